Background: an optimization exercise with open tools, aiming at small area, a short achievable clock period and few clock cycles. Do not read the settings as production practice. Function was checked by simulation only, so behaviour that the tests miss may differ from the original. Runs are listed by start time; runs that overlapped did not see each other's results, and the first one shown may already differ from the original design. Some runs may be left out. An edit can pass the tests and still lose a function that they never use. Power and IR drop assume default switching activity.

==> flow/design.v <==
package gru_cell_pkg;
    localparam int FRAC_BITS = 16;
    localparam logic signed [31:0] ONE     = 32'sh0001_0000;
    localparam logic signed [31:0] HALF    = 32'sh0000_8000;
    localparam logic signed [31:0] MAX_POS = 32'sh7FFF_FFFF;
    localparam logic signed [31:0] MAX_NEG = 32'sh8000_0000;
    localparam logic [2:0] S_IDLE  = 3'd0;
    localparam logic [2:0] S_MAC_R = 3'd1;
    localparam logic [2:0] S_MAC_Z = 3'd2;
    localparam logic [2:0] S_MAC_H = 3'd3;
    localparam logic [2:0] S_BLEND = 3'd4;
    localparam logic [2:0] S_DONE  = 3'd5;
endpackage
import gru_cell_pkg::*;
module multiplier #(
    parameter int DATA_WIDTH = 32,
    parameter int FRAC_BITS  = 16
) (
    input  logic                         clk,
    input  logic                         rst,
    input  logic                         start,
    output logic                         done,
    input  logic signed [DATA_WIDTH-1:0] w,
    input  logic signed [DATA_WIDTH-1:0] x,
    output logic signed [DATA_WIDTH-1:0] mult_result
);
    localparam int DW = DATA_WIDTH;
    function automatic logic signed [127:0] clamp(input logic signed [127:0] v,
                                                  input logic signed [127:0] lo,
                                                  input logic signed [127:0] hi);
        clamp = (v < lo) ? lo : (v > hi) ? hi : v;
    endfunction
    function automatic logic signed [127:0] sat(input logic signed [127:0] v, input int w);
        logic signed [127:0] mx;
        mx = (128'sd1 <<< (w - 1)) - 128'sd1;
        sat = clamp(v, -mx - 128'sd1, mx);
    endfunction
    localparam logic [1:0] M_IDLE = 2'd0, M_MUL = 2'd1, M_RES = 2'd2, M_DONE = 2'd3;
    logic [1:0] st_q, st_d;
    logic signed [DW-1:0] w_q, w_d, x_q, x_d, res_q, res_d;
    logic signed [2*DW-1:0] prod_q, prod_d;
    logic signed [127:0] prod_sh, prod_sat;
    logic done_q, done_d;
    assign prod_sh  = prod_q >>> FRAC_BITS;
    assign prod_sat = sat(prod_sh, DW);
    always_comb begin
        st_d   = st_q;
        w_d    = w_q;
        x_d    = x_q;
        prod_d = prod_q;
        res_d  = res_q;
        done_d = done_q;
        if (st_q == M_IDLE && start) begin
            w_d  = w;
            x_d  = x;
            st_d = M_MUL;
        end
        if (st_q == M_MUL) begin
            prod_d = $signed({{DW{w_q[DW-1]}}, w_q}) * $signed({{DW{x_q[DW-1]}}, x_q});
            st_d   = M_RES;
        end
        if (st_q == M_RES) begin
            res_d  = prod_sat[DW-1:0];
            done_d = 1'b1;
            st_d   = M_DONE;
        end
        if (st_q == M_DONE && !start) begin
            done_d = 1'b0;
            st_d   = M_IDLE;
        end
    end
    always_ff @(posedge clk) begin
        if (rst) begin
            st_q   <= M_IDLE;
            w_q    <= '0;
            x_q    <= '0;
            prod_q <= '0;
            res_q  <= '0;
            done_q <= 1'b0;
        end else begin
            st_q   <= st_d;
            w_q    <= w_d;
            x_q    <= x_d;
            prod_q <= prod_d;
            res_q  <= res_d;
            done_q <= done_d;
        end
    end
    assign done        = done_q;
    assign mult_result = res_q;
endmodule
import gru_cell_pkg::*;
module gru_cell #(
    parameter int DATA_WIDTH     = 32,
    parameter int FRAC_BITS      = 16,
    parameter int GRU_UNITS      = 3,
    parameter int INPUT_FEATURES = 3,
    parameter int CELL_INDEX     = 0
) (
    input  logic                                   clk,
    input  logic                                   rst,
    input  logic                                   i_start_cell,
    output logic                                   o_done_cell,
    input  logic                                   i_computation_phase,
    input  logic [INPUT_FEATURES*DATA_WIDTH-1:0]   i_input_vector_flat,
    input  logic [GRU_UNITS*DATA_WIDTH-1:0]        i_prev_hidden_state_flat,
    input  logic [GRU_UNITS*DATA_WIDTH-1:0]        i_r_modified_hidden_flat,
    input  logic [INPUT_FEATURES*DATA_WIDTH-1:0]   i_Wr_flat,
    input  logic [INPUT_FEATURES*DATA_WIDTH-1:0]   i_Wz_flat,
    input  logic [INPUT_FEATURES*DATA_WIDTH-1:0]   i_Wh_flat,
    input  logic [GRU_UNITS*DATA_WIDTH-1:0]        i_Ur_flat,
    input  logic [GRU_UNITS*DATA_WIDTH-1:0]        i_Uz_flat,
    input  logic [GRU_UNITS*DATA_WIDTH-1:0]        i_Uh_flat,
    input  logic signed [DATA_WIDTH-1:0]           i_br,
    input  logic signed [DATA_WIDTH-1:0]           i_bz,
    input  logic signed [DATA_WIDTH-1:0]           i_bh,
    output logic signed [DATA_WIDTH-1:0]           o_new_hidden_state
);
    localparam int DW = DATA_WIDTH;
    localparam int AW = DW + 8;
    localparam int N  = INPUT_FEATURES + GRU_UNITS;
    localparam int IW = $clog2(N + 1);
    localparam logic signed [127:0] ONE_W  = 128'sd1 <<< FRAC_BITS;
    localparam logic signed [127:0] HALF_W = ONE_W >>> 1;
    function automatic logic signed [127:0] clamp(input logic signed [127:0] v,
                                                  input logic signed [127:0] lo,
                                                  input logic signed [127:0] hi);
        clamp = (v < lo) ? lo : (v > hi) ? hi : v;
    endfunction
    function automatic logic signed [127:0] sat(input logic signed [127:0] v, input int w);
        logic signed [127:0] mx;
        mx = (128'sd1 <<< (w - 1)) - 128'sd1;
        sat = clamp(v, -mx - 128'sd1, mx);
    endfunction
    logic [2:0] state_q, state_d;
    logic [IW-1:0] idx_q, idx_d;
    logic signed [AW-1:0] acc_q, acc_d, acc_sum;
    logic signed [DW-1:0] z_q, z_d, hc_q, hc_d, out_q, out_d;
    logic done_q, done_d, armed_q, armed_d;
    logic mult_start, mult_done, mac, last;
    logic signed [DW-1:0] mult_w, mult_x, mult_result, bias, h_cell, sig_v, tnh_v, blend_v;
    logic [INPUT_FEATURES*DW-1:0] w_row;
    logic [GRU_UNITS*DW-1:0] u_row, h_vec;
    logic signed [127:0] dot, acc_w, bias_w, omz_w, sig_w, tnh_w, blend_w;
    assign h_cell     = i_prev_hidden_state_flat[CELL_INDEX*DW +: DW];
    assign mac        = state_q == S_MAC_R || state_q == S_MAC_Z || state_q == S_MAC_H || state_q == S_BLEND;
    assign mult_start = mac && !mult_done;
    assign omz_w = ONE_W - z_q;
    always_comb begin
        w_row  = (state_q == S_MAC_R) ? i_Wr_flat : (state_q == S_MAC_Z) ? i_Wz_flat : i_Wh_flat;
        u_row  = (state_q == S_MAC_R) ? i_Ur_flat : (state_q == S_MAC_Z) ? i_Uz_flat : i_Uh_flat;
        h_vec  = (state_q == S_MAC_H) ? i_r_modified_hidden_flat : i_prev_hidden_state_flat;
        bias   = (state_q == S_MAC_R) ? i_br : (state_q == S_MAC_Z) ? i_bz : i_bh;
        mult_w = '0;
        mult_x = '0;
        for (int k = 0; k < INPUT_FEATURES; k++)
            if (idx_q == k) begin
                mult_w = w_row[k*DW +: DW];
                mult_x = i_input_vector_flat[k*DW +: DW];
            end
        for (int j = 0; j < GRU_UNITS; j++)
            if (idx_q == INPUT_FEATURES + j) begin
                mult_w = u_row[j*DW +: DW];
                mult_x = h_vec[j*DW +: DW];
            end
        if (state_q == S_BLEND) begin
            mult_w = (idx_q == '0) ? omz_w[DW-1:0] : z_q;
            mult_x = (idx_q == '0) ? hc_q : h_cell;
        end
    end
    always_comb begin
        acc_sum = acc_q + {{(AW-DW){mult_result[DW-1]}}, mult_result};
        acc_w   = acc_sum;
        bias_w  = bias;
        dot     = sat(acc_w + bias_w, DW);
        sig_w   = clamp((dot >>> 2) + HALF_W, 128'sd0, ONE_W);
        sig_v   = sig_w[DW-1:0];
        tnh_w   = clamp(dot, -ONE_W, ONE_W);
        tnh_v   = tnh_w[DW-1:0];
        blend_w = sat(acc_w, DW);
        blend_v = blend_w[DW-1:0];
        last    = (state_q == S_BLEND) ? (idx_q == 1) : (idx_q == N - 1);
        state_d = state_q;
        idx_d   = idx_q;
        acc_d   = acc_q;
        z_d     = z_q;
        hc_d    = hc_q;
        out_d   = out_q;
        done_d  = done_q;
        armed_d = armed_q | !i_start_cell;
        if (state_q == S_IDLE && i_start_cell && armed_q) begin
            state_d = i_computation_phase ? S_MAC_Z : S_MAC_R;
            idx_d   = '0;
            acc_d   = '0;
            armed_d = 1'b0;
        end
        if (mac && mult_done) begin
            acc_d = last ? '0 : acc_sum;
            idx_d = last ? '0 : idx_q + 1'b1;
            if (last) begin
                state_d = (state_q == S_MAC_Z) ? S_MAC_H : (state_q == S_MAC_H) ? S_BLEND : S_DONE;
                z_d     = (state_q == S_MAC_Z) ? sig_v : z_q;
                hc_d    = (state_q == S_MAC_H) ? tnh_v : hc_q;
                out_d   = (state_q == S_MAC_R) ? sig_v : (state_q == S_BLEND) ? blend_v : out_q;
                done_d  = state_q == S_MAC_R || state_q == S_BLEND;
            end
        end
        if (state_q == S_DONE && !i_start_cell) begin
            state_d = S_IDLE;
            done_d  = 1'b0;
        end
    end
    always_ff @(posedge clk) begin
        if (rst) begin
            state_q <= S_IDLE;
            idx_q   <= '0;
            acc_q   <= '0;
            z_q     <= '0;
            hc_q    <= '0;
            out_q   <= '0;
            done_q  <= 1'b0;
            armed_q <= 1'b0;
        end else begin
            state_q <= state_d;
            idx_q   <= idx_d;
            acc_q   <= acc_d;
            z_q     <= z_d;
            hc_q    <= hc_d;
            out_q   <= out_d;
            done_q  <= done_d;
            armed_q <= armed_d;
        end
    end
    multiplier #(.DATA_WIDTH(DW), .FRAC_BITS(FRAC_BITS)) u_mult (
        .clk(clk), .rst(rst), .start(mult_start), .done(mult_done),
        .w(mult_w), .x(mult_x), .mult_result(mult_result)
    );
    assign o_done_cell        = done_q;
    assign o_new_hidden_state = out_q;
endmodule
==> flow/run.sh <==
#!/bin/bash
# synth_recipe.tcl (not shown) runs the flow's synth.tcl, then flattens the netlist and writes it again
# the make line also repeats each setting of config.mk as NAME=value (left out here)
make -C /OpenROAD-flow-scripts/flow DESIGN_CONFIG=/design/flow/config.mk WORK_HOME=/design/flow/orfs CLKGATE_MAP_FILE= SYNTH_SCRIPT=/design/flow/synth_recipe.tcl finish
==> flow/config.mk <==
export PLATFORM = sky130hd
export DESIGN_NAME = gru_cell
export DESIGN_NICKNAME = gru_cell
export VERILOG_FILES = /design/flow/design.v
export SDC_FILE = /design/flow/constraint.sdc
export NUM_CORES = 4
export LEC_CHECK = 0
export CAP_MARGIN = 20
export CORE_MARGIN = 2
export CORE_UTILIZATION = 40
export SLEW_MARGIN = 20
==> flow/constraint.sdc <==
create_clock -name core_clock -period 10.0 [get_ports {clk}]
set_input_delay 2.0000 -clock core_clock [delete_from_list [all_inputs] [get_ports {clk}]]
set_output_delay 2.0000 -clock core_clock [all_outputs]
set_load 0.01 [all_outputs]
==> key figures, run 1 <==
Synth
  • Post-Syn Instances: about 7500
  • Synthesis warning total: 2
  • Unique cell type count in the Yosys netlist: 92
  • Post-Syn Area per Cell: 8.126 µm²
  • Most common cell in the synthesized netlist: nand2_1
  • Top cells by count, synth: 1341 x nand2_1, 1170 x inv_1, 1083 x fa_1, 466 x clkbuf_1, 465 x nor2_1
  • Yosys top cell area share: approximately 36%
  • Register area share after synthesis: 9.615%
  • Top_reg_cell synth: dfxtp_1
  • Seq cells post-synth: roughly 290
  • Yosys top cell by area: fa_1
  • Mapped Area: between 0.06 and 0.07 mm²
  • Area contributors post-synth: fa_1 36%, dfxtp_1 9.6%, nand2_1 8.3%, inv_1 7.2%, ha_1 6.0%
  • Asr flop ratio synth: 0%
  • Synth Net Count: 9795
  • Post-synth EDFFs: 0

Placed design
  • Placed Area: 0.07482 mm²
  • Buffers added on ports: 996
  • Post-place setup slack: -0.5368 ns
  • Hpwl dp: about 250000 µm
  • Placed insts: 10392
  • RD Place Congestion: 1.080

Setup path
  • Worst r2r path cells: 44
  • Reg-to-Reg End: out_q[10]
  • Worst EP arrival: 10.24 ns
  • Required time of the worst setup path: 10.56 ns
  • Crit Path Max Fanout: 12
  • Worst path depth: 44
  • CP dominant cell by count: a21oi_2
  • RR Startpoint: u_mult.res_q[0]
  • CP Capture Type: flip-flop
  • Worst R2R Setup Slack: 0.32 ns
  • Crit path launch: u_mult.res_q[0]
  • Crit path kind: flip-flop to flip-flop
  • Crit path max-delay family: compound AO/OA/AOI/OAI gates
  • Startpoint type of the worst setup path: flip-flop
  • Slowest cell on crit path: or4_4
  • Crit path buf inv count: 5
  • Worst Setup EP: out_q[10]
  • Critical path's largest stage delay: 0.64 ns

Timing
  • Setup violators final: 0
  • Slack of the critical path: 0.3193 ns
  • Max frequency: 103.3 MHz
  • Least-Margin Pin Slew: 1.237 ns
  • Clk_skew: around 0.021 ns
  • Final hold vios: 0
  • Final Max Slew Viols: 0
  • Period utilisation layout: a little over nine tenths
  • Post-layout min period: 9.681 ns
  • TNS Setup: 0 ns
  • Rel. slew slack: 16.96%

CTS
  • Inserted Clock Buffers: 41
  • CTS root buffer: clkbuf_16
  • CTS tree: built
  • Clock latency on the worst-skew pair: 0.64 ns
  • Cts-stage hold buffer count: 0
  • H-tree Lvls: 2
  • CTS Buffer Depth: 3
  • Sinks on Clock Net: around 290
  • Register clock-pin slew on the reported worst setup and hold paths: 0.06 ns

Route
  • Final WL: 299000 µm
  • Routed length per instance: 28.39 µm
  • Vias/cell: 5.617
  • TritonRoute pass-1 iters: 7
  • Initial DRC count: between 5000 and 6000
  • Via count: 59156
  • DRC violations left: 0
  • Final ANT Viol Nets: 0

Die
  • Starting Density: 40.36%
  • Io pins: 997
  • Total die area: 0.1546 mm²
  • Die height: 393.2 µm
  • Core area: 0.1501 mm²
  • FP Rows: roughly 140
  • Die Wd: 393.2 µm

Layout
  • Share of cells above drive strength 1: 8.302%
  • Area delta synth->final: 27.11%
  • # nets final: between 10000 and 15000
  • Cell area after layout: 0.07701 mm²
  • Sequential cell area: between 0.005 and 0.006 mm²
  • Fillers: 14639
  • Post-Layout Cell Count: 10531
  • Multi-input gate area in the final layout: approximately 0.049 mm²
  • Post-layout util: 51.29%

Power
  • Worst IR Drop VDD: 0.1699 mV
  • P_leak: 36.13 nW
  • Power Density: about 100 mW/mm²

Job
  • Max Cap Viol: 0

Global routing
  • Largest net degree at the start of global routing: 140
  • Congestion Overflow GR: 0
  • Number of global-route vias before repair: 59114
  • Initial antenna violation count: between 60 and 70
  • Gr usage total: between 30% and 40%
  • Global-route wire length before repair: 419900 µm

Run status
  • Outcome: finished clean

Hold path
  • Min-delay worst type: flip-flop to flip-flop
[metal layers]
layer | vias to the layer above | wire (µm) | track usage, %
met5 | - | 279 | 0.6699
met4 | 30 | 28040 | 31.19
met3 | 643 | 27380 | 10.66
met2 | 2746 | 134100 | 58.10
met1 | 29801 | 109200 | 45.31
li1 | 25936 | - | -
[worst min-delay path, delay by kind of cell, from the launching register on]
family | cells | cell delay (ns)
AND/OR/NAND/NOR | 1 | 0.05
AO/OA/AOI/OAI | 1 | 0.05
flip-flops | 1 | 0.31
[how the worst min path moves through the flow]
stage | slack [ns] | depth (start not counted) | from | end
6_report | 0.45 | 2 | out_q[18] | out_q[18]
5_1_grt | 0.48 | 1 | hc_q[18] | hc_q[18]
4_1_cts | 0.45 | 2 | out_q[31] | out_q[31]
3_5_place_dp | 0.45 | 2 | out_q[31] | out_q[31]
3_3_place_gp | 0.44 | 2 | out_q[29] | out_q[29]
2_1_floorplan | 0.44 | 1 | hc_q[17] | hc_q[17]
[flip-flops by register name, summed over array words and instances (netlist names)]
| register | flops |
|---|---|
| idx_q | 3 |
| z_q | 32 |
| hc_q | 32 |
| acc_q | 40 |
| state_q | 3 |
| out_q | 32 |
| u_mult.prod_q | 48 |
| u_mult.st_q | 2 |
| done_q | 1 |
| u_mult.res_q | 32 |
| u_mult.x_q | 32 |
| u_mult.w_q | 32 |
| armed_q | 1 |
| u_mult.done_q | 1 |
[final cells by class]
cell class                 instances  share of cell area [%]
tap                             2016                   3.276
sequential                       291                   7.586
timing repair buffer            1448                   17.65
clock inverter                    26                  0.4176
antenna                           47                  0.1527
inverter                        1173                   5.718
clock buffer                      50                   1.467
multi-input combinational       5480                   63.73
[where the power goes]
| part | internal, mW | leakage [nW] | switching [mW] |
|---|---|---|---|
| clock | 0.926 | 0.705 | 0.686 |
| sequential | 1.24 | 2.36 | 0.176 |
| combinational | 1.78 | 33.1 | 2.90 |
[cells by family (layout without fill, tap and decap cells)]
family / Yosys count / count (layout) / synth area share [%]
adder cells (fa/ha/maj): 1375 / 1375 / 41.82
AND/OR/NAND/NOR: 2489 / 2489 / 18.09
AO/OA/AOI/OAI: 1230 / 1230 / 13.89
multiplexers: 210 / 210 / 3.536
XOR/XNOR: 176 / 176 / 2.557
buffers and inverters: 1685 / 2697 / 10.50
other: 0 / 47 / 0
flip-flops: 291 / 291 / 9.615
[through the flow]
step,hold slack [ns],power [mW]
finish,0.4549,7.712
global route,0.4764,8.020
CTS,0.4537,7.488
detailed placement,0.4468,5.842
global placement,0.4411,5.841
floorplan,0.4406,3.655
[cell usage in the layout (no fill, tap or decap), drive strengths merged, types with 44 or more instances in the layout]
cell           instances
inv                 1175
nand4                 62
dfxtp                291
a21oi                362
a211oi                49
fa                  1083
mux2i                178
and2                 269
buf                  450
a311oi               118
o21ai                183
xnor2                119
a21o                  57
nor2                 465
xor2                  57
clkdlybuf4s50        995
nand2               1341
a221oi                64
diode                 47
nor3                  64
a22oi                 44
nand3                 93
nand2b                84
o211ai                45
clkbuf                53
a31oi                 60
ha                   292
[what timing repair did]
| action | in CTS | in global routing |
|---|---|---|
| gates resized for setup | 15 | 75 |
| endpoints found under the setup margin | 34 | 36 |
| cloned | 0 | 2 |
| setup buffers | 0 | 11 |
| pin swaps | 0 | 43 |
| hold endpoints to repair | 0 | 0 |
Testbench counts, summed over its fixed seeds: cycles 40,312.
==> inputs of run 2 (changes only) <==
==> flow/design.v (replaced) <==
package gru_cell_pkg;
    localparam int FRAC_BITS = 16;
    localparam logic signed [31:0] ONE     = 32'sh0001_0000;
    localparam logic signed [31:0] HALF    = 32'sh0000_8000;
    localparam logic signed [31:0] MAX_POS = 32'sh7FFF_FFFF;
    localparam logic signed [31:0] MAX_NEG = 32'sh8000_0000;
    localparam logic [2:0] S_IDLE  = 3'd0;
    localparam logic [2:0] S_MAC_R = 3'd1;
    localparam logic [2:0] S_MAC_Z = 3'd2;
    localparam logic [2:0] S_MAC_H = 3'd3;
    localparam logic [2:0] S_BLEND = 3'd4;
    localparam logic [2:0] S_DONE  = 3'd5;
endpackage
module gru_cell_mul_cs (
    input  logic [31:0] a,
    input  logic [15:0] bone,
    input  logic [15:0] btwo,
    input  logic [15:0] bneg,
    output logic [63:0] s,
    output logic [63:0] c
);
    logic [32:0] ax;
    logic [33:0] ax2;
    assign ax  = {a[31], a};
    assign ax2 = {ax, 1'b0};
    logic [32:0] pp0;
    assign pp0 = (({33{bone[0]}} & ax) | ({33{btwo[0]}} & ax2[32:0])) ^ {33{bneg[0]}};
    logic [32:0] pp1;
    assign pp1 = (({33{bone[1]}} & ax) | ({33{btwo[1]}} & ax2[32:0])) ^ {33{bneg[1]}};
    logic [32:0] pp2;
    assign pp2 = (({33{bone[2]}} & ax) | ({33{btwo[2]}} & ax2[32:0])) ^ {33{bneg[2]}};
    logic [32:0] pp3;
    assign pp3 = (({33{bone[3]}} & ax) | ({33{btwo[3]}} & ax2[32:0])) ^ {33{bneg[3]}};
    logic [32:0] pp4;
    assign pp4 = (({33{bone[4]}} & ax) | ({33{btwo[4]}} & ax2[32:0])) ^ {33{bneg[4]}};
    logic [32:0] pp5;
    assign pp5 = (({33{bone[5]}} & ax) | ({33{btwo[5]}} & ax2[32:0])) ^ {33{bneg[5]}};
    logic [32:0] pp6;
    assign pp6 = (({33{bone[6]}} & ax) | ({33{btwo[6]}} & ax2[32:0])) ^ {33{bneg[6]}};
    logic [32:0] pp7;
    assign pp7 = (({33{bone[7]}} & ax) | ({33{btwo[7]}} & ax2[32:0])) ^ {33{bneg[7]}};
    logic [32:0] pp8;
    assign pp8 = (({33{bone[8]}} & ax) | ({33{btwo[8]}} & ax2[32:0])) ^ {33{bneg[8]}};
    logic [32:0] pp9;
    assign pp9 = (({33{bone[9]}} & ax) | ({33{btwo[9]}} & ax2[32:0])) ^ {33{bneg[9]}};
    logic [32:0] pp10;
    assign pp10 = (({33{bone[10]}} & ax) | ({33{btwo[10]}} & ax2[32:0])) ^ {33{bneg[10]}};
    logic [32:0] pp11;
    assign pp11 = (({33{bone[11]}} & ax) | ({33{btwo[11]}} & ax2[32:0])) ^ {33{bneg[11]}};
    logic [32:0] pp12;
    assign pp12 = (({33{bone[12]}} & ax) | ({33{btwo[12]}} & ax2[32:0])) ^ {33{bneg[12]}};
    logic [32:0] pp13;
    assign pp13 = (({33{bone[13]}} & ax) | ({33{btwo[13]}} & ax2[32:0])) ^ {33{bneg[13]}};
    logic [32:0] pp14;
    assign pp14 = (({33{bone[14]}} & ax) | ({33{btwo[14]}} & ax2[32:0])) ^ {33{bneg[14]}};
    logic [32:0] pp15;
    assign pp15 = (({33{bone[15]}} & ax) | ({33{btwo[15]}} & ax2[32:0])) ^ {33{bneg[15]}};
    logic h0s, h0c;
    logic h1s, h1c;
    logic f0s, f0c;
    logic h2s, h2c;
    logic f1s, f1c;
    logic h3s, h3c;
    logic f2s, f2c;
    logic f3s, f3c;
    logic h4s, h4c;
    logic f4s, f4c;
    logic f5s, f5c;
    logic h5s, h5c;
    logic f6s, f6c;
    logic f7s, f7c;
    logic f8s, f8c;
    logic h6s, h6c;
    logic f9s, f9c;
    logic f10s, f10c;
    logic f11s, f11c;
    logic h7s, h7c;
    logic f12s, f12c;
    logic f13s, f13c;
    logic f14s, f14c;
    logic f15s, f15c;
    logic f16s, f16c;
    logic f17s, f17c;
    logic f18s, f18c;
    logic h8s, h8c;
    logic f19s, f19c;
    logic f20s, f20c;
    logic f21s, f21c;
    logic f22s, f22c;
    logic f23s, f23c;
    logic h9s, h9c;
    logic f24s, f24c;
    logic f25s, f25c;
    logic f26s, f26c;
    logic h10s, h10c;
    logic f27s, f27c;
    logic h11s, h11c;
    logic h12s, h12c;
    logic h13s, h13c;
    logic f28s, f28c;
    logic h14s, h14c;
    logic f29s, f29c;
    logic h15s, h15c;
    logic f30s, f30c;
    logic f31s, f31c;
    logic h16s, h16c;
    logic f32s, f32c;
    logic f33s, f33c;
    logic h17s, h17c;
    logic f34s, f34c;
    logic f35s, f35c;
    logic f36s, f36c;
    logic h18s, h18c;
    logic f37s, f37c;
    logic f38s, f38c;
    logic f39s, f39c;
    logic h19s, h19c;
    logic f40s, f40c;
    logic f41s, f41c;
    logic f42s, f42c;
    logic f43s, f43c;
    logic f44s, f44c;
    logic f45s, f45c;
    logic f46s, f46c;
    logic f47s, f47c;
    logic f48s, f48c;
    logic f49s, f49c;
    logic f50s, f50c;
    logic f51s, f51c;
    logic f52s, f52c;
    logic f53s, f53c;
    logic f54s, f54c;
    logic f55s, f55c;
    logic f56s, f56c;
    logic f57s, f57c;
    logic f58s, f58c;
    logic f59s, f59c;
    logic f60s, f60c;
    logic f61s, f61c;
    logic f62s, f62c;
    logic f63s, f63c;
    logic f64s, f64c;
    logic f65s, f65c;
    logic f66s, f66c;
    logic f67s, f67c;
    logic f68s, f68c;
    logic f69s, f69c;
    logic f70s, f70c;
    logic f71s, f71c;
    logic f72s, f72c;
    logic f73s, f73c;
    logic f74s, f74c;
    logic f75s, f75c;
    logic f76s, f76c;
    logic f77s, f77c;
    logic f78s, f78c;
    logic f79s, f79c;
    logic f80s, f80c;
    logic f81s, f81c;
    logic f82s, f82c;
    logic f83s, f83c;
    logic f84s, f84c;
    logic f85s, f85c;
    logic f86s, f86c;
    logic f87s, f87c;
    logic f88s, f88c;
    logic f89s, f89c;
    logic f90s, f90c;
    logic f91s, f91c;
    logic f92s, f92c;
    logic f93s, f93c;
    logic f94s, f94c;
    logic f95s, f95c;
    logic f96s, f96c;
    logic f97s, f97c;
    logic f98s, f98c;
    logic f99s, f99c;
    logic f100s, f100c;
    logic f101s, f101c;
    logic f102s, f102c;
    logic f103s, f103c;
    logic f104s, f104c;
    logic f105s, f105c;
    logic f106s, f106c;
    logic f107s, f107c;
    logic f108s, f108c;
    logic f109s, f109c;
    logic f110s, f110c;
    logic h20s, h20c;
    logic f111s, f111c;
    logic f112s, f112c;
    logic f113s, f113c;
    logic f114s, f114c;
    logic f115s, f115c;
    logic h21s, h21c;
    logic f116s, f116c;
    logic f117s, f117c;
    logic f118s, f118c;
    logic h22s, h22c;
    logic f119s, f119c;
    logic h23s, h23c;
    logic h24s, h24c;
    logic h25s, h25c;
    logic f120s, f120c;
    logic h26s, h26c;
    logic f121s, f121c;
    logic h27s, h27c;
    logic f122s, f122c;
    logic f123s, f123c;
    logic h28s, h28c;
    logic f124s, f124c;
    logic f125s, f125c;
    logic h29s, h29c;
    logic f126s, f126c;
    logic f127s, f127c;
    logic f128s, f128c;
    logic f129s, f129c;
    logic f130s, f130c;
    logic f131s, f131c;
    logic f132s, f132c;
    logic f133s, f133c;
    logic f134s, f134c;
    logic f135s, f135c;
    logic f136s, f136c;
    logic f137s, f137c;
    logic f138s, f138c;
    logic f139s, f139c;
    logic f140s, f140c;
    logic f141s, f141c;
    logic f142s, f142c;
    logic f143s, f143c;
    logic f144s, f144c;
    logic f145s, f145c;
    logic f146s, f146c;
    logic f147s, f147c;
    logic f148s, f148c;
    logic f149s, f149c;
    logic f150s, f150c;
    logic f151s, f151c;
    logic f152s, f152c;
    logic f153s, f153c;
    logic f154s, f154c;
    logic f155s, f155c;
    logic f156s, f156c;
    logic f157s, f157c;
    logic f158s, f158c;
    logic f159s, f159c;
    logic f160s, f160c;
    logic f161s, f161c;
    logic f162s, f162c;
    logic f163s, f163c;
    logic f164s, f164c;
    logic f165s, f165c;
    logic f166s, f166c;
    logic f167s, f167c;
    logic f168s, f168c;
    logic f169s, f169c;
    logic f170s, f170c;
    logic f171s, f171c;
    logic f172s, f172c;
    logic f173s, f173c;
    logic f174s, f174c;
    logic f175s, f175c;
    logic f176s, f176c;
    logic f177s, f177c;
    logic f178s, f178c;
    logic f179s, f179c;
    logic f180s, f180c;
    logic f181s, f181c;
    logic f182s, f182c;
    logic f183s, f183c;
    logic f184s, f184c;
    logic f185s, f185c;
    logic f186s, f186c;
    logic f187s, f187c;
    logic f188s, f188c;
    logic f189s, f189c;
    logic f190s, f190c;
    logic f191s, f191c;
    logic f192s, f192c;
    logic f193s, f193c;
    logic f194s, f194c;
    logic f195s, f195c;
    logic f196s, f196c;
    logic f197s, f197c;
    logic f198s, f198c;
    logic f199s, f199c;
    logic f200s, f200c;
    logic f201s, f201c;
    logic f202s, f202c;
    logic f203s, f203c;
    logic f204s, f204c;
    logic f205s, f205c;
    logic f206s, f206c;
    logic f207s, f207c;
    logic f208s, f208c;
    logic f209s, f209c;
    logic f210s, f210c;
    logic f211s, f211c;
    logic f212s, f212c;
    logic f213s, f213c;
    logic f214s, f214c;
    logic f215s, f215c;
    logic f216s, f216c;
    logic f217s, f217c;
    logic f218s, f218c;
    logic f219s, f219c;
    logic f220s, f220c;
    logic f221s, f221c;
    logic f222s, f222c;
    logic f223s, f223c;
    logic f224s, f224c;
    logic f225s, f225c;
    logic f226s, f226c;
    logic h30s, h30c;
    logic f227s, f227c;
    logic f228s, f228c;
    logic f229s, f229c;
    logic h31s, h31c;
    logic f230s, f230c;
    logic h32s, h32c;
    logic h33s, h33c;
    logic h34s, h34c;
    logic f231s, f231c;
    logic h35s, h35c;
    logic f232s, f232c;
    logic h36s, h36c;
    logic f233s, f233c;
    logic f234s, f234c;
    logic f235s, f235c;
    logic f236s, f236c;
    logic f237s, f237c;
    logic f238s, f238c;
    logic f239s, f239c;
    logic f240s, f240c;
    logic f241s, f241c;
    logic f242s, f242c;
    logic f243s, f243c;
    logic f244s, f244c;
    logic f245s, f245c;
    logic f246s, f246c;
    logic f247s, f247c;
    logic f248s, f248c;
    logic f249s, f249c;
    logic f250s, f250c;
    logic f251s, f251c;
    logic f252s, f252c;
    logic f253s, f253c;
    logic f254s, f254c;
    logic f255s, f255c;
    logic f256s, f256c;
    logic f257s, f257c;
    logic f258s, f258c;
    logic f259s, f259c;
    logic f260s, f260c;
    logic f261s, f261c;
    logic f262s, f262c;
    logic f263s, f263c;
    logic f264s, f264c;
    logic f265s, f265c;
    logic f266s, f266c;
    logic f267s, f267c;
    logic f268s, f268c;
    logic f269s, f269c;
    logic f270s, f270c;
    logic f271s, f271c;
    logic f272s, f272c;
    logic f273s, f273c;
    logic f274s, f274c;
    logic f275s, f275c;
    logic f276s, f276c;
    logic f277s, f277c;
    logic f278s, f278c;
    logic f279s, f279c;
    logic f280s, f280c;
    logic f281s, f281c;
    logic f282s, f282c;
    logic f283s, f283c;
    logic f284s, f284c;
    logic f285s, f285c;
    logic f286s, f286c;
    logic f287s, f287c;
    logic f288s, f288c;
    logic f289s, f289c;
    logic f290s, f290c;
    logic f291s, f291c;
    logic f292s, f292c;
    logic f293s, f293c;
    logic f294s, f294c;
    logic f295s, f295c;
    logic f296s, f296c;
    logic f297s, f297c;
    logic f298s, f298c;
    logic f299s, f299c;
    logic f300s, f300c;
    logic f301s, f301c;
    logic f302s, f302c;
    logic f303s, f303c;
    logic f304s, f304c;
    logic f305s, f305c;
    logic f306s, f306c;
    logic f307s, f307c;
    logic f308s, f308c;
    logic f309s, f309c;
    logic f310s, f310c;
    logic f311s, f311c;
    logic f312s, f312c;
    logic f313s, f313c;
    logic f314s, f314c;
    logic f315s, f315c;
    logic f316s, f316c;
    logic f317s, f317c;
    logic f318s, f318c;
    logic f319s, f319c;
    logic f320s, f320c;
    logic f321s, f321c;
    logic f322s, f322c;
    logic f323s, f323c;
    logic h37s, h37c;
    logic f324s, f324c;
    logic h38s, h38c;
    logic h39s, h39c;
    logic h40s, h40c;
    logic f325s, f325c;
    logic f326s, f326c;
    logic f327s, f327c;
    logic f328s, f328c;
    logic f329s, f329c;
    logic f330s, f330c;
    logic f331s, f331c;
    logic f332s, f332c;
    logic f333s, f333c;
    logic f334s, f334c;
    logic f335s, f335c;
    logic f336s, f336c;
    logic f337s, f337c;
    logic f338s, f338c;
    logic f339s, f339c;
    logic f340s, f340c;
    logic f341s, f341c;
    logic f342s, f342c;
    logic f343s, f343c;
    logic f344s, f344c;
    logic f345s, f345c;
    logic f346s, f346c;
    logic f347s, f347c;
    logic f348s, f348c;
    logic f349s, f349c;
    logic f350s, f350c;
    logic f351s, f351c;
    logic f352s, f352c;
    logic f353s, f353c;
    logic f354s, f354c;
    logic f355s, f355c;
    logic f356s, f356c;
    logic f357s, f357c;
    logic f358s, f358c;
    logic f359s, f359c;
    logic f360s, f360c;
    logic f361s, f361c;
    logic f362s, f362c;
    logic f363s, f363c;
    logic f364s, f364c;
    logic f365s, f365c;
    logic f366s, f366c;
    logic f367s, f367c;
    logic f368s, f368c;
    logic f369s, f369c;
    logic f370s, f370c;
    logic f371s, f371c;
    logic f372s, f372c;
    logic f373s, f373c;
    logic f374s, f374c;
    logic f375s, f375c;
    logic f376s, f376c;
    logic f377s, f377c;
    logic h41s, h41c;
    logic h42s, h42c;
    logic h43s, h43c;
    logic f378s, f378c;
    logic f379s, f379c;
    logic f380s, f380c;
    logic f381s, f381c;
    logic f382s, f382c;
    logic f383s, f383c;
    logic f384s, f384c;
    logic f385s, f385c;
    logic f386s, f386c;
    logic f387s, f387c;
    logic f388s, f388c;
    logic f389s, f389c;
    logic f390s, f390c;
    logic f391s, f391c;
    logic f392s, f392c;
    logic f393s, f393c;
    logic f394s, f394c;
    logic f395s, f395c;
    logic f396s, f396c;
    logic f397s, f397c;
    logic f398s, f398c;
    logic f399s, f399c;
    logic f400s, f400c;
    logic f401s, f401c;
    logic f402s, f402c;
    logic f403s, f403c;
    logic f404s, f404c;
    logic f405s, f405c;
    logic f406s, f406c;
    logic f407s, f407c;
    logic f408s, f408c;
    logic f409s, f409c;
    logic f410s, f410c;
    logic f411s, f411c;
    logic f412s, f412c;
    logic f413s, f413c;
    logic f414s, f414c;
    logic f415s, f415c;
    logic f416s, f416c;
    logic f417s, f417c;
    logic f418s, f418c;
    logic f419s, f419c;
    logic f420s, f420c;
    logic f421s, f421c;
    logic f422s, f422c;
    logic f423s, f423c;
    logic f424s, f424c;
    logic f425s, f425c;
    logic f426s, f426c;
    logic f427s, f427c;
    logic f428s, f428c;
    logic f429s, f429c;
    logic f430s, f430c;
    logic f431s, f431c;
    logic f432s, f432c;
    logic f433s, f433c;
    logic f434s, f434c;
    logic h44s, h44c;
    assign {h0c, h0s} = {1'b0, bneg[12]} + {1'b0, pp0[24]};
    assign {h1c, h1s} = {1'b0, pp0[25]} + {1'b0, pp1[23]};
    assign {f0c, f0s} = {1'b0, bneg[13]} + {1'b0, pp0[26]} + {1'b0, pp1[24]};
    assign {h2c, h2s} = {1'b0, pp2[22]} + {1'b0, pp3[20]};
    assign {f1c, f1s} = {1'b0, pp0[27]} + {1'b0, pp1[25]} + {1'b0, pp2[23]};
    assign {h3c, h3s} = {1'b0, pp3[21]} + {1'b0, pp4[19]};
    assign {f2c, f2s} = {1'b0, bneg[14]} + {1'b0, pp0[28]} + {1'b0, pp1[26]};
    assign {f3c, f3s} = {1'b0, pp2[24]} + {1'b0, pp3[22]} + {1'b0, pp4[20]};
    assign {h4c, h4s} = {1'b0, pp5[18]} + {1'b0, pp6[16]};
    assign {f4c, f4s} = {1'b0, pp0[29]} + {1'b0, pp1[27]} + {1'b0, pp2[25]};
    assign {f5c, f5s} = {1'b0, pp3[23]} + {1'b0, pp4[21]} + {1'b0, pp5[19]};
    assign {h5c, h5s} = {1'b0, pp6[17]} + {1'b0, pp7[15]};
    assign {f6c, f6s} = {1'b0, bneg[15]} + {1'b0, pp0[30]} + {1'b0, pp1[28]};
    assign {f7c, f7s} = {1'b0, pp2[26]} + {1'b0, pp3[24]} + {1'b0, pp4[22]};
    assign {f8c, f8s} = {1'b0, pp5[20]} + {1'b0, pp6[18]} + {1'b0, pp7[16]};
    assign {h6c, h6s} = {1'b0, pp8[14]} + {1'b0, pp9[12]};
    assign {f9c, f9s} = {1'b0, pp0[31]} + {1'b0, pp1[29]} + {1'b0, pp2[27]};
    assign {f10c, f10s} = {1'b0, pp3[25]} + {1'b0, pp4[23]} + {1'b0, pp5[21]};
    assign {f11c, f11s} = {1'b0, pp6[19]} + {1'b0, pp7[17]} + {1'b0, pp8[15]};
    assign {h7c, h7s} = {1'b0, pp9[13]} + {1'b0, pp10[11]};
    assign {f12c, f12s} = {1'b0, 1'b1} + {1'b0, ~pp0[32]} + {1'b0, pp1[30]};
    assign {f13c, f13s} = {1'b0, pp2[28]} + {1'b0, pp3[26]} + {1'b0, pp4[24]};
    assign {f14c, f14s} = {1'b0, pp5[22]} + {1'b0, pp6[20]} + {1'b0, pp7[18]};
    assign {f15c, f15s} = {1'b0, pp8[16]} + {1'b0, pp9[14]} + {1'b0, pp10[12]};
    assign {f16c, f16s} = {1'b0, 1'b1} + {1'b0, pp1[31]} + {1'b0, pp2[29]};
    assign {f17c, f17s} = {1'b0, pp3[27]} + {1'b0, pp4[25]} + {1'b0, pp5[23]};
    assign {f18c, f18s} = {1'b0, pp6[21]} + {1'b0, pp7[19]} + {1'b0, pp8[17]};
    assign {h8c, h8s} = {1'b0, pp9[15]} + {1'b0, pp10[13]};
    assign {f19c, f19s} = {1'b0, ~pp1[32]} + {1'b0, pp2[30]} + {1'b0, pp3[28]};
    assign {f20c, f20s} = {1'b0, pp4[26]} + {1'b0, pp5[24]} + {1'b0, pp6[22]};
    assign {f21c, f21s} = {1'b0, pp7[20]} + {1'b0, pp8[18]} + {1'b0, pp9[16]};
    assign {f22c, f22s} = {1'b0, 1'b1} + {1'b0, pp2[31]} + {1'b0, pp3[29]};
    assign {f23c, f23s} = {1'b0, pp4[27]} + {1'b0, pp5[25]} + {1'b0, pp6[23]};
    assign {h9c, h9s} = {1'b0, pp7[21]} + {1'b0, pp8[19]};
    assign {f24c, f24s} = {1'b0, ~pp2[32]} + {1'b0, pp3[30]} + {1'b0, pp4[28]};
    assign {f25c, f25s} = {1'b0, pp5[26]} + {1'b0, pp6[24]} + {1'b0, pp7[22]};
    assign {f26c, f26s} = {1'b0, 1'b1} + {1'b0, pp3[31]} + {1'b0, pp4[29]};
    assign {h10c, h10s} = {1'b0, pp5[27]} + {1'b0, pp6[25]};
    assign {f27c, f27s} = {1'b0, ~pp3[32]} + {1'b0, pp4[30]} + {1'b0, pp5[28]};
    assign {h11c, h11s} = {1'b0, 1'b1} + {1'b0, pp4[31]};
    assign {h12c, h12s} = {1'b0, bneg[8]} + {1'b0, pp0[16]};
    assign {h13c, h13s} = {1'b0, pp0[17]} + {1'b0, pp1[15]};
    assign {f28c, f28s} = {1'b0, bneg[9]} + {1'b0, pp0[18]} + {1'b0, pp1[16]};
    assign {h14c, h14s} = {1'b0, pp2[14]} + {1'b0, pp3[12]};
    assign {f29c, f29s} = {1'b0, pp0[19]} + {1'b0, pp1[17]} + {1'b0, pp2[15]};
    assign {h15c, h15s} = {1'b0, pp3[13]} + {1'b0, pp4[11]};
    assign {f30c, f30s} = {1'b0, bneg[10]} + {1'b0, pp0[20]} + {1'b0, pp1[18]};
    assign {f31c, f31s} = {1'b0, pp2[16]} + {1'b0, pp3[14]} + {1'b0, pp4[12]};
    assign {h16c, h16s} = {1'b0, pp5[10]} + {1'b0, pp6[8]};
    assign {f32c, f32s} = {1'b0, pp0[21]} + {1'b0, pp1[19]} + {1'b0, pp2[17]};
    assign {f33c, f33s} = {1'b0, pp3[15]} + {1'b0, pp4[13]} + {1'b0, pp5[11]};
    assign {h17c, h17s} = {1'b0, pp6[9]} + {1'b0, pp7[7]};
    assign {f34c, f34s} = {1'b0, bneg[11]} + {1'b0, pp0[22]} + {1'b0, pp1[20]};
    assign {f35c, f35s} = {1'b0, pp2[18]} + {1'b0, pp3[16]} + {1'b0, pp4[14]};
    assign {f36c, f36s} = {1'b0, pp5[12]} + {1'b0, pp6[10]} + {1'b0, pp7[8]};
    assign {h18c, h18s} = {1'b0, pp8[6]} + {1'b0, pp9[4]};
    assign {f37c, f37s} = {1'b0, pp0[23]} + {1'b0, pp1[21]} + {1'b0, pp2[19]};
    assign {f38c, f38s} = {1'b0, pp3[17]} + {1'b0, pp4[15]} + {1'b0, pp5[13]};
    assign {f39c, f39s} = {1'b0, pp6[11]} + {1'b0, pp7[9]} + {1'b0, pp8[7]};
    assign {h19c, h19s} = {1'b0, pp9[5]} + {1'b0, pp10[3]};
    assign {f40c, f40s} = {1'b0, pp1[22]} + {1'b0, pp2[20]} + {1'b0, pp3[18]};
    assign {f41c, f41s} = {1'b0, pp4[16]} + {1'b0, pp5[14]} + {1'b0, pp6[12]};
    assign {f42c, f42s} = {1'b0, pp7[10]} + {1'b0, pp8[8]} + {1'b0, pp9[6]};
    assign {f43c, f43s} = {1'b0, pp10[4]} + {1'b0, pp11[2]} + {1'b0, pp12[0]};
    assign {f44c, f44s} = {1'b0, pp2[21]} + {1'b0, pp3[19]} + {1'b0, pp4[17]};
    assign {f45c, f45s} = {1'b0, pp5[15]} + {1'b0, pp6[13]} + {1'b0, pp7[11]};
    assign {f46c, f46s} = {1'b0, pp8[9]} + {1'b0, pp9[7]} + {1'b0, pp10[5]};
    assign {f47c, f47s} = {1'b0, pp11[3]} + {1'b0, pp12[1]} + {1'b0, h0c};
    assign {f48c, f48s} = {1'b0, pp4[18]} + {1'b0, pp5[16]} + {1'b0, pp6[14]};
    assign {f49c, f49s} = {1'b0, pp7[12]} + {1'b0, pp8[10]} + {1'b0, pp9[8]};
    assign {f50c, f50s} = {1'b0, pp10[6]} + {1'b0, pp11[4]} + {1'b0, pp12[2]};
    assign {f51c, f51s} = {1'b0, pp13[0]} + {1'b0, h1c} + {1'b0, h2s};
    assign {f52c, f52s} = {1'b0, pp5[17]} + {1'b0, pp6[15]} + {1'b0, pp7[13]};
    assign {f53c, f53s} = {1'b0, pp8[11]} + {1'b0, pp9[9]} + {1'b0, pp10[7]};
    assign {f54c, f54s} = {1'b0, pp11[5]} + {1'b0, pp12[3]} + {1'b0, pp13[1]};
    assign {f55c, f55s} = {1'b0, h2c} + {1'b0, h3s} + {1'b0, f0c};
    assign {f56c, f56s} = {1'b0, pp7[14]} + {1'b0, pp8[12]} + {1'b0, pp9[10]};
    assign {f57c, f57s} = {1'b0, pp10[8]} + {1'b0, pp11[6]} + {1'b0, pp12[4]};
    assign {f58c, f58s} = {1'b0, pp13[2]} + {1'b0, pp14[0]} + {1'b0, h3c};
    assign {f59c, f59s} = {1'b0, h4s} + {1'b0, f1c} + {1'b0, f2s};
    assign {f60c, f60s} = {1'b0, pp8[13]} + {1'b0, pp9[11]} + {1'b0, pp10[9]};
    assign {f61c, f61s} = {1'b0, pp11[7]} + {1'b0, pp12[5]} + {1'b0, pp13[3]};
    assign {f62c, f62s} = {1'b0, pp14[1]} + {1'b0, h4c} + {1'b0, h5s};
    assign {f63c, f63s} = {1'b0, f2c} + {1'b0, f3c} + {1'b0, f4s};
    assign {f64c, f64s} = {1'b0, pp10[10]} + {1'b0, pp11[8]} + {1'b0, pp12[6]};
    assign {f65c, f65s} = {1'b0, pp13[4]} + {1'b0, pp14[2]} + {1'b0, pp15[0]};
    assign {f66c, f66s} = {1'b0, h5c} + {1'b0, h6s} + {1'b0, f4c};
    assign {f67c, f67s} = {1'b0, f5c} + {1'b0, f6s} + {1'b0, f7s};
    assign {f68c, f68s} = {1'b0, pp11[9]} + {1'b0, pp12[7]} + {1'b0, pp13[5]};
    assign {f69c, f69s} = {1'b0, pp14[3]} + {1'b0, pp15[1]} + {1'b0, h6c};
    assign {f70c, f70s} = {1'b0, h7s} + {1'b0, f6c} + {1'b0, f7c};
    assign {f71c, f71s} = {1'b0, f8c} + {1'b0, f9s} + {1'b0, f10s};
    assign {f72c, f72s} = {1'b0, pp11[10]} + {1'b0, pp12[8]} + {1'b0, pp13[6]};
    assign {f73c, f73s} = {1'b0, pp14[4]} + {1'b0, pp15[2]} + {1'b0, h7c};
    assign {f74c, f74s} = {1'b0, f9c} + {1'b0, f10c} + {1'b0, f11c};
    assign {f75c, f75s} = {1'b0, f12s} + {1'b0, f13s} + {1'b0, f14s};
    assign {f76c, f76s} = {1'b0, pp11[11]} + {1'b0, pp12[9]} + {1'b0, pp13[7]};
    assign {f77c, f77s} = {1'b0, pp14[5]} + {1'b0, pp15[3]} + {1'b0, h8s};
    assign {f78c, f78s} = {1'b0, f12c} + {1'b0, f13c} + {1'b0, f14c};
    assign {f79c, f79s} = {1'b0, f15c} + {1'b0, f16s} + {1'b0, f17s};
    assign {f80c, f80s} = {1'b0, pp10[14]} + {1'b0, pp11[12]} + {1'b0, pp12[10]};
    assign {f81c, f81s} = {1'b0, pp13[8]} + {1'b0, pp14[6]} + {1'b0, pp15[4]};
    assign {f82c, f82s} = {1'b0, h8c} + {1'b0, f16c} + {1'b0, f17c};
    assign {f83c, f83s} = {1'b0, f18c} + {1'b0, f19s} + {1'b0, f20s};
    assign {f84c, f84s} = {1'b0, pp9[17]} + {1'b0, pp10[15]} + {1'b0, pp11[13]};
    assign {f85c, f85s} = {1'b0, pp12[11]} + {1'b0, pp13[9]} + {1'b0, pp14[7]};
    assign {f86c, f86s} = {1'b0, pp15[5]} + {1'b0, h9s} + {1'b0, f19c};
    assign {f87c, f87s} = {1'b0, f20c} + {1'b0, f21c} + {1'b0, f22s};
    assign {f88c, f88s} = {1'b0, pp8[20]} + {1'b0, pp9[18]} + {1'b0, pp10[16]};
    assign {f89c, f89s} = {1'b0, pp11[14]} + {1'b0, pp12[12]} + {1'b0, pp13[10]};
    assign {f90c, f90s} = {1'b0, pp14[8]} + {1'b0, pp15[6]} + {1'b0, h9c};
    assign {f91c, f91s} = {1'b0, f22c} + {1'b0, f23c} + {1'b0, f24s};
    assign {f92c, f92s} = {1'b0, pp7[23]} + {1'b0, pp8[21]} + {1'b0, pp9[19]};
    assign {f93c, f93s} = {1'b0, pp10[17]} + {1'b0, pp11[15]} + {1'b0, pp12[13]};
    assign {f94c, f94s} = {1'b0, pp13[11]} + {1'b0, pp14[9]} + {1'b0, pp15[7]};
    assign {f95c, f95s} = {1'b0, h10s} + {1'b0, f24c} + {1'b0, f25c};
    assign {f96c, f96s} = {1'b0, pp6[26]} + {1'b0, pp7[24]} + {1'b0, pp8[22]};
    assign {f97c, f97s} = {1'b0, pp9[20]} + {1'b0, pp10[18]} + {1'b0, pp11[16]};
    assign {f98c, f98s} = {1'b0, pp12[14]} + {1'b0, pp13[12]} + {1'b0, pp14[10]};
    assign {f99c, f99s} = {1'b0, pp15[8]} + {1'b0, h10c} + {1'b0, f26c};
    assign {f100c, f100s} = {1'b0, pp5[29]} + {1'b0, pp6[27]} + {1'b0, pp7[25]};
    assign {f101c, f101s} = {1'b0, pp8[23]} + {1'b0, pp9[21]} + {1'b0, pp10[19]};
    assign {f102c, f102s} = {1'b0, pp11[17]} + {1'b0, pp12[15]} + {1'b0, pp13[13]};
    assign {f103c, f103s} = {1'b0, pp14[11]} + {1'b0, pp15[9]} + {1'b0, h11s};
    assign {f104c, f104s} = {1'b0, ~pp4[32]} + {1'b0, pp5[30]} + {1'b0, pp6[28]};
    assign {f105c, f105s} = {1'b0, pp7[26]} + {1'b0, pp8[24]} + {1'b0, pp9[22]};
    assign {f106c, f106s} = {1'b0, pp10[20]} + {1'b0, pp11[18]} + {1'b0, pp12[16]};
    assign {f107c, f107s} = {1'b0, pp13[14]} + {1'b0, pp14[12]} + {1'b0, pp15[10]};
    assign {f108c, f108s} = {1'b0, 1'b1} + {1'b0, pp5[31]} + {1'b0, pp6[29]};
    assign {f109c, f109s} = {1'b0, pp7[27]} + {1'b0, pp8[25]} + {1'b0, pp9[23]};
    assign {f110c, f110s} = {1'b0, pp10[21]} + {1'b0, pp11[19]} + {1'b0, pp12[17]};
    assign {h20c, h20s} = {1'b0, pp13[15]} + {1'b0, pp14[13]};
    assign {f111c, f111s} = {1'b0, ~pp5[32]} + {1'b0, pp6[30]} + {1'b0, pp7[28]};
    assign {f112c, f112s} = {1'b0, pp8[26]} + {1'b0, pp9[24]} + {1'b0, pp10[22]};
    assign {f113c, f113s} = {1'b0, pp11[20]} + {1'b0, pp12[18]} + {1'b0, pp13[16]};
    assign {f114c, f114s} = {1'b0, 1'b1} + {1'b0, pp6[31]} + {1'b0, pp7[29]};
    assign {f115c, f115s} = {1'b0, pp8[27]} + {1'b0, pp9[25]} + {1'b0, pp10[23]};
    assign {h21c, h21s} = {1'b0, pp11[21]} + {1'b0, pp12[19]};
    assign {f116c, f116s} = {1'b0, ~pp6[32]} + {1'b0, pp7[30]} + {1'b0, pp8[28]};
    assign {f117c, f117s} = {1'b0, pp9[26]} + {1'b0, pp10[24]} + {1'b0, pp11[22]};
    assign {f118c, f118s} = {1'b0, 1'b1} + {1'b0, pp7[31]} + {1'b0, pp8[29]};
    assign {h22c, h22s} = {1'b0, pp9[27]} + {1'b0, pp10[25]};
    assign {f119c, f119s} = {1'b0, ~pp7[32]} + {1'b0, pp8[30]} + {1'b0, pp9[28]};
    assign {h23c, h23s} = {1'b0, 1'b1} + {1'b0, pp8[31]};
    assign {h24c, h24s} = {1'b0, bneg[5]} + {1'b0, pp0[10]};
    assign {h25c, h25s} = {1'b0, pp0[11]} + {1'b0, pp1[9]};
    assign {f120c, f120s} = {1'b0, bneg[6]} + {1'b0, pp0[12]} + {1'b0, pp1[10]};
    assign {h26c, h26s} = {1'b0, pp2[8]} + {1'b0, pp3[6]};
    assign {f121c, f121s} = {1'b0, pp0[13]} + {1'b0, pp1[11]} + {1'b0, pp2[9]};
    assign {h27c, h27s} = {1'b0, pp3[7]} + {1'b0, pp4[5]};
    assign {f122c, f122s} = {1'b0, bneg[7]} + {1'b0, pp0[14]} + {1'b0, pp1[12]};
    assign {f123c, f123s} = {1'b0, pp2[10]} + {1'b0, pp3[8]} + {1'b0, pp4[6]};
    assign {h28c, h28s} = {1'b0, pp5[4]} + {1'b0, pp6[2]};
    assign {f124c, f124s} = {1'b0, pp0[15]} + {1'b0, pp1[13]} + {1'b0, pp2[11]};
    assign {f125c, f125s} = {1'b0, pp3[9]} + {1'b0, pp4[7]} + {1'b0, pp5[5]};
    assign {h29c, h29s} = {1'b0, pp6[3]} + {1'b0, pp7[1]};
    assign {f126c, f126s} = {1'b0, pp1[14]} + {1'b0, pp2[12]} + {1'b0, pp3[10]};
    assign {f127c, f127s} = {1'b0, pp4[8]} + {1'b0, pp5[6]} + {1'b0, pp6[4]};
    assign {f128c, f128s} = {1'b0, pp7[2]} + {1'b0, pp8[0]} + {1'b0, h12s};
    assign {f129c, f129s} = {1'b0, pp2[13]} + {1'b0, pp3[11]} + {1'b0, pp4[9]};
    assign {f130c, f130s} = {1'b0, pp5[7]} + {1'b0, pp6[5]} + {1'b0, pp7[3]};
    assign {f131c, f131s} = {1'b0, pp8[1]} + {1'b0, h12c} + {1'b0, h13s};
    assign {f132c, f132s} = {1'b0, pp4[10]} + {1'b0, pp5[8]} + {1'b0, pp6[6]};
    assign {f133c, f133s} = {1'b0, pp7[4]} + {1'b0, pp8[2]} + {1'b0, pp9[0]};
    assign {f134c, f134s} = {1'b0, h13c} + {1'b0, h14s} + {1'b0, f28s};
    assign {f135c, f135s} = {1'b0, pp5[9]} + {1'b0, pp6[7]} + {1'b0, pp7[5]};
    assign {f136c, f136s} = {1'b0, pp8[3]} + {1'b0, pp9[1]} + {1'b0, h14c};
    assign {f137c, f137s} = {1'b0, h15s} + {1'b0, f28c} + {1'b0, f29s};
    assign {f138c, f138s} = {1'b0, pp7[6]} + {1'b0, pp8[4]} + {1'b0, pp9[2]};
    assign {f139c, f139s} = {1'b0, pp10[0]} + {1'b0, h15c} + {1'b0, h16s};
    assign {f140c, f140s} = {1'b0, f29c} + {1'b0, f30s} + {1'b0, f31s};
    assign {f141c, f141s} = {1'b0, pp8[5]} + {1'b0, pp9[3]} + {1'b0, pp10[1]};
    assign {f142c, f142s} = {1'b0, h16c} + {1'b0, h17s} + {1'b0, f30c};
    assign {f143c, f143s} = {1'b0, f31c} + {1'b0, f32s} + {1'b0, f33s};
    assign {f144c, f144s} = {1'b0, pp10[2]} + {1'b0, pp11[0]} + {1'b0, h17c};
    assign {f145c, f145s} = {1'b0, h18s} + {1'b0, f32c} + {1'b0, f33c};
    assign {f146c, f146s} = {1'b0, f34s} + {1'b0, f35s} + {1'b0, f36s};
    assign {f147c, f147s} = {1'b0, pp11[1]} + {1'b0, h18c} + {1'b0, h19s};
    assign {f148c, f148s} = {1'b0, f34c} + {1'b0, f35c} + {1'b0, f36c};
    assign {f149c, f149s} = {1'b0, f37s} + {1'b0, f38s} + {1'b0, f39s};
    assign {f150c, f150s} = {1'b0, h19c} + {1'b0, h0s} + {1'b0, f37c};
    assign {f151c, f151s} = {1'b0, f38c} + {1'b0, f39c} + {1'b0, f40s};
    assign {f152c, f152s} = {1'b0, f41s} + {1'b0, f42s} + {1'b0, f43s};
    assign {f153c, f153s} = {1'b0, h1s} + {1'b0, f40c} + {1'b0, f41c};
    assign {f154c, f154s} = {1'b0, f42c} + {1'b0, f43c} + {1'b0, f44s};
    assign {f155c, f155s} = {1'b0, f45s} + {1'b0, f46s} + {1'b0, f47s};
    assign {f156c, f156s} = {1'b0, f44c} + {1'b0, f45c} + {1'b0, f46c};
    assign {f157c, f157s} = {1'b0, f48s} + {1'b0, f49s} + {1'b0, f50s};
    assign {f158c, f158s} = {1'b0, f0s} + {1'b0, f47c} + {1'b0, f51s};
    assign {f159c, f159s} = {1'b0, f48c} + {1'b0, f49c} + {1'b0, f50c};
    assign {f160c, f160s} = {1'b0, f52s} + {1'b0, f53s} + {1'b0, f54s};
    assign {f161c, f161s} = {1'b0, f1s} + {1'b0, f51c} + {1'b0, f55s};
    assign {f162c, f162s} = {1'b0, f52c} + {1'b0, f53c} + {1'b0, f54c};
    assign {f163c, f163s} = {1'b0, f56s} + {1'b0, f57s} + {1'b0, f3s};
    assign {f164c, f164s} = {1'b0, f58s} + {1'b0, f55c} + {1'b0, f59s};
    assign {f165c, f165s} = {1'b0, f56c} + {1'b0, f57c} + {1'b0, f60s};
    assign {f166c, f166s} = {1'b0, f61s} + {1'b0, f5s} + {1'b0, f58c};
    assign {f167c, f167s} = {1'b0, f62s} + {1'b0, f59c} + {1'b0, f63s};
    assign {f168c, f168s} = {1'b0, f60c} + {1'b0, f61c} + {1'b0, f64s};
    assign {f169c, f169s} = {1'b0, f65s} + {1'b0, f8s} + {1'b0, f62c};
    assign {f170c, f170s} = {1'b0, f66s} + {1'b0, f63c} + {1'b0, f67s};
    assign {f171c, f171s} = {1'b0, f64c} + {1'b0, f65c} + {1'b0, f68s};
    assign {f172c, f172s} = {1'b0, f11s} + {1'b0, f69s} + {1'b0, f66c};
    assign {f173c, f173s} = {1'b0, f70s} + {1'b0, f67c} + {1'b0, f71s};
    assign {f174c, f174s} = {1'b0, f68c} + {1'b0, f72s} + {1'b0, f15s};
    assign {f175c, f175s} = {1'b0, f69c} + {1'b0, f73s} + {1'b0, f70c};
    assign {f176c, f176s} = {1'b0, f74s} + {1'b0, f71c} + {1'b0, f75s};
    assign {f177c, f177s} = {1'b0, f72c} + {1'b0, f76s} + {1'b0, f18s};
    assign {f178c, f178s} = {1'b0, f73c} + {1'b0, f77s} + {1'b0, f74c};
    assign {f179c, f179s} = {1'b0, f78s} + {1'b0, f75c} + {1'b0, f79s};
    assign {f180c, f180s} = {1'b0, f76c} + {1'b0, f80s} + {1'b0, f81s};
    assign {f181c, f181s} = {1'b0, f21s} + {1'b0, f77c} + {1'b0, f78c};
    assign {f182c, f182s} = {1'b0, f82s} + {1'b0, f79c} + {1'b0, f83s};
    assign {f183c, f183s} = {1'b0, f80c} + {1'b0, f81c} + {1'b0, f84s};
    assign {f184c, f184s} = {1'b0, f85s} + {1'b0, f23s} + {1'b0, f82c};
    assign {f185c, f185s} = {1'b0, f86s} + {1'b0, f83c} + {1'b0, f87s};
    assign {f186c, f186s} = {1'b0, f84c} + {1'b0, f85c} + {1'b0, f88s};
    assign {f187c, f187s} = {1'b0, f89s} + {1'b0, f25s} + {1'b0, f90s};
    assign {f188c, f188s} = {1'b0, f86c} + {1'b0, f87c} + {1'b0, f91s};
    assign {f189c, f189s} = {1'b0, f88c} + {1'b0, f89c} + {1'b0, f92s};
    assign {f190c, f190s} = {1'b0, f93s} + {1'b0, f94s} + {1'b0, f26s};
    assign {f191c, f191s} = {1'b0, f90c} + {1'b0, f95s} + {1'b0, f91c};
    assign {f192c, f192s} = {1'b0, f92c} + {1'b0, f93c} + {1'b0, f94c};
    assign {f193c, f193s} = {1'b0, f96s} + {1'b0, f97s} + {1'b0, f98s};
    assign {f194c, f194s} = {1'b0, f27s} + {1'b0, f95c} + {1'b0, f99s};
    assign {f195c, f195s} = {1'b0, f96c} + {1'b0, f97c} + {1'b0, f98c};
    assign {f196c, f196s} = {1'b0, f27c} + {1'b0, f100s} + {1'b0, f101s};
    assign {f197c, f197s} = {1'b0, f102s} + {1'b0, f103s} + {1'b0, f99c};
    assign {f198c, f198s} = {1'b0, h11c} + {1'b0, f100c} + {1'b0, f101c};
    assign {f199c, f199s} = {1'b0, f102c} + {1'b0, f104s} + {1'b0, f105s};
    assign {f200c, f200s} = {1'b0, f106s} + {1'b0, f107s} + {1'b0, f103c};
    assign {f201c, f201s} = {1'b0, pp15[11]} + {1'b0, h20s} + {1'b0, f104c};
    assign {f202c, f202s} = {1'b0, f105c} + {1'b0, f106c} + {1'b0, f107c};
    assign {f203c, f203s} = {1'b0, f108s} + {1'b0, f109s} + {1'b0, f110s};
    assign {f204c, f204s} = {1'b0, pp14[14]} + {1'b0, pp15[12]} + {1'b0, h20c};
    assign {f205c, f205s} = {1'b0, f108c} + {1'b0, f109c} + {1'b0, f110c};
    assign {f206c, f206s} = {1'b0, f111s} + {1'b0, f112s} + {1'b0, f113s};
    assign {f207c, f207s} = {1'b0, pp13[17]} + {1'b0, pp14[15]} + {1'b0, pp15[13]};
    assign {f208c, f208s} = {1'b0, h21s} + {1'b0, f111c} + {1'b0, f112c};
    assign {f209c, f209s} = {1'b0, f113c} + {1'b0, f114s} + {1'b0, f115s};
    assign {f210c, f210s} = {1'b0, pp12[20]} + {1'b0, pp13[18]} + {1'b0, pp14[16]};
    assign {f211c, f211s} = {1'b0, pp15[14]} + {1'b0, h21c} + {1'b0, f114c};
    assign {f212c, f212s} = {1'b0, f115c} + {1'b0, f116s} + {1'b0, f117s};
    assign {f213c, f213s} = {1'b0, pp11[23]} + {1'b0, pp12[21]} + {1'b0, pp13[19]};
    assign {f214c, f214s} = {1'b0, pp14[17]} + {1'b0, pp15[15]} + {1'b0, h22s};
    assign {f215c, f215s} = {1'b0, f116c} + {1'b0, f117c} + {1'b0, f118s};
    assign {f216c, f216s} = {1'b0, pp10[26]} + {1'b0, pp11[24]} + {1'b0, pp12[22]};
    assign {f217c, f217s} = {1'b0, pp13[20]} + {1'b0, pp14[18]} + {1'b0, pp15[16]};
    assign {f218c, f218s} = {1'b0, h22c} + {1'b0, f118c} + {1'b0, f119s};
    assign {f219c, f219s} = {1'b0, pp9[29]} + {1'b0, pp10[27]} + {1'b0, pp11[25]};
    assign {f220c, f220s} = {1'b0, pp12[23]} + {1'b0, pp13[21]} + {1'b0, pp14[19]};
    assign {f221c, f221s} = {1'b0, pp15[17]} + {1'b0, h23s} + {1'b0, f119c};
    assign {f222c, f222s} = {1'b0, ~pp8[32]} + {1'b0, pp9[30]} + {1'b0, pp10[28]};
    assign {f223c, f223s} = {1'b0, pp11[26]} + {1'b0, pp12[24]} + {1'b0, pp13[22]};
    assign {f224c, f224s} = {1'b0, pp14[20]} + {1'b0, pp15[18]} + {1'b0, h23c};
    assign {f225c, f225s} = {1'b0, 1'b1} + {1'b0, pp9[31]} + {1'b0, pp10[29]};
    assign {f226c, f226s} = {1'b0, pp11[27]} + {1'b0, pp12[25]} + {1'b0, pp13[23]};
    assign {h30c, h30s} = {1'b0, pp14[21]} + {1'b0, pp15[19]};
    assign {f227c, f227s} = {1'b0, ~pp9[32]} + {1'b0, pp10[30]} + {1'b0, pp11[28]};
    assign {f228c, f228s} = {1'b0, pp12[26]} + {1'b0, pp13[24]} + {1'b0, pp14[22]};
    assign {f229c, f229s} = {1'b0, 1'b1} + {1'b0, pp10[31]} + {1'b0, pp11[29]};
    assign {h31c, h31s} = {1'b0, pp12[27]} + {1'b0, pp13[25]};
    assign {f230c, f230s} = {1'b0, ~pp10[32]} + {1'b0, pp11[30]} + {1'b0, pp12[28]};
    assign {h32c, h32s} = {1'b0, 1'b1} + {1'b0, pp11[31]};
    assign {h33c, h33s} = {1'b0, bneg[3]} + {1'b0, pp0[6]};
    assign {h34c, h34s} = {1'b0, pp0[7]} + {1'b0, pp1[5]};
    assign {f231c, f231s} = {1'b0, bneg[4]} + {1'b0, pp0[8]} + {1'b0, pp1[6]};
    assign {h35c, h35s} = {1'b0, pp2[4]} + {1'b0, pp3[2]};
    assign {f232c, f232s} = {1'b0, pp0[9]} + {1'b0, pp1[7]} + {1'b0, pp2[5]};
    assign {h36c, h36s} = {1'b0, pp3[3]} + {1'b0, pp4[1]};
    assign {f233c, f233s} = {1'b0, pp1[8]} + {1'b0, pp2[6]} + {1'b0, pp3[4]};
    assign {f234c, f234s} = {1'b0, pp4[2]} + {1'b0, pp5[0]} + {1'b0, h24s};
    assign {f235c, f235s} = {1'b0, pp2[7]} + {1'b0, pp3[5]} + {1'b0, pp4[3]};
    assign {f236c, f236s} = {1'b0, pp5[1]} + {1'b0, h24c} + {1'b0, h25s};
    assign {f237c, f237s} = {1'b0, pp4[4]} + {1'b0, pp5[2]} + {1'b0, pp6[0]};
    assign {f238c, f238s} = {1'b0, h25c} + {1'b0, h26s} + {1'b0, f120s};
    assign {f239c, f239s} = {1'b0, pp5[3]} + {1'b0, pp6[1]} + {1'b0, h26c};
    assign {f240c, f240s} = {1'b0, h27s} + {1'b0, f120c} + {1'b0, f121s};
    assign {f241c, f241s} = {1'b0, pp7[0]} + {1'b0, h27c} + {1'b0, h28s};
    assign {f242c, f242s} = {1'b0, f121c} + {1'b0, f122s} + {1'b0, f123s};
    assign {f243c, f243s} = {1'b0, h28c} + {1'b0, h29s} + {1'b0, f122c};
    assign {f244c, f244s} = {1'b0, f123c} + {1'b0, f124s} + {1'b0, f125s};
    assign {f245c, f245s} = {1'b0, h29c} + {1'b0, f124c} + {1'b0, f125c};
    assign {f246c, f246s} = {1'b0, f126s} + {1'b0, f127s} + {1'b0, f128s};
    assign {f247c, f247s} = {1'b0, f126c} + {1'b0, f127c} + {1'b0, f129s};
    assign {f248c, f248s} = {1'b0, f130s} + {1'b0, f128c} + {1'b0, f131s};
    assign {f249c, f249s} = {1'b0, f129c} + {1'b0, f130c} + {1'b0, f132s};
    assign {f250c, f250s} = {1'b0, f133s} + {1'b0, f131c} + {1'b0, f134s};
    assign {f251c, f251s} = {1'b0, f132c} + {1'b0, f133c} + {1'b0, f135s};
    assign {f252c, f252s} = {1'b0, f136s} + {1'b0, f134c} + {1'b0, f137s};
    assign {f253c, f253s} = {1'b0, f135c} + {1'b0, f138s} + {1'b0, f136c};
    assign {f254c, f254s} = {1'b0, f139s} + {1'b0, f137c} + {1'b0, f140s};
    assign {f255c, f255s} = {1'b0, f138c} + {1'b0, f141s} + {1'b0, f139c};
    assign {f256c, f256s} = {1'b0, f142s} + {1'b0, f140c} + {1'b0, f143s};
    assign {f257c, f257s} = {1'b0, f141c} + {1'b0, f144s} + {1'b0, f142c};
    assign {f258c, f258s} = {1'b0, f145s} + {1'b0, f143c} + {1'b0, f146s};
    assign {f259c, f259s} = {1'b0, f144c} + {1'b0, f147s} + {1'b0, f145c};
    assign {f260c, f260s} = {1'b0, f148s} + {1'b0, f146c} + {1'b0, f149s};
    assign {f261c, f261s} = {1'b0, f147c} + {1'b0, f148c} + {1'b0, f150s};
    assign {f262c, f262s} = {1'b0, f149c} + {1'b0, f151s} + {1'b0, f152s};
    assign {f263c, f263s} = {1'b0, f150c} + {1'b0, f153s} + {1'b0, f151c};
    assign {f264c, f264s} = {1'b0, f152c} + {1'b0, f154s} + {1'b0, f155s};
    assign {f265c, f265s} = {1'b0, f153c} + {1'b0, f156s} + {1'b0, f154c};
    assign {f266c, f266s} = {1'b0, f157s} + {1'b0, f155c} + {1'b0, f158s};
    assign {f267c, f267s} = {1'b0, f156c} + {1'b0, f159s} + {1'b0, f157c};
    assign {f268c, f268s} = {1'b0, f160s} + {1'b0, f158c} + {1'b0, f161s};
    assign {f269c, f269s} = {1'b0, f159c} + {1'b0, f162s} + {1'b0, f160c};
    assign {f270c, f270s} = {1'b0, f163s} + {1'b0, f161c} + {1'b0, f164s};
    assign {f271c, f271s} = {1'b0, f162c} + {1'b0, f163c} + {1'b0, f165s};
    assign {f272c, f272s} = {1'b0, f166s} + {1'b0, f164c} + {1'b0, f167s};
    assign {f273c, f273s} = {1'b0, f165c} + {1'b0, f168s} + {1'b0, f166c};
    assign {f274c, f274s} = {1'b0, f169s} + {1'b0, f167c} + {1'b0, f170s};
    assign {f275c, f275s} = {1'b0, f168c} + {1'b0, f171s} + {1'b0, f169c};
    assign {f276c, f276s} = {1'b0, f172s} + {1'b0, f170c} + {1'b0, f173s};
    assign {f277c, f277s} = {1'b0, f171c} + {1'b0, f174s} + {1'b0, f172c};
    assign {f278c, f278s} = {1'b0, f175s} + {1'b0, f173c} + {1'b0, f176s};
    assign {f279c, f279s} = {1'b0, f174c} + {1'b0, f177s} + {1'b0, f175c};
    assign {f280c, f280s} = {1'b0, f178s} + {1'b0, f176c} + {1'b0, f179s};
    assign {f281c, f281s} = {1'b0, f177c} + {1'b0, f180s} + {1'b0, f178c};
    assign {f282c, f282s} = {1'b0, f181s} + {1'b0, f179c} + {1'b0, f182s};
    assign {f283c, f283s} = {1'b0, f180c} + {1'b0, f183s} + {1'b0, f181c};
    assign {f284c, f284s} = {1'b0, f184s} + {1'b0, f182c} + {1'b0, f185s};
    assign {f285c, f285s} = {1'b0, f183c} + {1'b0, f186s} + {1'b0, f187s};
    assign {f286c, f286s} = {1'b0, f184c} + {1'b0, f185c} + {1'b0, f188s};
    assign {f287c, f287s} = {1'b0, f186c} + {1'b0, f189s} + {1'b0, f190s};
    assign {f288c, f288s} = {1'b0, f187c} + {1'b0, f188c} + {1'b0, f191s};
    assign {f289c, f289s} = {1'b0, f192s} + {1'b0, f189c} + {1'b0, f190c};
    assign {f290c, f290s} = {1'b0, f193s} + {1'b0, f191c} + {1'b0, f194s};
    assign {f291c, f291s} = {1'b0, f192c} + {1'b0, f195s} + {1'b0, f193c};
    assign {f292c, f292s} = {1'b0, f196s} + {1'b0, f194c} + {1'b0, f197s};
    assign {f293c, f293s} = {1'b0, f195c} + {1'b0, f198s} + {1'b0, f196c};
    assign {f294c, f294s} = {1'b0, f199s} + {1'b0, f200s} + {1'b0, f197c};
    assign {f295c, f295s} = {1'b0, f198c} + {1'b0, f201s} + {1'b0, f202s};
    assign {f296c, f296s} = {1'b0, f199c} + {1'b0, f203s} + {1'b0, f200c};
    assign {f297c, f297s} = {1'b0, f204s} + {1'b0, f201c} + {1'b0, f202c};
    assign {f298c, f298s} = {1'b0, f205s} + {1'b0, f203c} + {1'b0, f206s};
    assign {f299c, f299s} = {1'b0, f207s} + {1'b0, f204c} + {1'b0, f205c};
    assign {f300c, f300s} = {1'b0, f208s} + {1'b0, f206c} + {1'b0, f209s};
    assign {f301c, f301s} = {1'b0, f207c} + {1'b0, f210s} + {1'b0, f208c};
    assign {f302c, f302s} = {1'b0, f211s} + {1'b0, f209c} + {1'b0, f212s};
    assign {f303c, f303s} = {1'b0, f210c} + {1'b0, f213s} + {1'b0, f214s};
    assign {f304c, f304s} = {1'b0, f211c} + {1'b0, f212c} + {1'b0, f215s};
    assign {f305c, f305s} = {1'b0, f213c} + {1'b0, f216s} + {1'b0, f217s};
    assign {f306c, f306s} = {1'b0, f214c} + {1'b0, f215c} + {1'b0, f218s};
    assign {f307c, f307s} = {1'b0, f216c} + {1'b0, f217c} + {1'b0, f219s};
    assign {f308c, f308s} = {1'b0, f220s} + {1'b0, f221s} + {1'b0, f218c};
    assign {f309c, f309s} = {1'b0, f219c} + {1'b0, f220c} + {1'b0, f222s};
    assign {f310c, f310s} = {1'b0, f223s} + {1'b0, f224s} + {1'b0, f221c};
    assign {f311c, f311s} = {1'b0, h30s} + {1'b0, f222c} + {1'b0, f223c};
    assign {f312c, f312s} = {1'b0, f225s} + {1'b0, f226s} + {1'b0, f224c};
    assign {f313c, f313s} = {1'b0, pp15[20]} + {1'b0, h30c} + {1'b0, f225c};
    assign {f314c, f314s} = {1'b0, f226c} + {1'b0, f227s} + {1'b0, f228s};
    assign {f315c, f315s} = {1'b0, pp14[23]} + {1'b0, pp15[21]} + {1'b0, h31s};
    assign {f316c, f316s} = {1'b0, f227c} + {1'b0, f228c} + {1'b0, f229s};
    assign {f317c, f317s} = {1'b0, pp13[26]} + {1'b0, pp14[24]} + {1'b0, pp15[22]};
    assign {f318c, f318s} = {1'b0, h31c} + {1'b0, f229c} + {1'b0, f230s};
    assign {f319c, f319s} = {1'b0, pp12[29]} + {1'b0, pp13[27]} + {1'b0, pp14[25]};
    assign {f320c, f320s} = {1'b0, pp15[23]} + {1'b0, h32s} + {1'b0, f230c};
    assign {f321c, f321s} = {1'b0, ~pp11[32]} + {1'b0, pp12[30]} + {1'b0, pp13[28]};
    assign {f322c, f322s} = {1'b0, pp14[26]} + {1'b0, pp15[24]} + {1'b0, h32c};
    assign {f323c, f323s} = {1'b0, 1'b1} + {1'b0, pp12[31]} + {1'b0, pp13[29]};
    assign {h37c, h37s} = {1'b0, pp14[27]} + {1'b0, pp15[25]};
    assign {f324c, f324s} = {1'b0, ~pp12[32]} + {1'b0, pp13[30]} + {1'b0, pp14[28]};
    assign {h38c, h38s} = {1'b0, 1'b1} + {1'b0, pp13[31]};
    assign {h39c, h39s} = {1'b0, bneg[2]} + {1'b0, pp0[4]};
    assign {h40c, h40s} = {1'b0, pp0[5]} + {1'b0, pp1[3]};
    assign {f325c, f325s} = {1'b0, pp1[4]} + {1'b0, pp2[2]} + {1'b0, pp3[0]};
    assign {f326c, f326s} = {1'b0, pp2[3]} + {1'b0, pp3[1]} + {1'b0, h33c};
    assign {f327c, f327s} = {1'b0, pp4[0]} + {1'b0, h34c} + {1'b0, h35s};
    assign {f328c, f328s} = {1'b0, h35c} + {1'b0, h36s} + {1'b0, f231c};
    assign {f329c, f329s} = {1'b0, h36c} + {1'b0, f232c} + {1'b0, f233s};
    assign {f330c, f330s} = {1'b0, f233c} + {1'b0, f235s} + {1'b0, f234c};
    assign {f331c, f331s} = {1'b0, f235c} + {1'b0, f237s} + {1'b0, f236c};
    assign {f332c, f332s} = {1'b0, f237c} + {1'b0, f239s} + {1'b0, f238c};
    assign {f333c, f333s} = {1'b0, f239c} + {1'b0, f241s} + {1'b0, f240c};
    assign {f334c, f334s} = {1'b0, f241c} + {1'b0, f243s} + {1'b0, f242c};
    assign {f335c, f335s} = {1'b0, f243c} + {1'b0, f245s} + {1'b0, f244c};
    assign {f336c, f336s} = {1'b0, f245c} + {1'b0, f247s} + {1'b0, f246c};
    assign {f337c, f337s} = {1'b0, f247c} + {1'b0, f249s} + {1'b0, f248c};
    assign {f338c, f338s} = {1'b0, f249c} + {1'b0, f251s} + {1'b0, f250c};
    assign {f339c, f339s} = {1'b0, f251c} + {1'b0, f253s} + {1'b0, f252c};
    assign {f340c, f340s} = {1'b0, f253c} + {1'b0, f255s} + {1'b0, f254c};
    assign {f341c, f341s} = {1'b0, f255c} + {1'b0, f257s} + {1'b0, f256c};
    assign {f342c, f342s} = {1'b0, f257c} + {1'b0, f259s} + {1'b0, f258c};
    assign {f343c, f343s} = {1'b0, f259c} + {1'b0, f260c} + {1'b0, f261s};
    assign {f344c, f344s} = {1'b0, f261c} + {1'b0, f262c} + {1'b0, f263s};
    assign {f345c, f345s} = {1'b0, f263c} + {1'b0, f265s} + {1'b0, f264c};
    assign {f346c, f346s} = {1'b0, f265c} + {1'b0, f267s} + {1'b0, f266c};
    assign {f347c, f347s} = {1'b0, f267c} + {1'b0, f269s} + {1'b0, f268c};
    assign {f348c, f348s} = {1'b0, f269c} + {1'b0, f271s} + {1'b0, f270c};
    assign {f349c, f349s} = {1'b0, f271c} + {1'b0, f273s} + {1'b0, f272c};
    assign {f350c, f350s} = {1'b0, f273c} + {1'b0, f275s} + {1'b0, f274c};
    assign {f351c, f351s} = {1'b0, f275c} + {1'b0, f277s} + {1'b0, f276c};
    assign {f352c, f352s} = {1'b0, f277c} + {1'b0, f279s} + {1'b0, f278c};
    assign {f353c, f353s} = {1'b0, f279c} + {1'b0, f281s} + {1'b0, f280c};
    assign {f354c, f354s} = {1'b0, f281c} + {1'b0, f283s} + {1'b0, f282c};
    assign {f355c, f355s} = {1'b0, f283c} + {1'b0, f285s} + {1'b0, f284c};
    assign {f356c, f356s} = {1'b0, f287s} + {1'b0, f285c} + {1'b0, f286c};
    assign {f357c, f357s} = {1'b0, f287c} + {1'b0, f289s} + {1'b0, f288c};
    assign {f358c, f358s} = {1'b0, f289c} + {1'b0, f291s} + {1'b0, f290c};
    assign {f359c, f359s} = {1'b0, f291c} + {1'b0, f293s} + {1'b0, f292c};
    assign {f360c, f360s} = {1'b0, f293c} + {1'b0, f295s} + {1'b0, f296s};
    assign {f361c, f361s} = {1'b0, f295c} + {1'b0, f297s} + {1'b0, f298s};
    assign {f362c, f362s} = {1'b0, f297c} + {1'b0, f299s} + {1'b0, f298c};
    assign {f363c, f363s} = {1'b0, f299c} + {1'b0, f301s} + {1'b0, f300c};
    assign {f364c, f364s} = {1'b0, f301c} + {1'b0, f303s} + {1'b0, f302c};
    assign {f365c, f365s} = {1'b0, f305s} + {1'b0, f303c} + {1'b0, f304c};
    assign {f366c, f366s} = {1'b0, f305c} + {1'b0, f307s} + {1'b0, f306c};
    assign {f367c, f367s} = {1'b0, f307c} + {1'b0, f309s} + {1'b0, f308c};
    assign {f368c, f368s} = {1'b0, f311s} + {1'b0, f309c} + {1'b0, f312s};
    assign {f369c, f369s} = {1'b0, f311c} + {1'b0, f313s} + {1'b0, f314s};
    assign {f370c, f370s} = {1'b0, f315s} + {1'b0, f313c} + {1'b0, f314c};
    assign {f371c, f371s} = {1'b0, f317s} + {1'b0, f315c} + {1'b0, f316c};
    assign {f372c, f372s} = {1'b0, f317c} + {1'b0, f319s} + {1'b0, f320s};
    assign {f373c, f373s} = {1'b0, f319c} + {1'b0, f321s} + {1'b0, f322s};
    assign {f374c, f374s} = {1'b0, h37s} + {1'b0, f321c} + {1'b0, f323s};
    assign {f375c, f375s} = {1'b0, pp15[26]} + {1'b0, h37c} + {1'b0, f323c};
    assign {f376c, f376s} = {1'b0, pp14[29]} + {1'b0, pp15[27]} + {1'b0, h38s};
    assign {f377c, f377s} = {1'b0, ~pp13[32]} + {1'b0, pp14[30]} + {1'b0, pp15[28]};
    assign {h41c, h41s} = {1'b0, 1'b1} + {1'b0, pp14[31]};
    assign {h42c, h42s} = {1'b0, bneg[1]} + {1'b0, pp0[2]};
    assign {h43c, h43s} = {1'b0, pp0[3]} + {1'b0, pp1[1]};
    assign {f378c, f378s} = {1'b0, pp1[2]} + {1'b0, pp2[0]} + {1'b0, h39s};
    assign {f379c, f379s} = {1'b0, pp2[1]} + {1'b0, h39c} + {1'b0, h40s};
    assign {f380c, f380s} = {1'b0, h40c} + {1'b0, h33s} + {1'b0, f325s};
    assign {f381c, f381s} = {1'b0, h34s} + {1'b0, f325c} + {1'b0, f326s};
    assign {f382c, f382s} = {1'b0, f231s} + {1'b0, f326c} + {1'b0, f327s};
    assign {f383c, f383s} = {1'b0, f232s} + {1'b0, f327c} + {1'b0, f328s};
    assign {f384c, f384s} = {1'b0, f234s} + {1'b0, f328c} + {1'b0, f329s};
    assign {f385c, f385s} = {1'b0, f236s} + {1'b0, f329c} + {1'b0, f330s};
    assign {f386c, f386s} = {1'b0, f238s} + {1'b0, f330c} + {1'b0, f331s};
    assign {f387c, f387s} = {1'b0, f240s} + {1'b0, f331c} + {1'b0, f332s};
    assign {f388c, f388s} = {1'b0, f242s} + {1'b0, f332c} + {1'b0, f333s};
    assign {f389c, f389s} = {1'b0, f244s} + {1'b0, f333c} + {1'b0, f334s};
    assign {f390c, f390s} = {1'b0, f246s} + {1'b0, f334c} + {1'b0, f335s};
    assign {f391c, f391s} = {1'b0, f248s} + {1'b0, f335c} + {1'b0, f336s};
    assign {f392c, f392s} = {1'b0, f250s} + {1'b0, f336c} + {1'b0, f337s};
    assign {f393c, f393s} = {1'b0, f252s} + {1'b0, f337c} + {1'b0, f338s};
    assign {f394c, f394s} = {1'b0, f254s} + {1'b0, f338c} + {1'b0, f339s};
    assign {f395c, f395s} = {1'b0, f256s} + {1'b0, f339c} + {1'b0, f340s};
    assign {f396c, f396s} = {1'b0, f258s} + {1'b0, f340c} + {1'b0, f341s};
    assign {f397c, f397s} = {1'b0, f260s} + {1'b0, f341c} + {1'b0, f342s};
    assign {f398c, f398s} = {1'b0, f262s} + {1'b0, f342c} + {1'b0, f343s};
    assign {f399c, f399s} = {1'b0, f264s} + {1'b0, f343c} + {1'b0, f344s};
    assign {f400c, f400s} = {1'b0, f266s} + {1'b0, f344c} + {1'b0, f345s};
    assign {f401c, f401s} = {1'b0, f268s} + {1'b0, f345c} + {1'b0, f346s};
    assign {f402c, f402s} = {1'b0, f270s} + {1'b0, f346c} + {1'b0, f347s};
    assign {f403c, f403s} = {1'b0, f272s} + {1'b0, f347c} + {1'b0, f348s};
    assign {f404c, f404s} = {1'b0, f274s} + {1'b0, f348c} + {1'b0, f349s};
    assign {f405c, f405s} = {1'b0, f276s} + {1'b0, f349c} + {1'b0, f350s};
    assign {f406c, f406s} = {1'b0, f278s} + {1'b0, f350c} + {1'b0, f351s};
    assign {f407c, f407s} = {1'b0, f280s} + {1'b0, f351c} + {1'b0, f352s};
    assign {f408c, f408s} = {1'b0, f282s} + {1'b0, f352c} + {1'b0, f353s};
    assign {f409c, f409s} = {1'b0, f284s} + {1'b0, f353c} + {1'b0, f354s};
    assign {f410c, f410s} = {1'b0, f286s} + {1'b0, f354c} + {1'b0, f355s};
    assign {f411c, f411s} = {1'b0, f288s} + {1'b0, f355c} + {1'b0, f356s};
    assign {f412c, f412s} = {1'b0, f290s} + {1'b0, f356c} + {1'b0, f357s};
    assign {f413c, f413s} = {1'b0, f292s} + {1'b0, f357c} + {1'b0, f358s};
    assign {f414c, f414s} = {1'b0, f294s} + {1'b0, f358c} + {1'b0, f359s};
    assign {f415c, f415s} = {1'b0, f294c} + {1'b0, f360s} + {1'b0, f359c};
    assign {f416c, f416s} = {1'b0, f296c} + {1'b0, f361s} + {1'b0, f360c};
    assign {f417c, f417s} = {1'b0, f300s} + {1'b0, f361c} + {1'b0, f362s};
    assign {f418c, f418s} = {1'b0, f302s} + {1'b0, f362c} + {1'b0, f363s};
    assign {f419c, f419s} = {1'b0, f304s} + {1'b0, f363c} + {1'b0, f364s};
    assign {f420c, f420s} = {1'b0, f306s} + {1'b0, f364c} + {1'b0, f365s};
    assign {f421c, f421s} = {1'b0, f308s} + {1'b0, f365c} + {1'b0, f366s};
    assign {f422c, f422s} = {1'b0, f310s} + {1'b0, f366c} + {1'b0, f367s};
    assign {f423c, f423s} = {1'b0, f310c} + {1'b0, f368s} + {1'b0, f367c};
    assign {f424c, f424s} = {1'b0, f312c} + {1'b0, f369s} + {1'b0, f368c};
    assign {f425c, f425s} = {1'b0, f316s} + {1'b0, f369c} + {1'b0, f370s};
    assign {f426c, f426s} = {1'b0, f318s} + {1'b0, f370c} + {1'b0, f371s};
    assign {f427c, f427s} = {1'b0, f318c} + {1'b0, f371c} + {1'b0, f372s};
    assign {f428c, f428s} = {1'b0, f320c} + {1'b0, f373s} + {1'b0, f372c};
    assign {f429c, f429s} = {1'b0, f322c} + {1'b0, f374s} + {1'b0, f373c};
    assign {f430c, f430s} = {1'b0, f324s} + {1'b0, f375s} + {1'b0, f374c};
    assign {f431c, f431s} = {1'b0, f324c} + {1'b0, f376s} + {1'b0, f375c};
    assign {f432c, f432s} = {1'b0, h38c} + {1'b0, f377s} + {1'b0, f376c};
    assign {f433c, f433s} = {1'b0, pp15[29]} + {1'b0, h41s} + {1'b0, f377c};
    assign {f434c, f434s} = {1'b0, ~pp14[32]} + {1'b0, pp15[30]} + {1'b0, h41c};
    assign {h44c, h44s} = {1'b0, 1'b1} + {1'b0, pp15[31]};
    assign s[0] = bneg[0];
    assign c[0] = pp0[0];
    assign s[1] = pp0[1];
    assign c[1] = 1'b0;
    assign s[2] = h42s;
    assign c[2] = pp1[0];
    assign s[3] = h42c;
    assign c[3] = h43s;
    assign s[4] = h43c;
    assign c[4] = f378s;
    assign s[5] = f378c;
    assign c[5] = f379s;
    assign s[6] = f379c;
    assign c[6] = f380s;
    assign s[7] = f380c;
    assign c[7] = f381s;
    assign s[8] = f381c;
    assign c[8] = f382s;
    assign s[9] = f382c;
    assign c[9] = f383s;
    assign s[10] = f383c;
    assign c[10] = f384s;
    assign s[11] = f384c;
    assign c[11] = f385s;
    assign s[12] = f385c;
    assign c[12] = f386s;
    assign s[13] = f386c;
    assign c[13] = f387s;
    assign s[14] = f387c;
    assign c[14] = f388s;
    assign s[15] = f388c;
    assign c[15] = f389s;
    assign s[16] = f389c;
    assign c[16] = f390s;
    assign s[17] = f390c;
    assign c[17] = f391s;
    assign s[18] = f391c;
    assign c[18] = f392s;
    assign s[19] = f392c;
    assign c[19] = f393s;
    assign s[20] = f393c;
    assign c[20] = f394s;
    assign s[21] = f394c;
    assign c[21] = f395s;
    assign s[22] = f395c;
    assign c[22] = f396s;
    assign s[23] = f396c;
    assign c[23] = f397s;
    assign s[24] = f397c;
    assign c[24] = f398s;
    assign s[25] = f398c;
    assign c[25] = f399s;
    assign s[26] = f399c;
    assign c[26] = f400s;
    assign s[27] = f400c;
    assign c[27] = f401s;
    assign s[28] = f401c;
    assign c[28] = f402s;
    assign s[29] = f402c;
    assign c[29] = f403s;
    assign s[30] = f403c;
    assign c[30] = f404s;
    assign s[31] = f404c;
    assign c[31] = f405s;
    assign s[32] = f405c;
    assign c[32] = f406s;
    assign s[33] = f406c;
    assign c[33] = f407s;
    assign s[34] = f407c;
    assign c[34] = f408s;
    assign s[35] = f408c;
    assign c[35] = f409s;
    assign s[36] = f409c;
    assign c[36] = f410s;
    assign s[37] = f410c;
    assign c[37] = f411s;
    assign s[38] = f411c;
    assign c[38] = f412s;
    assign s[39] = f412c;
    assign c[39] = f413s;
    assign s[40] = f413c;
    assign c[40] = f414s;
    assign s[41] = f414c;
    assign c[41] = f415s;
    assign s[42] = f415c;
    assign c[42] = f416s;
    assign s[43] = f416c;
    assign c[43] = f417s;
    assign s[44] = f417c;
    assign c[44] = f418s;
    assign s[45] = f418c;
    assign c[45] = f419s;
    assign s[46] = f419c;
    assign c[46] = f420s;
    assign s[47] = f420c;
    assign c[47] = f421s;
    assign s[48] = f421c;
    assign c[48] = f422s;
    assign s[49] = f422c;
    assign c[49] = f423s;
    assign s[50] = f423c;
    assign c[50] = f424s;
    assign s[51] = f424c;
    assign c[51] = f425s;
    assign s[52] = f425c;
    assign c[52] = f426s;
    assign s[53] = f426c;
    assign c[53] = f427s;
    assign s[54] = f427c;
    assign c[54] = f428s;
    assign s[55] = f428c;
    assign c[55] = f429s;
    assign s[56] = f429c;
    assign c[56] = f430s;
    assign s[57] = f430c;
    assign c[57] = f431s;
    assign s[58] = f431c;
    assign c[58] = f432s;
    assign s[59] = f432c;
    assign c[59] = f433s;
    assign s[60] = f433c;
    assign c[60] = f434s;
    assign s[61] = f434c;
    assign c[61] = h44s;
    assign s[62] = h44c;
    assign c[62] = ~pp15[32];
    assign s[63] = 1'b1;
    assign c[63] = 1'b0;
endmodule
import gru_cell_pkg::*;
module gru_cell #(
    parameter int DATA_WIDTH     = 32,
    parameter int FRAC_BITS      = 16,
    parameter int GRU_UNITS      = 3,
    parameter int INPUT_FEATURES = 3,
    parameter int CELL_INDEX     = 0
) (
    input  logic                                   clk,
    input  logic                                   rst,
    input  logic                                   i_start_cell,
    output logic                                   o_done_cell,
    input  logic                                   i_computation_phase,
    input  logic [INPUT_FEATURES*DATA_WIDTH-1:0]   i_input_vector_flat,
    input  logic [GRU_UNITS*DATA_WIDTH-1:0]        i_prev_hidden_state_flat,
    input  logic [GRU_UNITS*DATA_WIDTH-1:0]        i_r_modified_hidden_flat,
    input  logic [INPUT_FEATURES*DATA_WIDTH-1:0]   i_Wr_flat,
    input  logic [INPUT_FEATURES*DATA_WIDTH-1:0]   i_Wz_flat,
    input  logic [INPUT_FEATURES*DATA_WIDTH-1:0]   i_Wh_flat,
    input  logic [GRU_UNITS*DATA_WIDTH-1:0]        i_Ur_flat,
    input  logic [GRU_UNITS*DATA_WIDTH-1:0]        i_Uz_flat,
    input  logic [GRU_UNITS*DATA_WIDTH-1:0]        i_Uh_flat,
    input  logic signed [DATA_WIDTH-1:0]           i_br,
    input  logic signed [DATA_WIDTH-1:0]           i_bz,
    input  logic signed [DATA_WIDTH-1:0]           i_bh,
    output logic signed [DATA_WIDTH-1:0]           o_new_hidden_state
);
    localparam logic [1:0] ST_IDLE = 2'd0, ST_RUN = 2'd1, ST_DONE = 2'd2;
    logic [1:0]  state_q, state_d;
    logic [4:0]  cnt_q, cnt_d;
    logic        done_q, done_d, armed_q, armed_d, ph_q;
    logic        begin_req, last;
    logic        f_bias_q, f_zero_q, f_sig_q, f_hold_q, f_fin_q;
    logic [31:0] w_sel, x_sel, w_q;
    logic [32:0] bx;
    logic [15:0] one_d, two_d, neg_d, one_q, two_q, neg_q;
    logic [63:0] ps, pc;
    logic [16:0] lo_sum;
    logic [47:0] s_q, c_q;
    logic        cy_q;
    logic [48:0] q49;
    logic [47:0] q48;
    logic        ovf;
    logic [34:0] csa_s, csa_c, acc_p, acc_m;
    logic [35:0] acc_n;
    logic [34:0] acc_q, acc_d, base;
    logic [31:0] out_q, out_d, bias_sel;
    logic [34:0] sig_t;
    logic [16:0] sig_v;       
    logic [17:0] tnh_v;       
    logic [16:0] omz;         
    assign begin_req = (state_q == ST_IDLE) && i_start_cell && armed_q;
    assign sig_t = {{2{acc_q[34]}}, acc_q[34:2]} + 35'sd32768;
    assign sig_v = sig_t[34] ? 17'd0 : (sig_t[33:16] != 18'd0) ? 17'h10000 : sig_t[16:0];
    assign tnh_v = ($signed(acc_q) < -35'sd65536) ? -18'sd65536 :
                   ($signed(acc_q) >  35'sd65536) ?  18'sd65536 : acc_q[17:0];
    assign omz   = 17'h10000 - out_q[16:0];
    always_comb begin
        w_sel = '0;
        x_sel = '0;
        case (cnt_q)
            5'd0: begin
                w_sel = i_computation_phase ? i_Wz_flat[0 +: 32] : i_Wr_flat[0 +: 32];
                x_sel = i_input_vector_flat[0 +: 32];
            end
            5'd1, 5'd2: begin
                w_sel = ph_q ? i_Wz_flat[cnt_q[1:0]*32 +: 32] : i_Wr_flat[cnt_q[1:0]*32 +: 32];
                x_sel = i_input_vector_flat[cnt_q[1:0]*32 +: 32];
            end
            5'd3: begin
                w_sel = ph_q ? i_Uz_flat[0 +: 32] : i_Ur_flat[0 +: 32];
                x_sel = i_prev_hidden_state_flat[0 +: 32];
            end
            5'd4: begin
                w_sel = ph_q ? i_Uz_flat[32 +: 32] : i_Ur_flat[32 +: 32];
                x_sel = i_prev_hidden_state_flat[32 +: 32];
            end
            5'd5: begin
                w_sel = ph_q ? i_Uz_flat[64 +: 32] : i_Ur_flat[64 +: 32];
                x_sel = i_prev_hidden_state_flat[64 +: 32];
            end
            5'd6: begin w_sel = i_Wh_flat[0 +: 32];  x_sel = i_input_vector_flat[0 +: 32];  end
            5'd7: begin w_sel = i_Wh_flat[32 +: 32]; x_sel = i_input_vector_flat[32 +: 32]; end
            5'd8: begin w_sel = i_Wh_flat[64 +: 32]; x_sel = i_input_vector_flat[64 +: 32]; end
            5'd9:  begin w_sel = i_Uh_flat[0 +: 32];  x_sel = i_r_modified_hidden_flat[0 +: 32];  end
            5'd10: begin w_sel = i_Uh_flat[32 +: 32]; x_sel = i_r_modified_hidden_flat[32 +: 32]; end
            5'd11: begin w_sel = i_Uh_flat[64 +: 32]; x_sel = i_r_modified_hidden_flat[64 +: 32]; end
            5'd12: begin w_sel = i_prev_hidden_state_flat[0 +: 32]; x_sel = {15'd0, out_q[16:0]}; end
            5'd14: begin w_sel = {{14{tnh_v[17]}}, tnh_v}; x_sel = {15'd0, omz}; end
            default: begin w_sel = '0; x_sel = '0; end
        endcase
    end
    assign bx = {x_sel, 1'b0};
    always_comb begin
        for (int i = 0; i < 16; i++) begin
            one_d[i] = bx[2*i+1] ^ bx[2*i];
            two_d[i] = (bx[2*i+2] & ~bx[2*i+1] & ~bx[2*i]) | (~bx[2*i+2] & bx[2*i+1] & bx[2*i]);
            neg_d[i] = bx[2*i+2];
        end
    end
    gru_cell_mul_cs u_mul (
        .a(w_q), .bone(one_q), .btwo(two_q), .bneg(neg_q), .s(ps), .c(pc)
    );
    assign lo_sum = {1'b0, ps[15:0]} + {1'b0, pc[15:0]};
    assign q49  = {s_q, 1'b1} + {c_q, cy_q};
    assign q48  = q49[48:1];
    assign ovf  = !(q48[47:31] == 17'h00000 || q48[47:31] == 17'h1FFFF);
    always_comb begin
        if (f_bias_q)
            base = {{3{out_q[31]}}, out_q};
        else if (f_zero_q)
            base = '0;
        else
            base = acc_q;
    end
    assign csa_s = base ^ s_q[34:0] ^ c_q[34:0];
    assign csa_c = (base & s_q[34:0]) | (base & c_q[34:0]) | (s_q[34:0] & c_q[34:0]);
    assign acc_n = {csa_s, 1'b1} + {csa_c[33:0], 1'b0, cy_q};
    assign acc_p = base + 35'h0_7FFF_FFFF;
    assign acc_m = base - 35'h0_8000_0000;
    assign acc_d = !ovf ? acc_n[35:1] : q48[47] ? acc_m : acc_p;
    assign bias_sel = ph_q ? ((cnt_q == 5'd0 || cnt_q == 5'd1) ? i_bz : i_bh) : i_br;
    assign last     = ph_q ? (cnt_q == 5'd16) : (cnt_q == 5'd8);
    assign out_d = f_sig_q ? {15'd0, sig_v} : f_fin_q ? acc_d[31:0] : f_hold_q ? out_q : bias_sel;
    always_comb begin
        state_d = state_q;
        cnt_d   = cnt_q;
        done_d  = done_q;
        armed_d = armed_q | !i_start_cell;
        if (begin_req) begin
            state_d = ST_RUN;
            cnt_d   = 5'd1;
            armed_d = 1'b0;
        end
        if (state_q == ST_RUN) begin
            cnt_d = cnt_q + 5'd1;
            if (last) begin
                state_d = ST_DONE;
                cnt_d   = 5'd0;
                done_d  = 1'b1;
            end
        end
        if (state_q == ST_DONE) begin
            if (!i_start_cell) begin
                state_d = ST_IDLE;
                done_d  = 1'b0;
            end
        end
    end
    always_ff @(posedge clk) begin
        f_bias_q <= (cnt_d == 5'd2) || (ph_q && cnt_d == 5'd8);
        f_zero_q <= ph_q && cnt_d == 5'd14;
        f_sig_q  <= state_d == ST_RUN && cnt_d == 5'd8;
        f_hold_q <= state_d == ST_DONE || (state_d == ST_RUN && ph_q && cnt_d > 5'd8 && cnt_d < 5'd16);
        f_fin_q  <= state_d == ST_RUN && ph_q && cnt_d == 5'd16;
    end
    always_ff @(posedge clk) begin
        if (rst) begin
            state_q <= ST_IDLE;
            cnt_q   <= '0;
            done_q  <= 1'b0;
            armed_q <= 1'b0;
        end else begin
            state_q <= state_d;
            cnt_q   <= cnt_d;
            done_q  <= done_d;
            armed_q <= armed_d;
        end
    end
    always_ff @(posedge clk) begin
        ph_q  <= i_computation_phase;
        w_q   <= w_sel;
        one_q <= one_d;
        two_q <= two_d;
        neg_q <= neg_d;
        s_q   <= ps[63:16];
        c_q   <= pc[63:16];
        cy_q  <= lo_sum[16];
        acc_q <= acc_d;
        out_q <= out_d;
    end
    assign o_done_cell        = done_q;
    assign o_new_hidden_state = out_q;
endmodule
==> run 2 against run 1 <==
Still clean. Die area shrank 31%. Critical path depth fell by 26. Clock skew is 0.0074 ns higher. Hold slack better by 0.073 ns. Core utilization is 0.92 points higher. Cell count is 35% lower. Cell area shrank 30%. Wire length down 3.9%. Critical path type unchanged. Highest routed layer unchanged.
==> key figures, run 2 <==
Timing
  • Least-Margin Pin Slew: 1.264 ns
  • Clk_skew: 0.02882 ns
  • RSZ-0062 raised after global routing: false
  • Final hold slack: ~0.53 ns
  • Period utilisation layout: 58.15%
  • Max frequency: 172.0 MHz
  • Post-layout min period: 5.815 ns
  • Rel. slew slack: approximately 15%
  • Setup violators final: 0
  • Final Max Slew Viols: 0
  • TNS Setup: 0 ns
  • Final hold vios: 0

Hold path
  • Hold endpoint: armed_q
  • Min-delay worst type: flip-flop to flip-flop
  • WHS Path Cells: 2
  • Hold Startpoint: armed_q

Synth
  • Area contributors post-synth: fa_1 22%, dfxtp_1 12%, a22oi_1 11%, xor2_1 8.8%, mux2i_1 4.9%
  • Unique cell type count in the Yosys netlist: between 80 and 90
  • Top cells by count, synth: 612 x a22oi_1, 459 x fa_1, 417 x xor2_1, 382 x inv_1, 375 x clkbuf_1
  • Post-Syn Area per Cell: between 8 and 9 µm²
  • Asr flop ratio synth: 0%
  • Yosys top cell by area: fa_1
  • Synth Net Count: 6266
  • Post-synth EDFFs: 17
  • Seq cells post-synth: 257
  • Most common cell in the synthesized netlist: a22oi_1
  • Top_reg_cell synth: dfxtp_1
  • Mapped Area: 0.04161 mm²
  • Post-Syn Instances: about 4700
  • Yosys top cell area share: 22.08%
  • Register area share after synthesis: between 10% and 20%
  • Synthesis warning total: 1

CTS
  • Sinks on Clock Net: 257
  • CTS tree: built
  • Register clock-pin slew on the reported worst setup and hold paths: 0.07 ns
  • CTS root buffer: clkbuf_16
  • Setup bufs post-CTS: 0
  • H-tree Lvls: 2
  • Inserted Clock Buffers: 35
  • CTS Buffer Depth: 3
  • Post_cts resized: 0
  • Cts-stage hold buffer count: 0
  • Clock latency on the worst-skew pair: 0.59 ns

Route
  • Final ANT Viol Nets: 0
  • Metal3 WL: 41870 µm
  • Via count: 46591
  • Final WL: 287300 µm
  • Met2 routed WL: 114600 µm
  • TritonRoute pass-1 iters: 10
  • Initial DRC count: between 7000 and 8000
  • DRC violations left: 0
  • Routed length per instance: 41.90 µm
  • Vias/cell: 6.794
  • Top routing layer in use: met5
  • WL met1: 102000 µm

Die
  • Io pins: 997
  • Starting Density: 40.26%
  • Die height: 326.5 µm
  • FP Rows: 118
  • Total die area: 0.1066 mm²
  • Die Wd: approximately 330 µm
  • Core area: 0.1033 mm²

Layout
  • Commonest non-fill, non-tap cell in the layout: clkdlybuf4s50_1
  • Share of cells above drive strength 1: 6.363%
  • Area delta synth->final: 29.68%
  • # nets final: 6958
  • Most frequent cells in the layout: 995 x clkdlybuf4s50_1, 612 x a22oi_1, 459 x fa_1
  • Regs by FF count: c_q: 47 flops, s_q: 47 flops, acc_q: 35 flops
  • Post-layout util: 52.21%

Setup path
  • Worst EP arrival: around 6.3 ns
  • Slowest cell on crit path: a2111oi_0
  • CP Capture Type: flip-flop
  • Worst R2R Setup Slack: 4.19 ns
  • Crit path kind: flip-flop to flip-flop
  • Crit path buf inv count: 3
  • CP cell instances: buf_4 > nor2_2 > buf_4 > a22oi_1 > fa_1 > inv_1 > ha_1 > a21oi_1 > nand4b_1 > a2111oi_0 > or4b_2 > a41oi_1 > o31ai_1 > a21o_1 > a21oi_1 > xnor2_1 > mux2_2 > o21a_1
  • Critical path's largest stage delay: 0.75 ns
  • Reg-to-Reg End: out_q[29]
  • Crit Path Max Fanout: 49
  • Crit path max-delay family: compound AO/OA/AOI/OAI gates
  • Worst path depth: 18
  • RR Startpoint: f_bias_q
  • Startpoint type of the worst setup path: flip-flop
  • Worst r2r path cells: 18
  • Required time of the worst setup path: 10.46 ns

Placed design
  • Hpwl dp: 223400 µm
  • Buffers added on ports: around 1000
  • RD Place Congestion: 1.083

Run status
  • Outcome: finished clean

Global routing
  • Global-route wire length before repair: about 380000 µm
  • Number of global-route vias before repair: 44194
  • Gr usage total: 52.28%
  • Congestion Overflow GR: 0
  • Initial antenna violation count: 107
  • Largest net degree at the start of global routing: 136

Job
  • Max Cap Viol: 0
run 2: worst register-to-register path: stages, from the launching register on:
cell       delay [ns]
dfxtp_1          0.31
buf_4            0.43
nor2_2           0.05
buf_4            0.26
a22oi_1          0.59
fa_1             0.57
inv_1            0.07
ha_1             0.17
a21oi_1          0.11
nand4b_1         0.24
a2111oi_0        0.75
or4b_2           0.31
a41oi_1          0.19
o31ai_1          0.73
a21o_1           0.22
a21oi_1          0.08
xnor2_1          0.16
mux2_2           0.29
o21a_1           0.16
run 2: worst max-delay path by stage:
stage               startpoint   endpoint  slack, ns
detailed placement    f_bias_q  out_q[29]       4.48
floorplan             f_bias_q  acc_q[33]       4.63
global placement      f_bias_q  out_q[29]       4.52
CTS                   f_bias_q  out_q[29]       4.43
global route          f_bias_q  out_q[31]       3.99
finish                f_bias_q  out_q[29]       4.19
run 2: final cells by class:
type | instances | area (µm²)
clock buffers | 47 | 982.2
repair buffers | 1103 | 10780
inverters | 385 | 1445
flip-flops and latches | 257 | 5421
diodes | 72 | 180.2
multi-input cells | 3598 | 33260
clock inverters | 16 | 162.7
fillers | 9918 | 49390
well taps | 1380 | 1727
run 2: cell families after synthesis:
family                     count (synthesis)  synth area share [%]
xor gates and xnor gates                 633                 13.32
AOI/OAI and AO/OA                       1381                 24.09
buffers and inverters                    833                 7.577
adders and majority gates                614                 26.74
muxes                                    262                 7.358
and+or+nand+nor                          708                 8.134
DFF                                      257                 12.77
run 2: through the flow:
stage / cells / worst slack, ns / instance area, µm²
after floorplan: 4688 / 4.633 / 41610
after detailed placement: 6723 / 4.482 / 52630
final: 6858 / 4.185 / 53960
after global routing: 6819 / 3.987 / 53860
after global placement: 6723 / 4.519 / 52630
after CTS: 6786 / 4.430 / 53780
run 2: routing by layer:
layer / global-route usage [%] / vias up
li1: - / 18298
met1: 62.44 / 22901
met2: 72.68 / 4336
met3: 23.53 / 1006
met4: 40.65 / 50
met5: 0.1775 / -
Testbench counts for the RTL of run 2, summed over its fixed seeds: cycles 13,432.
Power of run 2 is not shown: the default activity estimate is doubtful for this run.
==> inputs of run 3 (changes only) <==
==> flow/flow/run.sh (new file) <==
#!/bin/bash
set -euo pipefail
export BUFFER_PORTS_ARGS="-buffer_cell sky130_fd_sc_hd__buf_1"
bash standard.sh > standard.log 2>&1
==> flow/standard.sh (new file) <==
#!/bin/bash
# synth_recipe.tcl (not shown) runs the flow's synth.tcl, then flattens the netlist and writes it again
# the make line also repeats each setting of config.mk as NAME=value (left out here)
make -C /OpenROAD-flow-scripts/flow DESIGN_CONFIG=/design/flow/config.mk WORK_HOME=/design/flow/orfs CLKGATE_MAP_FILE= SYNTH_SCRIPT=/design/flow/synth_recipe.tcl "${@:-finish}"
removed: flow/run.sh
==> run 3 against run 2 <==
Clock skew increased by 0.024 ns. Cell count hardly changed. Sequential cell count unchanged. Wire length is 3.4% higher. Cell area down 11%. Fmax shrank 1.1%. Worst setup slack worse by 0.064 ns. Still clean on timing, DRC and antenna. Non-clock buffer count down 4. Count of clock-buffer cells in the layout shrank 5. Synthesized cell count is the same. Via count rose by 1.6%.
==> key figures, run 3 <==
Placed design
  • Hpwl dp: 230300 µm
  • Buffers added on ports: 996
  • RD Place Congestion: about 1.1

Layout
  • Most frequent cells in the layout: 993 x buf_1, 612 x a22oi_1, 459 x fa_1
  • Fillers: approximately 10000
  • Share of cells above drive strength 1: 6.640%
  • # nets final: 6956
  • Regs by FF count: c_q: 47 flops, s_q: 47 flops, acc_q: 35 flops
  • Commonest non-fill, non-tap cell in the layout: buf_1
  • Area delta synth->final: 15.31%

Synth
  • Synthesis warning total: 1
  • Synth Net Count: 6266
  • Post-Syn Area per Cell: 8.876 µm²
  • Asr flop ratio synth: 0%
  • Post-Syn Instances: 4688
  • Register area share after synthesis: around an eighth
  • Area contributors post-synth: fa_1 22%, dfxtp_1 12%, a22oi_1 11%, xor2_1 8.8%, mux2i_1 4.9%
  • Mapped Area: between 0.04 and 0.05 mm²
  • Top cells by count, synth: 612 x a22oi_1, 459 x fa_1, 417 x xor2_1, 382 x inv_1, 375 x clkbuf_1
  • Seq cells post-synth: 257
  • Yosys top cell by area: fa_1
  • Most common cell in the synthesized netlist: a22oi_1
  • Post-synth EDFFs: 17
  • Top_reg_cell synth: dfxtp_1
  • Unique cell type count in the Yosys netlist: 89
  • Yosys top cell area share: 22.08%

Timing
  • Final Max Slew Viols: 0
  • Post-layout min period: 5.879 ns
  • TNS Setup: 0 ns
  • Setup violators final: 0
  • Final hold vios: 0
  • Rel. slew slack: 13.81%
  • Period utilisation layout: 58.79%
  • Clk_skew: 0.05280 ns
  • Least-Margin Pin Slew: roughly 1.3 ns
  • Max frequency: 170.1 MHz
  • RSZ-0062 raised after global routing: false

Die
  • Core area: 0.1033 mm²
  • Starting Density: 40.26%
  • Io pins: between 900 and 1000
  • FP Rows: 118
  • Die height: 326.5 µm
  • Total die area: 0.1066 mm²
  • Die Wd: about 330 µm

CTS
  • CTS root buffer: clkbuf_16
  • Cts-stage hold buffer count: 0
  • Inserted Clock Buffers: 37
  • Clock latency on the worst-skew pair: 0.63 ns
  • Setup bufs post-CTS: 0
  • Register clock-pin slew on the reported worst setup and hold paths: around 0.070 ns
  • Post_cts resized: 0
  • H-tree Lvls: 2
  • Sinks on Clock Net: 257
  • CTS Buffer Depth: 3
  • CTS tree: built

Global routing
  • Largest net degree at the start of global routing: 135
  • Number of global-route vias before repair: around 44000
  • Congestion Overflow GR: 0
  • Global-route wire length before repair: slightly below 400000 µm
  • Gr usage total: a little over half
  • Initial antenna violation count: 110

Setup path
  • Critical path's largest stage delay: around 0.95 ns
  • Required time of the worst setup path: 10.51 ns
  • CP cell instances: buf_4 > nor2_2 > buf_4 > a22oi_1 > fa_1 > inv_1 > ha_1 > a21oi_1 > nand4b_1 > a2111oi_0 > or4b_2 > a41oi_1 > o31ai_1 > a21o_1 > a21oi_1 > xnor2_1 > mux2_2 > o21a_1
  • Crit path kind: flip-flop to flip-flop
  • Worst EP arrival: 6.39 ns
  • Crit Path Max Fanout: just under 50
  • CP Capture Type: flip-flop
  • Startpoint type of the worst setup path: flip-flop
  • Slowest cell on crit path: a2111oi_0

Route
  • DRC violations left: 0
  • Routed length per instance: 43.34 µm
  • Via count: between 40000 and 50000
  • Initial DRC count: 7877
  • TritonRoute pass-1 iters: 9
  • Final WL: approximately 300000 µm
  • Final ANT Viol Nets: 0
  • Vias/cell: ~7

Run status
  • Outcome: finished clean

Job
  • Max Cap Viol: 0

Hold path
  • Min-delay worst type: flip-flop to flip-flop
run 3: area by class of cell:
cell class	instances	area (µm²)	share of cell area, %
sequential	257	5421	11.30
clock buffer	42	994.7	2.073
multi-input combinational	3598	33300	69.40
inverter	385	1445	3.012
antenna	66	165.2	0.3442
tap	1380	1727	3.599
timing repair buffer	1099	4543	9.469
clock inverter	26	386.6	0.8058
run 3: critical path, delay by kind of cell (launching register included):
family,cells,cell delay [ns]
compound gates,8,2.79
xor+xnor,1,0.14
fa+ha+maj,2,0.72
buf+inv,3,0.84
flops,1,0.32
mux,1,0.28
simple gates,3,0.63
run 3: per-layer routing:
layer,global-route usage [%],wire [µm]
met1,64.10,104800
met4,44.42,31660
met5,3.372,771
met2,72.01,113600
met3,28.70,46110
run 3: logic make-up after synthesis:
| group | Yosys count | share of synthesized area [%] |
|---|---|---|
| AO/OA/AOI/OAI | 1381 | 24.09 |
| buffers and inverters | 833 | 7.577 |
| AND/OR/NAND/NOR | 708 | 8.134 |
| XOR/XNOR | 633 | 13.32 |
| adder cells (fa/ha/maj) | 614 | 26.74 |
| multiplexers | 262 | 7.358 |
| flip-flops | 257 | 12.77 |
run 3: path summary, 6_finish.rpt:
path	slack (ns)	cells after the start	end	startpoint
worst min register to register	0.54	2	armed_q	armed_q
worst max-delay path	4.12	18	out_q[29]	f_bias_q
worst min-delay path	0.54	2	armed_q	armed_q
worst max register to register	4.12	18	out_q[29]	f_bias_q
run 3: through the flow:
stage               util (%)  hold WS (ns)  worst slack [ns]  std cells  instance area (µm²)
floorplan                  -        0.4608             4.633       4688                41610
global placement       44.85        0.5012             4.235       6716                46350
detailed placement     44.85        0.5129             4.285       6716                46350
CTS                    46.19        0.5284             4.266       6784                47740
global route           46.32        0.5454             3.956       6809                47870
finish                 46.42        0.5446             4.121       6853                47980
Power of run 3 is left out: the tool's default activity adds up to more than one toggle a clock period on the data nets, which glitch-free logic cannot reach.
==> inputs of run 4 (changes only) <==
--- a/flow/design.v
+++ b/flow/design.v
@@ -1267,7 +1267,7 @@
     assign acc_d = !ovf ? acc_n[35:1] : q48[47] ? acc_m : acc_p;
     assign bias_sel = ph_q ? ((cnt_q == 5'd0 || cnt_q == 5'd1) ? i_bz : i_bh) : i_br;
     assign last     = ph_q ? (cnt_q == 5'd16) : (cnt_q == 5'd8);
-    assign out_d = f_sig_q ? {15'd0, sig_v} : f_fin_q ? acc_d[31:0] : f_hold_q ? out_q : bias_sel;
+    assign out_d = f_sig_q ? {15'd0, sig_v} : f_fin_q ? acc_n[32:1] : f_hold_q ? out_q : bias_sel;
     always_comb begin
         state_d = state_q;
         cnt_d   = cnt_q;
==> flow/run.sh (new file) <==
#!/bin/bash
# synth_recipe.tcl (not shown) runs the flow's synth.tcl, then flattens the netlist and writes it again
# the make line also repeats each setting of config.mk as NAME=value (left out here)
make -C /OpenROAD-flow-scripts/flow DESIGN_CONFIG=/design/flow/config.mk WORK_HOME=/design/flow/orfs CLKGATE_MAP_FILE= SYNTH_SCRIPT=/design/flow/synth_recipe.tcl finish
--- a/flow/config.mk
+++ b/flow/config.mk
@@ -8,4 +8,6 @@
 export CAP_MARGIN = 20
 export CORE_MARGIN = 2
 export CORE_UTILIZATION = 40
+export SETUP_SLACK_MARGIN = 5
 export SLEW_MARGIN = 20
+export TNS_END_PERCENT = 100
removed: flow/flow/run.sh
removed: flow/standard.sh
==> run 4 against run 3 <==
Wire length shrank 3.3%. First-iteration DRC count grew 1.3%. Non-clock buffer count grew 10. Critical endpoint is now one_q[7]. Largest cell class unchanged. Via count shrank 0.37%. Hold slack lost 0.013 ns. Synthesized area grew 0.94%. Critical path depth shrank 9. Cell count grew 1.2%.
==> key figures, run 4 <==
Synth
  • Asr flop ratio synth: 0%
  • Synthesis warning total: 1
  • Adder-cell share of the synthesized area: 26.50%
  • Mux contribution to synthesized area: 7.314%
  • Top_reg_cell synth: dfxtp_1
  • Top cells by count, synth: 582 x a22oi_1, 459 x fa_1, 415 x inv_1, 407 x xor2_1, 377 x clkbuf_1
  • Xor/xnor share of the synthesized area: 13.16%
  • Mapped Area: 0.04200 mm²
  • Post-Syn Instances: 4777
  • Register area share after synthesis: between 10 and 15%
  • Yosys top cell by area: fa_1
  • Post-synthesis simple-gate area fraction: 8.705%
  • Seq cells post-synth: approximately 260
  • Post-synth EDFFs: 17
  • Post-Syn Area per Cell: 8.792 µm²
  • Most common cell in the synthesized netlist: a22oi_1
  • Synth Net Count: 6355
  • Main combinational cell family by area after synthesis: adder cells
  • Unique cell type count in the Yosys netlist: 86
  • Fraction of the mapped netlist area in compound gates: 23.83%
  • Area contributors post-synth: fa_1 22%, dfxtp_1 11%, a22oi_1 10%, xor2_1 8.5%, xnor2_1 4.7%
  • Yosys top cell area share: 21.88%

Global routing
  • Congestion Overflow GR: 0
  • Largest net degree at the start of global routing: between 80 and 90
  • Gr usage total: 51.56%
  • Initial antenna violation count: 71
  • Number of global-route vias before repair: approximately 44000
  • Global-route wire length before repair: ~380000 µm

Route
  • DRC violations left: 0
  • Final WL: 287300 µm
  • Final ANT Viol Nets: 0
  • TritonRoute pass-1 iters: 8
  • Vias/cell: 6.802
  • Routed length per instance: between 40 and 50 µm
  • Initial DRC count: 7976
  • Via count: 47148

CTS
  • Sinks on Clock Net: 257
  • CTS tree: built
  • H-tree Lvls: 2
  • Clock latency on the worst-skew pair: 0.61 ns
  • Inserted Clock Buffers: 37
  • Cts-stage hold buffer count: 0
  • Register clock-pin slew on the reported worst setup and hold paths: 0.07 ns
  • CTS Buffer Depth: 3
  • CTS root buffer: clkbuf_16

Setup path
  • CP cell instances: clkinvlp_4 > ha_1 > and2_4 > a222oi_1 > nand3_1 > a221o_1 > a221oi_1 > inv_1 > xnor2_1
  • Worst R2R Setup Slack: 4.93 ns
  • Worst r2r path cells: 9
  • Crit path kind: flip-flop to flip-flop
  • CP Capture Type: flip-flop
  • Required time of the worst setup path: 10.44 ns
  • Worst EP arrival: 5.52 ns
  • Crit Path Max Fanout: 28
  • Critical path's largest stage delay: 1.02 ns
  • Slowest cell on crit path: a222oi_1
  • RR Startpoint: cnt_q[1]
  • Reg-to-Reg End: one_q[7]
  • Startpoint type of the worst setup path: flip-flop

Die
  • FP Rows: 118
  • Die Wd: 328.0 µm
  • Core area: 0.1038 mm²
  • Io pins: 997
  • Total die area: 0.1076 mm²
  • Die height: 328.0 µm
  • Starting Density: roughly 40%

Timing
  • TNS Setup: 0 ns
  • RSZ-0062 raised after global routing: false
  • Period utilisation layout: 50.74%
  • Clk_skew: 0.03876 ns
  • Max frequency: a little under 200 MHz
  • Final hold vios: 0
  • Setup violators final: 0
  • Rel. slew slack: roughly 11%
  • Final Max Slew Viols: 0
  • Least-Margin Pin Slew: 1.292 ns
  • Post-layout min period: 5.074 ns

Job
  • Max Cap Viol: 0

Placed design
  • Hpwl dp: 223300 µm
  • Buffers added on ports: 996
  • RD Place Congestion: 1.078

Run status
  • Outcome: finished clean

Layout
  • Area delta synth->final: 29.71%
  • Most frequent cells in the layout: 995 x clkdlybuf4s50_1, 581 x a22oi_1, 459 x fa_1
  • Share of cells above drive strength 1: under 10%
  • Commonest non-fill, non-tap cell in the layout: clkdlybuf4s50_1
  • Regs by FF count: c_q: 47 flops, s_q: 47 flops, acc_q: 35 flops
  • Fillers: 9833
  • # nets final: just over 7000

Hold path
  • Min-delay worst type: flip-flop to flip-flop
  • WHS Path Cells: 2
  • Hold endpoint: armed_q
  • Hold Startpoint: armed_q
==> run 4: cells by family (layout without fill, tap and decap cells) <==
kind of cell / after synthesis / after routing
compound gates: 1381 / 1381
buf+inv: 869 / 1595
simple gates: 763 / 763
xor+xnor: 631 / 631
fa+ha+maj: 614 / 614
mux: 262 / 262
flops: 257 / 257
other cells: 0 / 49
==> run 4: worst max-delay path by stage <==
stage	to	slack, ns	start
final	one_q[7]	4.93	cnt_q[1]
after global routing	out_q[22]	5.00	f_bias_q
after CTS	acc_q[34]	5.00	f_bias_q
after detailed placement	acc_q[34]	4.46	f_bias_q
after global placement	acc_q[33]	4.54	f_bias_q
after floorplan	acc_q[34]	5.25	f_zero_q
==> run 4: repair_timing <==
| action | CTS | global route |
|---|---|---|
| endpoints found under the setup margin | 14 | 26 |
| gates resized for setup | 12 | 16 |
| pin swaps | 1 | 3 |
| setup buffers | 0 | 4 |
| gates cloned | 0 | 1 |
==> run 4: critical path: cells and delay by family (launching register included) <==
kind / cells / cell delay (ns)
AO/OA/AOI/OAI: 3 / 1.90
AND/OR/NAND/NOR: 2 / 0.86
buffers and inverters: 2 / 0.78
flip-flops: 1 / 0.65
adder cells (fa/ha/maj): 1 / 0.49
XOR/XNOR: 1 / 0.17
==> run 4: cell type report <==
| type | count | area [µm²] | area share (%) |
|---|---|---|---|
| clock buffer | 44 | 982.2 | 1.803 |
| tap | 1380 | 1727 | 3.169 |
| clock inverter | 23 | 256.5 | 0.4708 |
| antenna | 49 | 122.6 | 0.2251 |
| multi-input combinational | 3651 | 33540 | 61.56 |
| inverter | 419 | 1579 | 2.898 |
| timing repair buffer | 1109 | 10850 | 19.91 |
| sequential | 257 | 5425 | 9.958 |
==> run 4: per-stage QoR <==
stage / area (µm²) / cells / hold WS (ns) / util [%] / worst slack, ns
floorplan: 42000 / 4777 / 0.4523 / - / 5.246
global placement: 52940 / 6809 / 0.4979 / 51.01 / 4.540
detailed placement: 52950 / 6810 / 0.5149 / 51.01 / 4.465
CTS: 54230 / 6877 / 0.5227 / 52.25 / 4.995
global route: 54410 / 6903 / 0.5505 / 52.42 / 4.998
finish: 54480 / 6932 / 0.5312 / 52.49 / 4.926
==> run 4: per-layer routing <==
metal | GRT usage [%] | up-vias | part of all wire (%)
li1 | - | 18569 | -
met5 | 0 | - | 0.10
met3 | 25.26 | 945 | 17
met4 | 35.38 | 42 | 8.7
met1 | 62.10 | 23150 | 35
met2 | 71.64 | 4442 | 39
Testbench counts for the RTL of run 4, summed over its fixed seeds: cycles 13,432.
Power of run 4 is left out for the same reason.
==> inputs of run 5 (changes only) <==
--- a/flow/design.v
+++ b/flow/design.v
@@ -1176,7 +1176,9 @@
     logic [4:0]  cnt_q, cnt_d;
     logic        done_q, done_d, armed_q, armed_d, ph_q;
     logic        begin_req, last;
-    logic        f_bias_q, f_zero_q, f_sig_q, f_hold_q, f_fin_q;
+    logic [15:0] sl_q, sl_d;          
+    logic [5:1]  slr_q, slz_q;        
+    logic        f_b01_q, f_bh_q, f_init_q, f_sig_q, f_fin_q, f_hold_q;
     logic [31:0] w_sel, x_sel, w_q;
     logic [32:0] bx;
     logic [15:0] one_d, two_d, neg_d, one_q, two_q, neg_q;
@@ -1187,54 +1189,43 @@
     logic [48:0] q49;
     logic [47:0] q48;
     logic        ovf;
-    logic [34:0] csa_s, csa_c, acc_p, acc_m;
+    logic [34:0] acc_q, acc_d, dot_q, binit, csa_s, csa_c, acc_p, acc_m;
     logic [35:0] acc_n;
-    logic [34:0] acc_q, acc_d, base;
-    logic [31:0] out_q, out_d, bias_sel;
+    logic [31:0] out_q, out_d;
     logic [34:0] sig_t;
     logic [16:0] sig_v;       
     logic [17:0] tnh_v;       
     logic [16:0] omz;         
     assign begin_req = (state_q == ST_IDLE) && i_start_cell && armed_q;
-    assign sig_t = {{2{acc_q[34]}}, acc_q[34:2]} + 35'sd32768;
+    assign sig_t = {{2{dot_q[34]}}, dot_q[34:2]} + 35'sd32768;
     assign sig_v = sig_t[34] ? 17'd0 : (sig_t[33:16] != 18'd0) ? 17'h10000 : sig_t[16:0];
-    assign tnh_v = ($signed(acc_q) < -35'sd65536) ? -18'sd65536 :
-                   ($signed(acc_q) >  35'sd65536) ?  18'sd65536 : acc_q[17:0];
+    assign tnh_v = ($signed(dot_q) < -35'sd65536) ? -18'sd65536 :
+                   ($signed(dot_q) >  35'sd65536) ?  18'sd65536 : dot_q[17:0];
     assign omz   = 17'h10000 - out_q[16:0];
     always_comb begin
-        w_sel = '0;
-        x_sel = '0;
-        case (cnt_q)
-            5'd0: begin
-                w_sel = i_computation_phase ? i_Wz_flat[0 +: 32] : i_Wr_flat[0 +: 32];
-                x_sel = i_input_vector_flat[0 +: 32];
-            end
-            5'd1, 5'd2: begin
-                w_sel = ph_q ? i_Wz_flat[cnt_q[1:0]*32 +: 32] : i_Wr_flat[cnt_q[1:0]*32 +: 32];
-                x_sel = i_input_vector_flat[cnt_q[1:0]*32 +: 32];
-            end
-            5'd3: begin
-                w_sel = ph_q ? i_Uz_flat[0 +: 32] : i_Ur_flat[0 +: 32];
-                x_sel = i_prev_hidden_state_flat[0 +: 32];
-            end
-            5'd4: begin
-                w_sel = ph_q ? i_Uz_flat[32 +: 32] : i_Ur_flat[32 +: 32];
-                x_sel = i_prev_hidden_state_flat[32 +: 32];
-            end
-            5'd5: begin
-                w_sel = ph_q ? i_Uz_flat[64 +: 32] : i_Ur_flat[64 +: 32];
-                x_sel = i_prev_hidden_state_flat[64 +: 32];
-            end
-            5'd6: begin w_sel = i_Wh_flat[0 +: 32];  x_sel = i_input_vector_flat[0 +: 32];  end
-            5'd7: begin w_sel = i_Wh_flat[32 +: 32]; x_sel = i_input_vector_flat[32 +: 32]; end
-            5'd8: begin w_sel = i_Wh_flat[64 +: 32]; x_sel = i_input_vector_flat[64 +: 32]; end
-            5'd9:  begin w_sel = i_Uh_flat[0 +: 32];  x_sel = i_r_modified_hidden_flat[0 +: 32];  end
-            5'd10: begin w_sel = i_Uh_flat[32 +: 32]; x_sel = i_r_modified_hidden_flat[32 +: 32]; end
-            5'd11: begin w_sel = i_Uh_flat[64 +: 32]; x_sel = i_r_modified_hidden_flat[64 +: 32]; end
-            5'd12: begin w_sel = i_prev_hidden_state_flat[0 +: 32]; x_sel = {15'd0, out_q[16:0]}; end
-            5'd14: begin w_sel = {{14{tnh_v[17]}}, tnh_v}; x_sel = {15'd0, omz}; end
-            default: begin w_sel = '0; x_sel = '0; end
-        endcase
+        w_sel = ({32{sl_q[0]}} & (i_computation_phase ? i_Wz_flat[0 +: 32] : i_Wr_flat[0 +: 32]))
+              | ({32{slr_q[1]}} & i_Wr_flat[32 +: 32]) | ({32{slz_q[1]}} & i_Wz_flat[32 +: 32])
+              | ({32{slr_q[2]}} & i_Wr_flat[64 +: 32]) | ({32{slz_q[2]}} & i_Wz_flat[64 +: 32])
+              | ({32{slr_q[3]}} & i_Ur_flat[0 +: 32])  | ({32{slz_q[3]}} & i_Uz_flat[0 +: 32])
+              | ({32{slr_q[4]}} & i_Ur_flat[32 +: 32]) | ({32{slz_q[4]}} & i_Uz_flat[32 +: 32])
+              | ({32{slr_q[5]}} & i_Ur_flat[64 +: 32]) | ({32{slz_q[5]}} & i_Uz_flat[64 +: 32])
+              | ({32{sl_q[6]}}  & i_Wh_flat[0 +: 32])  | ({32{sl_q[7]}}  & i_Wh_flat[32 +: 32])
+              | ({32{sl_q[8]}}  & i_Wh_flat[64 +: 32])
+              | ({32{sl_q[9]}}  & i_Uh_flat[0 +: 32])  | ({32{sl_q[10]}} & i_Uh_flat[32 +: 32])
+              | ({32{sl_q[11]}} & i_Uh_flat[64 +: 32])
+              | ({32{sl_q[12]}} & i_prev_hidden_state_flat[0 +: 32])
+              | ({32{sl_q[14]}} & {{14{tnh_v[17]}}, tnh_v});
+        x_sel = ({32{sl_q[0] | sl_q[6]}} & i_input_vector_flat[0 +: 32])
+              | ({32{sl_q[1] | sl_q[7]}} & i_input_vector_flat[32 +: 32])
+              | ({32{sl_q[2] | sl_q[8]}} & i_input_vector_flat[64 +: 32])
+              | ({32{sl_q[3]}}  & i_prev_hidden_state_flat[0 +: 32])
+              | ({32{sl_q[4]}}  & i_prev_hidden_state_flat[32 +: 32])
+              | ({32{sl_q[5]}}  & i_prev_hidden_state_flat[64 +: 32])
+              | ({32{sl_q[9]}}  & i_r_modified_hidden_flat[0 +: 32])
+              | ({32{sl_q[10]}} & i_r_modified_hidden_flat[32 +: 32])
+              | ({32{sl_q[11]}} & i_r_modified_hidden_flat[64 +: 32])
+              | ({32{sl_q[12]}} & {15'd0, out_q[16:0]})
+              | ({32{sl_q[14]}} & {15'd0, omz});
     end
     assign bx = {x_sel, 1'b0};
     always_comb begin
@@ -1248,26 +1239,19 @@
         .a(w_q), .bone(one_q), .btwo(two_q), .bneg(neg_q), .s(ps), .c(pc)
     );
     assign lo_sum = {1'b0, ps[15:0]} + {1'b0, pc[15:0]};
-    assign q49  = {s_q, 1'b1} + {c_q, cy_q};
-    assign q48  = q49[48:1];
-    assign ovf  = !(q48[47:31] == 17'h00000 || q48[47:31] == 17'h1FFFF);
-    always_comb begin
-        if (f_bias_q)
-            base = {{3{out_q[31]}}, out_q};
-        else if (f_zero_q)
-            base = '0;
-        else
-            base = acc_q;
-    end
-    assign csa_s = base ^ s_q[34:0] ^ c_q[34:0];
-    assign csa_c = (base & s_q[34:0]) | (base & c_q[34:0]) | (s_q[34:0] & c_q[34:0]);
+    assign q49   = {s_q, 1'b1} + {c_q, cy_q};
+    assign q48   = q49[48:1];
+    assign ovf   = !(q48[47:31] == 17'h00000 || q48[47:31] == 17'h1FFFF);
+    assign csa_s = acc_q ^ s_q[34:0] ^ c_q[34:0];
+    assign csa_c = (acc_q & s_q[34:0]) | (acc_q & c_q[34:0]) | (s_q[34:0] & c_q[34:0]);
     assign acc_n = {csa_s, 1'b1} + {csa_c[33:0], 1'b0, cy_q};
-    assign acc_p = base + 35'h0_7FFF_FFFF;
-    assign acc_m = base - 35'h0_8000_0000;
+    assign acc_p = acc_q + 35'h0_7FFF_FFFF;
+    assign acc_m = acc_q - 35'h0_8000_0000;
     assign acc_d = !ovf ? acc_n[35:1] : q48[47] ? acc_m : acc_p;
-    assign bias_sel = ph_q ? ((cnt_q == 5'd0 || cnt_q == 5'd1) ? i_bz : i_bh) : i_br;
-    assign last     = ph_q ? (cnt_q == 5'd16) : (cnt_q == 5'd8);
-    assign out_d = f_sig_q ? {15'd0, sig_v} : f_fin_q ? acc_n[32:1] : f_hold_q ? out_q : bias_sel;
+    assign binit = f_b01_q ? (i_computation_phase ? {{3{i_bz[31]}}, i_bz} : {{3{i_br[31]}}, i_br}) :
+                   f_bh_q  ? {{3{i_bh[31]}}, i_bh} : 35'd0;
+    assign out_d = f_sig_q ? {15'd0, sig_v} : f_fin_q ? acc_n[32:1] : out_q;
+    assign last = ph_q ? (cnt_q == 5'd16) : (cnt_q == 5'd8);
     always_comb begin
         state_d = state_q;
         cnt_d   = cnt_q;
@@ -1293,11 +1277,19 @@
             end
         end
     end
+    always_comb begin
+        sl_d = '0;
+        for (int k = 0; k < 16; k++)
+            sl_d[k] = cnt_d == k;
+    end
     always_ff @(posedge clk) begin
-        f_bias_q <= (cnt_d == 5'd2) || (ph_q && cnt_d == 5'd8);
-        f_zero_q <= ph_q && cnt_d == 5'd14;
+        sl_q     <= sl_d;
+        slr_q    <= sl_d[5:1] & {5{!i_computation_phase}};
+        slz_q    <= sl_d[5:1] & {5{i_computation_phase}};
+        f_b01_q  <= cnt_d == 5'd0 || cnt_d == 5'd1;
+        f_bh_q   <= ph_q && cnt_d == 5'd7;
+        f_init_q <= cnt_d == 5'd0 || cnt_d == 5'd1 || (ph_q && (cnt_d == 5'd7 || cnt_d == 5'd13));
         f_sig_q  <= state_d == ST_RUN && cnt_d == 5'd8;
-        f_hold_q <= state_d == ST_DONE || (state_d == ST_RUN && ph_q && cnt_d > 5'd8 && cnt_d < 5'd16);
         f_fin_q  <= state_d == ST_RUN && ph_q && cnt_d == 5'd16;
     end
     always_ff @(posedge clk) begin
@@ -1322,7 +1314,8 @@
         s_q   <= ps[63:16];
         c_q   <= pc[63:16];
         cy_q  <= lo_sum[16];
-        acc_q <= acc_d;
+        acc_q <= f_init_q ? binit : acc_d;
+        dot_q <= acc_d;
         out_q <= out_d;
     end
     assign o_done_cell        = done_q;
==> flow/flow/run.sh (new file) <==
#!/bin/bash
set -euo pipefail
export BUFFER_PORTS_ARGS="-buffer_cell sky130_fd_sc_hd__buf_1"
bash standard.sh > standard.log 2>&1
==> flow/standard.sh (new file) <==
#!/bin/bash
# synth_recipe.tcl (not shown) runs the flow's synth.tcl, then flattens the netlist and writes it again
# the make line also repeats each setting of config.mk as NAME=value (left out here)
make -C /OpenROAD-flow-scripts/flow DESIGN_CONFIG=/design/flow/config.mk WORK_HOME=/design/flow/orfs CLKGATE_MAP_FILE= SYNTH_SCRIPT=/design/flow/synth_recipe.tcl "${@:-finish}"
--- a/flow/config.mk
+++ b/flow/config.mk
@@ -8,6 +8,4 @@
 export CAP_MARGIN = 20
 export CORE_MARGIN = 2
 export CORE_UTILIZATION = 40
-export SETUP_SLACK_MARGIN = 5
 export SLEW_MARGIN = 20
-export TNS_END_PERCENT = 100
removed: flow/run.sh
==> run 5 against run 4 <==
Hold slack worse by 0.039 ns. Clock skew rose by 0.0036 ns. Count of clock-buffer cells in the layout up 6. Wire length increased by 0.45%. Still clean on timing, DRC and antenna. Critical path type unchanged. Sequential share of layout area rose by 4.1 points.
==> key figures, run 5 <==
Timing
  • Rel. slew slack: 3.736%
  • Final Max Slew Viols: 0
  • RSZ-0062 raised after global routing: false
  • Slack of the critical path: 4.646 ns
  • Post-layout min period: 5.354 ns
  • Setup violators final: 0
  • Clk_skew: 0.04241 ns
  • Max frequency: about 190 MHz
  • TNS Setup: 0 ns
  • Least-Margin Pin Slew: 1.444 ns
  • Period utilisation layout: between 50% and 60%
  • Final hold vios: 0

Route
  • TritonRoute pass-1 iters: 13
  • Final WL: between 200000 and 300000 µm
  • Vias/cell: 6.895
  • DRC violations left: 0
  • Final ANT Viol Nets: 0
  • Via count: 44830
  • Routed length per instance: roughly 44 µm
  • Initial DRC count: 7889

Die
  • Die height: 320.4 µm
  • Io pins: around 1000
  • Core area: 0.09971 mm²
  • FP Rows: between 100 and 150
  • Total die area: 0.1026 mm²
  • Starting Density: approximately two fifths
  • Die Wd: 320.4 µm

Synth
  • Asr flop ratio synth: 0%
  • Post-Syn Instances: about 4300
  • Yosys top cell by area: fa_1
  • Top_reg_cell synth: dfxtp_1
  • Yosys top cell area share: 22.95%
  • Unique cell type count in the Yosys netlist: 82
  • Register area share after synthesis: 16.23%
  • Synthesis warning total: 1
  • Area contributors post-synth: fa_1 23%, dfxtp_1 15%, a22oi_1 11%, xor2_1 9.3%, ha_1 4.8%
  • Seq cells post-synth: about 320
  • Post-Syn Area per Cell: 9.342 µm²
  • Top cells by count, synth: 589 x a22oi_1, 459 x fa_1, 423 x xor2_1, 353 x clkbuf_1, 333 x inv_1
  • Most common cell in the synthesized netlist: a22oi_1
  • Post-synth EDFFs: 17
  • Mapped Area: 0.04004 mm²
  • Synth Net Count: 5862

Layout
  • # nets final: 6625
  • Share of cells above drive strength 1: 7.441%
  • Area delta synth->final: 16.68%
  • Regs by FF count: c_q: 47 flops, s_q: 47 flops
  • Commonest non-fill, non-tap cell in the layout: buf_1
  • Fillers: 10012
  • Most frequent cells in the layout: 994 x buf_1, 589 x a22oi_1, 459 x fa_1
  • Cell area after layout: 0.04672 mm²

Job
  • Max Cap Viol: 0

Setup path
  • Required time of the worst setup path: between 10 and 15 ns
  • CP cell instances: ha_1 > and4_1 > nand3_1 > nor3_2 > o2111ai_1 > o31ai_1 > o31a_1 > o21ai_2 > a31oi_2 > a31o_2 > nor4_2 > o22ai_1 > nand3_4 > mux2_1 > o21a_1
  • Worst path depth: 15
  • Worst EP arrival: 5.86 ns
  • Critical path's largest stage delay: 0.61 ns
  • Slowest cell on crit path: o31ai_1
  • Crit path buf inv count: 0
  • Startpoint type of the worst setup path: flip-flop
  • Crit path kind: flip-flop to flip-flop
  • Crit Path Max Fanout: 44
  • CP Capture Type: flip-flop
  • Worst r2r path cells: 15
  • Crit path max-delay family: compound AO/OA/AOI/OAI gates

Global routing
  • Congestion Overflow GR: 0
  • Initial antenna violation count: roughly 150
  • Number of global-route vias before repair: 41588
  • Largest net degree at the start of global routing: 46
  • Gr usage total: between 50% and 60%
  • Global-route wire length before repair: 381300 µm

Hold path
  • Min-delay worst type: flip-flop to flip-flop
  • WHS Path Cells: 2

CTS
  • Register clock-pin slew on the reported worst setup and hold paths: 0.06 ns
  • H-tree Lvls: 2
  • Post_cts resized: 0
  • CTS Buffer Depth: 3
  • CTS tree: built
  • Inserted Clock Buffers: 40
  • Sinks on Clock Net: 316
  • Clock latency on the worst-skew pair: ~0.63 ns
  • Cts-stage hold buffer count: 0
  • CTS root buffer: clkbuf_16
  • Setup bufs post-CTS: 0

Placed design
  • RD Place Congestion: approximately 1.1
  • Post-place setup slack: around 4.8 ns
  • Placed Area: 0.04488 mm²
  • Hpwl dp: roughly 230000 µm
  • Buffers added on ports: about 1000

Run status
  • Outcome: finished clean
==> run 5: changes by cell type after synthesis, moves of 25 or more <==
cell,previous run,this run
a211oi_1,72,10
a21oi_1,182,73
a221oi_1,64,111
a22o_1,8,107
dfxtp_1,240,299
inv_1,415,333
mux2_2,31,79
mux2i_1,191,35
mux4_2,32,0
nand2_1,244,159
nand4_1,34,59
nor2_1,171,91
o21a_1,14,44
o21ai_0,170,100
==> run 5: cells by family (layout without fill, tap and decap cells) <==
logic type | after synthesis | in the layout | share of synthesized area [%]
compound gates | 1279 | 1279 | 24.47
buf+inv | 747 | 1541 | 7.069
xor+xnor | 634 | 634 | 13.87
fa+ha+maj | 612 | 612 | 27.73
simple gates | 583 | 583 | 7.506
flops | 316 | 316 | 16.22
mux | 115 | 115 | 3.125
other cells | 0 | 124 | 0
==> run 5: worst reg2reg max path, stage by stage, from the launching register on <==
cell and delay (ns):
dfxtp_1 0.33, ha_1 0.47, and4_1 0.27, nand3_1 0.16, nor3_2 0.25, o2111ai_1 0.37, o31ai_1 0.61, o31a_1 0.28
o21ai_2 0.10, a31oi_2 0.32, a31o_2 0.35, nor4_2 0.10, o22ai_1 0.25, nand3_4 0.58, mux2_1 0.62, o21a_1 0.18
==> run 5: cell type report <==
cell class / instances / area, µm² / share of cell area, %
repair buffers: 1133 / 4788 / 10.25
well taps: 1298 / 1624 / 3.476
multi-input cells: 3223 / 30750 / 65.82
inverters: 335 / 1257 / 2.692
clock buffers: 50 / 1089 / 2.330
diodes: 124 / 310.3 / 0.6642
clock inverters: 23 / 327.8 / 0.7017
flip-flops and latches: 316 / 6574 / 14.07
==> run 5: routing by layer <==
metal | track usage [%] | share of wire, %
met1 | 62.23 | 35
met2 | 69.89 | 38
met3 | 36.43 | 17
met4 | 47.97 | 10
met5 | 10.97 | 0.58
==> run 5: through the flow <==
step	utilization, %	std cells	hold slack, ns
after floorplan	-	4286	0.4364
after global placement	44.98	6291	0.4791
after detailed placement	45.01	6293	0.4857
after CTS	46.43	6366	0.4939
after global routing	46.70	6440	0.5301
final	46.85	6502	0.4922
==> run 5: worst paths after layout <==
check | end | slack (ns) | start
worst max register to register | acc_q[28] | 4.65 | c_q[30]
worst min register to register | out_q[22] | 0.49 | out_q[22]
worst min-delay path | out_q[22] | 0.49 | out_q[22]
worst max-delay path | acc_q[28] | 4.65 | c_q[30]
Testbench counts for the RTL of run 5, summed over its fixed seeds: cycles 13,432.
Power of run 5 is left out for the same reason.
==> inputs of run 6 (changes only) <==
==> flow/design.v (replaced) <==
package gru_cell_pkg;
    localparam int FRAC_BITS = 16;
    localparam logic signed [31:0] ONE     = 32'sh0001_0000;
    localparam logic signed [31:0] HALF    = 32'sh0000_8000;
    localparam logic signed [31:0] MAX_POS = 32'sh7FFF_FFFF;
    localparam logic signed [31:0] MAX_NEG = 32'sh8000_0000;
    localparam logic [2:0] S_IDLE  = 3'd0;
    localparam logic [2:0] S_MAC_R = 3'd1;
    localparam logic [2:0] S_MAC_Z = 3'd2;
    localparam logic [2:0] S_MAC_H = 3'd3;
    localparam logic [2:0] S_BLEND = 3'd4;
    localparam logic [2:0] S_DONE  = 3'd5;
endpackage
module gru_cell_mul_cs (
    input  logic [31:0] a,
    input  logic [8:0]  bone,
    input  logic [8:0]  btwo,
    input  logic [8:0]  bneg,
    input  logic [31:0] t,
    output logic [50:0] s,
    output logic [50:0] c
);
    logic [32:0] ax;
    logic [33:0] ax2;
    assign ax  = {a[31], a};
    assign ax2 = {ax, 1'b0};
    logic [32:0] pp0;
    assign pp0 = (({33{bone[0]}} & ax) | ({33{btwo[0]}} & ax2[32:0])) ^ {33{bneg[0]}};
    logic [32:0] pp1;
    assign pp1 = (({33{bone[1]}} & ax) | ({33{btwo[1]}} & ax2[32:0])) ^ {33{bneg[1]}};
    logic [32:0] pp2;
    assign pp2 = (({33{bone[2]}} & ax) | ({33{btwo[2]}} & ax2[32:0])) ^ {33{bneg[2]}};
    logic [32:0] pp3;
    assign pp3 = (({33{bone[3]}} & ax) | ({33{btwo[3]}} & ax2[32:0])) ^ {33{bneg[3]}};
    logic [32:0] pp4;
    assign pp4 = (({33{bone[4]}} & ax) | ({33{btwo[4]}} & ax2[32:0])) ^ {33{bneg[4]}};
    logic [32:0] pp5;
    assign pp5 = (({33{bone[5]}} & ax) | ({33{btwo[5]}} & ax2[32:0])) ^ {33{bneg[5]}};
    logic [32:0] pp6;
    assign pp6 = (({33{bone[6]}} & ax) | ({33{btwo[6]}} & ax2[32:0])) ^ {33{bneg[6]}};
    logic [32:0] pp7;
    assign pp7 = (({33{bone[7]}} & ax) | ({33{btwo[7]}} & ax2[32:0])) ^ {33{bneg[7]}};
    logic [32:0] pp8;
    assign pp8 = (({33{bone[8]}} & ax) | ({33{btwo[8]}} & ax2[32:0])) ^ {33{bneg[8]}};
    logic h0s, h0c;
    logic h1s, h1c;
    logic f0s, f0c;
    logic h2s, h2c;
    logic f1s, f1c;
    logic h3s, h3c;
    logic f2s, f2c;
    logic h4s, h4c;
    logic f3s, f3c;
    logic h5s, h5c;
    logic f4s, f4c;
    logic h6s, h6c;
    logic f5s, f5c;
    logic h7s, h7c;
    logic f6s, f6c;
    logic h8s, h8c;
    logic f7s, f7c;
    logic h9s, h9c;
    logic f8s, f8c;
    logic h10s, h10c;
    logic f9s, f9c;
    logic h11s, h11c;
    logic f10s, f10c;
    logic h12s, h12c;
    logic f11s, f11c;
    logic h13s, h13c;
    logic f12s, f12c;
    logic h14s, h14c;
    logic f13s, f13c;
    logic h15s, h15c;
    logic f14s, f14c;
    logic h16s, h16c;
    logic f15s, f15c;
    logic h17s, h17c;
    logic f16s, f16c;
    logic f17s, f17c;
    logic f18s, f18c;
    logic h18s, h18c;
    logic f19s, f19c;
    logic h19s, h19c;
    logic h20s, h20c;
    logic h21s, h21c;
    logic f20s, f20c;
    logic h22s, h22c;
    logic f21s, f21c;
    logic h23s, h23c;
    logic f22s, f22c;
    logic f23s, f23c;
    logic h24s, h24c;
    logic f24s, f24c;
    logic f25s, f25c;
    logic h25s, h25c;
    logic f26s, f26c;
    logic f27s, f27c;
    logic f28s, f28c;
    logic f29s, f29c;
    logic f30s, f30c;
    logic f31s, f31c;
    logic f32s, f32c;
    logic f33s, f33c;
    logic f34s, f34c;
    logic f35s, f35c;
    logic f36s, f36c;
    logic f37s, f37c;
    logic f38s, f38c;
    logic f39s, f39c;
    logic f40s, f40c;
    logic f41s, f41c;
    logic f42s, f42c;
    logic f43s, f43c;
    logic f44s, f44c;
    logic f45s, f45c;
    logic f46s, f46c;
    logic f47s, f47c;
    logic f48s, f48c;
    logic f49s, f49c;
    logic f50s, f50c;
    logic f51s, f51c;
    logic f52s, f52c;
    logic f53s, f53c;
    logic f54s, f54c;
    logic f55s, f55c;
    logic f56s, f56c;
    logic f57s, f57c;
    logic f58s, f58c;
    logic f59s, f59c;
    logic f60s, f60c;
    logic f61s, f61c;
    logic f62s, f62c;
    logic f63s, f63c;
    logic f64s, f64c;
    logic f65s, f65c;
    logic f66s, f66c;
    logic f67s, f67c;
    logic f68s, f68c;
    logic f69s, f69c;
    logic f70s, f70c;
    logic f71s, f71c;
    logic f72s, f72c;
    logic f73s, f73c;
    logic f74s, f74c;
    logic f75s, f75c;
    logic f76s, f76c;
    logic f77s, f77c;
    logic f78s, f78c;
    logic f79s, f79c;
    logic f80s, f80c;
    logic f81s, f81c;
    logic f82s, f82c;
    logic f83s, f83c;
    logic f84s, f84c;
    logic f85s, f85c;
    logic f86s, f86c;
    logic f87s, f87c;
    logic f88s, f88c;
    logic f89s, f89c;
    logic f90s, f90c;
    logic f91s, f91c;
    logic f92s, f92c;
    logic f93s, f93c;
    logic f94s, f94c;
    logic f95s, f95c;
    logic f96s, f96c;
    logic h26s, h26c;
    logic f97s, f97c;
    logic f98s, f98c;
    logic f99s, f99c;
    logic h27s, h27c;
    logic f100s, f100c;
    logic h28s, h28c;
    logic h29s, h29c;
    logic h30s, h30c;
    logic f101s, f101c;
    logic h31s, h31c;
    logic f102s, f102c;
    logic h32s, h32c;
    logic f103s, f103c;
    logic f104s, f104c;
    logic f105s, f105c;
    logic f106s, f106c;
    logic f107s, f107c;
    logic f108s, f108c;
    logic f109s, f109c;
    logic f110s, f110c;
    logic f111s, f111c;
    logic f112s, f112c;
    logic f113s, f113c;
    logic f114s, f114c;
    logic f115s, f115c;
    logic f116s, f116c;
    logic f117s, f117c;
    logic f118s, f118c;
    logic f119s, f119c;
    logic f120s, f120c;
    logic f121s, f121c;
    logic f122s, f122c;
    logic f123s, f123c;
    logic f124s, f124c;
    logic f125s, f125c;
    logic f126s, f126c;
    logic f127s, f127c;
    logic f128s, f128c;
    logic f129s, f129c;
    logic f130s, f130c;
    logic f131s, f131c;
    logic f132s, f132c;
    logic f133s, f133c;
    logic f134s, f134c;
    logic f135s, f135c;
    logic f136s, f136c;
    logic f137s, f137c;
    logic f138s, f138c;
    logic f139s, f139c;
    logic f140s, f140c;
    logic f141s, f141c;
    logic f142s, f142c;
    logic f143s, f143c;
    logic f144s, f144c;
    logic f145s, f145c;
    logic f146s, f146c;
    logic f147s, f147c;
    logic f148s, f148c;
    logic f149s, f149c;
    logic f150s, f150c;
    logic f151s, f151c;
    logic f152s, f152c;
    logic f153s, f153c;
    logic f154s, f154c;
    logic f155s, f155c;
    logic f156s, f156c;
    logic f157s, f157c;
    logic f158s, f158c;
    logic f159s, f159c;
    logic f160s, f160c;
    logic f161s, f161c;
    logic f162s, f162c;
    logic f163s, f163c;
    logic f164s, f164c;
    logic f165s, f165c;
    logic f166s, f166c;
    logic f167s, f167c;
    logic f168s, f168c;
    logic f169s, f169c;
    logic f170s, f170c;
    logic f171s, f171c;
    logic f172s, f172c;
    logic f173s, f173c;
    logic h33s, h33c;
    logic f174s, f174c;
    logic h34s, h34c;
    logic h35s, h35c;
    logic h36s, h36c;
    logic f175s, f175c;
    logic f176s, f176c;
    logic f177s, f177c;
    logic f178s, f178c;
    logic f179s, f179c;
    logic f180s, f180c;
    logic f181s, f181c;
    logic f182s, f182c;
    logic f183s, f183c;
    logic f184s, f184c;
    logic f185s, f185c;
    logic f186s, f186c;
    logic f187s, f187c;
    logic f188s, f188c;
    logic f189s, f189c;
    logic f190s, f190c;
    logic f191s, f191c;
    logic f192s, f192c;
    logic f193s, f193c;
    logic f194s, f194c;
    logic f195s, f195c;
    logic f196s, f196c;
    logic f197s, f197c;
    logic f198s, f198c;
    logic f199s, f199c;
    logic f200s, f200c;
    logic f201s, f201c;
    logic f202s, f202c;
    logic f203s, f203c;
    logic f204s, f204c;
    logic f205s, f205c;
    logic f206s, f206c;
    logic f207s, f207c;
    logic f208s, f208c;
    logic f209s, f209c;
    logic f210s, f210c;
    logic f211s, f211c;
    logic f212s, f212c;
    logic f213s, f213c;
    logic f214s, f214c;
    logic f215s, f215c;
    logic f216s, f216c;
    logic f217s, f217c;
    logic h37s, h37c;
    logic h38s, h38c;
    logic h39s, h39c;
    logic f218s, f218c;
    logic f219s, f219c;
    logic f220s, f220c;
    logic f221s, f221c;
    logic f222s, f222c;
    logic f223s, f223c;
    logic f224s, f224c;
    logic f225s, f225c;
    logic f226s, f226c;
    logic f227s, f227c;
    logic f228s, f228c;
    logic f229s, f229c;
    logic f230s, f230c;
    logic f231s, f231c;
    logic f232s, f232c;
    logic f233s, f233c;
    logic f234s, f234c;
    logic f235s, f235c;
    logic f236s, f236c;
    logic f237s, f237c;
    logic f238s, f238c;
    logic f239s, f239c;
    logic f240s, f240c;
    logic f241s, f241c;
    logic f242s, f242c;
    logic f243s, f243c;
    logic f244s, f244c;
    logic f245s, f245c;
    logic f246s, f246c;
    logic f247s, f247c;
    logic f248s, f248c;
    logic f249s, f249c;
    logic f250s, f250c;
    logic f251s, f251c;
    logic f252s, f252c;
    logic f253s, f253c;
    logic f254s, f254c;
    logic f255s, f255c;
    logic f256s, f256c;
    logic f257s, f257c;
    logic f258s, f258c;
    logic f259s, f259c;
    logic f260s, f260c;
    logic f261s, f261c;
    logic f262s, f262c;
    logic f263s, f263c;
    logic h40s, h40c;
    assign {h0c, h0s} = {1'b0, bneg[7]} + {1'b0, t[14]};
    assign {h1c, h1s} = {1'b0, t[15]} + {1'b0, pp0[15]};
    assign {f0c, f0s} = {1'b0, bneg[8]} + {1'b0, t[16]} + {1'b0, pp0[16]};
    assign {h2c, h2s} = {1'b0, pp1[14]} + {1'b0, pp2[12]};
    assign {f1c, f1s} = {1'b0, t[17]} + {1'b0, pp0[17]} + {1'b0, pp1[15]};
    assign {h3c, h3s} = {1'b0, pp2[13]} + {1'b0, pp3[11]};
    assign {f2c, f2s} = {1'b0, t[18]} + {1'b0, pp0[18]} + {1'b0, pp1[16]};
    assign {h4c, h4s} = {1'b0, pp2[14]} + {1'b0, pp3[12]};
    assign {f3c, f3s} = {1'b0, t[19]} + {1'b0, pp0[19]} + {1'b0, pp1[17]};
    assign {h5c, h5s} = {1'b0, pp2[15]} + {1'b0, pp3[13]};
    assign {f4c, f4s} = {1'b0, t[20]} + {1'b0, pp0[20]} + {1'b0, pp1[18]};
    assign {h6c, h6s} = {1'b0, pp2[16]} + {1'b0, pp3[14]};
    assign {f5c, f5s} = {1'b0, t[21]} + {1'b0, pp0[21]} + {1'b0, pp1[19]};
    assign {h7c, h7s} = {1'b0, pp2[17]} + {1'b0, pp3[15]};
    assign {f6c, f6s} = {1'b0, t[22]} + {1'b0, pp0[22]} + {1'b0, pp1[20]};
    assign {h8c, h8s} = {1'b0, pp2[18]} + {1'b0, pp3[16]};
    assign {f7c, f7s} = {1'b0, t[23]} + {1'b0, pp0[23]} + {1'b0, pp1[21]};
    assign {h9c, h9s} = {1'b0, pp2[19]} + {1'b0, pp3[17]};
    assign {f8c, f8s} = {1'b0, t[24]} + {1'b0, pp0[24]} + {1'b0, pp1[22]};
    assign {h10c, h10s} = {1'b0, pp2[20]} + {1'b0, pp3[18]};
    assign {f9c, f9s} = {1'b0, t[25]} + {1'b0, pp0[25]} + {1'b0, pp1[23]};
    assign {h11c, h11s} = {1'b0, pp2[21]} + {1'b0, pp3[19]};
    assign {f10c, f10s} = {1'b0, t[26]} + {1'b0, pp0[26]} + {1'b0, pp1[24]};
    assign {h12c, h12s} = {1'b0, pp2[22]} + {1'b0, pp3[20]};
    assign {f11c, f11s} = {1'b0, t[27]} + {1'b0, pp0[27]} + {1'b0, pp1[25]};
    assign {h13c, h13s} = {1'b0, pp2[23]} + {1'b0, pp3[21]};
    assign {f12c, f12s} = {1'b0, t[28]} + {1'b0, pp0[28]} + {1'b0, pp1[26]};
    assign {h14c, h14s} = {1'b0, pp2[24]} + {1'b0, pp3[22]};
    assign {f13c, f13s} = {1'b0, t[29]} + {1'b0, pp0[29]} + {1'b0, pp1[27]};
    assign {h15c, h15s} = {1'b0, pp2[25]} + {1'b0, pp3[23]};
    assign {f14c, f14s} = {1'b0, t[30]} + {1'b0, pp0[30]} + {1'b0, pp1[28]};
    assign {h16c, h16s} = {1'b0, pp2[26]} + {1'b0, pp3[24]};
    assign {f15c, f15s} = {1'b0, t[31]} + {1'b0, pp0[31]} + {1'b0, pp1[29]};
    assign {h17c, h17s} = {1'b0, pp2[27]} + {1'b0, pp3[25]};
    assign {f16c, f16s} = {1'b0, 1'b1} + {1'b0, t[31]} + {1'b0, ~pp0[32]};
    assign {f17c, f17s} = {1'b0, pp1[30]} + {1'b0, pp2[28]} + {1'b0, pp3[26]};
    assign {f18c, f18s} = {1'b0, 1'b1} + {1'b0, t[31]} + {1'b0, pp1[31]};
    assign {h18c, h18s} = {1'b0, pp2[29]} + {1'b0, pp3[27]};
    assign {f19c, f19s} = {1'b0, t[31]} + {1'b0, ~pp1[32]} + {1'b0, pp2[30]};
    assign {h19c, h19s} = {1'b0, 1'b1} + {1'b0, t[31]};
    assign {h20c, h20s} = {1'b0, bneg[4]} + {1'b0, t[8]};
    assign {h21c, h21s} = {1'b0, t[9]} + {1'b0, pp0[9]};
    assign {f20c, f20s} = {1'b0, bneg[5]} + {1'b0, t[10]} + {1'b0, pp0[10]};
    assign {h22c, h22s} = {1'b0, pp1[8]} + {1'b0, pp2[6]};
    assign {f21c, f21s} = {1'b0, t[11]} + {1'b0, pp0[11]} + {1'b0, pp1[9]};
    assign {h23c, h23s} = {1'b0, pp2[7]} + {1'b0, pp3[5]};
    assign {f22c, f22s} = {1'b0, bneg[6]} + {1'b0, t[12]} + {1'b0, pp0[12]};
    assign {f23c, f23s} = {1'b0, pp1[10]} + {1'b0, pp2[8]} + {1'b0, pp3[6]};
    assign {h24c, h24s} = {1'b0, pp4[4]} + {1'b0, pp5[2]};
    assign {f24c, f24s} = {1'b0, t[13]} + {1'b0, pp0[13]} + {1'b0, pp1[11]};
    assign {f25c, f25s} = {1'b0, pp2[9]} + {1'b0, pp3[7]} + {1'b0, pp4[5]};
    assign {h25c, h25s} = {1'b0, pp5[3]} + {1'b0, pp6[1]};
    assign {f26c, f26s} = {1'b0, h0s} + {1'b0, pp0[14]} + {1'b0, pp1[12]};
    assign {f27c, f27s} = {1'b0, pp2[10]} + {1'b0, pp3[8]} + {1'b0, pp4[6]};
    assign {f28c, f28s} = {1'b0, pp5[4]} + {1'b0, pp6[2]} + {1'b0, pp7[0]};
    assign {f29c, f29s} = {1'b0, h0c} + {1'b0, pp1[13]} + {1'b0, pp2[11]};
    assign {f30c, f30s} = {1'b0, pp3[9]} + {1'b0, pp4[7]} + {1'b0, pp5[5]};
    assign {f31c, f31s} = {1'b0, pp6[3]} + {1'b0, pp7[1]} + {1'b0, h1s};
    assign {f32c, f32s} = {1'b0, pp3[10]} + {1'b0, pp4[8]} + {1'b0, pp5[6]};
    assign {f33c, f33s} = {1'b0, pp6[4]} + {1'b0, pp7[2]} + {1'b0, pp8[0]};
    assign {f34c, f34s} = {1'b0, h1c} + {1'b0, h2s} + {1'b0, f0s};
    assign {f35c, f35s} = {1'b0, pp4[9]} + {1'b0, pp5[7]} + {1'b0, pp6[5]};
    assign {f36c, f36s} = {1'b0, pp7[3]} + {1'b0, pp8[1]} + {1'b0, h2c};
    assign {f37c, f37s} = {1'b0, h3s} + {1'b0, f0c} + {1'b0, f1s};
    assign {f38c, f38s} = {1'b0, pp4[10]} + {1'b0, pp5[8]} + {1'b0, pp6[6]};
    assign {f39c, f39s} = {1'b0, pp7[4]} + {1'b0, pp8[2]} + {1'b0, h3c};
    assign {f40c, f40s} = {1'b0, h4s} + {1'b0, f1c} + {1'b0, f2s};
    assign {f41c, f41s} = {1'b0, pp4[11]} + {1'b0, pp5[9]} + {1'b0, pp6[7]};
    assign {f42c, f42s} = {1'b0, pp7[5]} + {1'b0, pp8[3]} + {1'b0, h4c};
    assign {f43c, f43s} = {1'b0, h5s} + {1'b0, f2c} + {1'b0, f3s};
    assign {f44c, f44s} = {1'b0, pp4[12]} + {1'b0, pp5[10]} + {1'b0, pp6[8]};
    assign {f45c, f45s} = {1'b0, pp7[6]} + {1'b0, pp8[4]} + {1'b0, h5c};
    assign {f46c, f46s} = {1'b0, h6s} + {1'b0, f3c} + {1'b0, f4s};
    assign {f47c, f47s} = {1'b0, pp4[13]} + {1'b0, pp5[11]} + {1'b0, pp6[9]};
    assign {f48c, f48s} = {1'b0, pp7[7]} + {1'b0, pp8[5]} + {1'b0, h6c};
    assign {f49c, f49s} = {1'b0, h7s} + {1'b0, f4c} + {1'b0, f5s};
    assign {f50c, f50s} = {1'b0, pp4[14]} + {1'b0, pp5[12]} + {1'b0, pp6[10]};
    assign {f51c, f51s} = {1'b0, pp7[8]} + {1'b0, pp8[6]} + {1'b0, h7c};
    assign {f52c, f52s} = {1'b0, h8s} + {1'b0, f5c} + {1'b0, f6s};
    assign {f53c, f53s} = {1'b0, pp4[15]} + {1'b0, pp5[13]} + {1'b0, pp6[11]};
    assign {f54c, f54s} = {1'b0, pp7[9]} + {1'b0, pp8[7]} + {1'b0, h8c};
    assign {f55c, f55s} = {1'b0, h9s} + {1'b0, f6c} + {1'b0, f7s};
    assign {f56c, f56s} = {1'b0, pp4[16]} + {1'b0, pp5[14]} + {1'b0, pp6[12]};
    assign {f57c, f57s} = {1'b0, pp7[10]} + {1'b0, pp8[8]} + {1'b0, h9c};
    assign {f58c, f58s} = {1'b0, h10s} + {1'b0, f7c} + {1'b0, f8s};
    assign {f59c, f59s} = {1'b0, pp4[17]} + {1'b0, pp5[15]} + {1'b0, pp6[13]};
    assign {f60c, f60s} = {1'b0, pp7[11]} + {1'b0, pp8[9]} + {1'b0, h10c};
    assign {f61c, f61s} = {1'b0, h11s} + {1'b0, f8c} + {1'b0, f9s};
    assign {f62c, f62s} = {1'b0, pp4[18]} + {1'b0, pp5[16]} + {1'b0, pp6[14]};
    assign {f63c, f63s} = {1'b0, pp7[12]} + {1'b0, pp8[10]} + {1'b0, h11c};
    assign {f64c, f64s} = {1'b0, h12s} + {1'b0, f9c} + {1'b0, f10s};
    assign {f65c, f65s} = {1'b0, pp4[19]} + {1'b0, pp5[17]} + {1'b0, pp6[15]};
    assign {f66c, f66s} = {1'b0, pp7[13]} + {1'b0, pp8[11]} + {1'b0, h12c};
    assign {f67c, f67s} = {1'b0, h13s} + {1'b0, f10c} + {1'b0, f11s};
    assign {f68c, f68s} = {1'b0, pp4[20]} + {1'b0, pp5[18]} + {1'b0, pp6[16]};
    assign {f69c, f69s} = {1'b0, pp7[14]} + {1'b0, pp8[12]} + {1'b0, h13c};
    assign {f70c, f70s} = {1'b0, h14s} + {1'b0, f11c} + {1'b0, f12s};
    assign {f71c, f71s} = {1'b0, pp4[21]} + {1'b0, pp5[19]} + {1'b0, pp6[17]};
    assign {f72c, f72s} = {1'b0, pp7[15]} + {1'b0, pp8[13]} + {1'b0, h14c};
    assign {f73c, f73s} = {1'b0, h15s} + {1'b0, f12c} + {1'b0, f13s};
    assign {f74c, f74s} = {1'b0, pp4[22]} + {1'b0, pp5[20]} + {1'b0, pp6[18]};
    assign {f75c, f75s} = {1'b0, pp7[16]} + {1'b0, pp8[14]} + {1'b0, h15c};
    assign {f76c, f76s} = {1'b0, h16s} + {1'b0, f13c} + {1'b0, f14s};
    assign {f77c, f77s} = {1'b0, pp4[23]} + {1'b0, pp5[21]} + {1'b0, pp6[19]};
    assign {f78c, f78s} = {1'b0, pp7[17]} + {1'b0, pp8[15]} + {1'b0, h16c};
    assign {f79c, f79s} = {1'b0, h17s} + {1'b0, f14c} + {1'b0, f15s};
    assign {f80c, f80s} = {1'b0, pp4[24]} + {1'b0, pp5[22]} + {1'b0, pp6[20]};
    assign {f81c, f81s} = {1'b0, pp7[18]} + {1'b0, pp8[16]} + {1'b0, h17c};
    assign {f82c, f82s} = {1'b0, f15c} + {1'b0, f16s} + {1'b0, f17s};
    assign {f83c, f83s} = {1'b0, pp4[25]} + {1'b0, pp5[23]} + {1'b0, pp6[21]};
    assign {f84c, f84s} = {1'b0, pp7[19]} + {1'b0, pp8[17]} + {1'b0, h18s};
    assign {f85c, f85s} = {1'b0, f16c} + {1'b0, f17c} + {1'b0, f18s};
    assign {f86c, f86s} = {1'b0, pp3[28]} + {1'b0, pp4[26]} + {1'b0, pp5[24]};
    assign {f87c, f87s} = {1'b0, pp6[22]} + {1'b0, pp7[20]} + {1'b0, pp8[18]};
    assign {f88c, f88s} = {1'b0, h18c} + {1'b0, f18c} + {1'b0, f19s};
    assign {f89c, f89s} = {1'b0, h19s} + {1'b0, pp2[31]} + {1'b0, pp3[29]};
    assign {f90c, f90s} = {1'b0, pp4[27]} + {1'b0, pp5[25]} + {1'b0, pp6[23]};
    assign {f91c, f91s} = {1'b0, pp7[21]} + {1'b0, pp8[19]} + {1'b0, f19c};
    assign {f92c, f92s} = {1'b0, t[31]} + {1'b0, h19c} + {1'b0, ~pp2[32]};
    assign {f93c, f93s} = {1'b0, pp3[30]} + {1'b0, pp4[28]} + {1'b0, pp5[26]};
    assign {f94c, f94s} = {1'b0, pp6[24]} + {1'b0, pp7[22]} + {1'b0, pp8[20]};
    assign {f95c, f95s} = {1'b0, 1'b1} + {1'b0, t[31]} + {1'b0, pp3[31]};
    assign {f96c, f96s} = {1'b0, pp4[29]} + {1'b0, pp5[27]} + {1'b0, pp6[25]};
    assign {h26c, h26s} = {1'b0, pp7[23]} + {1'b0, pp8[21]};
    assign {f97c, f97s} = {1'b0, t[31]} + {1'b0, ~pp3[32]} + {1'b0, pp4[30]};
    assign {f98c, f98s} = {1'b0, pp5[28]} + {1'b0, pp6[26]} + {1'b0, pp7[24]};
    assign {f99c, f99s} = {1'b0, 1'b1} + {1'b0, t[31]} + {1'b0, pp4[31]};
    assign {h27c, h27s} = {1'b0, pp5[29]} + {1'b0, pp6[27]};
    assign {f100c, f100s} = {1'b0, t[31]} + {1'b0, ~pp4[32]} + {1'b0, pp5[30]};
    assign {h28c, h28s} = {1'b0, 1'b1} + {1'b0, t[31]};
    assign {h29c, h29s} = {1'b0, bneg[2]} + {1'b0, t[4]};
    assign {h30c, h30s} = {1'b0, t[5]} + {1'b0, pp0[5]};
    assign {f101c, f101s} = {1'b0, bneg[3]} + {1'b0, t[6]} + {1'b0, pp0[6]};
    assign {h31c, h31s} = {1'b0, pp1[4]} + {1'b0, pp2[2]};
    assign {f102c, f102s} = {1'b0, t[7]} + {1'b0, pp0[7]} + {1'b0, pp1[5]};
    assign {h32c, h32s} = {1'b0, pp2[3]} + {1'b0, pp3[1]};
    assign {f103c, f103s} = {1'b0, h20s} + {1'b0, pp0[8]} + {1'b0, pp1[6]};
    assign {f104c, f104s} = {1'b0, pp2[4]} + {1'b0, pp3[2]} + {1'b0, pp4[0]};
    assign {f105c, f105s} = {1'b0, h20c} + {1'b0, pp1[7]} + {1'b0, pp2[5]};
    assign {f106c, f106s} = {1'b0, pp3[3]} + {1'b0, pp4[1]} + {1'b0, h21s};
    assign {f107c, f107s} = {1'b0, pp3[4]} + {1'b0, pp4[2]} + {1'b0, pp5[0]};
    assign {f108c, f108s} = {1'b0, h21c} + {1'b0, h22s} + {1'b0, f20s};
    assign {f109c, f109s} = {1'b0, pp4[3]} + {1'b0, pp5[1]} + {1'b0, h22c};
    assign {f110c, f110s} = {1'b0, h23s} + {1'b0, f20c} + {1'b0, f21s};
    assign {f111c, f111s} = {1'b0, pp6[0]} + {1'b0, h23c} + {1'b0, h24s};
    assign {f112c, f112s} = {1'b0, f21c} + {1'b0, f22s} + {1'b0, f23s};
    assign {f113c, f113s} = {1'b0, h24c} + {1'b0, h25s} + {1'b0, f22c};
    assign {f114c, f114s} = {1'b0, f23c} + {1'b0, f24s} + {1'b0, f25s};
    assign {f115c, f115s} = {1'b0, h25c} + {1'b0, f24c} + {1'b0, f25c};
    assign {f116c, f116s} = {1'b0, f26s} + {1'b0, f27s} + {1'b0, f28s};
    assign {f117c, f117s} = {1'b0, f26c} + {1'b0, f27c} + {1'b0, f28c};
    assign {f118c, f118s} = {1'b0, f29s} + {1'b0, f30s} + {1'b0, f31s};
    assign {f119c, f119s} = {1'b0, f29c} + {1'b0, f30c} + {1'b0, f32s};
    assign {f120c, f120s} = {1'b0, f33s} + {1'b0, f31c} + {1'b0, f34s};
    assign {f121c, f121s} = {1'b0, f32c} + {1'b0, f33c} + {1'b0, f35s};
    assign {f122c, f122s} = {1'b0, f36s} + {1'b0, f34c} + {1'b0, f37s};
    assign {f123c, f123s} = {1'b0, f35c} + {1'b0, f38s} + {1'b0, f36c};
    assign {f124c, f124s} = {1'b0, f39s} + {1'b0, f37c} + {1'b0, f40s};
    assign {f125c, f125s} = {1'b0, f38c} + {1'b0, f41s} + {1'b0, f39c};
    assign {f126c, f126s} = {1'b0, f42s} + {1'b0, f40c} + {1'b0, f43s};
    assign {f127c, f127s} = {1'b0, f41c} + {1'b0, f44s} + {1'b0, f42c};
    assign {f128c, f128s} = {1'b0, f45s} + {1'b0, f43c} + {1'b0, f46s};
    assign {f129c, f129s} = {1'b0, f44c} + {1'b0, f47s} + {1'b0, f45c};
    assign {f130c, f130s} = {1'b0, f48s} + {1'b0, f46c} + {1'b0, f49s};
    assign {f131c, f131s} = {1'b0, f47c} + {1'b0, f50s} + {1'b0, f48c};
    assign {f132c, f132s} = {1'b0, f51s} + {1'b0, f49c} + {1'b0, f52s};
    assign {f133c, f133s} = {1'b0, f50c} + {1'b0, f53s} + {1'b0, f51c};
    assign {f134c, f134s} = {1'b0, f54s} + {1'b0, f52c} + {1'b0, f55s};
    assign {f135c, f135s} = {1'b0, f53c} + {1'b0, f56s} + {1'b0, f54c};
    assign {f136c, f136s} = {1'b0, f57s} + {1'b0, f55c} + {1'b0, f58s};
    assign {f137c, f137s} = {1'b0, f56c} + {1'b0, f59s} + {1'b0, f57c};
    assign {f138c, f138s} = {1'b0, f60s} + {1'b0, f58c} + {1'b0, f61s};
    assign {f139c, f139s} = {1'b0, f59c} + {1'b0, f62s} + {1'b0, f60c};
    assign {f140c, f140s} = {1'b0, f63s} + {1'b0, f61c} + {1'b0, f64s};
    assign {f141c, f141s} = {1'b0, f62c} + {1'b0, f65s} + {1'b0, f63c};
    assign {f142c, f142s} = {1'b0, f66s} + {1'b0, f64c} + {1'b0, f67s};
    assign {f143c, f143s} = {1'b0, f65c} + {1'b0, f68s} + {1'b0, f66c};
    assign {f144c, f144s} = {1'b0, f69s} + {1'b0, f67c} + {1'b0, f70s};
    assign {f145c, f145s} = {1'b0, f68c} + {1'b0, f71s} + {1'b0, f69c};
    assign {f146c, f146s} = {1'b0, f72s} + {1'b0, f70c} + {1'b0, f73s};
    assign {f147c, f147s} = {1'b0, f71c} + {1'b0, f74s} + {1'b0, f72c};
    assign {f148c, f148s} = {1'b0, f75s} + {1'b0, f73c} + {1'b0, f76s};
    assign {f149c, f149s} = {1'b0, f74c} + {1'b0, f77s} + {1'b0, f75c};
    assign {f150c, f150s} = {1'b0, f78s} + {1'b0, f76c} + {1'b0, f79s};
    assign {f151c, f151s} = {1'b0, f77c} + {1'b0, f80s} + {1'b0, f78c};
    assign {f152c, f152s} = {1'b0, f81s} + {1'b0, f79c} + {1'b0, f82s};
    assign {f153c, f153s} = {1'b0, f80c} + {1'b0, f83s} + {1'b0, f81c};
    assign {f154c, f154s} = {1'b0, f84s} + {1'b0, f82c} + {1'b0, f85s};
    assign {f155c, f155s} = {1'b0, f83c} + {1'b0, f86s} + {1'b0, f87s};
    assign {f156c, f156s} = {1'b0, f84c} + {1'b0, f85c} + {1'b0, f88s};
    assign {f157c, f157s} = {1'b0, f86c} + {1'b0, f87c} + {1'b0, f89s};
    assign {f158c, f158s} = {1'b0, f90s} + {1'b0, f91s} + {1'b0, f88c};
    assign {f159c, f159s} = {1'b0, f89c} + {1'b0, f90c} + {1'b0, f92s};
    assign {f160c, f160s} = {1'b0, f93s} + {1'b0, f94s} + {1'b0, f91c};
    assign {f161c, f161s} = {1'b0, h26s} + {1'b0, f92c} + {1'b0, f93c};
    assign {f162c, f162s} = {1'b0, f94c} + {1'b0, f95s} + {1'b0, f96s};
    assign {f163c, f163s} = {1'b0, pp8[22]} + {1'b0, h26c} + {1'b0, f95c};
    assign {f164c, f164s} = {1'b0, f96c} + {1'b0, f97s} + {1'b0, f98s};
    assign {f165c, f165s} = {1'b0, pp7[25]} + {1'b0, pp8[23]} + {1'b0, h27s};
    assign {f166c, f166s} = {1'b0, f97c} + {1'b0, f98c} + {1'b0, f99s};
    assign {f167c, f167s} = {1'b0, pp6[28]} + {1'b0, pp7[26]} + {1'b0, pp8[24]};
    assign {f168c, f168s} = {1'b0, h27c} + {1'b0, f99c} + {1'b0, f100s};
    assign {f169c, f169s} = {1'b0, h28s} + {1'b0, pp5[31]} + {1'b0, pp6[29]};
    assign {f170c, f170s} = {1'b0, pp7[27]} + {1'b0, pp8[25]} + {1'b0, f100c};
    assign {f171c, f171s} = {1'b0, t[31]} + {1'b0, h28c} + {1'b0, ~pp5[32]};
    assign {f172c, f172s} = {1'b0, pp6[30]} + {1'b0, pp7[28]} + {1'b0, pp8[26]};
    assign {f173c, f173s} = {1'b0, 1'b1} + {1'b0, t[31]} + {1'b0, pp6[31]};
    assign {h33c, h33s} = {1'b0, pp7[29]} + {1'b0, pp8[27]};
    assign {f174c, f174s} = {1'b0, t[31]} + {1'b0, ~pp6[32]} + {1'b0, pp7[30]};
    assign {h34c, h34s} = {1'b0, 1'b1} + {1'b0, t[31]};
    assign {h35c, h35s} = {1'b0, bneg[1]} + {1'b0, t[2]};
    assign {h36c, h36s} = {1'b0, t[3]} + {1'b0, pp0[3]};
    assign {f175c, f175s} = {1'b0, h29s} + {1'b0, pp0[4]} + {1'b0, pp1[2]};
    assign {f176c, f176s} = {1'b0, h29c} + {1'b0, pp1[3]} + {1'b0, pp2[1]};
    assign {f177c, f177s} = {1'b0, pp3[0]} + {1'b0, h30c} + {1'b0, h31s};
    assign {f178c, f178s} = {1'b0, h31c} + {1'b0, h32s} + {1'b0, f101c};
    assign {f179c, f179s} = {1'b0, h32c} + {1'b0, f102c} + {1'b0, f103s};
    assign {f180c, f180s} = {1'b0, f103c} + {1'b0, f104c} + {1'b0, f105s};
    assign {f181c, f181s} = {1'b0, f105c} + {1'b0, f107s} + {1'b0, f106c};
    assign {f182c, f182s} = {1'b0, f107c} + {1'b0, f109s} + {1'b0, f108c};
    assign {f183c, f183s} = {1'b0, f109c} + {1'b0, f111s} + {1'b0, f110c};
    assign {f184c, f184s} = {1'b0, f111c} + {1'b0, f113s} + {1'b0, f112c};
    assign {f185c, f185s} = {1'b0, f113c} + {1'b0, f115s} + {1'b0, f114c};
    assign {f186c, f186s} = {1'b0, f115c} + {1'b0, f117s} + {1'b0, f116c};
    assign {f187c, f187s} = {1'b0, f117c} + {1'b0, f119s} + {1'b0, f118c};
    assign {f188c, f188s} = {1'b0, f119c} + {1'b0, f121s} + {1'b0, f120c};
    assign {f189c, f189s} = {1'b0, f121c} + {1'b0, f123s} + {1'b0, f122c};
    assign {f190c, f190s} = {1'b0, f123c} + {1'b0, f125s} + {1'b0, f124c};
    assign {f191c, f191s} = {1'b0, f125c} + {1'b0, f127s} + {1'b0, f126c};
    assign {f192c, f192s} = {1'b0, f127c} + {1'b0, f129s} + {1'b0, f128c};
    assign {f193c, f193s} = {1'b0, f129c} + {1'b0, f131s} + {1'b0, f130c};
    assign {f194c, f194s} = {1'b0, f131c} + {1'b0, f133s} + {1'b0, f132c};
    assign {f195c, f195s} = {1'b0, f133c} + {1'b0, f135s} + {1'b0, f134c};
    assign {f196c, f196s} = {1'b0, f135c} + {1'b0, f137s} + {1'b0, f136c};
    assign {f197c, f197s} = {1'b0, f137c} + {1'b0, f139s} + {1'b0, f138c};
    assign {f198c, f198s} = {1'b0, f139c} + {1'b0, f141s} + {1'b0, f140c};
    assign {f199c, f199s} = {1'b0, f141c} + {1'b0, f143s} + {1'b0, f142c};
    assign {f200c, f200s} = {1'b0, f143c} + {1'b0, f145s} + {1'b0, f144c};
    assign {f201c, f201s} = {1'b0, f145c} + {1'b0, f147s} + {1'b0, f146c};
    assign {f202c, f202s} = {1'b0, f147c} + {1'b0, f149s} + {1'b0, f148c};
    assign {f203c, f203s} = {1'b0, f149c} + {1'b0, f151s} + {1'b0, f150c};
    assign {f204c, f204s} = {1'b0, f151c} + {1'b0, f153s} + {1'b0, f152c};
    assign {f205c, f205s} = {1'b0, f155s} + {1'b0, f153c} + {1'b0, f154c};
    assign {f206c, f206s} = {1'b0, f155c} + {1'b0, f157s} + {1'b0, f156c};
    assign {f207c, f207s} = {1'b0, f157c} + {1'b0, f159s} + {1'b0, f158c};
    assign {f208c, f208s} = {1'b0, f161s} + {1'b0, f159c} + {1'b0, f162s};
    assign {f209c, f209s} = {1'b0, f161c} + {1'b0, f163s} + {1'b0, f162c};
    assign {f210c, f210s} = {1'b0, f165s} + {1'b0, f163c} + {1'b0, f164c};
    assign {f211c, f211s} = {1'b0, f167s} + {1'b0, f165c} + {1'b0, f166c};
    assign {f212c, f212s} = {1'b0, f167c} + {1'b0, f169s} + {1'b0, f170s};
    assign {f213c, f213s} = {1'b0, f169c} + {1'b0, f171s} + {1'b0, f172s};
    assign {f214c, f214s} = {1'b0, h33s} + {1'b0, f171c} + {1'b0, f172c};
    assign {f215c, f215s} = {1'b0, pp8[28]} + {1'b0, h33c} + {1'b0, f173c};
    assign {f216c, f216s} = {1'b0, h34s} + {1'b0, pp7[31]} + {1'b0, pp8[29]};
    assign {f217c, f217s} = {1'b0, t[31]} + {1'b0, h34c} + {1'b0, ~pp7[32]};
    assign {h37c, h37s} = {1'b0, 1'b1} + {1'b0, t[31]};
    assign {h38c, h38s} = {1'b0, bneg[0]} + {1'b0, t[0]};
    assign {h39c, h39s} = {1'b0, t[1]} + {1'b0, pp0[1]};
    assign {f218c, f218s} = {1'b0, h35s} + {1'b0, pp0[2]} + {1'b0, pp1[0]};
    assign {f219c, f219s} = {1'b0, h35c} + {1'b0, pp1[1]} + {1'b0, h36s};
    assign {f220c, f220s} = {1'b0, pp2[0]} + {1'b0, h36c} + {1'b0, f175s};
    assign {f221c, f221s} = {1'b0, h30s} + {1'b0, f175c} + {1'b0, f176s};
    assign {f222c, f222s} = {1'b0, f176c} + {1'b0, f101s} + {1'b0, f177s};
    assign {f223c, f223s} = {1'b0, f102s} + {1'b0, f177c} + {1'b0, f178s};
    assign {f224c, f224s} = {1'b0, f104s} + {1'b0, f178c} + {1'b0, f179s};
    assign {f225c, f225s} = {1'b0, f106s} + {1'b0, f179c} + {1'b0, f180s};
    assign {f226c, f226s} = {1'b0, f180c} + {1'b0, f108s} + {1'b0, f181s};
    assign {f227c, f227s} = {1'b0, f110s} + {1'b0, f181c} + {1'b0, f182s};
    assign {f228c, f228s} = {1'b0, f112s} + {1'b0, f182c} + {1'b0, f183s};
    assign {f229c, f229s} = {1'b0, f114s} + {1'b0, f183c} + {1'b0, f184s};
    assign {f230c, f230s} = {1'b0, f116s} + {1'b0, f184c} + {1'b0, f185s};
    assign {f231c, f231s} = {1'b0, f118s} + {1'b0, f185c} + {1'b0, f186s};
    assign {f232c, f232s} = {1'b0, f186c} + {1'b0, f120s} + {1'b0, f187s};
    assign {f233c, f233s} = {1'b0, f122s} + {1'b0, f187c} + {1'b0, f188s};
    assign {f234c, f234s} = {1'b0, f124s} + {1'b0, f188c} + {1'b0, f189s};
    assign {f235c, f235s} = {1'b0, f126s} + {1'b0, f189c} + {1'b0, f190s};
    assign {f236c, f236s} = {1'b0, f128s} + {1'b0, f190c} + {1'b0, f191s};
    assign {f237c, f237s} = {1'b0, f130s} + {1'b0, f191c} + {1'b0, f192s};
    assign {f238c, f238s} = {1'b0, f132s} + {1'b0, f192c} + {1'b0, f193s};
    assign {f239c, f239s} = {1'b0, f134s} + {1'b0, f193c} + {1'b0, f194s};
    assign {f240c, f240s} = {1'b0, f136s} + {1'b0, f194c} + {1'b0, f195s};
    assign {f241c, f241s} = {1'b0, f138s} + {1'b0, f195c} + {1'b0, f196s};
    assign {f242c, f242s} = {1'b0, f140s} + {1'b0, f196c} + {1'b0, f197s};
    assign {f243c, f243s} = {1'b0, f142s} + {1'b0, f197c} + {1'b0, f198s};
    assign {f244c, f244s} = {1'b0, f144s} + {1'b0, f198c} + {1'b0, f199s};
    assign {f245c, f245s} = {1'b0, f146s} + {1'b0, f199c} + {1'b0, f200s};
    assign {f246c, f246s} = {1'b0, f148s} + {1'b0, f200c} + {1'b0, f201s};
    assign {f247c, f247s} = {1'b0, f150s} + {1'b0, f201c} + {1'b0, f202s};
    assign {f248c, f248s} = {1'b0, f152s} + {1'b0, f202c} + {1'b0, f203s};
    assign {f249c, f249s} = {1'b0, f154s} + {1'b0, f203c} + {1'b0, f204s};
    assign {f250c, f250s} = {1'b0, f156s} + {1'b0, f204c} + {1'b0, f205s};
    assign {f251c, f251s} = {1'b0, f158s} + {1'b0, f205c} + {1'b0, f206s};
    assign {f252c, f252s} = {1'b0, f160s} + {1'b0, f206c} + {1'b0, f207s};
    assign {f253c, f253s} = {1'b0, f160c} + {1'b0, f208s} + {1'b0, f207c};
    assign {f254c, f254s} = {1'b0, f164s} + {1'b0, f208c} + {1'b0, f209s};
    assign {f255c, f255s} = {1'b0, f166s} + {1'b0, f209c} + {1'b0, f210s};
    assign {f256c, f256s} = {1'b0, f168s} + {1'b0, f210c} + {1'b0, f211s};
    assign {f257c, f257s} = {1'b0, f168c} + {1'b0, f211c} + {1'b0, f212s};
    assign {f258c, f258s} = {1'b0, f170c} + {1'b0, f213s} + {1'b0, f212c};
    assign {f259c, f259s} = {1'b0, f173s} + {1'b0, f214s} + {1'b0, f213c};
    assign {f260c, f260s} = {1'b0, f174s} + {1'b0, f214c} + {1'b0, f215s};
    assign {f261c, f261s} = {1'b0, f174c} + {1'b0, f216s} + {1'b0, f215c};
    assign {f262c, f262s} = {1'b0, pp8[30]} + {1'b0, f216c} + {1'b0, f217s};
    assign {f263c, f263s} = {1'b0, h37s} + {1'b0, pp8[31]} + {1'b0, f217c};
    assign {h40c, h40s} = {1'b0, h37c} + {1'b0, ~pp8[32]};
    assign s[0] = h38s;
    assign c[0] = pp0[0];
    assign s[1] = h38c;
    assign c[1] = h39s;
    assign s[2] = h39c;
    assign c[2] = f218s;
    assign s[3] = f218c;
    assign c[3] = f219s;
    assign s[4] = f219c;
    assign c[4] = f220s;
    assign s[5] = f220c;
    assign c[5] = f221s;
    assign s[6] = f221c;
    assign c[6] = f222s;
    assign s[7] = f222c;
    assign c[7] = f223s;
    assign s[8] = f223c;
    assign c[8] = f224s;
    assign s[9] = f224c;
    assign c[9] = f225s;
    assign s[10] = f225c;
    assign c[10] = f226s;
    assign s[11] = f226c;
    assign c[11] = f227s;
    assign s[12] = f227c;
    assign c[12] = f228s;
    assign s[13] = f228c;
    assign c[13] = f229s;
    assign s[14] = f229c;
    assign c[14] = f230s;
    assign s[15] = f230c;
    assign c[15] = f231s;
    assign s[16] = f231c;
    assign c[16] = f232s;
    assign s[17] = f232c;
    assign c[17] = f233s;
    assign s[18] = f233c;
    assign c[18] = f234s;
    assign s[19] = f234c;
    assign c[19] = f235s;
    assign s[20] = f235c;
    assign c[20] = f236s;
    assign s[21] = f236c;
    assign c[21] = f237s;
    assign s[22] = f237c;
    assign c[22] = f238s;
    assign s[23] = f238c;
    assign c[23] = f239s;
    assign s[24] = f239c;
    assign c[24] = f240s;
    assign s[25] = f240c;
    assign c[25] = f241s;
    assign s[26] = f241c;
    assign c[26] = f242s;
    assign s[27] = f242c;
    assign c[27] = f243s;
    assign s[28] = f243c;
    assign c[28] = f244s;
    assign s[29] = f244c;
    assign c[29] = f245s;
    assign s[30] = f245c;
    assign c[30] = f246s;
    assign s[31] = f246c;
    assign c[31] = f247s;
    assign s[32] = f247c;
    assign c[32] = f248s;
    assign s[33] = f248c;
    assign c[33] = f249s;
    assign s[34] = f249c;
    assign c[34] = f250s;
    assign s[35] = f250c;
    assign c[35] = f251s;
    assign s[36] = f251c;
    assign c[36] = f252s;
    assign s[37] = f252c;
    assign c[37] = f253s;
    assign s[38] = f253c;
    assign c[38] = f254s;
    assign s[39] = f254c;
    assign c[39] = f255s;
    assign s[40] = f255c;
    assign c[40] = f256s;
    assign s[41] = f256c;
    assign c[41] = f257s;
    assign s[42] = f257c;
    assign c[42] = f258s;
    assign s[43] = f258c;
    assign c[43] = f259s;
    assign s[44] = f259c;
    assign c[44] = f260s;
    assign s[45] = f260c;
    assign c[45] = f261s;
    assign s[46] = f261c;
    assign c[46] = f262s;
    assign s[47] = f262c;
    assign c[47] = f263s;
    assign s[48] = f263c;
    assign c[48] = h40s;
    assign s[49] = h40c;
    assign c[49] = 1'b1;
    assign s[50] = 1'b1;
    assign c[50] = 1'b0;
endmodule
import gru_cell_pkg::*;
module gru_cell #(
    parameter int DATA_WIDTH     = 32,
    parameter int FRAC_BITS      = 16,
    parameter int GRU_UNITS      = 3,
    parameter int INPUT_FEATURES = 3,
    parameter int CELL_INDEX     = 0
) (
    input  logic                                   clk,
    input  logic                                   rst,
    input  logic                                   i_start_cell,
    output logic                                   o_done_cell,
    input  logic                                   i_computation_phase,
    input  logic [INPUT_FEATURES*DATA_WIDTH-1:0]   i_input_vector_flat,
    input  logic [GRU_UNITS*DATA_WIDTH-1:0]        i_prev_hidden_state_flat,
    input  logic [GRU_UNITS*DATA_WIDTH-1:0]        i_r_modified_hidden_flat,
    input  logic [INPUT_FEATURES*DATA_WIDTH-1:0]   i_Wr_flat,
    input  logic [INPUT_FEATURES*DATA_WIDTH-1:0]   i_Wz_flat,
    input  logic [INPUT_FEATURES*DATA_WIDTH-1:0]   i_Wh_flat,
    input  logic [GRU_UNITS*DATA_WIDTH-1:0]        i_Ur_flat,
    input  logic [GRU_UNITS*DATA_WIDTH-1:0]        i_Uz_flat,
    input  logic [GRU_UNITS*DATA_WIDTH-1:0]        i_Uh_flat,
    input  logic signed [DATA_WIDTH-1:0]           i_br,
    input  logic signed [DATA_WIDTH-1:0]           i_bz,
    input  logic signed [DATA_WIDTH-1:0]           i_bh,
    output logic signed [DATA_WIDTH-1:0]           o_new_hidden_state
);
    localparam logic [1:0] ST_IDLE = 2'd0, ST_RUN = 2'd1, ST_DONE = 2'd2;
    localparam logic [1:0] K_NONE = 2'd0, K_ONE = 2'd1, K_LO = 2'd2, K_HI = 2'd3;
    localparam logic [1:0] P_NORM = 2'd0, P_BUB = 2'd1, P_HI = 2'd2;
    logic [1:0]  state_q, state_d, pass_q, pass_d;
    logic [4:0]  cnt_q, cnt_d;
    logic        done_q, done_d, armed_q, armed_d, ph_q;
    logic        begin_req, issuing, slot_ok, fit, adv, fin_ev;
    logic [15:0] sl_q, sl_d;          
    logic [5:1]  slr_q, slz_q;        
    logic [1:0]  k0_d, k0_q, k1_q;
    logic        l0_d, l0_q, l1_q, z0_d, z0_q, z1_q, f0_d, f0_q, f1_q;
    logic        sig_q;
    logic [31:0] w_sel, x_sel, x_q;
    logic [17:0] ch;
    logic [18:0] bx;
    logic [8:0]  one_d, two_d, neg_d, one_q, two_q, neg_q;
    logic [17:0] fitw, fitw_q;        
    logic        ld_bias, ld_acc, ld_bias_q, ld_acc_q;
    logic [50:0] ps, pc;
    logic [16:0] lo_sum;
    logic [31:0] t_row, t_q;
    logic [47:0] s_q, c_q;
    logic        cy_q;
    logic [47:0] q48;
    logic        ovf, sgn;
    logic [34:0] acc_q, acc_d, dot_q, binit, csa_s, csa_c, acc_p, acc_m;
    logic [35:0] acc_n;
    logic [31:0] out_q, out_d;
    logic [34:0] sig_t;
    logic [16:0] sig_v;       
    logic [17:0] tnh_v;       
    logic [16:0] omz;         
    function automatic logic fits18(input logic [31:0] v);
        fits18 = (v[31:17] == 15'h0000) || (v[31:17] == 15'h7FFF);
    endfunction
    assign begin_req = (state_q == ST_IDLE) && i_start_cell && armed_q;
    assign issuing   = begin_req || state_q == ST_RUN;
    assign sig_t = {{2{dot_q[34]}}, dot_q[34:2]} + 35'sd32768;
    assign sig_v = sig_t[34] ? 17'd0 : (sig_t[33:16] != 18'd0) ? 17'h10000 : sig_t[16:0];
    assign tnh_v = ($signed(dot_q) < -35'sd65536) ? -18'sd65536 :
                   ($signed(dot_q) >  35'sd65536) ?  18'sd65536 : dot_q[17:0];
    assign omz   = 17'h10000 - out_q[16:0];
    always_comb begin
        w_sel = ({32{sl_q[0]}} & (i_computation_phase ? i_Wz_flat[0 +: 32] : i_Wr_flat[0 +: 32]))
              | ({32{slr_q[1]}} & i_Wr_flat[32 +: 32]) | ({32{slz_q[1]}} & i_Wz_flat[32 +: 32])
              | ({32{slr_q[2]}} & i_Wr_flat[64 +: 32]) | ({32{slz_q[2]}} & i_Wz_flat[64 +: 32])
              | ({32{slr_q[3]}} & i_Ur_flat[0 +: 32])  | ({32{slz_q[3]}} & i_Uz_flat[0 +: 32])
              | ({32{slr_q[4]}} & i_Ur_flat[32 +: 32]) | ({32{slz_q[4]}} & i_Uz_flat[32 +: 32])
              | ({32{slr_q[5]}} & i_Ur_flat[64 +: 32]) | ({32{slz_q[5]}} & i_Uz_flat[64 +: 32])
              | ({32{sl_q[6]}}  & i_Wh_flat[0 +: 32])  | ({32{sl_q[7]}}  & i_Wh_flat[32 +: 32])
              | ({32{sl_q[8]}}  & i_Wh_flat[64 +: 32])
              | ({32{sl_q[9]}}  & i_Uh_flat[0 +: 32])  | ({32{sl_q[10]}} & i_Uh_flat[32 +: 32])
              | ({32{sl_q[11]}} & i_Uh_flat[64 +: 32])
              | ({32{sl_q[12]}} & {15'd0, out_q[16:0]})
              | ({32{sl_q[14]}} & {15'd0, omz});
        x_sel = ({32{sl_q[0] | sl_q[6]}} & i_input_vector_flat[0 +: 32])
              | ({32{sl_q[1] | sl_q[7]}} & i_input_vector_flat[32 +: 32])
              | ({32{sl_q[2] | sl_q[8]}} & i_input_vector_flat[64 +: 32])
              | ({32{sl_q[3]}}  & i_prev_hidden_state_flat[0 +: 32])
              | ({32{sl_q[4]}}  & i_prev_hidden_state_flat[32 +: 32])
              | ({32{sl_q[5]}}  & i_prev_hidden_state_flat[64 +: 32])
              | ({32{sl_q[9]}}  & i_r_modified_hidden_flat[0 +: 32])
              | ({32{sl_q[10]}} & i_r_modified_hidden_flat[32 +: 32])
              | ({32{sl_q[11]}} & i_r_modified_hidden_flat[64 +: 32])
              | ({32{sl_q[12]}} & i_prev_hidden_state_flat[0 +: 32])
              | ({32{sl_q[14]}} & {{14{tnh_v[17]}}, tnh_v});
    end
    always_comb begin
        fitw[0]  = i_computation_phase ? fits18(i_Wz_flat[0 +: 32]) : fits18(i_Wr_flat[0 +: 32]);
        fitw[1]  = i_computation_phase ? fits18(i_Wz_flat[32 +: 32]) : fits18(i_Wr_flat[32 +: 32]);
        fitw[2]  = i_computation_phase ? fits18(i_Wz_flat[64 +: 32]) : fits18(i_Wr_flat[64 +: 32]);
        fitw[3]  = i_computation_phase ? fits18(i_Uz_flat[0 +: 32])  : fits18(i_Ur_flat[0 +: 32]);
        fitw[4]  = i_computation_phase ? fits18(i_Uz_flat[32 +: 32]) : fits18(i_Ur_flat[32 +: 32]);
        fitw[5]  = i_computation_phase ? fits18(i_Uz_flat[64 +: 32]) : fits18(i_Ur_flat[64 +: 32]);
        fitw[6]  = fits18(i_Wh_flat[0 +: 32]);
        fitw[7]  = fits18(i_Wh_flat[32 +: 32]);
        fitw[8]  = fits18(i_Wh_flat[64 +: 32]);
        fitw[9]  = fits18(i_Uh_flat[0 +: 32]);
        fitw[10] = fits18(i_Uh_flat[32 +: 32]);
        fitw[11] = fits18(i_Uh_flat[64 +: 32]);
        fitw[17:12] = '1;
        fit = sl_q[0] ? fitw[0] : 1'b1;
        for (int k = 1; k < 12; k++)
            if (sl_q[k] && !fitw_q[k]) fit = 1'b0;
    end
    assign ch = (pass_q == P_HI) ? {{2{w_sel[31]}}, w_sel[31:16]} :
                (pass_q == P_BUB) ? 18'd0 :
                fit ? w_sel[17:0] : {2'b00, w_sel[15:0]};
    assign bx = {ch, 1'b0};
    always_comb begin
        for (int i = 0; i < 9; i++) begin
            one_d[i] = bx[2*i+1] ^ bx[2*i];
            two_d[i] = (bx[2*i+2] & ~bx[2*i+1] & ~bx[2*i]) | (~bx[2*i+2] & bx[2*i+1] & bx[2*i]);
            neg_d[i] = bx[2*i+2];
        end
    end
    assign slot_ok = ph_q ? (cnt_q <= 5'd14 && cnt_q != 5'd13) : (cnt_q <= 5'd5);
    always_comb begin
        k0_d = K_NONE;
        if (issuing && (slot_ok || state_q == ST_IDLE)) begin
            case (pass_q)
                P_HI:    k0_d = K_HI;
                P_BUB:   k0_d = K_NONE;
                default: k0_d = fit ? K_ONE : K_LO;
            endcase
        end
        l0_d = cnt_q == 5'd5 || cnt_q == 5'd11;
        z0_d = cnt_q == 5'd11;
        f0_d = cnt_q == 5'd14;
    end
    assign adv = (pass_q == P_NORM && fit) || pass_q == P_HI;
    assign t_row = (k0_q == K_HI) ? t_q : 32'd0;
    gru_cell_mul_cs u_mul (
        .a(x_q), .bone(one_q), .btwo(two_q), .bneg(neg_q), .t(t_row), .s(ps), .c(pc)
    );
    assign lo_sum = {1'b0, ps[15:0]} + {1'b0, pc[15:0]};
    assign q48   = s_q + c_q + {47'd0, cy_q};
    assign ovf   = (k1_q == K_HI) ? !(q48[47:31] == 17'h00000 || q48[47:31] == 17'h1FFFF)
                                  : !(q48[34:31] == 4'h0 || q48[34:31] == 4'hF);
    assign sgn   = (k1_q == K_HI) ? q48[47] : q48[34];
    assign csa_s = acc_q ^ s_q[34:0] ^ c_q[34:0];
    assign csa_c = (acc_q & s_q[34:0]) | (acc_q & c_q[34:0]) | (s_q[34:0] & c_q[34:0]);
    assign acc_n = {csa_s, 1'b1} + {csa_c[33:0], 1'b0, cy_q};
    assign acc_p = acc_q + 35'h0_7FFF_FFFF;
    assign acc_m = acc_q - 35'h0_8000_0000;
    assign acc_d = !ovf ? acc_n[35:1] : sgn ? acc_m : acc_p;
    assign binit = (state_q == ST_IDLE) ? (i_computation_phase ? {{3{i_bz[31]}}, i_bz} : {{3{i_br[31]}}, i_br}) :
                   z1_q ? 35'd0 : {{3{i_bh[31]}}, i_bh};
    assign ld_bias = state_d == ST_IDLE || (l0_q && (k0_q == K_ONE || k0_q == K_HI));
    assign ld_acc  = k0_q == K_ONE || k0_q == K_HI;
    assign fin_ev = f1_q && (k1_q == K_ONE || k1_q == K_HI);
    assign out_d  = sig_q ? {15'd0, sig_v} : fin_ev ? acc_n[32:1] : out_q;
    always_comb begin
        state_d = state_q;
        cnt_d   = cnt_q;
        pass_d  = pass_q;
        done_d  = done_q;
        armed_d = armed_q | !i_start_cell;
        if (issuing) begin
            case (pass_q)
                P_NORM:  pass_d = fit ? P_NORM : P_BUB;
                P_BUB:   pass_d = P_HI;
                default: pass_d = P_NORM;
            endcase
            if (adv)
                cnt_d = cnt_q + 5'd1;
        end
        if (begin_req) begin
            state_d = ST_RUN;
            armed_d = 1'b0;
        end
        if (state_q == ST_RUN && ((sig_q && !ph_q) || fin_ev)) begin
            state_d = ST_DONE;
            cnt_d   = 5'd0;
            pass_d  = P_NORM;
            done_d  = 1'b1;
        end
        if (state_q == ST_DONE) begin
            if (!i_start_cell) begin
                state_d = ST_IDLE;
                done_d  = 1'b0;
            end
        end
        if (rst) begin
            state_d = ST_IDLE;
            cnt_d   = 5'd0;
            pass_d  = P_NORM;
            done_d  = 1'b0;
            armed_d = 1'b0;
        end
    end
    logic back_to_0;
    assign back_to_0 = rst || state_q == ST_DONE || (state_q == ST_IDLE && !begin_req) ||
                       (state_q == ST_RUN && ((sig_q && !ph_q) || fin_ev));
    always_comb begin
        if (back_to_0)
            sl_d = 16'd1;
        else if (adv)
            sl_d = {sl_q[14:0], 1'b0};
        else
            sl_d = sl_q;
    end
    always_ff @(posedge clk) begin
        state_q <= state_d;
        cnt_q   <= cnt_d;
        pass_q  <= pass_d;
        done_q  <= done_d;
        armed_q <= armed_d;
        sl_q    <= sl_d;
        slr_q   <= sl_d[5:1] & {5{!i_computation_phase}};
        slz_q   <= sl_d[5:1] & {5{i_computation_phase}};
        if (rst) begin
            k0_q  <= K_NONE;
            k1_q  <= K_NONE;
            sig_q <= 1'b0;
        end else begin
            k0_q  <= k0_d;
            k1_q  <= k0_q;
            sig_q <= l1_q && (k1_q == K_ONE || k1_q == K_HI);
        end
    end
    always_ff @(posedge clk) begin
        ph_q  <= i_computation_phase;
        l0_q  <= l0_d;
        z0_q  <= z0_d;
        f0_q  <= f0_d;
        l1_q  <= l0_q;
        z1_q  <= z0_q;
        f1_q  <= f0_q;
        x_q   <= x_sel;
        one_q <= one_d;
        two_q <= two_d;
        neg_q <= neg_d;
        s_q   <= (k0_q == K_HI) ? ps[47:0] : {13'd0, ps[50:16]};
        c_q   <= (k0_q == K_HI) ? pc[47:0] : {13'd0, pc[50:16]};
        cy_q  <= (k0_q == K_HI) ? 1'b0 : lo_sum[16];
        if (k1_q == K_LO)
            t_q <= q48[31:0];
        fitw_q <= fitw;
        ld_bias_q <= ld_bias;
        ld_acc_q  <= ld_acc;
        if (ld_bias_q)
            acc_q <= binit;
        else if (ld_acc_q)
            acc_q <= acc_d;
        dot_q <= acc_d;
        out_q <= out_d;
    end
    assign o_done_cell        = done_q;
    assign o_new_hidden_state = out_q;
endmodule
==> flow/flow/run.sh (replaced) <==
#!/bin/bash
set -euo pipefail
export BUFFER_PORTS_ARGS="-buffer_cell sky130_fd_sc_hd__buf_1"
export SETUP_SLACK_MARGIN=6
export TNS_END_PERCENT=100
bash standard.sh > standard.log 2>&1
--- a/flow/config.mk
+++ b/flow/config.mk
@@ -7,5 +7,5 @@
 export LEC_CHECK = 0
 export CAP_MARGIN = 20
 export CORE_MARGIN = 2
-export CORE_UTILIZATION = 40
+export CORE_UTILIZATION = 50
 export SLEW_MARGIN = 20
==> run 6 against run 5 <==
The flow now stops in global routing. Synthesized area is 6.6% lower. Synthesized cell count is 1.8% lower.
==> key figures, run 6 <==
Timing
  • Post-GRT worst EP: acc_q[27]$_DFFE_PP_/D
  • WEP type: register input

CTS
  • H-tree Lvls: 2
  • CTS Buffer Depth: 3
  • Inserted Clock Buffers: 39
  • Sinks on Clock Net: 351
  • Cts-stage hold buffer count: 0
  • CTS root buffer: clkbuf_16

Placed design
  • Post-place setup slack: 4.310 ns
  • RD Place Congestion: about 1.2
  • Buffers added on ports: 996
  • Hpwl dp: 196700 µm

Die
  • FP Rows: 100
  • Die Wd: around 280 µm
  • Die height: approximately 280 µm
  • Starting Density: 50.34%
  • Io pins: about 1000

Synth
  • Post-synth EDFFs: 84
  • Post-Syn Instances: 4209
  • Yosys top cell area share: between 10% and 20%
  • Asr flop ratio synth: 0%
  • Yosys top cell by area: fa_1
  • Most common cell in the synthesized netlist: a22oi_1
  • Area contributors post-synth: fa_1 16%, dfxtp_1 14%, a22oi_1 8.6%, edfxtp_1 6.7%, xnor2_1 6.6%
  • Mapped Area: 0.03741 mm²
  • Register area share after synthesis: 21.03%
  • Synth Net Count: 5614
  • Synthesis warning total: 1
  • Top cells by count, synth: 427 x a22oi_1, 291 x fa_1, 285 x clkbuf_1, 283 x xnor2_1, 267 x dfxtp_1
  • Unique cell type count in the Yosys netlist: roughly 90
  • Seq cells post-synth: 351
  • Post-Syn Area per Cell: 8.889 µm²
  • Top_reg_cell synth: dfxtp_1

Run status
  • Outcome: did not finish
  • Tool error: [ERROR GRT-0232] Routing congestion too high. Check the congestion heatmap in the GUI.
  • Last stage: global routing

Global routing
  • Gr usage total: 73.77%
  • Congestion Overflow GR: 93
  • Largest net degree at the start of global routing: 65
[run 6: how the worst max path moves through the flow]
stage | endpoint | slack (ns) | depth (start not counted) | from
floorplan | c_q[19] | 6.00 | 11 | neg_q[2]
global placement | cnt_q[4] | 4.28 | 13 | i_computation_phase
detailed placement | cnt_q[3] | 4.31 | 13 | i_computation_phase
CTS | acc_q[33] | 5.65 | 14 | acc_q[3]
[run 6: routing by layer]
layer | GRT overflow | global-route usage, %
met5 | 0 | 26.52
met4 | 42 | 69.16
met3 | 1 | 59.80
met2 | 50 | 89.34
met1 | 0 | 75.52
[run 6: stage by stage]
step / area (µm²) / instances
after floorplan: 37490 / 4209
after global placement: 41720 / 5898
after detailed placement: 41720 / 5898
after CTS: 44440 / 6017
[run 6: cell families after synthesis]
group,after synthesis,synth area share [%]
AO/OA/AOI/OAI,1264,24.95
XOR/XNOR,427,9.996
adder cells (fa/ha/maj),441,20.59
buffers and inverters,596,6.117
flip-flops,351,21.03
multiplexers,125,3.378
AND/OR/NAND/NOR,1005,13.94
[run 6: timing repair]
item	CTS
pin swaps	37
endpoints found under the setup margin	208
cloned	9
setup buffers	38
resized for setup	224
Testbench counts for the RTL of run 6, summed over its fixed seeds: cycles 13,432.
--- run 7: outline of the changes from run 6 ---
flow/design.v: 1015 -> 1285 lines; modules unchanged: 0
  gru_cell_mul_cs: edited, 744 -> 1078 lines, shown in part
  gru_cell: edited, 257 -> 193 lines
==> module gru_cell_mul_cs, changes in run 7, first 50 of 1358 lines <==
@@ -1,11 +1,11 @@
 module gru_cell_mul_cs (
     input  logic [31:0] a,
-    input  logic [8:0]  bone,
-    input  logic [8:0]  btwo,
-    input  logic [8:0]  bneg,
-    input  logic [31:0] t,
-    output logic [50:0] s,
-    output logic [50:0] c
+    input  logic [15:0] bone,
+    input  logic [15:0] btwo,
+    input  logic [15:0] bneg,
+    output logic [63:0] r0,
+    output logic [63:0] r1,
+    output logic [63:0] r2
 );
     logic [32:0] ax;
     logic [33:0] ax2;
@@ -29,6 +29,20 @@
     assign pp7 = (({33{bone[7]}} & ax) | ({33{btwo[7]}} & ax2[32:0])) ^ {33{bneg[7]}};
     logic [32:0] pp8;
     assign pp8 = (({33{bone[8]}} & ax) | ({33{btwo[8]}} & ax2[32:0])) ^ {33{bneg[8]}};
+    logic [32:0] pp9;
+    assign pp9 = (({33{bone[9]}} & ax) | ({33{btwo[9]}} & ax2[32:0])) ^ {33{bneg[9]}};
+    logic [32:0] pp10;
+    assign pp10 = (({33{bone[10]}} & ax) | ({33{btwo[10]}} & ax2[32:0])) ^ {33{bneg[10]}};
+    logic [32:0] pp11;
+    assign pp11 = (({33{bone[11]}} & ax) | ({33{btwo[11]}} & ax2[32:0])) ^ {33{bneg[11]}};
+    logic [32:0] pp12;
+    assign pp12 = (({33{bone[12]}} & ax) | ({33{btwo[12]}} & ax2[32:0])) ^ {33{bneg[12]}};
+    logic [32:0] pp13;
+    assign pp13 = (({33{bone[13]}} & ax) | ({33{btwo[13]}} & ax2[32:0])) ^ {33{bneg[13]}};
+    logic [32:0] pp14;
+    assign pp14 = (({33{bone[14]}} & ax) | ({33{btwo[14]}} & ax2[32:0])) ^ {33{bneg[14]}};
+    logic [32:0] pp15;
+    assign pp15 = (({33{bone[15]}} & ax) | ({33{btwo[15]}} & ax2[32:0])) ^ {33{bneg[15]}};
     logic h0s, h0c;
     logic h1s, h1c;
     logic f0s, f0c;
@@ -36,65 +50,59 @@
     logic f1s, f1c;
     logic h3s, h3c;
     logic f2s, f2c;
-    logic h4s, h4c;
     logic f3s, f3c;
-    logic h5s, h5c;
+    logic h4s, h4c;
     logic f4s, f4c;
-    logic h6s, h6c;
     logic f5s, f5c;
==> module gru_cell as of run 7 <==
module gru_cell #(
    parameter int DATA_WIDTH     = 32,
    parameter int FRAC_BITS      = 16,
    parameter int GRU_UNITS      = 3,
    parameter int INPUT_FEATURES = 3,
    parameter int CELL_INDEX     = 0
) (
    input  logic                                   clk,
    input  logic                                   rst,
    input  logic                                   i_start_cell,
    output logic                                   o_done_cell,
    input  logic                                   i_computation_phase,
    input  logic [INPUT_FEATURES*DATA_WIDTH-1:0]   i_input_vector_flat,
    input  logic [GRU_UNITS*DATA_WIDTH-1:0]        i_prev_hidden_state_flat,
    input  logic [GRU_UNITS*DATA_WIDTH-1:0]        i_r_modified_hidden_flat,
    input  logic [INPUT_FEATURES*DATA_WIDTH-1:0]   i_Wr_flat,
    input  logic [INPUT_FEATURES*DATA_WIDTH-1:0]   i_Wz_flat,
    input  logic [INPUT_FEATURES*DATA_WIDTH-1:0]   i_Wh_flat,
    input  logic [GRU_UNITS*DATA_WIDTH-1:0]        i_Ur_flat,
    input  logic [GRU_UNITS*DATA_WIDTH-1:0]        i_Uz_flat,
    input  logic [GRU_UNITS*DATA_WIDTH-1:0]        i_Uh_flat,
    input  logic signed [DATA_WIDTH-1:0]           i_br,
    input  logic signed [DATA_WIDTH-1:0]           i_bz,
    input  logic signed [DATA_WIDTH-1:0]           i_bh,
    output logic signed [DATA_WIDTH-1:0]           o_new_hidden_state
);
    localparam logic [1:0] ST_IDLE = 2'd0, ST_RUN = 2'd1, ST_DONE = 2'd2;
    logic [1:0]  state_q, state_d;
    logic [4:0]  cnt_q, cnt_d;
    logic        done_q, done_d, armed_q, armed_d, ph_q;
    logic        begin_req, last;
    logic [15:0] sl_q, sl_d;          
    logic [5:1]  slr_q, slz_q;        
    logic        f_b01_q, f_bh_q, f_init_q, f_sig_q, f_fin_q, f_hold_q;
    logic [31:0] w_sel, x_sel, w_q;
    logic [32:0] bx;
    logic [15:0] one_d, two_d, neg_d, one_q, two_q, neg_q;
    logic [63:0] pr0, pr1, pr2;
    logic [16:0] lo_sum;
    logic [15:0] lo_x, lo_m;
    logic [47:0] r0_q, r1_q, r2_q, s_q, c_q;
    logic [1:0]  cy2_q;
    logic        cya, cy_q;
    logic [48:0] q49;
    logic [47:0] q48;
    logic        ovf, cin31, z_ok, o_ok;
    logic [32:0] lo32;
    logic [16:0] ha, hb;
    logic [34:0] acc_q, acc_d, dot_q, binit, csa_s, csa_c, acc_p, acc_m;
    logic [35:0] acc_n;
    logic [31:0] out_q, out_d;
    logic [34:0] sig_t;
    logic [16:0] sig_v;       
    logic [17:0] tnh_v;       
    logic [16:0] omz;         
    assign begin_req = (state_q == ST_IDLE) && i_start_cell && armed_q;
    assign sig_t = {{2{dot_q[34]}}, dot_q[34:2]} + 35'sd32768;
    assign sig_v = sig_t[34] ? 17'd0 : (sig_t[33:16] != 18'd0) ? 17'h10000 : sig_t[16:0];
    assign tnh_v = ($signed(dot_q) < -35'sd65536) ? -18'sd65536 :
                   ($signed(dot_q) >  35'sd65536) ?  18'sd65536 : dot_q[17:0];
    assign omz   = 17'h10000 - out_q[16:0];
    always_comb begin
        w_sel = ({32{sl_q[0]}} & (i_computation_phase ? i_Wz_flat[0 +: 32] : i_Wr_flat[0 +: 32]))
              | ({32{slr_q[1]}} & i_Wr_flat[32 +: 32]) | ({32{slz_q[1]}} & i_Wz_flat[32 +: 32])
              | ({32{slr_q[2]}} & i_Wr_flat[64 +: 32]) | ({32{slz_q[2]}} & i_Wz_flat[64 +: 32])
              | ({32{slr_q[3]}} & i_Ur_flat[0 +: 32])  | ({32{slz_q[3]}} & i_Uz_flat[0 +: 32])
              | ({32{slr_q[4]}} & i_Ur_flat[32 +: 32]) | ({32{slz_q[4]}} & i_Uz_flat[32 +: 32])
              | ({32{slr_q[5]}} & i_Ur_flat[64 +: 32]) | ({32{slz_q[5]}} & i_Uz_flat[64 +: 32])
              | ({32{sl_q[6]}}  & i_Wh_flat[0 +: 32])  | ({32{sl_q[7]}}  & i_Wh_flat[32 +: 32])
              | ({32{sl_q[8]}}  & i_Wh_flat[64 +: 32])
              | ({32{sl_q[9]}}  & i_Uh_flat[0 +: 32])  | ({32{sl_q[10]}} & i_Uh_flat[32 +: 32])
              | ({32{sl_q[11]}} & i_Uh_flat[64 +: 32])
              | ({32{sl_q[12]}} & i_prev_hidden_state_flat[0 +: 32])
              | ({32{sl_q[14]}} & {{14{tnh_v[17]}}, tnh_v});
        x_sel = ({32{sl_q[0] | sl_q[6]}} & i_input_vector_flat[0 +: 32])
              | ({32{sl_q[1] | sl_q[7]}} & i_input_vector_flat[32 +: 32])
              | ({32{sl_q[2] | sl_q[8]}} & i_input_vector_flat[64 +: 32])
              | ({32{sl_q[3]}}  & i_prev_hidden_state_flat[0 +: 32])
              | ({32{sl_q[4]}}  & i_prev_hidden_state_flat[32 +: 32])
              | ({32{sl_q[5]}}  & i_prev_hidden_state_flat[64 +: 32])
              | ({32{sl_q[9]}}  & i_r_modified_hidden_flat[0 +: 32])
              | ({32{sl_q[10]}} & i_r_modified_hidden_flat[32 +: 32])
              | ({32{sl_q[11]}} & i_r_modified_hidden_flat[64 +: 32])
              | ({32{sl_q[12]}} & {15'd0, out_q[16:0]})
              | ({32{sl_q[14]}} & {15'd0, omz});
    end
    assign bx = {x_sel, 1'b0};
    always_comb begin
        for (int i = 0; i < 16; i++) begin
            one_d[i] = bx[2*i+1] ^ bx[2*i];
            two_d[i] = (bx[2*i+2] & ~bx[2*i+1] & ~bx[2*i]) | (~bx[2*i+2] & bx[2*i+1] & bx[2*i]);
            neg_d[i] = bx[2*i+2];
        end
    end
    gru_cell_mul_cs u_mul (
        .a(w_q), .bone(one_q), .btwo(two_q), .bneg(neg_q), .r0(pr0), .r1(pr1), .r2(pr2)
    );
    assign lo_x   = pr0[15:0] ^ pr1[15:0] ^ pr2[15:0];
    assign lo_m   = (pr0[15:0] & pr1[15:0]) | (pr0[15:0] & pr2[15:0]) | (pr1[15:0] & pr2[15:0]);
    assign lo_sum = {1'b0, lo_x} + {1'b0, lo_m[14:0], 1'b0};
    assign s_q  = r0_q ^ r1_q ^ r2_q;
    assign cya  = cy2_q != 2'd0;
    assign c_q  = {(r0_q[46:0] & r1_q[46:0]) | (r0_q[46:0] & r2_q[46:0]) | (r1_q[46:0] & r2_q[46:0]), cya};
    assign cy_q = cy2_q == 2'd2;
    assign q49   = {s_q, 1'b1} + {c_q, cy_q};
    assign q48   = q49[48:1];
    assign lo32  = {1'b0, s_q[30:0], 1'b1} + {1'b0, c_q[30:0], cy_q};
    assign cin31 = lo32[32];
    assign ha    = s_q[47:31];
    assign hb    = c_q[47:31];
    assign z_ok  = ((ha[16:1] ^ hb[16:1]) == (ha[15:0] | hb[15:0]));
    assign o_ok  = (~(ha[16:1] ^ hb[16:1]) == (ha[15:0] & hb[15:0]));
    assign ovf   = !((z_ok && ((ha[0] ^ hb[0]) == cin31)) || (o_ok && (!(ha[0] ^ hb[0]) == cin31)));
    assign csa_s = acc_q ^ s_q[34:0] ^ c_q[34:0];
    assign csa_c = (acc_q & s_q[34:0]) | (acc_q & c_q[34:0]) | (s_q[34:0] & c_q[34:0]);
    assign acc_n = {csa_s, 1'b1} + {csa_c[33:0], 1'b0, cy_q};
    assign acc_p = acc_q + 35'h0_7FFF_FFFF;
    assign acc_m = acc_q - 35'h0_8000_0000;
    assign acc_d = !ovf ? acc_n[35:1] : q48[47] ? acc_m : acc_p;
    assign binit = f_b01_q ? (i_computation_phase ? {{3{i_bz[31]}}, i_bz} : {{3{i_br[31]}}, i_br}) :
                   f_bh_q  ? {{3{i_bh[31]}}, i_bh} : 35'd0;
    assign out_d = f_sig_q ? {15'd0, sig_v} : f_fin_q ? acc_n[32:1] : out_q;
    assign last = ph_q ? (cnt_q == 5'd16) : (cnt_q == 5'd8);
    always_comb begin
        state_d = state_q;
        cnt_d   = cnt_q;
        done_d  = done_q;
        armed_d = armed_q | !i_start_cell;
        if (begin_req) begin
            state_d = ST_RUN;
            cnt_d   = 5'd1;
            armed_d = 1'b0;
        end
        if (state_q == ST_RUN) begin
            cnt_d = cnt_q + 5'd1;
            if (last) begin
                state_d = ST_DONE;
                cnt_d   = 5'd0;
                done_d  = 1'b1;
            end
        end
        if (state_q == ST_DONE) begin
            if (!i_start_cell) begin
                state_d = ST_IDLE;
                done_d  = 1'b0;
            end
        end
    end
    always_comb begin
        sl_d = '0;
        for (int k = 0; k < 16; k++)
            sl_d[k] = cnt_d == k;
    end
    always_ff @(posedge clk) begin
        sl_q     <= sl_d;
        slr_q    <= sl_d[5:1] & {5{!i_computation_phase}};
        slz_q    <= sl_d[5:1] & {5{i_computation_phase}};
        f_b01_q  <= cnt_d == 5'd0 || cnt_d == 5'd1;
        f_bh_q   <= ph_q && cnt_d == 5'd7;
        f_init_q <= cnt_d == 5'd0 || cnt_d == 5'd1 || (ph_q && (cnt_d == 5'd7 || cnt_d == 5'd13));
        f_sig_q  <= state_d == ST_RUN && cnt_d == 5'd8;
        f_fin_q  <= state_d == ST_RUN && ph_q && cnt_d == 5'd16;
    end
    always_ff @(posedge clk) begin
        if (rst) begin
            state_q <= ST_IDLE;
            cnt_q   <= '0;
            done_q  <= 1'b0;
            armed_q <= 1'b0;
        end else begin
            state_q <= state_d;
            cnt_q   <= cnt_d;
            done_q  <= done_d;
            armed_q <= armed_d;
        end
    end
    always_ff @(posedge clk) begin
        ph_q  <= i_computation_phase;
        w_q   <= w_sel;
        one_q <= one_d;
        two_q <= two_d;
        neg_q <= neg_d;
        r0_q  <= pr0[63:16];
        r1_q  <= pr1[63:16];
        r2_q  <= pr2[63:16];
        cy2_q <= {1'b0, lo_sum[16]} + {1'b0, lo_m[15]};
        acc_q <= f_init_q ? binit : acc_d;
        dot_q <= acc_d;
        out_q <= out_d;
    end
    assign o_done_cell        = done_q;
    assign o_new_hidden_state = out_q;
endmodule
--- a/flow/config.mk
+++ b/flow/config.mk
@@ -7,5 +7,5 @@
 export LEC_CHECK = 0
 export CAP_MARGIN = 20
 export CORE_MARGIN = 2
-export CORE_UTILIZATION = 50
+export CORE_UTILIZATION = 40
 export SLEW_MARGIN = 20
==> run 7 against run 6 <==
The run now finishes clean. Synthesized area rose by 10%. Synthesized cell count up 4.0%.
==> key figures, run 7 <==
Run status
  • Outcome: finished clean

Layout
  • Multi-input gate area in the final layout: between 0.03 and 0.04 mm²
  • Area delta synth->final: 21.09%
  • Most frequent cells in the layout: 993 x buf_1, 574 x a22oi_1, 456 x fa_1
  • Share of cells above drive strength 1: between 10 and 15%
  • Regs by FF count: r0_q: 46 flops, r1_q: 46 flops, r2_q: 45 flops
  • Cell area after layout: 0.05004 mm²
  • Fillers: 9992
  • # nets final: 6783
  • Commonest non-fill, non-tap cell in the layout: buf_1
  • Sequential cell area: 0.007564 mm²

Timing
  • Least-Margin Pin Slew: 1.366 ns
  • Final hold slack: 0.4955 ns
  • RSZ-0062 raised after global routing: true
  • Post-layout min period: 4.170 ns
  • Final hold vios: 0
  • Period utilisation layout: 41.70%
  • TNS Setup: 0 ns
  • Max frequency: 239.8 MHz
  • Clk_skew: 0.1030 ns
  • Setup violators final: 0
  • Rel. slew slack: 8.952%
  • Final Max Slew Viols: 0

Global routing
  • Initial antenna violation count: roughly 120
  • Global-route wire length before repair: slightly below 400000 µm
  • Number of global-route vias before repair: 42159
  • Congestion Overflow GR: 0
  • Largest net degree at the start of global routing: 54
  • Gr usage total: between 50% and 60%

Synth
  • Synth Net Count: 5977
  • Area contributors post-synth: fa_1 23%, dfxtp_1 17%, a22oi_1 11%, xor2_1 8.4%, xnor2_1 5.2%
  • Yosys top cell by area: fa_1
  • Most common cell in the synthesized netlist: a22oi_1
  • Post-Syn Area per Cell: about 9.4 µm²
  • Yosys top cell area share: 22.62%
  • Unique cell type count in the Yosys netlist: 82
  • Register area share after synthesis: 17.85%
  • Post-synth EDFFs: 17
  • Mapped Area: 0.04132 mm²
  • Top cells by count, synth: 590 x a22oi_1, 467 x fa_1, 398 x xor2_1, 386 x inv_1, 361 x clkbuf_1
  • Top_reg_cell synth: dfxtp_1
  • Seq cells post-synth: 360
  • Synthesis warning total: 1
  • Asr flop ratio synth: 0%
  • Post-Syn Instances: 4379

Setup path
  • Reg-to-Reg End: cy2_q[0]
  • Worst EP arrival: roughly 4.7 ns
  • RR Startpoint: one_q[0]
  • CP Capture Type: flip-flop
  • Crit Path Max Fanout: 53
  • Required time of the worst setup path: about 10 ns
  • Startpoint type of the worst setup path: input port
  • Worst r2r path cells: 14
  • Worst R2R Setup Slack: 5.93 ns
  • Crit path kind: input port to flip-flop

Hold path
  • Hold endpoint: dot_q[34]
  • WHS Path Cells: 1
  • Hold Startpoint: acc_q[34]
  • Min-delay worst type: flip-flop to flip-flop

Route
  • Routed length per instance: around 45 µm
  • Initial DRC count: 8313
  • Via count: around 46000
  • Vias/cell: between 6 and 7
  • TritonRoute pass-1 iters: 17
  • Final ANT Viol Nets: 0
  • DRC violations left: 0
  • Final WL: 302900 µm

CTS
  • Register clock-pin slew on the reported worst setup and hold paths: approximately 0.060 ns
  • CTS root buffer: clkbuf_16
  • H-tree Lvls: 2
  • Cts-stage hold buffer count: 0
  • Inserted Clock Buffers: 45
  • CTS tree: built
  • Clock latency on the worst-skew pair: 0.69 ns
  • CTS Buffer Depth: 3
  • Sinks on Clock Net: 360

Die
  • Io pins: between 900 and 1000
  • Total die area: 0.1059 mm²
  • Die height: ~330 µm
  • Starting Density: 40.44%
  • FP Rows: 117
  • Die Wd: 325.4 µm
  • Core area: 0.1022 mm²

Placed design
  • Buffers added on ports: 996
  • Placed Area: approximately 0.046 mm²
  • Hpwl dp: about 240000 µm
  • RD Place Congestion: roughly 1.2

Job
  • Max Cap Viol: 0
-- run 7: cells by family after synthesis --
| kind of cell | after synthesis | synth area share, % |
|---|---|---|
| AND/OR/NAND/NOR | 552 | 6.919 |
| AO/OA/AOI/OAI | 1272 | 23.75 |
| XOR/XNOR | 644 | 13.65 |
| flip-flops | 360 | 17.85 |
| buffers and inverters | 814 | 7.421 |
| multiplexers | 103 | 2.725 |
| adder cells (fa/ha/maj) | 634 | 27.68 |
-- run 7: how the worst max path moves through the flow --
stage	from	end	slack, ns	cells past startpoint
3_5_place_dp	i_prev_hidden_state_flat[3]	two_q[1]	5.29	7
5_1_grt	one_q[1]	cy2_q[0]	5.84	14
6_report	i_computation_phase	w_q[6]	5.83	6
4_1_cts	two_q[7]	cy2_q[0]	5.91	14
3_3_place_gp	i_prev_hidden_state_flat[3]	two_q[1]	5.25	7
2_1_floorplan	one_q[3]	cy2_q[0]	6.00	15
-- run 7: metrics by stage --
step	instances	setup slack, ns	utilization, %
after floorplan	4379	6.003	-
after global placement	6443	5.249	45.26
after detailed placement	6445	5.288	45.27
after CTS	6547	5.909	47.76
after global routing	6627	5.837	48.86
final	6673	5.830	48.97
-- run 7: final cells by class --
| class | count | area share, % |
|---|---|---|
| Clock buffer | 52 | 2.383 |
| Tap cell | 1368 | 3.421 |
| Multi-Input combinational cell | 3205 | 63.20 |
| Sequential cell | 360 | 15.12 |
| Antenna cell | 84 | 0.4201 |
| Timing Repair Buffer | 1184 | 11.73 |
| Inverter | 389 | 2.918 |
| Clock inverter | 31 | 0.8126 |
-- run 7: repair_timing --
action | in CTS | in global routing
setup buffers | 12 | 23
gates cloned | 7 | 7
pin swaps | 23 | 55
endpoints found under the setup margin | 74 | 69
gates resized for setup | 152 | 144
-- run 7: worst max-delay path: stages --
cell,delay [ns]
clkbuf_4,0.35
buf_6,0.53
mux2_2,0.45
nand2_1,0.33
nand4_1,0.48
a211o_1,0.42
-- run 7: routing by layer --
layer,GRT usage [%],up-vias,share of wire [%]
met3,37.84,1314,17
met4,49.24,58,11
met1,61.05,22853,34
met2,69.32,4610,37
met5,13.81,-,0.50
li1,-,17445,-
Testbench counts for the RTL of run 7, summed over its fixed seeds: cycles 13,432.
Power of run 7 is left out for the same reason.
==> inputs of run 8 (changes only) <==
==> flow/design.v (replaced) <==
package gru_cell_pkg;
    localparam int FRAC_BITS = 16;
    localparam logic signed [31:0] ONE     = 32'sh0001_0000;
    localparam logic signed [31:0] HALF    = 32'sh0000_8000;
    localparam logic signed [31:0] MAX_POS = 32'sh7FFF_FFFF;
    localparam logic signed [31:0] MAX_NEG = 32'sh8000_0000;
    localparam logic [2:0] S_IDLE  = 3'd0;
    localparam logic [2:0] S_MAC_R = 3'd1;
    localparam logic [2:0] S_MAC_Z = 3'd2;
    localparam logic [2:0] S_MAC_H = 3'd3;
    localparam logic [2:0] S_BLEND = 3'd4;
    localparam logic [2:0] S_DONE  = 3'd5;
endpackage
module gru_cell_mul_cs (
    input  logic [31:0] a,
    input  logic [8:0]  bone,
    input  logic [8:0]  btwo,
    input  logic [8:0]  bneg,
    input  logic [31:0] t,
    output logic [50:0] r0,
    output logic [50:0] r1,
    output logic [50:0] r2
);
    logic [32:0] ax;
    logic [33:0] ax2;
    assign ax  = {a[31], a};
    assign ax2 = {ax, 1'b0};
    logic [32:0] pp0;
    assign pp0 = (({33{bone[0]}} & ax) | ({33{btwo[0]}} & ax2[32:0])) ^ {33{bneg[0]}};
    logic [32:0] pp1;
    assign pp1 = (({33{bone[1]}} & ax) | ({33{btwo[1]}} & ax2[32:0])) ^ {33{bneg[1]}};
    logic [32:0] pp2;
    assign pp2 = (({33{bone[2]}} & ax) | ({33{btwo[2]}} & ax2[32:0])) ^ {33{bneg[2]}};
    logic [32:0] pp3;
    assign pp3 = (({33{bone[3]}} & ax) | ({33{btwo[3]}} & ax2[32:0])) ^ {33{bneg[3]}};
    logic [32:0] pp4;
    assign pp4 = (({33{bone[4]}} & ax) | ({33{btwo[4]}} & ax2[32:0])) ^ {33{bneg[4]}};
    logic [32:0] pp5;
    assign pp5 = (({33{bone[5]}} & ax) | ({33{btwo[5]}} & ax2[32:0])) ^ {33{bneg[5]}};
    logic [32:0] pp6;
    assign pp6 = (({33{bone[6]}} & ax) | ({33{btwo[6]}} & ax2[32:0])) ^ {33{bneg[6]}};
    logic [32:0] pp7;
    assign pp7 = (({33{bone[7]}} & ax) | ({33{btwo[7]}} & ax2[32:0])) ^ {33{bneg[7]}};
    logic [32:0] pp8;
    assign pp8 = (({33{bone[8]}} & ax) | ({33{btwo[8]}} & ax2[32:0])) ^ {33{bneg[8]}};
    logic h0s, h0c;
    logic h1s, h1c;
    logic f0s, f0c;
    logic h2s, h2c;
    logic f1s, f1c;
    logic h3s, h3c;
    logic f2s, f2c;
    logic h4s, h4c;
    logic f3s, f3c;
    logic h5s, h5c;
    logic f4s, f4c;
    logic h6s, h6c;
    logic f5s, f5c;
    logic h7s, h7c;
    logic f6s, f6c;
    logic h8s, h8c;
    logic f7s, f7c;
    logic h9s, h9c;
    logic f8s, f8c;
    logic h10s, h10c;
    logic f9s, f9c;
    logic h11s, h11c;
    logic f10s, f10c;
    logic h12s, h12c;
    logic f11s, f11c;
    logic h13s, h13c;
    logic f12s, f12c;
    logic h14s, h14c;
    logic f13s, f13c;
    logic h15s, h15c;
    logic f14s, f14c;
    logic h16s, h16c;
    logic f15s, f15c;
    logic h17s, h17c;
    logic f16s, f16c;
    logic f17s, f17c;
    logic f18s, f18c;
    logic h18s, h18c;
    logic f19s, f19c;
    logic h19s, h19c;
    logic h20s, h20c;
    logic h21s, h21c;
    logic f20s, f20c;
    logic h22s, h22c;
    logic f21s, f21c;
    logic h23s, h23c;
    logic f22s, f22c;
    logic f23s, f23c;
    logic h24s, h24c;
    logic f24s, f24c;
    logic f25s, f25c;
    logic h25s, h25c;
    logic f26s, f26c;
    logic f27s, f27c;
    logic f28s, f28c;
    logic f29s, f29c;
    logic f30s, f30c;
    logic f31s, f31c;
    logic f32s, f32c;
    logic f33s, f33c;
    logic f34s, f34c;
    logic f35s, f35c;
    logic f36s, f36c;
    logic f37s, f37c;
    logic f38s, f38c;
    logic f39s, f39c;
    logic f40s, f40c;
    logic f41s, f41c;
    logic f42s, f42c;
    logic f43s, f43c;
    logic f44s, f44c;
    logic f45s, f45c;
    logic f46s, f46c;
    logic f47s, f47c;
    logic f48s, f48c;
    logic f49s, f49c;
    logic f50s, f50c;
    logic f51s, f51c;
    logic f52s, f52c;
    logic f53s, f53c;
    logic f54s, f54c;
    logic f55s, f55c;
    logic f56s, f56c;
    logic f57s, f57c;
    logic f58s, f58c;
    logic f59s, f59c;
    logic f60s, f60c;
    logic f61s, f61c;
    logic f62s, f62c;
    logic f63s, f63c;
    logic f64s, f64c;
    logic f65s, f65c;
    logic f66s, f66c;
    logic f67s, f67c;
    logic f68s, f68c;
    logic f69s, f69c;
    logic f70s, f70c;
    logic f71s, f71c;
    logic f72s, f72c;
    logic f73s, f73c;
    logic f74s, f74c;
    logic f75s, f75c;
    logic f76s, f76c;
    logic f77s, f77c;
    logic f78s, f78c;
    logic f79s, f79c;
    logic f80s, f80c;
    logic f81s, f81c;
    logic f82s, f82c;
    logic f83s, f83c;
    logic f84s, f84c;
    logic f85s, f85c;
    logic f86s, f86c;
    logic f87s, f87c;
    logic f88s, f88c;
    logic f89s, f89c;
    logic f90s, f90c;
    logic f91s, f91c;
    logic f92s, f92c;
    logic f93s, f93c;
    logic f94s, f94c;
    logic f95s, f95c;
    logic f96s, f96c;
    logic h26s, h26c;
    logic f97s, f97c;
    logic f98s, f98c;
    logic f99s, f99c;
    logic h27s, h27c;
    logic f100s, f100c;
    logic h28s, h28c;
    logic h29s, h29c;
    logic h30s, h30c;
    logic f101s, f101c;
    logic h31s, h31c;
    logic f102s, f102c;
    logic h32s, h32c;
    logic f103s, f103c;
    logic f104s, f104c;
    logic f105s, f105c;
    logic f106s, f106c;
    logic f107s, f107c;
    logic f108s, f108c;
    logic f109s, f109c;
    logic f110s, f110c;
    logic f111s, f111c;
    logic f112s, f112c;
    logic f113s, f113c;
    logic f114s, f114c;
    logic f115s, f115c;
    logic f116s, f116c;
    logic f117s, f117c;
    logic f118s, f118c;
    logic f119s, f119c;
    logic f120s, f120c;
    logic f121s, f121c;
    logic f122s, f122c;
    logic f123s, f123c;
    logic f124s, f124c;
    logic f125s, f125c;
    logic f126s, f126c;
    logic f127s, f127c;
    logic f128s, f128c;
    logic f129s, f129c;
    logic f130s, f130c;
    logic f131s, f131c;
    logic f132s, f132c;
    logic f133s, f133c;
    logic f134s, f134c;
    logic f135s, f135c;
    logic f136s, f136c;
    logic f137s, f137c;
    logic f138s, f138c;
    logic f139s, f139c;
    logic f140s, f140c;
    logic f141s, f141c;
    logic f142s, f142c;
    logic f143s, f143c;
    logic f144s, f144c;
    logic f145s, f145c;
    logic f146s, f146c;
    logic f147s, f147c;
    logic f148s, f148c;
    logic f149s, f149c;
    logic f150s, f150c;
    logic f151s, f151c;
    logic f152s, f152c;
    logic f153s, f153c;
    logic f154s, f154c;
    logic f155s, f155c;
    logic f156s, f156c;
    logic f157s, f157c;
    logic f158s, f158c;
    logic f159s, f159c;
    logic f160s, f160c;
    logic f161s, f161c;
    logic f162s, f162c;
    logic f163s, f163c;
    logic f164s, f164c;
    logic f165s, f165c;
    logic f166s, f166c;
    logic f167s, f167c;
    logic f168s, f168c;
    logic f169s, f169c;
    logic f170s, f170c;
    logic f171s, f171c;
    logic f172s, f172c;
    logic f173s, f173c;
    logic h33s, h33c;
    logic f174s, f174c;
    logic h34s, h34c;
    logic h35s, h35c;
    logic h36s, h36c;
    logic f175s, f175c;
    logic f176s, f176c;
    logic f177s, f177c;
    logic f178s, f178c;
    logic f179s, f179c;
    logic f180s, f180c;
    logic f181s, f181c;
    logic f182s, f182c;
    logic f183s, f183c;
    logic f184s, f184c;
    logic f185s, f185c;
    logic f186s, f186c;
    logic f187s, f187c;
    logic f188s, f188c;
    logic f189s, f189c;
    logic f190s, f190c;
    logic f191s, f191c;
    logic f192s, f192c;
    logic f193s, f193c;
    logic f194s, f194c;
    logic f195s, f195c;
    logic f196s, f196c;
    logic f197s, f197c;
    logic f198s, f198c;
    logic f199s, f199c;
    logic f200s, f200c;
    logic f201s, f201c;
    logic f202s, f202c;
    logic f203s, f203c;
    logic f204s, f204c;
    logic f205s, f205c;
    logic f206s, f206c;
    logic f207s, f207c;
    logic f208s, f208c;
    logic f209s, f209c;
    logic f210s, f210c;
    logic f211s, f211c;
    logic f212s, f212c;
    logic f213s, f213c;
    logic f214s, f214c;
    logic f215s, f215c;
    logic f216s, f216c;
    logic f217s, f217c;
    logic h37s, h37c;
    assign {h0c, h0s} = {1'b0, bneg[7]} + {1'b0, t[14]};
    assign {h1c, h1s} = {1'b0, t[15]} + {1'b0, pp0[15]};
    assign {f0c, f0s} = {1'b0, bneg[8]} + {1'b0, t[16]} + {1'b0, pp0[16]};
    assign {h2c, h2s} = {1'b0, pp1[14]} + {1'b0, pp2[12]};
    assign {f1c, f1s} = {1'b0, t[17]} + {1'b0, pp0[17]} + {1'b0, pp1[15]};
    assign {h3c, h3s} = {1'b0, pp2[13]} + {1'b0, pp3[11]};
    assign {f2c, f2s} = {1'b0, t[18]} + {1'b0, pp0[18]} + {1'b0, pp1[16]};
    assign {h4c, h4s} = {1'b0, pp2[14]} + {1'b0, pp3[12]};
    assign {f3c, f3s} = {1'b0, t[19]} + {1'b0, pp0[19]} + {1'b0, pp1[17]};
    assign {h5c, h5s} = {1'b0, pp2[15]} + {1'b0, pp3[13]};
    assign {f4c, f4s} = {1'b0, t[20]} + {1'b0, pp0[20]} + {1'b0, pp1[18]};
    assign {h6c, h6s} = {1'b0, pp2[16]} + {1'b0, pp3[14]};
    assign {f5c, f5s} = {1'b0, t[21]} + {1'b0, pp0[21]} + {1'b0, pp1[19]};
    assign {h7c, h7s} = {1'b0, pp2[17]} + {1'b0, pp3[15]};
    assign {f6c, f6s} = {1'b0, t[22]} + {1'b0, pp0[22]} + {1'b0, pp1[20]};
    assign {h8c, h8s} = {1'b0, pp2[18]} + {1'b0, pp3[16]};
    assign {f7c, f7s} = {1'b0, t[23]} + {1'b0, pp0[23]} + {1'b0, pp1[21]};
    assign {h9c, h9s} = {1'b0, pp2[19]} + {1'b0, pp3[17]};
    assign {f8c, f8s} = {1'b0, t[24]} + {1'b0, pp0[24]} + {1'b0, pp1[22]};
    assign {h10c, h10s} = {1'b0, pp2[20]} + {1'b0, pp3[18]};
    assign {f9c, f9s} = {1'b0, t[25]} + {1'b0, pp0[25]} + {1'b0, pp1[23]};
    assign {h11c, h11s} = {1'b0, pp2[21]} + {1'b0, pp3[19]};
    assign {f10c, f10s} = {1'b0, t[26]} + {1'b0, pp0[26]} + {1'b0, pp1[24]};
    assign {h12c, h12s} = {1'b0, pp2[22]} + {1'b0, pp3[20]};
    assign {f11c, f11s} = {1'b0, t[27]} + {1'b0, pp0[27]} + {1'b0, pp1[25]};
    assign {h13c, h13s} = {1'b0, pp2[23]} + {1'b0, pp3[21]};
    assign {f12c, f12s} = {1'b0, t[28]} + {1'b0, pp0[28]} + {1'b0, pp1[26]};
    assign {h14c, h14s} = {1'b0, pp2[24]} + {1'b0, pp3[22]};
    assign {f13c, f13s} = {1'b0, t[29]} + {1'b0, pp0[29]} + {1'b0, pp1[27]};
    assign {h15c, h15s} = {1'b0, pp2[25]} + {1'b0, pp3[23]};
    assign {f14c, f14s} = {1'b0, t[30]} + {1'b0, pp0[30]} + {1'b0, pp1[28]};
    assign {h16c, h16s} = {1'b0, pp2[26]} + {1'b0, pp3[24]};
    assign {f15c, f15s} = {1'b0, t[31]} + {1'b0, pp0[31]} + {1'b0, pp1[29]};
    assign {h17c, h17s} = {1'b0, pp2[27]} + {1'b0, pp3[25]};
    assign {f16c, f16s} = {1'b0, 1'b1} + {1'b0, t[31]} + {1'b0, ~pp0[32]};
    assign {f17c, f17s} = {1'b0, pp1[30]} + {1'b0, pp2[28]} + {1'b0, pp3[26]};
    assign {f18c, f18s} = {1'b0, 1'b1} + {1'b0, t[31]} + {1'b0, pp1[31]};
    assign {h18c, h18s} = {1'b0, pp2[29]} + {1'b0, pp3[27]};
    assign {f19c, f19s} = {1'b0, t[31]} + {1'b0, ~pp1[32]} + {1'b0, pp2[30]};
    assign {h19c, h19s} = {1'b0, 1'b1} + {1'b0, t[31]};
    assign {h20c, h20s} = {1'b0, bneg[4]} + {1'b0, t[8]};
    assign {h21c, h21s} = {1'b0, t[9]} + {1'b0, pp0[9]};
    assign {f20c, f20s} = {1'b0, bneg[5]} + {1'b0, t[10]} + {1'b0, pp0[10]};
    assign {h22c, h22s} = {1'b0, pp1[8]} + {1'b0, pp2[6]};
    assign {f21c, f21s} = {1'b0, t[11]} + {1'b0, pp0[11]} + {1'b0, pp1[9]};
    assign {h23c, h23s} = {1'b0, pp2[7]} + {1'b0, pp3[5]};
    assign {f22c, f22s} = {1'b0, bneg[6]} + {1'b0, t[12]} + {1'b0, pp0[12]};
    assign {f23c, f23s} = {1'b0, pp1[10]} + {1'b0, pp2[8]} + {1'b0, pp3[6]};
    assign {h24c, h24s} = {1'b0, pp4[4]} + {1'b0, pp5[2]};
    assign {f24c, f24s} = {1'b0, t[13]} + {1'b0, pp0[13]} + {1'b0, pp1[11]};
    assign {f25c, f25s} = {1'b0, pp2[9]} + {1'b0, pp3[7]} + {1'b0, pp4[5]};
    assign {h25c, h25s} = {1'b0, pp5[3]} + {1'b0, pp6[1]};
    assign {f26c, f26s} = {1'b0, h0s} + {1'b0, pp0[14]} + {1'b0, pp1[12]};
    assign {f27c, f27s} = {1'b0, pp2[10]} + {1'b0, pp3[8]} + {1'b0, pp4[6]};
    assign {f28c, f28s} = {1'b0, pp5[4]} + {1'b0, pp6[2]} + {1'b0, pp7[0]};
    assign {f29c, f29s} = {1'b0, h0c} + {1'b0, pp1[13]} + {1'b0, pp2[11]};
    assign {f30c, f30s} = {1'b0, pp3[9]} + {1'b0, pp4[7]} + {1'b0, pp5[5]};
    assign {f31c, f31s} = {1'b0, pp6[3]} + {1'b0, pp7[1]} + {1'b0, h1s};
    assign {f32c, f32s} = {1'b0, pp3[10]} + {1'b0, pp4[8]} + {1'b0, pp5[6]};
    assign {f33c, f33s} = {1'b0, pp6[4]} + {1'b0, pp7[2]} + {1'b0, pp8[0]};
    assign {f34c, f34s} = {1'b0, h1c} + {1'b0, h2s} + {1'b0, f0s};
    assign {f35c, f35s} = {1'b0, pp4[9]} + {1'b0, pp5[7]} + {1'b0, pp6[5]};
    assign {f36c, f36s} = {1'b0, pp7[3]} + {1'b0, pp8[1]} + {1'b0, h2c};
    assign {f37c, f37s} = {1'b0, h3s} + {1'b0, f0c} + {1'b0, f1s};
    assign {f38c, f38s} = {1'b0, pp4[10]} + {1'b0, pp5[8]} + {1'b0, pp6[6]};
    assign {f39c, f39s} = {1'b0, pp7[4]} + {1'b0, pp8[2]} + {1'b0, h3c};
    assign {f40c, f40s} = {1'b0, h4s} + {1'b0, f1c} + {1'b0, f2s};
    assign {f41c, f41s} = {1'b0, pp4[11]} + {1'b0, pp5[9]} + {1'b0, pp6[7]};
    assign {f42c, f42s} = {1'b0, pp7[5]} + {1'b0, pp8[3]} + {1'b0, h4c};
    assign {f43c, f43s} = {1'b0, h5s} + {1'b0, f2c} + {1'b0, f3s};
    assign {f44c, f44s} = {1'b0, pp4[12]} + {1'b0, pp5[10]} + {1'b0, pp6[8]};
    assign {f45c, f45s} = {1'b0, pp7[6]} + {1'b0, pp8[4]} + {1'b0, h5c};
    assign {f46c, f46s} = {1'b0, h6s} + {1'b0, f3c} + {1'b0, f4s};
    assign {f47c, f47s} = {1'b0, pp4[13]} + {1'b0, pp5[11]} + {1'b0, pp6[9]};
    assign {f48c, f48s} = {1'b0, pp7[7]} + {1'b0, pp8[5]} + {1'b0, h6c};
    assign {f49c, f49s} = {1'b0, h7s} + {1'b0, f4c} + {1'b0, f5s};
    assign {f50c, f50s} = {1'b0, pp4[14]} + {1'b0, pp5[12]} + {1'b0, pp6[10]};
    assign {f51c, f51s} = {1'b0, pp7[8]} + {1'b0, pp8[6]} + {1'b0, h7c};
    assign {f52c, f52s} = {1'b0, h8s} + {1'b0, f5c} + {1'b0, f6s};
    assign {f53c, f53s} = {1'b0, pp4[15]} + {1'b0, pp5[13]} + {1'b0, pp6[11]};
    assign {f54c, f54s} = {1'b0, pp7[9]} + {1'b0, pp8[7]} + {1'b0, h8c};
    assign {f55c, f55s} = {1'b0, h9s} + {1'b0, f6c} + {1'b0, f7s};
    assign {f56c, f56s} = {1'b0, pp4[16]} + {1'b0, pp5[14]} + {1'b0, pp6[12]};
    assign {f57c, f57s} = {1'b0, pp7[10]} + {1'b0, pp8[8]} + {1'b0, h9c};
    assign {f58c, f58s} = {1'b0, h10s} + {1'b0, f7c} + {1'b0, f8s};
    assign {f59c, f59s} = {1'b0, pp4[17]} + {1'b0, pp5[15]} + {1'b0, pp6[13]};
    assign {f60c, f60s} = {1'b0, pp7[11]} + {1'b0, pp8[9]} + {1'b0, h10c};
    assign {f61c, f61s} = {1'b0, h11s} + {1'b0, f8c} + {1'b0, f9s};
    assign {f62c, f62s} = {1'b0, pp4[18]} + {1'b0, pp5[16]} + {1'b0, pp6[14]};
    assign {f63c, f63s} = {1'b0, pp7[12]} + {1'b0, pp8[10]} + {1'b0, h11c};
    assign {f64c, f64s} = {1'b0, h12s} + {1'b0, f9c} + {1'b0, f10s};
    assign {f65c, f65s} = {1'b0, pp4[19]} + {1'b0, pp5[17]} + {1'b0, pp6[15]};
    assign {f66c, f66s} = {1'b0, pp7[13]} + {1'b0, pp8[11]} + {1'b0, h12c};
    assign {f67c, f67s} = {1'b0, h13s} + {1'b0, f10c} + {1'b0, f11s};
    assign {f68c, f68s} = {1'b0, pp4[20]} + {1'b0, pp5[18]} + {1'b0, pp6[16]};
    assign {f69c, f69s} = {1'b0, pp7[14]} + {1'b0, pp8[12]} + {1'b0, h13c};
    assign {f70c, f70s} = {1'b0, h14s} + {1'b0, f11c} + {1'b0, f12s};
    assign {f71c, f71s} = {1'b0, pp4[21]} + {1'b0, pp5[19]} + {1'b0, pp6[17]};
    assign {f72c, f72s} = {1'b0, pp7[15]} + {1'b0, pp8[13]} + {1'b0, h14c};
    assign {f73c, f73s} = {1'b0, h15s} + {1'b0, f12c} + {1'b0, f13s};
    assign {f74c, f74s} = {1'b0, pp4[22]} + {1'b0, pp5[20]} + {1'b0, pp6[18]};
    assign {f75c, f75s} = {1'b0, pp7[16]} + {1'b0, pp8[14]} + {1'b0, h15c};
    assign {f76c, f76s} = {1'b0, h16s} + {1'b0, f13c} + {1'b0, f14s};
    assign {f77c, f77s} = {1'b0, pp4[23]} + {1'b0, pp5[21]} + {1'b0, pp6[19]};
    assign {f78c, f78s} = {1'b0, pp7[17]} + {1'b0, pp8[15]} + {1'b0, h16c};
    assign {f79c, f79s} = {1'b0, h17s} + {1'b0, f14c} + {1'b0, f15s};
    assign {f80c, f80s} = {1'b0, pp4[24]} + {1'b0, pp5[22]} + {1'b0, pp6[20]};
    assign {f81c, f81s} = {1'b0, pp7[18]} + {1'b0, pp8[16]} + {1'b0, h17c};
    assign {f82c, f82s} = {1'b0, f15c} + {1'b0, f16s} + {1'b0, f17s};
    assign {f83c, f83s} = {1'b0, pp4[25]} + {1'b0, pp5[23]} + {1'b0, pp6[21]};
    assign {f84c, f84s} = {1'b0, pp7[19]} + {1'b0, pp8[17]} + {1'b0, h18s};
    assign {f85c, f85s} = {1'b0, f16c} + {1'b0, f17c} + {1'b0, f18s};
    assign {f86c, f86s} = {1'b0, pp3[28]} + {1'b0, pp4[26]} + {1'b0, pp5[24]};
    assign {f87c, f87s} = {1'b0, pp6[22]} + {1'b0, pp7[20]} + {1'b0, pp8[18]};
    assign {f88c, f88s} = {1'b0, h18c} + {1'b0, f18c} + {1'b0, f19s};
    assign {f89c, f89s} = {1'b0, h19s} + {1'b0, pp2[31]} + {1'b0, pp3[29]};
    assign {f90c, f90s} = {1'b0, pp4[27]} + {1'b0, pp5[25]} + {1'b0, pp6[23]};
    assign {f91c, f91s} = {1'b0, pp7[21]} + {1'b0, pp8[19]} + {1'b0, f19c};
    assign {f92c, f92s} = {1'b0, t[31]} + {1'b0, h19c} + {1'b0, ~pp2[32]};
    assign {f93c, f93s} = {1'b0, pp3[30]} + {1'b0, pp4[28]} + {1'b0, pp5[26]};
    assign {f94c, f94s} = {1'b0, pp6[24]} + {1'b0, pp7[22]} + {1'b0, pp8[20]};
    assign {f95c, f95s} = {1'b0, 1'b1} + {1'b0, t[31]} + {1'b0, pp3[31]};
    assign {f96c, f96s} = {1'b0, pp4[29]} + {1'b0, pp5[27]} + {1'b0, pp6[25]};
    assign {h26c, h26s} = {1'b0, pp7[23]} + {1'b0, pp8[21]};
    assign {f97c, f97s} = {1'b0, t[31]} + {1'b0, ~pp3[32]} + {1'b0, pp4[30]};
    assign {f98c, f98s} = {1'b0, pp5[28]} + {1'b0, pp6[26]} + {1'b0, pp7[24]};
    assign {f99c, f99s} = {1'b0, 1'b1} + {1'b0, t[31]} + {1'b0, pp4[31]};
    assign {h27c, h27s} = {1'b0, pp5[29]} + {1'b0, pp6[27]};
    assign {f100c, f100s} = {1'b0, t[31]} + {1'b0, ~pp4[32]} + {1'b0, pp5[30]};
    assign {h28c, h28s} = {1'b0, 1'b1} + {1'b0, t[31]};
    assign {h29c, h29s} = {1'b0, bneg[2]} + {1'b0, t[4]};
    assign {h30c, h30s} = {1'b0, t[5]} + {1'b0, pp0[5]};
    assign {f101c, f101s} = {1'b0, bneg[3]} + {1'b0, t[6]} + {1'b0, pp0[6]};
    assign {h31c, h31s} = {1'b0, pp1[4]} + {1'b0, pp2[2]};
    assign {f102c, f102s} = {1'b0, t[7]} + {1'b0, pp0[7]} + {1'b0, pp1[5]};
    assign {h32c, h32s} = {1'b0, pp2[3]} + {1'b0, pp3[1]};
    assign {f103c, f103s} = {1'b0, h20s} + {1'b0, pp0[8]} + {1'b0, pp1[6]};
    assign {f104c, f104s} = {1'b0, pp2[4]} + {1'b0, pp3[2]} + {1'b0, pp4[0]};
    assign {f105c, f105s} = {1'b0, h20c} + {1'b0, pp1[7]} + {1'b0, pp2[5]};
    assign {f106c, f106s} = {1'b0, pp3[3]} + {1'b0, pp4[1]} + {1'b0, h21s};
    assign {f107c, f107s} = {1'b0, pp3[4]} + {1'b0, pp4[2]} + {1'b0, pp5[0]};
    assign {f108c, f108s} = {1'b0, h21c} + {1'b0, h22s} + {1'b0, f20s};
    assign {f109c, f109s} = {1'b0, pp4[3]} + {1'b0, pp5[1]} + {1'b0, h22c};
    assign {f110c, f110s} = {1'b0, h23s} + {1'b0, f20c} + {1'b0, f21s};
    assign {f111c, f111s} = {1'b0, pp6[0]} + {1'b0, h23c} + {1'b0, h24s};
    assign {f112c, f112s} = {1'b0, f21c} + {1'b0, f22s} + {1'b0, f23s};
    assign {f113c, f113s} = {1'b0, h24c} + {1'b0, h25s} + {1'b0, f22c};
    assign {f114c, f114s} = {1'b0, f23c} + {1'b0, f24s} + {1'b0, f25s};
    assign {f115c, f115s} = {1'b0, h25c} + {1'b0, f24c} + {1'b0, f25c};
    assign {f116c, f116s} = {1'b0, f26s} + {1'b0, f27s} + {1'b0, f28s};
    assign {f117c, f117s} = {1'b0, f26c} + {1'b0, f27c} + {1'b0, f28c};
    assign {f118c, f118s} = {1'b0, f29s} + {1'b0, f30s} + {1'b0, f31s};
    assign {f119c, f119s} = {1'b0, f29c} + {1'b0, f30c} + {1'b0, f32s};
    assign {f120c, f120s} = {1'b0, f33s} + {1'b0, f31c} + {1'b0, f34s};
    assign {f121c, f121s} = {1'b0, f32c} + {1'b0, f33c} + {1'b0, f35s};
    assign {f122c, f122s} = {1'b0, f36s} + {1'b0, f34c} + {1'b0, f37s};
    assign {f123c, f123s} = {1'b0, f35c} + {1'b0, f38s} + {1'b0, f36c};
    assign {f124c, f124s} = {1'b0, f39s} + {1'b0, f37c} + {1'b0, f40s};
    assign {f125c, f125s} = {1'b0, f38c} + {1'b0, f41s} + {1'b0, f39c};
    assign {f126c, f126s} = {1'b0, f42s} + {1'b0, f40c} + {1'b0, f43s};
    assign {f127c, f127s} = {1'b0, f41c} + {1'b0, f44s} + {1'b0, f42c};
    assign {f128c, f128s} = {1'b0, f45s} + {1'b0, f43c} + {1'b0, f46s};
    assign {f129c, f129s} = {1'b0, f44c} + {1'b0, f47s} + {1'b0, f45c};
    assign {f130c, f130s} = {1'b0, f48s} + {1'b0, f46c} + {1'b0, f49s};
    assign {f131c, f131s} = {1'b0, f47c} + {1'b0, f50s} + {1'b0, f48c};
    assign {f132c, f132s} = {1'b0, f51s} + {1'b0, f49c} + {1'b0, f52s};
    assign {f133c, f133s} = {1'b0, f50c} + {1'b0, f53s} + {1'b0, f51c};
    assign {f134c, f134s} = {1'b0, f54s} + {1'b0, f52c} + {1'b0, f55s};
    assign {f135c, f135s} = {1'b0, f53c} + {1'b0, f56s} + {1'b0, f54c};
    assign {f136c, f136s} = {1'b0, f57s} + {1'b0, f55c} + {1'b0, f58s};
    assign {f137c, f137s} = {1'b0, f56c} + {1'b0, f59s} + {1'b0, f57c};
    assign {f138c, f138s} = {1'b0, f60s} + {1'b0, f58c} + {1'b0, f61s};
    assign {f139c, f139s} = {1'b0, f59c} + {1'b0, f62s} + {1'b0, f60c};
    assign {f140c, f140s} = {1'b0, f63s} + {1'b0, f61c} + {1'b0, f64s};
    assign {f141c, f141s} = {1'b0, f62c} + {1'b0, f65s} + {1'b0, f63c};
    assign {f142c, f142s} = {1'b0, f66s} + {1'b0, f64c} + {1'b0, f67s};
    assign {f143c, f143s} = {1'b0, f65c} + {1'b0, f68s} + {1'b0, f66c};
    assign {f144c, f144s} = {1'b0, f69s} + {1'b0, f67c} + {1'b0, f70s};
    assign {f145c, f145s} = {1'b0, f68c} + {1'b0, f71s} + {1'b0, f69c};
    assign {f146c, f146s} = {1'b0, f72s} + {1'b0, f70c} + {1'b0, f73s};
    assign {f147c, f147s} = {1'b0, f71c} + {1'b0, f74s} + {1'b0, f72c};
    assign {f148c, f148s} = {1'b0, f75s} + {1'b0, f73c} + {1'b0, f76s};
    assign {f149c, f149s} = {1'b0, f74c} + {1'b0, f77s} + {1'b0, f75c};
    assign {f150c, f150s} = {1'b0, f78s} + {1'b0, f76c} + {1'b0, f79s};
    assign {f151c, f151s} = {1'b0, f77c} + {1'b0, f80s} + {1'b0, f78c};
    assign {f152c, f152s} = {1'b0, f81s} + {1'b0, f79c} + {1'b0, f82s};
    assign {f153c, f153s} = {1'b0, f80c} + {1'b0, f83s} + {1'b0, f81c};
    assign {f154c, f154s} = {1'b0, f84s} + {1'b0, f82c} + {1'b0, f85s};
    assign {f155c, f155s} = {1'b0, f83c} + {1'b0, f86s} + {1'b0, f87s};
    assign {f156c, f156s} = {1'b0, f84c} + {1'b0, f85c} + {1'b0, f88s};
    assign {f157c, f157s} = {1'b0, f86c} + {1'b0, f87c} + {1'b0, f89s};
    assign {f158c, f158s} = {1'b0, f90s} + {1'b0, f91s} + {1'b0, f88c};
    assign {f159c, f159s} = {1'b0, f89c} + {1'b0, f90c} + {1'b0, f92s};
    assign {f160c, f160s} = {1'b0, f93s} + {1'b0, f94s} + {1'b0, f91c};
    assign {f161c, f161s} = {1'b0, h26s} + {1'b0, f92c} + {1'b0, f93c};
    assign {f162c, f162s} = {1'b0, f94c} + {1'b0, f95s} + {1'b0, f96s};
    assign {f163c, f163s} = {1'b0, pp8[22]} + {1'b0, h26c} + {1'b0, f95c};
    assign {f164c, f164s} = {1'b0, f96c} + {1'b0, f97s} + {1'b0, f98s};
    assign {f165c, f165s} = {1'b0, pp7[25]} + {1'b0, pp8[23]} + {1'b0, h27s};
    assign {f166c, f166s} = {1'b0, f97c} + {1'b0, f98c} + {1'b0, f99s};
    assign {f167c, f167s} = {1'b0, pp6[28]} + {1'b0, pp7[26]} + {1'b0, pp8[24]};
    assign {f168c, f168s} = {1'b0, h27c} + {1'b0, f99c} + {1'b0, f100s};
    assign {f169c, f169s} = {1'b0, h28s} + {1'b0, pp5[31]} + {1'b0, pp6[29]};
    assign {f170c, f170s} = {1'b0, pp7[27]} + {1'b0, pp8[25]} + {1'b0, f100c};
    assign {f171c, f171s} = {1'b0, t[31]} + {1'b0, h28c} + {1'b0, ~pp5[32]};
    assign {f172c, f172s} = {1'b0, pp6[30]} + {1'b0, pp7[28]} + {1'b0, pp8[26]};
    assign {f173c, f173s} = {1'b0, 1'b1} + {1'b0, t[31]} + {1'b0, pp6[31]};
    assign {h33c, h33s} = {1'b0, pp7[29]} + {1'b0, pp8[27]};
    assign {f174c, f174s} = {1'b0, t[31]} + {1'b0, ~pp6[32]} + {1'b0, pp7[30]};
    assign {h34c, h34s} = {1'b0, 1'b1} + {1'b0, t[31]};
    assign {h35c, h35s} = {1'b0, bneg[1]} + {1'b0, t[2]};
    assign {h36c, h36s} = {1'b0, t[3]} + {1'b0, pp0[3]};
    assign {f175c, f175s} = {1'b0, h29s} + {1'b0, pp0[4]} + {1'b0, pp1[2]};
    assign {f176c, f176s} = {1'b0, h29c} + {1'b0, pp1[3]} + {1'b0, pp2[1]};
    assign {f177c, f177s} = {1'b0, pp3[0]} + {1'b0, h30c} + {1'b0, h31s};
    assign {f178c, f178s} = {1'b0, h31c} + {1'b0, h32s} + {1'b0, f101c};
    assign {f179c, f179s} = {1'b0, h32c} + {1'b0, f102c} + {1'b0, f103s};
    assign {f180c, f180s} = {1'b0, f103c} + {1'b0, f104c} + {1'b0, f105s};
    assign {f181c, f181s} = {1'b0, f105c} + {1'b0, f107s} + {1'b0, f106c};
    assign {f182c, f182s} = {1'b0, f107c} + {1'b0, f109s} + {1'b0, f108c};
    assign {f183c, f183s} = {1'b0, f109c} + {1'b0, f111s} + {1'b0, f110c};
    assign {f184c, f184s} = {1'b0, f111c} + {1'b0, f113s} + {1'b0, f112c};
    assign {f185c, f185s} = {1'b0, f113c} + {1'b0, f115s} + {1'b0, f114c};
    assign {f186c, f186s} = {1'b0, f115c} + {1'b0, f117s} + {1'b0, f116c};
    assign {f187c, f187s} = {1'b0, f117c} + {1'b0, f119s} + {1'b0, f118c};
    assign {f188c, f188s} = {1'b0, f119c} + {1'b0, f121s} + {1'b0, f120c};
    assign {f189c, f189s} = {1'b0, f121c} + {1'b0, f123s} + {1'b0, f122c};
    assign {f190c, f190s} = {1'b0, f123c} + {1'b0, f125s} + {1'b0, f124c};
    assign {f191c, f191s} = {1'b0, f125c} + {1'b0, f127s} + {1'b0, f126c};
    assign {f192c, f192s} = {1'b0, f127c} + {1'b0, f129s} + {1'b0, f128c};
    assign {f193c, f193s} = {1'b0, f129c} + {1'b0, f131s} + {1'b0, f130c};
    assign {f194c, f194s} = {1'b0, f131c} + {1'b0, f133s} + {1'b0, f132c};
    assign {f195c, f195s} = {1'b0, f133c} + {1'b0, f135s} + {1'b0, f134c};
    assign {f196c, f196s} = {1'b0, f135c} + {1'b0, f137s} + {1'b0, f136c};
    assign {f197c, f197s} = {1'b0, f137c} + {1'b0, f139s} + {1'b0, f138c};
    assign {f198c, f198s} = {1'b0, f139c} + {1'b0, f141s} + {1'b0, f140c};
    assign {f199c, f199s} = {1'b0, f141c} + {1'b0, f143s} + {1'b0, f142c};
    assign {f200c, f200s} = {1'b0, f143c} + {1'b0, f145s} + {1'b0, f144c};
    assign {f201c, f201s} = {1'b0, f145c} + {1'b0, f147s} + {1'b0, f146c};
    assign {f202c, f202s} = {1'b0, f147c} + {1'b0, f149s} + {1'b0, f148c};
    assign {f203c, f203s} = {1'b0, f149c} + {1'b0, f151s} + {1'b0, f150c};
    assign {f204c, f204s} = {1'b0, f151c} + {1'b0, f153s} + {1'b0, f152c};
    assign {f205c, f205s} = {1'b0, f155s} + {1'b0, f153c} + {1'b0, f154c};
    assign {f206c, f206s} = {1'b0, f155c} + {1'b0, f157s} + {1'b0, f156c};
    assign {f207c, f207s} = {1'b0, f157c} + {1'b0, f159s} + {1'b0, f158c};
    assign {f208c, f208s} = {1'b0, f161s} + {1'b0, f159c} + {1'b0, f162s};
    assign {f209c, f209s} = {1'b0, f161c} + {1'b0, f163s} + {1'b0, f162c};
    assign {f210c, f210s} = {1'b0, f165s} + {1'b0, f163c} + {1'b0, f164c};
    assign {f211c, f211s} = {1'b0, f167s} + {1'b0, f165c} + {1'b0, f166c};
    assign {f212c, f212s} = {1'b0, f167c} + {1'b0, f169s} + {1'b0, f170s};
    assign {f213c, f213s} = {1'b0, f169c} + {1'b0, f171s} + {1'b0, f172s};
    assign {f214c, f214s} = {1'b0, h33s} + {1'b0, f171c} + {1'b0, f172c};
    assign {f215c, f215s} = {1'b0, pp8[28]} + {1'b0, h33c} + {1'b0, f173c};
    assign {f216c, f216s} = {1'b0, h34s} + {1'b0, pp7[31]} + {1'b0, pp8[29]};
    assign {f217c, f217s} = {1'b0, t[31]} + {1'b0, h34c} + {1'b0, ~pp7[32]};
    assign {h37c, h37s} = {1'b0, 1'b1} + {1'b0, t[31]};
    assign r0[0] = bneg[0];
    assign r1[0] = t[0];
    assign r2[0] = pp0[0];
    assign r0[1] = t[1];
    assign r1[1] = pp0[1];
    assign r2[1] = 1'b0;
    assign r0[2] = h35s;
    assign r1[2] = pp0[2];
    assign r2[2] = pp1[0];
    assign r0[3] = h35c;
    assign r1[3] = h36s;
    assign r2[3] = pp1[1];
    assign r0[4] = h36c;
    assign r1[4] = f175s;
    assign r2[4] = pp2[0];
    assign r0[5] = f175c;
    assign r1[5] = f176s;
    assign r2[5] = h30s;
    assign r0[6] = f176c;
    assign r1[6] = f177s;
    assign r2[6] = f101s;
    assign r0[7] = f177c;
    assign r1[7] = f178s;
    assign r2[7] = f102s;
    assign r0[8] = f178c;
    assign r1[8] = f179s;
    assign r2[8] = f104s;
    assign r0[9] = f179c;
    assign r1[9] = f180s;
    assign r2[9] = f106s;
    assign r0[10] = f180c;
    assign r1[10] = f181s;
    assign r2[10] = f108s;
    assign r0[11] = f181c;
    assign r1[11] = f182s;
    assign r2[11] = f110s;
    assign r0[12] = f182c;
    assign r1[12] = f183s;
    assign r2[12] = f112s;
    assign r0[13] = f183c;
    assign r1[13] = f184s;
    assign r2[13] = f114s;
    assign r0[14] = f184c;
    assign r1[14] = f185s;
    assign r2[14] = f116s;
    assign r0[15] = f185c;
    assign r1[15] = f186s;
    assign r2[15] = f118s;
    assign r0[16] = f186c;
    assign r1[16] = f187s;
    assign r2[16] = f120s;
    assign r0[17] = f187c;
    assign r1[17] = f188s;
    assign r2[17] = f122s;
    assign r0[18] = f188c;
    assign r1[18] = f189s;
    assign r2[18] = f124s;
    assign r0[19] = f189c;
    assign r1[19] = f190s;
    assign r2[19] = f126s;
    assign r0[20] = f190c;
    assign r1[20] = f191s;
    assign r2[20] = f128s;
    assign r0[21] = f191c;
    assign r1[21] = f192s;
    assign r2[21] = f130s;
    assign r0[22] = f192c;
    assign r1[22] = f193s;
    assign r2[22] = f132s;
    assign r0[23] = f193c;
    assign r1[23] = f194s;
    assign r2[23] = f134s;
    assign r0[24] = f194c;
    assign r1[24] = f195s;
    assign r2[24] = f136s;
    assign r0[25] = f195c;
    assign r1[25] = f196s;
    assign r2[25] = f138s;
    assign r0[26] = f196c;
    assign r1[26] = f197s;
    assign r2[26] = f140s;
    assign r0[27] = f197c;
    assign r1[27] = f198s;
    assign r2[27] = f142s;
    assign r0[28] = f198c;
    assign r1[28] = f199s;
    assign r2[28] = f144s;
    assign r0[29] = f199c;
    assign r1[29] = f200s;
    assign r2[29] = f146s;
    assign r0[30] = f200c;
    assign r1[30] = f201s;
    assign r2[30] = f148s;
    assign r0[31] = f201c;
    assign r1[31] = f202s;
    assign r2[31] = f150s;
    assign r0[32] = f202c;
    assign r1[32] = f203s;
    assign r2[32] = f152s;
    assign r0[33] = f203c;
    assign r1[33] = f204s;
    assign r2[33] = f154s;
    assign r0[34] = f204c;
    assign r1[34] = f205s;
    assign r2[34] = f156s;
    assign r0[35] = f205c;
    assign r1[35] = f206s;
    assign r2[35] = f158s;
    assign r0[36] = f206c;
    assign r1[36] = f207s;
    assign r2[36] = f160s;
    assign r0[37] = f207c;
    assign r1[37] = f208s;
    assign r2[37] = f160c;
    assign r0[38] = f208c;
    assign r1[38] = f209s;
    assign r2[38] = f164s;
    assign r0[39] = f209c;
    assign r1[39] = f210s;
    assign r2[39] = f166s;
    assign r0[40] = f210c;
    assign r1[40] = f211s;
    assign r2[40] = f168s;
    assign r0[41] = f211c;
    assign r1[41] = f212s;
    assign r2[41] = f168c;
    assign r0[42] = f212c;
    assign r1[42] = f213s;
    assign r2[42] = f170c;
    assign r0[43] = f213c;
    assign r1[43] = f214s;
    assign r2[43] = f173s;
    assign r0[44] = f214c;
    assign r1[44] = f215s;
    assign r2[44] = f174s;
    assign r0[45] = f215c;
    assign r1[45] = f216s;
    assign r2[45] = f174c;
    assign r0[46] = f216c;
    assign r1[46] = f217s;
    assign r2[46] = pp8[30];
    assign r0[47] = f217c;
    assign r1[47] = h37s;
    assign r2[47] = pp8[31];
    assign r0[48] = h37c;
    assign r1[48] = ~pp8[32];
    assign r2[48] = 1'b0;
    assign r0[49] = 1'b1;
    assign r1[49] = 1'b0;
    assign r2[49] = 1'b0;
    assign r0[50] = 1'b1;
    assign r1[50] = 1'b0;
    assign r2[50] = 1'b0;
endmodule
import gru_cell_pkg::*;
module gru_cell #(
    parameter int DATA_WIDTH     = 32,
    parameter int FRAC_BITS      = 16,
    parameter int GRU_UNITS      = 3,
    parameter int INPUT_FEATURES = 3,
    parameter int CELL_INDEX     = 0
) (
    input  logic                                   clk,
    input  logic                                   rst,
    input  logic                                   i_start_cell,
    output logic                                   o_done_cell,
    input  logic                                   i_computation_phase,
    input  logic [INPUT_FEATURES*DATA_WIDTH-1:0]   i_input_vector_flat,
    input  logic [GRU_UNITS*DATA_WIDTH-1:0]        i_prev_hidden_state_flat,
    input  logic [GRU_UNITS*DATA_WIDTH-1:0]        i_r_modified_hidden_flat,
    input  logic [INPUT_FEATURES*DATA_WIDTH-1:0]   i_Wr_flat,
    input  logic [INPUT_FEATURES*DATA_WIDTH-1:0]   i_Wz_flat,
    input  logic [INPUT_FEATURES*DATA_WIDTH-1:0]   i_Wh_flat,
    input  logic [GRU_UNITS*DATA_WIDTH-1:0]        i_Ur_flat,
    input  logic [GRU_UNITS*DATA_WIDTH-1:0]        i_Uz_flat,
    input  logic [GRU_UNITS*DATA_WIDTH-1:0]        i_Uh_flat,
    input  logic signed [DATA_WIDTH-1:0]           i_br,
    input  logic signed [DATA_WIDTH-1:0]           i_bz,
    input  logic signed [DATA_WIDTH-1:0]           i_bh,
    output logic signed [DATA_WIDTH-1:0]           o_new_hidden_state
);
    localparam logic [1:0] ST_IDLE = 2'd0, ST_RUN = 2'd1, ST_DONE = 2'd2;
    localparam logic [1:0] K_NONE = 2'd0, K_ONE = 2'd1, K_LO = 2'd2, K_HI = 2'd3;
    localparam logic [1:0] P_NORM = 2'd0, P_BUB = 2'd1, P_HI = 2'd2;
    logic [1:0]  state_q, state_d, pass_q, pass_d;
    logic [4:0]  cnt_q, cnt_d;
    logic        done_q, done_d, armed_q, armed_d, ph_q;
    logic        begin_req, issuing, slot_ok, fit, adv, fin_ev;
    logic [15:0] sl_q, sl_d;          
    logic [5:1]  slr_q, slz_q;        
    logic [1:0]  k0_d, k0_q, k1_q;
    logic        l0_d, l0_q, l1_q, z0_d, z0_q, z1_q, f0_d, f0_q, f1_q;
    logic        sig_q;
    logic [31:0] w_sel, x_sel, x_q;
    logic [17:0] ch;
    logic [18:0] bx;
    logic [8:0]  one_d, two_d, neg_d, one_q, two_q, neg_q;
    logic [17:0] fitw, fitw_q;        
    logic        ld_bias, ld_acc, ld_bias_q, ld_acc_q;
    logic [50:0] pr0, pr1, pr2;
    logic [16:0] lo_sum;
    logic [15:0] lo_x, lo_m;
    logic [47:0] r0_q, r1_q, r2_q;
    logic [1:0]  cy2_q;
    logic        cya;
    logic [31:0] t_row, t_q;
    logic [47:0] s_q, c_q;
    logic        cy_q;
    logic [32:0] lo32;
    logic [16:0] ha, hb, zc, oc;
    logic        cin31, z_ok, o_ok;
    logic [47:0] q48;
    logic        ovf, sgn;
    logic [34:0] acc_q, acc_d, dot_q, binit, csa_s, csa_c, acc_p, acc_m;
    logic [35:0] acc_n;
    logic [31:0] out_q, out_d;
    logic [34:0] sig_t;
    logic [16:0] sig_v;       
    logic [17:0] tnh_v;       
    logic [16:0] omz;         
    function automatic logic fits18(input logic [31:0] v);
        fits18 = (v[31:17] == 15'h0000) || (v[31:17] == 15'h7FFF);
    endfunction
    assign begin_req = (state_q == ST_IDLE) && i_start_cell && armed_q;
    assign issuing   = begin_req || state_q == ST_RUN;
    assign sig_t = {{2{dot_q[34]}}, dot_q[34:2]} + 35'sd32768;
    assign sig_v = sig_t[34] ? 17'd0 : (sig_t[33:16] != 18'd0) ? 17'h10000 : sig_t[16:0];
    assign tnh_v = ($signed(dot_q) < -35'sd65536) ? -18'sd65536 :
                   ($signed(dot_q) >  35'sd65536) ?  18'sd65536 : dot_q[17:0];
    assign omz   = 17'h10000 - out_q[16:0];
    always_comb begin
        w_sel = ({32{sl_q[0]}} & (i_computation_phase ? i_Wz_flat[0 +: 32] : i_Wr_flat[0 +: 32]))
              | ({32{slr_q[1]}} & i_Wr_flat[32 +: 32]) | ({32{slz_q[1]}} & i_Wz_flat[32 +: 32])
              | ({32{slr_q[2]}} & i_Wr_flat[64 +: 32]) | ({32{slz_q[2]}} & i_Wz_flat[64 +: 32])
              | ({32{slr_q[3]}} & i_Ur_flat[0 +: 32])  | ({32{slz_q[3]}} & i_Uz_flat[0 +: 32])
              | ({32{slr_q[4]}} & i_Ur_flat[32 +: 32]) | ({32{slz_q[4]}} & i_Uz_flat[32 +: 32])
              | ({32{slr_q[5]}} & i_Ur_flat[64 +: 32]) | ({32{slz_q[5]}} & i_Uz_flat[64 +: 32])
              | ({32{sl_q[6]}}  & i_Wh_flat[0 +: 32])  | ({32{sl_q[7]}}  & i_Wh_flat[32 +: 32])
              | ({32{sl_q[8]}}  & i_Wh_flat[64 +: 32])
              | ({32{sl_q[9]}}  & i_Uh_flat[0 +: 32])  | ({32{sl_q[10]}} & i_Uh_flat[32 +: 32])
              | ({32{sl_q[11]}} & i_Uh_flat[64 +: 32])
              | ({32{sl_q[12]}} & {15'd0, out_q[16:0]})
              | ({32{sl_q[14]}} & {15'd0, omz});
        x_sel = ({32{sl_q[0] | sl_q[6]}} & i_input_vector_flat[0 +: 32])
              | ({32{sl_q[1] | sl_q[7]}} & i_input_vector_flat[32 +: 32])
              | ({32{sl_q[2] | sl_q[8]}} & i_input_vector_flat[64 +: 32])
              | ({32{sl_q[3]}}  & i_prev_hidden_state_flat[0 +: 32])
              | ({32{sl_q[4]}}  & i_prev_hidden_state_flat[32 +: 32])
              | ({32{sl_q[5]}}  & i_prev_hidden_state_flat[64 +: 32])
              | ({32{sl_q[9]}}  & i_r_modified_hidden_flat[0 +: 32])
              | ({32{sl_q[10]}} & i_r_modified_hidden_flat[32 +: 32])
              | ({32{sl_q[11]}} & i_r_modified_hidden_flat[64 +: 32])
              | ({32{sl_q[12]}} & i_prev_hidden_state_flat[0 +: 32])
              | ({32{sl_q[14]}} & {{14{tnh_v[17]}}, tnh_v});
    end
    always_comb begin
        fitw[0]  = i_computation_phase ? fits18(i_Wz_flat[0 +: 32]) : fits18(i_Wr_flat[0 +: 32]);
        fitw[1]  = i_computation_phase ? fits18(i_Wz_flat[32 +: 32]) : fits18(i_Wr_flat[32 +: 32]);
        fitw[2]  = i_computation_phase ? fits18(i_Wz_flat[64 +: 32]) : fits18(i_Wr_flat[64 +: 32]);
        fitw[3]  = i_computation_phase ? fits18(i_Uz_flat[0 +: 32])  : fits18(i_Ur_flat[0 +: 32]);
        fitw[4]  = i_computation_phase ? fits18(i_Uz_flat[32 +: 32]) : fits18(i_Ur_flat[32 +: 32]);
        fitw[5]  = i_computation_phase ? fits18(i_Uz_flat[64 +: 32]) : fits18(i_Ur_flat[64 +: 32]);
        fitw[6]  = fits18(i_Wh_flat[0 +: 32]);
        fitw[7]  = fits18(i_Wh_flat[32 +: 32]);
        fitw[8]  = fits18(i_Wh_flat[64 +: 32]);
        fitw[9]  = fits18(i_Uh_flat[0 +: 32]);
        fitw[10] = fits18(i_Uh_flat[32 +: 32]);
        fitw[11] = fits18(i_Uh_flat[64 +: 32]);
        fitw[17:12] = '1;
        fit = sl_q[0] ? fitw[0] : 1'b1;
        for (int k = 1; k < 12; k++)
            if (sl_q[k] && !fitw_q[k]) fit = 1'b0;
    end
    assign ch = (pass_q == P_HI) ? {{2{w_sel[31]}}, w_sel[31:16]} :
                (pass_q == P_BUB) ? 18'd0 :
                fit ? w_sel[17:0] : {2'b00, w_sel[15:0]};
    assign bx = {ch, 1'b0};
    always_comb begin
        for (int i = 0; i < 9; i++) begin
            one_d[i] = bx[2*i+1] ^ bx[2*i];
            two_d[i] = (bx[2*i+2] & ~bx[2*i+1] & ~bx[2*i]) | (~bx[2*i+2] & bx[2*i+1] & bx[2*i]);
            neg_d[i] = bx[2*i+2];
        end
    end
    assign slot_ok = ph_q ? (cnt_q <= 5'd14 && cnt_q != 5'd13) : (cnt_q <= 5'd5);
    always_comb begin
        k0_d = K_NONE;
        if (issuing && (slot_ok || state_q == ST_IDLE)) begin
            case (pass_q)
                P_HI:    k0_d = K_HI;
                P_BUB:   k0_d = K_NONE;
                default: k0_d = fit ? K_ONE : K_LO;
            endcase
        end
        l0_d = cnt_q == 5'd5 || cnt_q == 5'd11;
        z0_d = cnt_q == 5'd11;
        f0_d = cnt_q == 5'd14;
    end
    assign adv = (pass_q == P_NORM && fit) || pass_q == P_HI;
    assign t_row = (k0_q == K_HI) ? t_q : 32'd0;
    gru_cell_mul_cs u_mul (
        .a(x_q), .bone(one_q), .btwo(two_q), .bneg(neg_q), .t(t_row), .r0(pr0), .r1(pr1), .r2(pr2)
    );
    assign lo_x   = pr0[15:0] ^ pr1[15:0] ^ pr2[15:0];
    assign lo_m   = (pr0[15:0] & pr1[15:0]) | (pr0[15:0] & pr2[15:0]) | (pr1[15:0] & pr2[15:0]);
    assign lo_sum = {1'b0, lo_x} + {1'b0, lo_m[14:0], 1'b0};
    assign s_q  = r0_q ^ r1_q ^ r2_q;
    assign cya  = cy2_q != 2'd0;
    assign c_q  = {(r0_q[46:0] & r1_q[46:0]) | (r0_q[46:0] & r2_q[46:0]) | (r1_q[46:0] & r2_q[46:0]), cya};
    assign cy_q = cy2_q == 2'd2;
    assign q48   = s_q + c_q + {47'd0, cy_q};
    assign lo32  = {1'b0, s_q[30:0], 1'b1} + {1'b0, c_q[30:0], cy_q};
    assign cin31 = lo32[32];
    assign ha    = s_q[47:31];
    assign hb    = c_q[47:31];
    assign zc    = {~((ha[16:1] ^ hb[16:1]) ^ (ha[15:0] | hb[15:0])), 1'b1};
    assign oc    = {((ha[16:1] ^ hb[16:1]) ^ (ha[15:0] & hb[15:0])), 1'b1};
    assign z_ok  = (k1_q == K_HI) ? (&zc) : (&zc[3:0]);
    assign o_ok  = (k1_q == K_HI) ? (&oc) : (&oc[3:0]);
    assign ovf   = !((z_ok && ((ha[0] ^ hb[0]) == cin31)) || (o_ok && (!(ha[0] ^ hb[0]) == cin31)));
    assign sgn   = (k1_q == K_HI) ? q48[47] : q48[34];
    assign csa_s = acc_q ^ s_q[34:0] ^ c_q[34:0];
    assign csa_c = (acc_q & s_q[34:0]) | (acc_q & c_q[34:0]) | (s_q[34:0] & c_q[34:0]);
    assign acc_n = {csa_s, 1'b1} + {csa_c[33:0], 1'b0, cy_q};
    assign acc_p = acc_q + 35'h0_7FFF_FFFF;
    assign acc_m = acc_q - 35'h0_8000_0000;
    assign acc_d = !ovf ? acc_n[35:1] : sgn ? acc_m : acc_p;
    assign binit = (state_q == ST_IDLE) ? (i_computation_phase ? {{3{i_bz[31]}}, i_bz} : {{3{i_br[31]}}, i_br}) :
                   z1_q ? 35'd0 : {{3{i_bh[31]}}, i_bh};
    assign ld_bias = state_d == ST_IDLE || (l0_q && (k0_q == K_ONE || k0_q == K_HI));
    assign ld_acc  = k0_q == K_ONE || k0_q == K_HI;
    assign fin_ev = f1_q && (k1_q == K_ONE || k1_q == K_HI);
    assign out_d  = sig_q ? {15'd0, sig_v} : fin_ev ? acc_n[32:1] : out_q;
    always_comb begin
        state_d = state_q;
        cnt_d   = cnt_q;
        pass_d  = pass_q;
        done_d  = done_q;
        armed_d = armed_q | !i_start_cell;
        if (issuing) begin
            case (pass_q)
                P_NORM:  pass_d = fit ? P_NORM : P_BUB;
                P_BUB:   pass_d = P_HI;
                default: pass_d = P_NORM;
            endcase
            if (adv)
                cnt_d = cnt_q + 5'd1;
        end
        if (begin_req) begin
            state_d = ST_RUN;
            armed_d = 1'b0;
        end
        if (state_q == ST_RUN && ((sig_q && !ph_q) || fin_ev)) begin
            state_d = ST_DONE;
            cnt_d   = 5'd0;
            pass_d  = P_NORM;
            done_d  = 1'b1;
        end
        if (state_q == ST_DONE) begin
            if (!i_start_cell) begin
                state_d = ST_IDLE;
                done_d  = 1'b0;
            end
        end
        if (rst) begin
            state_d = ST_IDLE;
            cnt_d   = 5'd0;
            pass_d  = P_NORM;
            done_d  = 1'b0;
            armed_d = 1'b0;
        end
    end
    logic back_to_0;
    assign back_to_0 = rst || state_q == ST_DONE || (state_q == ST_IDLE && !begin_req) ||
                       (state_q == ST_RUN && ((sig_q && !ph_q) || fin_ev));
    always_comb begin
        if (back_to_0)
            sl_d = 16'd1;
        else if (adv)
            sl_d = {sl_q[14:0], 1'b0};
        else
            sl_d = sl_q;
    end
    always_ff @(posedge clk) begin
        state_q <= state_d;
        cnt_q   <= cnt_d;
        pass_q  <= pass_d;
        done_q  <= done_d;
        armed_q <= armed_d;
        sl_q    <= sl_d;
        slr_q   <= sl_d[5:1] & {5{!i_computation_phase}};
        slz_q   <= sl_d[5:1] & {5{i_computation_phase}};
        if (rst) begin
            k0_q  <= K_NONE;
            k1_q  <= K_NONE;
            sig_q <= 1'b0;
        end else begin
            k0_q  <= k0_d;
            k1_q  <= k0_q;
            sig_q <= l1_q && (k1_q == K_ONE || k1_q == K_HI);
        end
    end
    always_ff @(posedge clk) begin
        ph_q  <= i_computation_phase;
        l0_q  <= l0_d;
        z0_q  <= z0_d;
        f0_q  <= f0_d;
        l1_q  <= l0_q;
        z1_q  <= z0_q;
        f1_q  <= f0_q;
        x_q   <= x_sel;
        one_q <= one_d;
        two_q <= two_d;
        neg_q <= neg_d;
        r0_q  <= (k0_q == K_HI) ? pr0[47:0] : {13'd0, pr0[50:16]};
        r1_q  <= (k0_q == K_HI) ? pr1[47:0] : {13'd0, pr1[50:16]};
        r2_q  <= (k0_q == K_HI) ? pr2[47:0] : {13'd0, pr2[50:16]};
        cy2_q <= (k0_q == K_HI) ? 2'd0 : {1'b0, lo_sum[16]} + {1'b0, lo_m[15]};
        if (k1_q == K_LO)
            t_q <= q48[31:0];
        fitw_q <= fitw;
        ld_bias_q <= ld_bias;
        ld_acc_q  <= ld_acc;
        if (ld_bias_q)
            acc_q <= binit;
        else if (ld_acc_q)
            acc_q <= acc_d;
        dot_q <= acc_d;
        out_q <= out_d;
    end
    assign o_done_cell        = done_q;
    assign o_new_hidden_state = out_q;
endmodule
==> run 8 against run 7 <==
Still clean. First-iteration DRC count decreased by 3.6%. Die area down 6.7%. Synthesized cell count down 1.9%. Cell count decreased by 0.51%. Critical path depth grew 10. Sequential cell count grew 40. Register-to-register slack got worse by 0.27 ns. Worst setup slack got worse by 0.17 ns. Sequential share of layout area up 3.1 points. Global-route usage shrank 5.5 points. Clock skew shrank 0.062 ns.
==> key figures, run 8 <==
Synth
  • Area contributors post-synth: dfxtp_1 16%, fa_1 16%, a22oi_1 8.6%, edfxtp_1 6.6%, xnor2_1 6.0%
  • Yosys top cell by area: dfxtp_1
  • Top cells by count, synth: 442 x a22oi_1, 316 x dfxtp_1, 315 x fa_1, 299 x inv_1, 284 x nand2_1
  • Synth Net Count: between 5000 and 6000
  • Register area share after synthesis: 22.98%
  • Synthesis warning total: 1
  • Seq cells post-synth: 400
  • Top_reg_cell synth: dfxtp_1
  • Most common cell in the synthesized netlist: a22oi_1
  • Yosys top cell area share: 16.43%
  • Post-synth EDFFs: 84
  • Mapped Area: roughly 0.039 mm²
  • Asr flop ratio synth: 0%
  • Post-Syn Area per Cell: 8.967 µm²
  • Post-Syn Instances: about 4300
  • Unique cell type count in the Yosys netlist: 84

Hold path
  • WHS Path Cells: 0
  • Hold endpoint: z1_q
  • Hold Startpoint: z0_q
  • Min-delay worst type: flip-flop to flip-flop

Global routing
  • GR peak layer: met2
  • GR Util met1: 60.45%
  • Met3 GRT Util: between 20% and 30%
  • Largest net degree at the start of global routing: 156
  • Global-route wire length before repair: between 300000 and 400000 µm
  • Congestion Overflow GR: 0
  • Number of global-route vias before repair: 41826
  • Initial antenna violation count: 106
  • M2 GR Usage: 68.46%
  • Gr usage total: 49.96%

Timing
  • Clk_skew: 0.04147 ns
  • Final Max Slew Viols: 0
  • Max frequency: 230.4 MHz
  • Final hold vios: 0
  • Rel. slew slack: 13.23%
  • Period utilisation layout: 43.41%
  • Post-layout min period: between 4 and 5 ns
  • Least-Margin Pin Slew: 1.290 ns
  • TNS Setup: 0 ns
  • RSZ-0062 raised after global routing: true
  • Setup violators final: 0

CTS
  • H-tree Lvls: 2
  • Sinks on Clock Net: 400
  • CTS Buffer Depth: 3
  • Clock latency on the worst-skew pair: 0.65 ns
  • Register clock-pin slew on the reported worst setup and hold paths: 0.06 ns
  • Inserted Clock Buffers: 49
  • CTS tree: built
  • CTS root buffer: clkbuf_16

Route
  • Routed length per instance: a little under 40 µm
  • TritonRoute pass-1 iters: 13
  • Final ANT Viol Nets: 0
  • Final WL: roughly 260000 µm
  • Vias/cell: 6.726
  • Initial DRC count: roughly 8000
  • Via count: 44654
  • DRC violations left: 0

Die
  • Io pins: 997
  • FP Rows: 113
  • Starting Density: 40.47%
  • Total die area: 0.09876 mm²
  • Die Wd: 314.3 µm
  • Die height: 314.3 µm
  • Core area: 0.09515 mm²

Placed design
  • Hpwl dp: a little under 200000 µm
  • Buffers added on ports: approximately 1000
  • RD Place Congestion: 1.084

Setup path
  • Worst R2R Setup Slack: 5.66 ns
  • CP Capture Type: flip-flop
  • RR Startpoint: r2_q[0]
  • Reg-to-Reg End: acc_q[4]
  • Worst EP arrival: 4.74 ns
  • Crit path kind: flip-flop to flip-flop
  • Startpoint type of the worst setup path: flip-flop
  • Worst r2r path cells: 16
  • Crit path launch: r2_q[0]
  • Crit Path Max Fanout: 5
  • Required time of the worst setup path: 10.40 ns

Run status
  • Outcome: finished clean

Layout
  • Most frequent cells in the layout: 991 x buf_1, 423 x a22oi_1, 288 x inv_1
  • Multi-input gate area in the final layout: a little under 0.03 mm²
  • # nets final: around 6700
  • Regs by FF count: r0_q: 48 flops, r1_q: 48 flops, r2_q: 48 flops
  • Area delta synth->final: 28.15%
  • Fillers: 9111
  • Sequential cell area: 0.009005 mm²
  • Commonest non-fill, non-tap cell in the layout: buf_1
  • Share of cells above drive strength 1: 13.76%

Job
  • Max Cap Viol: 0
==> run 8: worst max path at each step <==
stage | to | cells after the start
final | acc_q[4] | 16
after floorplan | cy2_q[0] | 20
after CTS | acc_q[28] | 15
after detailed placement | two_q[7] | 8
after global routing | acc_q[26] | 14
after global placement | two_q[3] | 7
==> run 8: per-layer routing <==
| layer | wire, µm | vias to the layer above |
|---|---|---|
| met1 | 90910 | 21852 |
| li1 | - | 17844 |
| met3 | 45550 | 945 |
| met5 | 583 | - |
| met2 | 99620 | 3945 |
| met4 | 19400 | 68 |
==> run 8: cells by family after synthesis <==
logic type,count (synthesis),share of synthesized area (%)
multiplexers,117,3.058
buffers and inverters,652,6.388
adder cells (fa/ha/maj),480,21.74
XOR/XNOR,430,9.781
flip-flops,400,22.98
AO/OA/AOI/OAI,1174,22.52
AND/OR/NAND/NOR,1041,13.53
==> run 8: area by class of cell <==
| cell class | count | share of cell area (%) |
|---|---|---|
| multi-input combinational | 3243 | 58.40 |
| sequential | 400 | 18.25 |
| tap | 1265 | 3.208 |
| clock inverter | 26 | 0.6212 |
| clock buffer | 66 | 2.908 |
| antenna | 67 | 0.3398 |
| timing repair buffer | 1269 | 13.90 |
| inverter | 303 | 2.371 |
==> run 8: what timing repair did <==
| action | in CTS | in global routing |
|---|---|---|
| pin swaps | 87 | 91 |
| cloned | 22 | 1 |
| endpoints found under the setup margin | 161 | 112 |
| gates resized for setup | 300 | 171 |
| hold buffers | 0 | 0 |
| setup buffers | 125 | 49 |
==> run 8: per-stage QoR <==
stage / cells / utilization (%) / hold slack, ns / area [µm²] / setup slack (ns)
floorplan: 4294 / - / 0.3096 / 38990 / 5.881
global placement: 6280 / 45.48 / 0.3124 / 43280 / 4.128
detailed placement: 6282 / 45.50 / 0.3146 / 43300 / 4.331
CTS: 6521 / 50.40 / 0.3284 / 47950 / 5.637
global route: 6606 / 51.77 / 0.3355 / 49260 / 5.586
finish: 6639 / 51.86 / 0.3265 / 49340 / 5.659
==> run 8: worst max-delay path: stages, from the launching register on <==
cell       delay [ns]
dfxtp_2          0.32
fa_2             0.50
mux2i_4          0.19
inv_2            0.07
fa_2             0.39
a21oi_4          0.17
o2111ai_2        0.15
a31oi_4          0.26
nand3b_1         0.16
a41oi_2          0.24
xnor2_2          0.15
a2111o_2         0.58
buf_6            0.16
buf_6            0.12
buf_6            0.11
o31a_1           0.33
o21ba_2          0.20
Testbench counts for the RTL of run 8, summed over its fixed seeds: cycles 13,432.
Power of run 8 is not shown: the default activity estimate is doubtful for this run.
==> inputs of run 9 (changes only) <==
==> flow/design.v: back to that of run 7 <==
--- a/flow/config.mk
+++ b/flow/config.mk
@@ -7,5 +7,5 @@
 export LEC_CHECK = 0
 export CAP_MARGIN = 20
 export CORE_MARGIN = 2
-export CORE_UTILIZATION = 40
+export CORE_UTILIZATION = 45
 export SLEW_MARGIN = 20
==> run 9 against run 8 <==
Synthesized area up 7.3%. Clock skew rose by 0.0013 ns. First-iteration DRC count is 16% higher. Wire length increased by 18%.
==> key figures, run 9 <==
Layout
  • Regs by FF count: r0_q: 46 flops, r1_q: 46 flops, r2_q: 45 flops
  • Area delta synth->final: 20.61%
  • Share of cells above drive strength 1: 10.54%
  • Fillers: 8523
  • Commonest non-fill, non-tap cell in the layout: buf_1
  • Most frequent cells in the layout: 994 x buf_1, 578 x a22oi_1, 463 x fa_1
  • # nets final: 6781

Setup path
  • Crit path launch: two_q[12]
  • Required time of the worst setup path: about 11 ns
  • CP Capture Type: flip-flop
  • Worst EP arrival: 4.64 ns
  • RR Startpoint: two_q[12]
  • Crit path kind: flip-flop to flip-flop
  • Startpoint type of the worst setup path: flip-flop
  • Crit Path Max Fanout: 32

CTS
  • CTS Buffer Depth: 3
  • Cts-stage hold buffer count: 0
  • H-tree Lvls: 2
  • Clock latency on the worst-skew pair: 0.66 ns
  • Inserted Clock Buffers: 44
  • CTS root buffer: clkbuf_16
  • Sinks on Clock Net: 360
  • CTS tree: built
  • Register clock-pin slew on the reported worst setup and hold paths: 0.07 ns

Global routing
  • Number of global-route vias before repair: 43415
  • Largest net degree at the start of global routing: 45
  • Gr usage total: roughly 62%
  • Congestion Overflow GR: 0
  • Global-route wire length before repair: a little under 400000 µm
  • Initial antenna violation count: 122

Route
  • DRC violations left: 0
  • Routed length per instance: about 47 µm
  • Final ANT Viol Nets: 0
  • Via count: 47789
  • Initial DRC count: 9288
  • TritonRoute pass-1 iters: 17
  • Final WL: 302800 µm
  • Vias/cell: 7.349

Synth
  • Yosys top cell area share: roughly 23%
  • Mapped Area: 0.04132 mm²
  • Post-Syn Area per Cell: 9.437 µm²
  • Area contributors post-synth: fa_1 23%, dfxtp_1 17%, a22oi_1 11%, xor2_1 8.4%, xnor2_1 5.2%
  • Top cells by count, synth: 590 x a22oi_1, 467 x fa_1, 398 x xor2_1, 386 x inv_1, 361 x clkbuf_1
  • Asr flop ratio synth: 0%
  • Synthesis warning total: 1
  • Post-Syn Instances: 4379
  • Top_reg_cell synth: dfxtp_1
  • Unique cell type count in the Yosys netlist: 82
  • Register area share after synthesis: 17.85%
  • Yosys top cell by area: fa_1
  • Synth Net Count: 5977
  • Seq cells post-synth: 360
  • Post-synth EDFFs: 17
  • Most common cell in the synthesized netlist: a22oi_1

Placed design
  • Buffers added on ports: 996
  • Post-place setup slack: 5.554 ns
  • RD Place Congestion: 1.133
  • Hpwl dp: 230500 µm

Timing
  • Clk_skew: ~0.043 ns
  • Max frequency: 243.5 MHz
  • Post-layout min period: 4.107 ns
  • Least-Margin Pin Slew: approximately 1.4 ns
  • Period utilisation layout: 41.07%
  • TNS Setup: 0 ns
  • Final hold vios: 0
  • RSZ-0062 raised after global routing: true
  • Final hold slack: 0.5013 ns
  • Slack of the critical path: 5.893 ns
  • Setup violators final: 0
  • Rel. slew slack: 6.563%
  • Final Max Slew Viols: 0

Die
  • Io pins: 997
  • FP Rows: 111
  • Total die area: 0.09427 mm²
  • Die Wd: 307.0 µm
  • Core area: between 0.09 and 0.1 mm²
  • Starting Density: 45.22%
  • Die height: between 300 and 400 µm

Job
  • Max Cap Viol: 0

Hold path
  • Min-delay worst type: flip-flop to flip-flop
  • Hold Startpoint: done_q

Run status
  • Outcome: finished clean
[run 9: cell types whose count changed after synthesis, moves of 82 or more]
cell	previous run	this run
nand4_1	140	56
fa_1	315	467
nor2_1	208	89
inv_1	299	386
mux2i_1	112	29
xor2_1	166	398
clkbuf_1	279	361
a22oi_1	442	590
nand2_1	284	147
[run 9: cell type report]
| class | count | area, µm² | area share, % |
|---|---|---|---|
| clock inverter | 26 | 344.1 | 0.6904 |
| antenna | 99 | 247.7 | 0.4971 |
| sequential | 360 | 7552 | 15.15 |
| inverter | 389 | 1463 | 2.935 |
| clock buffer | 55 | 1214 | 2.435 |
| timing repair buffer | 1183 | 6052 | 12.14 |
| multi-input combinational | 3205 | 31480 | 63.17 |
| tap | 1186 | 1484 | 2.977 |
[run 9: cells by family (layout without fill, tap and decap cells)]
family,Yosys count,count (layout),synth area share (%)
AOI/OAI and AO/OA,1272,1272,23.75
buffers and inverters,814,1653,7.421
xor gates and xnor gates,644,644,13.65
adders and majority gates,634,634,27.68
and+or+nand+nor,552,552,6.919
DFF,360,360,17.85
muxes,103,103,2.725
other,0,99,0
[run 9: worst paths after layout]
kind                                  to  slack (ns)  cells after the start
worst max-delay path            r1_q[26]        5.89                      9
worst min register to register    done_q        0.50                      2
worst max register to register  r1_q[26]        5.89                      9
worst min-delay path              done_q        0.50                      2
[run 9: routing by layer]
metal / vias to the layer above / share of wire, % / global-route usage, %
met5: - / 0.45 / 8.372
met4: 72 / 13 / 56.66
met3: 1611 / 19 / 42.36
met2: 5379 / 36 / 76.52
met1: 23257 / 33 / 68.40
li1: 17470 / - / -
[run 9: what timing repair did]
item / in CTS / in global routing
pin swaps: 16 / 54
gates resized for setup: 147 / 124
cloned: 10 / 8
setup buffers: 8 / 39
setup endpoints to repair: 97 / 67
[run 9: critical path, stage by stage, from the launching register on]
cell	delay, ns
dfxtp_2	1.09
a22oi_1	0.25
xor2_1	0.22
fa_1	0.49
fa_1	0.54
inv_1	0.07
fa_1	0.53
inv_1	0.06
fa_1	0.65
inv_1	0.06
[run 9: per-stage QoR]
step	utilization [%]	cells	cell area (µm²)
2_1_floorplan	-	4379	41400
3_3_place_gp	50.20	6244	45870
3_5_place_dp	50.25	6251	45920
4_1_cts	53.03	6350	48460
5_1_grt	54.39	6448	49700
6_report	54.54	6503	49840
Testbench counts for the RTL of run 9, summed over its fixed seeds: cycles 13,432.
Power of run 9 is left out: the tool's default activity adds up to more than one toggle a clock period on the data nets, which glitch-free logic cannot reach.
==> inputs of run 10 (changes only) <==
==> flow/flow/run.sh (replaced) <==
#!/bin/bash
set -euo pipefail
export BUFFER_PORTS_ARGS="-buffer_cell sky130_fd_sc_hd__buf_1"
export SETUP_SLACK_MARGIN=6.4
export TNS_END_PERCENT=100
bash standard.sh > standard.log 2>&1
--- a/flow/config.mk
+++ b/flow/config.mk
@@ -7,5 +7,5 @@
 export LEC_CHECK = 0
 export CAP_MARGIN = 20
 export CORE_MARGIN = 2
-export CORE_UTILIZATION = 45
+export CORE_UTILIZATION = 40
 export SLEW_MARGIN = 20
==> run 10 against run 9 <==
Now fails the layout checks on antenna violations, max-slew violations. Synthesized area unchanged. Sequential cell count unchanged. Global-route usage decreased by 1.9 points. Via count increased by 3.2%. Wire length increased by 9.5%. Critical endpoint is now cy2_q[0].
==> key figures, run 10 <==
Layout
  • # nets final: 6974
  • Fillers: 9575
  • Area delta synth->final: 31.12%
  • Commonest non-fill, non-tap cell in the layout: buf_1
  • Regs by FF count: r0_q: 46 flops, r1_q: 46 flops, r2_q: 45 flops
  • Most frequent cells in the layout: 991 x buf_1, 546 x a22oi_1, 421 x fa_1
  • Share of cells above drive strength 1: 18.44%
  • Cell area after layout: 0.05418 mm²

Setup path
  • Worst EP arrival: about 4.7 ns
  • CP Capture Type: flip-flop
  • Crit Path Max Fanout: 5
  • Crit path kind: flip-flop to flip-flop
  • Startpoint type of the worst setup path: flip-flop
  • Required time of the worst setup path: 10.60 ns

Timing
  • Final Max Slew Viols: 10
  • Least-Margin Pin Slew: 1.622 ns
  • RSZ-0062 raised after global routing: true
  • Setup violators final: 0
  • Post-layout min period: between 4 and 5 ns
  • Period utilisation layout: about two fifths
  • TNS Setup: 0 ns
  • Final hold vios: 0
  • Rel. slew slack: -8.114%
  • Clk_skew: 0.03843 ns
  • Max frequency: 241.7 MHz

Synth
  • Yosys top cell by area: fa_1
  • Seq cells post-synth: 360
  • Post-synth EDFFs: 17
  • Unique cell type count in the Yosys netlist: 82
  • Top cells by count, synth: 590 x a22oi_1, 467 x fa_1, 398 x xor2_1, 386 x inv_1, 361 x clkbuf_1
  • Post-Syn Instances: 4379
  • Mapped Area: 0.04132 mm²
  • Post-Syn Area per Cell: 9.437 µm²
  • Synthesis warning total: 1
  • Yosys top cell area share: 22.62%
  • Most common cell in the synthesized netlist: a22oi_1
  • Synth Net Count: 5977
  • Asr flop ratio synth: 0%
  • Register area share after synthesis: between 15 and 20%
  • Area contributors post-synth: fa_1 23%, dfxtp_1 17%, a22oi_1 11%, xor2_1 8.4%, xnor2_1 5.2%
  • Top_reg_cell synth: dfxtp_1

Die
  • Die Wd: 325.4 µm
  • Total die area: 0.1059 mm²
  • Starting Density: 40.44%
  • Io pins: 997
  • Core area: 0.1022 mm²
  • FP Rows: 117
  • Die height: 325.4 µm

CTS
  • Inserted Clock Buffers: 42
  • Register clock-pin slew on the reported worst setup and hold paths: 0.07 ns
  • Cts-stage hold buffer count: 0
  • Clock latency on the worst-skew pair: 0.66 ns
  • CTS tree: built
  • H-tree Lvls: 2
  • CTS Buffer Depth: 3
  • Sinks on Clock Net: between 300 and 400
  • CTS root buffer: clkbuf_16

Run status
  • Outcome: failed layout checks
  • SO Viols: antenna violations, max-slew violations

Global routing
  • Global-route wire length before repair: 425100 µm
  • Initial antenna violation count: ~140
  • Largest net degree at the start of global routing: 53
  • Gr usage total: 59.86%
  • Congestion Overflow GR: 0
  • Number of global-route vias before repair: 45032

Job
  • Max Cap Viol: 0

Route
  • Initial DRC count: 8958
  • DRC violations left: 0
  • Final ANT Viol Nets: 1
  • Routed length per instance: between 40 and 50 µm
  • Vias/cell: 7.145
  • Via count: 49313
  • Final WL: between 300000 and 400000 µm
  • TritonRoute pass-1 iters: 14

Placed design
  • Hpwl dp: 243200 µm
  • RD Place Congestion: about 1.1
  • Placed Area: 0.04647 mm²
  • Buffers added on ports: 996

Hold path
  • Min-delay worst type: flip-flop to flip-flop
-- run 10: cell counts after synthesis --
No cell type changed its count.
-- run 10: timing repair --
action                     in CTS  in global routing
resized for setup             468                248
gates cloned                   26                  7
setup buffers                 127                 81
pin swaps                     128                134
setup endpoints to repair     176                144
-- run 10: through the flow --
stage               instances  worst slack (ns)  hold WS, ns  util [%]
floorplan                4379             6.249       0.4368         -
global placement         6450             5.142       0.4744     45.44
detailed placement       6455             5.170       0.4769     45.47
CTS                      6684             5.859       0.4878     50.82
global route             6834             5.816       0.5045     52.86
finish                   6902             5.863       0.4875     53.03
-- run 10: cell families after synthesis --
| logic type | Yosys count | synth area share (%) |
|---|---|---|
| muxes | 103 | 2.725 |
| and+or+nand+nor | 552 | 6.919 |
| xor gates and xnor gates | 644 | 13.65 |
| DFF | 360 | 17.85 |
| adders and majority gates | 634 | 27.68 |
| buffers and inverters | 814 | 7.421 |
| AOI/OAI and AO/OA | 1272 | 23.75 |
-- run 10: worst max-delay path, cell delays in order (launching register included) --
cell and delay [ns]:
dfxtp_4 0.40, buf_12 0.15, buf_4 0.15, a22oi_2 0.14, xor2_1 0.10, fa_1 0.51
inv_1 0.05, fa_2 0.33, inv_2 0.06, fa_1 0.42, fa_1 0.49, inv_1 0.04
ha_1 0.30, a21oi_1 0.16, nor2b_1 0.07, o21ai_2 0.19, nand3_4 0.20, ha_4 0.33
-- run 10: routing by layer --
| layer | vias to the layer above | global-route usage (%) | wire length, µm |
|---|---|---|---|
| met2 | 5505 | 76.68 | 121800 |
| met3 | 1790 | 40.08 | 59530 |
| met4 | 79 | 55.38 | 40270 |
| li1 | 17892 | - | - |
| met1 | 24047 | 64.08 | 108100 |
| met5 | - | 13.27 | 1756 |
-- run 10: area by class of cell --
type,count,area (µm²),share of cell area (%)
antenna,126,315.3,0.5819
clock buffer,51,1146,2.115
clock inverter,25,291.5,0.5380
inverter,389,1468,2.709
multi-input combinational,3205,33130,61.14
sequential,360,7597,14.02
tap,1368,1712,3.159
timing repair buffer,1378,8524,15.73
-- run 10: path summary, 6_finish.rpt --
check,from,to,slack (ns),depth (start not counted)
worst max-delay path,w_q[11],cy2_q[0],5.86,17
worst min-delay path,acc_q[34],dot_q[34],0.49,1
worst max register to register,w_q[11],cy2_q[0],5.86,17
worst min register to register,acc_q[34],dot_q[34],0.49,1
Power of run 10 is left out for the same reason.

## static timing again, ports no longer ideal
The flow's constraints put no driver on any port. The routed layouts listed below were extracted and timed again, unchanged, in two steps.
Step 1, drivers: a clkbuf_16 drives clk and a buf_2 each remaining input, both assumed.
Step 2, shift: input delay + t, output delay - t, t = (earliest + latest rising clock arrival at the registers) / 2. This alone moves slack from input paths to output paths.
Slacks: ideal ports / drivers / drivers and shift; pairs: ideal ports / drivers.
run	t, ns	slack for setup (ns)	worst data-port slew with drivers (ns)	pins driven straight from the clock port
run 1	0.715	0.319 / 0.319 / -0.135	0.40	1
run 2	0.635	4.185 / 4.185 / 4.185	0.49	1
run 3	0.665	4.121 / 4.121 / 4.121	0.58	1
run 4	0.651	4.926 / 4.926 / 4.328	0.38	1
run 5	0.691	4.646 / 4.646 / 4.646	0.49	1
run 7	0.717	5.830 / 5.887 / 5.171	0.38	1
run 8	0.695	5.659 / 5.659 / 5.257	0.47	1
run 9	0.720	5.893 / 5.893 / 5.276	0.57	1
run 10	0.725	5.863 / 5.863 / 5.325	0.46	1
Met with ideal ports but missed after step 2: setup timing in run 1. The setup slack of run 7, which loses most, moves by +0.057 ns with the drivers and by -0.659 ns with both steps.
